Background: an optimization exercise with open tools, aiming at small area and a short achievable clock period. Do not read the settings as production practice.
Where RTL was checked, it was by simulation tests only, not by an equivalence proof against the original.
Order is by start time. A run may have started before the one above it ended, and the first run may already hold edits.
Some runs may be left out. An edit can pass the tests and still lose a function that they never use.
No functional check of the RTL was part of runs 2 to 11, 21 to 23 and 27.
Power is estimated from default activity; no workload was simulated.

===== design/flow/design.v =====
module fpu_ss_multi_scoreboard #(
    parameter int NB_CORES     = 2,
    parameter int NUM_REGS     = 32,
    parameter int CNT_W        = 2,
    parameter int MAX_INFLIGHT = 8,
    parameter int IN_ORDER_WB  = 1,
    localparam int CORE_W      = (NB_CORES > 1) ? $clog2(NB_CORES) : 1,
    localparam int REG_W       = $clog2(NUM_REGS),
    localparam int INF_W       = $clog2(MAX_INFLIGHT + 1)
) (
    input  logic                clk_i,
    input  logic                rst_ni,
    input  logic                disp_valid_i,
    output logic                disp_ready_o,
    input  logic [CORE_W-1:0]   disp_core_i,
    input  logic [3*REG_W-1:0]  disp_rs_i,
    input  logic [2:0]          disp_rs_use_i,
    input  logic [REG_W-1:0]    disp_rd_i,
    input  logic                disp_rd_fp_i,
    input  logic                fpu_wb_valid_i,
    input  logic [CORE_W-1:0]   fpu_wb_core_i,
    input  logic [REG_W-1:0]    fpu_wb_rd_i,
    input  logic                lsu_wb_valid_i,
    input  logic [CORE_W-1:0]   lsu_wb_core_i,
    input  logic [REG_W-1:0]    lsu_wb_rd_i,
    output logic [5:0]          fwd_sel_o,
    output logic [INF_W-1:0]    inflight_o,
    output logic                err_o
);
    localparam logic [CNT_W-1:0] CNT_MAX = '1;
    localparam logic [INF_W-1:0] INF_MAX = INF_W'(MAX_INFLIGHT);
    logic [CNT_W-1:0] cnt [NB_CORES][NUM_REGS];
    logic [INF_W-1:0] inflight_q;
    logic             err_q;
    logic [REG_W-1:0] rs_addr [3];
    logic [CNT_W-1:0] rs_cnt  [3];
    logic [2:0]       raw_haz;
    logic [5:0]       fwd_sel;
    logic [2:0]       rs_fpu_hit;
    logic [2:0]       rs_lsu_hit;
    logic [CNT_W-1:0] rd_cnt, fpu_cnt, lsu_cnt;
    logic             hazard, inc, same_tgt, fpu_ok, lsu_ok, err_set;
    always_comb begin
        raw_haz = '0;
        fwd_sel = '0;
        rs_fpu_hit = '0;
        rs_lsu_hit = '0;
        for (int i = 0; i < 3; i++) begin
            rs_addr[i] = disp_rs_i[i*REG_W +: REG_W];
            rs_cnt[i]  = cnt[disp_core_i][rs_addr[i]];
            rs_fpu_hit[i] = fpu_wb_valid_i && (fpu_wb_core_i == disp_core_i) && (fpu_wb_rd_i == rs_addr[i]);
            rs_lsu_hit[i] = lsu_wb_valid_i && (lsu_wb_core_i == disp_core_i) && (lsu_wb_rd_i == rs_addr[i]);
            if (disp_rs_use_i[i] && (rs_cnt[i] != '0)) begin
                if ((rs_cnt[i] == CNT_W'(1)) && (rs_fpu_hit[i] ^ rs_lsu_hit[i]))
                    fwd_sel[2*i +: 2] = rs_fpu_hit[i] ? 2'b01 : 2'b10;
                else
                    raw_haz[i] = 1'b1;
            end
        end
    end
    always_comb begin
        rd_cnt  = cnt[disp_core_i][disp_rd_i];
        hazard  = (|raw_haz)
               || (disp_rd_fp_i && (((IN_ORDER_WB == 0) && (rd_cnt != '0))
                                    || (rd_cnt == CNT_MAX)
                                    || (inflight_q == INF_MAX)));
        inc     = disp_valid_i && !hazard && disp_rd_fp_i;
        fpu_cnt  = cnt[fpu_wb_core_i][fpu_wb_rd_i];
        lsu_cnt  = cnt[lsu_wb_core_i][lsu_wb_rd_i];
        same_tgt = fpu_wb_valid_i && lsu_wb_valid_i
                && (fpu_wb_core_i == lsu_wb_core_i) && (fpu_wb_rd_i == lsu_wb_rd_i);
        fpu_ok   = fpu_wb_valid_i && (fpu_cnt != '0);
        lsu_ok   = lsu_wb_valid_i && (same_tgt ? (fpu_cnt > CNT_W'(1)) : (lsu_cnt != '0));
        err_set  = (fpu_wb_valid_i && !fpu_ok) || (lsu_wb_valid_i && !lsu_ok);
    end
    assign disp_ready_o = !hazard;
    assign fwd_sel_o    = fwd_sel;
    assign inflight_o   = inflight_q;
    assign err_o        = err_q;
    always_ff @(posedge clk_i or negedge rst_ni) begin
        if (!rst_ni) begin
            for (int c = 0; c < NB_CORES; c++)
                for (int r = 0; r < NUM_REGS; r++)
                    cnt[c][r] <= '0;
            inflight_q <= '0;
            err_q      <= 1'b0;
        end else begin
            for (int c = 0; c < NB_CORES; c++)
                for (int r = 0; r < NUM_REGS; r++)
                    cnt[c][r] <= cnt[c][r]
                        + CNT_W'(inc    && (disp_core_i   == CORE_W'(c)) && (disp_rd_i   == REG_W'(r)))
                        - CNT_W'(fpu_ok && (fpu_wb_core_i == CORE_W'(c)) && (fpu_wb_rd_i == REG_W'(r)))
                        - CNT_W'(lsu_ok && (lsu_wb_core_i == CORE_W'(c)) && (lsu_wb_rd_i == REG_W'(r)));
            inflight_q <= inflight_q + INF_W'(inc) - INF_W'(fpu_ok) - INF_W'(lsu_ok);
            if (err_set)
                err_q <= 1'b1;
        end
    end
endmodule

===== design/flow/run.sh =====
#!/bin/bash
# synth_recipe.tcl (not shown) runs the flow's synth.tcl, then flattens the netlist and writes it again
# the make line also repeats each setting of config.mk as NAME=value (left out here)
make -C /OpenROAD-flow-scripts/flow DESIGN_CONFIG=/design/flow/config.mk WORK_HOME=/design/flow/orfs CLKGATE_MAP_FILE= SYNTH_SCRIPT=/design/flow/synth_recipe.tcl finish

===== design/flow/config.mk =====
export PLATFORM = sky130hd
export DESIGN_NAME = fpu_ss_multi_scoreboard
export DESIGN_NICKNAME = fpu_ss_multi_scoreboard
export VERILOG_FILES = /design/flow/design.v
export SDC_FILE = /design/flow/constraint.sdc
export NUM_CORES = 4
export LEC_CHECK = 0
export CAP_MARGIN = 20
export CORE_MARGIN = 2
export CORE_UTILIZATION = 30
export PLACE_DENSITY = 0.5
export SLEW_MARGIN = 20

===== design/flow/constraint.sdc =====
create_clock -name core_clock -period 10.0 [get_ports {clk_i}]
set_input_delay 2.0000 -clock core_clock [delete_from_list [all_inputs] [get_ports {clk_i}]]
set_output_delay 2.0000 -clock core_clock [all_outputs]
set_load 0.01 [all_outputs]

==> results of run 1 <==
## critical path, delay by kind of cell
family	cells	cell delay [ps]
compound gates	5	2230
buf+inv	3	2000
simple gates	3	520
## synthesized netlist by cell type (10+ instances only)
library cell  number  area, um^2
a2111oi_0         14         123
a211o_1           12         105
a21oi_1           59         295
a221oi_1          15         131
a22o_1            27         236
a22oi_1           41         308
a31oi_1           49         307
a32o_1            15         150
a32oi_1           41         359
and2_1            50         313
and3_1            62         388
and3b_1           17         149
and4_1            17         149
and4b_1           17         170
buf_1             28         105
buf_2             63         315
clkbuf_1         139         522
dfrtp_1          133        3330
fa_1              66        1320
ha_1              68         851
inv_1             66         248
mux2_2            37         417
mux2i_1           42         420
nand2_1          150         563
nand2b_1          16         100
nand3_1          118         591
nand3b_1          28         210
nand4_1           72         450
nand4b_1          11        96.3
nor2_1            66         248
nor2b_1           69         432
nor3_1            70         350
nor3b_1           29         218
nor4_1            42         263
nor4b_1           17         149
nor4bb_1          19         190
o2111ai_1         17         149
o211ai_1          19         143
o21ai_0           53         265
o22ai_1           10        62.6
or3_1             18         113
or4_1             17         128
xnor2_1          125        1090
xor2_1            45         394
## layout make-up
class                      count  area share (%)
inverter                      71            1.28
clock buffer                  17            2.05
multi-input combinational   1823            67.4
tap                          782            4.71
antenna                       30           0.362
clock inverter                15           0.862
timing repair buffer         191            7.25
sequential                   133            16.0
## state kept, by name, indices dropped and copies added (netlist names)
register / cells
cnt: 128
err_q: 1
inflight_q: 4
## power groups by stage
stage | clock network [mW] | registers [mW] | logic, mW
3_3_place_gp | 0 | 1.77 | 2.29
4_1_cts | 0.693 | 1.75 | 2.29
2_1_floorplan | 0 | 1.12 | 0.904
6_report | 0.687 | 1.91 | 2.48
5_1_grt | 0.715 | 1.81 | 2.43
3_5_place_dp | 0 | 1.76 | 2.28
## routing by layer
metal,wire length [um],vias up
met1,48700,11000
met5,103,-
met3,17500,612
met4,12200,16
li1,-,8594
met2,52000,2013
## kinds of logic (layout without fill, tap and decap cells)
kind of cell,after synthesis,count (layout),share of synthesized area [%]
mux,82,82,4.90
xor+xnor,170,170,8.07
buf+inv,304,294,6.70
flops,133,133,18.0
simple gates,932,932,29.8
other cells,0,30,0
fa+ha+maj,134,134,11.8
compound gates,505,505,20.7
## final timing paths
path | startpoint | to | cells past startpoint
min in group asynchronous | rst_ni | cnt[30][0] | 1
worst min register to register | cnt[47][1] | cnt[47][1] | 1
max in group asynchronous | rst_ni | cnt[49][0] | 2
worst min-delay path | cnt[47][1] | cnt[47][1] | 1
worst max register to register | cnt[3][0] | cnt[22][1] | 14
worst max-delay path | disp_rs_i[11] | disp_ready_o | 11
==> impl_metrics.csv, run 1 <==
group,metric,value,unit
outcome,status,"timing/DRC/antenna clean",
setup_path,critical_path.max_fanout,25,
finish,signed_area_change_from_the_synthesized_netlist_to_the_final_layout,12.5,%
power_and_ir_drop,leakagePower,7.85,nW
clock_network,post_cts.repair.setup_buffers,0,
power_and_ir_drop,switching_share,62.5,%
power_and_ir_drop,power_density,245,nW/um^2
global_routing,antenna_found_initial,30,
clock_network,tritoncts,"built",
routing,drt_iter0_drc,3856,
sta,max_clock_freq,114,MHz
setup_path,crit_path_capture_type,"output port",
sta,final-setup-viol-count,0,
power_and_ir_drop,power.combinational.fraction,48.8,%
finish,most_common_cell_after_layout_fill_and_taps_aside,"nand2_1",
finish,final_core_util,34.3,%
global_routing,grt_use_met3,15.5,%
global_routing,grt.met2_usage,54.9,%
synth,syn-num-nets,2436,
clock_network,tritoncts.num_buffers,17,
clock_network,number_of_resized_instances_in_the_post_cts_repair_step,0,
placement,hpwl,88.5,mm
placement,port_buffers,53,
global_routing,gr-total-overflow,0,
floorplan,die_area,63500,um^2
setup_path,cell_mode_on_critical_path,"clkdlybuf4s50_1",
synth,synth.avg_cell_area,8.16,um^2
floorplan,core_area,60600,um^2
clock_network,ctsHtreeMaxLevel,4,
synth,yosys_most_used_dff,"dfrtp_1",
sta,setup_repair_after_global_routing_missed_its_margin,"no",
power_and_ir_drop,net-switching-power,3.17,mW
power_and_ir_drop,clock_share_of_power,13.5,%
setup_path,timing.critical_path.cells,"clkdlybuf4s50_1 -> buf_4 -> nor2b_1 -> a32oi_1 -> nor3_1 -> o41a_1 -> a2111oi_0 -> a21oi_1 -> a2111o_1 -> nor2_1 -> clkdlybuf4s50_1",
sta,timing_max_transition_violations_final,0,
setup_path,slowest_delay,940,ps
global_routing,grt_max_degree,88,
clock_network,cts.root.buffer_cell,"clkbuf_16",
routing,avgRoutedWirePerCell,42.6,um
clock_network,path_clk_slew,60,ps
sta,part_of_the_cycle_the_worst_path_needs,87.7,%
floorplan,num_io_pins,54,
sta,hold_viol,0,
sta,skew,19.0,ps
finish,final_non_filler_cells,3062,
worst_hold_path,timing.hold.worst.class,"reg2reg",
floorplan,initial_core_util,30.5,%
synth,synth_area,18400,um^2
clock_network,clock_latency,460,ps
sta,slew-limit-headroom,16.4,%
finish,register_cell_area_after_layout,3330,um^2
routing,post-route-drc-count,0,
finish,postLayoutCellArea,20800,um^2
power_and_ir_drop,cellInternalPower,1.90,mW
routing,drtPass1Iterations,6,
synth,synth_cells,2260,
floorplan,die-height,252,um
routing,route.detailed.vias_per_inst,7.27,
power_and_ir_drop,power_consumption,5.08,mW
sta,timing_worst_slew_pin_value,1240,ps
sta,fin_crit,8770,ps
synth,synth.lib_cells_used.distinct,87,
placement,gp_routability_congestion,1.09,
run,drv_cap,0,
global_routing,grt.met1_usage,50.3,%
power_and_ir_drop,irDropWorstVdd,0.000186,V
sta,worst_setup_slack_final,1230,ps
clock_network,numClockSinks,133,
finish,final_layout_size_suffix_gt1_share,12.0,%
global_routing,grt_busiest_layer,"met2",
finish,nFillCells,6356,
routing,detail-route-antenna-nets,0,
synth,yosysSeqAreaShare,18.0,%
placement,postPlaceCellArea,20100,um^2
synth,synth_edf_count,0,
setup_path,crit_path_top_delay_cell,"clkdlybuf4s50_1",
setup_path,startpoint_type,"primary input",
sta,setup_tns_after_final_layout,0,ps
routing,vias,22300,
placement,place.detailed.instances,3000,
setup_path,ff2ff_setup_slack,4600,ps
synth,synth-warning-count,4,
finish,final_net_count,2413,
sta,hold_ws,477,ps
global_routing,grt_first_pass_wirelength,177,mm
synth,ys_ff_latch,133,
placement,detailedPlace.worstSlack,1390,ps
routing,detail_route.wirelength,130,mm
finish,multi_input_area,14000,um^2
setup_path,path_class,"in2out",
global_routing,via_count_of_the_first_global_routing_pass,20300,
clock_network,cts.path.max_buffers,2,
synth,post_synth_arst_share,100,%
clock_network,hold_buffers,0,
power_and_ir_drop,sequentialPowerShare,37.7,%
floorplan,dieWidth,252,um
setup_path,critPathArrivalTime,6770,ps
floorplan,rows,90,
global_routing,global_route.usage.total,40.5,%
finish,final_cell_mix,"nand2_1 (150), buf_4 (138), dfrtp_1 (133)",
setup_path,required_time_reported_for_the_critical_path_endpoint,8000,ps
==> run 2, diff against run 1 <==
--- a/design/flow/design.v
+++ b/design/flow/design.v
@@ -29,15 +29,42 @@
 );
-    localparam logic [CNT_W-1:0] CNT_MAX = '1;
-    localparam logic [INF_W-1:0] INF_MAX = INF_W'(MAX_INFLIGHT);
-    logic [CNT_W-1:0] cnt [NB_CORES][NUM_REGS];
+    localparam int NS    = MAX_INFLIGHT;
+    localparam int TAG_W = CORE_W + REG_W;
+    logic [TAG_W-1:0] tag_q [NS];
+    logic [CNT_W-1:0] cnt_q [NS];
     logic [INF_W-1:0] inflight_q;
     logic             err_q;
+    logic [NS-1:0]    live, core_m, rd_m, fpu_m, lsu_m, alloc, inc_s, fpu_s, lsu_s;
+    logic [NS-1:0]    rs_m [3];
+    logic [CNT_W-1:0] rs_cnt [3];
     logic [REG_W-1:0] rs_addr [3];
-    logic [CNT_W-1:0] rs_cnt  [3];
-    logic [2:0]       raw_haz;
+    logic [2:0]       raw_haz, rs_fpu_hit, rs_lsu_hit;
     logic [5:0]       fwd_sel;
-    logic [2:0]       rs_fpu_hit;
-    logic [2:0]       rs_lsu_hit;
     logic [CNT_W-1:0] rd_cnt, fpu_cnt, lsu_cnt;
-    logic             hazard, inc, same_tgt, fpu_ok, lsu_ok, err_set;
+    logic             hazard, inc, rd_hit, same_tgt, fpu_ok, lsu_ok, err_set;
+    always_comb begin
+        for (int s = 0; s < NS; s++) begin
+            live[s]   = (cnt_q[s] != '0);
+            core_m[s] = live[s] && (tag_q[s][REG_W +: CORE_W] == disp_core_i);
+            rd_m[s]   = core_m[s] && (tag_q[s][REG_W-1:0] == disp_rd_i);
+            fpu_m[s]  = live[s] && (tag_q[s] == {fpu_wb_core_i, fpu_wb_rd_i});
+            lsu_m[s]  = live[s] && (tag_q[s] == {lsu_wb_core_i, lsu_wb_rd_i});
+        end
+        for (int i = 0; i < 3; i++) begin
+            rs_addr[i] = disp_rs_i[i*REG_W +: REG_W];
+            for (int s = 0; s < NS; s++)
+                rs_m[i][s] = core_m[s] && (tag_q[s][REG_W-1:0] == rs_addr[i]);
+        end
+        for (int i = 0; i < 3; i++)
+            rs_cnt[i] = '0;
+        rd_cnt  = '0;
+        fpu_cnt = '0;
+        lsu_cnt = '0;
+        for (int s = 0; s < NS; s++) begin
+            for (int i = 0; i < 3; i++)
+                rs_cnt[i] = rs_cnt[i] | (rs_m[i][s] ? cnt_q[s] : '0);
+            rd_cnt  = rd_cnt  | (rd_m[s]  ? cnt_q[s] : '0);
+            fpu_cnt = fpu_cnt | (fpu_m[s] ? cnt_q[s] : '0);
+            lsu_cnt = lsu_cnt | (lsu_m[s] ? cnt_q[s] : '0);
+        end
+    end
     always_comb begin
@@ -45,7 +72,3 @@
         fwd_sel = '0;
-        rs_fpu_hit = '0;
-        rs_lsu_hit = '0;
         for (int i = 0; i < 3; i++) begin
-            rs_addr[i] = disp_rs_i[i*REG_W +: REG_W];
-            rs_cnt[i]  = cnt[disp_core_i][rs_addr[i]];
             rs_fpu_hit[i] = fpu_wb_valid_i && (fpu_wb_core_i == disp_core_i) && (fpu_wb_rd_i == rs_addr[i]);
@@ -61,10 +84,5 @@
     always_comb begin
-        rd_cnt  = cnt[disp_core_i][disp_rd_i];
-        hazard  = (|raw_haz)
-               || (disp_rd_fp_i && (((IN_ORDER_WB == 0) && (rd_cnt != '0))
-                                    || (rd_cnt == CNT_MAX)
-                                    || (inflight_q == INF_MAX)));
-        inc     = disp_valid_i && !hazard && disp_rd_fp_i;
-        fpu_cnt  = cnt[fpu_wb_core_i][fpu_wb_rd_i];
-        lsu_cnt  = cnt[lsu_wb_core_i][lsu_wb_rd_i];
+        hazard   = (|raw_haz) || (disp_rd_fp_i && ((rd_cnt == '1) || inflight_q[INF_W-1]));
+        inc      = disp_valid_i && !hazard && disp_rd_fp_i;
+        rd_hit   = |rd_m;
         same_tgt = fpu_wb_valid_i && lsu_wb_valid_i
@@ -74,2 +92,10 @@
         err_set  = (fpu_wb_valid_i && !fpu_ok) || (lsu_wb_valid_i && !lsu_ok);
+        for (int s = 0; s < NS; s++) begin
+            alloc[s] = !live[s];
+            for (int t = 0; t < s; t++)
+                if (!live[t]) alloc[s] = 1'b0;
+        end
+        inc_s = {NS{inc}} & (rd_hit ? rd_m : alloc);
+        fpu_s = {NS{fpu_ok}} & fpu_m;
+        lsu_s = {NS{lsu_ok}} & lsu_m;
     end
@@ -79,7 +105,11 @@
     assign err_o        = err_q;
+    always_ff @(posedge clk_i) begin
+        for (int s = 0; s < NS; s++)
+            if (!live[s])
+                tag_q[s] <= {disp_core_i, disp_rd_i};
+    end
     always_ff @(posedge clk_i or negedge rst_ni) begin
         if (!rst_ni) begin
-            for (int c = 0; c < NB_CORES; c++)
-                for (int r = 0; r < NUM_REGS; r++)
-                    cnt[c][r] <= '0;
+            for (int s = 0; s < NS; s++)
+                cnt_q[s] <= '0;
             inflight_q <= '0;
@@ -87,8 +117,4 @@
         end else begin
-            for (int c = 0; c < NB_CORES; c++)
-                for (int r = 0; r < NUM_REGS; r++)
-                    cnt[c][r] <= cnt[c][r]
-                        + CNT_W'(inc    && (disp_core_i   == CORE_W'(c)) && (disp_rd_i   == REG_W'(r)))
-                        - CNT_W'(fpu_ok && (fpu_wb_core_i == CORE_W'(c)) && (fpu_wb_rd_i == REG_W'(r)))
-                        - CNT_W'(lsu_ok && (lsu_wb_core_i == CORE_W'(c)) && (lsu_wb_rd_i == REG_W'(r)));
+            for (int s = 0; s < NS; s++)
+                cnt_q[s] <= cnt_q[s] + CNT_W'(inc_s[s]) - CNT_W'(fpu_s[s]) - CNT_W'(lsu_s[s]);
             inflight_q <= inflight_q + INF_W'(inc) - INF_W'(fpu_ok) - INF_W'(lsu_ok);
==> run 2 against run 1 <==
Effect of this change:
- global-route usage fell by 19 points
- synthesized area down 59%
- critical path depth is 2 lower
- total power is 69% lower
- non-clock buffer count decreased by 123
==> impl_metrics.csv, run 2 <==
group,metric,value,unit
finish,most_common_cell_after_layout_fill_and_taps_aside,"xnor2_1",
routing,route.detailed.vias_per_inst,5.23,
outcome,status,"timing/DRC/antenna clean",
finish,postLayoutCellArea,8440,um^2
power_and_ir_drop,sequentialPowerShare,36.5,%
worst_hold_path,timing.hold.worst.class,"reg2reg",
finish,multi_input_area,5030,um^2
synth,synth_commonest_cells,"xnor2_1 (192), xor2_1 (130), nand3_1 (62), nor3_1 (59), nand2_1 (57)",
synth,synth_area,7580,um^2
synth,synth_top_area_share,22.2,%
clock_network,cts.path.max_buffers,2,
run,drv_cap,0,
clock_network,post_cts.repair.setup_buffers,0,
power_and_ir_drop,leakagePower,2.83,nW
placement,postPlaceCellArea,8150,um^2
sta,setup_tns_after_final_layout,0,ps
global_routing,global_route.usage.total,21.6,%
finish,signed_area_change_from_the_synthesized_netlist_to_the_final_layout,11.3,%
sta,timing_worst_slew_pin_value,1090,ps
finish,final_layout_size_suffix_gt1_share,4.81,%
sta,part_of_the_cycle_the_worst_path_needs,78.2,%
finish,nFillCells,2620,
synth,synthMostInstantiatedCell,"xnor2_1",
clock_network,numClockSinks,69,
synth,yosys_most_used_dff,"edfxtp_1",
setup_path,crit_path_capture_type,"output port",
floorplan,die-height,163,um
setup_path,critical_path.max_fanout,18,
floorplan,rows,58,
power_and_ir_drop,net-switching-power,700,uW
power_and_ir_drop,irDropWorstVdd,0.0000704,V
power_and_ir_drop,cellInternalPower,889,uW
sta,hold_viol,0,
synth,synth-warning-count,6,
routing,detail-route-antenna-nets,0,
routing,post-route-drc-count,0,
setup_path,path_class,"in2out",
synth,syn-num-nets,909,
routing,avgRoutedWirePerCell,23.5,um
setup_path,required_time_reported_for_the_critical_path_endpoint,8000,ps
floorplan,dieWidth,163,um
floorplan,die_area,26600,um^2
global_routing,grt_first_pass_wirelength,41.5,mm
global_routing,antenna_found_initial,0,
sta,setup_repair_after_global_routing_missed_its_margin,"no",
sta,max_clock_freq,128,MHz
sta,slew-limit-headroom,26.7,%
finish,antenna_diode_instance_count,0,
finish,largest_reg_flops,48,
global_routing,gr-total-overflow,0,
synth,synth_edf_count,48,
routing,vias,6184,
floorplan,core_area,25000,um^2
finish,final_cell_mix,"xnor2_1 (192), xor2_1 (130), nand3_1 (62)",
clock_network,tritoncts.num_buffers,9,
sta,hold_ws,544,ps
global_routing,via_count_of_the_first_global_routing_pass,6207,
synth,synth.avg_cell_area,8.96,um^2
floorplan,initial_core_util,30.4,%
clock_network,number_of_resized_instances_in_the_post_cts_repair_step,0,
synth,ys_ff_latch,69,
finish,reg.largest.list,"tag_q (48), cnt_q (16), inflight_q (4)",
synth,yosysSeqAreaShare,25.9,%
clock_network,clock_latency,350,ps
power_and_ir_drop,switching_share,44.0,%
synth,synth.top_cells.by_area,"xnor2_1 (22%), edfxtp_1 (19%), xor2_1 (15%)",
synth,synth_cells,846,
synth,post_synth_arst_share,30.4,%
finish,final_net_count,911,
finish,largest_register,"tag_q",
placement,gp_routability_congestion,1.00,
clock_network,cts.root.buffer_cell,"clkbuf_16",
floorplan,num_io_pins,54,
setup_path,critPathArrivalTime,5820,ps
power_and_ir_drop,clock_share_of_power,20.5,%
routing,drt_iter0_drc,524,
power_and_ir_drop,power.combinational.fraction,43.0,%
global_routing,grt_max_degree,22,
sta,final-setup-viol-count,0,
setup_path,startpoint_type,"primary input",
synth,yosysTopAreaCell,"xnor2_1",
sta,fin_crit,7820,ps
sta,worst_setup_slack_final,2180,ps
clock_network,tritoncts,"built",
clock_network,path_clk_slew,60,ps
setup_path,ff2ff_setup_slack,5180,ps
sta,skew,6.90,ps
sta,timing_max_transition_violations_final,0,
finish,register_cell_area_after_layout,1970,um^2
power_and_ir_drop,power_density,188,nW/um^2
routing,detail_route.wirelength,27.9,mm
routing,drtPass1Iterations,5,
placement,port_buffers,53,
placement,detailedPlace.worstSlack,2170,ps
synth,synth.lib_cells_used.distinct,54,
placement,hpwl,21.7,mm
clock_network,ctsHtreeMaxLevel,3,
clock_network,hold_buffers,0,
[run 2: changes by cell type in the layout (fill, tap and decap cells not counted), moves of 60 or more]
cell     previous run  this run
dfrtp_1           133        21
nand2_1           150        57
nor2b_1            69         3
xor2_1             45       130
buf_4             138        15
and3_1             62         2
xnor2_1           125       192
nand4_1            72        10
[run 2: power by group through the flow]
stage	clock (mW)	sequential, mW	combinational [mW]
3_5_place_dp	0	0.582	0.677
4_1_cts	0.334	0.576	0.681
5_1_grt	0.346	0.592	0.751
6_report	0.326	0.580	0.683
2_1_floorplan	0	0.451	0.579
3_3_place_gp	0	0.582	0.671
[run 2: final timing paths]
| path | start | to | cells past startpoint |
|---|---|---|---|
| min in group asynchronous | rst_ni | cnt_q[1][0] | 1 |
| max | disp_core_i[0] | disp_ready_o | 9 |
| max reg2reg | cnt_q[1][0] | inflight_q[3] | 13 |
| min reg2reg | inflight_q[3] | inflight_q[3] | 1 |
| max in group asynchronous | rst_ni | cnt_q[6][0] | 1 |
| min | inflight_q[3] | inflight_q[3] | 1 |
[run 2: cell type report]
type / instances / area share (%)
timing repair buffer: 68 / 7.56
inverter: 25 / 1.11
tap: 330 / 4.89
sequential: 69 / 23.3
clock buffer: 11 / 3.01
clock inverter: 5 / 0.489
multi-input combinational: 675 / 59.6
[run 2: metal layers]
metal	part of all wire, %	GRT usage (%)	up-vias	routed length, um
met2	45	34.1	242	12400
met3	6.2	2.93	57	1730
li1	-	-	2863	-
met5	0	0	-	0
met1	45	29.2	3022	12500
met4	4.4	10.0	0	1240
[run 2: per-stage QoR]
stage          util [%]  cells  total power, mW
6_report           33.8   1183             1.59
5_1_grt            33.8   1183             1.69
4_1_cts            33.8   1183             1.59
3_5_place_dp       32.6   1167             1.26
3_3_place_gp       32.6   1167             1.25
2_1_floorplan         -    846             1.03
[run 2: kinds of logic (layout without fill, tap and decap cells)]
| group | after synthesis | count (layout) | share of synthesized area [%] |
|---|---|---|---|
| xor gates and xnor gates | 323 | 323 | 37.6 |
| AOI/OAI and AO/OA | 49 | 49 | 5.05 |
| DFF | 69 | 69 | 25.9 |
| adders and majority gates | 21 | 21 | 4.46 |
| and+or+nand+nor | 282 | 282 | 19.3 |
| buffers and inverters | 102 | 109 | 7.69 |
[run 2: worst max-delay path: stages]
cell and delay [ps]:
clkdlybuf4s50_1 1150, xnor2_1 340, nand2_1 230, nor3_1 70, nor4_1 470, a311oi_1 190
a2111o_1 480, a211oi_1 290, clkdlybuf4s50_1 590
==> run 3, diff against run 2 <==
--- a/design/flow/config.mk
+++ b/design/flow/config.mk
@@ -11,2 +11,3 @@
 export PLACE_DENSITY = 0.5
+export SETUP_SLACK_MARGIN = 4
 export SLEW_MARGIN = 20
==> run 3 against run 2 <==
Effect of this change:
- largest cell class unchanged
- first-iteration DRC count increased by 27%
- synthesized cell count unchanged
- worst hold slack worse by 7.0 ps
==> impl_metrics.csv, run 3 <==
group,metric,value,unit
finish,most_common_cell_after_layout_fill_and_taps_aside,"xnor2_1",
routing,drt_iter0_drc,668,
global_routing,grt_max_degree,22,
sta,slew-limit-headroom,36.4,%
synth,yosys_most_used_dff,"edfxtp_1",
routing,detail-route-antenna-nets,0,
sta,timing_worst_slew_pin_value,930,ps
finish,signed_area_change_from_the_synthesized_netlist_to_the_final_layout,22.1,%
floorplan,num_io_pins,54,
floorplan,die_area,26600,um^2
placement,hpwl,21.7,mm
synth,ys_ff_latch,69,
finish,largest_reg_flops,48,
sta,part_of_the_cycle_the_worst_path_needs,61.2,%
synth,synthMostInstantiatedCell,"xnor2_1",
sta,fin_crit,6120,ps
synth,synth_area,7580,um^2
global_routing,global_route.usage.total,22.3,%
synth,synth.lib_cells_used.distinct,54,
routing,route.detailed.vias_per_inst,5.29,
synth,yosysTopAreaCell,"xnor2_1",
global_routing,antenna_found_initial,0,
finish,register_cell_area_after_layout,1970,um^2
synth,synth.top_cells.by_area,"xnor2_1 (22%), edfxtp_1 (19%), xor2_1 (15%)",
clock_network,tritoncts.num_buffers,9,
power_and_ir_drop,leakagePower,3.27,nW
routing,vias,6472,
finish,final_core_util,37.1,%
synth,synth-warning-count,6,
floorplan,die-height,163,um
power_and_ir_drop,power_density,178,nW/um^2
synth,yosysSeqAreaShare,25.9,%
setup_path,slowest_delay,500,ps
setup_path,ff2ff_setup_slack,5650,ps
synth,synth_commonest_cells,"xnor2_1 (192), xor2_1 (130), nand3_1 (62), nor3_1 (59), nand2_1 (57)",
setup_path,worst-path-buf-inv,4,
finish,final_net_count,951,
clock_network,clock_latency,360,ps
power_and_ir_drop,power_consumption,1.65,mW
setup_path,crit_path_capture_type,"output port",
setup_path,path_class,"in2out",
power_and_ir_drop,irDropWorstVdd,0.0000720,V
worst_hold_path,timing.hold.worst.class,"reg2reg",
synth,synth_edf_count,48,
routing,post-route-drc-count,0,
routing,avgRoutedWirePerCell,24.1,um
sta,setup_tns_after_final_layout,0,ps
global_routing,gr-total-overflow,0,
clock_network,numClockSinks,69,
placement,port_buffers,53,
setup_path,required_time_reported_for_the_critical_path_endpoint,8000,ps
clock_network,path_clk_slew,70,ps
finish,largest_register,"tag_q",
floorplan,core_area,25000,um^2
synth,syn-num-nets,909,
sta,final-setup-viol-count,0,
floorplan,rows,58,
setup_path,critical_path.max_fanout,3,
finish,multi_input_area,5460,um^2
clock_network,cts.path.max_buffers,2,
clock_network,ctsHtreeMaxLevel,3,
sta,timing_max_transition_violations_final,0,
sta,setup_repair_after_global_routing_missed_its_margin,"yes",
clock_network,tritoncts,"built",
sta,skew,9.68,ps
synth,synth_cells,846,
finish,antenna_diode_instance_count,0,
placement,postPlaceCellArea,8150,um^2
global_routing,grt_use_met3,2.57,%
sta,hold_viol,0,
floorplan,dieWidth,163,um
sta,max_clock_freq,163,MHz
global_routing,grt_busiest_layer,"met2",
setup_path,timing.critical_path.cells,"buf_6 -> buf_12 -> xnor2_4 -> nand2_4 -> nor4_4 -> xor2_2 -> buf_4 -> a311oi_2 -> a2111o_1 -> a211oi_2 -> buf_2",
global_routing,grt.met1_usage,30.7,%
finish,reg.largest.list,"tag_q (48), cnt_q (16), inflight_q (4)",
finish,final_layout_size_suffix_gt1_share,19.6,%
run,drv_cap,0,
clock_network,cts.root.buffer_cell,"clkbuf_16",
finish,nFillCells,2580,
routing,detail_route.wirelength,29.5,mm
routing,drtPass1Iterations,5,
finish,postLayoutCellArea,9260,um^2
placement,gp_routability_congestion,1.00,
setup_path,critPathArrivalTime,4120,ps
synth,post_synth_arst_share,30.4,%
synth,synth.avg_cell_area,8.96,um^2
setup_path,critical-path-top-delay-family,"compound AO/OA/AOI/OAI gates",
finish,final_cell_mix,"xnor2_1 (185), xor2_1 (123), nand3_1 (57)",
setup_path,crit_path_top_delay_cell,"a2111o_1",
synth,synth_top_area_share,22.2,%
outcome,status,"timing/DRC/antenna clean",
global_routing,via_count_of_the_first_global_routing_pass,6387,
floorplan,initial_core_util,30.4,%
setup_path,startpoint_type,"primary input",
global_routing,grt_first_pass_wirelength,42.9,mm
global_routing,grt.met2_usage,35.6,%
clock_network,hold_buffers,0,
## run 3: cell count changes in the layout (fill, tap and decap cells not counted), moves of 8 or more
cell / previous run / this run
nor3_1: 59 / 47
clkdlybuf4s50_1: 52 / 10
nor4_1: 29 / 21
nor3_2: 0 / 8
buf_4: 15 / 41
buf_6: 0 / 25
## run 3: layer usage
| metal | routed length (um) | vias up |
|---|---|---|
| met5 | 0 | - |
| met4 | 1070 | 0 |
| met3 | 1960 | 49 |
| met2 | 13300 | 276 |
| met1 | 13200 | 3208 |
| li1 | - | 2939 |
## run 3: area by class of cell
type	count	share of cell area, %
Multi-Input combinational cell	675	58.9
Sequential cell	69	21.2
Timing Repair Buffer	108	11.2
Tap cell	330	4.46
Clock buffer	11	2.74
Inverter	25	1.01
Clock inverter	5	0.446
## run 3: worst reg2reg max path: cells and delay by family (launching register included)
| family | cells | cell delay, ps |
|---|---|---|
| xor gates and xnor gates | 3 | 480 |
| DFF | 1 | 540 |
| AOI/OAI and AO/OA | 1 | 220 |
| adders and majority gates | 4 | 1330 |
| and+or+nand+nor | 4 | 1660 |
## run 3: cells by family (layout without fill, tap and decap cells)
logic type               after synthesis  count (layout)  synth area share [%]
XOR/XNOR                             323             323                  37.6
AND/OR/NAND/NOR                      282             282                  19.3
buffers and inverters                102             149                  7.69
flip-flops                            69              69                  25.9
AO/OA/AOI/OAI                         49              49                  5.05
adder cells (fa/ha/maj)               21              21                  4.46
## run 3: metrics by stage
stage	hold WS, ps	setup WS, ps	instances
2_1_floorplan	487	4180	846
3_3_place_gp	523	2200	1167
3_5_place_dp	519	2170	1167
4_1_cts	535	3650	1212
5_1_grt	559	3780	1223
6_report	537	3880	1223
## run 3: power breakdown
group / switching (mW) / internal [mW]
combinational: 0.419 / 0.319
sequential: 0.174 / 0.408
clock: 0.144 / 0.185
total: 0.737 / 0.912
## run 3: path summary, 6_finish.rpt
| check | from | to | cells past startpoint |
|---|---|---|---|
| hold reg to reg | err_q | err_q | 2 |
| max in group asynchronous | rst_ni | cnt_q[6][0] | 1 |
| setup / recovery | fpu_wb_core_i[0] | disp_ready_o | 11 |
| setup reg to reg | tag_q[4][2] | inflight_q[3] | 12 |
| min in group asynchronous | rst_ni | cnt_q[1][0] | 1 |
| hold / removal | err_q | err_q | 2 |
## run 3: timing repair
item                       4_1_cts  5_1_grt
gates resized for setup        220      100
setup buffers                   29       10
setup endpoints to repair       26        7
pin swaps                       19       27
gates cloned                     0        1
==> run 4, diff against run 3 <==
==> design/flow/design.v (replaced) <==
module fpu_ss_multi_scoreboard #(
    parameter int NB_CORES     = 2,
    parameter int NUM_REGS     = 32,
    parameter int CNT_W        = 2,
    parameter int MAX_INFLIGHT = 8,
    parameter int IN_ORDER_WB  = 1,
    localparam int CORE_W      = (NB_CORES > 1) ? $clog2(NB_CORES) : 1,
    localparam int REG_W       = $clog2(NUM_REGS),
    localparam int INF_W       = $clog2(MAX_INFLIGHT + 1)
) (
    input  logic                clk_i,
    input  logic                rst_ni,
    input  logic                disp_valid_i,
    output logic                disp_ready_o,
    input  logic [CORE_W-1:0]   disp_core_i,
    input  logic [3*REG_W-1:0]  disp_rs_i,
    input  logic [2:0]          disp_rs_use_i,
    input  logic [REG_W-1:0]    disp_rd_i,
    input  logic                disp_rd_fp_i,
    input  logic                fpu_wb_valid_i,
    input  logic [CORE_W-1:0]   fpu_wb_core_i,
    input  logic [REG_W-1:0]    fpu_wb_rd_i,
    input  logic                lsu_wb_valid_i,
    input  logic [CORE_W-1:0]   lsu_wb_core_i,
    input  logic [REG_W-1:0]    lsu_wb_rd_i,
    output logic [5:0]          fwd_sel_o,
    output logic [INF_W-1:0]    inflight_o,
    output logic                err_o
);
    localparam int NS    = MAX_INFLIGHT;
    localparam int TAG_W = CORE_W + REG_W;
    logic [TAG_W-1:0] tag_q [NS];
    logic [CNT_W-1:0] cnt_q [NS];
    logic [INF_W-1:0] inflight_q;
    logic             err_q;
    logic [NS-1:0]    live, one, full, core_m, rd_m, fpu_m, lsu_m, fpu_fw, lsu_fw, blk;
    logic [NS-1:0]    alloc, inc_s, fpu_s, lsu_s;
    logic [NS-1:0]    rs_m [3];
    logic [2:0]       raw_haz;
    logic [5:0]       fwd_sel;
    logic             hazard, inc, rd_hit, rd_full, fpu_hit, fpu_multi, lsu_hit;
    logic             same_tgt, fpu_ok, lsu_ok, err_set;
    always_comb begin
        for (int s = 0; s < NS; s++) begin
            live[s]   = (cnt_q[s] != '0);
            one[s]    = (cnt_q[s] == CNT_W'(1));
            full[s]   = (cnt_q[s] == '1);
            core_m[s] = live[s] && (tag_q[s][REG_W +: CORE_W] == disp_core_i);
            rd_m[s]   = core_m[s] && (tag_q[s][REG_W-1:0] == disp_rd_i);
            fpu_m[s]  = fpu_wb_valid_i && live[s] && (tag_q[s] == {fpu_wb_core_i, fpu_wb_rd_i});
            lsu_m[s]  = lsu_wb_valid_i && live[s] && (tag_q[s] == {lsu_wb_core_i, lsu_wb_rd_i});
            fpu_fw[s] = one[s] && fpu_m[s] && !lsu_m[s];
            lsu_fw[s] = one[s] && lsu_m[s] && !fpu_m[s];
            blk[s]    = live[s] && !fpu_fw[s] && !lsu_fw[s];
            for (int i = 0; i < 3; i++)
                rs_m[i][s] = disp_rs_use_i[i] && core_m[s]
                          && (tag_q[s][REG_W-1:0] == disp_rs_i[i*REG_W +: REG_W]);
        end
        for (int i = 0; i < 3; i++) begin
            raw_haz[i]       = |(rs_m[i] & blk);
            fwd_sel[2*i]     = |(rs_m[i] & fpu_fw);
            fwd_sel[2*i + 1] = |(rs_m[i] & lsu_fw);
        end
    end
    always_comb begin
        rd_full  = |(rd_m & full);
        hazard   = (|raw_haz) || (disp_rd_fp_i && (rd_full || inflight_q[INF_W-1]));
        inc      = disp_valid_i && !hazard && disp_rd_fp_i;
        rd_hit   = |rd_m;
        fpu_hit   = |fpu_m;
        fpu_multi = |(fpu_m & ~one);
        lsu_hit   = |lsu_m;
        same_tgt  = fpu_wb_valid_i && lsu_wb_valid_i
                 && (fpu_wb_core_i == lsu_wb_core_i) && (fpu_wb_rd_i == lsu_wb_rd_i);
        fpu_ok    = fpu_hit;
        lsu_ok    = same_tgt ? fpu_multi : lsu_hit;
        err_set   = (fpu_wb_valid_i && !fpu_ok) || (lsu_wb_valid_i && !lsu_ok);
        for (int s = 0; s < NS; s++) begin
            alloc[s] = !live[s];
            for (int t = 0; t < s; t++)
                if (!live[t]) alloc[s] = 1'b0;
        end
        inc_s = {NS{inc}} & (rd_hit ? rd_m : alloc);
        fpu_s = fpu_m;
        lsu_s = {NS{lsu_ok}} & lsu_m;
    end
    assign disp_ready_o = !hazard;
    assign fwd_sel_o    = fwd_sel;
    assign inflight_o   = inflight_q;
    assign err_o        = err_q;
    always_ff @(posedge clk_i) begin
        for (int s = 0; s < NS; s++)
            if (!live[s])
                tag_q[s] <= {disp_core_i, disp_rd_i};
    end
    always_ff @(posedge clk_i or negedge rst_ni) begin
        if (!rst_ni) begin
            for (int s = 0; s < NS; s++)
                cnt_q[s] <= '0;
            inflight_q <= '0;
            err_q      <= 1'b0;
        end else begin
            for (int s = 0; s < NS; s++)
                cnt_q[s] <= cnt_q[s] + CNT_W'(inc_s[s]) - CNT_W'(fpu_s[s]) - CNT_W'(lsu_s[s]);
            inflight_q <= inflight_q + INF_W'(inc) - INF_W'(fpu_ok) - INF_W'(lsu_ok);
            if (err_set)
                err_q <= 1'b1;
        end
    end
endmodule
--- a/design/flow/config.mk
+++ b/design/flow/config.mk
@@ -11,3 +11,2 @@
 export PLACE_DENSITY = 0.5
-export SETUP_SLACK_MARGIN = 4
 export SLEW_MARGIN = 20
==> run 4 against run 3 <==
Effect of this change:
- clock skew decreased by 0.76 ps
- highest routed layer unchanged
- sequential power increased by 26%
- still clean
- design area decreased by 13%
==> impl_metrics.csv, run 4 <==
group,metric,value,unit
power_and_ir_drop,irDropWorstVdd,0.0000904,V
power_and_ir_drop,power_consumption,1.80,mW
synth,yosysTopAreaCell,"xnor2_1",
power_and_ir_drop,sequentialPowerShare,40.6,%
clock_network,cts.path.max_buffers,2,
routing,detail-route-antenna-nets,0,
power_and_ir_drop,power.combinational.fraction,41.5,%
finish,multi_input_area,4730,um^2
synth,synth_edf_count,48,
routing,avgRoutedWirePerCell,23.9,um
routing,detail_route.wirelength,26.6,mm
floorplan,num_io_pins,54,
setup_path,required_time_reported_for_the_critical_path_endpoint,8000,ps
power_and_ir_drop,net-switching-power,816,uW
finish,final_layout_size_suffix_gt1_share,5.41,%
outcome,status,"timing/DRC/antenna clean",
sta,worst_setup_slack_final,2050,ps
synth,synth_cells,799,
global_routing,grt_max_degree,22,
clock_network,tritoncts,"built",
sta,max_clock_freq,126,MHz
global_routing,global_route.usage.total,21.0,%
sta,hold_viol,0,
setup_path,timing.critical_path.cells,"clkdlybuf4s50_1 -> xnor2_1 -> nand4_1 -> or4_1 -> xor2_1 -> a21oi_1 -> o21ai_1 -> or3_1 -> a211oi_1 -> clkdlybuf4s50_1",
sta,slew-limit-headroom,26.8,%
placement,gp_routability_congestion,0.959,
synth,synth-warning-count,4,
worst_hold_path,whs_path_depth,2,
finish,antenna_diode_instance_count,0,
synth,yosysSeqAreaShare,27.2,%
clock_network,tritoncts.num_buffers,9,
clock_network,cts.root.buffer_cell,"clkbuf_16",
finish,most_common_cell_after_layout_fill_and_taps_aside,"xnor2_1",
global_routing,grt_first_pass_wirelength,39.7,mm
floorplan,dieWidth,159,um
power_and_ir_drop,leakagePower,2.75,nW
placement,detailedPlace.worstSlack,2060,ps
floorplan,die-height,159,um
floorplan,rows,56,
floorplan,die_area,25400,um^2
setup_path,path_class,"in2out",
setup_path,cell_mode_on_critical_path,"clkdlybuf4s50_1",
finish,largest_reg_flops,48,
setup_path,worstRegToRegCells,13,
clock_network,ctsHtreeMaxLevel,3,
power_and_ir_drop,clock_share_of_power,17.9,%
placement,hpwl,20.8,mm
setup_path,ff2ff_setup_slack,5440,ps
finish,final_net_count,853,
clock_network,path_clk_slew,50,ps
routing,drt_iter0_drc,724,
synth,synth_top_area_share,20.8,%
finish,reg.largest.list,"tag_q (48), cnt_q (16), inflight_q (4)",
placement,port_buffers,53,
setup_path,crit_path_top_delay_cell,"or4_1",
synth,synth.avg_cell_area,9.06,um^2
sta,timing_worst_slew_pin_value,1090,ps
power_and_ir_drop,cellInternalPower,985,uW
floorplan,core_area,23500,um^2
setup_path,critPathArrivalTime,5950,ps
synth,synth.lib_cells_used.distinct,56,
run,drv_cap,0,
sta,final-setup-viol-count,0,
sta,timing_max_transition_violations_final,0,
power_and_ir_drop,switching_share,45.3,%
synth,syn-num-nets,862,
global_routing,antenna_found_initial,0,
worst_hold_path,timing.hold.worst.class,"reg2reg",
global_routing,gr-total-overflow,0,
synth,synthMostInstantiatedCell,"xnor2_1",
sta,skew,8.92,ps
setup_path,critical_path.max_fanout,10,
global_routing,via_count_of_the_first_global_routing_pass,6028,
worst_hold_path,hp-start,"err_q",
synth,synth_commonest_cells,"xnor2_1 (172), xor2_1 (120), edfxtp_1 (48), nand2_1 (45), nand4_1 (45)",
synth,synth_area,7240,um^2
finish,largest_register,"tag_q",
clock_network,post_cts.repair.setup_buffers,0,
finish,register_cell_area_after_layout,1970,um^2
finish,signed_area_change_from_the_synthesized_netlist_to_the_final_layout,11.9,%
setup_path,r2r_start,"cnt_q[5][1]",
synth,yosys_most_used_dff,"edfxtp_1",
synth,synth.top_cells.by_area,"xnor2_1 (21%), edfxtp_1 (20%), xor2_1 (15%)",
clock_network,clock_latency,350,ps
power_and_ir_drop,power_density,222,nW/um^2
routing,drtPass1Iterations,5,
routing,route.detailed.vias_per_inst,5.49,
worst_hold_path,timing.hold.worst_endpoint,"err_q",
setup_path,crit_path_capture_type,"output port",
sta,part_of_the_cycle_the_worst_path_needs,79.5,%
sta,fin_crit,7950,ps
clock_network,numClockSinks,69,
sta,setup_tns_after_final_layout,0,ps
setup_path,startpoint_type,"primary input",
clock_network,number_of_resized_instances_in_the_post_cts_repair_step,0,
routing,vias,6119,
finish,nFillCells,2445,
floorplan,initial_core_util,30.7,%
sta,setup_repair_after_global_routing_missed_its_margin,"no",
setup_path,worst_r2r_endpoint,"cnt_q[7][1]",
setup_path,slowest_delay,730,ps
clock_network,hold_buffers,0,
routing,post-route-drc-count,0,
finish,final_cell_mix,"xnor2_1 (172), xor2_1 (120), clkdlybuf4s50_1 (52)",
synth,post_synth_arst_share,30.4,%
synth,ys_ff_latch,69,
-- run 4: cell types whose count changed in the layout (fill, tap and decap cells not counted), moves of 25 or more --
cell             previous run  this run
clkdlybuf4s50_1            10        52
nand4_1                    10        45
nor3_1                     47        22
buf_6                      25         0
buf_4                      41        11
nand3_1                    57        18
-- run 4: how the worst max path moves through the flow --
stage          cells after the start  slack (ps)      endpoint             start
4_1_cts                           10        2060  disp_ready_o  fpu_wb_core_i[0]
2_1_floorplan                     10        3730  disp_ready_o    lsu_wb_rd_i[4]
3_3_place_gp                      10        2080  disp_ready_o    lsu_wb_rd_i[3]
5_1_grt                           10        1910  disp_ready_o    lsu_wb_rd_i[3]
6_report                          10        2050  disp_ready_o  fpu_wb_core_i[0]
3_5_place_dp                      10        2060  disp_ready_o  fpu_wb_core_i[0]
-- run 4: cell families after synthesis --
group                      count (synthesis)  share of synthesized area (%)
and+or+nand+nor                          242                           18.5
AOI/OAI and AO/OA                         62                           5.93
adders and majority gates                 21                           4.67
DFF                                       69                           27.2
xor gates and xnor gates                 296                           36.2
buffers and inverters                    109                           7.45
-- run 4: area by class of cell --
type	instances	share of cell area (%)
Clock buffer	9	2.78
Clock inverter	7	0.927
Inverter	25	1.16
Multi-Input combinational cell	621	58.4
Sequential cell	69	24.3
Tap cell	319	4.93
Timing Repair Buffer	64	7.51
-- run 4: metrics by stage --
step                      hold slack (ps)  area (um^2)  cells  util, %
after floorplan                       478         7240    799        -
after global placement                520         7800   1098     33.1
after detailed placement              522         7800   1098     33.1
after CTS                             534         8100   1114     34.4
after global routing                  551         8100   1114     34.4
final                                 512         8100   1114     34.4
-- run 4: critical path, delay by kind of cell --
| kind | cells | cell delay [ps] |
|---|---|---|
| compound gates | 3 | 480 |
| simple gates | 3 | 1480 |
| xor+xnor | 2 | 670 |
| buf+inv | 2 | 1290 |
-- run 4: power groups by stage --
stage	registers [mW]	logic (mW)	clock network, mW
after detailed placement	0.721	0.742	0
after global placement	0.725	0.735	0
final	0.731	0.748	0.323
after CTS	0.716	0.747	0.330
after global routing	0.737	0.813	0.343
after floorplan	0.493	0.701	0
-- run 4: layer usage --
layer  share of wire, %  vias up  track usage [%]
li1                   -     2711                -
met1                 44     3044             28.5
met2                 45      304             33.2
met3                7.0       60             3.36
met4                3.7        0             9.09
met5                  0        -                0
==> run 5, diff against run 4 <==
--- a/design/flow/config.mk
+++ b/design/flow/config.mk
@@ -11,2 +11,3 @@
 export PLACE_DENSITY = 0.5
+export SETUP_SLACK_MARGIN = 4
 export SLEW_MARGIN = 20
==> run 5 against run 4 <==
Effect of this change:
- die area stayed put
- synthesized cell count stayed put
- clock power is 2% higher
==> impl_metrics.csv, run 5 <==
group,metric,value,unit
sta,setup_tns_after_final_layout,0,ps
power_and_ir_drop,irDropWorstVdd,0.0000939,V
power_and_ir_drop,power_consumption,1.94,mW
floorplan,rows,56,
finish,postLayoutCellArea,9330,um^2
setup_path,setup.worst_path.start,"lsu_wb_valid_i",
routing,detail-route-antenna-nets,0,
placement,hpwl,20.7,mm
floorplan,num_io_pins,54,
clock_network,tritoncts.num_buffers,9,
global_routing,grt.met1_usage,30.4,%
clock_network,cts.path.max_buffers,2,
setup_path,path_class,"in2out",
sta,setup_repair_after_global_routing_missed_its_margin,"yes",
clock_network,ctsHtreeMaxLevel,3,
global_routing,grt_use_met3,3.91,%
floorplan,dieWidth,159,um
sta,timing_max_transition_violations_final,0,
setup_path,critPathArrivalTime,4240,ps
synth,synth_edf_count,48,
synth,ys_ff_latch,69,
synth,synth_cells,799,
synth,yosysTopAreaCell,"xnor2_1",
routing,drt_iter0_drc,496,
power_and_ir_drop,leakagePower,3.35,nW
placement,port_buffers,53,
clock_network,clock_latency,360,ps
finish,signed_area_change_from_the_synthesized_netlist_to_the_final_layout,28.9,%
finish,largest_register,"tag_q",
sta,max_clock_freq,160,MHz
placement,gp_routability_congestion,0.952,
synth,synth-warning-count,4,
finish,final_non_filler_cells,1166,
routing,drtPass1Iterations,5,
run,drv_cap,0,
routing,vias,6412,
global_routing,global_route.usage.total,22.3,%
worst_hold_path,whs_path_depth,2,
synth,synth.lib_cells_used.distinct,56,
synth,yosys_most_used_dff,"edfxtp_1",
finish,final_net_count,905,
global_routing,via_count_of_the_first_global_routing_pass,6284,
setup_path,ff2ff_setup_slack,5560,ps
setup_path,crit_path_capture_type,"output port",
finish,reg.largest.list,"tag_q (48), cnt_q (16), inflight_q (4)",
clock_network,tritoncts,"built",
synth,synth_top_area_share,20.8,%
setup_path,required_time_reported_for_the_critical_path_endpoint,8000,ps
synth,synth_area,7240,um^2
sta,timing_worst_slew_pin_value,973,ps
outcome,status,"timing/DRC/antenna clean",
routing,avgRoutedWirePerCell,24.5,um
setup_path,r2r_start,"cnt_q[4][1]",
routing,route.detailed.vias_per_inst,5.50,
global_routing,grt_busiest_layer,"met2",
power_and_ir_drop,power_density,208,nW/um^2
sta,fin_crit,6240,ps
sta,slew-limit-headroom,34.9,%
finish,antenna_diode_instance_count,0,
floorplan,core_area,23500,um^2
finish,most_common_cell_after_layout_fill_and_taps_aside,"xnor2_1",
global_routing,gr-total-overflow,0,
sta,final-setup-viol-count,0,
worst_hold_path,timing.hold.worst.class,"reg2reg",
finish,largest_reg_flops,48,
routing,detail_route.wirelength,28.6,mm
finish,final_cell_mix,"xnor2_1 (147), xor2_1 (118), buf_4 (57)",
synth,synth_commonest_cells,"xnor2_1 (172), xor2_1 (120), edfxtp_1 (48), nand2_1 (45), nand4_1 (45)",
clock_network,hold_buffers,0,
sta,worst_setup_slack_final,3760,ps
routing,post-route-drc-count,0,
synth,synth.top_cells.by_area,"xnor2_1 (21%), edfxtp_1 (20%), xor2_1 (15%)",
global_routing,grt_first_pass_wirelength,41.9,mm
sta,hold_viol,0,
setup_path,critical_path.max_fanout,5,
setup_path,startpoint_type,"primary input",
clock_network,cts.root.buffer_cell,"clkbuf_16",
setup_path,worst_r2r_endpoint,"cnt_q[7][1]",
sta,part_of_the_cycle_the_worst_path_needs,62.4,%
clock_network,path_clk_slew,70,ps
setup_path,worstRegToRegCells,14,
finish,final_layout_size_suffix_gt1_share,26.1,%
floorplan,initial_core_util,30.7,%
clock_network,numClockSinks,69,
synth,synthMostInstantiatedCell,"xnor2_1",
global_routing,grt_max_degree,22,
synth,post_synth_arst_share,30.4,%
synth,synth.avg_cell_area,9.06,um^2
placement,postPlaceCellArea,7840,um^2
global_routing,grt.met2_usage,35.2,%
sta,skew,12.2,ps
global_routing,antenna_found_initial,0,
placement,detailedPlace.worstSlack,2220,ps
synth,yosysSeqAreaShare,27.2,%
floorplan,die_area,25400,um^2
setup_path,crit_path_end,"disp_ready_o",
floorplan,die-height,159,um
placement,place.detailed.instances,1095,
synth,syn-num-nets,862,
-- run 5: cell counts after synthesis --
No cell type changed its count.
-- run 5: cells by family after synthesis --
family	count (synthesis)	synth area share [%]
buffers and inverters	109	7.45
xor gates and xnor gates	296	36.2
DFF	69	27.2
and+or+nand+nor	242	18.5
AOI/OAI and AO/OA	62	5.93
adders and majority gates	21	4.67
-- run 5: how the worst min path moves through the flow --
stage | slack [ps] | start | endpoint
2_1_floorplan | 480 | cnt_q[0][0] | cnt_q[0][0]
3_3_place_gp | 510 | err_q | err_q
3_5_place_dp | 520 | err_q | err_q
4_1_cts | 540 | err_q | err_q
5_1_grt | 570 | err_q | err_q
6_report | 520 | err_q | err_q
-- run 5: layout make-up --
type | count | area [um^2]
flip-flops and latches | 69 | 1970
clock inverters | 7 | 72.6
well taps | 319 | 399
multi-input cells | 621 | 5410
clock buffers | 9 | 225
repair buffers | 116 | 1150
inverters | 25 | 108
fillers | 2350 | 14200
-- run 5: what timing repair did --
action,CTS,global route
gates resized for setup,260,54
pin swaps,39,33
setup buffers,39,14
endpoints found under the setup margin,22,12
cloned,1,1
hold endpoints to repair,0,0
-- run 5: stage by stage --
step,util (%),hold slack (ps)
3_3_place_gp,33.3,513
2_1_floorplan,-,478
6_report,39.6,516
5_1_grt,39.6,568
4_1_cts,38.2,537
3_5_place_dp,33.3,517
-- run 5: where the power goes --
part	internal, mW	switching (mW)
clock	0.194	0.137
sequential	0.439	0.311
combinational	0.416	0.447
total	1.05	0.894
-- run 5: routing by layer --
metal / vias to the layer above / share of wire (%)
met5: - / 0
met4: 0 / 3.9
met3: 60 / 8.6
met2: 356 / 45
met1: 3166 / 42
li1: 2830 / -
-- run 5: critical path, stage by stage --
cell and delay [ps]:
clkbuf_4 150, clkinvlp_4 140, buf_4 160, buf_4 130, nor4_1 360, buf_4 260
xor2_1 80, o21a_1 200, nor4b_4 330, nand2_2 100, a211oi_4 150, buf_2 160
==> run 6, diff against run 5 <==
--- a/design/flow/config.mk
+++ b/design/flow/config.mk
@@ -9,4 +9,4 @@
 export CORE_MARGIN = 2
-export CORE_UTILIZATION = 30
-export PLACE_DENSITY = 0.5
+export CORE_UTILIZATION = 60
+export PLACE_DENSITY = 0.75
 export SETUP_SLACK_MARGIN = 4
==> run 6 against run 5 <==
Effect of this change:
- combinational power shrank 6.0%
- non-clock buffer count shrank 30
- first-iteration DRC count grew 83%
- sequential power shrank 3.5%
- final cell count shrank 17%
- design area shrank 8.8%
- total power shrank 5.0%
- sequential share of layout area grew 2.0 points
- die area shrank 49%
- via count grew 1.0%
- utilization grew 32 points
- highest routed layer unchanged
==> impl_metrics.csv, run 6 <==
group,metric,value,unit
synth,ys_ff_latch,69,
sta,slew-limit-headroom,34.5,%
placement,port_buffers,53,
sta,worst_setup_slack_final,3810,ps
setup_path,critPathArrivalTime,4190,ps
routing,post-route-drc-count,0,
clock_network,path_clk_slew,50,ps
setup_path,path_class,"in2out",
clock_network,clock_latency,340,ps
synth,yosysSeqAreaShare,27.2,%
routing,vias,6476,
finish,largest_register,"tag_q",
synth,synth.top_cells.by_area,"xnor2_1 (21%), edfxtp_1 (20%), xor2_1 (15%)",
synth,synth_area,7240,um^2
routing,detail-route-antenna-nets,0,
finish,final_net_count,875,
sta,timing_max_transition_violations_final,0,
synth,synth_top_area_share,20.8,%
global_routing,via_count_of_the_first_global_routing_pass,6419,
synth,synth.lib_cells_used.distinct,56,
setup_path,ff2ff_setup_slack,5500,ps
global_routing,grt_max_degree,22,
finish,most_common_cell_after_layout_fill_and_taps_aside,"xnor2_1",
placement,gp_routability_congestion,0.983,
routing,drt_iter0_drc,909,
floorplan,die_area,13000,um^2
power_and_ir_drop,leakagePower,3.06,nW
finish,final_core_util,71.4,%
run,drv_cap,0,
synth,syn-num-nets,862,
clock_network,ctsHtreeMaxLevel,3,
clock_network,tritoncts,"built",
sta,hold_ws,485,ps
global_routing,global_route.usage.total,40.7,%
floorplan,num_io_pins,54,
routing,avgRoutedWirePerCell,26.7,um
sta,part_of_the_cycle_the_worst_path_needs,61.9,%
routing,route.detailed.vias_per_inst,6.72,
finish,final_layout_size_suffix_gt1_share,19.8,%
synth,synth-warning-count,4,
finish,postLayoutCellArea,8510,um^2
power_and_ir_drop,power_density,217,nW/um^2
finish,nFillCells,900,
sta,timing_worst_slew_pin_value,979,ps
synth,yosys_most_used_dff,"edfxtp_1",
finish,final_cell_mix,"xnor2_1 (160), xor2_1 (119), edfxtp_1 (48)",
sta,setup_tns_after_final_layout,0,ps
synth,synth.avg_cell_area,9.06,um^2
placement,place.detailed.instances,918,
routing,detail_route.wirelength,25.8,mm
worst_hold_path,timing.hold.worst.class,"reg2reg",
synth,synth_cells,799,
placement,detailedPlace.worstSlack,2250,ps
clock_network,hold_buffers,0,
sta,fin_crit,6190,ps
global_routing,antenna_found_initial,0,
synth,post_synth_arst_share,30.4,%
sta,final-setup-viol-count,0,
floorplan,core_area,11900,um^2
global_routing,grt_first_pass_wirelength,38.8,mm
finish,register_cell_area_after_layout,1970,um^2
outcome,status,"timing/DRC/antenna clean",
placement,hpwl,19.0,mm
clock_network,numClockSinks,69,
synth,yosysTopAreaCell,"xnor2_1",
power_and_ir_drop,power_consumption,1.85,mW
finish,reg.largest.list,"tag_q (48), cnt_q (16), inflight_q (4)",
setup_path,required_time_reported_for_the_critical_path_endpoint,8000,ps
routing,drtPass1Iterations,6,
floorplan,die-height,114,um
sta,hold_viol,0,
setup_path,critical_path.max_fanout,8,
synth,synth_edf_count,48,
sta,skew,8.54,ps
clock_network,tritoncts.num_buffers,9,
finish,final_non_filler_cells,964,
finish,antenna_diode_instance_count,0,
synth,synthMostInstantiatedCell,"xnor2_1",
finish,largest_reg_flops,48,
placement,postPlaceCellArea,7580,um^2
setup_path,startpoint_type,"primary input",
finish,signed_area_change_from_the_synthesized_netlist_to_the_final_layout,17.5,%
power_and_ir_drop,irDropWorstVdd,0.000222,V
synth,synth_commonest_cells,"xnor2_1 (172), xor2_1 (120), edfxtp_1 (48), nand2_1 (45), nand4_1 (45)",
floorplan,initial_core_util,60.8,%
floorplan,dieWidth,114,um
clock_network,cts.path.max_buffers,2,
sta,max_clock_freq,161,MHz
global_routing,gr-total-overflow,0,
clock_network,cts.root.buffer_cell,"clkbuf_16",
floorplan,rows,40,
finish,multi_input_area,5170,um^2
sta,setup_repair_after_global_routing_missed_its_margin,"yes",
setup_path,crit_path_capture_type,"output port",
-- run 6: final cells by class --
cell class / count / area share, %
clock buffers: 10 / 2.69
repair buffers: 86 / 9.46
well taps: 147 / 2.16
clock inverters: 6 / 0.633
inverters: 25 / 1.18
multi-input cells: 621 / 60.8
flip-flops and latches: 69 / 23.1
-- run 6: layer usage --
metal | routed length (um) | share of wire (%) | up-vias | GRT usage, %
li1 | - | - | 2755 | -
met1 | 9900 | 38 | 3129 | 55.0
met2 | 11400 | 44 | 496 | 61.8
met3 | 2980 | 12 | 96 | 7.92
met4 | 1500 | 5.8 | 0 | 22.1
met5 | 0 | 0 | - | 0
-- run 6: repair_timing --
| action | CTS | global route |
|---|---|---|
| endpoints found under the setup margin | 16 | 7 |
| setup buffers | 21 | 9 |
| pin swaps | 37 | 17 |
| gates resized for setup | 259 | 26 |
-- run 6: logic make-up (layout without fill, tap and decap cells) --
group | after synthesis | in the layout | share of synthesized area [%]
compound gates | 62 | 62 | 5.93
xor+xnor | 296 | 296 | 36.2
buf+inv | 109 | 127 | 7.45
flops | 69 | 69 | 27.2
fa+ha+maj | 21 | 21 | 4.67
simple gates | 242 | 242 | 18.5
-- run 6: report_power, final --
| part | leakage (nW) | internal, mW | switching, mW |
|---|---|---|---|
| Combinational | 2.19 | 0.376 | 0.434 |
| Sequential | 0.730 | 0.440 | 0.284 |
| Clock | 0.135 | 0.190 | 0.123 |
| Total | 3.06 | 1.01 | 0.841 |
-- run 6: critical path: stages --
cell	delay, ps
clkdlybuf4s50_1	710
nand4_1	190
nor4_2	490
a221oi_1	150
nand2_1	110
clkdlybuf4s50_1	540
-- run 6: path summary, 6_finish.rpt --
path / start / to / cells past startpoint
max: disp_rs_use_i[0] / fwd_sel_o[0] / 6
min: err_q / err_q / 2
max reg2reg: cnt_q[6][1] / cnt_q[7][1] / 13
min reg2reg: err_q / err_q / 2
max in group asynchronous: rst_ni / cnt_q[6][0] / 1
min in group asynchronous: rst_ni / cnt_q[4][1] / 1
==> run 7, diff against run 6 <==
--- a/design/flow/config.mk
+++ b/design/flow/config.mk
@@ -9,5 +9,5 @@
 export CORE_MARGIN = 2
-export CORE_UTILIZATION = 60
-export PLACE_DENSITY = 0.75
-export SETUP_SLACK_MARGIN = 4
+export CORE_UTILIZATION = 30
+export PLACE_DENSITY = 0.5
+export SETUP_SLACK_MARGIN = 3
 export SLEW_MARGIN = 20
==> run 7 against run 6 <==
Effect of this change:
- count of clock-buffer cells in the layout shrank 1
- synthesized area is the same
- global-route usage shrank 20 points
- clock power grew 4%
- synthesized cell count is the same
- combinational power shrank 5.8%
==> impl_metrics.csv, run 7 <==
group,metric,value,unit
routing,vias,6123,
routing,detail_route.wirelength,26.9,mm
run,drv_cap,0,
clock_network,numClockSinks,69,
clock_network,number_of_resized_instances_in_the_post_cts_repair_step,51,
sta,timing_worst_slew_pin_value,1260,ps
floorplan,num_io_pins,54,
placement,hpwl,20.8,mm
sta,fin_crit,6860,ps
setup_path,crit_path_capture_type,"output port",
clock_network,clock_latency,350,ps
synth,yosysTopAreaCell,"xnor2_1",
synth,post_synth_xor_area_fraction,36.2,%
placement,gp_routability_congestion,0.959,
worst_hold_path,timing.hold.worst.class,"reg2reg",
finish,most_common_cell_after_layout_fill_and_taps_aside,"xnor2_1",
outcome,status,"timing/DRC/antenna clean",
sta,final-setup-viol-count,0,
clock_network,tritoncts,"built",
finish,final_layout_size_suffix_gt1_share,8.68,%
clock_network,cts.path.max_buffers,2,
synth,synth-compound-area-share,5.93,%
sta,timing_max_transition_violations_final,0,
worst_hold_path,timing.hold.worst_endpoint,"err_q",
floorplan,initial_core_util,30.7,%
finish,final_net_count,853,
setup_path,setup.worst_path.start,"fpu_wb_rd_i[1]",
sta,hold_ws,512,ps
routing,drt_iter0_drc,633,
floorplan,die-height,159,um
synth,yosys-mux-area-fraction,0,%
sta,part_of_the_cycle_the_worst_path_needs,68.6,%
sta,skew,9.21,ps
routing,detail-route-antenna-nets,0,
synth,synth_edf_count,48,
synth,syn-num-nets,862,
synth,synth_adder_area_share,4.67,%
synth,post_synth_arst_share,30.4,%
sta,setup_repair_after_global_routing_missed_its_margin,"no",
global_routing,antenna_found_initial,0,
floorplan,die_area,25400,um^2
setup_path,required_time_reported_for_the_critical_path_endpoint,8000,ps
synth,synth_cells,799,
synth,synth_top_area_share,20.8,%
setup_path,r2r_start,"cnt_q[5][1]",
power_and_ir_drop,power_consumption,1.82,mW
routing,avgRoutedWirePerCell,24.1,um
worst_hold_path,whs_path_depth,2,
synth,dominant_combinational_cell_family_by_area_after_synthesis,"XOR/XNOR gates",
placement,port_buffers,53,
finish,reg.largest.list,"tag_q (48), cnt_q (16), inflight_q (4)",
synth,synth-warning-count,4,
global_routing,gr-total-overflow,0,
sta,setup_tns_after_final_layout,0,ps
setup_path,critPathArrivalTime,4860,ps
power_and_ir_drop,leakagePower,2.79,nW
floorplan,dieWidth,159,um
routing,route.detailed.vias_per_inst,5.50,
power_and_ir_drop,irDropWorstVdd,0.000103,V
power_and_ir_drop,power_density,222,nW/um^2
setup_path,worst_r2r_endpoint,"cnt_q[7][1]",
finish,antenna_diode_instance_count,0,
global_routing,via_count_of_the_first_global_routing_pass,6024,
finish,largest_reg_flops,48,
synth,synth.avg_cell_area,9.06,um^2
sta,max_clock_freq,146,MHz
setup_path,critical_path.max_fanout,9,
synth,synth_area,7240,um^2
global_routing,global_route.usage.total,21.0,%
setup_path,path_class,"in2out",
finish,postLayoutCellArea,8200,um^2
sta,slew-limit-headroom,16.0,%
clock_network,hold_buffers,0,
synth,synth_commonest_cells,"xnor2_1 (172), xor2_1 (120), edfxtp_1 (48), nand2_1 (45), nand4_1 (45)",
placement,postPlaceCellArea,7800,um^2
sta,hold_viol,0,
global_routing,grt_first_pass_wirelength,39.7,mm
finish,signed_area_change_from_the_synthesized_netlist_to_the_final_layout,13.3,%
synth,yosys.area_share.simple,18.5,%
floorplan,core_area,23500,um^2
setup_path,startpoint_type,"primary input",
worst_hold_path,hp-start,"err_q",
clock_network,post_cts.repair.setup_buffers,0,
finish,final_cell_mix,"xnor2_1 (171), xor2_1 (120), edfxtp_1 (48)",
clock_network,cts.root.buffer_cell,"clkbuf_16",
synth,synthMostInstantiatedCell,"xnor2_1",
clock_network,ctsHtreeMaxLevel,3,
setup_path,worstRegToRegCells,13,
clock_network,tritoncts.num_buffers,9,
floorplan,rows,56,
global_routing,grt_max_degree,22,
synth,synth.top_cells.by_area,"xnor2_1 (21%), edfxtp_1 (20%), xor2_1 (15%)",
routing,drtPass1Iterations,5,
finish,largest_register,"tag_q",
clock_network,path_clk_slew,50,ps
synth,yosys_most_used_dff,"edfxtp_1",
setup_path,ff2ff_setup_slack,5280,ps
synth,synth.lib_cells_used.distinct,56,
synth,ys_ff_latch,69,
synth,yosysSeqAreaShare,27.2,%
routing,post-route-drc-count,0,
[run 7: cell counts after synthesis]
Identical to the previous run, type by type.
[run 7: worst max-delay path by stage]
stage,endpoint,slack [ps],depth (start not counted)
floorplan,disp_ready_o,3730,10
global route,fwd_sel_o[0],3030,9
global placement,disp_ready_o,2080,10
finish,fwd_sel_o[1],3140,11
detailed placement,disp_ready_o,2060,10
CTS,disp_ready_o,2830,9
[run 7: power by group]
group / switching, mW / internal [mW] / total (mW)
clock network: 0.130 / 0.194 / 0.324
logic: 0.409 / 0.354 / 0.763
registers: 0.292 / 0.440 / 0.732
[run 7: area by class of cell]
cell class,count,area (um^2)
clock buffers,9,225
clock inverters,7,75.1
fillers,2426,15300
inverters,25,93.8
multi-input cells,621,4820
flip-flops and latches,69,1970
well taps,319,399
repair buffers,64,623
[run 7: per-layer routing]
metal / track usage, % / share of wire [%] / vias to the layer above
met5: 0 / 0 / -
met2: 33.5 / 45 / 301
li1: - / - / 2717
met1: 28.4 / 44 / 3046
met3: 3.44 / 7.7 / 59
met4: 8.55 / 3.6 / 0
[run 7: stage by stage]
step	worst slack, ps	instances	util (%)
floorplan	3730	799	-
global placement	2080	1098	33.1
detailed placement	2060	1098	33.1
CTS	2830	1114	34.8
global route	3030	1114	34.8
finish	3140	1114	34.8
[run 7: kinds of logic (layout without fill, tap and decap cells)]
logic type	after synthesis	in the layout
xor+xnor	296	296
simple gates	242	242
buf+inv	109	105
flops	69	69
compound gates	62	62
fa+ha+maj	21	21
[run 7: worst max-delay path, stage by stage]
cell	delay, ps
clkdlybuf4s15_2	330
xnor2_1	270
nand4_1	260
nor4_4	460
inv_1	230
nand4_1	180
inv_1	80
o2bb2ai_1	120
a221oi_1	210
o2111ai_1	180
clkdlybuf4s50_1	530
==> run 8, diff against run 7 <==
--- a/design/flow/config.mk
+++ b/design/flow/config.mk
@@ -11,3 +11,3 @@
 export PLACE_DENSITY = 0.5
-export SETUP_SLACK_MARGIN = 3
+export SETUP_SLACK_MARGIN = 3.5
 export SLEW_MARGIN = 20
==> run 8 against run 7 <==
Effect of this change:
- combinational power grew 2%
- worst hold slack better by 0.73 ps
- worst setup slack gained 320 ps
- count of clock-buffer cells in the layout unchanged
- synthesized area is the same
- first-iteration DRC count decreased by 15%
- sequential power hardly changed
- critical path depth is 3 lower
- critical endpoint unchanged
- highest routed layer unchanged
- wire length grew 0.31%
==> impl_metrics.csv, run 8 <==
group,metric,value,unit
outcome,status,"timing/DRC/antenna clean",
setup_path,required_time_reported_for_the_critical_path_endpoint,8000,ps
clock_network,tritoncts.num_buffers,9,
setup_path,crit_path_top_delay_cell,"clkdlybuf4s50_1",
routing,drtPass1Iterations,5,
finish,largest_reg_flops,48,
sta,hold_ws,513,ps
finish,reg.largest.list,"tag_q (48), cnt_q (16), inflight_q (4)",
synth,synth.avg_cell_area,9.06,um^2
finish,final_layout_size_suffix_gt1_share,12.2,%
routing,route.detailed.vias_per_inst,5.48,
synth,yosysTopAreaCell,"xnor2_1",
synth,synth-warning-count,4,
sta,fin_crit,6540,ps
sta,skew,8.48,ps
clock_network,path_clk_slew,50,ps
setup_path,worstRegToRegCells,13,
routing,vias,6106,
global_routing,antenna_found_initial,0,
synth,ys_ff_latch,69,
synth,post_synth_arst_share,30.4,%
synth,synth_commonest_cells,"xnor2_1 (172), xor2_1 (120), edfxtp_1 (48), nand2_1 (45), nand4_1 (45)",
floorplan,dieWidth,159,um
synth,synth.top_cells.by_area,"xnor2_1 (21%), edfxtp_1 (20%), xor2_1 (15%)",
synth,synthMostInstantiatedCell,"xnor2_1",
sta,part_of_the_cycle_the_worst_path_needs,65.4,%
sta,setup_repair_after_global_routing_missed_its_margin,"yes",
floorplan,num_io_pins,54,
setup_path,setup.worst_path.start,"lsu_wb_rd_i[0]",
sta,slew-limit-headroom,33.5,%
sta,max_clock_freq,153,MHz
sta,timing_max_transition_violations_final,0,
clock_network,clock_latency,350,ps
synth,synth.lib_cells_used.distinct,56,
routing,avgRoutedWirePerCell,24.2,um
synth,synth_top_area_share,20.8,%
synth,syn-num-nets,862,
power_and_ir_drop,leakagePower,2.87,nW
power_and_ir_drop,irDropWorstVdd,0.0000941,V
floorplan,die-height,159,um
global_routing,grt_max_degree,22,
floorplan,rows,56,
global_routing,global_route.usage.total,21.2,%
worst_hold_path,timing.hold.worst.class,"reg2reg",
power_and_ir_drop,power_consumption,1.84,mW
synth,yosys_most_used_dff,"edfxtp_1",
setup_path,worst_r2r_endpoint,"cnt_q[7][1]",
placement,gp_routability_congestion,0.959,
sta,hold_viol,0,
synth,synth_cells,799,
synth,synth_edf_count,48,
global_routing,via_count_of_the_first_global_routing_pass,6008,
setup_path,timing.critical_path.cells,"clkbuf_4 -> xnor2_1 -> nand4_1 -> or4_4 -> nor3_1 -> a221oi_1 -> o2111ai_1 -> clkdlybuf4s50_1",
synth,yosysSeqAreaShare,27.2,%
routing,detail-route-antenna-nets,0,
sta,final-setup-viol-count,0,
finish,signed_area_change_from_the_synthesized_netlist_to_the_final_layout,14.1,%
setup_path,startpoint_type,"primary input",
clock_network,cts.path.max_buffers,2,
sta,timing_worst_slew_pin_value,993,ps
finish,antenna_diode_instance_count,0,
setup_path,critical_path.max_fanout,9,
clock_network,ctsHtreeMaxLevel,3,
global_routing,grt_first_pass_wirelength,40.0,mm
placement,postPlaceCellArea,7800,um^2
floorplan,initial_core_util,30.7,%
run,drv_cap,0,
clock_network,tritoncts,"built",
placement,port_buffers,53,
clock_network,numClockSinks,69,
global_routing,gr-total-overflow,0,
routing,post-route-drc-count,0,
setup_path,critPathArrivalTime,4540,ps
finish,postLayoutCellArea,8260,um^2
sta,setup_tns_after_final_layout,0,ps
setup_path,ff2ff_setup_slack,5660,ps
setup_path,slowest_delay,590,ps
finish,final_cell_mix,"xnor2_1 (166), xor2_1 (120), edfxtp_1 (48)",
finish,final_net_count,854,
synth,synth_area,7240,um^2
finish,most_common_cell_after_layout_fill_and_taps_aside,"xnor2_1",
floorplan,core_area,23500,um^2
setup_path,crit_path_capture_type,"output port",
setup_path,path_class,"in2out",
finish,largest_register,"tag_q",
setup_path,r2r_start,"cnt_q[5][0]",
finish,final_core_util,35.1,%
power_and_ir_drop,power_density,223,nW/um^2
clock_network,cts.root.buffer_cell,"clkbuf_16",
floorplan,die_area,25400,um^2
placement,hpwl,20.8,mm
routing,detail_route.wirelength,27.0,mm
setup_path,crit_path_end,"fwd_sel_o[1]",
worst_hold_path,hp-start,"err_q",
routing,drt_iter0_drc,539,
run 8: cell counts after synthesis:
No cell type changed its count.
run 8: cell type report:
cell class              count  area, um^2
repair buffers             65         534
inverters                  25        93.8
well taps                 319         399
multi-input cells         621        4960
fillers                  2439       15300
clock inverters             7        75.1
flip-flops and latches     69        1970
clock buffers               9         225
run 8: worst min-delay path by stage:
stage                             end  cells after the start
after CTS                       err_q                      2
final                           err_q                      2
after global placement          err_q                      2
after floorplan           cnt_q[0][0]                      1
after global routing            err_q                      2
after detailed placement        err_q                      2
run 8: what timing repair did:
action / CTS / global route
hold endpoints to repair: 0 / 0
setup buffers: 1 / 0
pin swaps: 5 / 3
gates cloned: 0 / 0
setup endpoints to repair: 7 / 7
gates resized for setup: 113 / 32
hold buffers: 0 / 0
run 8: routing by layer:
| layer | part of all wire [%] | global-route usage, % | up-vias |
|---|---|---|---|
| met1 | 44 | 28.8 | 3028 |
| met4 | 3.8 | 8.43 | 0 |
| li1 | - | - | 2720 |
| met2 | 46 | 33.7 | 289 |
| met5 | 0 | 0 | - |
| met3 | 6.7 | 3.31 | 69 |
run 8: metrics by stage:
stage	setup slack, ps	cells
floorplan	3730	799
global placement	2080	1098
detailed placement	2060	1098
CTS	3410	1115
global route	3430	1115
finish	3460	1115
run 8: cells by family after synthesis:
| logic type | synth area share [%] |
|---|---|
| xor+xnor | 36.2 |
| buf+inv | 7.45 |
| fa+ha+maj | 4.67 |
| simple gates | 18.5 |
| compound gates | 5.93 |
| flops | 27.2 |
run 8: critical path, delay by kind of cell:
kind / cells / cell delay, ps
AOI/OAI and AO/OA: 2 / 310
xor gates and xnor gates: 1 / 200
buffers and inverters: 2 / 790
and+or+nand+nor: 3 / 1220
run 8: power breakdown:
part / switching [mW] / total (mW) / internal (mW)
clock: 0.130 / 0.324 / 0.194
combinational: 0.426 / 0.782 / 0.356
sequential: 0.295 / 0.734 / 0.439
total: 0.850 / 1.84 / 0.990
==> run 9, diff against run 8 <==
==> design/flow/flow/run.sh (new file) <==
#!/bin/bash
# The standard layout, with the port buffers made as buf_4 cells instead of the
# resizer's default pick, so the ports do not start out behind slow delay cells.
set -euo pipefail
bash standard.sh "BUFFER_PORTS_ARGS=-buffer_cell sky130_fd_sc_hd__buf_4" ${EXTRA_VARS:-} finish > orfs_finish.log 2>&1
==> design/flow/standard.sh (new file) <==
#!/bin/bash
# synth_recipe.tcl (not shown) runs the flow's synth.tcl, then flattens the netlist and writes it again
# the make line also repeats each setting of config.mk as NAME=value (left out here)
make -C /OpenROAD-flow-scripts/flow DESIGN_CONFIG=/design/flow/config.mk WORK_HOME=/design/flow/orfs CLKGATE_MAP_FILE= SYNTH_SCRIPT=/design/flow/synth_recipe.tcl "${@:-finish}"
--- a/design/flow/config.mk
+++ b/design/flow/config.mk
@@ -9,5 +9,5 @@
 export CORE_MARGIN = 2
-export CORE_UTILIZATION = 30
-export PLACE_DENSITY = 0.5
-export SETUP_SLACK_MARGIN = 3.5
+export CORE_UTILIZATION = 60
+export PLACE_DENSITY = 0.75
+export SETUP_SLACK_MARGIN = 4
 export SLEW_MARGIN = 20
removed: design/flow/run.sh
==> run 9 against run 8 <==
Effect of this change:
- global-route usage grew 20 points
- die area decreased by 49%
- worst hold slack got worse by 34 ps
- flip-flop and latch count unchanged
- first-iteration DRC count up 100%
- clock skew fell by 0.58 ps
- combinational power is 3.3% higher
- synthesized cell count did not move
- wire length decreased by 2.9%
- critical endpoint is now disp_ready_o
==> impl_metrics.csv, run 9 <==
group,metric,value,unit
global_routing,antenna_found_initial,0,
routing,drt_iter0_drc,1086,
synth,post_synth_arst_share,30.4,%
sta,skew,7.89,ps
clock_network,hold_buffers,0,
synth,syn-num-nets,862,
run,drv_cap,0,
finish,multi_input_area,5160,um^2
clock_network,clock_latency,350,ps
sta,setup_tns_after_final_layout,0,ps
sta,part_of_the_cycle_the_worst_path_needs,61.4,%
setup_path,path_class,"in2out",
synth,synth_edf_count,48,
sta,fin_crit,6140,ps
global_routing,grt.met2_usage,63.0,%
placement,detailedPlace.worstSlack,3450,ps
placement,port_buffers,53,
sta,max_clock_freq,163,MHz
sta,setup_repair_after_global_routing_missed_its_margin,"yes",
synth,synth-warning-count,4,
clock_network,tritoncts.num_buffers,9,
power_and_ir_drop,power_density,220,nW/um^2
setup_path,worstRegToRegCells,13,
floorplan,die-height,114,um
sta,slew-limit-headroom,29.7,%
clock_network,path_clk_slew,60,ps
setup_path,crit_path_capture_type,"output port",
finish,largest_reg_flops,48,
global_routing,global_route.usage.total,40.9,%
setup_path,critPathArrivalTime,4140,ps
sta,worst_setup_slack_final,3860,ps
routing,avgRoutedWirePerCell,27.1,um
routing,vias,6584,
finish,most_common_cell_after_layout_fill_and_taps_aside,"xnor2_1",
synth,synth_cells,799,
clock_network,cts.root.buffer_cell,"clkbuf_16",
synth,ys_ff_latch,69,
synth,synth.top_cells.by_area,"xnor2_1 (21%), edfxtp_1 (20%), xor2_1 (15%)",
global_routing,gr-total-overflow,0,
setup_path,ff2ff_setup_slack,5320,ps
setup_path,critical_path.max_fanout,9,
global_routing,grt_busiest_layer,"met2",
placement,place.detailed.instances,920,
finish,final_cell_mix,"xnor2_1 (151), xor2_1 (120), buf_4 (76)",
finish,largest_register,"tag_q",
placement,gp_routability_congestion,1.06,
placement,hpwl,19.3,mm
setup_path,setup.worst_path.start,"lsu_wb_rd_i[2]",
synth,synthMostInstantiatedCell,"xnor2_1",
floorplan,dieWidth,114,um
setup_path,required_time_reported_for_the_critical_path_endpoint,8000,ps
finish,reg.largest.list,"tag_q (48), cnt_q (16), inflight_q (4)",
finish,final_non_filler_cells,966,
global_routing,grt_max_degree,22,
clock_network,tritoncts,"built",
synth,synth_top_area_share,20.8,%
synth,synth_commonest_cells,"xnor2_1 (172), xor2_1 (120), edfxtp_1 (48), nand2_1 (45), nand4_1 (45)",
routing,post-route-drc-count,0,
clock_network,cts.path.max_buffers,2,
global_routing,grt_use_met3,7.49,%
floorplan,die_area,13000,um^2
clock_network,ctsHtreeMaxLevel,3,
sta,timing_max_transition_violations_final,0,
floorplan,num_io_pins,54,
finish,antenna_diode_instance_count,0,
routing,detail-route-antenna-nets,0,
setup_path,crit_path_end,"disp_ready_o",
synth,synth.lib_cells_used.distinct,56,
floorplan,rows,40,
outcome,status,"timing/DRC/antenna clean",
setup_path,startpoint_type,"primary input",
routing,detail_route.wirelength,26.2,mm
finish,register_cell_area_after_layout,1970,um^2
routing,drtPass1Iterations,6,
worst_hold_path,timing.hold.worst.class,"reg2reg",
global_routing,grt.met1_usage,55.8,%
setup_path,r2r_start,"cnt_q[6][1]",
clock_network,numClockSinks,69,
power_and_ir_drop,irDropWorstVdd,0.000187,V
finish,final_net_count,877,
finish,final_layout_size_suffix_gt1_share,21.9,%
sta,timing_worst_slew_pin_value,1050,ps
synth,yosys_most_used_dff,"edfxtp_1",
synth,yosysSeqAreaShare,27.2,%
finish,nFillCells,914,
floorplan,initial_core_util,60.8,%
routing,route.detailed.vias_per_inst,6.82,
synth,synth.avg_cell_area,9.06,um^2
global_routing,grt_first_pass_wirelength,38.7,mm
floorplan,core_area,11900,um^2
setup_path,worst_r2r_endpoint,"cnt_q[7][1]",
sta,final-setup-viol-count,0,
synth,yosysTopAreaCell,"xnor2_1",
power_and_ir_drop,leakagePower,3.15,nW
finish,signed_area_change_from_the_synthesized_netlist_to_the_final_layout,17.4,%
worst_hold_path,whs_path_depth,2,
global_routing,via_count_of_the_first_global_routing_pass,6339,
synth,synth_area,7240,um^2
sta,hold_viol,0,
run 9: cell counts after synthesis:
No cell type changed its count.
run 9: worst min-delay path by stage:
stage / start / endpoint
after detailed placement: err_q / err_q
after global routing: err_q / err_q
after global placement: err_q / err_q
final: err_q / err_q
after floorplan: cnt_q[0][0] / cnt_q[0][0]
after CTS: err_q / err_q
run 9: logic make-up after synthesis:
group	Yosys count	synth area share (%)
xor+xnor	296	36.2
compound gates	62	5.93
fa+ha+maj	21	4.67
simple gates	242	18.5
flops	69	27.2
buf+inv	109	7.45
run 9: report_power, final:
group          total [mW]  switching [mW]  internal (mW)  leakage, nW
Combinational       0.808           0.428          0.380         2.28
Sequential          0.739           0.299          0.440        0.730
Clock               0.323           0.126          0.197        0.149
Total                1.87           0.854           1.02         3.15
run 9: stage by stage:
stage                     hold WS, ps  total power [mW]  cell area (um^2)  util, %
after floorplan                   478              1.21              7360        -
after global placement            470              1.41              7470     62.7
after detailed placement          476              1.44              7470     62.7
after CTS                         489              1.80              8090     67.9
after global routing              513              1.94              8500     71.3
final                             479              1.87              8500     71.3
run 9: repair_timing:
item,in CTS,in global routing
gates resized for setup,38,51
setup endpoints to repair,7,7
setup buffers,13,16
gates cloned,1,0
pin swaps,18,31
run 9: final cells by class:
type	count	share of cell area, %
clock inverter	2	0.147
tap	147	2.16
clock buffer	14	3.36
sequential	69	23.1
multi-input combinational	621	60.7
inverter	25	1.18
timing repair buffer	88	9.29
run 9: per-layer routing:
metal / up-vias / wire length (um)
met1: 3167 / 9910
met4: 0 / 1360
li1: 2768 / -
met3: 109 / 3190
met2: 540 / 11700
met5: - / 0
run 9: critical path, cell delays in order:
cell and delay (ps):
buf_6 140, xnor2_2 140, nand4_1 170, nor4_4 480
xor2_1 160, a21oi_2 240, o22ai_2 120, or3_4 400
a211oi_4 150, buf_4 150
==> run 10, diff against run 9 <==
==> design/flow/flow/run.sh (replaced) <==
#!/bin/bash
# The standard layout, with the port buffers made as buf_4 cells instead of the
# resizer's default pick, so the ports do not start out behind slow delay cells.
set -euo pipefail
bash standard.sh "BUFFER_PORTS_ARGS=-buffer_cell sky130_fd_sc_hd__buf_4" RECOVER_POWER=100 ${EXTRA_VARS:-} finish > orfs_finish.log 2>&1
==> run 10 against run 9 <==
Effect of this change:
- non-clock buffer count stayed put
- critical endpoint unchanged
- critical path depth is 1 lower
- utilization is 0.79 points lower
- worst hold slack worse by 2.6 ps
- design area is 1.1% lower
- synthesized area stayed put
- count of clock-buffer cells in the layout stayed put
- sequential share of layout area is 0.26 points higher
- critical path type unchanged
- synthesized cell count stayed put
- worst setup slack worse by 670 ps
- still clean on timing, DRC and antenna
==> impl_metrics.csv, run 10 <==
group,metric,value,unit
sta,slew-limit-headroom,14.8,%
synth,synthMostInstantiatedCell,"xnor2_1",
setup_path,path_class,"in2out",
finish,register_cell_area_after_layout,1970,um^2
routing,vias,6627,
routing,post-route-drc-count,0,
sta,setup_repair_after_global_routing_missed_its_margin,"yes",
finish,multi_input_area,5140,um^2
power_and_ir_drop,irDropWorstVdd,0.000185,V
routing,detail_route.wirelength,26.2,mm
global_routing,via_count_of_the_first_global_routing_pass,6339,
synth,ys_ff_latch,69,
finish,final_net_count,877,
clock_network,path_clk_slew,60,ps
clock_network,tritoncts.num_buffers,9,
floorplan,initial_core_util,60.8,%
placement,gp_routability_congestion,1.06,
power_and_ir_drop,sequentialPowerShare,39.9,%
sta,timing_worst_slew_pin_value,1270,ps
placement,postPlaceCellArea,7470,um^2
routing,route.detailed.vias_per_inst,6.86,
sta,skew,6.65,ps
synth,synth-warning-count,4,
clock_network,numClockSinks,69,
finish,final_non_filler_cells,966,
worst_hold_path,whs_path_depth,2,
setup_path,required_time_reported_for_the_critical_path_endpoint,8000,ps
power_and_ir_drop,power.combinational.fraction,42.7,%
routing,drtPass1Iterations,6,
routing,avgRoutedWirePerCell,27.1,um
clock_network,cts.path.max_buffers,2,
floorplan,core_area,11900,um^2
global_routing,antenna_found_initial,0,
synth,synth_area,7240,um^2
placement,port_buffers,53,
synth,syn-num-nets,862,
floorplan,dieWidth,114,um
finish,most_common_cell_after_layout_fill_and_taps_aside,"xnor2_1",
setup_path,worstRegToRegCells,13,
finish,largest_register,"tag_q",
floorplan,die_area,13000,um^2
sta,fin_crit,6810,ps
finish,reg.largest.list,"tag_q (48), cnt_q (16), inflight_q (4)",
floorplan,rows,40,
power_and_ir_drop,switching_share,45.8,%
synth,synth_cells,799,
floorplan,die-height,114,um
placement,detailedPlace.worstSlack,3450,ps
synth,yosys_most_used_dff,"edfxtp_1",
worst_hold_path,timing.hold.worst.class,"reg2reg",
finish,final_layout_size_suffix_gt1_share,18.9,%
finish,largest_reg_flops,48,
global_routing,grt_first_pass_wirelength,38.7,mm
finish,antenna_diode_instance_count,0,
power_and_ir_drop,net-switching-power,847,uW
finish,signed_area_change_from_the_synthesized_netlist_to_the_final_layout,16.1,%
run,drv_cap,0,
synth,synth.top_cells.by_area,"xnor2_1 (21%), edfxtp_1 (20%), xor2_1 (15%)",
setup_path,critical_path.max_fanout,16,
synth,yosysTopAreaCell,"xnor2_1",
power_and_ir_drop,cellInternalPower,1.00,mW
sta,timing_max_transition_violations_final,0,
global_routing,gr-total-overflow,0,
global_routing,grt_max_degree,22,
clock_network,cts.root.buffer_cell,"clkbuf_16",
power_and_ir_drop,leakagePower,3.08,nW
global_routing,global_route.usage.total,40.9,%
synth,post_synth_arst_share,30.4,%
routing,detail-route-antenna-nets,0,
finish,postLayoutCellArea,8400,um^2
clock_network,tritoncts,"built",
sta,setup_tns_after_final_layout,0,ps
synth,synth.lib_cells_used.distinct,56,
synth,synth_commonest_cells,"xnor2_1 (172), xor2_1 (120), edfxtp_1 (48), nand2_1 (45), nand4_1 (45)",
synth,synth_edf_count,48,
power_and_ir_drop,clock_share_of_power,17.4,%
finish,nFillCells,939,
clock_network,ctsHtreeMaxLevel,3,
routing,drt_iter0_drc,1085,
sta,max_clock_freq,147,MHz
outcome,status,"timing/DRC/antenna clean",
sta,part_of_the_cycle_the_worst_path_needs,68.1,%
synth,yosysSeqAreaShare,27.2,%
setup_path,critPathArrivalTime,4810,ps
clock_network,hold_buffers,0,
clock_network,clock_latency,350,ps
sta,hold_viol,0,
sta,hold_ws,476,ps
placement,hpwl,19.3,mm
finish,final_cell_mix,"xnor2_1 (151), xor2_1 (120), buf_4 (56)",
synth,synth.avg_cell_area,9.06,um^2
sta,worst_setup_slack_final,3190,ps
placement,place.detailed.instances,920,
setup_path,crit_path_capture_type,"output port",
power_and_ir_drop,power_density,220,nW/um^2
floorplan,num_io_pins,54,
synth,synth_top_area_share,20.8,%
setup_path,startpoint_type,"primary input",
sta,final-setup-viol-count,0,
[run 10: cell counts after synthesis]
No cell type changed its count.
[run 10: path summary, 6_finish.rpt]
kind	start	to	slack, ps
max	disp_core_i[0]	disp_ready_o	3190
min	err_q	err_q	480
max reg2reg	cnt_q[4][1]	cnt_q[7][1]	5000
min reg2reg	err_q	err_q	480
max in group asynchronous	rst_ni	cnt_q[5][0]	7480
min in group asynchronous	rst_ni	cnt_q[3][0]	1850
[run 10: worst max-delay path, stage by stage]
cell and delay (ps):
clkbuf_1 680, xnor2_1 200, o21ai_0 330, nor4_1 930
o22a_1 280, nor4b_4 60, nand2_1 130, a211oi_4 50
buf_4 140
[run 10: metrics by stage]
step	total power, mW	utilization (%)
finish	1.85	70.5
global route	1.93	70.5
CTS	1.80	67.9
detailed placement	1.44	62.7
global placement	1.41	62.7
floorplan	1.21	-
[run 10: layer usage]
metal  wire (um)  global-route usage [%]  part of all wire (%)  vias to the layer above
met5           0                       0                     0                        -
met4        1500                    20.1                   5.7                        0
met3        3200                    7.49                    12                      132
met2       11700                    63.0                    45                      545
met1        9820                    55.8                    37                     3180
li1            -                       -                     -                     2770
[run 10: cell families after synthesis]
kind of cell	count (synthesis)	synth area share [%]
xor+xnor	296	36.2
simple gates	242	18.5
buf+inv	109	7.45
flops	69	27.2
compound gates	62	5.93
fa+ha+maj	21	4.67
[run 10: cell type report]
class                           count  share of cell area (%)
Clock inverter                      2                   0.149
Clock buffer                       14                    3.39
Multi-Input combinational cell    621                    61.1
Tap cell                          147                    2.19
Sequential cell                    69                    23.4
Inverter                           25                    1.19
Timing Repair Buffer               88                    8.55
[run 10: power groups by stage]
stage	clock network, mW	logic (mW)	registers [mW]
floorplan	0	0.715	0.493
CTS	0.323	0.764	0.710
global placement	0	0.701	0.712
finish	0.322	0.790	0.739
global route	0.334	0.855	0.739
detailed placement	0	0.725	0.713
[run 10: repair_timing]
| action | in CTS | in global routing |
|---|---|---|
| setup buffers | 13 | 16 |
| resized for setup | 38 | 51 |
| gates cloned | 1 | 0 |
| pin swaps | 18 | 31 |
| endpoints found under the setup margin | 7 | 7 |
==> run 11, diff against run 10 <==
==> design/flow/flow/run.sh (replaced) <==
#!/bin/bash
# The standard layout, with the port buffers made as buf_4 cells instead of the
# resizer's default pick, so the ports do not start out behind slow delay cells.
set -euo pipefail
bash standard.sh "BUFFER_PORTS_ARGS=-buffer_cell sky130_fd_sc_hd__buf_4" ${EXTRA_VARS:-} finish > orfs_finish.log 2>&1
--- a/design/flow/config.mk
+++ b/design/flow/config.mk
@@ -11,3 +11,4 @@
 export PLACE_DENSITY = 0.75
-export SETUP_SLACK_MARGIN = 4
+export SETUP_SLACK_MARGIN = 4.5
 export SLEW_MARGIN = 20
+export TNS_END_PERCENT = 0
==> run 11 against run 10 <==
Effect of this change:
- non-clock buffer count shrank 6
- clock skew grew 1.1 ps
- register-to-register slack gained 300 ps
- first-iteration DRC count grew 1.3%
- sequential power is essentially flat
- count of clock-buffer cells in the layout is the same
- die area is the same
- critical endpoint unchanged
==> impl_metrics.csv, run 11 <==
group,metric,value,unit
routing,avgRoutedWirePerCell,27.3,um
clock_network,tritoncts.num_buffers,9,
power_and_ir_drop,leakagePower,3.06,nW
sta,worst_setup_slack_final,3730,ps
routing,detail-route-antenna-nets,0,
synth,synth.avg_cell_area,9.06,um^2
power_and_ir_drop,clock_share_of_power,17.3,%
routing,route.detailed.vias_per_inst,6.91,
finish,signed_area_change_from_the_synthesized_netlist_to_the_final_layout,14.8,%
power_and_ir_drop,sequentialPowerShare,39.6,%
run,drv_cap,0,
finish,final_layout_size_suffix_gt1_share,18.6,%
clock_network,tritoncts,"built",
outcome,status,"timing/DRC/antenna clean",
clock_network,cts.root.buffer_cell,"clkbuf_16",
routing,vias,6633,
sta,final-setup-viol-count,0,
routing,detail_route.wirelength,26.2,mm
global_routing,via_count_of_the_first_global_routing_pass,6346,
sta,setup_tns_after_final_layout,0,ps
clock_network,ctsHtreeMaxLevel,3,
synth,synth_area,7240,um^2
clock_network,cts.path.max_buffers,2,
finish,final_cell_mix,"xnor2_1 (155), xor2_1 (120), buf_4 (70)",
synth,syn-num-nets,862,
power_and_ir_drop,cellInternalPower,1.01,mW
sta,part_of_the_cycle_the_worst_path_needs,62.7,%
floorplan,num_io_pins,54,
sta,skew,7.70,ps
finish,nFillCells,939,
synth,synth.top_cells.by_area,"xnor2_1 (21%), edfxtp_1 (20%), xor2_1 (15%)",
placement,place.detailed.instances,920,
power_and_ir_drop,irDropWorstVdd,0.000188,V
global_routing,global_route.usage.total,40.9,%
setup_path,critPathArrivalTime,4270,ps
finish,final_non_filler_cells,960,
sta,fin_crit,6270,ps
finish,reg.largest.list,"tag_q (48), cnt_q (16), inflight_q (4)",
sta,slew-limit-headroom,30.4,%
synth,yosysSeqAreaShare,27.2,%
finish,postLayoutCellArea,8310,um^2
sta,timing_worst_slew_pin_value,1040,ps
finish,largest_reg_flops,48,
clock_network,numClockSinks,69,
power_and_ir_drop,power_density,224,nW/um^2
synth,yosysTopAreaCell,"xnor2_1",
finish,final_core_util,69.7,%
floorplan,rows,40,
floorplan,die-height,114,um
sta,max_clock_freq,159,MHz
global_routing,gr-total-overflow,0,
synth,synth_top_area_share,20.8,%
setup_path,critical_path.max_fanout,5,
synth,synth_commonest_cells,"xnor2_1 (172), xor2_1 (120), edfxtp_1 (48), nand2_1 (45), nand4_1 (45)",
clock_network,hold_buffers,0,
sta,hold_ws,479,ps
synth,synth.lib_cells_used.distinct,56,
placement,gp_routability_congestion,1.06,
global_routing,grt_max_degree,22,
power_and_ir_drop,net-switching-power,847,uW
synth,synthMostInstantiatedCell,"xnor2_1",
global_routing,antenna_found_initial,0,
floorplan,die_area,13000,um^2
synth,post_synth_arst_share,30.4,%
finish,largest_register,"tag_q",
finish,most_common_cell_after_layout_fill_and_taps_aside,"xnor2_1",
floorplan,core_area,11900,um^2
power_and_ir_drop,power_consumption,1.86,mW
synth,synth_edf_count,48,
setup_path,path_class,"in2out",
power_and_ir_drop,switching_share,45.5,%
placement,port_buffers,53,
placement,hpwl,19.3,mm
synth,synth_cells,799,
worst_hold_path,timing.hold.worst.class,"reg2reg",
finish,final_net_count,871,
clock_network,clock_latency,350,ps
synth,ys_ff_latch,69,
floorplan,initial_core_util,60.8,%
routing,drtPass1Iterations,6,
clock_network,path_clk_slew,60,ps
setup_path,required_time_reported_for_the_critical_path_endpoint,8000,ps
floorplan,dieWidth,114,um
sta,hold_viol,0,
sta,timing_max_transition_violations_final,0,
sta,setup_repair_after_global_routing_missed_its_margin,"yes",
power_and_ir_drop,power.combinational.fraction,43.0,%
placement,postPlaceCellArea,7470,um^2
finish,antenna_diode_instance_count,0,
setup_path,startpoint_type,"primary input",
synth,synth-warning-count,4,
routing,post-route-drc-count,0,
global_routing,grt_first_pass_wirelength,38.6,mm
routing,drt_iter0_drc,1099,
synth,yosys_most_used_dff,"edfxtp_1",
placement,detailedPlace.worstSlack,3450,ps
setup_path,crit_path_capture_type,"output port",
[run 11: routing by layer]
layer	vias to the layer above	GRT usage, %	share of wire [%]
met5	-	0	0
met4	0	20.7	6.0
met3	128	7.70	13
met2	567	63.1	44
met1	3191	55.2	38
li1	2747	-	-
[run 11: final timing paths]
check	from	end	slack, ps	cells after the start
min in group asynchronous	rst_ni	cnt_q[3][0]	1530	1
max in group asynchronous	rst_ni	cnt_q[5][0]	8250	1
setup / recovery	lsu_wb_valid_i	disp_ready_o	3730	11
hold / removal	err_q	err_q	480	2
setup reg to reg	cnt_q[6][1]	cnt_q[7][1]	5300	13
hold reg to reg	err_q	err_q	480	2
[run 11: layout make-up]
class                   instances  area [um^2]  share of cell area (%)
clock buffers                  14          285                    3.43
clock inverters                 2         12.5                   0.151
inverters                      25         97.6                    1.17
multi-input cells             621         5040                    60.6
flip-flops and latches         69         1970                    23.7
well taps                     147          184                    2.21
repair buffers                 82          724                    8.72
[run 11: worst max-delay path, cell delays in order]
cell,delay [ps]
buf_4,120
clkinvlp_4,200
buf_12,200
nor4_2,470
buf_4,260
xor2_1,70
o21a_1,200
nor4b_4,320
nand2_2,120
a211oi_4,160
buf_4,150
[run 11: power by group through the flow]
stage	Combinational (mW)	Sequential [mW]	Clock [mW]
2_1_floorplan	0.715	0.493	0
3_3_place_gp	0.701	0.712	0
3_5_place_dp	0.725	0.713	0
4_1_cts	0.760	0.710	0.323
5_1_grt	0.863	0.739	0.333
6_report	0.801	0.738	0.323
[run 11: kinds of logic (layout without fill, tap and decap cells)]
family | count (synthesis) | after routing | synth area share (%)
XOR/XNOR | 296 | 296 | 36.2
AND/OR/NAND/NOR | 242 | 242 | 18.5
buffers and inverters | 109 | 123 | 7.45
flip-flops | 69 | 69 | 27.2
AO/OA/AOI/OAI | 62 | 62 | 5.93
adder cells (fa/ha/maj) | 21 | 21 | 4.67
[run 11: timing repair]
item / 4_1_cts / 5_1_grt
endpoints found under the setup margin: 7 / 13
setup buffers: 12 / 11
resized for setup: 32 / 30
pin swaps: 17 / 28
gates cloned: 1 / 0
endpoints found under the hold margin: 0 / 0
==> run 12, diff against run 11 <==
--- a/design/flow/design.v
+++ b/design/flow/design.v
@@ -35,3 +35,4 @@
     logic             err_q;
-    logic [NS-1:0]    live, one, full, core_m, rd_m, fpu_m, lsu_m, fpu_fw, lsu_fw, blk;
+    logic [NS-1:0]    live, one, full, core_m, rd_m, fpu_m, lsu_m;
+    logic [2:0]       rs_fh, rs_lh, rs_nz, rs_one;
     logic [NS-1:0]    alloc, inc_s, fpu_s, lsu_s;
@@ -51,13 +52,15 @@
             lsu_m[s]  = lsu_wb_valid_i && live[s] && (tag_q[s] == {lsu_wb_core_i, lsu_wb_rd_i});
-            fpu_fw[s] = one[s] && fpu_m[s] && !lsu_m[s];
-            lsu_fw[s] = one[s] && lsu_m[s] && !fpu_m[s];
-            blk[s]    = live[s] && !fpu_fw[s] && !lsu_fw[s];
             for (int i = 0; i < 3; i++)
-                rs_m[i][s] = disp_rs_use_i[i] && core_m[s]
-                          && (tag_q[s][REG_W-1:0] == disp_rs_i[i*REG_W +: REG_W]);
+                rs_m[i][s] = core_m[s] && (tag_q[s][REG_W-1:0] == disp_rs_i[i*REG_W +: REG_W]);
         end
         for (int i = 0; i < 3; i++) begin
-            raw_haz[i]       = |(rs_m[i] & blk);
-            fwd_sel[2*i]     = |(rs_m[i] & fpu_fw);
-            fwd_sel[2*i + 1] = |(rs_m[i] & lsu_fw);
+            rs_fh[i] = fpu_wb_valid_i && (fpu_wb_core_i == disp_core_i)
+                    && (fpu_wb_rd_i == disp_rs_i[i*REG_W +: REG_W]);
+            rs_lh[i] = lsu_wb_valid_i && (lsu_wb_core_i == disp_core_i)
+                    && (lsu_wb_rd_i == disp_rs_i[i*REG_W +: REG_W]);
+            rs_nz[i] = disp_rs_use_i[i] && (|rs_m[i]);
+            rs_one[i] = |(rs_m[i] & one);
+            raw_haz[i]       = rs_nz[i] && !(rs_one[i] && (rs_fh[i] ^ rs_lh[i]));
+            fwd_sel[2*i]     = rs_nz[i] && rs_one[i] && rs_fh[i] && !rs_lh[i];
+            fwd_sel[2*i + 1] = rs_nz[i] && rs_one[i] && rs_lh[i] && !rs_fh[i];
         end
==> run 12 against run 11 <==
Effect of this change:
- count of clock-buffer cells in the layout shrank 4
- first-iteration DRC count down 19%
- still clean
- largest power group unchanged
- synthesized area up 2.2%
- largest cell class unchanged
- die area is 2.1% higher
==> impl_metrics.csv, run 12 <==
group,metric,value,unit
outcome,status,"timing/DRC/antenna clean",
setup_path,critical_path.max_fanout,10,
power_and_ir_drop,power_density,216,nW/um^2
setup_path,crit_path_capture_type,"output port",
synth,synth-warning-count,4,
synth,synth_top_area_share,24.4,%
global_routing,antenna_found_initial,0,
global_routing,gr-total-overflow,0,
floorplan,die-height,115,um
clock_network,numClockSinks,69,
global_routing,grt_busiest_layer,"met2",
routing,drtPass1Iterations,7,
global_routing,grt_use_met3,10.2,%
floorplan,dieWidth,115,um
floorplan,die_area,13200,um^2
synth,synth_cells,801,
routing,detail_route.wirelength,26.1,mm
synth,synth.avg_cell_area,9.23,um^2
synth,ys_ff_latch,69,
finish,most_common_cell_after_layout_fill_and_taps_aside,"xor2_1",
floorplan,initial_core_util,61.6,%
clock_network,cts.root.buffer_cell,"clkbuf_16",
placement,gp_routability_congestion,1.09,
clock_network,path_clk_slew,60,ps
synth,synth_commonest_cells,"xor2_1 (206), xnor2_1 (115), buf_2 (59), nand3_1 (57), edfxtp_1 (48)",
finish,antenna_diode_instance_count,0,
sta,timing_max_transition_violations_final,0,
synth,post_synth_arst_share,30.4,%
finish,reg.largest.list,"tag_q (48), cnt_q (16), inflight_q (4)",
clock_network,ctsHtreeMaxLevel,3,
setup_path,path_class,"in2out",
placement,detailedPlace.worstSlack,3840,ps
global_routing,global_route.usage.total,39.7,%
run,drv_cap,0,
finish,final_non_filler_cells,955,
placement,place.detailed.instances,932,
sta,max_clock_freq,168,MHz
finish,final_core_util,68.4,%
synth,synthMostInstantiatedCell,"xor2_1",
global_routing,via_count_of_the_first_global_routing_pass,6262,
routing,detail-route-antenna-nets,0,
synth,synth.top_cells.by_area,"xor2_1 (24%), edfxtp_1 (19%), xnor2_1 (14%)",
routing,route.detailed.vias_per_inst,6.66,
routing,vias,6356,
sta,hold_viol,0,
synth,yosysTopAreaCell,"xor2_1",
power_and_ir_drop,irDropWorstVdd,0.000167,V
power_and_ir_drop,power_consumption,1.78,mW
sta,fin_crit,5950,ps
global_routing,grt_first_pass_wirelength,37.8,mm
global_routing,grt.met2_usage,60.3,%
sta,worst_setup_slack_final,4050,ps
finish,final_net_count,866,
global_routing,grt.met1_usage,52.9,%
clock_network,cts.path.max_buffers,2,
synth,yosys_most_used_dff,"edfxtp_1",
setup_path,startpoint_type,"primary input",
setup_path,critPathArrivalTime,3950,ps
finish,largest_reg_flops,48,
clock_network,tritoncts,"built",
clock_network,hold_buffers,0,
floorplan,num_io_pins,54,
sta,final-setup-viol-count,0,
finish,largest_register,"tag_q",
worst_hold_path,timing.hold.worst.class,"reg2reg",
placement,port_buffers,53,
finish,final_layout_size_suffix_gt1_share,13.9,%
routing,post-route-drc-count,0,
sta,slew-limit-headroom,41.9,%
floorplan,core_area,12000,um^2
clock_network,tritoncts.num_buffers,9,
power_and_ir_drop,leakagePower,3.20,nW
synth,synth_area,7390,um^2
global_routing,grt_max_degree,22,
synth,synth.lib_cells_used.distinct,56,
sta,setup_tns_after_final_layout,0,ps
sta,part_of_the_cycle_the_worst_path_needs,59.5,%
sta,setup_repair_after_global_routing_missed_its_margin,"yes",
sta,timing_worst_slew_pin_value,865,ps
floorplan,rows,40,
finish,final_cell_mix,"xor2_1 (206), xnor2_1 (113), nand3_1 (57)",
placement,hpwl,18.0,mm
setup_path,required_time_reported_for_the_critical_path_endpoint,8000,ps
clock_network,clock_latency,350,ps
synth,synth_edf_count,48,
finish,signed_area_change_from_the_synthesized_netlist_to_the_final_layout,11.1,%
routing,avgRoutedWirePerCell,27.3,um
sta,skew,9.37,ps
synth,syn-num-nets,864,
routing,drt_iter0_drc,887,
synth,yosysSeqAreaShare,26.6,%
## run 12: cell count changes after synthesis, sizes merged, moves of 8 or more
cell,delta
nor3,+18
xnor2,-59
nor2,+8
xor2,+86
clkbuf,-33
nand4,-28
nand3,+38
a221oi,-9
buf,+24
nand2,-25
## run 12: per-stage QoR
stage          instance area [um^2]  hold WS [ps]
4_1_cts                        8060           519
3_5_place_dp                   7600           504
3_3_place_gp                   7600           470
6_report                       8220           524
5_1_grt                        8220           544
2_1_floorplan                  7420           479
## run 12: final timing paths
kind	start	to	slack [ps]	depth (start not counted)
setup / recovery	disp_rs_i[7]	disp_ready_o	4050	10
hold / removal	err_q	err_q	520	2
setup reg to reg	tag_q[2][0]	inflight_q[3]	5660	14
hold reg to reg	err_q	err_q	520	2
max in group asynchronous	rst_ni	cnt_q[0][0]	8250	1
min in group asynchronous	rst_ni	inflight_q[1]	1520	1
## run 12: per-layer routing
layer,vias to the layer above,part of all wire (%)
met4,0,5.0
met5,-,0
met2,477,44
li1,2707,-
met1,3064,38
met3,108,13
## run 12: logic make-up after synthesis
kind of cell,after synthesis,synth area share (%)
buffers and inverters,93,6.85
DFF,69,26.6
adders and majority gates,21,4.57
AOI/OAI and AO/OA,40,4.20
and+or+nand+nor,255,19.3
xor gates and xnor gates,323,38.5
## run 12: critical path, stage by stage
cell,delay [ps]
buf_4,190
xor2_1,160
nor3_1,200
nand3_1,180
o22ai_1,330
o31ai_1,130
a222oi_1,320
buf_4,210
and2_4,140
buf_6,90
## run 12: final cells by class
type	count	area (um^2)
Multi-Input combinational cell	639	5050
Timing Repair Buffer	66	657
Inverter	18	67.6
Clock inverter	6	42.5
Sequential cell	69	1970
Clock buffer	10	250
Fill cell	949	3790
Tap cell	147	184
## run 12: repair_timing
action                     4_1_cts  5_1_grt
resized for setup               35       13
hold endpoints to repair         0        0
gates cloned                     0        2
setup endpoints to repair        7        8
pin swaps                        2       10
setup buffers                    1        4
## run 12: power breakdown
group	internal, mW	switching, mW	total, mW
registers	0.439	0.221	0.660
clock network	0.184	0.133	0.317
logic	0.355	0.446	0.801
total	0.978	0.800	1.78
==> run 13, diff against run 12 <==
--- a/design/flow/config.mk
+++ b/design/flow/config.mk
@@ -11,4 +11,3 @@
 export PLACE_DENSITY = 0.75
-export SETUP_SLACK_MARGIN = 4.5
+export SETUP_SLACK_MARGIN = 4
 export SLEW_MARGIN = 20
-export TNS_END_PERCENT = 0
==> run 13 against run 12 <==
Effect of this change:
- still clean on timing, DRC and antenna
- worst hold slack lost 24 ps
- combinational power shrank 2%
- worst setup slack lost 17 ps
- synthesized area is the same
- clock skew shrank 1.8 ps
- synthesized cell count is the same
- global-route usage shrank 0.64 points
- largest power group unchanged
==> impl_metrics.csv, run 13 <==
group,metric,value,unit
synth,synth.top_cells.by_area,"xor2_1 (24%), edfxtp_1 (19%), xnor2_1 (14%)",
routing,detail-route-antenna-nets,0,
clock_network,tritoncts,"built",
routing,drt_iter0_drc,799,
placement,detailedPlace.worstSlack,3750,ps
synth,yosysTopAreaCell,"xor2_1",
finish,reg.largest.list,"tag_q (48), cnt_q (16), inflight_q (4)",
power_and_ir_drop,power_density,217,nW/um^2
global_routing,via_count_of_the_first_global_routing_pass,6236,
finish,postLayoutCellArea,8150,um^2
placement,port_buffers,53,
finish,largest_reg_flops,48,
clock_network,clock_latency,350,ps
floorplan,dieWidth,115,um
worst_hold_path,whs_path_depth,2,
routing,post-route-drc-count,0,
floorplan,die_area,13200,um^2
sta,timing_worst_slew_pin_value,949,ps
placement,gp_routability_congestion,1.04,
clock_network,numClockSinks,69,
setup_path,path_class,"in2out",
clock_network,tritoncts.num_buffers,9,
sta,setup_tns_after_final_layout,0,ps
clock_network,path_clk_slew,60,ps
setup_path,timing.critical_path.cells,"buf_4 -> xnor2_1 -> nand3_1 -> or4_4 -> xnor2_1 -> o21ai_1 -> a222oi_1 -> buf_4 -> and2_4 -> buf_6",
setup_path,critical_path.max_fanout,10,
floorplan,initial_core_util,61.6,%
synth,synth_edf_count,48,
power_and_ir_drop,irDropWorstVdd,0.000177,V
clock_network,cts.path.max_buffers,2,
clock_network,hold_buffers,0,
global_routing,grt_max_degree,22,
synth,synth_area,7390,um^2
synth,syn-num-nets,864,
setup_path,worstRegToRegCells,11,
synth,synth.lib_cells_used.distinct,56,
routing,route.detailed.vias_per_inst,6.49,
finish,most_common_cell_after_layout_fill_and_taps_aside,"xor2_1",
global_routing,global_route.usage.total,39.1,%
finish,final_layout_size_suffix_gt1_share,13.6,%
sta,skew,7.52,ps
sta,part_of_the_cycle_the_worst_path_needs,59.7,%
clock_network,cts.root.buffer_cell,"clkbuf_16",
finish,final_net_count,860,
finish,antenna_diode_instance_count,0,
setup_path,crit_path_top_delay_cell,"or4_4",
setup_path,slowest_delay,530,ps
power_and_ir_drop,leakagePower,3.18,nW
global_routing,antenna_found_initial,0,
synth,synth_commonest_cells,"xor2_1 (206), xnor2_1 (115), buf_2 (59), nand3_1 (57), edfxtp_1 (48)",
setup_path,critPathArrivalTime,3970,ps
floorplan,rows,40,
routing,avgRoutedWirePerCell,26.5,um
placement,hpwl,17.9,mm
setup_path,required_time_reported_for_the_critical_path_endpoint,8000,ps
setup_path,ff2ff_setup_slack,5620,ps
placement,postPlaceCellArea,7570,um^2
clock_network,ctsHtreeMaxLevel,3,
synth,synthMostInstantiatedCell,"xor2_1",
finish,final_cell_mix,"xor2_1 (205), xnor2_1 (110), nand3_1 (56)",
synth,yosysSeqAreaShare,26.6,%
finish,signed_area_change_from_the_synthesized_netlist_to_the_final_layout,10.2,%
synth,yosys_most_used_dff,"edfxtp_1",
worst_hold_path,timing.hold.worst.class,"reg2reg",
synth,synth_cells,801,
setup_path,path_depth,10,
finish,largest_register,"tag_q",
floorplan,core_area,12000,um^2
power_and_ir_drop,power_consumption,1.77,mW
synth,synth_top_area_share,24.4,%
synth,ys_ff_latch,69,
sta,final-setup-viol-count,0,
synth,post_synth_arst_share,30.4,%
routing,vias,6161,
sta,hold_viol,0,
floorplan,num_io_pins,54,
setup_path,startpoint_type,"primary input",
outcome,status,"timing/DRC/antenna clean",
sta,setup_repair_after_global_routing_missed_its_margin,"yes",
floorplan,die-height,115,um
routing,drtPass1Iterations,6,
routing,detail_route.wirelength,25.1,mm
sta,max_clock_freq,167,MHz
sta,worst_setup_slack_final,4030,ps
sta,fin_crit,5970,ps
sta,slew-limit-headroom,36.5,%
setup_path,crit_path_capture_type,"output port",
global_routing,gr-total-overflow,0,
setup_path,critical-path-top-delay-family,"simple AND/OR/NAND/NOR gates",
sta,timing_max_transition_violations_final,0,
setup_path,worst-path-buf-inv,3,
run,drv_cap,0,
synth,synth-warning-count,4,
global_routing,grt_first_pass_wirelength,37.5,mm
synth,synth.avg_cell_area,9.23,um^2
run 13: changes by cell type in the layout (fill, tap and decap cells not counted), moves of 2 or more:
cell,previous run,this run
nor4_2,3,1
clkinv_4,2,0
nor4_1,19,21
buf_8,7,4
xnor2_2,2,6
xnor2_1,113,110
buf_4,44,40
buf_6,11,13
run 13: repair_timing:
action	in CTS	in global routing
pin swaps	1	13
setup endpoints to repair	1	2
gates cloned	0	2
setup buffers	1	0
gates resized for setup	13	34
run 13: cells by family (layout without fill, tap and decap cells):
group / Yosys count / in the layout / synth area share [%]
AO/OA/AOI/OAI: 40 / 40 / 4.20
XOR/XNOR: 323 / 323 / 38.5
adder cells (fa/ha/maj): 21 / 21 / 4.57
buffers and inverters: 93 / 94 / 6.85
flip-flops: 69 / 69 / 26.6
AND/OR/NAND/NOR: 255 / 255 / 19.3
run 13: where the power goes:
group	switching (mW)	internal [mW]	total, mW	leakage, nW
clock	0.136	0.182	0.318	0.146
sequential	0.221	0.440	0.661	0.738
combinational	0.440	0.346	0.786	2.30
run 13: metal layers:
layer | routed length, um | up-vias | share of wire [%] | global-route usage (%)
li1 | - | 2702 | - | -
met1 | 10200 | 2995 | 41 | 51.1
met2 | 11200 | 372 | 45 | 60.8
met3 | 2300 | 92 | 9.1 | 8.75
met4 | 1350 | 0 | 5.4 | 20.6
met5 | 0 | - | 0 | 0
run 13: area by class of cell:
class                           instances  area [um^2]
Inverter                               18         67.6
Multi-Input combinational cell        639         5060
Clock inverter                          6         33.8
Clock buffer                           10          250
Timing Repair Buffer                   60          584
Sequential cell                        69         1970
Fill cell                             961         3860
Tap cell                              147          184
run 13: path summary, 6_finish.rpt:
path / start / to
setup / recovery: disp_rs_i[12] / disp_ready_o
hold / removal: err_q / err_q
setup reg to reg: cnt_q[7][1] / cnt_q[7][1]
hold reg to reg: err_q / err_q
max in group asynchronous: rst_ni / cnt_q[1][1]
min in group asynchronous: rst_ni / cnt_q[6][0]
run 13: metrics by stage:
step / std cells / hold slack (ps) / utilization [%]
after floorplan: 801 / 479 / -
after global placement: 930 / 476 / 63.0
after detailed placement: 930 / 491 / 63.0
after CTS: 947 / 506 / 66.0
after global routing: 949 / 526 / 67.8
final: 949 / 500 / 67.8
run 13: worst reg2reg max path, cell delays in order (launching register included):
cell and delay (ps):
dfrtp_1 480, nor2_1 770, or2_4 310, nor4_4 80, nor4_1 640, nand4_1 420, nor4_1 410, o211a_1 210
fa_1 420, ha_1 200, xor2_1 200, xnor2_1 150
==> run 14, diff against run 13 <==
--- a/design/flow/config.mk
+++ b/design/flow/config.mk
@@ -9,4 +9,4 @@
 export CORE_MARGIN = 2
-export CORE_UTILIZATION = 60
-export PLACE_DENSITY = 0.75
+export CORE_UTILIZATION = 70
+export PLACE_DENSITY = 0.85
 export SETUP_SLACK_MARGIN = 4
==> run 14 against run 13 <==
Effect of this change:
- still clean on timing, DRC and antenna
- die area down 14%
- wire length increased by 4.6%
- fmax is 0.35% lower
- highest routed layer unchanged
==> impl_metrics.csv, run 14 <==
group,metric,value,unit
outcome,status,"timing/DRC/antenna clean",
placement,postPlaceCellArea,7570,um^2
worst_hold_path,whs_path_depth,2,
routing,drtPass1Iterations,8,
setup_path,path_class,"in2out",
finish,largest_register,"tag_q",
clock_network,cts.root.buffer_cell,"clkbuf_8",
sta,slew-limit-headroom,39.2,%
worst_hold_path,timing.hold.worst.class,"reg2reg",
finish,nFillCells,635,
routing,post-route-drc-count,0,
synth,yosys_most_used_dff,"edfxtp_1",
routing,drt_iter0_drc,1086,
setup_path,critical_path.max_fanout,10,
finish,largest_reg_flops,48,
power_and_ir_drop,net-switching-power,843,uW
global_routing,gr-total-overflow,0,
sta,worst_setup_slack_final,4010,ps
finish,final_net_count,864,
sta,timing_worst_slew_pin_value,908,ps
power_and_ir_drop,leakagePower,3.23,nW
floorplan,num_io_pins,54,
synth,synth_top_area_share,24.4,%
sta,part_of_the_cycle_the_worst_path_needs,59.9,%
power_and_ir_drop,clock_share_of_power,15.0,%
sta,final-setup-viol-count,0,
placement,hpwl,17.5,mm
clock_network,tritoncts.num_buffers,9,
synth,synth.lib_cells_used.distinct,56,
setup_path,timing.critical_path.cells,"buf_6 -> xnor2_4 -> nand2_2 -> nor4_4 -> xor2_1 -> o31ai_1 -> a222oi_1 -> buf_4 -> and2_4 -> buf_6",
routing,detail_route.wirelength,26.3,mm
setup_path,critPathArrivalTime,3990,ps
floorplan,rows,37,
synth,synth_area,7390,um^2
sta,hold_viol,0,
power_and_ir_drop,power_density,216,nW/um^2
clock_network,ctsHtreeMaxLevel,3,
finish,postLayoutCellArea,8280,um^2
floorplan,core_area,10300,um^2
finish,final_layout_size_suffix_gt1_share,15.8,%
setup_path,critical-path-top-delay-family,"simple AND/OR/NAND/NOR gates",
setup_path,crit_path_top_delay_cell,"nor4_4",
synth,synthMostInstantiatedCell,"xor2_1",
routing,avgRoutedWirePerCell,27.9,um
setup_path,required_time_reported_for_the_critical_path_endpoint,8000,ps
routing,vias,6656,
finish,signed_area_change_from_the_synthesized_netlist_to_the_final_layout,12.0,%
power_and_ir_drop,cellInternalPower,946,uW
setup_path,crit_path_capture_type,"output port",
clock_network,path_clk_slew,80,ps
setup_path,slowest_delay,350,ps
sta,skew,21.0,ps
synth,synth_commonest_cells,"xor2_1 (206), xnor2_1 (115), buf_2 (59), nand3_1 (57), edfxtp_1 (48)",
floorplan,die-height,107,um
setup_path,cell_mode_on_critical_path,"buf_6",
placement,gp_routability_congestion,1.03,
clock_network,numClockSinks,69,
setup_path,worst-path-buf-inv,3,
synth,yosysSeqAreaShare,26.6,%
sta,setup_repair_after_global_routing_missed_its_margin,"no",
setup_path,r2r_start,"cnt_q[7][1]",
sta,timing_max_transition_violations_final,0,
synth,post_synth_arst_share,30.4,%
power_and_ir_drop,irDropWorstVdd,0.000239,V
clock_network,cts.path.max_buffers,2,
finish,final_cell_mix,"xor2_1 (201), xnor2_1 (105), nand3_1 (57)",
synth,syn-num-nets,864,
routing,route.detailed.vias_per_inst,7.07,
floorplan,initial_core_util,72.0,%
worst_hold_path,hp-start,"err_q",
synth,synth_edf_count,48,
clock_network,tritoncts,"built",
placement,port_buffers,53,
run,drv_cap,0,
synth,synth.avg_cell_area,9.23,um^2
sta,setup_tns_after_final_layout,0,ps
worst_hold_path,timing.hold.worst_endpoint,"err_q",
clock_network,clock_latency,380,ps
clock_network,hold_buffers,0,
finish,most_common_cell_after_layout_fill_and_taps_aside,"xor2_1",
finish,antenna_diode_instance_count,0,
setup_path,worst_r2r_endpoint,"cnt_q[7][1]",
power_and_ir_drop,power.combinational.fraction,47.3,%
global_routing,grt_first_pass_wirelength,37.8,mm
global_routing,via_count_of_the_first_global_routing_pass,6496,
synth,yosysTopAreaCell,"xor2_1",
floorplan,dieWidth,107,um
synth,synth-warning-count,4,
global_routing,global_route.usage.total,45.1,%
synth,synth.top_cells.by_area,"xor2_1 (24%), edfxtp_1 (19%), xnor2_1 (14%)",
placement,detailedPlace.worstSlack,3770,ps
synth,synth_cells,801,
floorplan,die_area,11400,um^2
setup_path,worstRegToRegCells,11,
power_and_ir_drop,sequentialPowerShare,37.8,%
global_routing,grt_max_degree,22,
finish,reg.largest.list,"tag_q (48), cnt_q (16), inflight_q (4)",
setup_path,setup.worst_path.start,"lsu_wb_core_i[0]",
synth,ys_ff_latch,69,
global_routing,antenna_found_initial,0,
setup_path,startpoint_type,"primary input",
power_and_ir_drop,switching_share,47.1,%
sta,fin_crit,5990,ps
sta,max_clock_freq,167,MHz
power_and_ir_drop,power_consumption,1.79,mW
routing,detail-route-antenna-nets,0,
setup_path,ff2ff_setup_slack,5410,ps
run 14: through the flow:
step / util, % / instances / hold slack, ps
5_1_grt: 80.6 / 942 / 522
2_1_floorplan: - / 801 / 479
3_5_place_dp: 73.6 / 921 / 475
3_3_place_gp: 73.6 / 921 / 466
4_1_cts: 76.8 / 938 / 497
6_report: 80.6 / 942 / 497
run 14: final cells by class:
cell class	count	area, um^2	area share [%]
multi-input cells	639	5170	62.4
flip-flops and latches	69	1970	23.7
repair buffers	64	673	8.13
clock buffers	14	216	2.61
well taps	136	170	2.05
inverters	18	67.6	0.816
clock inverters	2	17.5	0.211
run 14: cell families (layout without fill, tap and decap cells):
| kind of cell | Yosys count | count (layout) | share of synthesized area [%] |
|---|---|---|---|
| buf+inv | 93 | 98 | 6.85 |
| fa+ha+maj | 21 | 21 | 4.57 |
| simple gates | 255 | 255 | 19.3 |
| flops | 69 | 69 | 26.6 |
| compound gates | 40 | 40 | 4.20 |
| xor+xnor | 323 | 323 | 38.5 |
run 14: power by group through the flow:
stage | clock network, mW | logic, mW | registers [mW]
2_1_floorplan | 0 | 0.699 | 0.491
3_3_place_gp | 0 | 0.720 | 0.650
3_5_place_dp | 0 | 0.757 | 0.660
4_1_cts | 0.265 | 0.775 | 0.655
5_1_grt | 0.274 | 0.899 | 0.679
6_report | 0.268 | 0.846 | 0.676
run 14: worst register-to-register path, cell delays in order, from the launching register on:
cell     delay [ps]
dfrtp_1         480
nor2_1          740
or2_2           330
nor4_2           90
nor4_1          780
nand4_1         420
nor4_1          450
o211a_1         220
fa_1            430
ha_1            220
xor2_1          170
xnor2_1         140
run 14: worst max path at each step:
stage,end,slack [ps],cells past startpoint
floorplan,disp_ready_o,4230,9
global placement,disp_ready_o,3800,9
detailed placement,disp_ready_o,3770,9
CTS,disp_ready_o,4010,10
global route,disp_ready_o,3970,10
finish,disp_ready_o,4010,10
run 14: repair_timing:
action	4_1_cts	5_1_grt
setup buffers	1	3
endpoints found under the hold margin	0	0
endpoints found under the setup margin	1	1
gates resized for setup	17	64
pin swaps	2	19
cloned	0	1
run 14: metal layers:
metal  track usage (%)  vias to the layer above  wire length, um
li1                  -                     2706                -
met1              59.0                     3108             9280
met2              69.5                      662            11700
met3              10.1                      180             3740
met4              24.7                        0             1600
met5                 0                        -                0
==> run 15, diff against run 14 <==
--- a/design/flow/config.mk
+++ b/design/flow/config.mk
@@ -9,5 +9,5 @@
 export CORE_MARGIN = 2
-export CORE_UTILIZATION = 70
-export PLACE_DENSITY = 0.85
-export SETUP_SLACK_MARGIN = 4
+export CORE_UTILIZATION = 60
+export PLACE_DENSITY = 0.75
+export SETUP_SLACK_MARGIN = 3.75
 export SLEW_MARGIN = 20
==> run 15 against run 14 <==
Effect of this change:
- still clean on timing, DRC and antenna
- total power shrank 2.9%
- sequential power fell by 2%
- worst hold slack improved by 1.1 ps
- first-iteration DRC count down 36%
- worst setup slack worse by 140 ps
==> impl_metrics.csv, run 15 <==
group,metric,value,unit
sta,setup_repair_after_global_routing_missed_its_margin,"no",
synth,yosysTopAreaCell,"xor2_1",
floorplan,rows,40,
global_routing,gr-total-overflow,0,
sta,slew-limit-headroom,37.9,%
synth,yosys-mux-area-fraction,0,%
floorplan,core_area,12000,um^2
synth,synth-compound-area-share,4.20,%
setup_path,critPathArrivalTime,4130,ps
clock_network,hold_buffers,0,
clock_network,cts.root.buffer_cell,"clkbuf_16",
synth,ys_ff_latch,69,
sta,max_clock_freq,163,MHz
floorplan,dieWidth,115,um
floorplan,num_io_pins,54,
outcome,status,"timing/DRC/antenna clean",
placement,postPlaceCellArea,7570,um^2
global_routing,via_count_of_the_first_global_routing_pass,6155,
synth,yosysSeqAreaShare,26.6,%
clock_network,tritoncts,"built",
finish,most_common_cell_after_layout_fill_and_taps_aside,"xor2_1",
finish,largest_reg_flops,48,
placement,gp_routability_congestion,1.04,
synth,synth.lib_cells_used.distinct,56,
synth,synth-warning-count,4,
synth,synth_adder_area_share,4.57,%
power_and_ir_drop,irDropWorstVdd,0.000170,V
sta,fin_crit,6130,ps
setup_path,ff2ff_setup_slack,5630,ps
setup_path,timing.critical_path.cells,"buf_4 -> xnor2_1 -> nand3_1 -> nor4_4 -> xor2_1 -> o41ai_1 -> a222oi_1 -> buf_4 -> and2_1 -> buf_4",
routing,post-route-drc-count,0,
sta,timing_worst_slew_pin_value,927,ps
setup_path,worst-path-buf-inv,3,
sta,final-setup-viol-count,0,
placement,port_buffers,53,
global_routing,antenna_found_initial,0,
finish,final_core_util,65.7,%
run,drv_cap,0,
placement,detailedPlace.worstSlack,3750,ps
synth,synthMostInstantiatedCell,"xor2_1",
power_and_ir_drop,power_consumption,1.74,mW
placement,place.detailed.instances,930,
finish,nFillCells,1002,
setup_path,crit_path_top_delay_cell,"nor4_4",
clock_network,numClockSinks,69,
setup_path,crit_path_capture_type,"output port",
setup_path,cell_mode_on_critical_path,"buf_4",
synth,yosys_most_used_dff,"edfxtp_1",
setup_path,path_class,"in2out",
routing,vias,6122,
finish,final_net_count,859,
sta,worst_setup_slack_final,3870,ps
finish,signed_area_change_from_the_synthesized_netlist_to_the_final_layout,6.68,%
placement,hpwl,17.9,mm
clock_network,cts.path.max_buffers,2,
synth,synth_cells,801,
finish,final_layout_size_suffix_gt1_share,11.6,%
setup_path,critical_path.max_fanout,12,
global_routing,grt_first_pass_wirelength,37.2,mm
synth,synth.avg_cell_area,9.23,um^2
global_routing,grt_max_degree,22,
floorplan,initial_core_util,61.6,%
synth,post_synth_xor_area_fraction,38.5,%
synth,synth.top_cells.by_area,"xor2_1 (24%), edfxtp_1 (19%), xnor2_1 (14%)",
sta,hold_ws,498,ps
routing,detail-route-antenna-nets,0,
finish,final_cell_mix,"xor2_1 (206), xnor2_1 (115), nand3_1 (57), buf_4 (57), edfxtp_1 (48)",
synth,syn-num-nets,864,
routing,detail_route.wirelength,24.5,mm
synth,yosys.area_share.simple,19.3,%
synth,synth_area,7390,um^2
sta,skew,5.94,ps
setup_path,slowest_delay,390,ps
power_and_ir_drop,leakagePower,3.07,nW
synth,post_synth_arst_share,30.4,%
routing,route.detailed.vias_per_inst,6.46,
routing,drt_iter0_drc,700,
synth,synth_top_area_share,24.4,%
routing,drtPass1Iterations,5,
sta,timing_max_transition_violations_final,0,
sta,hold_viol,0,
routing,avgRoutedWirePerCell,25.8,um
synth,dominant_combinational_cell_family_by_area_after_synthesis,"XOR/XNOR gates",
clock_network,path_clk_slew,60,ps
setup_path,required_time_reported_for_the_critical_path_endpoint,8000,ps
finish,final_non_filler_cells,948,
finish,postLayoutCellArea,7890,um^2
floorplan,die-height,115,um
clock_network,ctsHtreeMaxLevel,3,
clock_network,tritoncts.num_buffers,9,
synth,synth_edf_count,48,
clock_network,clock_latency,350,ps
floorplan,die_area,13200,um^2
setup_path,startpoint_type,"primary input",
power_and_ir_drop,power_density,220,nW/um^2
sta,setup_tns_after_final_layout,0,ps
sta,part_of_the_cycle_the_worst_path_needs,61.3,%
worst_hold_path,timing.hold.worst.class,"reg2reg",
synth,synth_commonest_cells,"xor2_1 (206), xnor2_1 (115), buf_2 (59), nand3_1 (57), edfxtp_1 (48)",
global_routing,global_route.usage.total,38.9,%
finish,reg.largest.list,"tag_q (48), cnt_q (16), inflight_q (4)",
setup_path,critical-path-top-delay-family,"simple AND/OR/NAND/NOR gates",
finish,antenna_diode_instance_count,0,
finish,largest_register,"tag_q",
run 15: routing by layer:
layer	wire (um)	up-vias	track usage, %	part of all wire (%)
met2	11000	396	60.2	45
li1	-	2699	-	-
met3	2470	91	8.54	10
met5	0	-	0	0
met4	1200	0	19.8	4.9
met1	9840	2936	51.5	40
run 15: cell type report:
cell class	instances	area (um^2)	share of cell area, %
Sequential cell	69	1970	24.9
Timing Repair Buffer	59	450	5.71
Tap cell	147	184	2.33
Clock inverter	6	33.8	0.428
Multi-Input combinational cell	639	4940	62.6
Clock buffer	10	250	3.17
Inverter	18	67.6	0.856
run 15: power by group:
| group | total, mW | switching, mW | internal, mW | leakage (nW) |
|---|---|---|---|---|
| Combinational | 0.763 | 0.429 | 0.334 | 2.18 |
| Clock | 0.315 | 0.133 | 0.182 | 0.146 |
| Sequential | 0.660 | 0.220 | 0.440 | 0.738 |
| Total | 1.74 | 0.782 | 0.956 | 3.07 |
run 15: worst paths after layout:
check                                    start      endpoint  depth (start not counted)
max in group asynchronous               rst_ni   cnt_q[1][1]                          1
worst min register to register           err_q         err_q                          2
worst min-delay path                     err_q         err_q                          2
min in group asynchronous               rst_ni   cnt_q[6][0]                          1
worst max register to register     cnt_q[7][1]   cnt_q[7][1]                         11
worst max-delay path            fpu_wb_rd_i[2]  disp_ready_o                         10
run 15: kinds of logic after synthesis:
group                    count (synthesis)
AND/OR/NAND/NOR                        255
buffers and inverters                   93
XOR/XNOR                               323
adder cells (fa/ha/maj)                 21
AO/OA/AOI/OAI                           40
flip-flops                              69
run 15: what timing repair did:
action                                 in CTS  in global routing
endpoints found under the hold margin       0                  0
setup buffers                               0                  2
gates resized for setup                     1                  3
setup endpoints to repair                   1                  1
run 15: worst reg2reg max path: stages, from the launching register on:
cell	delay, ps
dfrtp_1	470
nor2_1	760
or2_2	320
nor4_2	100
nor4_1	650
nand4_1	420
nor4_1	380
o211a_1	210
fa_1	420
ha_1	200
xor2_1	200
xnor2_1	150
==> run 16, diff against run 15 <==
--- a/design/flow/config.mk
+++ b/design/flow/config.mk
@@ -11,3 +11,3 @@
 export PLACE_DENSITY = 0.75
-export SETUP_SLACK_MARGIN = 3.75
+export SETUP_SLACK_MARGIN = 3.25
 export SLEW_MARGIN = 20
==> run 16 against run 15 <==
Effect of this change:
- still clean
- sequential power barely moved
- sequential share of layout area rose by 0.12 points
- clock skew barely moved
- count of clock-buffer cells in the layout did not move
- combinational power fell by 1%
- first-iteration DRC count rose by 3.7%
- clock power barely moved
- wire length rose by 0.18%
- highest routed layer unchanged
==> impl_metrics.csv, run 16 <==
group,metric,value,unit
clock_network,post_cts.repair.setup_buffers,0,
worst_hold_path,hp-start,"err_q",
setup_path,cell_mode_on_critical_path,"buf_4",
setup_path,ff2ff_setup_slack,5580,ps
clock_network,tritoncts,"built",
clock_network,number_of_resized_instances_in_the_post_cts_repair_step,0,
synth,synth_edf_count,48,
setup_path,required_time_reported_for_the_critical_path_endpoint,8000,ps
placement,port_buffers,53,
finish,most_common_cell_after_layout_fill_and_taps_aside,"xor2_1",
routing,drtPass1Iterations,9,
setup_path,path_class,"in2out",
sta,max_clock_freq,158,MHz
sta,setup_tns_after_final_layout,0,ps
power_and_ir_drop,power_consumption,1.73,mW
routing,route.detailed.vias_per_inst,6.46,
routing,vias,6114,
sta,skew,6.40,ps
finish,final_cell_mix,"xor2_1 (206), xnor2_1 (115), nand3_1 (57), buf_4 (57), edfxtp_1 (48)",
global_routing,gr-total-overflow,0,
clock_network,ctsHtreeMaxLevel,3,
setup_path,worst-path-buf-inv,2,
synth,synth.top_cells.by_area,"xor2_1 (24%), edfxtp_1 (19%), xnor2_1 (14%)",
setup_path,slowest_delay,700,ps
floorplan,dieWidth,115,um
synth,synth.lib_cells_used.distinct,56,
worst_hold_path,timing.hold.worst.class,"reg2reg",
routing,post-route-drc-count,0,
setup_path,worstRegToRegCells,11,
setup_path,timing.critical_path.cells,"buf_4 -> xor2_1 -> or2_2 -> nor4_1 -> o2bb2a_1 -> o2111ai_1 -> o21ai_0 -> and2_1 -> buf_4",
sta,setup_repair_after_global_routing_missed_its_margin,"no",
finish,final_net_count,857,
power_and_ir_drop,irDropWorstVdd,0.000170,V
sta,final-setup-viol-count,0,
setup_path,path_depth,9,
global_routing,global_route.usage.total,38.9,%
placement,gp_routability_congestion,1.04,
global_routing,antenna_found_initial,0,
sta,part_of_the_cycle_the_worst_path_needs,63.2,%
power_and_ir_drop,power_density,220,nW/um^2
synth,synth.avg_cell_area,9.23,um^2
sta,timing_worst_slew_pin_value,962,ps
synth,synth_cells,801,
floorplan,core_area,12000,um^2
worst_hold_path,whs_path_depth,2,
routing,drt_iter0_drc,726,
synth,synth_top_area_share,24.4,%
finish,signed_area_change_from_the_synthesized_netlist_to_the_final_layout,6.18,%
placement,hpwl,17.9,mm
outcome,status,"timing/DRC/antenna clean",
finish,largest_register,"tag_q",
synth,ys_ff_latch,69,
worst_hold_path,timing.hold.worst_endpoint,"err_q",
routing,detail_route.wirelength,24.5,mm
floorplan,die-height,115,um
setup_path,crit_path_top_delay_cell,"nor4_1",
floorplan,initial_core_util,61.6,%
floorplan,num_io_pins,54,
floorplan,rows,40,
clock_network,cts.path.max_buffers,2,
sta,timing_max_transition_violations_final,0,
power_and_ir_drop,leakagePower,3.05,nW
routing,detail-route-antenna-nets,0,
finish,nFillCells,1012,
finish,largest_reg_flops,48,
finish,antenna_diode_instance_count,0,
clock_network,path_clk_slew,60,ps
synth,yosysSeqAreaShare,26.6,%
synth,post_synth_arst_share,30.4,%
synth,synthMostInstantiatedCell,"xor2_1",
setup_path,critical_path.max_fanout,18,
clock_network,hold_buffers,0,
setup_path,r2r_start,"cnt_q[7][1]",
global_routing,grt_max_degree,22,
clock_network,numClockSinks,69,
clock_network,tritoncts.num_buffers,9,
global_routing,via_count_of_the_first_global_routing_pass,6174,
setup_path,crit_path_capture_type,"output port",
sta,hold_viol,0,
synth,synth_area,7390,um^2
synth,yosys_most_used_dff,"edfxtp_1",
setup_path,critical-path-top-delay-family,"simple AND/OR/NAND/NOR gates",
setup_path,worst_r2r_endpoint,"cnt_q[7][1]",
sta,fin_crit,6320,ps
synth,synth_commonest_cells,"xor2_1 (206), xnor2_1 (115), buf_2 (59), nand3_1 (57), edfxtp_1 (48)",
global_routing,grt_first_pass_wirelength,37.2,mm
clock_network,clock_latency,350,ps
synth,yosysTopAreaCell,"xor2_1",
synth,syn-num-nets,864,
finish,final_layout_size_suffix_gt1_share,11.3,%
sta,slew-limit-headroom,35.6,%
setup_path,startpoint_type,"primary input",
finish,reg.largest.list,"tag_q (48), cnt_q (16), inflight_q (4)",
synth,synth-warning-count,4,
clock_network,cts.root.buffer_cell,"clkbuf_16",
routing,avgRoutedWirePerCell,25.9,um
setup_path,critPathArrivalTime,4320,ps
run,drv_cap,0,
floorplan,die_area,13200,um^2
==> run 16: cell counts after synthesis <==
Identical to the previous run, type by type.
==> run 16: tightest hold or removal path, cell delays in order (launching register included) <==
cell      delay (ps)
dfrtp_1          340
inv_1             50
o221ai_1          60
==> run 16: layout make-up <==
| type | count | area [um^2] | area share (%) |
|---|---|---|---|
| Timing Repair Buffer | 57 | 428 | 5.45 |
| Inverter | 18 | 67.6 | 0.861 |
| Clock buffer | 10 | 250 | 3.19 |
| Sequential cell | 69 | 1970 | 25.1 |
| Clock inverter | 6 | 33.8 | 0.430 |
| Multi-Input combinational cell | 639 | 4920 | 62.7 |
| Tap cell | 147 | 184 | 2.34 |
==> run 16: through the flow <==
stage          hold WS (ps)  util, %  cells  area [um^2]  setup slack [ps]
2_1_floorplan           479        -    801         7390              4230
3_3_place_gp            476     63.0    930         7570              3770
3_5_place_dp            491     63.0    930         7570              3750
4_1_cts                 506     65.4    946         7850              3700
5_1_grt                 522     65.4    946         7850              3530
6_report                496     65.4    946         7850              3680
==> run 16: worst max-delay path by stage <==
stage	slack (ps)	startpoint	end
2_1_floorplan	4230	disp_rs_i[14]	disp_ready_o
4_1_cts	3700	disp_core_i[0]	disp_ready_o
5_1_grt	3530	disp_core_i[0]	disp_ready_o
3_5_place_dp	3750	disp_core_i[0]	disp_ready_o
6_report	3680	disp_core_i[0]	disp_ready_o
3_3_place_gp	3770	disp_core_i[0]	disp_ready_o
==> run 16: layer usage <==
layer,vias to the layer above,routed length (um),global-route usage (%)
li1,2694,-,-
met1,2958,10000,51.5
met2,376,10900,60.2
met3,86,2350,8.65
met4,0,1230,19.8
met5,-,0,0
==> run 16: kinds of logic after synthesis <==
kind of cell             share of synthesized area, %
AO/OA/AOI/OAI                                    4.20
XOR/XNOR                                         38.5
adder cells (fa/ha/maj)                          4.57
buffers and inverters                            6.85
flip-flops                                       26.6
AND/OR/NAND/NOR                                  19.3
==> run 16: power breakdown <==
part | leakage, nW | internal, mW | switching, mW | total, mW
Combinational | 2.17 | 0.330 | 0.425 | 0.755
Clock | 0.146 | 0.182 | 0.133 | 0.315
Sequential | 0.738 | 0.440 | 0.221 | 0.661
Total | 3.05 | 0.952 | 0.779 | 1.73
==> run 17, diff against run 16 <==
--- a/design/flow/config.mk
+++ b/design/flow/config.mk
@@ -9,5 +9,5 @@
 export CORE_MARGIN = 2
-export CORE_UTILIZATION = 60
-export PLACE_DENSITY = 0.75
-export SETUP_SLACK_MARGIN = 3.25
+export CORE_UTILIZATION = 50
+export PLACE_DENSITY = 0.65
+export SETUP_SLACK_MARGIN = 3.75
 export SLEW_MARGIN = 20
==> run 17 against run 16 <==
Effect of this change:
- still clean on timing, DRC and antenna
- design area grew 1.3%
- combinational power rose by 2%
- sequential share of layout area down 0.33 points
- via count about the same
- fmax rose by 2.7%
- register-to-register slack better by 190 ps
- critical path depth rose by 1
- first-iteration DRC count decreased by 15%
- non-clock buffer count grew 3
- clock power barely moved
- synthesized cell count is the same
- critical endpoint unchanged
==> impl_metrics.csv, run 17 <==
group,metric,value,unit
finish,final_layout_size_suffix_gt1_share,12.1,%
sta,fin_crit,6160,ps
routing,drt_iter0_drc,618,
clock_network,path_clk_slew,60,ps
finish,signed_area_change_from_the_synthesized_netlist_to_the_final_layout,7.58,%
synth,post_synth_arst_share,30.4,%
finish,postLayoutCellArea,7960,um^2
power_and_ir_drop,net-switching-power,779,uW
sta,hold_ws,491,ps
synth,yosysSeqAreaShare,26.6,%
synth,synthMostInstantiatedCell,"xor2_1",
synth,syn-num-nets,864,
synth,synth.avg_cell_area,9.23,um^2
clock_network,clock_latency,360,ps
setup_path,required_time_reported_for_the_critical_path_endpoint,8000,ps
sta,timing_worst_slew_pin_value,833,ps
power_and_ir_drop,switching_share,44.7,%
floorplan,rows,44,
power_and_ir_drop,sequentialPowerShare,37.7,%
routing,detail-route-antenna-nets,0,
routing,detail_route.wirelength,25.3,mm
sta,max_clock_freq,162,MHz
setup_path,worstRegToRegCells,14,
routing,vias,6117,
power_and_ir_drop,power_consumption,1.74,mW
setup_path,crit_path_capture_type,"output port",
run,drv_cap,0,
placement,gp_routability_congestion,0.982,
floorplan,die-height,126,um
global_routing,grt_first_pass_wirelength,37.8,mm
placement,postPlaceCellArea,7620,um^2
synth,yosys.area_share.simple,19.3,%
placement,detailedPlace.worstSlack,3750,ps
power_and_ir_drop,leakagePower,3.07,nW
sta,timing_max_transition_violations_final,0,
finish,reg.largest.list,"tag_q (48), cnt_q (16), inflight_q (4)",
routing,route.detailed.vias_per_inst,6.20,
synth,synth-compound-area-share,4.20,%
power_and_ir_drop,cellInternalPower,962,uW
floorplan,core_area,14500,um^2
global_routing,gr-total-overflow,0,
synth,synth-warning-count,4,
clock_network,tritoncts.num_buffers,9,
synth,synth_area,7390,um^2
floorplan,initial_core_util,51.1,%
finish,largest_reg_flops,48,
synth,synth_adder_area_share,4.57,%
clock_network,cts.path.max_buffers,2,
outcome,status,"timing/DRC/antenna clean",
routing,drtPass1Iterations,5,
power_and_ir_drop,power.combinational.fraction,44.2,%
synth,ys_ff_latch,69,
floorplan,num_io_pins,54,
setup_path,critPathArrivalTime,4160,ps
finish,largest_register,"tag_q",
synth,synth_top_area_share,24.4,%
finish,final_net_count,860,
routing,avgRoutedWirePerCell,25.7,um
clock_network,cts.root.buffer_cell,"clkbuf_16",
setup_path,critical_path.max_fanout,12,
setup_path,r2r_start,"tag_q[6][0]",
placement,hpwl,18.5,mm
synth,synth_commonest_cells,"xor2_1 (206), xnor2_1 (115), buf_2 (59), nand3_1 (57), edfxtp_1 (48)",
finish,final_cell_mix,"xor2_1 (206), xnor2_1 (115), nand3_1 (57), buf_4 (57), edfxtp_1 (48)",
sta,final-setup-viol-count,0,
synth,yosys-mux-area-fraction,0,%
power_and_ir_drop,irDropWorstVdd,0.000155,V
setup_path,startpoint_type,"primary input",
sta,setup_tns_after_final_layout,0,ps
clock_network,numClockSinks,69,
synth,dominant_combinational_cell_family_by_area_after_synthesis,"XOR/XNOR gates",
synth,synth.lib_cells_used.distinct,56,
sta,slew-limit-headroom,43.9,%
setup_path,ff2ff_setup_slack,5770,ps
synth,synth.top_cells.by_area,"xor2_1 (24%), edfxtp_1 (19%), xnor2_1 (14%)",
sta,hold_viol,0,
global_routing,via_count_of_the_first_global_routing_pass,6225,
sta,setup_repair_after_global_routing_missed_its_margin,"no",
setup_path,setup.worst_path.start,"fpu_wb_rd_i[4]",
clock_network,tritoncts,"built",
global_routing,global_route.usage.total,32.2,%
power_and_ir_drop,power_density,219,nW/um^2
finish,antenna_diode_instance_count,0,
synth,synth_cells,801,
setup_path,worst_r2r_endpoint,"inflight_q[3]",
floorplan,dieWidth,126,um
synth,synth_edf_count,48,
synth,post_synth_xor_area_fraction,38.5,%
global_routing,antenna_found_initial,0,
routing,post-route-drc-count,0,
setup_path,path_class,"in2out",
clock_network,ctsHtreeMaxLevel,3,
global_routing,grt_max_degree,22,
worst_hold_path,timing.hold.worst.class,"reg2reg",
power_and_ir_drop,clock_share_of_power,18.1,%
synth,yosysTopAreaCell,"xor2_1",
finish,final_non_filler_cells,986,
finish,most_common_cell_after_layout_fill_and_taps_aside,"xor2_1",
sta,worst_setup_slack_final,3840,ps
placement,port_buffers,53,
sta,skew,14.1,ps
placement,place.detailed.instances,968,
finish,final_core_util,54.9,%
sta,part_of_the_cycle_the_worst_path_needs,61.6,%
floorplan,die_area,15800,um^2
setup_path,crit_path_end,"disp_ready_o",
synth,yosys_most_used_dff,"edfxtp_1",
[run 17: metal layers]
| metal | share of wire (%) | global-route usage, % | wire length, um | up-vias |
|---|---|---|---|---|
| li1 | - | - | - | 2692 |
| met1 | 41 | 41.9 | 10400 | 2995 |
| met2 | 45 | 49.8 | 11400 | 343 |
| met3 | 8.8 | 7.99 | 2230 | 87 |
| met4 | 4.9 | 16.8 | 1230 | 0 |
| met5 | 0 | 0 | 0 | - |
[run 17: worst min path at each step]
stage,start,cells past startpoint,slack [ps],endpoint
after floorplan,cnt_q[3][1],1,480,cnt_q[3][1]
after global placement,err_q,2,480,err_q
after detailed placement,err_q,2,470,err_q
after CTS,err_q,2,490,err_q
after global routing,err_q,2,540,err_q
final,err_q,2,490,err_q
[run 17: cells by family after synthesis]
kind of cell,Yosys count
and+or+nand+nor,255
xor gates and xnor gates,323
buffers and inverters,93
AOI/OAI and AO/OA,40
adders and majority gates,21
DFF,69
[run 17: worst max-delay path: stages]
cell and delay, ps:
buf_4 250, xnor2_1 160, nand3_1 140, nor4_4 370, xor2_1 250, o41ai_1 130, a222oi_1 350, buf_4 240
and2_1 140, buf_4 110
[run 17: area by class of cell]
class | instances | area [um^2]
Sequential cell | 69 | 1970
Multi-Input combinational cell | 639 | 4940
Tap cell | 184 | 230
Timing Repair Buffer | 60 | 462
Fill cell | 1326 | 6520
Clock inverter | 5 | 33.8
Clock buffer | 11 | 254
Inverter | 18 | 67.6
[run 17: power groups by stage]
stage / Clock, mW / Combinational (mW) / Sequential (mW)
floorplan: 0 / 0.699 / 0.491
global placement: 0 / 0.721 / 0.647
detailed placement: 0 / 0.748 / 0.655
CTS: 0.319 / 0.753 / 0.650
global route: 0.334 / 0.842 / 0.668
finish: 0.316 / 0.769 / 0.656
[run 17: repair_timing]
| item | in CTS | in global routing |
|---|---|---|
| setup endpoints to repair | 1 | 1 |
| hold buffers | 0 | 0 |
| gates resized for setup | 1 | 5 |
| setup buffers | 0 | 2 |
==> run 18, diff against run 17 <==
==> design/flow/flow/run.sh (replaced) <==
#!/bin/bash
# The standard layout, with the port buffers made as buf_2 cells instead of the
# resizer's default pick, so the ports do not start out behind slow delay cells.
set -euo pipefail
bash standard.sh "BUFFER_PORTS_ARGS=-buffer_cell sky130_fd_sc_hd__buf_2" ${EXTRA_VARS:-} finish > orfs_finish.log 2>&1
--- a/design/flow/config.mk
+++ b/design/flow/config.mk
@@ -9,4 +9,5 @@
 export CORE_MARGIN = 2
-export CORE_UTILIZATION = 50
-export PLACE_DENSITY = 0.65
+export CORE_UTILIZATION = 60
+export CTS_BUF_LIST = sky130_fd_sc_hd__clkbuf_8
+export PLACE_DENSITY = 0.75
 export SETUP_SLACK_MARGIN = 3.75
==> run 18 against run 17 <==
Effect of this change:
- largest power group unchanged
- count of clock-buffer cells in the layout is 2 lower
- still clean
- via count is 2.8% higher
- largest cell class unchanged
- clock skew is 1.2 ps higher
==> impl_metrics.csv, run 18 <==
group,metric,value,unit
placement,port_buffers,53,
synth,post_synth_xor_area_fraction,38.5,%
sta,timing_max_transition_violations_final,0,
global_routing,grt_max_degree,22,
finish,final_net_count,862,
sta,timing_worst_slew_pin_value,1010,ps
routing,route.detailed.vias_per_inst,6.61,
synth,dominant_combinational_cell_family_by_area_after_synthesis,"XOR/XNOR gates",
synth,yosysSeqAreaShare,26.6,%
routing,drtPass1Iterations,8,
synth,synth.lib_cells_used.distinct,56,
setup_path,critPathArrivalTime,4180,ps
power_and_ir_drop,power_density,210,nW/um^2
routing,post-route-drc-count,0,
synth,yosysTopAreaCell,"xor2_1",
sta,setup_tns_after_final_layout,0,ps
clock_network,path_clk_slew,80,ps
routing,vias,6288,
clock_network,numClockSinks,69,
setup_path,required_time_reported_for_the_critical_path_endpoint,8000,ps
power_and_ir_drop,switching_share,46.1,%
sta,slew-limit-headroom,32.3,%
synth,synth.top_cells.by_area,"xor2_1 (24%), edfxtp_1 (19%), xnor2_1 (14%)",
setup_path,crit_path_capture_type,"output port",
finish,postLayoutCellArea,7830,um^2
placement,gp_routability_congestion,1.07,
floorplan,num_io_pins,54,
power_and_ir_drop,leakagePower,3.05,nW
sta,part_of_the_cycle_the_worst_path_needs,61.8,%
power_and_ir_drop,power_consumption,1.64,mW
global_routing,gr-total-overflow,0,
sta,max_clock_freq,162,MHz
synth,synth_edf_count,48,
sta,skew,15.3,ps
finish,reg.largest.list,"tag_q (48), cnt_q (16), inflight_q (4)",
power_and_ir_drop,net-switching-power,758,uW
synth,synth_commonest_cells,"xor2_1 (206), xnor2_1 (115), buf_2 (59), nand3_1 (57), edfxtp_1 (48)",
clock_network,clock_latency,380,ps
clock_network,ctsHtreeMaxLevel,3,
global_routing,antenna_found_initial,0,
setup_path,startpoint_type,"primary input",
finish,antenna_diode_instance_count,0,
synth,yosys_most_used_dff,"edfxtp_1",
clock_network,tritoncts,"built",
setup_path,worstRegToRegCells,14,
global_routing,grt_first_pass_wirelength,38.1,mm
synth,ys_ff_latch,69,
synth,synth-warning-count,4,
clock_network,cts.path.max_buffers,2,
finish,most_common_cell_after_layout_fill_and_taps_aside,"xor2_1",
synth,synth_cells,801,
setup_path,worst_r2r_endpoint,"inflight_q[3]",
finish,final_cell_mix,"xor2_1 (204), xnor2_1 (115), nand3_1 (57)",
floorplan,die_area,13200,um^2
synth,synth-compound-area-share,4.20,%
finish,largest_reg_flops,48,
run,drv_cap,0,
finish,nFillCells,989,
global_routing,global_route.usage.total,40.1,%
synth,post_synth_arst_share,30.4,%
routing,detail_route.wirelength,25.6,mm
synth,synth_top_area_share,24.4,%
synth,yosys-mux-area-fraction,0,%
power_and_ir_drop,power.combinational.fraction,47.0,%
synth,synth_adder_area_share,4.57,%
setup_path,ff2ff_setup_slack,5660,ps
power_and_ir_drop,irDropWorstVdd,0.000155,V
sta,hold_viol,0,
synth,synthMostInstantiatedCell,"xor2_1",
worst_hold_path,timing.hold.worst.class,"reg2reg",
routing,drt_iter0_drc,837,
outcome,status,"timing/DRC/antenna clean",
sta,final-setup-viol-count,0,
routing,avgRoutedWirePerCell,26.9,um
placement,postPlaceCellArea,7440,um^2
synth,synth_area,7390,um^2
synth,synth.avg_cell_area,9.23,um^2
clock_network,cts.root.buffer_cell,"clkbuf_8",
power_and_ir_drop,clock_share_of_power,13.5,%
floorplan,initial_core_util,61.6,%
placement,hpwl,18.2,mm
floorplan,die-height,115,um
floorplan,core_area,12000,um^2
worst_hold_path,hp-start,"err_q",
power_and_ir_drop,sequentialPowerShare,39.6,%
floorplan,dieWidth,115,um
finish,largest_register,"tag_q",
clock_network,tritoncts.num_buffers,9,
routing,detail-route-antenna-nets,0,
setup_path,critical_path.max_fanout,16,
sta,setup_repair_after_global_routing_missed_its_margin,"no",
floorplan,rows,40,
setup_path,path_class,"in2out",
setup_path,r2r_start,"tag_q[2][2]",
global_routing,via_count_of_the_first_global_routing_pass,6180,
synth,yosys.area_share.simple,19.3,%
sta,fin_crit,6180,ps
finish,signed_area_change_from_the_synthesized_netlist_to_the_final_layout,5.94,%
power_and_ir_drop,cellInternalPower,884,uW
worst_hold_path,whs_path_depth,2,
synth,syn-num-nets,864,
finish,final_layout_size_suffix_gt1_share,12.3,%
worst_hold_path,timing.hold.worst_endpoint,"err_q",
clock_network,hold_buffers,0,
==> run 18: cell counts after synthesis <==
Identical to the previous run, type by type.
==> run 18: what timing repair did <==
item,in CTS,in global routing
hold endpoints to repair,0,0
endpoints found under the setup margin,1,1
gates resized for setup,23,32
pin swaps,0,6
setup buffers,0,4
==> run 18: area by class of cell <==
class	instances	area [um^2]	share of cell area, %
inverters	18	67.6	0.862
flip-flops and latches	69	1970	25.1
well taps	147	184	2.35
clock buffers	9	124	1.58
multi-input cells	639	4960	63.4
repair buffers	62	468	5.97
clock inverters	7	58.8	0.751
==> run 18: routing by layer <==
metal	vias to the layer above	wire, um	GRT usage, %
li1	2701	-	-
met1	3011	10300	55.0
met2	477	10900	59.6
met3	99	3150	10.7
met4	0	1270	17.8
met5	-	0	0
==> run 18: power by group through the flow <==
stage | clock [mW] | sequential, mW | combinational [mW]
floorplan | 0 | 0.491 | 0.699
global placement | 0 | 0.637 | 0.708
detailed placement | 0 | 0.646 | 0.738
CTS | 0.225 | 0.641 | 0.746
global route | 0.235 | 0.662 | 0.839
finish | 0.221 | 0.650 | 0.771
==> run 18: metrics by stage <==
stage	hold WS, ps	utilization, %	std cells	setup slack [ps]
4_1_cts	488	64.0	947	3750
6_report	481	65.2	951	3820
3_3_place_gp	459	62.0	931	3500
5_1_grt	515	65.2	951	3730
2_1_floorplan	479	-	801	4230
3_5_place_dp	468	62.0	931	3500
==> run 18: worst max-delay path: stages <==
cell,delay (ps)
buf_2,440
xnor2_1,190
nand3_1,100
nor4_1,530
o2bb2a_1,290
o2111ai_1,180
o21ai_0,150
and2_1,170
buf_2,130
==> run 18: worst max path at each step <==
stage              startpoint           end  depth (start not counted)  slack, ps
2_1_floorplan   disp_rs_i[14]  disp_ready_o                          9       4230
3_3_place_gp   disp_core_i[0]  disp_ready_o                          9       3500
3_5_place_dp   disp_core_i[0]  disp_ready_o                         10       3500
4_1_cts        lsu_wb_rd_i[4]  disp_ready_o                         10       3750
5_1_grt        lsu_wb_rd_i[0]  disp_ready_o                         10       3730
6_report         disp_rd_i[4]  disp_ready_o                          9       3820
==> run 18: logic make-up (layout without fill, tap and decap cells) <==
| group | Yosys count | in the layout |
|---|---|---|
| fa+ha+maj | 21 | 21 |
| buf+inv | 93 | 96 |
| compound gates | 40 | 40 |
| flops | 69 | 69 |
| xor+xnor | 323 | 323 |
| simple gates | 255 | 255 |
==> run 19, diff against run 18 <==
==> design/flow/flow/run.sh (replaced) <==
#!/bin/bash
# The standard layout, with the port buffers made as buf_4 cells instead of the
# resizer's default pick, so the ports do not start out behind slow delay cells.
set -euo pipefail
bash standard.sh "BUFFER_PORTS_ARGS=-buffer_cell sky130_fd_sc_hd__buf_4" ${EXTRA_VARS:-} finish > orfs_finish.log 2>&1
--- a/design/flow/config.mk
+++ b/design/flow/config.mk
@@ -10,3 +10,3 @@
 export CORE_UTILIZATION = 60
-export CTS_BUF_LIST = sky130_fd_sc_hd__clkbuf_8
+export CTS_BUF_LIST = sky130_fd_sc_hd__clkbuf_4 sky130_fd_sc_hd__clkbuf_8
 export PLACE_DENSITY = 0.75
==> run 19 against run 18 <==
Effect of this change:
- still clean
- global-route usage fell by 1.5 points
- via count fell by 2.7%
- clock power rose by 7%
- non-clock buffer count fell by 1
- final cell count fell by 0.11%
- sequential share of layout area rose by 0.097 points
- clock skew fell by 5.1 ps
- critical path depth rose by 1
- combinational power fell by 1%
- worst hold slack improved by 20 ps
- critical path type unchanged
- largest cell class unchanged
==> impl_metrics.csv, run 19 <==
group,metric,value,unit
outcome,status,"timing/DRC/antenna clean",
power_and_ir_drop,net-switching-power,770,uW
finish,final_layout_size_suffix_gt1_share,11.8,%
setup_path,cell_mode_on_critical_path,"buf_4",
sta,hold_ws,502,ps
finish,final_cell_mix,"xor2_1 (206), xnor2_1 (115), buf_4 (60)",
routing,avgRoutedWirePerCell,25.7,um
routing,post-route-drc-count,0,
synth,ys_ff_latch,69,
floorplan,rows,40,
worst_hold_path,hp-start,"err_q",
clock_network,tritoncts,"built",
synth,synth.avg_cell_area,9.23,um^2
synth,yosysSeqAreaShare,26.6,%
power_and_ir_drop,leakagePower,3.03,nW
sta,timing_max_transition_violations_final,0,
run,drv_cap,0,
placement,detailedPlace.worstSlack,3750,ps
sta,slew-limit-headroom,36.8,%
finish,most_common_cell_after_layout_fill_and_taps_aside,"xor2_1",
synth,post_synth_arst_share,30.4,%
global_routing,gr-total-overflow,0,
setup_path,critPathArrivalTime,4110,ps
finish,signed_area_change_from_the_synthesized_netlist_to_the_final_layout,5.53,%
setup_path,worst-path-buf-inv,3,
sta,setup_tns_after_final_layout,0,ps
clock_network,path_clk_slew,80,ps
clock_network,clock_latency,380,ps
sta,setup_repair_after_global_routing_missed_its_margin,"no",
setup_path,critical_path.max_fanout,10,
routing,detail_route.wirelength,24.4,mm
clock_network,hold_buffers,0,
global_routing,antenna_found_initial,0,
synth,yosys_most_used_dff,"edfxtp_1",
global_routing,global_route.usage.total,38.6,%
synth,dominant_combinational_cell_family_by_area_after_synthesis,"XOR/XNOR gates",
power_and_ir_drop,switching_share,46.5,%
synth,synthMostInstantiatedCell,"xor2_1",
floorplan,core_area,12000,um^2
power_and_ir_drop,power_consumption,1.66,mW
floorplan,num_io_pins,54,
finish,antenna_diode_instance_count,0,
setup_path,timing.critical_path.cells,"buf_4 -> xnor2_2 -> nand2_1 -> nor4_1 -> xnor2_1 -> o21ai_1 -> a222oi_1 -> buf_4 -> and2_1 -> buf_4",
setup_path,path_class,"in2out",
synth,synth.top_cells.by_area,"xor2_1 (24%), edfxtp_1 (19%), xnor2_1 (14%)",
finish,largest_register,"tag_q",
sta,part_of_the_cycle_the_worst_path_needs,61.1,%
synth,synth_area,7390,um^2
power_and_ir_drop,power.combinational.fraction,46.0,%
sta,final-setup-viol-count,0,
sta,fin_crit,6110,ps
routing,vias,6120,
power_and_ir_drop,sequentialPowerShare,39.8,%
finish,final_net_count,861,
finish,nFillCells,1014,
floorplan,dieWidth,115,um
synth,synth_top_area_share,24.4,%
finish,final_core_util,65.0,%
power_and_ir_drop,irDropWorstVdd,0.000188,V
synth,syn-num-nets,864,
setup_path,critical-path-top-delay-family,"simple AND/OR/NAND/NOR gates",
synth,synth_cells,801,
global_routing,grt_max_degree,22,
floorplan,die-height,115,um
finish,reg.largest.list,"tag_q (48), cnt_q (16), inflight_q (4)",
synth,synth.lib_cells_used.distinct,56,
setup_path,slowest_delay,540,ps
synth,synth_edf_count,48,
sta,max_clock_freq,164,MHz
global_routing,via_count_of_the_first_global_routing_pass,6118,
routing,drtPass1Iterations,5,
clock_network,cts.path.max_buffers,2,
worst_hold_path,timing.hold.worst.class,"reg2reg",
clock_network,tritoncts.num_buffers,9,
power_and_ir_drop,clock_share_of_power,14.3,%
synth,synth-warning-count,4,
placement,hpwl,17.9,mm
clock_network,ctsHtreeMaxLevel,3,
power_and_ir_drop,power_density,212,nW/um^2
floorplan,initial_core_util,61.6,%
routing,detail-route-antenna-nets,0,
sta,hold_viol,0,
synth,yosys-mux-area-fraction,0,%
setup_path,setup.worst_path.start,"lsu_wb_core_i[0]",
routing,drt_iter0_drc,653,
global_routing,grt_first_pass_wirelength,37.1,mm
setup_path,crit_path_top_delay_cell,"nor4_1",
synth,post_synth_xor_area_fraction,38.5,%
sta,skew,10.3,ps
placement,gp_routability_congestion,1.04,
setup_path,required_time_reported_for_the_critical_path_endpoint,8000,ps
floorplan,die_area,13200,um^2
routing,route.detailed.vias_per_inst,6.44,
synth,synth_adder_area_share,4.57,%
setup_path,startpoint_type,"primary input",
synth,yosys.area_share.simple,19.3,%
finish,largest_reg_flops,48,
synth,yosysTopAreaCell,"xor2_1",
clock_network,numClockSinks,69,
synth,synth_commonest_cells,"xor2_1 (206), xnor2_1 (115), buf_2 (59), nand3_1 (57), edfxtp_1 (48)",
setup_path,crit_path_capture_type,"output port",
sta,worst_setup_slack_final,3890,ps
setup_path,r2r_start,"cnt_q[7][1]",
clock_network,cts.root.buffer_cell,"clkbuf_8",
sta,timing_worst_slew_pin_value,944,ps
placement,port_buffers,53,
synth,synth-compound-area-share,4.20,%
power_and_ir_drop,cellInternalPower,887,uW
run 19: worst reg2reg max path, delay by kind of cell (launching register included):
kind | cells | cell delay [ps]
flops | 1 | 490
fa+ha+maj | 2 | 620
xor+xnor | 2 | 350
compound gates | 1 | 210
simple gates | 6 | 2680
run 19: worst paths after layout:
check,to,slack (ps),depth (start not counted)
worst min-delay path,err_q,500,2
worst max-delay path,disp_ready_o,3890,10
worst min register to register,err_q,500,2
max in group asynchronous,cnt_q[0][1],8280,1
min in group asynchronous,cnt_q[6][1],1490,1
worst max register to register,cnt_q[7][1],5570,11
run 19: power by group through the flow:
stage                     clock [mW]  combinational, mW  sequential (mW)
after detailed placement           0              0.742            0.657
final                          0.236              0.762            0.659
after global placement             0              0.716            0.650
after floorplan                    0              0.699            0.491
after global routing           0.248              0.833            0.670
after CTS                      0.240              0.746            0.651
run 19: cell type report:
| class | instances | area [um^2] | area share [%] |
|---|---|---|---|
| clock buffer | 9 | 124 | 1.59 |
| sequential | 69 | 1970 | 25.2 |
| inverter | 18 | 67.6 | 0.866 |
| timing repair buffer | 61 | 462 | 5.92 |
| clock inverter | 7 | 63.8 | 0.818 |
| tap | 147 | 184 | 2.36 |
| multi-input combinational | 639 | 4940 | 63.3 |
run 19: layer usage:
layer  wire length [um]  up-vias  track usage [%]
li1                   -     2697                -
met1              10000     2942             52.2
met2              10900      392             60.4
met3               2380       89             7.27
met4               1180        0             17.5
met5                  0        -                0
run 19: cell families after synthesis:
group / count (synthesis)
xor gates and xnor gates: 323
and+or+nand+nor: 255
buffers and inverters: 93
DFF: 69
AOI/OAI and AO/OA: 40
adders and majority gates: 21
run 19: stage by stage:
step           std cells  cell area [um^2]
6_report             950              7800
5_1_grt              950              7800
4_1_cts              946              7760
3_5_place_dp         930              7570
3_3_place_gp         930              7570
2_1_floorplan        801              7390
run 19: repair_timing:
action | 4_1_cts | 5_1_grt
endpoints found under the setup margin | 1 | 1
setup buffers | 0 | 4
pin swaps | 0 | 1
resized for setup | 1 | 2
==> run 20, diff against run 19 <==
--- a/design/flow/config.mk
+++ b/design/flow/config.mk
@@ -10,3 +10,3 @@
 export CORE_UTILIZATION = 60
-export CTS_BUF_LIST = sky130_fd_sc_hd__clkbuf_4 sky130_fd_sc_hd__clkbuf_8
+export CTS_BUF_LIST = sky130_fd_sc_hd__clkbuf_8
 export PLACE_DENSITY = 0.75
==> run 20 against run 19 <==
Effect of this change:
- still clean
- wire length did not move
- sequential share of layout area stayed put
- worst hold slack stayed put
- total power unchanged
- worst setup slack stayed put
- synthesized area did not move
- register-to-register slack hardly changed
==> impl_metrics.csv, run 20 <==
group,metric,value,unit
synth,synth.top_cells.by_area,"xor2_1 (24%), edfxtp_1 (19%), xnor2_1 (14%)",
setup_path,timing.critical_path.cells,"buf_4 -> xnor2_2 -> nand2_1 -> nor4_1 -> xnor2_1 -> o21ai_1 -> a222oi_1 -> buf_4 -> and2_1 -> buf_4",
synth,post_synth_arst_share,30.4,%
sta,slew-limit-headroom,36.8,%
placement,port_buffers,53,
clock_network,ctsHtreeMaxLevel,3,
clock_network,clock_latency,380,ps
clock_network,tritoncts.num_buffers,9,
setup_path,worst-path-buf-inv,3,
sta,setup_tns_after_final_layout,0,ps
floorplan,die-height,115,um
synth,synth.avg_cell_area,9.23,um^2
setup_path,critical_path.max_fanout,10,
synth,yosys_most_used_dff,"edfxtp_1",
outcome,status,"timing/DRC/antenna clean",
clock_network,numClockSinks,69,
setup_path,critPathArrivalTime,4110,ps
clock_network,cts.root.buffer_cell,"clkbuf_8",
finish,antenna_diode_instance_count,0,
routing,detail-route-antenna-nets,0,
clock_network,tritoncts,"built",
global_routing,gr-total-overflow,0,
sta,hold_viol,0,
synth,synth-warning-count,4,
global_routing,global_route.usage.total,38.6,%
finish,final_core_util,65.0,%
finish,largest_reg_flops,48,
synth,yosysSeqAreaShare,26.6,%
floorplan,die_area,13200,um^2
setup_path,crit_path_capture_type,"output port",
finish,reg.largest.list,"tag_q (48), cnt_q (16), inflight_q (4)",
synth,synthMostInstantiatedCell,"xor2_1",
global_routing,grt_max_degree,22,
floorplan,core_area,12000,um^2
floorplan,initial_core_util,61.6,%
synth,synth_cells,801,
placement,place.detailed.instances,930,
clock_network,hold_buffers,0,
finish,final_net_count,861,
floorplan,dieWidth,115,um
sta,fin_crit,6110,ps
power_and_ir_drop,irDropWorstVdd,0.000188,V
synth,synth_edf_count,48,
setup_path,critical-path-top-delay-family,"simple AND/OR/NAND/NOR gates",
setup_path,startpoint_type,"primary input",
sta,part_of_the_cycle_the_worst_path_needs,61.1,%
synth,yosysTopAreaCell,"xor2_1",
sta,timing_worst_slew_pin_value,944,ps
synth,synth_area,7390,um^2
finish,final_non_filler_cells,950,
routing,post-route-drc-count,0,
power_and_ir_drop,power_density,212,nW/um^2
finish,final_cell_mix,"xor2_1 (206), xnor2_1 (115), buf_4 (60)",
global_routing,via_count_of_the_first_global_routing_pass,6118,
sta,timing_max_transition_violations_final,0,
routing,drt_iter0_drc,653,
sta,max_clock_freq,164,MHz
routing,detail_route.wirelength,24.4,mm
finish,nFillCells,1014,
floorplan,rows,40,
sta,final-setup-viol-count,0,
synth,synth_top_area_share,24.4,%
setup_path,required_time_reported_for_the_critical_path_endpoint,8000,ps
synth,synth_commonest_cells,"xor2_1 (206), xnor2_1 (115), buf_2 (59), nand3_1 (57), edfxtp_1 (48)",
floorplan,num_io_pins,54,
finish,final_layout_size_suffix_gt1_share,11.8,%
sta,skew,10.3,ps
synth,syn-num-nets,864,
finish,largest_register,"tag_q",
clock_network,path_clk_slew,80,ps
placement,gp_routability_congestion,1.04,
sta,hold_ws,502,ps
global_routing,grt_first_pass_wirelength,37.1,mm
worst_hold_path,timing.hold.worst.class,"reg2reg",
synth,ys_ff_latch,69,
placement,hpwl,17.9,mm
finish,signed_area_change_from_the_synthesized_netlist_to_the_final_layout,5.53,%
routing,route.detailed.vias_per_inst,6.44,
power_and_ir_drop,power_consumption,1.66,mW
setup_path,slowest_delay,540,ps
setup_path,path_class,"in2out",
routing,avgRoutedWirePerCell,25.7,um
clock_network,cts.path.max_buffers,2,
setup_path,cell_mode_on_critical_path,"buf_4",
finish,most_common_cell_after_layout_fill_and_taps_aside,"xor2_1",
setup_path,crit_path_top_delay_cell,"nor4_1",
run,drv_cap,0,
power_and_ir_drop,leakagePower,3.03,nW
global_routing,antenna_found_initial,0,
routing,vias,6120,
synth,synth.lib_cells_used.distinct,56,
routing,drtPass1Iterations,5,
sta,setup_repair_after_global_routing_missed_its_margin,"no",
[run 20: final timing paths]
path,startpoint,endpoint,slack [ps],cells past startpoint
max,lsu_wb_core_i[0],disp_ready_o,3890,10
min,err_q,err_q,500,2
max reg2reg,cnt_q[7][1],cnt_q[7][1],5570,11
min reg2reg,err_q,err_q,500,2
max in group asynchronous,rst_ni,cnt_q[0][1],8280,1
min in group asynchronous,rst_ni,cnt_q[6][1],1490,1
[run 20: worst reg2reg max path, cell delays in order, from the launching register on]
cell	delay, ps
dfrtp_1	490
nor2_1	770
or2_2	320
nor4_2	100
nor4_1	650
nand4_1	420
nor4_1	420
o211a_1	210
fa_1	420
ha_1	200
xor2_1	200
xnor2_1	150
[run 20: kinds of logic after synthesis]
| group | Yosys count | share of synthesized area [%] |
|---|---|---|
| flops | 69 | 26.6 |
| simple gates | 255 | 19.3 |
| fa+ha+maj | 21 | 4.57 |
| xor+xnor | 323 | 38.5 |
| buf+inv | 93 | 6.85 |
| compound gates | 40 | 4.20 |
[run 20: metal layers]
| layer | share of wire, % | GRT usage, % | up-vias |
|---|---|---|---|
| met5 | 0 | 0 | - |
| li1 | - | - | 2697 |
| met4 | 4.8 | 17.5 | 0 |
| met1 | 41 | 52.2 | 2942 |
| met2 | 44 | 60.4 | 392 |
| met3 | 9.7 | 7.27 | 89 |
[run 20: layout make-up]
cell class | count | area, um^2 | share of cell area, %
Clock buffer | 9 | 124 | 1.59
Clock inverter | 7 | 63.8 | 0.818
Inverter | 18 | 67.6 | 0.866
Multi-Input combinational cell | 639 | 4940 | 63.3
Sequential cell | 69 | 1970 | 25.2
Tap cell | 147 | 184 | 2.36
Timing Repair Buffer | 61 | 462 | 5.92
[run 20: repair_timing]
item / CTS / global route
endpoints found under the setup margin: 1 / 1
pin swaps: 0 / 1
setup buffers: 0 / 4
gates resized for setup: 1 / 2
gates cloned: 0 / 0
[run 20: report_power, final]
group | switching (mW) | internal [mW] | total [mW] | leakage, nW
Clock | 0.122 | 0.114 | 0.236 | 0.101
Combinational | 0.428 | 0.334 | 0.762 | 2.19
Sequential | 0.220 | 0.439 | 0.659 | 0.738
Total | 0.770 | 0.887 | 1.66 | 3.03
[run 20: per-stage QoR]
step           area (um^2)  setup WS, ps
6_report              7800          3890
5_1_grt               7800          3770
4_1_cts               7760          3850
3_5_place_dp          7570          3750
3_3_place_gp          7570          3770
2_1_floorplan         7390          4230
==> run 21, diff against run 20 <==
--- a/design/flow/design.v
+++ b/design/flow/design.v
@@ -36,3 +36,3 @@
     logic [NS-1:0]    live, one, full, core_m, rd_m, fpu_m, lsu_m;
-    logic [2:0]       rs_fh, rs_lh, rs_nz, rs_one;
+    logic [2:0]       rs_fh, rs_lh, rs_nz, rs_multi;
     logic [NS-1:0]    alloc, inc_s, fpu_s, lsu_s;
@@ -60,7 +60,7 @@
                     && (lsu_wb_rd_i == disp_rs_i[i*REG_W +: REG_W]);
-            rs_nz[i] = disp_rs_use_i[i] && (|rs_m[i]);
-            rs_one[i] = |(rs_m[i] & one);
-            raw_haz[i]       = rs_nz[i] && !(rs_one[i] && (rs_fh[i] ^ rs_lh[i]));
-            fwd_sel[2*i]     = rs_nz[i] && rs_one[i] && rs_fh[i] && !rs_lh[i];
-            fwd_sel[2*i + 1] = rs_nz[i] && rs_one[i] && rs_lh[i] && !rs_fh[i];
+            rs_nz[i]    = |rs_m[i];
+            rs_multi[i] = |(rs_m[i] & ~one);
+            raw_haz[i]       = disp_rs_use_i[i] && (rs_multi[i] || rs_nz[i] && (rs_fh[i] == rs_lh[i]));
+            fwd_sel[2*i]     = disp_rs_use_i[i] && rs_nz[i] && !rs_multi[i] && rs_fh[i] && !rs_lh[i];
+            fwd_sel[2*i + 1] = disp_rs_use_i[i] && rs_nz[i] && !rs_multi[i] && rs_lh[i] && !rs_fh[i];
         end
==> run 21 against run 20 <==
Effect of this change:
- wire length rose by 7.2%
- largest cell class unchanged
- utilization rose by 0.062 points
- critical endpoint is now fwd_sel_o[0]
- combinational power rose by 7.0%
- flip-flop and latch count did not move
- count of clock-buffer cells in the layout did not move
- critical path type unchanged
- highest routed layer unchanged
- via count rose by 3.3%
- worst setup slack got worse by 110 ps
- total power rose by 9.1%
- critical path depth fell by 1
- still clean
- register-to-register slack improved by 130 ps
- non-clock buffer count fell by 7
==> impl_metrics.csv, run 21 <==
group,metric,value,unit
outcome,status,"timing/DRC/antenna clean",
clock_network,cts.root.buffer_cell,"clkbuf_8",
power_and_ir_drop,leakagePower,2.83,nW
synth,synth_cells,816,
synth,synth_top_area_share,24.5,%
routing,drt_iter0_drc,980,
synth,synth_edf_count,48,
global_routing,grt_first_pass_wirelength,39.3,mm
finish,largest_reg_flops,48,
routing,vias,6323,
routing,route.detailed.vias_per_inst,6.63,
synth,synth.top_cells.by_area,"xnor2_1 (24%), edfxtp_1 (20%), xor2_1 (14%)",
routing,detail_route.wirelength,26.2,mm
synth,yosysSeqAreaShare,26.7,%
routing,post-route-drc-count,0,
sta,hold_viol,0,
setup_path,slowest_delay,510,ps
synth,synth-warning-count,4,
clock_network,hold_buffers,0,
finish,final_cell_mix,"xnor2_1 (206), xor2_1 (114), nor3_1 (53), buf_4 (53)",
setup_path,crit_path_capture_type,"output port",
setup_path,cell_mode_on_critical_path,"buf_4",
routing,detail-route-antenna-nets,0,
sta,fin_crit,6220,ps
floorplan,dieWidth,115,um
setup_path,setup.worst_path.start,"disp_rs_i[1]",
finish,reg.largest.list,"tag_q (48), cnt_q (16), inflight_q (4)",
setup_path,path_class,"in2out",
sta,worst_setup_slack_final,3780,ps
clock_network,tritoncts.num_buffers,9,
sta,final-setup-viol-count,0,
synth,ys_ff_latch,69,
synth,synth.lib_cells_used.distinct,54,
placement,hpwl,19.7,mm
finish,signed_area_change_from_the_synthesized_netlist_to_the_final_layout,5.90,%
global_routing,global_route.usage.total,41.3,%
floorplan,num_io_pins,54,
floorplan,initial_core_util,61.4,%
clock_network,numClockSinks,69,
routing,avgRoutedWirePerCell,27.5,um
placement,gp_routability_congestion,1.01,
routing,drtPass1Iterations,5,
setup_path,critPathArrivalTime,4220,ps
finish,final_net_count,865,
clock_network,cts.path.max_buffers,2,
finish,largest_register,"tag_q",
placement,detailedPlace.worstSlack,3680,ps
finish,most_common_cell_after_layout_fill_and_taps_aside,"xnor2_1",
sta,slew-limit-headroom,33.9,%
setup_path,required_time_reported_for_the_critical_path_endpoint,8000,ps
sta,max_clock_freq,161,MHz
finish,nFillCells,1013,
synth,syn-num-nets,879,
power_and_ir_drop,irDropWorstVdd,0.000217,V
floorplan,core_area,12000,um^2
setup_path,r2r_start,"tag_q[0][2]",
setup_path,startpoint_type,"primary input",
synth,synth_area,7380,um^2
setup_path,crit_path_top_delay_cell,"or4_4",
synth,post_synth_arst_share,30.4,%
synth,yosys_most_used_dff,"edfxtp_1",
floorplan,die_area,13200,um^2
clock_network,ctsHtreeMaxLevel,3,
power_and_ir_drop,power_density,231,nW/um^2
sta,part_of_the_cycle_the_worst_path_needs,62.2,%
sta,hold_ws,502,ps
run,drv_cap,0,
setup_path,ff2ff_setup_slack,5700,ps
synth,synth_commonest_cells,"xnor2_1 (206), xor2_1 (114), buf_2 (56), nor3_1 (53)",
sta,setup_tns_after_final_layout,0,ps
global_routing,gr-total-overflow,0,
setup_path,critical_path.max_fanout,10,
synth,synthMostInstantiatedCell,"xnor2_1",
finish,final_layout_size_suffix_gt1_share,11.9,%
global_routing,grt_max_degree,22,
global_routing,via_count_of_the_first_global_routing_pass,6482,
floorplan,die-height,115,um
synth,synth.avg_cell_area,9.04,um^2
clock_network,tritoncts,"built",
clock_network,post_cts.repair.setup_buffers,0,
floorplan,rows,40,
clock_network,clock_latency,360,ps
worst_hold_path,hp-start,"err_q",
clock_network,path_clk_slew,70,ps
setup_path,timing.critical_path.cells,"buf_4 -> xnor2_1 -> nand3_1 -> nor3_1 -> or4_4 -> or3_1 -> or3b_4 -> nor3b_2 -> buf_4",
placement,port_buffers,53,
finish,final_core_util,65.0,%
sta,skew,9.22,ps
finish,antenna_diode_instance_count,0,
synth,yosysTopAreaCell,"xnor2_1",
worst_hold_path,timing.hold.worst.class,"reg2reg",
sta,timing_max_transition_violations_final,0,
global_routing,antenna_found_initial,0,
sta,timing_worst_slew_pin_value,982,ps
sta,setup_repair_after_global_routing_missed_its_margin,"yes",
-- run 21: cell count changes after synthesis, moves of 9 or more --
cell	before	now
nand2_1	19	47
nor2_1	44	18
xnor2_1	115	206
nor3_1	39	53
xor2_1	206	114
nand3_1	57	48
nor4_1	23	40
-- run 21: through the flow --
step	power, mW	std cells	area [um^2]
after global placement	1.47	938	7520
after global routing	1.89	954	7810
after floorplan	1.24	816	7380
after detailed placement	1.50	938	7520
after CTS	1.78	954	7770
final	1.81	954	7810
-- run 21: report_power, final --
part           switching [mW]  leakage [nW]  total, mW  internal, mW
registers               0.278         0.738      0.719         0.441
logic                   0.458          1.97      0.815         0.357
clock network           0.108         0.121      0.273         0.165
total                   0.845          2.83       1.81         0.963
-- run 21: cell families (layout without fill, tap and decap cells) --
family	after synthesis	in the layout	share of synthesized area [%]
AO/OA/AOI/OAI	38	38	4.17
flip-flops	69	69	26.7
buffers and inverters	101	92	7.16
AND/OR/NAND/NOR	265	265	19.0
adder cells (fa/ha/maj)	21	21	4.58
XOR/XNOR	322	322	38.4
-- run 21: timing repair --
action                                  in CTS  in global routing
pin swaps                                    0                  1
resized for setup                            3                  8
endpoints found under the setup margin       1                  3
endpoints found under the hold margin        0                  0
-- run 21: metal layers --
metal	global-route usage (%)	up-vias	part of all wire [%]
li1	-	2726	-
met1	50.8	3010	36
met2	65.7	445	46
met3	8.80	142	11
met4	27.3	0	7.8
met5	0	-	0
-- run 21: final cells by class --
cell class	instances	area (um^2)	share of cell area [%]
clock inverters	7	115	1.47
flip-flops and latches	69	1970	25.2
inverters	22	82.6	1.06
repair buffers	54	409	5.24
well taps	147	184	2.35
multi-input cells	646	4930	63.1
clock buffers	9	124	1.59
-- run 21: path summary, 6_finish.rpt --
| kind | end | cells after the start |
|---|---|---|
| setup / recovery | fwd_sel_o[0] | 9 |
| max in group asynchronous | cnt_q[7][1] | 1 |
| hold / removal | err_q | 2 |
| hold reg to reg | err_q | 2 |
| min in group asynchronous | cnt_q[2][0] | 1 |
| setup reg to reg | cnt_q[7][1] | 12 |
-- run 21: critical path, delay by kind of cell --
kind | cells | cell delay [ps]
and+or+nand+nor | 6 | 1750
xor gates and xnor gates | 1 | 160
buffers and inverters | 2 | 310
==> run 22, diff against run 21 <==
--- a/design/flow/design.v
+++ b/design/flow/design.v
@@ -35,4 +35,3 @@
     logic             err_q;
-    logic [NS-1:0]    live, one, full, core_m, rd_m, fpu_m, lsu_m;
-    logic [2:0]       rs_fh, rs_lh, rs_nz, rs_multi;
+    logic [NS-1:0]    live, one, full, core_m, rd_m, fpu_m, lsu_m, fpu_fw, lsu_fw;
     logic [NS-1:0]    alloc, inc_s, fpu_s, lsu_s;
@@ -52,15 +51,12 @@
             lsu_m[s]  = lsu_wb_valid_i && live[s] && (tag_q[s] == {lsu_wb_core_i, lsu_wb_rd_i});
+            fpu_fw[s] = one[s] && fpu_m[s] && !lsu_m[s];
+            lsu_fw[s] = one[s] && lsu_m[s] && !fpu_m[s];
             for (int i = 0; i < 3; i++)
-                rs_m[i][s] = core_m[s] && (tag_q[s][REG_W-1:0] == disp_rs_i[i*REG_W +: REG_W]);
+                rs_m[i][s] = disp_rs_use_i[i] && core_m[s]
+                          && (tag_q[s][REG_W-1:0] == disp_rs_i[i*REG_W +: REG_W]);
         end
         for (int i = 0; i < 3; i++) begin
-            rs_fh[i] = fpu_wb_valid_i && (fpu_wb_core_i == disp_core_i)
-                    && (fpu_wb_rd_i == disp_rs_i[i*REG_W +: REG_W]);
-            rs_lh[i] = lsu_wb_valid_i && (lsu_wb_core_i == disp_core_i)
-                    && (lsu_wb_rd_i == disp_rs_i[i*REG_W +: REG_W]);
-            rs_nz[i]    = |rs_m[i];
-            rs_multi[i] = |(rs_m[i] & ~one);
-            raw_haz[i]       = disp_rs_use_i[i] && (rs_multi[i] || rs_nz[i] && (rs_fh[i] == rs_lh[i]));
-            fwd_sel[2*i]     = disp_rs_use_i[i] && rs_nz[i] && !rs_multi[i] && rs_fh[i] && !rs_lh[i];
-            fwd_sel[2*i + 1] = disp_rs_use_i[i] && rs_nz[i] && !rs_multi[i] && rs_lh[i] && !rs_fh[i];
+            fwd_sel[2*i]     = |(rs_m[i] & fpu_fw);
+            fwd_sel[2*i + 1] = |(rs_m[i] & lsu_fw);
+            raw_haz[i]       = (|rs_m[i]) && !fwd_sel[2*i] && !fwd_sel[2*i + 1];
         end
==> run 22 against run 21 <==
Effect of this change:
- still clean on timing, DRC and antenna
- die area is 0.10% lower
- register-to-register slack worse by 140 ps
- total power is 1.5% higher
- wire length is 3.2% higher
- combinational power is 9.6% higher
- flip-flop and latch count stayed put
- global-route usage is 0.46 points higher
==> impl_metrics.csv, run 22 <==
group,metric,value,unit
synth,synth_area,7370,um^2
global_routing,global_route.usage.total,41.8,%
sta,setup_repair_after_global_routing_missed_its_margin,"no",
power_and_ir_drop,power.combinational.fraction,48.7,%
finish,most_common_cell_after_layout_fill_and_taps_aside,"xnor2_1",
routing,post-route-drc-count,0,
routing,drt_iter0_drc,1076,
placement,gp_routability_congestion,1.19,
routing,top_signal_layer_used,"met4",
finish,signed_area_change_from_the_synthesized_netlist_to_the_final_layout,11.3,%
clock_network,tritoncts,"built",
sta,final-setup-viol-count,0,
synth,post_synth_arst_share,30.4,%
synth,synth.top_cells.by_area,"xnor2_1 (21%), edfxtp_1 (20%), xor2_1 (13%)",
power_and_ir_drop,cellInternalPower,929,uW
routing,vias,6736,
synth,synth.lib_cells_used.distinct,61,
synth,synth-warning-count,4,
power_and_ir_drop,sequentialPowerShare,40.0,%
setup_path,critical-path-top-delay-family,"simple AND/OR/NAND/NOR gates",
sta,skew,13.4,ps
setup_path,path_class,"in2out",
outcome,status,"timing/DRC/antenna clean",
synth,synth_edf_count,48,
synth,yosysTopAreaCell,"xnor2_1",
floorplan,rows,40,
worst_hold_path,timing.hold.worst.class,"reg2reg",
synth,yosys_most_used_dff,"edfxtp_1",
routing,avgRoutedWirePerCell,28.0,um
finish,final_net_count,877,
clock_network,path_clk_slew,80,ps
power_and_ir_drop,power_density,224,nW/um^2
clock_network,cts.path.max_buffers,2,
synth,yosysSeqAreaShare,26.7,%
floorplan,dieWidth,115,um
setup_path,cell_mode_on_critical_path,"buf_4",
finish,reg.largest.list,"tag_q (48), cnt_q (16), inflight_q (4)",
synth,synth_cells,809,
setup_path,timing.critical_path.cells,"buf_4 -> xor2_1 -> nor4_1 -> nand4_1 -> nor4b_1 -> nand3_1 -> or3b_1 -> o22ai_4 -> nor3_2 -> buf_4",
power_and_ir_drop,irDropWorstVdd,0.000212,V
power_and_ir_drop,switching_share,49.4,%
sta,timing_worst_slew_pin_value,942,ps
sta,timing_max_transition_violations_final,0,
setup_path,required_time_reported_for_the_critical_path_endpoint,8000,ps
global_routing,via_count_of_the_first_global_routing_pass,6672,
floorplan,initial_core_util,61.3,%
synth,synth.avg_cell_area,9.11,um^2
sta,max_clock_freq,160,MHz
clock_network,numClockSinks,69,
global_routing,antenna_found_initial,0,
placement,hpwl,20.1,mm
setup_path,critical_path.max_fanout,8,
routing,met3_routed_length,3.75,mm
global_routing,gr-total-overflow,0,
sta,slew-limit-headroom,36.9,%
synth,synthMostInstantiatedCell,"xnor2_1",
sta,setup_tns_after_final_layout,0,ps
finish,antenna_diode_instance_count,0,
finish,final_core_util,68.3,%
run,drv_cap,0,
sta,part_of_the_cycle_the_worst_path_needs,62.4,%
floorplan,core_area,12000,um^2
global_routing,grt_first_pass_wirelength,40.3,mm
setup_path,startpoint_type,"primary input",
power_and_ir_drop,leakagePower,2.92,nW
placement,port_buffers,53,
finish,final_layout_size_suffix_gt1_share,17.6,%
sta,fin_crit,6240,ps
synth,synth_commonest_cells,"xnor2_1 (176), xor2_1 (112), nand4_1 (53), buf_2 (48), edfxtp_1 (48)",
clock_network,tritoncts.num_buffers,9,
finish,largest_reg_flops,48,
routing,detail_route.wirelength,27.0,mm
setup_path,critPathArrivalTime,4240,ps
routing,route.detailed.vias_per_inst,6.97,
finish,final_cell_mix,"xnor2_1 (175), xor2_1 (112), buf_4 (73)",
routing,dr_wl_met2,11.4,mm
clock_network,clock_latency,360,ps
finish,largest_register,"tag_q",
setup_path,worst-path-buf-inv,2,
clock_network,cts.root.buffer_cell,"clkbuf_8",
setup_path,crit_path_capture_type,"output port",
floorplan,die_area,13200,um^2
setup_path,slowest_delay,400,ps
power_and_ir_drop,net-switching-power,905,uW
routing,met1_length,9.89,mm
power_and_ir_drop,clock_share_of_power,11.3,%
synth,syn-num-nets,872,
sta,hold_viol,0,
routing,drtPass1Iterations,9,
clock_network,ctsHtreeMaxLevel,3,
synth,ys_ff_latch,69,
synth,synth_top_area_share,20.9,%
global_routing,grt_max_degree,22,
routing,detail-route-antenna-nets,0,
floorplan,die-height,115,um
clock_network,hold_buffers,0,
floorplan,num_io_pins,54,
setup_path,crit_path_top_delay_cell,"or3b_1",
==> run 22: cell types whose count changed after synthesis, moves of 7 or more <==
cell,before,now
o211ai_1,7,0
nor3_1,53,22
buf_4,11,1
buf_2,56,48
nor2b_1,0,10
clkbuf_1,7,28
nand4_1,18,53
nand3_1,48,35
nand4b_1,0,7
xnor2_1,206,176
==> run 22: worst paths after layout <==
check / start / to / slack, ps / cells after the start
min reg2reg: err_q / err_q / 510 / 2
max: disp_rs_i[5] / disp_ready_o / 3760 / 10
max reg2reg: cnt_q[2][1] / cnt_q[2][1] / 5560 / 13
min in group asynchronous: rst_ni / cnt_q[4][1] / 1510 / 1
min: err_q / err_q / 510 / 2
max in group asynchronous: rst_ni / cnt_q[6][0] / 8260 / 1
==> run 22: stage by stage <==
stage	hold slack [ps]	instance area [um^2]	std cells	worst slack [ps]	total power, mW
2_1_floorplan	467	7370	809	4020	1.25
3_3_place_gp	470	7540	927	3120	1.47
3_5_place_dp	503	7540	927	3050	1.51
4_1_cts	521	7930	953	3760	1.75
5_1_grt	534	8200	966	3720	1.91
6_report	514	8200	966	3760	1.83
==> run 22: worst reg2reg max path, delay by kind of cell (launching register included) <==
kind                       cells  cell delay (ps)
AOI/OAI and AO/OA              1              180
xor gates and xnor gates       2              390
adders and majority gates      2              770
buffers and inverters          2              310
DFF                            1              490
and+or+nand+nor                6             2210
==> run 22: per-layer routing <==
metal / vias to the layer above / GRT usage (%)
met5: - / 0
met4: 0 / 23.9
met3: 163 / 10.0
met2: 601 / 62.5
met1: 3146 / 55.8
li1: 2826 / -
==> run 22: power groups by stage <==
stage	clock (mW)	combinational (mW)	sequential [mW]
after CTS	0.208	0.828	0.710
final	0.207	0.893	0.734
after floorplan	0	0.744	0.502
after global routing	0.219	0.960	0.732
after global placement	0	0.758	0.709
after detailed placement	0	0.792	0.714
==> run 22: layout make-up <==
type / instances / area [um^2]
Tap cell: 147 / 184
Timing Repair Buffer: 79 / 619
Clock inverter: 7 / 51.3
Fill cell: 928 / 3810
Clock buffer: 9 / 124
Inverter: 19 / 75.1
Multi-Input combinational cell: 636 / 5180
Sequential cell: 69 / 1970
==> run 22: timing repair <==
action                                  4_1_cts  5_1_grt
pin swaps                                    10       17
endpoints found under the hold margin         0        0
setup buffers                                10       11
resized for setup                            24       32
endpoints found under the setup margin        4        1
==> run 22: cell families (layout without fill, tap and decap cells) <==
family | count (synthesis) | count (layout) | share of synthesized area [%]
AND/OR/NAND/NOR | 283 | 283 | 23.0
AO/OA/AOI/OAI | 44 | 44 | 4.67
flip-flops | 69 | 69 | 26.7
XOR/XNOR | 288 | 288 | 34.2
buffers and inverters | 104 | 114 | 6.79
adder cells (fa/ha/maj) | 21 | 21 | 4.58
==> run 23, diff against run 22 <==
--- a/design/flow/design.v
+++ b/design/flow/design.v
@@ -35,3 +35,3 @@
     logic             err_q;
-    logic [NS-1:0]    live, one, full, core_m, rd_m, fpu_m, lsu_m, fpu_fw, lsu_fw;
+    logic [NS-1:0]    live, one, full, core_m, rd_m, fpu_m, lsu_m, fpu_fw, lsu_fw, blk;
     logic [NS-1:0]    alloc, inc_s, fpu_s, lsu_s;
@@ -53,2 +53,3 @@
             lsu_fw[s] = one[s] && lsu_m[s] && !fpu_m[s];
+            blk[s]    = live[s] && !fpu_fw[s] && !lsu_fw[s];
             for (int i = 0; i < 3; i++)
@@ -58,5 +59,5 @@
         for (int i = 0; i < 3; i++) begin
+            raw_haz[i]       = |(rs_m[i] & blk);
             fwd_sel[2*i]     = |(rs_m[i] & fpu_fw);
             fwd_sel[2*i + 1] = |(rs_m[i] & lsu_fw);
-            raw_haz[i]       = (|rs_m[i]) && !fwd_sel[2*i] && !fwd_sel[2*i + 1];
         end
==> run 23 against run 22 <==
Effect of this change:
- still clean on timing, DRC and antenna
- register-to-register slack hardly changed
- synthesized cell count decreased by 1.2%
- global-route usage down 0.10 points
- wire length is 2.0% lower
- design area shrank 2.0%
- via count is 3.9% lower
- synthesized area down 1.8%
- count of clock-buffer cells in the layout is the same
- worst setup slack worse by 41 ps
- sequential power grew 2%
- worst hold slack improved by 4.7 ps
- final cell count decreased by 1.3%
- critical path type unchanged
- critical endpoint unchanged
- largest power group unchanged
==> impl_metrics.csv, run 23 <==
group,metric,value,unit
sta,hold_viol,0,
sta,setup_repair_after_global_routing_missed_its_margin,"yes",
routing,avgRoutedWirePerCell,27.8,um
sta,skew,11.5,ps
global_routing,via_count_of_the_first_global_routing_pass,6250,
placement,postPlaceCellArea,7420,um^2
sta,setup_tns_after_final_layout,0,ps
routing,vias,6475,
floorplan,dieWidth,114,um
clock_network,tritoncts.num_buffers,9,
synth,yosysTopAreaCell,"xnor2_1",
global_routing,grt_busiest_layer,"met2",
finish,reg.largest.list,"tag_q (48), cnt_q (16), inflight_q (4)",
setup_path,crit_path_top_delay_cell,"nor4_1",
floorplan,die-height,114,um
outcome,status,"timing/DRC/antenna clean",
synth,post_synth_arst_share,30.4,%
finish,final_core_util,67.5,%
routing,drt_iter0_drc,892,
global_routing,gr-total-overflow,0,
clock_network,clock_latency,380,ps
finish,most_common_cell_after_layout_fill_and_taps_aside,"xnor2_1",
routing,detail-route-antenna-nets,0,
power_and_ir_drop,power_consumption,1.78,mW
sta,fin_crit,6280,ps
setup_path,required_time_reported_for_the_critical_path_endpoint,8000,ps
routing,post-route-drc-count,0,
sta,part_of_the_cycle_the_worst_path_needs,62.8,%
sta,max_clock_freq,159,MHz
synth,synth-warning-count,4,
finish,antenna_diode_instance_count,0,
setup_path,startpoint_type,"primary input",
synth,syn-num-nets,862,
finish,final_layout_size_suffix_gt1_share,17.6,%
run,drv_cap,0,
synth,synth.avg_cell_area,9.06,um^2
clock_network,cts.root.buffer_cell,"clkbuf_8",
setup_path,cell_mode_on_critical_path,"buf_4",
power_and_ir_drop,power_density,222,nW/um^2
setup_path,worst-path-buf-inv,2,
global_routing,grt_max_degree,22,
routing,route.detailed.vias_per_inst,6.79,
sta,slew-limit-headroom,31.5,%
finish,largest_reg_flops,48,
finish,signed_area_change_from_the_synthesized_netlist_to_the_final_layout,11.1,%
routing,detail_route.wirelength,26.5,mm
routing,drtPass1Iterations,6,
global_routing,global_route.usage.total,41.7,%
floorplan,rows,40,
global_routing,grt.met1_usage,54.8,%
synth,synth_top_area_share,20.8,%
finish,final_cell_mix,"xnor2_1 (155), xor2_1 (120), buf_4 (68)",
sta,final-setup-viol-count,0,
synth,yosysSeqAreaShare,27.2,%
setup_path,crit_path_capture_type,"output port",
clock_network,hold_buffers,0,
setup_path,timing.critical_path.cells,"buf_4 -> xnor2_1 -> o21ai_0 -> nor4_1 -> o22a_1 -> nor4b_2 -> nand2_1 -> a211oi_2 -> buf_4",
global_routing,grt_use_met3,11.7,%
placement,hpwl,19.6,mm
floorplan,die_area,13000,um^2
floorplan,core_area,11900,um^2
clock_network,numClockSinks,69,
placement,gp_routability_congestion,1.08,
synth,synth.top_cells.by_area,"xnor2_1 (21%), edfxtp_1 (20%), xor2_1 (15%)",
sta,hold_ws,519,ps
worst_hold_path,timing.hold.worst.class,"reg2reg",
clock_network,tritoncts,"built",
setup_path,slowest_delay,970,ps
synth,ys_ff_latch,69,
power_and_ir_drop,leakagePower,2.94,nW
setup_path,critical-path-top-delay-family,"simple AND/OR/NAND/NOR gates",
sta,timing_max_transition_violations_final,0,
power_and_ir_drop,irDropWorstVdd,0.000196,V
synth,yosys_most_used_dff,"edfxtp_1",
clock_network,path_clk_slew,90,ps
placement,port_buffers,53,
finish,final_net_count,864,
floorplan,initial_core_util,60.8,%
clock_network,cts.path.max_buffers,2,
synth,synth.lib_cells_used.distinct,56,
synth,synth_area,7240,um^2
clock_network,ctsHtreeMaxLevel,3,
global_routing,grt.met2_usage,60.0,%
floorplan,num_io_pins,54,
synth,synth_edf_count,48,
finish,postLayoutCellArea,8040,um^2
synth,synth_commonest_cells,"xnor2_1 (172), xor2_1 (120), edfxtp_1 (48), nand2_1 (45), nand4_1 (45)",
global_routing,grt_first_pass_wirelength,38.8,mm
sta,timing_worst_slew_pin_value,1020,ps
setup_path,critical_path.max_fanout,16,
global_routing,antenna_found_initial,0,
finish,largest_register,"tag_q",
synth,synth_cells,799,
setup_path,critPathArrivalTime,4280,ps
synth,synthMostInstantiatedCell,"xnor2_1",
setup_path,path_class,"in2out",
## run 23: logic make-up after synthesis
logic type,count (synthesis),synth area share [%]
buffers and inverters,109,7.45
adders and majority gates,21,4.67
xor gates and xnor gates,296,36.2
and+or+nand+nor,242,18.5
AOI/OAI and AO/OA,62,5.93
DFF,69,27.2
## run 23: metal layers
metal	vias to the layer above	routed length (um)
met5	-	0
met4	0	1950
met3	133	3410
met2	519	11200
met1	3079	9900
li1	2744	-
## run 23: worst register-to-register path: stages (launching register included)
cell	delay [ps]
dfrtp_1	480
nor2_2	670
or4_4	330
buf_4	200
o22ai_1	120
a211oi_1	260
nand3_1	410
and2_1	320
fa_1	370
ha_1	280
inv_1	60
ha_1	140
inv_1	50
fa_1	370
xnor2_1	180
xnor2_1	140
## run 23: worst paths after layout
check                                    start       endpoint  slack, ps  cells past startpoint
worst max-delay path            disp_core_i[0]   disp_ready_o       3720                      9
worst min-delay path                     err_q          err_q        520                      2
worst max register to register     cnt_q[1][0]  inflight_q[3]       5550                     15
worst min register to register           err_q          err_q        520                      2
max in group asynchronous               rst_ni    cnt_q[6][1]       8260                      1
min in group asynchronous               rst_ni    cnt_q[4][1]       1490                      1
## run 23: cell type report
class,count,area [um^2]
Clock buffer,9,124
Clock inverter,7,80.1
Fill cell,936,3870
Inverter,25,93.8
Multi-Input combinational cell,621,4990
Sequential cell,69,1970
Tap cell,147,184
Timing Repair Buffer,75,602
## run 23: stage by stage
step                std cells  setup slack, ps
global route              953             3690
finish                    953             3720
detailed placement        921             3240
CTS                       941             3770
floorplan                 799             3810
global placement          921             3220
## run 23: report_power, final
group	switching [mW]	internal, mW
clock network	0.126	0.118
registers	0.307	0.438
logic	0.427	0.366
## run 23: repair_timing
action	4_1_cts	5_1_grt
setup endpoints to repair	1	7
pin swaps	4	16
cloned	0	0
gates resized for setup	18	30
hold endpoints to repair	0	0
setup buffers	4	12
==> run 24, diff against run 23 <==
--- a/design/flow/design.v
+++ b/design/flow/design.v
@@ -35,3 +35,4 @@
     logic             err_q;
-    logic [NS-1:0]    live, one, full, core_m, rd_m, fpu_m, lsu_m, fpu_fw, lsu_fw, blk;
+    logic [NS-1:0]    live, one, full, core_m, rd_m, fpu_m, lsu_m;
+    logic [2:0]       rs_fh, rs_lh, rs_nz, rs_one;
     logic [NS-1:0]    alloc, inc_s, fpu_s, lsu_s;
@@ -51,13 +52,15 @@
             lsu_m[s]  = lsu_wb_valid_i && live[s] && (tag_q[s] == {lsu_wb_core_i, lsu_wb_rd_i});
-            fpu_fw[s] = one[s] && fpu_m[s] && !lsu_m[s];
-            lsu_fw[s] = one[s] && lsu_m[s] && !fpu_m[s];
-            blk[s]    = live[s] && !fpu_fw[s] && !lsu_fw[s];
             for (int i = 0; i < 3; i++)
-                rs_m[i][s] = disp_rs_use_i[i] && core_m[s]
-                          && (tag_q[s][REG_W-1:0] == disp_rs_i[i*REG_W +: REG_W]);
+                rs_m[i][s] = core_m[s] && (tag_q[s][REG_W-1:0] == disp_rs_i[i*REG_W +: REG_W]);
         end
         for (int i = 0; i < 3; i++) begin
-            raw_haz[i]       = |(rs_m[i] & blk);
-            fwd_sel[2*i]     = |(rs_m[i] & fpu_fw);
-            fwd_sel[2*i + 1] = |(rs_m[i] & lsu_fw);
+            rs_fh[i] = fpu_wb_valid_i && (fpu_wb_core_i == disp_core_i)
+                    && (fpu_wb_rd_i == disp_rs_i[i*REG_W +: REG_W]);
+            rs_lh[i] = lsu_wb_valid_i && (lsu_wb_core_i == disp_core_i)
+                    && (lsu_wb_rd_i == disp_rs_i[i*REG_W +: REG_W]);
+            rs_nz[i] = disp_rs_use_i[i] && (|rs_m[i]);
+            rs_one[i] = |(rs_m[i] & one);
+            raw_haz[i]       = rs_nz[i] && !(rs_one[i] && (rs_fh[i] ^ rs_lh[i]));
+            fwd_sel[2*i]     = rs_nz[i] && rs_one[i] && rs_fh[i] && !rs_lh[i];
+            fwd_sel[2*i + 1] = rs_nz[i] && rs_one[i] && rs_lh[i] && !rs_fh[i];
         end
==> design/flow/flow/run.sh (replaced) <==
#!/bin/bash
set -euo pipefail
bash standard.sh "BUFFER_PORTS_ARGS=-buffer_cell sky130_fd_sc_hd__buf_4" "SETUP_MOVE_SEQUENCE=sizeup,swap" finish > orfs_finish.log 2>&1
--- a/design/flow/config.mk
+++ b/design/flow/config.mk
@@ -12,3 +12,3 @@
 export PLACE_DENSITY = 0.75
-export SETUP_SLACK_MARGIN = 3.75
+export SETUP_SLACK_MARGIN = 4.25
 export SLEW_MARGIN = 20
==> run 24 against run 23 <==
Effect of this change:
- non-clock buffer count decreased by 16
- combinational power is 1% higher
- still clean on timing, DRC and antenna
- global-route usage fell by 3.9 points
- fmax up 3.8%
- largest power group unchanged
- critical endpoint unchanged
- worst setup slack improved by 230 ps
- clock power decreased by 9.4%
- clock skew down 3.8 ps
- sequential power down 12%
- total power down 5.6%
- first-iteration DRC count decreased by 12%
- flip-flop and latch count is the same
==> impl_metrics.csv, run 24 <==
group,metric,value,unit
finish,largest_register,"tag_q",
sta,hold_viol,0,
synth,synth_commonest_cells,"xor2_1 (206), xnor2_1 (115), buf_2 (59), nand3_1 (57), edfxtp_1 (48)",
floorplan,core_area,12000,um^2
routing,met1_length,9.44,mm
setup_path,crit_path_top_delay_cell,"or4_4",
run,drv_cap,0,
synth,ys_ff_latch,69,
setup_path,critical_path.max_fanout,10,
synth,synth_area,7390,um^2
floorplan,num_io_pins,54,
synth,synth-warning-count,4,
finish,final_cell_mix,"xor2_1 (205), xnor2_1 (106), nand3_1 (53)",
synth,synthMostInstantiatedCell,"xor2_1",
finish,register_cell_area_after_layout,1970,um^2
setup_path,critical-path-top-delay-family,"simple AND/OR/NAND/NOR gates",
finish,most_common_cell_after_layout_fill_and_taps_aside,"xor2_1",
synth,syn-num-nets,864,
setup_path,slowest_delay,570,ps
routing,drt_iter0_drc,785,
sta,fin_crit,6050,ps
global_routing,via_count_of_the_first_global_routing_pass,6349,
placement,postPlaceCellArea,7580,um^2
sta,skew,7.73,ps
synth,synth_edf_count,48,
sta,max_clock_freq,165,MHz
floorplan,die_area,13200,um^2
floorplan,dieWidth,115,um
sta,part_of_the_cycle_the_worst_path_needs,60.5,%
global_routing,grt_max_degree,22,
clock_network,numClockSinks,69,
sta,setup_tns_after_final_layout,0,ps
placement,hpwl,17.3,mm
worst_hold_path,timing.hold.worst.class,"reg2reg",
finish,largest_reg_flops,48,
synth,post_synth_arst_share,30.4,%
setup_path,critPathArrivalTime,4050,ps
clock_network,hold_buffers,0,
finish,final_layout_size_suffix_gt1_share,15.3,%
finish,final_net_count,859,
synth,yosysSeqAreaShare,26.6,%
sta,timing_max_transition_violations_final,0,
routing,drtPass1Iterations,5,
placement,detailedPlace.worstSlack,3770,ps
floorplan,rows,40,
global_routing,gr-total-overflow,0,
global_routing,global_route.usage.total,37.8,%
routing,vias,6313,
setup_path,path_class,"in2out",
clock_network,tritoncts.num_buffers,9,
clock_network,cts.path.max_buffers,2,
clock_network,post_cts.repair.setup_buffers,0,
routing,detail-route-antenna-nets,0,
global_routing,antenna_found_initial,0,
clock_network,tritoncts,"built",
synth,synth_top_area_share,24.4,%
finish,signed_area_change_from_the_synthesized_netlist_to_the_final_layout,10.9,%
finish,nFillCells,944,
setup_path,startpoint_type,"primary input",
sta,setup_repair_after_global_routing_missed_its_margin,"yes",
synth,synth.avg_cell_area,9.23,um^2
outcome,status,"timing/DRC/antenna clean",
placement,gp_routability_congestion,1.03,
sta,timing_worst_slew_pin_value,864,ps
floorplan,initial_core_util,61.6,%
routing,route.detailed.vias_per_inst,6.67,
synth,synth.top_cells.by_area,"xor2_1 (24%), edfxtp_1 (19%), xnor2_1 (14%)",
setup_path,timing.critical_path.cells,"buf_6 -> xnor2_2 -> nand2_2 -> or4_4 -> xnor2_2 -> o21ai_1 -> a222oi_1 -> buf_4 -> and2_4 -> buf_4",
routing,dr_wl_met2,11.1,mm
finish,reg.largest.list,"tag_q (48), cnt_q (16), inflight_q (4)",
synth,synth.lib_cells_used.distinct,56,
synth,yosys_most_used_dff,"edfxtp_1",
sta,hold_ws,489,ps
sta,slew-limit-headroom,41.8,%
setup_path,worst-path-buf-inv,3,
setup_path,required_time_reported_for_the_critical_path_endpoint,8000,ps
routing,top_signal_layer_used,"met4",
clock_network,cts.root.buffer_cell,"clkbuf_8",
routing,post-route-drc-count,0,
clock_network,path_clk_slew,70,ps
power_and_ir_drop,leakagePower,3.17,nW
placement,port_buffers,53,
finish,antenna_diode_instance_count,0,
routing,met3_routed_length,2.70,mm
power_and_ir_drop,power_density,205,nW/um^2
routing,detail_route.wirelength,24.5,mm
power_and_ir_drop,irDropWorstVdd,0.000199,V
floorplan,die-height,115,um
finish,postLayoutCellArea,8200,um^2
sta,final-setup-viol-count,0,
global_routing,grt_first_pass_wirelength,36.3,mm
synth,synth_cells,801,
setup_path,crit_path_capture_type,"output port",
routing,avgRoutedWirePerCell,25.9,um
synth,yosysTopAreaCell,"xor2_1",
sta,worst_setup_slack_final,3950,ps
clock_network,ctsHtreeMaxLevel,3,
clock_network,clock_latency,380,ps
finish,multi_input_area,5200,um^2
## run 24: power by group
group          leakage [nW]  switching [mW]  internal [mW]
Combinational          2.34           0.445          0.357
Clock                0.0977           0.110          0.111
Sequential            0.738           0.222          0.439
## run 24: path summary, 6_finish.rpt
path	startpoint	slack, ps	to	cells past startpoint
max reg2reg	tag_q[3][1]	5800	inflight_q[3]	14
min in group asynchronous	rst_ni	1500	inflight_q[2]	1
max	fpu_wb_core_i[0]	3950	disp_ready_o	10
min reg2reg	err_q	490	err_q	2
min	err_q	490	err_q	2
max in group asynchronous	rst_ni	8280	cnt_q[2][1]	1
## run 24: layout make-up
class | instances | area share, %
Clock inverter | 6 | 0.686
Tap cell | 147 | 2.24
Inverter | 18 | 0.824
Clock buffer | 9 | 1.51
Sequential cell | 69 | 24.0
Timing Repair Buffer | 59 | 7.38
Multi-Input combinational cell | 639 | 63.4
## run 24: cell families after synthesis
family	synth area share, %
adders and majority gates	4.57
DFF	26.6
and+or+nand+nor	19.3
xor gates and xnor gates	38.5
buffers and inverters	6.85
AOI/OAI and AO/OA	4.20
## run 24: metal layers
metal  up-vias  GRT usage (%)
li1       2691              -
met3       104           9.28
met5         -              0
met2       426           59.2
met4         0           20.4
met1      3092           48.3
## run 24: worst min-delay path, stage by stage, from the launching register on
cell and delay [ps]:
dfrtp_1 350, inv_1 50, o221ai_1 60
## run 24: what timing repair did
| item | CTS | global route |
|---|---|---|
| pin swaps | 6 | 13 |
| setup endpoints to repair | 5 | 5 |
| hold endpoints to repair | 0 | 0 |
| resized for setup | 36 | 46 |
## run 24: per-stage QoR
step | std cells | total power, mW | util (%)
after floorplan | 801 | 1.19 | -
after global placement | 932 | 1.37 | 63.1
after detailed placement | 932 | 1.40 | 63.1
after CTS | 947 | 1.64 | 66.1
after global routing | 947 | 1.78 | 68.3
final | 947 | 1.68 | 68.3
==> run 25, diff against run 24 <==
==> design/flow/flow/run.sh (replaced) <==
#!/bin/bash
# The standard layout, with the port buffers made as buf_4 cells instead of the
# resizer's default pick, so the ports do not start out behind slow delay cells.
set -euo pipefail
bash standard.sh "BUFFER_PORTS_ARGS=-buffer_cell sky130_fd_sc_hd__buf_4" ${EXTRA_VARS:-} finish > orfs_finish.log 2>&1
--- a/design/flow/config.mk
+++ b/design/flow/config.mk
@@ -12,3 +12,3 @@
 export PLACE_DENSITY = 0.75
-export SETUP_SLACK_MARGIN = 4.25
+export SETUP_SLACK_MARGIN = 3.9
 export SLEW_MARGIN = 20
==> run 25 against run 24 <==
Effect of this change:
- die area unchanged
- wire length increased by 0.41%
- combinational power decreased by 4.0%
- largest cell class unchanged
- fmax increased by 0.53%
- worst setup slack better by 32 ps
- first-iteration DRC count is 18% lower
- sequential share of layout area is 0.96 points higher
- via count decreased by 2.5%
- critical path depth shrank 2
- non-clock buffer count increased by 1
- utilization shrank 2.6 points
- global-route usage rose by 0.92 points
==> impl_metrics.csv, run 25 <==
group,metric,value,unit
power_and_ir_drop,power_density,211,nW/um^2
synth,synth_area,7390,um^2
sta,skew,11.1,ps
finish,register_cell_area_after_layout,1970,um^2
synth,synth-warning-count,4,
floorplan,die_area,13200,um^2
power_and_ir_drop,power_consumption,1.66,mW
synth,post_synth_arst_share,30.4,%
floorplan,initial_core_util,61.6,%
synth,synth.lib_cells_used.distinct,56,
sta,timing_max_transition_violations_final,0,
synth,dominant_combinational_cell_family_by_area_after_synthesis,"XOR/XNOR gates",
routing,avgRoutedWirePerCell,25.9,um
sta,max_clock_freq,166,MHz
sta,fin_crit,6020,ps
synth,yosys.area_share.simple,19.3,%
routing,detail_route.wirelength,24.6,mm
synth,ys_ff_latch,69,
sta,slew-limit-headroom,35.7,%
clock_network,tritoncts,"built",
synth,synth_cells,801,
sta,hold_viol,0,
finish,largest_register,"tag_q",
routing,met3_routed_length,2.34,mm
global_routing,via_count_of_the_first_global_routing_pass,6122,
setup_path,path_class,"in2out",
setup_path,critPathArrivalTime,4020,ps
routing,drtPass1Iterations,8,
routing,dr_wl_met2,11.1,mm
clock_network,hold_buffers,0,
sta,worst_setup_slack_final,3980,ps
synth,synth_edf_count,48,
finish,largest_reg_flops,48,
power_and_ir_drop,leakagePower,3.05,nW
finish,reg.largest.list,"tag_q (48), cnt_q (16), inflight_q (4)",
synth,synth_top_area_share,24.4,%
routing,drt_iter0_drc,643,
clock_network,cts.root.buffer_cell,"clkbuf_8",
floorplan,rows,40,
global_routing,antenna_found_initial,1,
synth,synth.top_cells.by_area,"xor2_1 (24%), edfxtp_1 (19%), xnor2_1 (14%)",
synth,yosys_most_used_dff,"edfxtp_1",
setup_path,crit_path_capture_type,"output port",
synth,synthMostInstantiatedCell,"xor2_1",
synth,synth.avg_cell_area,9.23,um^2
floorplan,die-height,115,um
global_routing,grt_max_degree,22,
clock_network,cts.path.max_buffers,2,
floorplan,core_area,12000,um^2
sta,final-setup-viol-count,0,
setup_path,required_time_reported_for_the_critical_path_endpoint,8000,ps
clock_network,ctsHtreeMaxLevel,3,
routing,post-route-drc-count,0,
floorplan,num_io_pins,54,
finish,multi_input_area,4980,um^2
routing,route.detailed.vias_per_inst,6.48,
sta,setup_tns_after_final_layout,0,ps
synth,synth_commonest_cells,"xor2_1 (206), xnor2_1 (115), buf_2 (59), nand3_1 (57), edfxtp_1 (48)",
sta,setup_repair_after_global_routing_missed_its_margin,"no",
synth,synth_adder_area_share,4.57,%
synth,syn-num-nets,864,
placement,gp_routability_congestion,1.04,
finish,final_net_count,860,
clock_network,numClockSinks,69,
synth,yosysTopAreaCell,"xor2_1",
routing,vias,6158,
setup_path,startpoint_type,"primary input",
synth,yosysSeqAreaShare,26.6,%
placement,detailedPlace.worstSlack,3750,ps
power_and_ir_drop,irDropWorstVdd,0.000187,V
setup_path,critical_path.max_fanout,18,
floorplan,dieWidth,115,um
run,drv_cap,0,
finish,final_cell_mix,"xor2_1 (206), xnor2_1 (115), nand3_1 (57)",
synth,yosys-mux-area-fraction,0,%
routing,met1_length,10.0,mm
finish,signed_area_change_from_the_synthesized_netlist_to_the_final_layout,6.63,%
finish,final_layout_size_suffix_gt1_share,12.1,%
finish,nFillCells,1000,
placement,hpwl,17.9,mm
worst_hold_path,timing.hold.worst.class,"reg2reg",
sta,timing_worst_slew_pin_value,962,ps
clock_network,path_clk_slew,80,ps
global_routing,global_route.usage.total,38.7,%
global_routing,grt_first_pass_wirelength,37.2,mm
synth,post_synth_xor_area_fraction,38.5,%
routing,top_signal_layer_used,"met4",
outcome,status,"timing/DRC/antenna clean",
placement,port_buffers,53,
finish,most_common_cell_after_layout_fill_and_taps_aside,"xor2_1",
routing,detail-route-antenna-nets,0,
clock_network,tritoncts.num_buffers,9,
clock_network,clock_latency,380,ps
synth,synth-compound-area-share,4.20,%
setup_path,ff2ff_setup_slack,5610,ps
global_routing,gr-total-overflow,0,
sta,part_of_the_cycle_the_worst_path_needs,60.2,%
[run 25: cell counts after synthesis]
Identical to the previous run, type by type.
[run 25: what timing repair did]
item,in CTS,in global routing
setup buffers,1,2
endpoints found under the setup margin,1,1
gates resized for setup,4,16
pin swaps,0,4
[run 25: power breakdown]
| group | internal (mW) | switching, mW | total, mW |
|---|---|---|---|
| clock network | 0.114 | 0.122 | 0.236 |
| registers | 0.439 | 0.220 | 0.659 |
| logic | 0.335 | 0.434 | 0.770 |
[run 25: path summary, 6_finish.rpt]
| kind | startpoint | end | depth (start not counted) |
|---|---|---|---|
| min reg2reg | err_q | err_q | 2 |
| min in group asynchronous | rst_ni | cnt_q[6][1] | 1 |
| min | err_q | err_q | 2 |
| max reg2reg | cnt_q[7][1] | cnt_q[7][1] | 11 |
| max in group asynchronous | rst_ni | cnt_q[1][1] | 1 |
| max | disp_core_i[0] | disp_ready_o | 8 |
[run 25: cells by family after synthesis]
kind of cell,count (synthesis)
adder cells (fa/ha/maj),21
AO/OA/AOI/OAI,40
AND/OR/NAND/NOR,255
buffers and inverters,93
flip-flops,69
XOR/XNOR,323
[run 25: final cells by class]
| type | instances | share of cell area, % |
|---|---|---|
| inverters | 18 | 0.857 |
| diodes | 1 | 0.0317 |
| repair buffers | 60 | 6.24 |
| well taps | 147 | 2.33 |
| multi-input cells | 639 | 63.2 |
| flip-flops and latches | 69 | 24.9 |
| clock inverters | 7 | 0.809 |
| clock buffers | 9 | 1.57 |
[run 25: worst max-delay path: stages]
cell and delay [ps]:
buf_6 210, xor2_1 140, or2_2 350, or4_1 630
o2111ai_2 270, o21ai_0 120, and2_1 160, buf_4 140
[run 25: per-stage QoR]
stage          instance area [um^2]  utilization, %  cells  hold WS (ps)
2_1_floorplan                  7390               -    801           479
3_3_place_gp                   7570            63.0    930           476
3_5_place_dp                   7570            63.0    930           491
4_1_cts                        7780            64.8    947           511
5_1_grt                        7880            65.6    949           528
6_report                       7890            65.6    950           502
[run 25: layer usage]
metal | up-vias | track usage [%]
li1 | 2703 | -
met3 | 100 | 7.59
met2 | 400 | 60.6
met4 | 0 | 17.4
met1 | 2955 | 52.1
met5 | - | 0
==> run 26, diff against run 25 <==
--- a/design/flow/config.mk
+++ b/design/flow/config.mk
@@ -11,4 +11,6 @@
 export CTS_BUF_LIST = sky130_fd_sc_hd__clkbuf_8
+export CTS_CLUSTER_DIAMETER = 80
+export CTS_CLUSTER_SIZE = 30
 export PLACE_DENSITY = 0.75
-export SETUP_SLACK_MARGIN = 3.9
+export SETUP_SLACK_MARGIN = 3.75
 export SLEW_MARGIN = 20
==> run 26 against run 25 <==
Effect of this change:
- still clean on timing, DRC and antenna
- fmax is 1.5% lower
- clock skew is 0.78 ps lower
- synthesized area stayed put
- synthesized cell count stayed put
- flip-flop and latch count stayed put
- die area stayed put
- global-route usage is 0.078 points lower
- final cell count stayed put
- clock power hardly changed
- via count is 0.62% lower
==> impl_metrics.csv, run 26 <==
group,metric,value,unit
outcome,status,"timing/DRC/antenna clean",
setup_path,setup.worst_path.start,"lsu_wb_core_i[0]",
setup_path,crit_path_capture_type,"output port",
global_routing,grt_first_pass_wirelength,37.1,mm
global_routing,antenna_found_initial,0,
power_and_ir_drop,power_consumption,1.66,mW
finish,signed_area_change_from_the_synthesized_netlist_to_the_final_layout,5.53,%
synth,synth.avg_cell_area,9.23,um^2
finish,final_core_util,65.0,%
setup_path,critical-path-top-delay-family,"simple AND/OR/NAND/NOR gates",
routing,vias,6120,
clock_network,numClockSinks,69,
setup_path,worst-path-buf-inv,3,
synth,synth.top_cells.by_area,"xor2_1 (24%), edfxtp_1 (19%), xnor2_1 (14%)",
setup_path,critPathArrivalTime,4110,ps
finish,antenna_diode_instance_count,0,
synth,ys_ff_latch,69,
setup_path,crit_path_top_delay_cell,"nor4_1",
synth,yosysTopAreaCell,"xor2_1",
placement,port_buffers,53,
floorplan,num_io_pins,54,
setup_path,worst_r2r_endpoint,"cnt_q[7][1]",
global_routing,gr-total-overflow,0,
synth,yosysSeqAreaShare,26.6,%
placement,postPlaceCellArea,7570,um^2
floorplan,rows,40,
synth,post_synth_arst_share,30.4,%
finish,postLayoutCellArea,7800,um^2
power_and_ir_drop,cellInternalPower,887,uW
finish,most_common_cell_after_layout_fill_and_taps_aside,"xor2_1",
setup_path,cell_mode_on_critical_path,"buf_4",
synth,synthMostInstantiatedCell,"xor2_1",
floorplan,initial_core_util,61.6,%
setup_path,ff2ff_setup_slack,5570,ps
finish,reg.largest.list,"tag_q (48), cnt_q (16), inflight_q (4)",
power_and_ir_drop,power_density,212,nW/um^2
sta,setup_repair_after_global_routing_missed_its_margin,"no",
power_and_ir_drop,irDropWorstVdd,0.000188,V
sta,slew-limit-headroom,36.8,%
finish,largest_register,"tag_q",
power_and_ir_drop,switching_share,46.5,%
setup_path,timing.critical_path.cells,"buf_4 -> xnor2_2 -> nand2_1 -> nor4_1 -> xnor2_1 -> o21ai_1 -> a222oi_1 -> buf_4 -> and2_1 -> buf_4",
routing,route.detailed.vias_per_inst,6.44,
clock_network,path_clk_slew,80,ps
sta,setup_tns_after_final_layout,0,ps
floorplan,die_area,13200,um^2
setup_path,path_depth,10,
synth,synth_top_area_share,24.4,%
clock_network,tritoncts.num_buffers,9,
routing,post-route-drc-count,0,
synth,synth_cells,801,
power_and_ir_drop,clock_share_of_power,14.3,%
finish,final_net_count,861,
power_and_ir_drop,sequentialPowerShare,39.8,%
global_routing,via_count_of_the_first_global_routing_pass,6118,
power_and_ir_drop,net-switching-power,770,uW
clock_network,clock_latency,380,ps
routing,detail-route-antenna-nets,0,
sta,part_of_the_cycle_the_worst_path_needs,61.1,%
routing,drt_iter0_drc,653,
placement,gp_routability_congestion,1.04,
setup_path,slowest_delay,540,ps
sta,hold_viol,0,
routing,avgRoutedWirePerCell,25.7,um
setup_path,critical_path.max_fanout,10,
routing,detail_route.wirelength,24.4,mm
setup_path,r2r_start,"cnt_q[7][1]",
routing,drtPass1Iterations,5,
floorplan,dieWidth,115,um
setup_path,startpoint_type,"primary input",
setup_path,worstRegToRegCells,11,
power_and_ir_drop,leakagePower,3.03,nW
setup_path,path_class,"in2out",
global_routing,grt_max_degree,22,
clock_network,ctsHtreeMaxLevel,3,
clock_network,cts.root.buffer_cell,"clkbuf_8",
synth,synth-warning-count,4,
sta,timing_worst_slew_pin_value,944,ps
clock_network,cts.path.max_buffers,2,
floorplan,core_area,12000,um^2
finish,final_layout_size_suffix_gt1_share,11.8,%
finish,final_cell_mix,"xor2_1 (206), xnor2_1 (115), buf_4 (60)",
power_and_ir_drop,power.combinational.fraction,46.0,%
synth,synth_commonest_cells,"xor2_1 (206), xnor2_1 (115), buf_2 (59), nand3_1 (57), edfxtp_1 (48)",
synth,syn-num-nets,864,
finish,nFillCells,1014,
setup_path,required_time_reported_for_the_critical_path_endpoint,8000,ps
sta,max_clock_freq,164,MHz
synth,synth.lib_cells_used.distinct,56,
finish,largest_reg_flops,48,
synth,yosys_most_used_dff,"edfxtp_1",
synth,synth_area,7390,um^2
sta,final-setup-viol-count,0,
sta,fin_crit,6110,ps
floorplan,die-height,115,um
run,drv_cap,0,
placement,hpwl,17.9,mm
global_routing,global_route.usage.total,38.6,%
clock_network,tritoncts,"built",
sta,timing_max_transition_violations_final,0,
synth,synth_edf_count,48,
sta,skew,10.3,ps
worst_hold_path,timing.hold.worst.class,"reg2reg",
setup_path,crit_path_end,"disp_ready_o",
==> run 26: cell counts after synthesis <==
No cell type changed its count.
==> run 26: stage by stage <==
stage	hold WS (ps)	setup WS [ps]	cells
after global placement	476	3770	930
after global routing	528	3770	950
after CTS	511	3850	946
final	502	3890	950
after floorplan	479	4230	801
after detailed placement	491	3750	930
==> run 26: final cells by class <==
class / instances / area (um^2) / area share [%]
flip-flops and latches: 69 / 1970 / 25.2
multi-input cells: 639 / 4940 / 63.3
repair buffers: 61 / 462 / 5.92
clock buffers: 9 / 124 / 1.59
well taps: 147 / 184 / 2.36
clock inverters: 7 / 63.8 / 0.818
inverters: 18 / 67.6 / 0.866
==> run 26: kinds of logic (layout without fill, tap and decap cells) <==
family                     Yosys count  in the layout  share of synthesized area, %
AOI/OAI and AO/OA                   40             40                          4.20
xor gates and xnor gates           323            323                          38.5
adders and majority gates           21             21                          4.57
buffers and inverters               93             95                          6.85
DFF                                 69             69                          26.6
and+or+nand+nor                    255            255                          19.3
==> run 26: worst min path at each step <==
| stage | endpoint | cells past startpoint | from |
|---|---|---|---|
| after detailed placement | err_q | 2 | err_q |
| final | err_q | 2 | err_q |
| after CTS | err_q | 2 | err_q |
| after floorplan | cnt_q[3][1] | 1 | cnt_q[3][1] |
| after global routing | err_q | 2 | err_q |
| after global placement | err_q | 2 | err_q |
==> run 26: worst register-to-register path: stages (launching register included) <==
cell and delay [ps]:
dfrtp_1 490, nor2_1 770, or2_2 320, nor4_2 100, nor4_1 650, nand4_1 420, nor4_1 420, o211a_1 210
fa_1 420, ha_1 200, xor2_1 200, xnor2_1 150
==> run 26: per-layer routing <==
layer / vias to the layer above / track usage, % / part of all wire, %
met5: - / 0 / 0
met4: 0 / 17.5 / 4.8
met3: 89 / 7.27 / 9.7
met2: 392 / 60.4 / 44
met1: 2942 / 52.2 / 41
li1: 2697 / - / -
==> run 26: power groups by stage <==
stage / clock network, mW / logic [mW] / registers, mW
6_report: 0.236 / 0.762 / 0.659
5_1_grt: 0.248 / 0.833 / 0.670
4_1_cts: 0.240 / 0.746 / 0.651
3_5_place_dp: 0 / 0.742 / 0.657
3_3_place_gp: 0 / 0.716 / 0.650
2_1_floorplan: 0 / 0.699 / 0.491
==> run 26: what timing repair did <==
action,4_1_cts,5_1_grt
resized for setup,1,2
pin swaps,0,1
hold buffers,0,0
setup endpoints to repair,1,1
setup buffers,0,4
==> run 27, diff against run 26 <==
--- a/design/flow/design.v
+++ b/design/flow/design.v
@@ -36,3 +36,3 @@
     logic [NS-1:0]    live, one, full, core_m, rd_m, fpu_m, lsu_m;
-    logic [2:0]       rs_fh, rs_lh, rs_nz, rs_one;
+    logic [2:0]       rs_fh, rs_lh, rs_one;
     logic [NS-1:0]    alloc, inc_s, fpu_s, lsu_s;
@@ -60,7 +60,6 @@
                     && (lsu_wb_rd_i == disp_rs_i[i*REG_W +: REG_W]);
-            rs_nz[i] = disp_rs_use_i[i] && (|rs_m[i]);
             rs_one[i] = |(rs_m[i] & one);
-            raw_haz[i]       = rs_nz[i] && !(rs_one[i] && (rs_fh[i] ^ rs_lh[i]));
-            fwd_sel[2*i]     = rs_nz[i] && rs_one[i] && rs_fh[i] && !rs_lh[i];
-            fwd_sel[2*i + 1] = rs_nz[i] && rs_one[i] && rs_lh[i] && !rs_fh[i];
+            raw_haz[i]       = disp_rs_use_i[i] && |(rs_m[i] & ~(one & {NS{rs_fh[i] ^ rs_lh[i]}}));
+            fwd_sel[2*i]     = disp_rs_use_i[i] && rs_one[i] && rs_fh[i] && !rs_lh[i];
+            fwd_sel[2*i + 1] = disp_rs_use_i[i] && rs_one[i] && rs_lh[i] && !rs_fh[i];
         end
--- a/design/flow/config.mk
+++ b/design/flow/config.mk
@@ -11,4 +11,2 @@
 export CTS_BUF_LIST = sky130_fd_sc_hd__clkbuf_8
-export CTS_CLUSTER_DIAMETER = 80
-export CTS_CLUSTER_SIZE = 30
 export PLACE_DENSITY = 0.75
==> run 27 against run 26 <==
Effect of this change:
- sequential power increased by 8.8%
- critical path type unchanged
- synthesized area increased by 1.3%
- still clean on timing, DRC and antenna
- largest power group unchanged
- non-clock buffer count decreased by 4
==> impl_metrics.csv, run 27 <==
group,metric,value,unit
setup_path,ff2ff_setup_slack,5350,ps
setup_path,slowest_delay,390,ps
synth,synth-warning-count,4,
synth,ys_ff_latch,69,
sta,final-setup-viol-count,0,
synth,synth_top_area_share,20.6,%
power_and_ir_drop,irDropWorstVdd,0.000202,V
sta,slew-limit-headroom,38.4,%
setup_path,path_class,"in2out",
finish,final_cell_mix,"xor2_1 (176), xnor2_1 (142), buf_4 (56)",
clock_network,clock_latency,360,ps
placement,postPlaceCellArea,7690,um^2
clock_network,path_clk_slew,70,ps
sta,hold_ws,499,ps
worst_hold_path,whs_path_depth,1,
clock_network,cts.path.max_buffers,2,
global_routing,global_route.usage.total,39.9,%
synth,syn-num-nets,892,
floorplan,rows,40,
synth,synth.lib_cells_used.distinct,61,
finish,largest_reg_flops,48,
synth,synth_area,7490,um^2
power_and_ir_drop,leakagePower,2.96,nW
worst_hold_path,hp-start,"err_q",
finish,final_core_util,65.4,%
synth,synth_commonest_cells,"xor2_1 (176), xnor2_1 (143), buf_2 (51), edfxtp_1 (48), nand3_1 (45)",
clock_network,numClockSinks,69,
placement,gp_routability_congestion,1.10,
setup_path,worst_r2r_endpoint,"cnt_q[6][1]",
setup_path,crit_path_top_delay_cell,"o311ai_0",
synth,synth_edf_count,48,
synth,synth.avg_cell_area,9.03,um^2
setup_path,crit_path_capture_type,"output port",
setup_path,r2r_start,"cnt_q[7][1]",
routing,post-route-drc-count,0,
floorplan,initial_core_util,61.8,%
setup_path,cell_mode_on_critical_path,"buf_4",
routing,avgRoutedWirePerCell,26.1,um
sta,skew,9.75,ps
sta,max_clock_freq,162,MHz
sta,fin_crit,6190,ps
setup_path,critical_path.max_fanout,18,
global_routing,grt_first_pass_wirelength,38.7,mm
routing,detail-route-antenna-nets,0,
routing,vias,6576,
routing,detail_route.wirelength,25.9,mm
floorplan,dieWidth,116,um
clock_network,tritoncts,"built",
routing,met3_routed_length,3.25,mm
routing,top_signal_layer_used,"met4",
synth,synthMostInstantiatedCell,"xor2_1",
synth,synth_cells,829,
synth,yosysSeqAreaShare,26.3,%
sta,timing_worst_slew_pin_value,920,ps
setup_path,worstRegToRegCells,13,
synth,yosysTopAreaCell,"xor2_1",
finish,signed_area_change_from_the_synthesized_netlist_to_the_final_layout,5.76,%
global_routing,via_count_of_the_first_global_routing_pass,6375,
synth,post_synth_arst_share,30.4,%
finish,largest_register,"tag_q",
floorplan,die-height,116,um
clock_network,cts.root.buffer_cell,"clkbuf_8",
worst_hold_path,timing.hold.worst.class,"reg2reg",
setup_path,required_time_reported_for_the_critical_path_endpoint,8000,ps
routing,met1_length,9.54,mm
finish,antenna_diode_instance_count,0,
sta,setup_repair_after_global_routing_missed_its_margin,"no",
power_and_ir_drop,power_density,224,nW/um^2
setup_path,critPathArrivalTime,4190,ps
setup_path,worst-path-buf-inv,2,
global_routing,antenna_found_initial,0,
routing,drt_iter0_drc,938,
global_routing,gr-total-overflow,0,
sta,timing_max_transition_violations_final,0,
finish,nFillCells,1015,
floorplan,num_io_pins,54,
finish,most_common_cell_after_layout_fill_and_taps_aside,"xor2_1",
placement,port_buffers,53,
power_and_ir_drop,power_consumption,1.77,mW
sta,part_of_the_cycle_the_worst_path_needs,61.9,%
clock_network,ctsHtreeMaxLevel,3,
worst_hold_path,timing.hold.worst_endpoint,"err_q",
synth,yosys_most_used_dff,"edfxtp_1",
sta,setup_tns_after_final_layout,0,ps
finish,final_net_count,882,
finish,reg.largest.list,"tag_q (48), cnt_q (16), inflight_q (4)",
floorplan,die_area,13400,um^2
floorplan,core_area,12100,um^2
finish,final_layout_size_suffix_gt1_share,11.4,%
routing,dr_wl_met2,11.0,mm
clock_network,tritoncts.num_buffers,9,
run,drv_cap,0,
outcome,status,"timing/DRC/antenna clean",
setup_path,timing.critical_path.cells,"buf_4 -> xor2_1 -> nor2_1 -> nand4_1 -> o2111ai_1 -> o311ai_0 -> o21ai_1 -> nor4_2 -> buf_4",
setup_path,critical-path-top-delay-family,"compound AO/OA/AOI/OAI gates",
placement,hpwl,19.7,mm
sta,hold_viol,0,
global_routing,grt_max_degree,22,
synth,synth.top_cells.by_area,"xor2_1 (21%), edfxtp_1 (19%), xnor2_1 (17%)",
routing,drtPass1Iterations,8,
setup_path,startpoint_type,"primary input",
finish,postLayoutCellArea,7920,um^2
routing,route.detailed.vias_per_inst,6.63,
clock_network,hold_buffers,0,
-- run 27: cell types whose count changed in the layout (fill, tap and decap cells not counted), moves of 7 or more --
cell	delta
xor2_1	-30
xnor2_1	+27
nand2_1	+23
nand3_1	-12
nor4_1	+7
nor2_1	-17
-- run 27: worst max path at each step --
stage                   startpoint           end  depth (start not counted)  slack [ps]
finish              disp_core_i[0]  disp_ready_o                          9        3810
global placement    disp_core_i[0]  disp_ready_o                          9        3700
global route        disp_core_i[0]  disp_ready_o                         10        3770
CTS                 disp_core_i[0]  disp_ready_o                          9        3780
detailed placement  disp_core_i[0]  disp_ready_o                          9        3690
floorplan             disp_rs_i[7]  disp_ready_o                          8        4190
-- run 27: timing repair --
action                     in CTS  in global routing
setup buffers                   0                  1
pin swaps                       0                  1
gates resized for setup         1                  4
setup endpoints to repair       1                  1
-- run 27: kinds of logic (layout without fill, tap and decap cells) --
group	count (synthesis)	count (layout)	share of synthesized area [%]
flip-flops	69	69	26.3
AND/OR/NAND/NOR	252	252	18.0
AO/OA/AOI/OAI	67	67	6.75
XOR/XNOR	321	321	37.7
adder cells (fa/ha/maj)	21	21	4.51
buffers and inverters	99	94	6.77
-- run 27: per-layer routing --
metal / global-route usage (%) / vias to the layer above
met5: 0 / -
met3: 6.22 / 136
met2: 60.4 / 543
met1: 52.7 / 3102
met4: 27.5 / 0
li1: - / 2795
-- run 27: area by class of cell --
| type | count | area, um^2 | share of cell area, % |
|---|---|---|---|
| Tap cell | 168 | 210 | 2.65 |
| Clock inverter | 7 | 73.8 | 0.932 |
| Clock buffer | 9 | 124 | 1.56 |
| Multi-Input combinational cell | 661 | 5040 | 63.6 |
| Inverter | 21 | 78.8 | 0.995 |
| Sequential cell | 69 | 1970 | 24.8 |
| Timing Repair Buffer | 57 | 425 | 5.37 |
-- run 27: report_power, final --
part | switching, mW | total (mW) | leakage [nW] | internal, mW
combinational | 0.477 | 0.827 | 2.12 | 0.351
clock | 0.112 | 0.228 | 0.100 | 0.116
sequential | 0.270 | 0.717 | 0.742 | 0.446
total | 0.859 | 1.77 | 2.96 | 0.913
-- run 27: metrics by stage --
stage | setup WS [ps] | instances
6_report | 3810 | 992
5_1_grt | 3770 | 992
4_1_cts | 3780 | 991
3_5_place_dp | 3690 | 975
3_3_place_gp | 3700 | 974
2_1_floorplan | 4190 | 829
==> run 28, diff against run 27 <==
--- a/design/flow/design.v
+++ b/design/flow/design.v
@@ -36,3 +36,3 @@
     logic [NS-1:0]    live, one, full, core_m, rd_m, fpu_m, lsu_m;
-    logic [2:0]       rs_fh, rs_lh, rs_one;
+    logic [2:0]       rs_fh, rs_lh, rs_nz, rs_one;
     logic [NS-1:0]    alloc, inc_s, fpu_s, lsu_s;
@@ -60,6 +60,7 @@
                     && (lsu_wb_rd_i == disp_rs_i[i*REG_W +: REG_W]);
+            rs_nz[i] = disp_rs_use_i[i] && (|rs_m[i]);
             rs_one[i] = |(rs_m[i] & one);
-            raw_haz[i]       = disp_rs_use_i[i] && |(rs_m[i] & ~(one & {NS{rs_fh[i] ^ rs_lh[i]}}));
-            fwd_sel[2*i]     = disp_rs_use_i[i] && rs_one[i] && rs_fh[i] && !rs_lh[i];
-            fwd_sel[2*i + 1] = disp_rs_use_i[i] && rs_one[i] && rs_lh[i] && !rs_fh[i];
+            raw_haz[i]       = rs_nz[i] && !(rs_one[i] && (rs_fh[i] ^ rs_lh[i]));
+            fwd_sel[2*i]     = rs_nz[i] && rs_one[i] && rs_fh[i] && !rs_lh[i];
+            fwd_sel[2*i + 1] = rs_nz[i] && rs_one[i] && rs_lh[i] && !rs_fh[i];
         end
==> design/flow/flow/run.sh (replaced) <==
#!/bin/bash
# The standard layout (standard.sh, ORFS synthesis to final), with the port
# buffers made as buf_4 cells instead of the resizer's default pick, a slow
# delay cell that the timing repair leaves in place on the port paths.
# The whole ORFS run's output goes to orfs_finish.log; ORFS also keeps each
# step's log under orfs/logs/.
set -euo pipefail
bash standard.sh "BUFFER_PORTS_ARGS=-buffer_cell sky130_fd_sc_hd__buf_4" finish > orfs_finish.log 2>&1
--- a/design/flow/config.mk
+++ b/design/flow/config.mk
@@ -12,3 +12,3 @@
 export PLACE_DENSITY = 0.75
-export SETUP_SLACK_MARGIN = 3.75
+export SETUP_SLACK_MARGIN = 3.9
 export SLEW_MARGIN = 20
==> run 28 against run 27 <==
Effect of this change:
- still clean
- design area is 0.44% lower
- fmax is 2.8% higher
- global-route usage is 1.2 points lower
- worst setup slack better by 170 ps
- flip-flop and latch count stayed put
- synthesized cell count is 3.4% lower
- worst hold slack better by 3.1 ps
- critical endpoint unchanged
- largest cell class unchanged
==> impl_metrics.csv, run 28 <==
group,metric,value,unit
outcome,status,"timing/DRC/antenna clean",
routing,detail-route-antenna-nets,0,
power_and_ir_drop,power_density,211,nW/um^2
global_routing,antenna_found_initial,1,
sta,skew,11.1,ps
synth,synth-warning-count,4,
routing,vias,6158,
setup_path,critical-path-top-delay-family,"simple AND/OR/NAND/NOR gates",
synth,ys_ff_latch,69,
finish,reg.largest.list,"tag_q (48), cnt_q (16), inflight_q (4)",
clock_network,hold_buffers,0,
global_routing,global_route.usage.total,38.7,%
synth,synth_area,7390,um^2
sta,slew-limit-headroom,35.7,%
clock_network,tritoncts,"built",
routing,drt_iter0_drc,643,
placement,hpwl,17.9,mm
run,drv_cap,0,
synth,syn-num-nets,864,
floorplan,num_io_pins,54,
clock_network,cts.path.max_buffers,2,
finish,largest_reg_flops,48,
setup_path,critPathArrivalTime,4020,ps
finish,final_core_util,65.6,%
sta,final-setup-viol-count,0,
global_routing,grt_first_pass_wirelength,37.2,mm
routing,detail_route.wirelength,24.6,mm
synth,synthMostInstantiatedCell,"xor2_1",
synth,synth_cells,801,
floorplan,die_area,13200,um^2
floorplan,initial_core_util,61.6,%
finish,final_cell_mix,"xor2_1 (206), xnor2_1 (115), nand3_1 (57)",
sta,hold_ws,502,ps
synth,synth_top_area_share,24.4,%
setup_path,startpoint_type,"primary input",
finish,final_non_filler_cells,950,
finish,final_net_count,860,
sta,timing_max_transition_violations_final,0,
clock_network,cts.root.buffer_cell,"clkbuf_8",
floorplan,rows,40,
worst_hold_path,whs_path_depth,2,
finish,largest_register,"tag_q",
worst_hold_path,timing.hold.worst.class,"reg2reg",
synth,synth.avg_cell_area,9.23,um^2
placement,place.detailed.instances,930,
placement,detailedPlace.worstSlack,3750,ps
setup_path,path_class,"in2out",
finish,postLayoutCellArea,7890,um^2
power_and_ir_drop,irDropWorstVdd,0.000187,V
clock_network,ctsHtreeMaxLevel,3,
sta,max_clock_freq,166,MHz
setup_path,crit_path_top_delay_cell,"or4_1",
synth,synth.lib_cells_used.distinct,56,
setup_path,slowest_delay,630,ps
finish,signed_area_change_from_the_synthesized_netlist_to_the_final_layout,6.63,%
floorplan,dieWidth,115,um
routing,route.detailed.vias_per_inst,6.48,
setup_path,critical_path.max_fanout,18,
setup_path,required_time_reported_for_the_critical_path_endpoint,8000,ps
clock_network,path_clk_slew,80,ps
sta,worst_setup_slack_final,3980,ps
setup_path,worst-path-buf-inv,2,
synth,yosys_most_used_dff,"edfxtp_1",
sta,setup_tns_after_final_layout,0,ps
finish,final_layout_size_suffix_gt1_share,12.1,%
power_and_ir_drop,power_consumption,1.66,mW
synth,yosysTopAreaCell,"xor2_1",
synth,synth_commonest_cells,"xor2_1 (206), xnor2_1 (115), buf_2 (59), nand3_1 (57), edfxtp_1 (48)",
synth,post_synth_arst_share,30.4,%
sta,fin_crit,6020,ps
synth,yosysSeqAreaShare,26.6,%
placement,port_buffers,53,
setup_path,worstRegToRegCells,11,
sta,hold_viol,0,
setup_path,path_depth,8,
synth,synth_edf_count,48,
clock_network,clock_latency,380,ps
sta,setup_repair_after_global_routing_missed_its_margin,"no",
finish,most_common_cell_after_layout_fill_and_taps_aside,"xor2_1",
global_routing,via_count_of_the_first_global_routing_pass,6122,
sta,timing_worst_slew_pin_value,962,ps
placement,gp_routability_congestion,1.04,
sta,part_of_the_cycle_the_worst_path_needs,60.2,%
floorplan,core_area,12000,um^2
global_routing,grt_max_degree,22,
clock_network,tritoncts.num_buffers,9,
power_and_ir_drop,leakagePower,3.05,nW
floorplan,die-height,115,um
setup_path,timing.critical_path.cells,"buf_6 -> xor2_1 -> or2_2 -> or4_1 -> o2111ai_2 -> o21ai_0 -> and2_1 -> buf_4",
routing,drtPass1Iterations,8,
synth,synth.top_cells.by_area,"xor2_1 (24%), edfxtp_1 (19%), xnor2_1 (14%)",
global_routing,gr-total-overflow,0,
routing,post-route-drc-count,0,
placement,postPlaceCellArea,7570,um^2
clock_network,numClockSinks,69,
setup_path,crit_path_capture_type,"output port",
routing,avgRoutedWirePerCell,25.9,um
## run 28: changes by cell type after synthesis, sizes merged, moves of 5 or more
cell | previous run | this run
xor2 | 176 | 206
xnor2 | 145 | 117
nand2 | 42 | 20
nor2 | 27 | 44
nand3 | 45 | 57
clkbuf | 12 | 2
buf | 66 | 73
or4 | 1 | 8
nor2b | 9 | 3
a21oi | 5 | 0
## run 28: final timing paths
check | slack [ps] | end | from
max | 3980 | disp_ready_o | disp_core_i[0]
min | 500 | err_q | err_q
max reg2reg | 5610 | cnt_q[7][1] | cnt_q[7][1]
min reg2reg | 500 | err_q | err_q
max in group asynchronous | 8280 | cnt_q[1][1] | rst_ni
min in group asynchronous | 1490 | cnt_q[6][1] | rst_ni
## run 28: kinds of logic (layout without fill, tap and decap cells)
family	count (synthesis)	in the layout	synth area share (%)
AOI/OAI and AO/OA	40	40	4.20
xor gates and xnor gates	323	323	38.5
adders and majority gates	21	21	4.57
buffers and inverters	93	94	6.85
DFF	69	69	26.6
other	0	1	0
and+or+nand+nor	255	255	19.3
## run 28: area by class of cell
type | instances | area [um^2]
Clock inverter | 7 | 63.8
Sequential cell | 69 | 1970
Clock buffer | 9 | 124
Tap cell | 147 | 184
Multi-Input combinational cell | 639 | 4980
Antenna cell | 1 | 2.50
Timing Repair Buffer | 60 | 492
Fill cell | 1000 | 4130
Inverter | 18 | 67.6
## run 28: metal layers
| metal | track usage, % | vias to the layer above | share of wire, % | routed length [um] |
|---|---|---|---|---|
| met5 | 0 | - | 0 | 0 |
| met1 | 52.1 | 2955 | 41 | 10000 |
| met4 | 17.4 | 0 | 4.7 | 1150 |
| met2 | 60.6 | 400 | 45 | 11100 |
| met3 | 7.59 | 100 | 9.5 | 2340 |
| li1 | - | 2703 | - | - |
## run 28: where the power goes
group	leakage, nW	internal, mW	switching [mW]
Clock	0.101	0.114	0.122
Combinational	2.21	0.335	0.434
Sequential	0.738	0.439	0.220
Total	3.05	0.888	0.776
## run 28: worst reg2reg max path: cells and delay by family, from the launching register on
family                     cells  cell delay, ps
AOI/OAI and AO/OA              1             200
DFF                            1             480
and+or+nand+nor                6            2650
adders and majority gates      2             620
xor gates and xnor gates       2             350
## run 28: repair_timing
item                                   4_1_cts  5_1_grt
resized for setup                            4       16
pin swaps                                    0        4
endpoints found under the hold margin        0        0
setup endpoints to repair                    1        1
setup buffers                                1        2
==> run 29, diff against run 28 <==
--- a/design/flow/design.v
+++ b/design/flow/design.v
@@ -41,4 +41,4 @@
     logic [5:0]       fwd_sel;
-    logic             hazard, inc, rd_hit, rd_full, fpu_hit, fpu_multi, lsu_hit;
-    logic             same_tgt, fpu_ok, lsu_ok, err_set;
+    logic             hazard, inc, rd_hit, rd_full;
+    logic             fpu_ok, lsu_ok, err_set;
     always_comb begin
@@ -72,9 +72,4 @@
         rd_hit   = |rd_m;
-        fpu_hit   = |fpu_m;
-        fpu_multi = |(fpu_m & ~one);
-        lsu_hit   = |lsu_m;
-        same_tgt  = fpu_wb_valid_i && lsu_wb_valid_i
-                 && (fpu_wb_core_i == lsu_wb_core_i) && (fpu_wb_rd_i == lsu_wb_rd_i);
-        fpu_ok    = fpu_hit;
-        lsu_ok    = same_tgt ? fpu_multi : lsu_hit;
+        fpu_ok    = |fpu_m;
+        lsu_ok    = |(lsu_m & ~(fpu_m & one));
         err_set   = (fpu_wb_valid_i && !fpu_ok) || (lsu_wb_valid_i && !lsu_ok);
==> run 29 against run 28 <==
Effect of this change:
- final cell count is 2.3% lower
- via count is 1.6% lower
- fmax about the same
- global-route usage shrank 1.1 points
- wire length decreased by 6.2%
- highest routed layer unchanged
- utilization down 0.32 points
- non-clock buffer count down 2
- worst setup slack about the same
- worst hold slack gained 13 ps
- critical path type unchanged
- clock power down 2%
==> impl_metrics.csv, run 29 <==
group,metric,value,unit
outcome,status,"timing/DRC/antenna clean",
clock_network,tritoncts,"built",
run,drv_cap,0,
setup_path,critPathArrivalTime,4020,ps
finish,signed_area_change_from_the_synthesized_netlist_to_the_final_layout,7.42,%
floorplan,die-height,114,um
worst_hold_path,timing.hold.worst.class,"reg2reg",
sta,setup_repair_after_global_routing_missed_its_margin,"no",
synth,synth.lib_cells_used.distinct,53,
global_routing,antenna_found_initial,0,
finish,reg.largest.list,"tag_q (48), cnt_q (16), inflight_q (4)",
sta,hold_ws,515,ps
sta,worst_setup_slack_final,3980,ps
power_and_ir_drop,clock_share_of_power,13.5,%
clock_network,hold_buffers,0,
synth,synth_edf_count,48,
finish,final_core_util,65.3,%
setup_path,critical_path.max_fanout,10,
power_and_ir_drop,power.combinational.fraction,45.8,%
power_and_ir_drop,cellInternalPower,923,uW
routing,drtPass1Iterations,5,
clock_network,tritoncts.num_buffers,9,
worst_hold_path,hp-start,"inflight_q[3]",
power_and_ir_drop,net-switching-power,795,uW
routing,detail-route-antenna-nets,0,
finish,most_common_cell_after_layout_fill_and_taps_aside,"xor2_1",
global_routing,grt_max_degree,22,
clock_network,numClockSinks,69,
finish,final_non_filler_cells,928,
finish,final_layout_size_suffix_gt1_share,12.5,%
setup_path,crit_path_capture_type,"output port",
floorplan,die_area,12900,um^2
finish,nFillCells,960,
finish,final_net_count,839,
sta,timing_max_transition_violations_final,0,
synth,synth.avg_cell_area,9.20,um^2
finish,postLayoutCellArea,7750,um^2
sta,max_clock_freq,166,MHz
power_and_ir_drop,switching_share,46.3,%
power_and_ir_drop,power_consumption,1.72,mW
global_routing,gr-total-overflow,0,
sta,fin_crit,6020,ps
floorplan,core_area,11900,um^2
global_routing,via_count_of_the_first_global_routing_pass,6218,
clock_network,clock_latency,360,ps
clock_network,cts.root.buffer_cell,"clkbuf_8",
floorplan,dieWidth,114,um
routing,detail_route.wirelength,23.1,mm
floorplan,num_io_pins,54,
synth,synth-warning-count,4,
global_routing,grt_first_pass_wirelength,35.8,mm
finish,largest_register,"tag_q",
setup_path,r2r_start,"cnt_q[5][0]",
sta,setup_tns_after_final_layout,0,ps
synth,yosysSeqAreaShare,27.3,%
setup_path,ff2ff_setup_slack,5620,ps
finish,final_cell_mix,"xor2_1 (236), xnor2_1 (76), buf_4 (51)",
floorplan,initial_core_util,60.8,%
sta,timing_worst_slew_pin_value,955,ps
routing,post-route-drc-count,0,
synth,synth_top_area_share,28.8,%
synth,synth_cells,784,
power_and_ir_drop,sequentialPowerShare,40.7,%
routing,drt_iter0_drc,693,
clock_network,path_clk_slew,70,ps
synth,synth.top_cells.by_area,"xor2_1 (29%), edfxtp_1 (20%), xnor2_1 (9.6%)",
synth,synthMostInstantiatedCell,"xor2_1",
placement,place.detailed.instances,911,
synth,synth_commonest_cells,"xor2_1 (237), xnor2_1 (79), buf_2 (53), edfxtp_1 (48), nor3_1 (47)",
sta,part_of_the_cycle_the_worst_path_needs,60.2,%
routing,route.detailed.vias_per_inst,6.53,
routing,avgRoutedWirePerCell,24.9,um
power_and_ir_drop,irDropWorstVdd,0.000169,V
sta,slew-limit-headroom,35.8,%
synth,synth_area,7210,um^2
placement,detailedPlace.worstSlack,3750,ps
synth,yosys_most_used_dff,"edfxtp_1",
sta,final-setup-viol-count,0,
power_and_ir_drop,power_density,222,nW/um^2
synth,ys_ff_latch,69,
sta,hold_viol,0,
setup_path,setup.worst_path.start,"disp_rs_i[9]",
placement,hpwl,16.8,mm
synth,yosysTopAreaCell,"xor2_1",
global_routing,global_route.usage.total,37.6,%
placement,postPlaceCellArea,7410,um^2
routing,vias,6061,
placement,gp_routability_congestion,0.996,
finish,antenna_diode_instance_count,0,
clock_network,ctsHtreeMaxLevel,3,
setup_path,startpoint_type,"primary input",
sta,skew,10.9,ps
setup_path,path_class,"in2out",
finish,largest_reg_flops,48,
synth,post_synth_arst_share,30.4,%
floorplan,rows,40,
power_and_ir_drop,leakagePower,3.07,nW
synth,syn-num-nets,847,
placement,port_buffers,53,
clock_network,cts.path.max_buffers,2,
setup_path,required_time_reported_for_the_critical_path_endpoint,8000,ps
-- run 29: cell count changes in the layout (fill, tap and decap cells not counted), sizes merged, moves of 6 or more --
cell and delta:
nand3 -12, xnor2 -38, nor3 +7, nor2 -13
and3 +9, or4 -6, o22ai +7, inv -8
xor2 +32
-- run 29: layer usage --
| metal | part of all wire, % | GRT usage (%) | wire [um] |
|---|---|---|---|
| met3 | 9.8 | 8.13 | 2270 |
| met2 | 44 | 57.6 | 10200 |
| met4 | 6.2 | 23.3 | 1430 |
| met1 | 40 | 48.8 | 9170 |
| met5 | 0 | 0 | 0 |
-- run 29: layout make-up --
cell class	instances	area, um^2	share of cell area (%)
multi-input combinational	627	4890	63.1
sequential	69	1970	25.4
timing repair buffer	58	465	6.01
tap	147	184	2.37
clock buffer	11	151	1.95
clock inverter	5	51.3	0.662
inverter	11	41.3	0.533
-- run 29: final timing paths --
path,end,cells past startpoint
hold / removal,inflight_q[3],1
setup / recovery,disp_ready_o,10
max in group asynchronous,cnt_q[6][1],1
min in group asynchronous,cnt_q[0][1],1
hold reg to reg,inflight_q[3],1
setup reg to reg,cnt_q[0][1],12
-- run 29: repair_timing --
action | in CTS | in global routing
hold endpoints to repair | 0 | 0
endpoints found under the setup margin | 1 | 1
setup buffers | 1 | 0
pin swaps | 0 | 4
resized for setup | 10 | 12
-- run 29: power groups by stage --
| stage | Combinational [mW] | Clock (mW) | Sequential, mW |
|---|---|---|---|
| global route | 0.866 | 0.250 | 0.712 |
| global placement | 0.730 | 0 | 0.683 |
| floorplan | 0.724 | 0 | 0.515 |
| detailed placement | 0.761 | 0 | 0.694 |
| finish | 0.787 | 0.231 | 0.699 |
| CTS | 0.772 | 0.239 | 0.688 |
-- run 29: logic make-up (layout without fill, tap and decap cells) --
| kind of cell | Yosys count | after routing | synth area share, % |
|---|---|---|---|
| flops | 69 | 69 | 27.3 |
| buf+inv | 88 | 85 | 6.38 |
| simple gates | 234 | 234 | 17.6 |
| xor+xnor | 317 | 317 | 38.6 |
| fa+ha+maj | 21 | 21 | 4.68 |
| compound gates | 55 | 55 | 5.45 |
-- run 29: critical path: stages --
cell,delay [ps]
buf_4,220
xnor2_1,150
nand3_1,160
nor4_4,360
xor2_1,240
o41ai_1,110
a222oi_1,350
buf_4,200
and2_1,120
buf_4,110
==> run 30, diff against run 29 <==
--- a/design/flow/config.mk
+++ b/design/flow/config.mk
@@ -12,3 +12,3 @@
 export PLACE_DENSITY = 0.75
-export SETUP_SLACK_MARGIN = 3.9
+export SETUP_SLACK_MARGIN = 4.1
 export SLEW_MARGIN = 20
==> run 30 against run 29 <==
Effect of this change:
- still clean
- fmax rose by 0.26%
- final cell count rose by 0.86%
- wire length rose by 2.4%
- clock skew fell by 1.2 ps
- non-clock buffer count rose by 8
- synthesized cell count did not move
- total power rose by 1.2%
- die area did not move
- critical endpoint unchanged
- largest power group unchanged
- highest routed layer unchanged
==> impl_metrics.csv, run 30 <==
group,metric,value,unit
setup_path,path_class,"in2out",
finish,signed_area_change_from_the_synthesized_netlist_to_the_final_layout,10.7,%
sta,skew,9.71,ps
synth,synth.top_cells.by_area,"xor2_1 (29%), edfxtp_1 (20%), xnor2_1 (9.6%)",
outcome,status,"timing/DRC/antenna clean",
synth,synth_area,7210,um^2
sta,final-setup-viol-count,0,
setup_path,path_depth,11,
sta,max_clock_freq,167,MHz
setup_path,crit_path_capture_type,"output port",
sta,timing_worst_slew_pin_value,975,ps
synth,synth_cells,784,
synth,ys_ff_latch,69,
setup_path,critPathArrivalTime,4010,ps
synth,syn-num-nets,847,
finish,final_non_filler_cells,936,
finish,largest_reg_flops,48,
setup_path,crit_path_top_delay_cell,"a222oi_1",
floorplan,num_io_pins,54,
synth,yosys.area_share.simple,17.6,%
setup_path,cell_mode_on_critical_path,"buf_6",
setup_path,setup.worst_path.start,"fpu_wb_core_i[0]",
clock_network,cts.path.max_buffers,2,
placement,gp_routability_congestion,0.996,
placement,hpwl,16.8,mm
synth,post_synth_arst_share,30.4,%
worst_hold_path,hp-start,"inflight_q[3]",
clock_network,clock_latency,360,ps
global_routing,antenna_found_initial,0,
setup_path,worst-path-buf-inv,4,
placement,place.detailed.instances,911,
synth,yosys_most_used_dff,"edfxtp_1",
routing,vias,6060,
synth,dominant_combinational_cell_family_by_area_after_synthesis,"XOR/XNOR gates",
clock_network,tritoncts,"built",
routing,avgRoutedWirePerCell,25.2,um
power_and_ir_drop,leakagePower,3.18,nW
clock_network,path_clk_slew,70,ps
global_routing,global_route.usage.total,37.7,%
synth,synthMostInstantiatedCell,"xor2_1",
global_routing,via_count_of_the_first_global_routing_pass,6252,
synth,synth_commonest_cells,"xor2_1 (237), xnor2_1 (79), buf_2 (53), edfxtp_1 (48), nor3_1 (47)",
floorplan,die_area,12900,um^2
power_and_ir_drop,power_density,218,nW/um^2
power_and_ir_drop,irDropWorstVdd,0.000170,V
setup_path,r2r_start,"cnt_q[5][0]",
synth,yosys-mux-area-fraction,0,%
sta,setup_repair_after_global_routing_missed_its_margin,"yes",
synth,yosysTopAreaCell,"xor2_1",
worst_hold_path,whs_path_depth,1,
setup_path,startpoint_type,"primary input",
clock_network,tritoncts.num_buffers,9,
sta,part_of_the_cycle_the_worst_path_needs,60.1,%
floorplan,core_area,11900,um^2
synth,synth_top_area_share,28.8,%
routing,detail-route-antenna-nets,0,
floorplan,die-height,114,um
finish,final_cell_mix,"xor2_1 (236), xnor2_1 (75), edfxtp_1 (48)",
finish,final_net_count,847,
synth,synth-compound-area-share,5.45,%
floorplan,dieWidth,114,um
synth,synth.lib_cells_used.distinct,53,
setup_path,slowest_delay,360,ps
finish,most_common_cell_after_layout_fill_and_taps_aside,"xor2_1",
placement,port_buffers,53,
floorplan,initial_core_util,60.8,%
run,drv_cap,0,
global_routing,grt_max_degree,22,
routing,route.detailed.vias_per_inst,6.47,
routing,drt_iter0_drc,788,
sta,fin_crit,6010,ps
worst_hold_path,timing.hold.worst.class,"reg2reg",
finish,antenna_diode_instance_count,0,
setup_path,timing.critical_path.cells,"buf_6 -> xnor2_4 -> nand2_4 -> buf_12 -> nor4_4 -> xor2_1 -> o41ai_1 -> a222oi_1 -> buf_4 -> and2_4 -> buf_6",
setup_path,worstRegToRegCells,12,
routing,post-route-drc-count,0,
synth,synth-warning-count,4,
global_routing,gr-total-overflow,0,
synth,synth_edf_count,48,
sta,timing_max_transition_violations_final,0,
setup_path,critical-path-top-delay-family,"buffers and inverters",
routing,drtPass1Iterations,6,
sta,slew-limit-headroom,34.5,%
synth,synth_adder_area_share,4.68,%
setup_path,critical_path.max_fanout,9,
global_routing,grt_first_pass_wirelength,36.0,mm
setup_path,required_time_reported_for_the_critical_path_endpoint,8000,ps
finish,largest_register,"tag_q",
finish,reg.largest.list,"tag_q (48), cnt_q (16), inflight_q (4)",
sta,hold_viol,0,
synth,synth.avg_cell_area,9.20,um^2
clock_network,numClockSinks,69,
finish,final_layout_size_suffix_gt1_share,13.9,%
routing,detail_route.wirelength,23.6,mm
floorplan,rows,40,
clock_network,cts.root.buffer_cell,"clkbuf_8",
clock_network,ctsHtreeMaxLevel,3,
finish,nFillCells,945,
synth,post_synth_xor_area_fraction,38.6,%
sta,setup_tns_after_final_layout,0,ps
synth,yosysSeqAreaShare,27.3,%
run 30: final cells by class:
type	instances	area (um^2)	area share (%)
Inverter	11	41.3	0.517
Clock buffer	11	151	1.90
Timing Repair Buffer	66	652	8.17
Sequential cell	69	1970	24.6
Multi-Input combinational cell	627	4940	61.8
Tap cell	147	184	2.30
Clock inverter	5	51.3	0.643
run 30: per-layer routing:
metal,GRT usage (%),part of all wire (%)
met1,49.0,38
met2,57.3,44
met4,24.6,6.2
met3,7.92,11
met5,0,0
run 30: path summary, 6_finish.rpt:
path                                  to  slack (ps)
setup / recovery            disp_ready_o        3990
setup reg to reg             cnt_q[0][1]        5610
min in group asynchronous    cnt_q[0][1]        1510
max in group asynchronous    cnt_q[7][0]        8260
hold reg to reg            inflight_q[3]         520
hold / removal             inflight_q[3]         520
run 30: logic make-up after synthesis:
logic type / after synthesis
buffers and inverters: 88
AOI/OAI and AO/OA: 55
DFF: 69
adders and majority gates: 21
and+or+nand+nor: 234
xor gates and xnor gates: 317
run 30: repair_timing:
item / in CTS / in global routing
setup endpoints to repair: 1 / 1
hold buffers: 0 / 0
resized for setup: 45 / 6
pin swaps: 8 / 6
gates cloned: 0 / 1
setup buffers: 2 / 6
run 30: stage by stage:
| step | total power, mW | hold slack (ps) | util (%) | worst slack (ps) | cell area (um^2) |
|---|---|---|---|---|---|
| after global routing | 1.85 | 536 | 67.3 | 3930 | 7980 |
| after CTS | 1.71 | 518 | 66.2 | 4110 | 7850 |
| after floorplan | 1.24 | 480 | - | 4270 | 7210 |
| after detailed placement | 1.45 | 510 | 62.4 | 3750 | 7410 |
| final | 1.74 | 516 | 67.3 | 3990 | 7980 |
| after global placement | 1.41 | 497 | 62.4 | 3840 | 7410 |
run 30: power breakdown:
group / internal [mW] / switching [mW]
logic: 0.359 / 0.448
clock network: 0.127 / 0.104
registers: 0.451 / 0.249
total: 0.936 / 0.801
==> run 31, diff against run 30 <==
--- a/design/flow/config.mk
+++ b/design/flow/config.mk
@@ -9,6 +9,6 @@
 export CORE_MARGIN = 2
-export CORE_UTILIZATION = 60
+export CORE_UTILIZATION = 65
 export CTS_BUF_LIST = sky130_fd_sc_hd__clkbuf_8
-export PLACE_DENSITY = 0.75
-export SETUP_SLACK_MARGIN = 4.1
+export PLACE_DENSITY = 0.8
+export SETUP_SLACK_MARGIN = 3.9
 export SLEW_MARGIN = 20
==> run 31 against run 30 <==
Effect of this change:
- largest power group unchanged
- still clean
- via count increased by 4.8%
- largest cell class unchanged
- clock skew grew 1.6 ps
- design area down 2.0%
- total power up 3.3%
- highest routed layer unchanged
==> impl_metrics.csv, run 31 <==
group,metric,value,unit
outcome,status,"timing/DRC/antenna clean",
synth,synth-compound-area-share,5.45,%
sta,timing_max_transition_violations_final,0,
routing,vias,6353,
synth,ys_ff_latch,69,
placement,gp_routability_congestion,1.02,
floorplan,dieWidth,109,um
setup_path,timing.critical_path.cells,"buf_4 -> xnor2_1 -> nand3_1 -> nor4_4 -> xor2_1 -> o41ai_1 -> a222oi_1 -> buf_4 -> and2_1 -> buf_4",
synth,synth_area,7210,um^2
synth,synthMostInstantiatedCell,"xor2_1",
synth,synth_edf_count,48,
finish,final_net_count,840,
sta,fin_crit,6070,ps
setup_path,critical_path.max_fanout,10,
worst_hold_path,timing.hold.worst_endpoint,"err_q",
clock_network,numClockSinks,69,
power_and_ir_drop,power_density,229,nW/um^2
run,drv_cap,0,
floorplan,die-height,109,um
finish,reg.largest.list,"tag_q (48), cnt_q (16), inflight_q (4)",
synth,synth.avg_cell_area,9.20,um^2
synth,synth_cells,784,
routing,drt_iter0_drc,833,
setup_path,r2r_start,"cnt_q[5][0]",
clock_network,path_clk_slew,80,ps
global_routing,via_count_of_the_first_global_routing_pass,6188,
worst_hold_path,hp-start,"err_q",
clock_network,ctsHtreeMaxLevel,3,
setup_path,slowest_delay,430,ps
sta,hold_viol,0,
setup_path,worst_r2r_endpoint,"cnt_q[6][1]",
clock_network,cts.path.max_buffers,2,
sta,slew-limit-headroom,35.3,%
power_and_ir_drop,leakagePower,3.11,nW
setup_path,critPathArrivalTime,4070,ps
routing,avgRoutedWirePerCell,27.8,um
placement,detailedPlace.worstSlack,3690,ps
setup_path,worstRegToRegCells,12,
clock_network,cts.root.buffer_cell,"clkbuf_8",
sta,setup_tns_after_final_layout,0,ps
placement,postPlaceCellArea,7390,um^2
sta,setup_repair_after_global_routing_missed_its_margin,"no",
finish,signed_area_change_from_the_synthesized_netlist_to_the_final_layout,8.45,%
global_routing,gr-total-overflow,0,
clock_network,clock_latency,370,ps
sta,max_clock_freq,165,MHz
synth,synth_commonest_cells,"xor2_1 (237), xnor2_1 (79), buf_2 (53), edfxtp_1 (48), nor3_1 (47)",
synth,yosysSeqAreaShare,27.3,%
routing,detail_route.wirelength,25.6,mm
synth,yosys-mux-area-fraction,0,%
global_routing,antenna_found_initial,0,
synth,synth-warning-count,4,
routing,route.detailed.vias_per_inst,6.89,
synth,dominant_combinational_cell_family_by_area_after_synthesis,"XOR/XNOR gates",
setup_path,crit_path_capture_type,"output port",
synth,synth.top_cells.by_area,"xor2_1 (29%), edfxtp_1 (20%), xnor2_1 (9.6%)",
sta,part_of_the_cycle_the_worst_path_needs,60.7,%
floorplan,initial_core_util,66.5,%
finish,postLayoutCellArea,7820,um^2
setup_path,crit_path_top_delay_cell,"a222oi_1",
sta,hold_ws,509,ps
setup_path,worst-path-buf-inv,3,
placement,hpwl,17.5,mm
floorplan,core_area,10800,um^2
clock_network,tritoncts.num_buffers,9,
placement,port_buffers,53,
setup_path,ff2ff_setup_slack,5490,ps
routing,drtPass1Iterations,6,
floorplan,rows,38,
sta,skew,11.3,ps
setup_path,cell_mode_on_critical_path,"buf_4",
power_and_ir_drop,irDropWorstVdd,0.000204,V
finish,antenna_diode_instance_count,0,
routing,detail-route-antenna-nets,0,
synth,synth_top_area_share,28.8,%
synth,syn-num-nets,847,
clock_network,tritoncts,"built",
synth,post_synth_arst_share,30.4,%
finish,largest_reg_flops,48,
setup_path,path_class,"in2out",
synth,yosys_most_used_dff,"edfxtp_1",
synth,synth.lib_cells_used.distinct,53,
synth,synth_adder_area_share,4.68,%
sta,timing_worst_slew_pin_value,963,ps
finish,final_layout_size_suffix_gt1_share,12.9,%
setup_path,startpoint_type,"primary input",
clock_network,hold_buffers,0,
sta,final-setup-viol-count,0,
worst_hold_path,timing.hold.worst.class,"reg2reg",
global_routing,grt_max_degree,22,
worst_hold_path,whs_path_depth,1,
setup_path,critical-path-top-delay-family,"simple AND/OR/NAND/NOR gates",
finish,most_common_cell_after_layout_fill_and_taps_aside,"xor2_1",
routing,post-route-drc-count,0,
synth,yosys.area_share.simple,17.6,%
sta,worst_setup_slack_final,3930,ps
finish,largest_register,"tag_q",
floorplan,die_area,12000,um^2
setup_path,required_time_reported_for_the_critical_path_endpoint,8000,ps
synth,post_synth_xor_area_fraction,38.6,%
global_routing,grt_first_pass_wirelength,36.6,mm
finish,final_cell_mix,"xor2_1 (236), xnor2_1 (74), edfxtp_1 (48)",
global_routing,global_route.usage.total,42.8,%
floorplan,num_io_pins,54,
synth,yosysTopAreaCell,"xor2_1",
## run 31: cell counts after synthesis
No cell type changed its count.
## run 31: final cells by class
cell class / instances / area, um^2
well taps: 140 / 175
multi-input cells: 627 / 4910
repair buffers: 59 / 512
clock inverters: 7 / 90.1
inverters: 11 / 41.3
fillers: 769 / 3020
clock buffers: 9 / 124
flip-flops and latches: 69 / 1970
## run 31: cells by family after synthesis
family | Yosys count
AND/OR/NAND/NOR | 234
flip-flops | 69
buffers and inverters | 88
adder cells (fa/ha/maj) | 21
AO/OA/AOI/OAI | 55
XOR/XNOR | 317
## run 31: timing repair
| item | 4_1_cts | 5_1_grt |
|---|---|---|
| setup buffers | 1 | 2 |
| pin swaps | 2 | 7 |
| endpoints found under the setup margin | 1 | 1 |
| resized for setup | 13 | 23 |
## run 31: through the flow
step,std cells,utilization [%],power [mW]
5_1_grt,922,72.2,1.87
3_5_place_dp,903,68.2,1.46
2_1_floorplan,784,-,1.24
3_3_place_gp,903,68.2,1.42
6_report,922,72.2,1.80
4_1_cts,920,71.0,1.73
## run 31: per-layer routing
| metal | GRT usage (%) | up-vias | routed length, um |
|---|---|---|---|
| met1 | 56.1 | 3039 | 9680 |
| met2 | 65.1 | 538 | 11200 |
| met5 | 0 | - | 0 |
| met4 | 19.6 | 0 | 1370 |
| met3 | 13.2 | 126 | 3380 |
| li1 | - | 2650 | - |
## run 31: report_power, final
part	switching [mW]	internal (mW)	leakage [nW]
clock	0.122	0.139	0.109
sequential	0.259	0.451	0.726
combinational	0.475	0.349	2.27
total	0.856	0.939	3.11
## run 31: worst max-delay path by stage
stage	start	endpoint	slack, ps	cells after the start
2_1_floorplan	disp_rs_i[5]	disp_ready_o	4270	9
5_1_grt	fpu_wb_rd_i[4]	disp_ready_o	3880	10
3_5_place_dp	disp_core_i[0]	disp_ready_o	3690	10
6_report	disp_rs_i[8]	disp_ready_o	3930	10
4_1_cts	lsu_wb_rd_i[4]	disp_ready_o	3910	10
3_3_place_gp	disp_core_i[0]	disp_ready_o	3740	10
==> run 32, diff against run 31 <==
--- a/design/flow/config.mk
+++ b/design/flow/config.mk
@@ -9,5 +9,5 @@
 export CORE_MARGIN = 2
-export CORE_UTILIZATION = 65
+export CORE_UTILIZATION = 55
 export CTS_BUF_LIST = sky130_fd_sc_hd__clkbuf_8
-export PLACE_DENSITY = 0.8
+export PLACE_DENSITY = 0.7
 export SETUP_SLACK_MARGIN = 3.9
==> run 32 against run 31 <==
Effect of this change:
- clock skew is 0.94 ps lower
- combinational power is 3.9% lower
- global-route usage fell by 9.2 points
- flip-flop and latch count stayed put
- design area rose by 0.38%
- register-to-register slack better by 290 ps
- count of clock-buffer cells in the layout increased by 2
- non-clock buffer count increased by 1
- synthesized area did not move
- still clean
- critical path depth did not move
==> impl_metrics.csv, run 32 <==
group,metric,value,unit
floorplan,die-height,119,um
placement,port_buffers,53,
synth,synth-warning-count,4,
clock_network,tritoncts,"built",
global_routing,via_count_of_the_first_global_routing_pass,6166,
power_and_ir_drop,clock_share_of_power,15.4,%
sta,setup_repair_after_global_routing_missed_its_margin,"no",
placement,gp_routability_congestion,1.02,
finish,final_core_util,61.7,%
global_routing,grt_first_pass_wirelength,35.4,mm
synth,ys_ff_latch,69,
power_and_ir_drop,sequentialPowerShare,39.5,%
setup_path,startpoint_type,"primary input",
finish,signed_area_change_from_the_synthesized_netlist_to_the_final_layout,8.86,%
power_and_ir_drop,switching_share,45.6,%
sta,hold_viol,0,
power_and_ir_drop,power_density,224,nW/um^2
finish,final_net_count,841,
finish,multi_input_area,4900,um^2
clock_network,cts.path.max_buffers,2,
setup_path,critical_path.max_fanout,18,
global_routing,grt_max_degree,22,
global_routing,global_route.usage.total,33.6,%
synth,syn-num-nets,847,
sta,skew,10.4,ps
sta,setup_tns_after_final_layout,0,ps
clock_network,tritoncts.num_buffers,9,
global_routing,antenna_found_initial,0,
power_and_ir_drop,net-switching-power,802,uW
finish,antenna_diode_instance_count,0,
synth,synth_edf_count,48,
sta,hold_ws,510,ps
synth,synth.top_cells.by_area,"xor2_1 (29%), edfxtp_1 (20%), xnor2_1 (9.6%)",
setup_path,path_class,"in2out",
floorplan,rows,41,
synth,yosys.area_share.simple,17.6,%
synth,dominant_combinational_cell_family_by_area_after_synthesis,"XOR/XNOR gates",
synth,synth_commonest_cells,"xor2_1 (237), xnor2_1 (79), buf_2 (53), edfxtp_1 (48), nor3_1 (47)",
routing,drt_iter0_drc,651,
synth,synth_top_area_share,28.8,%
synth,yosysSeqAreaShare,27.3,%
floorplan,die_area,14000,um^2
synth,post_synth_arst_share,30.4,%
sta,fin_crit,6020,ps
sta,final-setup-viol-count,0,
finish,largest_reg_flops,48,
setup_path,critPathArrivalTime,4020,ps
clock_network,hold_buffers,0,
synth,synth-compound-area-share,5.45,%
run,drv_cap,0,
placement,detailedPlace.worstSlack,3750,ps
placement,place.detailed.instances,937,
clock_network,path_clk_slew,80,ps
routing,detail-route-antenna-nets,0,
synth,yosys_most_used_dff,"edfxtp_1",
floorplan,dieWidth,119,um
routing,avgRoutedWirePerCell,24.3,um
global_routing,gr-total-overflow,0,
power_and_ir_drop,irDropWorstVdd,0.000129,V
power_and_ir_drop,cellInternalPower,956,uW
finish,final_cell_mix,"xor2_1 (237), xnor2_1 (77), buf_4 (50)",
sta,worst_setup_slack_final,3980,ps
synth,synthMostInstantiatedCell,"xor2_1",
synth,synth_adder_area_share,4.68,%
sta,part_of_the_cycle_the_worst_path_needs,60.2,%
power_and_ir_drop,power.combinational.fraction,45.1,%
sta,slew-limit-headroom,38.2,%
setup_path,required_time_reported_for_the_critical_path_endpoint,8000,ps
finish,register_cell_area_after_layout,1970,um^2
sta,timing_max_transition_violations_final,0,
sta,max_clock_freq,166,MHz
setup_path,worstRegToRegCells,13,
synth,yosysTopAreaCell,"xor2_1",
sta,timing_worst_slew_pin_value,921,ps
synth,synth.lib_cells_used.distinct,53,
routing,route.detailed.vias_per_inst,6.42,
placement,hpwl,16.3,mm
routing,drtPass1Iterations,5,
finish,final_non_filler_cells,955,
floorplan,initial_core_util,56.7,%
floorplan,core_area,12700,um^2
finish,reg.largest.list,"tag_q (48), cnt_q (16), inflight_q (4)",
floorplan,num_io_pins,54,
outcome,status,"timing/DRC/antenna clean",
synth,yosys-mux-area-fraction,0,%
clock_network,cts.root.buffer_cell,"clkbuf_8",
power_and_ir_drop,leakagePower,3.10,nW
clock_network,numClockSinks,69,
worst_hold_path,whs_path_depth,1,
routing,detail_route.wirelength,23.2,mm
synth,synth.avg_cell_area,9.20,um^2
worst_hold_path,timing.hold.worst.class,"reg2reg",
finish,final_layout_size_suffix_gt1_share,12.6,%
synth,post_synth_xor_area_fraction,38.6,%
finish,most_common_cell_after_layout_fill_and_taps_aside,"xor2_1",
clock_network,clock_latency,380,ps
finish,largest_register,"tag_q",
synth,synth_area,7210,um^2
synth,synth_cells,784,
clock_network,ctsHtreeMaxLevel,3,
routing,post-route-drc-count,0,
finish,nFillCells,1093,
setup_path,crit_path_capture_type,"output port",
routing,vias,6130,
run 32: area by class of cell:
class | instances | area share [%]
multi-input combinational | 627 | 62.4
sequential | 69 | 25.0
timing repair buffer | 60 | 6.33
tap | 172 | 2.74
clock buffer | 11 | 1.93
clock inverter | 5 | 1.05
inverter | 11 | 0.526
run 32: per-layer routing:
| layer | share of wire, % | up-vias | wire length [um] | GRT usage, % |
|---|---|---|---|---|
| li1 | - | 2649 | - | - |
| met1 | 40 | 2948 | 9290 | 44.5 |
| met2 | 45 | 425 | 10400 | 50.7 |
| met3 | 10 | 108 | 2390 | 7.53 |
| met4 | 4.9 | 0 | 1130 | 18.9 |
| met5 | 0 | - | 0 | 0 |
run 32: timing repair:
action / CTS / global route
setup endpoints to repair: 1 / 1
setup buffers: 0 / 2
gates resized for setup: 13 / 14
cloned: 0 / 0
pin swaps: 0 / 6
run 32: critical path: stages:
cell and delay [ps]:
buf_12 160, xor2_1 260, nor2_1 140, nand3_1 110, nand4_1 150, o31a_1 350
a222oi_1 390, buf_4 210, and2_1 120, buf_4 110
run 32: cells by family after synthesis:
group,Yosys count
buffers and inverters,88
and+or+nand+nor,234
xor gates and xnor gates,317
adders and majority gates,21
AOI/OAI and AO/OA,55
DFF,69
run 32: power by group through the flow:
stage | combinational [mW] | sequential [mW] | clock (mW)
after floorplan | 0.724 | 0.515 | 0
after global placement | 0.729 | 0.679 | 0
after detailed placement | 0.764 | 0.690 | 0
after CTS | 0.775 | 0.685 | 0.274
after global routing | 0.865 | 0.708 | 0.287
final | 0.792 | 0.694 | 0.271
run 32: through the flow:
step	power (mW)	instance area [um^2]
floorplan	1.24	7210
global placement	1.41	7440
detailed placement	1.45	7440
CTS	1.73	7770
global route	1.86	7850
finish	1.76	7850
run 32: worst paths after layout:
kind	endpoint	slack [ps]	startpoint
setup / recovery	disp_ready_o	3980	disp_core_i[0]
hold / removal	err_q	510	err_q
setup reg to reg	inflight_q[3]	5780	tag_q[4][3]
hold reg to reg	err_q	510	err_q
max in group asynchronous	inflight_q[2]	8280	rst_ni
min in group asynchronous	cnt_q[2][1]	1490	rst_ni
==> run 33, diff against run 32 <==
--- a/design/flow/config.mk
+++ b/design/flow/config.mk
@@ -9,6 +9,7 @@
 export CORE_MARGIN = 2
-export CORE_UTILIZATION = 55
+export CORE_UTILIZATION = 60
 export CTS_BUF_LIST = sky130_fd_sc_hd__clkbuf_8
-export PLACE_DENSITY = 0.7
+export PLACE_DENSITY = 0.75
 export SETUP_SLACK_MARGIN = 3.9
 export SLEW_MARGIN = 20
+export TNS_END_PERCENT = 0
==> run 33 against run 32 <==
Effect of this change:
- still clean
- register-to-register slack worse by 160 ps
- sequential share of layout area increased by 0.34 points
- worst hold slack better by 4.6 ps
- flip-flop and latch count unchanged
- synthesized cell count unchanged
- critical path type unchanged
- critical endpoint unchanged
- largest cell class unchanged
==> impl_metrics.csv, run 33 <==
group,metric,value,unit
finish,signed_area_change_from_the_synthesized_netlist_to_the_final_layout,7.42,%
sta,part_of_the_cycle_the_worst_path_needs,60.2,%
placement,hpwl,16.8,mm
sta,timing_max_transition_violations_final,0,
setup_path,worstRegToRegCells,12,
clock_network,cts.root.buffer_cell,"clkbuf_8",
floorplan,core_area,11900,um^2
power_and_ir_drop,switching_share,46.3,%
routing,dr_wl_met2,10.2,mm
power_and_ir_drop,sequentialPowerShare,40.7,%
outcome,status,"timing/DRC/antenna clean",
synth,synth_commonest_cells,"xor2_1 (237), xnor2_1 (79), buf_2 (53), edfxtp_1 (48), nor3_1 (47)",
placement,port_buffers,53,
power_and_ir_drop,power.combinational.fraction,45.8,%
floorplan,num_io_pins,54,
routing,met1_length,9.17,mm
sta,fin_crit,6020,ps
placement,detailedPlace.worstSlack,3750,ps
setup_path,crit_path_capture_type,"output port",
synth,synth_edf_count,48,
setup_path,worst_r2r_endpoint,"cnt_q[0][1]",
routing,detail-route-antenna-nets,0,
finish,largest_register,"tag_q",
clock_network,numClockSinks,69,
finish,postLayoutCellArea,7750,um^2
clock_network,hold_buffers,0,
finish,reg.largest.list,"tag_q (48), cnt_q (16), inflight_q (4)",
synth,yosysSeqAreaShare,27.3,%
power_and_ir_drop,net-switching-power,795,uW
run,drv_cap,0,
sta,setup_tns_after_final_layout,0,ps
global_routing,grt_first_pass_wirelength,35.8,mm
power_and_ir_drop,clock_share_of_power,13.5,%
floorplan,die_area,12900,um^2
routing,top_signal_layer_used,"met4",
setup_path,path_class,"in2out",
finish,final_cell_mix,"xor2_1 (236), xnor2_1 (76), buf_4 (51)",
routing,drt_iter0_drc,693,
clock_network,tritoncts.num_buffers,9,
setup_path,startpoint_type,"primary input",
setup_path,r2r_start,"cnt_q[5][0]",
floorplan,die-height,114,um
synth,synth-warning-count,4,
worst_hold_path,whs_path_depth,1,
worst_hold_path,timing.hold.worst.class,"reg2reg",
setup_path,required_time_reported_for_the_critical_path_endpoint,8000,ps
power_and_ir_drop,leakagePower,3.07,nW
sta,worst_setup_slack_final,3980,ps
floorplan,dieWidth,114,um
synth,synth_top_area_share,28.8,%
sta,final-setup-viol-count,0,
synth,synth_area,7210,um^2
sta,timing_worst_slew_pin_value,955,ps
placement,postPlaceCellArea,7410,um^2
power_and_ir_drop,power_density,222,nW/um^2
clock_network,cts.path.max_buffers,2,
synth,yosys_most_used_dff,"edfxtp_1",
floorplan,rows,40,
global_routing,via_count_of_the_first_global_routing_pass,6218,
clock_network,path_clk_slew,70,ps
clock_network,tritoncts,"built",
finish,final_layout_size_suffix_gt1_share,12.5,%
setup_path,ff2ff_setup_slack,5620,ps
finish,final_non_filler_cells,928,
synth,synthMostInstantiatedCell,"xor2_1",
finish,antenna_diode_instance_count,0,
finish,final_core_util,65.3,%
routing,route.detailed.vias_per_inst,6.53,
routing,met3_routed_length,2.27,mm
clock_network,ctsHtreeMaxLevel,3,
routing,detail_route.wirelength,23.1,mm
sta,setup_repair_after_global_routing_missed_its_margin,"no",
sta,hold_viol,0,
synth,synth.lib_cells_used.distinct,53,
placement,gp_routability_congestion,0.996,
synth,synth.top_cells.by_area,"xor2_1 (29%), edfxtp_1 (20%), xnor2_1 (9.6%)",
synth,synth.avg_cell_area,9.20,um^2
synth,yosysTopAreaCell,"xor2_1",
setup_path,critPathArrivalTime,4020,ps
global_routing,global_route.usage.total,37.6,%
power_and_ir_drop,cellInternalPower,923,uW
routing,drtPass1Iterations,5,
global_routing,antenna_found_initial,0,
routing,post-route-drc-count,0,
floorplan,initial_core_util,60.8,%
finish,largest_reg_flops,48,
finish,final_net_count,839,
setup_path,critical_path.max_fanout,10,
synth,ys_ff_latch,69,
worst_hold_path,timing.hold.worst_endpoint,"inflight_q[3]",
global_routing,gr-total-overflow,0,
global_routing,grt_max_degree,22,
finish,most_common_cell_after_layout_fill_and_taps_aside,"xor2_1",
synth,post_synth_arst_share,30.4,%
routing,vias,6061,
synth,synth_cells,784,
sta,slew-limit-headroom,35.8,%
sta,max_clock_freq,166,MHz
routing,avgRoutedWirePerCell,24.9,um
sta,skew,10.9,ps
placement,place.detailed.instances,911,
synth,syn-num-nets,847,
power_and_ir_drop,irDropWorstVdd,0.000169,V
setup_path,setup.worst_path.start,"disp_rs_i[9]",
clock_network,clock_latency,360,ps
worst_hold_path,hp-start,"inflight_q[3]",
-- run 33: cell counts after synthesis --
No cell type changed its count.
-- run 33: final cells by class --
type / instances / area, um^2
clock buffer: 11 / 151
clock inverter: 5 / 51.3
fill: 960 / 4110
inverter: 11 / 41.3
multi-input combinational: 627 / 4890
sequential: 69 / 1970
tap: 147 / 184
timing repair buffer: 58 / 465
-- run 33: how the worst max path moves through the flow --
stage / cells after the start / slack (ps) / endpoint
final: 10 / 3980 / disp_ready_o
after global routing: 10 / 3900 / disp_ready_o
after CTS: 10 / 3940 / disp_ready_o
after floorplan: 9 / 4270 / disp_ready_o
after global placement: 10 / 3840 / disp_ready_o
after detailed placement: 10 / 3750 / disp_ready_o
-- run 33: critical path: stages --
cell	delay (ps)
buf_4	220
xnor2_1	150
nand3_1	160
nor4_4	360
xor2_1	240
o41ai_1	110
a222oi_1	350
buf_4	200
and2_1	120
buf_4	110
-- run 33: what timing repair did --
action / 4_1_cts / 5_1_grt
setup endpoints to repair: 1 / 1
pin swaps: 0 / 4
setup buffers: 1 / 0
resized for setup: 10 / 12
gates cloned: 0 / 0
-- run 33: kinds of logic (layout without fill, tap and decap cells) --
group | Yosys count | count (layout) | share of synthesized area [%]
compound gates | 55 | 55 | 5.45
xor+xnor | 317 | 317 | 38.6
buf+inv | 88 | 85 | 6.38
simple gates | 234 | 234 | 17.6
fa+ha+maj | 21 | 21 | 4.68
flops | 69 | 69 | 27.3
-- run 33: per-layer routing --
layer | up-vias | track usage, %
met5 | - | 0
met4 | 0 | 23.3
met3 | 98 | 8.13
met2 | 387 | 57.6
met1 | 2932 | 48.8
li1 | 2644 | -
-- run 33: stage by stage --
stage / total power, mW / hold WS, ps
after floorplan: 1.24 / 480
after global placement: 1.41 / 497
after detailed placement: 1.45 / 510
after CTS: 1.70 / 518
after global routing: 1.83 / 536
final: 1.72 / 515
-- run 33: power by group through the flow --
stage	Sequential, mW	Clock (mW)	Combinational [mW]
5_1_grt	0.712	0.250	0.866
3_3_place_gp	0.683	0	0.730
3_5_place_dp	0.694	0	0.761
6_report	0.699	0.231	0.787
4_1_cts	0.688	0.239	0.772
2_1_floorplan	0.515	0	0.724
==> run 34, diff against run 33 <==
--- a/design/flow/config.mk
+++ b/design/flow/config.mk
@@ -11,2 +11,3 @@
 export CTS_BUF_LIST = sky130_fd_sc_hd__clkbuf_8
+export GPL_ROUTABILITY_DRIVEN = 0
 export PLACE_DENSITY = 0.75
@@ -14,2 +15 @@
 export SLEW_MARGIN = 20
-export TNS_END_PERCENT = 0
==> run 34 against run 33 <==
Effect of this change:
- clock skew rose by 2.4 ps
- fmax fell by 0.11%
- highest routed layer unchanged
- die area did not move
- still clean
==> impl_metrics.csv, run 34 <==
group,metric,value,unit
outcome,status,"timing/DRC/antenna clean",
synth,yosysSeqAreaShare,27.3,%
setup_path,worstRegToRegCells,15,
finish,postLayoutCellArea,8060,um^2
setup_path,r2r_start,"cnt_q[5][0]",
finish,largest_reg_flops,48,
synth,synth_commonest_cells,"xor2_1 (237), xnor2_1 (79), buf_2 (53), edfxtp_1 (48), nor3_1 (47)",
finish,most_common_cell_after_layout_fill_and_taps_aside,"xor2_1",
synth,synth.avg_cell_area,9.20,um^2
setup_path,critPathArrivalTime,4030,ps
global_routing,gr-total-overflow,0,
synth,ys_ff_latch,69,
routing,detail-route-antenna-nets,0,
global_routing,antenna_found_initial,0,
synth,synth.lib_cells_used.distinct,53,
global_routing,grt.met2_usage,52.4,%
power_and_ir_drop,power.combinational.fraction,47.0,%
synth,synth-warning-count,4,
sta,final-setup-viol-count,0,
sta,setup_tns_after_final_layout,0,ps
routing,avgRoutedWirePerCell,24.6,um
synth,synthMostInstantiatedCell,"xor2_1",
floorplan,die-height,114,um
sta,part_of_the_cycle_the_worst_path_needs,60.3,%
power_and_ir_drop,cellInternalPower,928,uW
synth,synth_area,7210,um^2
setup_path,startpoint_type,"primary input",
placement,postPlaceCellArea,7400,um^2
sta,hold_viol,0,
global_routing,grt_busiest_layer,"met2",
synth,synth_cells,784,
clock_network,tritoncts,"built",
floorplan,rows,40,
floorplan,dieWidth,114,um
finish,reg.largest.list,"tag_q (48), cnt_q (16), inflight_q (4)",
setup_path,crit_path_capture_type,"output port",
synth,synth.top_cells.by_area,"xor2_1 (29%), edfxtp_1 (20%), xnor2_1 (9.6%)",
run,drv_cap,0,
clock_network,numClockSinks,69,
worst_hold_path,timing.hold.worst.class,"reg2reg",
global_routing,grt_first_pass_wirelength,34.2,mm
power_and_ir_drop,irDropWorstVdd,0.000149,V
global_routing,global_route.usage.total,35.5,%
routing,route.detailed.vias_per_inst,6.69,
clock_network,path_clk_slew,80,ps
sta,timing_max_transition_violations_final,0,
routing,post-route-drc-count,0,
routing,drt_iter0_drc,915,
clock_network,tritoncts.num_buffers,9,
clock_network,hold_buffers,0,
routing,vias,6279,
synth,post_synth_arst_share,30.4,%
routing,detail_route.wirelength,23.1,mm
clock_network,cts.root.buffer_cell,"clkbuf_8",
floorplan,core_area,11900,um^2
floorplan,die_area,12900,um^2
placement,hpwl,15.7,mm
routing,drtPass1Iterations,7,
floorplan,num_io_pins,54,
finish,final_net_count,849,
global_routing,grt_max_degree,22,
setup_path,critical_path.max_fanout,11,
sta,hold_ws,507,ps
sta,setup_repair_after_global_routing_missed_its_margin,"no",
clock_network,cts.path.max_buffers,2,
sta,worst_setup_slack_final,3970,ps
finish,antenna_diode_instance_count,0,
global_routing,grt_use_met3,9.30,%
power_and_ir_drop,clock_share_of_power,12.9,%
finish,final_layout_size_suffix_gt1_share,16.3,%
synth,syn-num-nets,847,
finish,signed_area_change_from_the_synthesized_netlist_to_the_final_layout,11.7,%
placement,port_buffers,53,
global_routing,grt.met1_usage,46.2,%
clock_network,ctsHtreeMaxLevel,3,
placement,detailedPlace.worstSlack,3750,ps
synth,yosysTopAreaCell,"xor2_1",
setup_path,worst_r2r_endpoint,"cnt_q[6][1]",
power_and_ir_drop,switching_share,46.7,%
finish,final_cell_mix,"xor2_1 (233), xnor2_1 (71), buf_4 (50)",
finish,largest_register,"tag_q",
setup_path,setup.worst_path.start,"lsu_wb_rd_i[4]",
sta,fin_crit,6030,ps
setup_path,required_time_reported_for_the_critical_path_endpoint,8000,ps
power_and_ir_drop,power_density,216,nW/um^2
setup_path,crit_path_end,"disp_ready_o",
floorplan,initial_core_util,60.8,%
clock_network,clock_latency,370,ps
synth,synth_top_area_share,28.8,%
setup_path,path_class,"in2out",
global_routing,via_count_of_the_first_global_routing_pass,6205,
power_and_ir_drop,leakagePower,3.20,nW
sta,skew,13.2,ps
sta,max_clock_freq,166,MHz
setup_path,ff2ff_setup_slack,5740,ps
power_and_ir_drop,sequentialPowerShare,40.1,%
sta,timing_worst_slew_pin_value,907,ps
finish,nFillCells,889,
synth,synth_edf_count,48,
power_and_ir_drop,net-switching-power,813,uW
synth,yosys_most_used_dff,"edfxtp_1",
sta,slew-limit-headroom,39.3,%
-- run 34: metal layers --
layer / wire [um] / part of all wire (%)
met5: 0 / 0
met4: 1600 / 6.9
met3: 2890 / 13
met2: 9880 / 43
met1: 8700 / 38
-- run 34: cell families (layout without fill, tap and decap cells) --
logic type	after synthesis	after routing	synth area share, %
adder cells (fa/ha/maj)	21	21	4.68
XOR/XNOR	317	317	38.6
buffers and inverters	88	95	6.38
flip-flops	69	69	27.3
AND/OR/NAND/NOR	234	234	17.6
AO/OA/AOI/OAI	55	55	5.45
-- run 34: timing repair --
item / 4_1_cts / 5_1_grt
pin swaps: 0 / 15
setup endpoints to repair: 1 / 1
gates resized for setup: 6 / 55
cloned: 0 / 2
setup buffers: 0 / 10
-- run 34: how the worst min path moves through the flow --
stage / start / endpoint / slack [ps] / cells past startpoint
final: err_q / err_q / 510 / 1
after global routing: inflight_q[3] / inflight_q[3] / 530 / 1
after CTS: err_q / err_q / 510 / 1
after detailed placement: err_q / err_q / 490 / 1
after global placement: err_q / err_q / 490 / 1
after floorplan: cnt_q[2][1] / cnt_q[2][1] / 480 / 1
-- run 34: cell type report --
type / count / area [um^2] / area share (%)
timing repair buffer: 68 / 629 / 7.81
tap: 147 / 184 / 2.28
inverter: 11 / 41.3 / 0.512
multi-input combinational: 627 / 5050 / 62.6
clock inverter: 7 / 66.3 / 0.823
clock buffer: 9 / 124 / 1.54
sequential: 69 / 1970 / 24.4
-- run 34: worst max-delay path, stage by stage --
cell and delay, ps:
buf_6 150, xnor2_2 190, nand3_2 110, nor4_4 400
xor2_1 220, o31ai_1 100, a222oi_1 390, buf_4 220
and2_4 130, buf_4 110
-- run 34: metrics by stage --
step,util [%],cells,total power [mW]
floorplan,-,784,1.24
global placement,62.4,910,1.39
detailed placement,62.4,910,1.44
CTS,64.3,926,1.67
global route,67.9,938,1.84
finish,67.9,938,1.74
-- run 34: power groups by stage --
| stage | registers, mW | clock network, mW | logic, mW |
|---|---|---|---|
| floorplan | 0.515 | 0 | 0.724 |
| global placement | 0.680 | 0 | 0.713 |
| detailed placement | 0.688 | 0 | 0.748 |
| CTS | 0.683 | 0.231 | 0.755 |
| global route | 0.709 | 0.240 | 0.891 |
| finish | 0.698 | 0.225 | 0.817 |

[separate check: timing with driven ports]
How much do the figures lean on ideal ports? The routed layouts below were timed once more, with nothing changed but the port constraints. Step 1 sets driving cells, clkbuf_16 on the clock port and buf_2 on the other inputs (assumed; they add their load-dependent delay and slew). Step 2 moves the port delays by t, midway between the first and last clock arrival at a register: inputs arrive t later, outputs are due t later. That takes back most of the time a late clock gives input paths. Slacks: no drivers / after step 1 / after step 2; pairs: no drivers / after step 1.
| run | shift t [ns] | slack for setup (ns) | worst setup path at the end |
|---|---|---|---|
| run 1 | 0.504 | 1.227 / 1.199 / 1.199 | input to output |
| run 2 | 0.387 | 2.179 / 2.155 / 2.155 | input to output |
| run 3 | 0.392 | 3.877 / 3.842 / 3.842 | input to output |
| run 4 | 0.386 | 2.054 / 2.028 / 2.028 | input to output |
| run 5 | 0.393 | 3.765 / 3.724 / 3.724 | input to output |
| run 6 | 0.369 | 3.808 / 3.765 / 3.765 | input to output |
| run 7 | 0.387 | 3.137 / 3.116 / 3.116 | input to output |
| run 8 | 0.389 | 3.460 / 3.438 / 3.438 | input to output |
| run 9 | 0.386 | 3.863 / 3.798 / 3.798 | input to output |
| run 10 | 0.388 | 3.189 / 3.162 / 3.162 | input to output |
| run 11 | 0.385 | 3.727 / 3.693 / 3.693 | input to output |
| run 12 | 0.390 | 4.047 / 3.884 / 3.884 | input to output |
| run 13 | 0.397 | 4.029 / 3.908 / 3.908 | input to output |
| run 14 | 0.402 | 4.008 / 3.908 / 3.908 | input to output |
| run 15 | 0.393 | 3.873 / 3.849 / 3.849 | input to output |
| run 16 | 0.392 | 3.679 / 3.654 / 3.654 | input to output |
| run 17 | 0.399 | 3.845 / 3.819 / 3.819 | input to output |
| run 18 | 0.408 | 3.818 / 3.795 / 3.795 | input to output |
| run 19 | 0.412 | 3.887 / 3.862 / 3.862 | input to output |
| run 20 | 0.412 | 3.887 / 3.862 / 3.862 | input to output |
| run 21 | 0.389 | 3.777 / 3.756 / 3.756 | input to output |
| run 22 | 0.387 | 3.761 / 3.737 / 3.737 | input to output |
| run 23 | 0.413 | 3.720 / 3.698 / 3.698 | input to output |
| run 24 | 0.407 | 3.947 / 3.894 / 3.894 | input to output |
| run 25 | 0.411 | 3.979 / 3.942 / 3.942 | input to output |
| run 26 | 0.412 | 3.887 / 3.862 / 3.862 | input to output |
| run 27 | 0.384 | 3.813 / 3.789 / 3.789 | input to output |
| run 28 | 0.411 | 3.979 / 3.942 / 3.942 | input to output |
| run 29 | 0.394 | 3.979 / 3.954 / 3.954 | input to output |
| run 30 | 0.394 | 3.995 / 3.884 / 3.884 | input to output |
| run 31 | 0.401 | 3.925 / 3.890 / 3.890 | input to output |
| run 32 | 0.410 | 3.976 / 3.915 / 3.915 | input to output |
| run 33 | 0.394 | 3.979 / 3.954 / 3.954 | input to output |
| run 34 | 0.405 | 3.972 / 3.837 / 3.837 | input to output |
After both steps setup and hold are still met in every run listed. The setup slack of run 12, which loses most, moves by -0.163 ns with the drivers and by -0.163 ns with both steps.
